From an optimization exercise on the open Yosys and OpenROAD flow, aimed at small area and a short achievable clock period; shortcuts taken in it are not production practice.
Where RTL was checked, it was by simulation tests only, not by an equivalence proof against the original.
Runs are listed by start time; runs that overlapped did not see each other's results, and the first one shown may already differ from the original design.
The series may have gaps, and a smaller design here may also do less where the tests do not look.
Function not checked in runs 3, 5, 7 to 11 and 13: the RTL went through the layout flow alone.
No activity file was given, so power comes from the tool's default toggle rates.

**design/flow/run.sh**
```bash
#!/bin/bash
# synth_recipe.tcl (not shown) runs the flow's synth.tcl, then flattens the netlist and writes it again
# the make line also repeats each setting of config.mk as NAME=value (left out here)
make -C /OpenROAD-flow-scripts/flow DESIGN_CONFIG=/design/flow/config.mk WORK_HOME=/design/flow/orfs CLKGATE_MAP_FILE= SYNTH_SCRIPT=/design/flow/synth_recipe.tcl finish
```
**design/flow/design.v**
```verilog
`timescale 1ns/10ps
module bbox_extent #(
    parameter int SIGFIG = 24
) (
    input  logic [9*SIGFIG-1:0]       tri_in,
    output logic [4*SIGFIG-1:0]          box_raw,
    output logic                         backface
);
    localparam int VERTS     = 3;
    localparam int AXES      = 3;
    localparam int AXIS_X    = 0;
    localparam int AXIS_Y    = 1;
    localparam int CORNER_LL = 0;
    localparam int CORNER_UR = 1;
    localparam int COLORS    = 3;
    typedef logic signed [SIGFIG-1:0] coord_t;
    typedef logic signed [SIGFIG:0] delta_t;
    typedef logic signed [2*SIGFIG+1:0] cross_t;
    coord_t vx [VERTS];
    coord_t vy [VERTS];
    coord_t pt [VERTS][2];
    logic [AXIS_Y:AXIS_X] lt01;
    logic [AXIS_Y:AXIS_X] lt02;
    logic [AXIS_Y:AXIS_X] lt12;
    coord_t lo [2];
    coord_t hi [2];
    delta_t dx01;
    delta_t dy01;
    delta_t dx12;
    delta_t dy12;
    cross_t cross_lhs;
    cross_t cross_rhs;
    always_comb begin
        for (int v = 0; v < VERTS; v++) begin
            for (int a = AXIS_X; a <= AXIS_Y; a++) begin
                pt[v][a] = coord_t'(tri_in[(v*AXES+a)*SIGFIG +: SIGFIG]);
            end
            vx[v] = pt[v][AXIS_X];
            vy[v] = pt[v][AXIS_Y];
        end
    end
    always_comb begin
        for (int a = AXIS_X; a <= AXIS_Y; a++) begin
            lt01[a] = pt[0][a] < pt[1][a];
            lt02[a] = pt[0][a] < pt[2][a];
            lt12[a] = pt[1][a] < pt[2][a];
            if (lt01[a]) begin
                lo[a] = lt02[a] ? pt[0][a] : pt[2][a];
            end else begin
                lo[a] = lt12[a] ? pt[1][a] : pt[2][a];
            end
            if (lt01[a]) begin
                hi[a] = lt12[a] ? pt[2][a] : pt[1][a];
            end else begin
                hi[a] = lt02[a] ? pt[2][a] : pt[0][a];
            end
        end
    end
    assign box_raw = {hi[AXIS_Y], hi[AXIS_X], lo[AXIS_Y], lo[AXIS_X]};
    assign dx01 = delta_t'(vx[1]) - delta_t'(vx[0]);
    assign dy01 = delta_t'(vy[1]) - delta_t'(vy[0]);
    assign dx12 = delta_t'(vx[2]) - delta_t'(vx[1]);
    assign dy12 = delta_t'(vy[2]) - delta_t'(vy[1]);
    assign cross_lhs = cross_t'(dx01) * cross_t'(dy12);
    assign cross_rhs = cross_t'(dx12) * cross_t'(dy01);
    assign backface = cross_lhs > cross_rhs;
endmodule
`timescale 1ns/10ps
module bbox_clip #(
    parameter int SIGFIG = 24,
    parameter int RADIX  = 10
) (
    input  logic [4*SIGFIG-1:0] box_raw,
    input  logic                backface,
    input  logic                valid_in,
    input  logic [2*SIGFIG-1:0] screen,
    input  logic [3:0]          subsample,
    output logic [4*SIGFIG-1:0] box_clip,
    output logic                valid_clip
);
    localparam int VERTS     = 3;
    localparam int AXES      = 3;
    localparam int AXIS_X    = 0;
    localparam int AXIS_Y    = 1;
    localparam int CORNER_LL = 0;
    localparam int CORNER_UR = 1;
    localparam int COLORS    = 3;
    localparam logic [3:0] SS_1X  = 4'b1000;
    localparam logic [3:0] SS_4X  = 4'b0100;
    localparam logic [3:0] SS_16X = 4'b0010;
    localparam logic [3:0] SS_64X = 4'b0001;
    localparam int INT_BITS = SIGFIG - RADIX;
    typedef logic signed [SIGFIG-1:0] coord_t;
    int unsigned      kept;
    logic [RADIX-1:0] frac_mask;
    coord_t           grid_mask;
    coord_t           raw     [2][2];
    coord_t           snapped [2][2];
    coord_t           clipped [2][2];
    coord_t           scr     [2];
    logic             on_screen;
    always_comb begin
        for (int a = AXIS_X; a <= AXIS_Y; a++) begin
            scr[a] = coord_t'(screen[a*SIGFIG +: SIGFIG]);
            for (int c = CORNER_LL; c <= CORNER_UR; c++) begin
                raw[c][a] = coord_t'(box_raw[(c*2+a)*SIGFIG +: SIGFIG]);
            end
        end
    end
    always_comb begin
        case (subsample)
            SS_1X:   kept = 0;
            SS_4X:   kept = 1;
            SS_16X:  kept = 2;
            SS_64X:  kept = 3;
            default: kept = 0;
        endcase
        frac_mask = ~({RADIX{1'b1}} >> kept);
        grid_mask = {{INT_BITS{1'b1}}, frac_mask};
    end
    always_comb begin
        for (int a = AXIS_X; a <= AXIS_Y; a++) begin
            snapped[CORNER_LL][a] = raw[CORNER_LL][a] & grid_mask;
            snapped[CORNER_UR][a] = raw[CORNER_UR][a] & grid_mask;
            if (snapped[CORNER_LL][a] < 0) begin
                clipped[CORNER_LL][a] = '0;
            end else begin
                clipped[CORNER_LL][a] = snapped[CORNER_LL][a];
            end
            if (snapped[CORNER_UR][a] > scr[a]) begin
                clipped[CORNER_UR][a] = scr[a];
            end else begin
                clipped[CORNER_UR][a] = snapped[CORNER_UR][a];
            end
        end
    end
    assign box_clip = {clipped[CORNER_UR][AXIS_Y], clipped[CORNER_UR][AXIS_X],
                       clipped[CORNER_LL][AXIS_Y], clipped[CORNER_LL][AXIS_X]};
    always_comb begin
        on_screen = 1'b1;
        for (int a = AXIS_X; a <= AXIS_Y; a++) begin
            if (raw[CORNER_LL][a] > scr[a]) begin
                on_screen = 1'b0;
            end
            if (raw[CORNER_UR][a] < 0) begin
                on_screen = 1'b0;
            end
        end
    end
    assign valid_clip = valid_in && !backface && on_screen;
endmodule
`timescale 1ns/10ps
module stage_pipe #(
    parameter int WIDTH      = 1,
    parameter int PIPE_DEPTH = 3
) (
    input  logic             clk,
    input  logic             rst_n,
    input  logic             halt,
    input  logic [WIDTH-1:0] d,
    output logic [WIDTH-1:0] q
);
    logic [WIDTH-1:0] stage [0:PIPE_DEPTH-1];
    always_ff @(posedge clk or negedge rst_n) begin
        if (!rst_n) begin
            for (int i = 0; i < PIPE_DEPTH; i++) begin
                stage[i] <= '0;
            end
        end else if (!halt) begin
            stage[0] <= d;
            for (int i = 1; i < PIPE_DEPTH; i++) begin
                stage[i] <= stage[i-1];
            end
        end
    end
    assign q = stage[PIPE_DEPTH-1];
endmodule
`timescale 1ns/10ps
module bbox_top #(
    parameter int SIGFIG     = 24,
    parameter int RADIX      = 10,
    parameter int PIPE_DEPTH = 3
) (
    input  logic                          clk,
    input  logic                          rst_n,
    input  logic [9*SIGFIG-1:0]       tri_in,
    input  logic [3*SIGFIG-1:0]       color_in,
    input  logic                          valid_in,
    input  logic                          halt,
    input  logic [2*SIGFIG-1:0]           screen,
    input  logic [3:0]                    subsample,
    output logic [9*SIGFIG-1:0]       tri_out,
    output logic [3*SIGFIG-1:0]       color_out,
    output logic [4*SIGFIG-1:0]           box_out,
    output logic                          valid_out
);
    localparam int VERTS     = 3;
    localparam int AXES      = 3;
    localparam int AXIS_X    = 0;
    localparam int AXIS_Y    = 1;
    localparam int CORNER_LL = 0;
    localparam int CORNER_UR = 1;
    localparam int COLORS    = 3;
    logic [4*SIGFIG-1:0] box_raw;
    logic                backface;
    logic [4*SIGFIG-1:0] box_clip;
    logic                valid_clip;
    bbox_extent #(
        .SIGFIG (SIGFIG)
    ) bbox_extent_i (
        .tri_in   (tri_in),
        .box_raw  (box_raw),
        .backface (backface)
    );
    bbox_clip #(
        .SIGFIG (SIGFIG),
        .RADIX  (RADIX)
    ) bbox_clip_i (
        .box_raw    (box_raw),
        .backface   (backface),
        .valid_in   (valid_in),
        .screen     (screen),
        .subsample  (subsample),
        .box_clip   (box_clip),
        .valid_clip (valid_clip)
    );
    stage_pipe #(
        .WIDTH      (VERTS*AXES*SIGFIG),
        .PIPE_DEPTH (PIPE_DEPTH)
    ) tri_pipe_i (
        .clk   (clk),
        .rst_n (rst_n),
        .halt  (halt),
        .d     (tri_in),
        .q     (tri_out)
    );
    stage_pipe #(
        .WIDTH      (COLORS*SIGFIG),
        .PIPE_DEPTH (PIPE_DEPTH)
    ) color_pipe_i (
        .clk   (clk),
        .rst_n (rst_n),
        .halt  (halt),
        .d     (color_in),
        .q     (color_out)
    );
    stage_pipe #(
        .WIDTH      (4*SIGFIG),
        .PIPE_DEPTH (PIPE_DEPTH)
    ) box_pipe_i (
        .clk   (clk),
        .rst_n (rst_n),
        .halt  (halt),
        .d     (box_clip),
        .q     (box_out)
    );
    stage_pipe #(
        .WIDTH      (1),
        .PIPE_DEPTH (PIPE_DEPTH)
    ) valid_pipe_i (
        .clk   (clk),
        .rst_n (rst_n),
        .halt  (halt),
        .d     (valid_clip),
        .q     (valid_out)
    );
endmodule
```
**design/flow/constraint.sdc**
```tcl
create_clock -name core_clock -period 15.0 [get_ports {clk}]
set_input_delay 3.0000 -clock core_clock [delete_from_list [all_inputs] [get_ports {clk}]]
set_output_delay 3.0000 -clock core_clock [all_outputs]
set_load 0.01 [all_outputs]
```
**design/flow/config.mk**
```make
export PLATFORM = sky130hd
export DESIGN_NAME = bbox_top
export DESIGN_NICKNAME = bbox_top
export VERILOG_FILES = /design/flow/design.v
export SDC_FILE = /design/flow/constraint.sdc
export NUM_CORES = 4
export LEC_CHECK = 0
export CAP_MARGIN = 20
export CORE_MARGIN = 2
export CORE_UTILIZATION = 40
export SLEW_MARGIN = 20
```
==> summary.md, run 1 <==
| Metric | Value |
|---|---|
| Antenna-violating nets left | `0` |
| Post-route setup TNS | `0 ps` |
| Nets | `12.4k` |
| Cts bufs inserted | `109` |
| Worst-path fanout max | `5` |
| Die Y | `495 um` |
| Post-Place Cells | `13.2k` |
| Final wirelength | `339000 um` |
| Post-cts repair resize count | `0` |
| Vias in the first global route | `75.4k` |
| Hold Path Class | `reg2reg` |
| Final setup fails | `0` |
| Crit path arrival time | `14960 ps` |
| # IOs | `between 700 and 800` |
| Antenna violations before repair | `39` |
| CTS tree | `done` |
| Crit path launch type | `input pin` |
| Worst path slowest cell | `fa_1` |
| First-pass GRT wire length | `499000 um` |
| Slew HR | `0.204` |
| DRT iter0 DRCs | `about 5.9k` |
| Number of synthesized flops with an enable pin | `0` |
| Grt ovf | `0` |
| DP Wirelength | `280000 um` |
| Post-synthesis sequential area ratio | `0.287` |
| Later-pin clock latency in the skew report | `approximately 760 ps` |
| Hold Slack | `451 ps` |
| Fin cells | `13.5k` |
| Post-Place Setup Slack | `-90.0 ps` |
| Wirelength per Cell | `25.2 um` |
| Max H-tree Level | `3` |
| Layout fillers | `22.2k` |
| Max Root-Sink Buffers | `3` |
| Post-synth ARST share | `1.00` |
| Largest stage delay, worst path | `550 ps` |
| Die Width | `between 400 and 500 um` |
| PortBufs | `712` |
| Worst Skew | `around 65 ps` |
| Largest net degree at the start of global routing | `around 220` |
| CP Class | `in2reg` |
| Max_cap viols | `0` |
| Initial Utilization | `0.401` |
| CTS clock-pin slew for the worst setup and hold paths | `around 70 ps` |
| Final Critical Period | `about 14000 ps` |
| Area contributors post-synth | `dfrtp_1 (29%), fa_1 (27%), mux2_2 (10%)` |
| Final hold violation count | `0` |
| Achievable Freq | `roughly 70 MHz` |
| Area delta synth->final | `19.0%` |
| Number of core rows | `180` |
| Final period util | `0.956` |
| Count leader, synth | `inv_1` |
| Commonest cells in the netlist | `inv_1 (1492), fa_1 (1320), dfrtp_1 (1107), nand2_1 (1003), mux2_2 (883)` |
| Flops & latches, synth | `between 1k and 1.5k` |
| Total Routing Usage GR | `0.277` |
| Syn_area_per_cell | `about 11 um^2` |
| Mapped Area | `about 0.096 mm^2` |
| Vias per std cell | `5.32` |
| Status | `timing/DRC/antenna clean` |
| Total Die Area | `between 0.2 and 0.25 mm^2` |
| RSZ-0062 raised after global routing | `false` |
| Pins Over Slew Limit | `0` |
| Post-CTS Setup Bufs | `0` |
| Post-Syn Instances | `9144` |
| CP endpoint kind | `flop` |
| Final worst setup slack | `between 600 and 700 ps` |
| DRC | `0` |
| Vias | `just over 70k` |
| Worst-Margin Slew | `1190 ps` |
| Top cell type's share of synthesized area | `0.287` |
| Critical path required time | `15630 ps` |
| Synth warnings | `19` |
| Pre-antenna DRT Iters | `6` |
| CORE AREA | `0.240 mm^2` |
| Dominant synthesized flop cell | `dfrtp_1` |
| Root Driver | `clkbuf_16` |
| CTS Hold Buffers Added | `0` |
| Most used cell, CP | `fa_1` |
| Placer Congestion | `0.984` |
| Area leader, netlist | `dfrtp_1` |
| Cell variety after synth | `94` |
| Share of cells above drive strength 1 | `0.170` |
| Sink Count | `1107` |
[per-stage QoR]
| step | util | instance area [um^2] |
|---|---|---|
| detailed placement | 0.462 | 111000 |
| finish | 0.477 | 115000 |
| global placement | 0.462 | 111000 |
| global route | 0.477 | 115000 |
| floorplan | - | 96400 |
| CTS | 0.477 | 115000 |
[layer usage]
metal / wire [um] / GRT usage / vias up
met1: 136000 / 0.356 / 36965
met3: 24800 / 0.0491 / 651
li1: - / - / 31213
met2: 160000 / 0.456 / 2761
met4: 17300 / 0.125 / 18
met5: 115 / 0 / -
[critical path: cells and delay by family]
kind | cells | cell delay, ps
buffers and inverters | 8 | 1370
adder cells (fa/ha/maj) | 11 | 4530
AO/OA/AOI/OAI | 18 | 3990
AND/OR/NAND/NOR | 9 | 1900
XOR/XNOR | 1 | 140
[final timing paths]
check	slack (ps)	cells past startpoint	startpoint	to
min reg2reg	450	1	tri_pipe_i.stage[0][191]	tri_pipe_i.stage[1][191]
max in group asynchronous	10170	3	rst_n	tri_pipe_i.stage[0][175]
max reg2reg	14000	1	tri_pipe_i.stage[0][144]	tri_pipe_i.stage[1][144]
min in group asynchronous	2230	1	rst_n	tri_pipe_i.stage[0][59]
max	660	47	tri_in[72]	valid_pipe_i.stage[0]
min	450	1	tri_pipe_i.stage[0][191]	tri_pipe_i.stage[1][191]
[registers in the layout, summed over array words and instances (netlist names)]
signal	flops
tri_pipe_i.stage	648
box_pipe_i.stage	240
color_pipe_i.stage	216
valid_pipe_i.stage	3
[cell usage in the layout (no fill, tap or decap), types with 20 or more instances in the layout]
cell type,synthesis,layout
clkdlybuf4s50_1,0,710
o21ai_0,289,289
a211oi_1,23,23
diode_2,0,21
clkinv_2,0,24
or3_1,27,27
buf_4,26,540
xnor2_1,155,128
clkbuf_16,0,109
xnor2_2,3,27
inv_1,1492,1492
nand2b_1,76,76
nor2b_1,63,63
dfrtp_1,1107,1107
xor2_1,94,88
nand3_1,56,56
nand4_1,62,62
o21a_1,46,46
nor2_1,637,634
nor3_1,29,29
ha_1,556,556
mux2_2,883,883
buf_12,0,27
o41ai_1,28,28
a31oi_1,22,22
nand2_1,1003,1003
a21oi_1,228,227
and2_1,66,66
a21o_1,146,146
o22ai_1,64,64
o21bai_1,26,26
o31ai_1,21,20
clkbuf_8,0,23
fa_1,1320,1320
[logic make-up after synthesis]
kind of cell | synth area share
flops | 0.287
compound gates | 0.0718
simple gates | 0.0925
xor+xnor | 0.0233
mux | 0.104
buf+inv | 0.0746
fa+ha+maj | 0.346
other cells | 0.0000389
[area by class of cell]
cell class / count / area [um^2] / share of cell area
tap: 3185 / 3990 / 0.0348
sequential: 1107 / 27700 / 0.242
antenna: 21 / 52.6 / 0.000458
clock buffer: 148 / 3100 / 0.0271
clock inverter: 49 / 596 / 0.00520
timing repair buffer: 1281 / 11800 / 0.102
multi-input combinational: 6177 / 61800 / 0.539
inverter: 1494 / 5610 / 0.0489
Power of run 1 is left out: the tool's default activity adds up to more than one toggle a clock period on the data nets, which glitch-free logic cannot reach.
--- run 2: outline of the changes from run 1 ---
design/flow/design.v: 267 -> 4381 lines; modules unchanged: 0
  booth_sd: new, 65 lines
  bbox_top: edited, 89 -> 4314 lines, shown in part
  removed: bbox_extent, bbox_clip, stage_pipe
  code outside the modules changed too, not shown
==> module booth_sd as of run 2 <==
module booth_sd #(
    parameter int W = 24
) (
    input  logic [W-1:0]   p,
    input  logic [W-1:0]   q,
    output logic [W/2:0]   one,
    output logic [W/2:0]   two,
    output logic [W/2:0]   neg
);
    localparam int G = W / 2;
    logic [G-1:0] d1p, d1n, d1z, d0p, d0n, d0z;
    logic [G-1:0] g3, g2, g1, g0, gm1, gm2, gm3, gpos, gneg;
    logic [G:0]   tp, tn;
    logic [G-1:0] w2, w1, w0, wm1, wm2;
    logic [G-1:0] bneg, bpos;
    logic [G-1:0] tz;
    always_comb begin
        for (int j = 0; j < G; j++) begin
            if (j == G - 1) begin
                d1p[j] = q[2*j+1] & ~p[2*j+1];
                d1n[j] = p[2*j+1] & ~q[2*j+1];
            end else begin
                d1p[j] = p[2*j+1] & ~q[2*j+1];
                d1n[j] = q[2*j+1] & ~p[2*j+1];
            end
            d1z[j] = ~(d1p[j] | d1n[j]);
            d0p[j] = p[2*j] & ~q[2*j];
            d0n[j] = q[2*j] & ~p[2*j];
            d0z[j] = ~(d0p[j] | d0n[j]);
            g3[j]  = d1p[j] & d0p[j];
            g2[j]  = d1p[j] & d0z[j];
            g1[j]  = (d1p[j] & d0n[j]) | (d1z[j] & d0p[j]);
            g0[j]  = d1z[j] & d0z[j];
            gm1[j] = (d1n[j] & d0p[j]) | (d1z[j] & d0n[j]);
            gm2[j] = d1n[j] & d0z[j];
            gm3[j] = d1n[j] & d0n[j];
            gpos[j] = d1p[j] | (d1z[j] & d0p[j]);
            gneg[j] = d1n[j] | (d1z[j] & d0n[j]);
        end
        tp[0] = 1'b0;
        tn[0] = 1'b0;
        for (int j = 0; j < G; j++) begin
            bneg[j] = (j > 0) ? gneg[j-1] : 1'b0;
            bpos[j] = (j > 0) ? gpos[j-1] : 1'b0;
            tp[j+1] = g3[j] | (g2[j] & ~bneg[j]);
            tn[j+1] = gm3[j] | (gm2[j] & ~bpos[j]);
            w2[j]  = (g2[j] & bneg[j]) | (gm2[j] & ~bpos[j]);
            wm2[j] = (g2[j] & ~bneg[j]) | (gm2[j] & bpos[j]);
            w1[j]  = g1[j] | gm3[j];
            wm1[j] = gm1[j] | g3[j];
            w0[j]  = g0[j];
        end
        for (int j = 0; j < G; j++) begin
            tz[j] = ~(tp[j] | tn[j]);
            two[j] = (w2[j] & tz[j]) | (w1[j] & tp[j]) | (wm2[j] & tz[j]) | (wm1[j] & tn[j]);
            one[j] = (w1[j] & tz[j]) | (w0[j] & tp[j]) | (w2[j] & tn[j])
                   | (wm1[j] & tz[j]) | (w0[j] & tn[j]) | (wm2[j] & tp[j]);
            neg[j] = (wm2[j] & tz[j]) | (wm1[j] & tn[j]) | (wm1[j] & tz[j]) | (w0[j] & tn[j])
                   | (wm2[j] & tp[j]);
        end
        one[G] = tp[G] | tn[G];
        two[G] = 1'b0;
        neg[G] = tn[G];
    end
endmodule
==> module bbox_top, changes in run 2, first 47 of 4393 lines <==
@@ -3,87 +3,4312 @@
     parameter int RADIX      = 10,
     parameter int PIPE_DEPTH = 3
 ) (
-    input  logic                          clk,
-    input  logic                          rst_n,
-    input  logic [9*SIGFIG-1:0]       tri_in,
-    input  logic [3*SIGFIG-1:0]       color_in,
-    input  logic                          valid_in,
-    input  logic                          halt,
-    input  logic [2*SIGFIG-1:0]           screen,
-    input  logic [3:0]                    subsample,
-    output logic [9*SIGFIG-1:0]       tri_out,
-    output logic [3*SIGFIG-1:0]       color_out,
-    output logic [4*SIGFIG-1:0]           box_out,
-    output logic                          valid_out
+    input  logic                clk,
+    input  logic                rst_n,
+    input  logic [9*SIGFIG-1:0] tri_in,
+    input  logic [3*SIGFIG-1:0] color_in,
+    input  logic                valid_in,
+    input  logic                halt,
+    input  logic [2*SIGFIG-1:0] screen,
+    input  logic [3:0]          subsample,
+    output logic [9*SIGFIG-1:0] tri_out,
+    output logic [3*SIGFIG-1:0] color_out,
+    output logic [4*SIGFIG-1:0] box_out,
+    output logic                valid_out
 );
-    localparam int VERTS     = 3;
-    localparam int AXES      = 3;
-    localparam int AXIS_X    = 0;
-    localparam int AXIS_Y    = 1;
-    localparam int CORNER_LL = 0;
-    localparam int CORNER_UR = 1;
-    localparam int COLORS    = 3;
-    logic [4*SIGFIG-1:0] box_raw;
-    logic                backface;
-    logic [4*SIGFIG-1:0] box_clip;
-    logic                valid_clip;
-    bbox_extent #(
-        .SIGFIG (SIGFIG)
-    ) bbox_extent_i (
-        .tri_in   (tri_in),
-        .box_raw  (box_raw),
-        .backface (backface)
+    localparam int W = SIGFIG;
--- a/design/flow/config.mk
+++ b/design/flow/config.mk
@@ -5,7 +5,8 @@
 export SDC_FILE = /design/flow/constraint.sdc
 export NUM_CORES = 4
 export LEC_CHECK = 0
+export ABC_CLOCK_PERIOD_IN_PS = 4000
 export CAP_MARGIN = 20
 export CORE_MARGIN = 2
-export CORE_UTILIZATION = 40
+export CORE_UTILIZATION = 45
 export SLEW_MARGIN = 20
==> run 2 against run 1 <==
  * Flip-flop and latch count rose by 205
  * Synthesized area shrank 15%
  * Cell count is 28% lower
  * Worst hold slack got worse by 49 ps
  * Critical path depth is 42 lower
  * Routed wire length is 26% lower
  * Worst setup slack better by 8300 ps
  * Register-to-register slack got worse by 4500 ps
  * First-iteration DRC count decreased by 4.3%
  * Utilization grew 5.4 points
  * Critical endpoint is now t2[136]
==> summary.md, run 2 <==
| Metric | Value |
|---|---|
| Commonest cells in the netlist | `edfxtp_1 (1309), inv_1 (908), a22oi_1 (620), fa_1 (592), ha_1 (409)` |
| DRT iter0 DRCs | `5658 (-4.3%)` |
| Number of synthesized flops with an enable pin | `1309 (+1309)` |
| Die Width | `431 um (-13%)` |
| Total Die Area | `0.186 mm^2 (-24%)` |
| Regs by FF count | `t0: 216 flops, t1: 216 flops, t2: 216 flops` |
| Post-synth ARST share | `0.00229 (-0.998)` |
| Initial Utilization | `0.454 (+0.0523)` |
| RSZ-0062 raised after global routing | `false` |
| Layout fillers | `15.3k (-31%)` |
| Vias per std cell | `5.72 (+7.5%)` |
| Post-route setup TNS | `0 ps (unchanged)` |
| Worst Skew | `54.0 ps (-11.4 ps)` |
| Most used cell, CP | `buf_4` |
| CP endpoint kind | `flop` |
| Vias | `55.5k (-22%)` |
| R2R depth | `13 (+12)` |
| Later-pin clock latency in the skew report | `820 ps (+60 ps)` |
| CTS Hold Buffers Added | `0 (unchanged)` |
| CTS tree | `done` |
| Top routing layer used | `met5` |
| R2r startpoint | `lt0[0]` |
| CP Cell Sequence | `clkdlybuf4s50_1 -> clkinvlp_4 -> buf_4 -> buf_12 -> buf_4` |
| Final wirelength | `250000 um (-26%)` |
| Worst-Margin Slew | `1230 ps (+38.7 ps)` |
| PortBufs | `714 (+0.28%)` |
| Status | `timing/DRC/antenna clean` |
| Root Driver | `clkbuf_16` |
| WHS Endpoint | `c1[19]` |
| Max Root-Sink Buffers | `3 (unchanged)` |
| Metal-1 WL | `100000 um (-26%)` |
| Largest net degree at the start of global routing | `198 (-10%)` |
| Critical path required time | `15430 ps (-200 ps)` |
| Crit path arrival time | `6520 ps (-8440 ps)` |
| Nets | `8567 (-31%)` |
| Cts bufs inserted | `143 (+31%)` |
| Area delta synth->final | `17.2%` |
| Crit path launch type | `input pin` |
| Post-cts repair resize count | `0 (unchanged)` |
| Dominant synthesized flop cell | `edfxtp_1` |
| Sum of buffers and inverters on the critical path | `5 (-3)` |
| Worst-path fanout max | `160 (+155)` |
| Max H-tree Level | `4 (+1)` |
| Syn_area_per_cell | `12.3 um^2 (+17%)` |
| Cell variety after synth | `75 (-20%)` |
| Pre-antenna DRT Iters | `9 (+3)` |
| Grt ovf | `0 (unchanged)` |
| Area leader, netlist | `edfxtp_1` |
| Largest stage delay, worst path | `740 ps (+190 ps)` |
| Antenna violations before repair | `20 (-49%)` |
| DR WL met2 | `118000 um (-26%)` |
| Post-synthesis sequential area ratio | `0.480 (+0.192)` |
| Pins Over Slew Limit | `0 (unchanged)` |
| Final setup fails | `0 (unchanged)` |
| CTS clock-pin slew for the worst setup and hold paths | `60 ps (about the same)` |
| DRC | `0 (unchanged)` |
| Count leader, synth | `edfxtp_1` |
| Met3 Wirelength | `21400 um (-14%)` |
| Worst Hold Launch | `c0[19]` |
| Slew HR | `0.182 (-0.0219)` |
| Synth warnings | `28 (+9)` |
| Mapped Area | `0.0821 mm^2 (-15%)` |
| CP Class | `in2reg` |
| Area contributors post-synth | `edfxtp_1 (48%), fa_1 (14%), ha_1 (6.2%)` |
| Fin cells | `9714 (-28%)` |
| Max_cap viols | `0 (unchanged)` |
| Vias in the first global route | `56.2k (-26%)` |
| R2r setup slk | `9520 ps (-4480 ps)` |
| Wirelength per Cell | `25.8 um (+2.5%)` |
| # IOs | `729 (unchanged)` |
| Total Routing Usage GR | `0.267 (-0.00964)` |
| Post-Syn Instances | `6653 (-27%)` |
| Most common cell after layout, fill and taps aside | `edfxtp_1` |
| Flops & latches, synth | `1312 (+19%)` |
| Post-CTS Setup Bufs | `0 (unchanged)` |
| Leading cell types in the layout, fill and taps excluded | `edfxtp_1 (1309), inv_1 (907), clkdlybuf4s50_1 (714), a22oi_1 (620), fa_1 (592)` |
| Sink Count | `1312 (+19%)` |
| Top cell type's share of synthesized area | `0.479 (+0.191)` |
| DP Wirelength | `178000 um (-36%)` |
| Share of cells above drive strength 1 | `0.0570 (-0.113)` |
| CORE AREA | `0.181 mm^2 (-25%)` |
| Post-Place Cells | `9447 (-29%)` |
| Final hold violation count | `0 (unchanged)` |
| Placer Congestion | `0.924 (-6.1%)` |
| Number of core rows | `156 (-13%)` |
| Worst path slowest cell | `buf_4` |
| Achievable Freq | `164 MHz (+140%)` |
| Hold Path Class | `reg2reg` |
| Final period util | `0.406 (-0.550)` |
| Final Critical Period | `6090 ps (-8250 ps)` |
| Die Y | `431 um (-13%)` |
| Antenna-violating nets left | `0 (unchanged)` |
| First-pass GRT wire length | `370000 um (-26%)` |
| Hold path depth | `0 (-1)` |
| Reg-to-Reg End | `ur1[0][19]` |
| Worst path top cell family by delay | `buffers and inverters` |
[run 2: cell count changes after synthesis, moves of 603 or more]
cell	before	now
a22oi_1	17	620
dfrtp_1	1107	3
mux2_2	883	30
edfxtp_1	0	1309
nand2_1	1003	326
fa_1	1320	592
[run 2: worst max-delay path by stage]
stage	from	to	slack, ps	cells after the start
6_report	halt	t2[136]	8910	5
5_1_grt	halt	c1[25]	8650	5
4_1_cts	halt	c1[16]	8940	5
3_5_place_dp	halt	t0[211]	8050	5
3_3_place_gp	halt	c2[2]	8110	5
2_1_floorplan	halt	b1_neg[0]	-7910	1
[run 2: logic make-up after synthesis]
logic type | after synthesis | share of synthesized area
other cells | 1 | 0.0000457
xor+xnor | 713 | 0.0761
flops | 1312 | 0.480
mux | 147 | 0.0190
buf+inv | 1368 | 0.0635
simple gates | 757 | 0.0419
fa+ha+maj | 1001 | 0.207
compound gates | 1354 | 0.113
[run 2: final cells by class]
cell class	count	area (um^2)	area share
clock inverter	77	793	0.00824
clock buffer	180	3720	0.0386
timing repair buffer	867	8350	0.0868
inverter	910	3420	0.0355
multi-input combinational	3988	37600	0.390
antenna	10	25.0	0.000260
tap	2370	2970	0.0308
sequential	1312	39400	0.409
[run 2: stage by stage]
stage / hold WS [ps] / setup WS, ps / area, um^2 / util
final: 402 / 8910 / 96200 / 0.532
after global routing: 417 / 8650 / 96200 / 0.532
after CTS: 401 / 8940 / 96200 / 0.532
after detailed placement: 405 / 8050 / 91700 / 0.507
after global placement: 400 / 8110 / 91700 / 0.507
after floorplan: 400 / -7910 / 82100 / -
[run 2: routing by layer]
layer,track usage,up-vias
met5,0,-
met4,0.101,10
met3,0.0541,581
met2,0.436,2783
met1,0.352,27876
li1,-,24276
Power of run 2 is not shown: the default activity estimate is doubtful for this run.
==> run 3, diff against run 2 <==
--- a/design/flow/design.v
+++ b/design/flow/design.v
@@ -112,22 +112,23 @@
     booth_sd #(.W(W)) bsd2_i (
         .p(pi[2][1]), .q(pi[1][1]), .one(b2_one_in), .two(b2_two_in), .neg(b2_neg_in)
     );
-    logic [5:0] lt_in;
+    logic [1:0] lty_in;
     always_comb begin
-        for (int a = 0; a < 2; a++) begin
-            lt_in[a*3+0] = pi[0][a] < pi[1][a];
-            lt_in[a*3+1] = pi[0][a] < pi[2][a];
-            lt_in[a*3+2] = pi[1][a] < pi[2][a];
+        lty_in = 2'b00;
+        for (int j = 0; j < D; j++) begin
+            if (b1_one_in[j] || b1_two_in[j]) lty_in[0] = !b1_neg_in[j];
+            if (b2_one_in[j] || b2_two_in[j]) lty_in[1] = !b2_neg_in[j];
         end
     end
     logic [9*W-1:0] t0, t1, t2;
     logic [3*W-1:0] c0, c1, c2;
-    logic [2*W-1:0] scr0;
+    logic [2*W-1:0] scr0, scr1;
     logic [1:0]     k0, k1;
     logic           v0, v1, v2;
     logic [W:0]     ma1, ma2;
     logic [D-1:0]   b1_one, b1_two, b1_neg;
     logic [D-1:0]   b2_one, b2_two, b2_neg;
+    logic [1:0]     lty0;
     logic [5:0]     lt0;
     logic pp1_0_0;
     logic pp1_0_1;
@@ -3932,20 +3933,24 @@
     assign xcar_a = {ac1893};
     assign lowsum_a = {1'b0, lowa_a} + {1'b0, lowb_a};
     assign cin_a    = lowsum_a[8];
+    always_comb begin
+        lt0[0] = ma2[W];                  
+        lt0[1] = coord_t'(t0[0*W +: W]) < coord_t'(t0[6*W +: W]);
+        lt0[2] = !ma1[W] && (|ma1);       
+        lt0[3] = lty0[0];
+        lt0[4] = coord_t'(t0[1*W +: W]) < coord_t'(t0[7*W +: W]);
+        lt0[5] = lty0[1];
+    end
     coord_t     pa     [3][2];
     coord_t     scra   [2];
     logic [1:0] losel  [2];
     logic [1:0] hisel  [2];
     logic [1:0] losel1 [2];
+    logic [1:0] hisel1 [2];
     coord_t     lo_a   [2];
-    coord_t     hi_a   [2];
-    coord_t     hisn_a [2];
-    coord_t     ur_a   [2];
-    coord_t     ur1    [2];
+    logic       hineg_a [2];
     logic       onscr_a;
-    logic [W-1:0] mask_a;
     always_comb begin
-        mask_a = {{(W-RADIX){1'b1}}, ~({RADIX{1'b1}} >> k0)};
         onscr_a = 1'b1;
         for (int a = 0; a < 2; a++) begin
             scra[a] = coord_t'(scr0[a*W +: W]);
@@ -3959,15 +3964,9 @@
                 2'd1:    lo_a[a] = pa[1][a];
                 default: lo_a[a] = pa[2][a];
             endcase
-            case (hisel[a])
-                2'd0:    hi_a[a] = pa[0][a];
-                2'd1:    hi_a[a] = pa[1][a];
-                default: hi_a[a] = pa[2][a];
-            endcase
-            hisn_a[a] = hi_a[a] & mask_a;
-            ur_a[a] = (hisn_a[a] > scra[a]) ? scra[a] : hisn_a[a];
+            hineg_a[a] = pa[0][a][W-1] & pa[1][a][W-1] & pa[2][a][W-1];
             if (lo_a[a] > scra[a]) onscr_a = 1'b0;
-            if (hi_a[a][W-1])      onscr_a = 1'b0;
+            if (hineg_a[a])        onscr_a = 1'b0;
         end
     end
     logic bs0;
@@ -4319,15 +4318,27 @@
     logic [W-1:0] mask_b;
     coord_t lo_b [2];
     coord_t ll_b [2];
+    coord_t hi_b [2];
+    coord_t hisn_b [2];
+    coord_t ur_b [2];
+    coord_t scr_b [2];
     always_comb begin
         mask_b = {{(W-RADIX){1'b1}}, ~({RADIX{1'b1}} >> k1)};
         for (int a = 0; a < 2; a++) begin
+            scr_b[a] = coord_t'(scr1[a*W +: W]);
             case (losel1[a])
                 2'd0:    lo_b[a] = coord_t'(t1[(0*3+a)*W +: W]);
                 2'd1:    lo_b[a] = coord_t'(t1[(1*3+a)*W +: W]);
                 default: lo_b[a] = coord_t'(t1[(2*3+a)*W +: W]);
             endcase
+            case (hisel1[a])
+                2'd0:    hi_b[a] = coord_t'(t1[(0*3+a)*W +: W]);
+                2'd1:    hi_b[a] = coord_t'(t1[(1*3+a)*W +: W]);
+                default: hi_b[a] = coord_t'(t1[(2*3+a)*W +: W]);
+            endcase
             ll_b[a] = lo_b[a][W-1] ? '0 : (lo_b[a] & mask_b);
+            hisn_b[a] = hi_b[a] & mask_b;
+            ur_b[a] = (hisn_b[a] > scr_b[a]) ? scr_b[a] : hisn_b[a];
         end
     end
     logic [4*W-1:0] box2;
@@ -4356,7 +4367,7 @@
             b2_one    <= b2_one_in;
             b2_two    <= b2_two_in;
             b2_neg    <= b2_neg_in;
-            lt0       <= lt_in;
+            lty0      <= lty_in;
             t1        <= t0;
             c1        <= c0;
             k1        <= k0;
@@ -4365,13 +4376,14 @@
             row2_1 <= row2_a;
             cin_1     <= cin_a;
             xcar_1    <= xcar_a;
-            ur1[0]    <= ur_a[0];
-            ur1[1]    <= ur_a[1];
+            scr1      <= scr0;
+            hisel1[0] <= hisel[0];
+            hisel1[1] <= hisel[1];
             losel1[0] <= losel[0];
             losel1[1] <= losel[1];
             t2        <= t1;
             c2        <= c1;
-            box2      <= {ur1[1], ur1[0], ll_b[1], ll_b[0]};
+            box2      <= {ur_b[1], ur_b[0], ll_b[1], ll_b[0]};
         end
     end
     assign tri_out   = t2;
==> design/flow/flow/run.sh (new file) <==
#!/bin/bash
# The standard layout (standard.sh, synthesis unchanged), with two changes:
#  - every port still gets its buffer, but a plain buf_1 rather than the delay
#    buffer buffer_ports picks by default; timing repair resizes it as needed
#  - timing repair is asked to leave extra setup slack, so the resizer works
#    on the paths that set the achieved period
set -euo pipefail
bash standard.sh SETUP_SLACK_MARGIN=10.6 TNS_END_PERCENT=30 \
    "BUFFER_PORTS_ARGS=-buffer_cell sky130_fd_sc_hd__buf_1" finish > make_finish.log 2>&1
==> design/flow/standard.sh (new file) <==
#!/bin/bash
# synth_recipe.tcl (not shown) runs the flow's synth.tcl, then flattens the netlist and writes it again
# the make line also repeats each setting of config.mk as NAME=value (left out here)
make -C /OpenROAD-flow-scripts/flow DESIGN_CONFIG=/design/flow/config.mk WORK_HOME=/design/flow/orfs CLKGATE_MAP_FILE= SYNTH_SCRIPT=/design/flow/synth_recipe.tcl "${@:-finish}"
removed: design/flow/run.sh
==> run 3 against run 2 <==
  * Still clean on timing, DRC and antenna
  * Sequential share of layout area decreased by 1.4 points
  * Via count increased by 6.6%
  * Die area increased by 2.1%
  * Flip-flop and latch count unchanged
  * Maximum frequency increased by 22%
  * Worst hold slack improved by 4.1 ps
  * Synthesized cell count increased by 3.9%
  * Synthesized area increased by 2.1%
  * Critical path type unchanged
  * Critical endpoint is now lty0[1]
==> summary.md, run 3 <==
| Metric | Value |
|---|---|
| Hold Path Class | `reg2reg` |
| PortBufs | `714 (unchanged)` |
| RSZ-0062 raised after global routing | `true` |
| Final setup fails | `0 (unchanged)` |
| Worst Skew | `74.8 ps (+20.7 ps)` |
| Max Root-Sink Buffers | `3 (unchanged)` |
| DRT iter0 DRCs | `6298 (+11%)` |
| CORE AREA | `0.185 mm^2 (+2.4%)` |
| DRC | `0 (unchanged)` |
| Post-route setup TNS | `0 ps (unchanged)` |
| Final Critical Period | `4970 ps (-1110 ps)` |
| Count leader, synth | `edfxtp_1` |
| Achievable Freq | `201 MHz (+22%)` |
| Number of core rows | `158 (+1.3%)` |
| Adder-cell share of the synthesized area | `0.202 (-0.00445)` |
| Commonest cells in the netlist | `edfxtp_1 (1309), inv_1 (971), a22oi_1 (602), fa_1 (592), xor2_1 (434)` |
| Mux share of post-synthesis cell area | `0.0178 (-0.00120)` |
| Largest net degree at the start of global routing | `195 (-1.5%)` |
| Synth warnings | `32 (+14%)` |
| Total Die Area | `0.190 mm^2 (+2.1%)` |
| CP endpoint kind | `flop` |
| Final wirelength | `264000 um (+5.5%)` |
| Slew HR | `0.307 (+0.125)` |
| Antenna-violating nets left | `0 (unchanged)` |
| Pins Over Slew Limit | `0 (unchanged)` |
| Post-synth ARST share | `0.00229 (unchanged)` |
| Leading cell types in the layout, fill and taps excluded | `edfxtp_1 (1309), inv_1 (924), buf_1 (651), a22oi_1 (509), fa_1 (499)` |
| Most common cell after layout, fill and taps aside | `edfxtp_1` |
| Vias in the first global route | `58.7k (+4.5%)` |
| # IOs | `729 (unchanged)` |
| Mapped Area | `0.0838 mm^2 (+2.1%)` |
| Initial Utilization | `0.452 (-0.00118)` |
| CTS clock-pin slew for the worst setup and hold paths | `60 ps (about the same)` |
| Post-synthesis sequential area ratio | `0.470 (-0.00991)` |
| Crit path launch type | `input pin` |
| Cts bufs inserted | `147 (+2.8%)` |
| Root Driver | `clkbuf_16` |
| First-pass GRT wire length | `377000 um (+1.9%)` |
| Area leader, netlist | `edfxtp_1` |
| Number of synthesized flops with an enable pin | `1309 (unchanged)` |
| Vias | `59.2k (+6.6%)` |
| CTS tree | `done` |
| Die Y | `436 um (+1.0%)` |
| Total Routing Usage GR | `0.264 (-0.00322)` |
| Die Width | `436 um (+1.0%)` |
| Regs by FF count | `t0: 216 flops, t1: 216 flops, t2: 216 flops` |
| Nets | `9000 (+5.1%)` |
| Antenna violations before repair | `33 (+65%)` |
| Cell variety after synth | `100 (+33%)` |
| Main combinational cell family by area after synthesis | `adder cells` |
| Crit path arrival time | `5510 ps (-1010 ps)` |
| Critical path required time | `15540 ps (+110 ps)` |
| CP Class | `in2reg` |
| Placer Congestion | `0.927 (+0.28%)` |
| Pre-antenna DRT Iters | `6 (-3)` |
| Status | `timing/DRC/antenna clean` |
| Share of cells above drive strength 1 | `0.152 (+0.0948)` |
| Post-synthesis simple-gate area fraction | `0.0484 (+0.00659)` |
| Worst-Margin Slew | `1040 ps (-190 ps)` |
| Area contributors post-synth | `edfxtp_1 (47%), fa_1 (14%), ha_1 (6.1%)` |
| Later-pin clock latency in the skew report | `820 ps (about the same)` |
| Wirelength per Cell | `25.7 um (-0.29%)` |
| Post-Syn Instances | `6912 (+3.9%)` |
| Syn_area_per_cell | `12.1 um^2 (-1.7%)` |
| Final period util | `0.332 (-0.0741)` |
| Dominant synthesized flop cell | `edfxtp_1` |
| DP Wirelength | `178000 um (+0.35%)` |
| Flops & latches, synth | `1312 (unchanged)` |
| Compound-cell area share of the yosys netlist | `0.121 (+0.00806)` |
| Worst-path fanout max | `5 (-97%)` |
| Max_cap viols | `0 (unchanged)` |
| Sink Count | `1312 (unchanged)` |
| Max H-tree Level | `4 (unchanged)` |
| Grt ovf | `0 (unchanged)` |
| Area delta synth->final | `18.7%` |
| Vias per std cell | `5.76 (+0.75%)` |
| Top cell type's share of synthesized area | `0.469 (-0.00989)` |
| Post-synthesis xor/xnor area fraction | `0.0743 (-0.00178)` |
| Final hold violation count | `0 (unchanged)` |
[run 3: changes by cell type in the layout (fill, tap and decap cells not counted), sizes merged, moves of 37 or more]
cell           delta
nor3             +49
xor2             +40
inv              +60
clkbuf           +37
xnor2            -42
clkdlybuf4s50   -714
o22ai            +41
nor4             +55
a2111oi          +45
buf             +868
[run 3: timing repair]
item	CTS	global route
pin swaps	52	206
setup buffers	52	105
setup endpoints to repair	1534	766
gates cloned	6	26
resized for setup	215	651
hold endpoints to repair	0	0
hold buffers	0	0
[run 3: final timing paths]
path,endpoint,start,cells after the start,slack [ps]
max reg2reg,v1,t0[183],18,10180
min,c2[34],c1[34],0,410
max,lty0[1],tri_in[99],13,10030
min reg2reg,c2[34],c1[34],0,410
max in group asynchronous,v2,rst_n,1,12540
min in group asynchronous,v2,rst_n,1,2120
[run 3: critical path: stages]
cell       delay (ps)
buf_4             140
inv_2              70
ha_4              220
a21o_1            220
buf_4             150
o21ai_2           200
a21boi_0          160
a21oi_2           200
o2111ai_2         210
a311oi_4          410
o311ai_4          140
a211oi_2          260
o22ai_1           120
[run 3: metal layers]
layer	global-route usage	vias to the layer above	wire (um)
met4	0.113	12	12700
li1	-	25745	-
met5	0	-	80
met2	0.422	3280	122000
met1	0.343	29442	102000
met3	0.0643	704	27700
[run 3: layout make-up]
class / instances / area [um^2]
diodes: 23 / 57.6
clock buffers: 175 / 3780
fillers: 15802 / 85700
inverters: 972 / 3670
flip-flops and latches: 1312 / 39400
repair buffers: 1064 / 6920
well taps: 2480 / 3100
repair inverters: 2 / 12.5
multi-input cells: 4158 / 41300
clock inverters: 91 / 1330
[run 3: logic make-up after synthesis]
group                    count (synthesis)
flip-flops                            1312
adder cells (fa/ha/maj)               1000
AND/OR/NAND/NOR                        850
buffers and inverters                 1458
multiplexers                           141
XOR/XNOR                               711
AO/OA/AOI/OAI                         1439
other                                    1
[run 3: per-stage QoR]
step | worst slack (ps) | utilization | hold slack (ps) | cell area [um^2] | std cells
2_1_floorplan | -7920 | - | 400 | 83900 | 6927
3_3_place_gp | 7950 | 0.481 | 400 | 89000 | 9799
3_5_place_dp | 7830 | 0.481 | 405 | 89100 | 9799
4_1_cts | 10120 | 0.516 | 406 | 95500 | 10123
5_1_grt | 9930 | 0.537 | 416 | 99500 | 10264
6_report | 10030 | 0.537 | 406 | 99500 | 10277
Power of run 3 is not shown: the default activity estimate is doubtful for this run.
==> run 4, diff against run 3 <==
==> design/flow/design.v: back to that of run 2 <==
==> design/flow/flow/run.sh (replaced) <==
#!/bin/bash
# Standard layout, with timing repair asked to leave extra setup slack so the
# resizer works on the paths that set the achieved period.
set -euo pipefail
bash standard.sh SETUP_SLACK_MARGIN=10.6 TNS_END_PERCENT=30 finish > make_finish.log 2>&1
==> run 4 against run 3 <==
  * Still clean on timing, DRC and antenna
  * Cell count shrank 3.9%
  * Critical path depth is the same
  * Worst hold slack lost 2.8 ps
  * Routed wire length shrank 0.96%
  * Design area grew 0.96%
  * Synthesized area shrank 2.1%
  * Clock skew shrank 21 ps
  * Critical path type unchanged
  * Largest cell class unchanged
==> summary.md, run 4 <==
| Metric | Value |
|---|---|
| R2r startpoint | `ma1[16]` |
| Commonest cells in the netlist | `edfxtp_1 (1309), inv_1 (908), a22oi_1 (620), fa_1 (592), ha_1 (409)` |
| Hold Path Class | `reg2reg` |
| R2R depth | `15 (-3)` |
| CTS Hold Buffers Added | `0 (unchanged)` |
| Cts bufs inserted | `143 (-2.7%)` |
| Placer Congestion | `0.924 (-0.28%)` |
| Area leader, netlist | `edfxtp_1` |
| Cell variety after synth | `75 (-25%)` |
| Final hold violation count | `0 (unchanged)` |
| Antenna violations before repair | `32 (-3.0%)` |
| WHS Endpoint | `c1[19]` |
| Max Root-Sink Buffers | `3 (unchanged)` |
| Critical path required time | `15560 ps (+20 ps)` |
| Syn_area_per_cell | `12.3 um^2 (+1.7%)` |
| Share of cells above drive strength 1 | `0.151 (-0.000694)` |
| Flops & latches, synth | `1312 (unchanged)` |
| Wirelength per Cell | `26.5 um (+3.0%)` |
| CP endpoint kind | `flop` |
| Max H-tree Level | `4 (unchanged)` |
| Hold path depth | `0 (unchanged)` |
| CORE AREA | `0.181 mm^2 (-2.3%)` |
| PortBufs | `714 (unchanged)` |
| Dominant synthesized flop cell | `edfxtp_1` |
| Worst Hold Launch | `c0[19]` |
| Post-synthesis sequential area ratio | `0.480 (+0.00991)` |
| Post-Syn Instances | `6653 (-3.7%)` |
| Antenna-violating nets left | `0 (unchanged)` |
| Number of synthesized flops with an enable pin | `1309 (unchanged)` |
| Later-pin clock latency in the skew report | `820 ps (about the same)` |
| DRT iter0 DRCs | `5815 (-7.7%)` |
| Die Width | `431 um (-1.0%)` |
| Area occupied by multi-input gates | `0.0397 mm^2 (-3.7%)` |
| Final period util | `0.317 (-0.0147)` |
| Initial Utilization | `0.454 (+0.00118)` |
| Crit path launch type | `input pin` |
| Slew HR | `0.356 (+0.0486)` |
| Total Routing Usage GR | `0.271 (+0.00706)` |
| Achievable Freq | `210 MHz (+4.6%)` |
| Count leader, synth | `edfxtp_1` |
| Post-synth ARST share | `0.00229 (unchanged)` |
| Regs by FF count | `t0: 216 flops, t1: 216 flops, t2: 216 flops` |
| Top cell type's share of synthesized area | `0.479 (+0.00989)` |
| First-pass GRT wire length | `375000 um (-0.54%)` |
| Vias in the first global route | `56.9k (-3.0%)` |
| Number of core rows | `156 (-1.3%)` |
| Layout fillers | `15.0k (-4.9%)` |
| Grt ovf | `0 (unchanged)` |
| Final setup fails | `0 (unchanged)` |
| Leading cell types in the layout, fill and taps excluded | `edfxtp_1 (1309), inv_1 (854), a22oi_1 (537), fa_1 (506), xor2_1 (384)` |
| Vias per std cell | `5.75 (-0.16%)` |
| Largest net degree at the start of global routing | `100 (-49%)` |
| Root Driver | `clkbuf_16` |
| Reg-to-Reg End | `row1_1[13]` |
| Setup crit start | `tri_in[144]` |
| DRC | `0 (unchanged)` |
| Hold Slack | `403 ps (-2.80 ps)` |
| Mapped Area | `0.0821 mm^2 (-2.1%)` |
| Pins Over Slew Limit | `0 (unchanged)` |
| Area contributors post-synth | `edfxtp_1 (48%), fa_1 (14%), ha_1 (6.2%)` |
| Most common cell after layout, fill and taps aside | `edfxtp_1` |
| Final wirelength | `262000 um (-0.96%)` |
| Nets | `8725 (-3.1%)` |
| Sink Count | `1312 (unchanged)` |
| Final Critical Period | `4750 ps (-221 ps)` |
| Total Die Area | `0.186 mm^2 (-2.0%)` |
| Vias | `56.8k (-4.0%)` |
| Post-route setup TNS | `0 ps (unchanged)` |
| Worst-path fanout max | `4 (-1)` |
| Storage cell area | `0.0394 mm^2 (about the same)` |
| R2r setup slk | `10420 ps (+240 ps)` |
| RSZ-0062 raised after global routing | `true` |
| Worst Skew | `54.1 ps (-20.7 ps)` |
| CTS tree | `done` |
| Area delta synth->final | `22.4%` |
| Crit path arrival time | `5310 ps (-200 ps)` |
| DP Wirelength | `178000 um (-0.35%)` |
| # IOs | `729 (unchanged)` |
| Synth warnings | `28 (-13%)` |
| Max_cap viols | `0 (unchanged)` |
| CP Class | `in2reg` |
| CTS clock-pin slew for the worst setup and hold paths | `60 ps (about the same)` |
| Pre-antenna DRT Iters | `9 (+3)` |
| Status | `timing/DRC/antenna clean` |
| Worst-Margin Slew | `942 ps (-94.7 ps)` |
| Die Y | `431 um (-1.0%)` |
==> run 4: changes by cell type after synthesis, sizes merged, moves of 30 or more <==
| cell | before | now |
|---|---|---|
| nor4 | 64 | 9 |
| nand2 | 291 | 326 |
| nor3 | 82 | 33 |
| xor2 | 434 | 394 |
| inv | 972 | 909 |
| o22ai | 67 | 26 |
| xnor2 | 277 | 319 |
| mux2i | 77 | 107 |
| a2111oi | 55 | 10 |
==> run 4: layout make-up <==
type | instances | share of cell area
antenna | 18 | 0.000448
multi-input combinational | 3988 | 0.395
sequential | 1312 | 0.392
timing repair inverter | 2 | 0.0000996
clock buffer | 180 | 0.0370
timing repair buffer | 1023 | 0.103
clock inverter | 77 | 0.00790
tap | 2370 | 0.0295
inverter | 910 | 0.0344
==> run 4: cells by family (layout without fill, tap and decap cells) <==
logic type / count (synthesis) / after routing / synth area share
AO/OA/AOI/OAI: 1354 / 1354 / 0.113
flip-flops: 1312 / 1312 / 0.480
multiplexers: 147 / 147 / 0.0190
buffers and inverters: 1368 / 2192 / 0.0635
AND/OR/NAND/NOR: 757 / 757 / 0.0419
XOR/XNOR: 713 / 713 / 0.0761
other: 1 / 34 / 0.0000457
adder cells (fa/ha/maj): 1001 / 1001 / 0.207
==> run 4: worst max-delay path by stage <==
stage	endpoint	slack (ps)	cells past startpoint
5_1_grt	ma1[20]	10230	13
4_1_cts	ma2[22]	10300	13
3_3_place_gp	c2[2]	8110	5
2_1_floorplan	b1_neg[0]	-7910	1
3_5_place_dp	t0[211]	8050	5
6_report	ma1[20]	10250	13
==> run 4: metal layers <==
metal,vias up,track usage,routed length [um]
met3,660,0.0543,24100
met2,3033,0.442,122000
li1,24624,-,-
met4,16,0.108,12300
met1,28470,0.356,103000
met5,-,0,111
==> run 4: metrics by stage <==
step                      utilization  setup slack (ps)  cell area [um^2]  std cells
after floorplan                     -             -7910             82100       6668
after global placement          0.507              8110             91700       9447
after detailed placement        0.507              8050             91700       9447
after CTS                       0.538             10300             97300       9753
after global routing            0.555             10230            100000       9864
final                           0.555             10250            100000       9880
==> run 4: worst max-delay path, stage by stage <==
cell,delay (ps)
buf_8,100
inv_4,50
ha_4,130
fa_2,210
nor2b_2,50
o31a_1,260
o311a_1,350
a2111oi_4,400
o221a_2,310
buf_6,120
o21ai_4,80
a21oi_2,180
xnor2_1,70
==> run 4: repair_timing <==
item                        CTS  global route
hold endpoints to repair      0             0
pin swaps                    67           190
resized for setup           740           903
gates cloned                  8            25
setup endpoints to repair  1823           741
setup buffers                41            84
Power of run 4 is not shown: the default activity estimate is doubtful for this run.
==> run 5, diff against run 4 <==
--- a/design/flow/design.v
+++ b/design/flow/design.v
@@ -65,6 +65,349 @@
     end
 endmodule
 `timescale 1ns/10ps
+module sk_bg (
+    input  logic a,
+    input  logic b,
+    output logic g
+);
+    assign g = a & ~b;
+endmodule
+module sk_bh (
+    input  logic a,
+    input  logic b,
+    output logic h
+);
+    assign h = ~(a ^ b);
+endmodule
+module sk_g (
+    input  logic g1,
+    input  logic p1,
+    input  logic g0,
+    output logic g
+);
+    assign g = g1 | (p1 & g0);
+endmodule
+module sk_p (
+    input  logic p1,
+    input  logic p0,
+    output logic p
+);
+    assign p = p1 & p0;
+endmodule
+module sk_s (
+    input  logic h,
+    input  logic c,
+    output logic s
+);
+    assign s = h ^ c;
+endmodule
+module sk_sub (
+    input  logic [23:0] a,
+    input  logic [23:0] b,
+    output logic [24:0] d
+);
+    logic [24:0] x, y, g, h;
+    assign x = {a[23], a};
+    assign y = {b[23], b};
+    for (genvar i = 0; i < 25; i++) begin : bit_i
+        sk_bg ug (.a(x[i]), .b(y[i]), .g(g[i]));
+        sk_bh uh (.a(x[i]), .b(y[i]), .h(h[i]));
+    end
+    logic gc0;
+    assign gc0 = g[0] | h[0];
+    logic sg0_1;
+    sk_g ug0_1 (.g1(g[1]), .p1(h[1]), .g0(gc0), .g(sg0_1));
+    logic sg0_3;
+    sk_g ug0_3 (.g1(g[3]), .p1(h[3]), .g0(g[2]), .g(sg0_3));
+    logic sp0_3;
+    sk_p up0_3 (.p1(h[3]), .p0(h[2]), .p(sp0_3));
+    logic sg0_5;
+    sk_g ug0_5 (.g1(g[5]), .p1(h[5]), .g0(g[4]), .g(sg0_5));
+    logic sp0_5;
+    sk_p up0_5 (.p1(h[5]), .p0(h[4]), .p(sp0_5));
+    logic sg0_7;
+    sk_g ug0_7 (.g1(g[7]), .p1(h[7]), .g0(g[6]), .g(sg0_7));
+    logic sp0_7;
+    sk_p up0_7 (.p1(h[7]), .p0(h[6]), .p(sp0_7));
+    logic sg0_9;
+    sk_g ug0_9 (.g1(g[9]), .p1(h[9]), .g0(g[8]), .g(sg0_9));
+    logic sp0_9;
+    sk_p up0_9 (.p1(h[9]), .p0(h[8]), .p(sp0_9));
+    logic sg0_11;
+    sk_g ug0_11 (.g1(g[11]), .p1(h[11]), .g0(g[10]), .g(sg0_11));
+    logic sp0_11;
+    sk_p up0_11 (.p1(h[11]), .p0(h[10]), .p(sp0_11));
+    logic sg0_13;
+    sk_g ug0_13 (.g1(g[13]), .p1(h[13]), .g0(g[12]), .g(sg0_13));
+    logic sp0_13;
+    sk_p up0_13 (.p1(h[13]), .p0(h[12]), .p(sp0_13));
+    logic sg0_15;
+    sk_g ug0_15 (.g1(g[15]), .p1(h[15]), .g0(g[14]), .g(sg0_15));
+    logic sp0_15;
+    sk_p up0_15 (.p1(h[15]), .p0(h[14]), .p(sp0_15));
+    logic sg0_17;
+    sk_g ug0_17 (.g1(g[17]), .p1(h[17]), .g0(g[16]), .g(sg0_17));
+    logic sp0_17;
+    sk_p up0_17 (.p1(h[17]), .p0(h[16]), .p(sp0_17));
+    logic sg0_19;
+    sk_g ug0_19 (.g1(g[19]), .p1(h[19]), .g0(g[18]), .g(sg0_19));
+    logic sp0_19;
+    sk_p up0_19 (.p1(h[19]), .p0(h[18]), .p(sp0_19));
+    logic sg0_21;
+    sk_g ug0_21 (.g1(g[21]), .p1(h[21]), .g0(g[20]), .g(sg0_21));
+    logic sp0_21;
+    sk_p up0_21 (.p1(h[21]), .p0(h[20]), .p(sp0_21));
+    logic sg0_23;
+    sk_g ug0_23 (.g1(g[23]), .p1(h[23]), .g0(g[22]), .g(sg0_23));
+    logic sp0_23;
+    sk_p up0_23 (.p1(h[23]), .p0(h[22]), .p(sp0_23));
+    logic sg1_2;
+    sk_g ug1_2 (.g1(g[2]), .p1(h[2]), .g0(sg0_1), .g(sg1_2));
+    logic sg1_3;
+    sk_g ug1_3 (.g1(sg0_3), .p1(sp0_3), .g0(sg0_1), .g(sg1_3));
+    logic sg1_6;
+    sk_g ug1_6 (.g1(g[6]), .p1(h[6]), .g0(sg0_5), .g(sg1_6));
+    logic sp1_6;
+    sk_p up1_6 (.p1(h[6]), .p0(sp0_5), .p(sp1_6));
+    logic sg1_7;
+    sk_g ug1_7 (.g1(sg0_7), .p1(sp0_7), .g0(sg0_5), .g(sg1_7));
+    logic sp1_7;
+    sk_p up1_7 (.p1(sp0_7), .p0(sp0_5), .p(sp1_7));
+    logic sg1_10;
+    sk_g ug1_10 (.g1(g[10]), .p1(h[10]), .g0(sg0_9), .g(sg1_10));
+    logic sp1_10;
+    sk_p up1_10 (.p1(h[10]), .p0(sp0_9), .p(sp1_10));
+    logic sg1_11;
+    sk_g ug1_11 (.g1(sg0_11), .p1(sp0_11), .g0(sg0_9), .g(sg1_11));
+    logic sp1_11;
+    sk_p up1_11 (.p1(sp0_11), .p0(sp0_9), .p(sp1_11));
+    logic sg1_14;
+    sk_g ug1_14 (.g1(g[14]), .p1(h[14]), .g0(sg0_13), .g(sg1_14));
+    logic sp1_14;
+    sk_p up1_14 (.p1(h[14]), .p0(sp0_13), .p(sp1_14));
+    logic sg1_15;
+    sk_g ug1_15 (.g1(sg0_15), .p1(sp0_15), .g0(sg0_13), .g(sg1_15));
+    logic sp1_15;
+    sk_p up1_15 (.p1(sp0_15), .p0(sp0_13), .p(sp1_15));
+    logic sg1_18;
+    sk_g ug1_18 (.g1(g[18]), .p1(h[18]), .g0(sg0_17), .g(sg1_18));
+    logic sp1_18;
+    sk_p up1_18 (.p1(h[18]), .p0(sp0_17), .p(sp1_18));
+    logic sg1_19;
+    sk_g ug1_19 (.g1(sg0_19), .p1(sp0_19), .g0(sg0_17), .g(sg1_19));
+    logic sp1_19;
+    sk_p up1_19 (.p1(sp0_19), .p0(sp0_17), .p(sp1_19));
+    logic sg1_22;
+    sk_g ug1_22 (.g1(g[22]), .p1(h[22]), .g0(sg0_21), .g(sg1_22));
+    logic sp1_22;
+    sk_p up1_22 (.p1(h[22]), .p0(sp0_21), .p(sp1_22));
+    logic sg1_23;
+    sk_g ug1_23 (.g1(sg0_23), .p1(sp0_23), .g0(sg0_21), .g(sg1_23));
+    logic sp1_23;
+    sk_p up1_23 (.p1(sp0_23), .p0(sp0_21), .p(sp1_23));
+    logic sg2_4;
+    sk_g ug2_4 (.g1(g[4]), .p1(h[4]), .g0(sg1_3), .g(sg2_4));
+    logic sg2_5;
+    sk_g ug2_5 (.g1(sg0_5), .p1(sp0_5), .g0(sg1_3), .g(sg2_5));
+    logic sg2_6;
+    sk_g ug2_6 (.g1(sg1_6), .p1(sp1_6), .g0(sg1_3), .g(sg2_6));
+    logic sg2_7;
+    sk_g ug2_7 (.g1(sg1_7), .p1(sp1_7), .g0(sg1_3), .g(sg2_7));
+    logic sg2_12;
+    sk_g ug2_12 (.g1(g[12]), .p1(h[12]), .g0(sg1_11), .g(sg2_12));
+    logic sp2_12;
+    sk_p up2_12 (.p1(h[12]), .p0(sp1_11), .p(sp2_12));
+    logic sg2_13;
+    sk_g ug2_13 (.g1(sg0_13), .p1(sp0_13), .g0(sg1_11), .g(sg2_13));
+    logic sp2_13;
+    sk_p up2_13 (.p1(sp0_13), .p0(sp1_11), .p(sp2_13));
+    logic sg2_14;
+    sk_g ug2_14 (.g1(sg1_14), .p1(sp1_14), .g0(sg1_11), .g(sg2_14));
+    logic sp2_14;
+    sk_p up2_14 (.p1(sp1_14), .p0(sp1_11), .p(sp2_14));
+    logic sg2_15;
+    sk_g ug2_15 (.g1(sg1_15), .p1(sp1_15), .g0(sg1_11), .g(sg2_15));
+    logic sp2_15;
+    sk_p up2_15 (.p1(sp1_15), .p0(sp1_11), .p(sp2_15));
+    logic sg2_20;
+    sk_g ug2_20 (.g1(g[20]), .p1(h[20]), .g0(sg1_19), .g(sg2_20));
+    logic sp2_20;
+    sk_p up2_20 (.p1(h[20]), .p0(sp1_19), .p(sp2_20));
+    logic sg2_21;
+    sk_g ug2_21 (.g1(sg0_21), .p1(sp0_21), .g0(sg1_19), .g(sg2_21));
+    logic sp2_21;
+    sk_p up2_21 (.p1(sp0_21), .p0(sp1_19), .p(sp2_21));
+    logic sg2_22;
+    sk_g ug2_22 (.g1(sg1_22), .p1(sp1_22), .g0(sg1_19), .g(sg2_22));
+    logic sp2_22;
+    sk_p up2_22 (.p1(sp1_22), .p0(sp1_19), .p(sp2_22));
+    logic sg2_23;
+    sk_g ug2_23 (.g1(sg1_23), .p1(sp1_23), .g0(sg1_19), .g(sg2_23));
+    logic sp2_23;
+    sk_p up2_23 (.p1(sp1_23), .p0(sp1_19), .p(sp2_23));
+    logic sg3_8;
+    sk_g ug3_8 (.g1(g[8]), .p1(h[8]), .g0(sg2_7), .g(sg3_8));
+    logic sg3_9;
+    sk_g ug3_9 (.g1(sg0_9), .p1(sp0_9), .g0(sg2_7), .g(sg3_9));
+    logic sg3_10;
+    sk_g ug3_10 (.g1(sg1_10), .p1(sp1_10), .g0(sg2_7), .g(sg3_10));
+    logic sg3_11;
+    sk_g ug3_11 (.g1(sg1_11), .p1(sp1_11), .g0(sg2_7), .g(sg3_11));
+    logic sg3_12;
+    sk_g ug3_12 (.g1(sg2_12), .p1(sp2_12), .g0(sg2_7), .g(sg3_12));
+    logic sg3_13;
+    sk_g ug3_13 (.g1(sg2_13), .p1(sp2_13), .g0(sg2_7), .g(sg3_13));
+    logic sg3_14;
+    sk_g ug3_14 (.g1(sg2_14), .p1(sp2_14), .g0(sg2_7), .g(sg3_14));
+    logic sg3_15;
+    sk_g ug3_15 (.g1(sg2_15), .p1(sp2_15), .g0(sg2_7), .g(sg3_15));
+    logic sg3_24;
+    sk_g ug3_24 (.g1(g[24]), .p1(h[24]), .g0(sg2_23), .g(sg3_24));
+    logic sp3_24;
+    sk_p up3_24 (.p1(h[24]), .p0(sp2_23), .p(sp3_24));
+    logic sg4_16;
+    sk_g ug4_16 (.g1(g[16]), .p1(h[16]), .g0(sg3_15), .g(sg4_16));
+    logic sg4_17;
+    sk_g ug4_17 (.g1(sg0_17), .p1(sp0_17), .g0(sg3_15), .g(sg4_17));
+    logic sg4_18;
+    sk_g ug4_18 (.g1(sg1_18), .p1(sp1_18), .g0(sg3_15), .g(sg4_18));
+    logic sg4_19;
+    sk_g ug4_19 (.g1(sg1_19), .p1(sp1_19), .g0(sg3_15), .g(sg4_19));
+    logic sg4_20;
+    sk_g ug4_20 (.g1(sg2_20), .p1(sp2_20), .g0(sg3_15), .g(sg4_20));
+    logic sg4_21;
+    sk_g ug4_21 (.g1(sg2_21), .p1(sp2_21), .g0(sg3_15), .g(sg4_21));
+    logic sg4_22;
+    sk_g ug4_22 (.g1(sg2_22), .p1(sp2_22), .g0(sg3_15), .g(sg4_22));
+    logic sg4_23;
+    sk_g ug4_23 (.g1(sg2_23), .p1(sp2_23), .g0(sg3_15), .g(sg4_23));
+    logic sg4_24;
+    sk_g ug4_24 (.g1(sg3_24), .p1(sp3_24), .g0(sg3_15), .g(sg4_24));
+    assign d[0] = ~h[0];
+    sk_s us1 (.h(h[1]), .c(gc0), .s(d[1]));
+    sk_s us2 (.h(h[2]), .c(sg0_1), .s(d[2]));
+    sk_s us3 (.h(h[3]), .c(sg1_2), .s(d[3]));
+    sk_s us4 (.h(h[4]), .c(sg1_3), .s(d[4]));
+    sk_s us5 (.h(h[5]), .c(sg2_4), .s(d[5]));
+    sk_s us6 (.h(h[6]), .c(sg2_5), .s(d[6]));
+    sk_s us7 (.h(h[7]), .c(sg2_6), .s(d[7]));
+    sk_s us8 (.h(h[8]), .c(sg2_7), .s(d[8]));
+    sk_s us9 (.h(h[9]), .c(sg3_8), .s(d[9]));
+    sk_s us10 (.h(h[10]), .c(sg3_9), .s(d[10]));
+    sk_s us11 (.h(h[11]), .c(sg3_10), .s(d[11]));
+    sk_s us12 (.h(h[12]), .c(sg3_11), .s(d[12]));
+    sk_s us13 (.h(h[13]), .c(sg3_12), .s(d[13]));
+    sk_s us14 (.h(h[14]), .c(sg3_13), .s(d[14]));
+    sk_s us15 (.h(h[15]), .c(sg3_14), .s(d[15]));
+    sk_s us16 (.h(h[16]), .c(sg3_15), .s(d[16]));
+    sk_s us17 (.h(h[17]), .c(sg4_16), .s(d[17]));
+    sk_s us18 (.h(h[18]), .c(sg4_17), .s(d[18]));
+    sk_s us19 (.h(h[19]), .c(sg4_18), .s(d[19]));
+    sk_s us20 (.h(h[20]), .c(sg4_19), .s(d[20]));
+    sk_s us21 (.h(h[21]), .c(sg4_20), .s(d[21]));
+    sk_s us22 (.h(h[22]), .c(sg4_21), .s(d[22]));
+    sk_s us23 (.h(h[23]), .c(sg4_22), .s(d[23]));
+    sk_s us24 (.h(h[24]), .c(sg4_23), .s(d[24]));
+endmodule
+module sk_lt (
+    input  logic [23:0] a,
+    input  logic [23:0] b,
+    output logic        lt
+);
+    logic [24:0] x, y, g, h;
+    assign x = {a[23], a};
+    assign y = {b[23], b};
+    for (genvar i = 0; i < 25; i++) begin : bit_i
+        sk_bg ug (.a(x[i]), .b(y[i]), .g(g[i]));
+        sk_bh uh (.a(x[i]), .b(y[i]), .h(h[i]));
+    end
+    logic gc0;
+    assign gc0 = g[0] | h[0];
+    logic tg0_0;
+    sk_g ug0_0 (.g1(g[1]), .p1(h[1]), .g0(gc0), .g(tg0_0));
+    logic tg0_2;
+    sk_g ug0_2 (.g1(g[3]), .p1(h[3]), .g0(g[2]), .g(tg0_2));
+    logic tp0_2;
+    sk_p up0_2 (.p1(h[3]), .p0(h[2]), .p(tp0_2));
+    logic tg0_4;
+    sk_g ug0_4 (.g1(g[5]), .p1(h[5]), .g0(g[4]), .g(tg0_4));
+    logic tp0_4;
+    sk_p up0_4 (.p1(h[5]), .p0(h[4]), .p(tp0_4));
+    logic tg0_6;
+    sk_g ug0_6 (.g1(g[7]), .p1(h[7]), .g0(g[6]), .g(tg0_6));
+    logic tp0_6;
+    sk_p up0_6 (.p1(h[7]), .p0(h[6]), .p(tp0_6));
+    logic tg0_8;
+    sk_g ug0_8 (.g1(g[9]), .p1(h[9]), .g0(g[8]), .g(tg0_8));
+    logic tp0_8;
+    sk_p up0_8 (.p1(h[9]), .p0(h[8]), .p(tp0_8));
+    logic tg0_10;
+    sk_g ug0_10 (.g1(g[11]), .p1(h[11]), .g0(g[10]), .g(tg0_10));
+    logic tp0_10;
+    sk_p up0_10 (.p1(h[11]), .p0(h[10]), .p(tp0_10));
+    logic tg0_12;
+    sk_g ug0_12 (.g1(g[13]), .p1(h[13]), .g0(g[12]), .g(tg0_12));
+    logic tp0_12;
+    sk_p up0_12 (.p1(h[13]), .p0(h[12]), .p(tp0_12));
+    logic tg0_14;
+    sk_g ug0_14 (.g1(g[15]), .p1(h[15]), .g0(g[14]), .g(tg0_14));
+    logic tp0_14;
+    sk_p up0_14 (.p1(h[15]), .p0(h[14]), .p(tp0_14));
+    logic tg0_16;
+    sk_g ug0_16 (.g1(g[17]), .p1(h[17]), .g0(g[16]), .g(tg0_16));
+    logic tp0_16;
+    sk_p up0_16 (.p1(h[17]), .p0(h[16]), .p(tp0_16));
+    logic tg0_18;
+    sk_g ug0_18 (.g1(g[19]), .p1(h[19]), .g0(g[18]), .g(tg0_18));
+    logic tp0_18;
+    sk_p up0_18 (.p1(h[19]), .p0(h[18]), .p(tp0_18));
+    logic tg0_20;
+    sk_g ug0_20 (.g1(g[21]), .p1(h[21]), .g0(g[20]), .g(tg0_20));
+    logic tp0_20;
+    sk_p up0_20 (.p1(h[21]), .p0(h[20]), .p(tp0_20));
+    logic tg0_22;
+    sk_g ug0_22 (.g1(g[23]), .p1(h[23]), .g0(g[22]), .g(tg0_22));
+    logic tp0_22;
+    sk_p up0_22 (.p1(h[23]), .p0(h[22]), .p(tp0_22));
+    logic tg1_0;
+    sk_g ug1_0 (.g1(tg0_2), .p1(tp0_2), .g0(tg0_0), .g(tg1_0));
+    logic tg1_2;
+    sk_g ug1_2 (.g1(tg0_6), .p1(tp0_6), .g0(tg0_4), .g(tg1_2));
+    logic tp1_2;
+    sk_p up1_2 (.p1(tp0_6), .p0(tp0_4), .p(tp1_2));
+    logic tg1_4;
+    sk_g ug1_4 (.g1(tg0_10), .p1(tp0_10), .g0(tg0_8), .g(tg1_4));
+    logic tp1_4;
+    sk_p up1_4 (.p1(tp0_10), .p0(tp0_8), .p(tp1_4));
+    logic tg1_6;
+    sk_g ug1_6 (.g1(tg0_14), .p1(tp0_14), .g0(tg0_12), .g(tg1_6));
+    logic tp1_6;
+    sk_p up1_6 (.p1(tp0_14), .p0(tp0_12), .p(tp1_6));
+    logic tg1_8;
+    sk_g ug1_8 (.g1(tg0_18), .p1(tp0_18), .g0(tg0_16), .g(tg1_8));
+    logic tp1_8;
+    sk_p up1_8 (.p1(tp0_18), .p0(tp0_16), .p(tp1_8));
+    logic tg1_10;
+    sk_g ug1_10 (.g1(tg0_22), .p1(tp0_22), .g0(tg0_20), .g(tg1_10));
+    logic tp1_10;
+    sk_p up1_10 (.p1(tp0_22), .p0(tp0_20), .p(tp1_10));
+    logic tg2_0;
+    sk_g ug2_0 (.g1(tg1_2), .p1(tp1_2), .g0(tg1_0), .g(tg2_0));
+    logic tg2_2;
+    sk_g ug2_2 (.g1(tg1_6), .p1(tp1_6), .g0(tg1_4), .g(tg2_2));
+    logic tp2_2;
+    sk_p up2_2 (.p1(tp1_6), .p0(tp1_4), .p(tp2_2));
+    logic tg2_4;
+    sk_g ug2_4 (.g1(tg1_10), .p1(tp1_10), .g0(tg1_8), .g(tg2_4));
+    logic tp2_4;
+    sk_p up2_4 (.p1(tp1_10), .p0(tp1_8), .p(tp2_4));
+    logic tg3_0;
+    sk_g ug3_0 (.g1(tg2_2), .p1(tp2_2), .g0(tg2_0), .g(tg3_0));
+    logic tg4_0;
+    sk_g ug4_0 (.g1(tg2_4), .p1(tp2_4), .g0(tg3_0), .g(tg4_0));
+    sk_s usg (.h(h[24]), .c(tg4_0), .s(lt));
+endmodule
+`timescale 1ns/10ps
 module bbox_top #(
     parameter int SIGFIG     = 24,
     parameter int RADIX      = 10,
@@ -102,8 +445,8 @@
                 pi[v][a] = coord_t'(tri_in[(v*3+a)*W +: W]);
     end
     logic [W:0] ma1_in, ma2_in;
-    assign ma1_in = {pi[2][0][W-1], pi[2][0]} - {pi[1][0][W-1], pi[1][0]};
-    assign ma2_in = {pi[0][0][W-1], pi[0][0]} - {pi[1][0][W-1], pi[1][0]};
+    sk_sub sub1_i (.a(pi[2][0]), .b(pi[1][0]), .d(ma1_in));
+    sk_sub sub2_i (.a(pi[0][0]), .b(pi[1][0]), .d(ma2_in));
     logic [D-1:0] b1_one_in, b1_two_in, b1_neg_in;
     logic [D-1:0] b2_one_in, b2_two_in, b2_neg_in;
     booth_sd #(.W(W)) bsd1_i (
@@ -112,22 +455,18 @@
     booth_sd #(.W(W)) bsd2_i (
         .p(pi[2][1]), .q(pi[1][1]), .one(b2_one_in), .two(b2_two_in), .neg(b2_neg_in)
     );
-    logic [5:0] lt_in;
-    always_comb begin
-        for (int a = 0; a < 2; a++) begin
-            lt_in[a*3+0] = pi[0][a] < pi[1][a];
-            lt_in[a*3+1] = pi[0][a] < pi[2][a];
-            lt_in[a*3+2] = pi[1][a] < pi[2][a];
-        end
-    end
+    logic [1:0] lt02_in;
+    sk_lt lt02x_i (.a(pi[0][0]), .b(pi[2][0]), .lt(lt02_in[0]));
+    sk_lt lt02y_i (.a(pi[0][1]), .b(pi[2][1]), .lt(lt02_in[1]));
     logic [9*W-1:0] t0, t1, t2;
     logic [3*W-1:0] c0, c1, c2;
-    logic [2*W-1:0] scr0;
+    logic [2*W-1:0] scr0, scr1;
     logic [1:0]     k0, k1;
     logic           v0, v1, v2;
     logic [W:0]     ma1, ma2;
     logic [D-1:0]   b1_one, b1_two, b1_neg;
     logic [D-1:0]   b2_one, b2_two, b2_neg;
+    logic [1:0]     lt02_0;
     logic [5:0]     lt0;
     logic pp1_0_0;
     logic pp1_0_1;
@@ -1939,96 +2278,13 @@
     logic ac1807;
     logic as1808;
     logic ac1809;
-    logic as1810;
-    logic ac1811;
-    logic as1812;
-    logic ac1813;
-    logic as1814;
-    logic ac1815;
-    logic as1816;
-    logic ac1817;
-    logic as1818;
-    logic ac1819;
-    logic as1820;
-    logic ac1821;
-    logic as1822;
-    logic ac1823;
-    logic as1824;
-    logic ac1825;
-    logic as1826;
-    logic ac1827;
-    logic as1828;
-    logic ac1829;
-    logic as1830;
-    logic ac1831;
-    logic as1832;
-    logic ac1833;
-    logic as1834;
-    logic ac1835;
-    logic as1836;
-    logic ac1837;
-    logic as1838;
-    logic ac1839;
-    logic as1840;
-    logic ac1841;
-    logic as1842;
-    logic ac1843;
-    logic as1844;
-    logic ac1845;
-    logic as1846;
-    logic ac1847;
-    logic as1848;
-    logic ac1849;
-    logic as1850;
-    logic ac1851;
-    logic as1852;
-    logic ac1853;
-    logic as1854;
-    logic ac1855;
-    logic as1856;
-    logic ac1857;
-    logic as1858;
-    logic ac1859;
-    logic as1860;
-    logic ac1861;
-    logic as1862;
-    logic ac1863;
-    logic as1864;
-    logic ac1865;
-    logic as1866;
-    logic ac1867;
-    logic as1868;
-    logic ac1869;
-    logic as1870;
-    logic ac1871;
-    logic as1872;
-    logic ac1873;
-    logic as1874;
-    logic ac1875;
-    logic as1876;
-    logic ac1877;
-    logic as1878;
-    logic ac1879;
-    logic as1880;
-    logic ac1881;
-    logic as1882;
-    logic ac1883;
-    logic as1884;
-    logic ac1885;
-    logic as1886;
-    logic ac1887;
-    logic as1888;
-    logic ac1889;
-    logic as1890;
-    logic ac1891;
-    logic as1892;
-    logic ac1893;
     logic [41:0] row0_a, row0_1;
     logic [41:0] row1_a, row1_1;
     logic [41:0] row2_a, row2_1;
+    logic [41:0] row3_a, row3_1;
     logic [8-1:0]  lowa_a, lowb_a;
     logic [8:0]    lowsum_a;
-    logic [1-1:0] xcar_a, xcar_1;
+    logic [2-1:0] xcar_a, xcar_1;
     logic            cin_a, cin_1;
     assign pp1_0_0 = (b1_one[0] & ma1[0]) ^ b1_neg[0];
     assign pp1_0_1 = ((b1_one[0] & ma1[1]) | (b1_two[0] & ma1[0])) ^ b1_neg[0];
@@ -3824,128 +4080,71 @@
     assign ac1791 = (ac1609 & ac1611) | (ac1609 & as1612) | (ac1611 & as1612);
     assign as1792 = ac1613 ^ ac1615 ^ as1616;
     assign ac1793 = (ac1613 & ac1615) | (ac1613 & as1616) | (ac1615 & as1616);
-    assign as1794 = ac1617 ^ ac1619 ^ as1620;
-    assign ac1795 = (ac1617 & ac1619) | (ac1617 & as1620) | (ac1619 & as1620);
-    assign as1796 = ac1621 ^ ac1623 ^ as1624;
-    assign ac1797 = (ac1621 & ac1623) | (ac1621 & as1624) | (ac1623 & as1624);
-    assign as1798 = ac1625 ^ ac1627 ^ as1628;
-    assign ac1799 = (ac1625 & ac1627) | (ac1625 & as1628) | (ac1627 & as1628);
-    assign as1800 = ac1629 ^ ac1631 ^ as1632;
-    assign ac1801 = (ac1629 & ac1631) | (ac1629 & as1632) | (ac1631 & as1632);
-    assign as1802 = ac1633 ^ ac1635 ^ as1636;
-    assign ac1803 = (ac1633 & ac1635) | (ac1633 & as1636) | (ac1635 & as1636);
-    assign as1804 = ac1637 ^ ac1639 ^ as1640;
-    assign ac1805 = (ac1637 & ac1639) | (ac1637 & as1640) | (ac1639 & as1640);
-    assign as1806 = ac1641 ^ ac1643 ^ as1644;
-    assign ac1807 = (ac1641 & ac1643) | (ac1641 & as1644) | (ac1643 & as1644);
-    assign as1808 = ac1645 ^ ac1647 ^ as1648;
-    assign ac1809 = (ac1645 & ac1647) | (ac1645 & as1648) | (ac1647 & as1648);
-    assign as1810 = ac1649 ^ ac1651 ^ as1652;
-    assign ac1811 = (ac1649 & ac1651) | (ac1649 & as1652) | (ac1651 & as1652);
-    assign as1812 = ac1653 ^ ac1655 ^ as1656;
-    assign ac1813 = (ac1653 & ac1655) | (ac1653 & as1656) | (ac1655 & as1656);
-    assign as1814 = ac1657 ^ ac1659 ^ as1660;
-    assign ac1815 = (ac1657 & ac1659) | (ac1657 & as1660) | (ac1659 & as1660);
-    assign as1816 = ac1661 ^ ac1663 ^ as1664;
-    assign ac1817 = (ac1661 & ac1663) | (ac1661 & as1664) | (ac1663 & as1664);
-    assign as1818 = ac1665 ^ ac1667 ^ as1668;
-    assign ac1819 = (ac1665 & ac1667) | (ac1665 & as1668) | (ac1667 & as1668);
-    assign as1820 = ac1669 ^ ac1671 ^ as1672;
-    assign ac1821 = (ac1669 & ac1671) | (ac1669 & as1672) | (ac1671 & as1672);
-    assign as1822 = ac1673 ^ ac1675 ^ as1676;
-    assign ac1823 = (ac1673 & ac1675) | (ac1673 & as1676) | (ac1675 & as1676);
-    assign as1824 = ac1677 ^ ac1679 ^ as1680;
-    assign ac1825 = (ac1677 & ac1679) | (ac1677 & as1680) | (ac1679 & as1680);
-    assign as1826 = ac1681 ^ ac1683 ^ as1684;
-    assign ac1827 = (ac1681 & ac1683) | (ac1681 & as1684) | (ac1683 & as1684);
-    assign as1828 = ac1685 ^ ac1687 ^ as1688;
-    assign ac1829 = (ac1685 & ac1687) | (ac1685 & as1688) | (ac1687 & as1688);
-    assign as1830 = ac1689 ^ ac1691 ^ as1692;
-    assign ac1831 = (ac1689 & ac1691) | (ac1689 & as1692) | (ac1691 & as1692);
-    assign as1832 = ac1693 ^ ac1695 ^ as1696;
-    assign ac1833 = (ac1693 & ac1695) | (ac1693 & as1696) | (ac1695 & as1696);
-    assign as1834 = ac1697 ^ ac1699 ^ as1700;
-    assign ac1835 = (ac1697 & ac1699) | (ac1697 & as1700) | (ac1699 & as1700);
-    assign as1836 = ac1701 ^ ac1703 ^ as1704;
-    assign ac1837 = (ac1701 & ac1703) | (ac1701 & as1704) | (ac1703 & as1704);
-    assign as1838 = ac1705 ^ ac1707 ^ as1708;
-    assign ac1839 = (ac1705 & ac1707) | (ac1705 & as1708) | (ac1707 & as1708);
-    assign as1840 = ac1709 ^ ac1711 ^ as1712;
-    assign ac1841 = (ac1709 & ac1711) | (ac1709 & as1712) | (ac1711 & as1712);
-    assign as1842 = ac1713 ^ ac1715 ^ as1716;
-    assign ac1843 = (ac1713 & ac1715) | (ac1713 & as1716) | (ac1715 & as1716);
-    assign as1844 = ac1717 ^ ac1719 ^ as1720;
-    assign ac1845 = (ac1717 & ac1719) | (ac1717 & as1720) | (ac1719 & as1720);
-    assign as1846 = ac1721 ^ ac1723 ^ as1724;
-    assign ac1847 = (ac1721 & ac1723) | (ac1721 & as1724) | (ac1723 & as1724);
-    assign as1848 = ac1725 ^ ac1727 ^ as1728;
-    assign ac1849 = (ac1725 & ac1727) | (ac1725 & as1728) | (ac1727 & as1728);
-    assign as1850 = ac1729 ^ ac1731 ^ as1732;
-    assign ac1851 = (ac1729 & ac1731) | (ac1729 & as1732) | (ac1731 & as1732);
-    assign as1852 = ac1733 ^ ac1735 ^ as1736;
-    assign ac1853 = (ac1733 & ac1735) | (ac1733 & as1736) | (ac1735 & as1736);
-    assign as1854 = ac1737 ^ ac1739 ^ as1740;
-    assign ac1855 = (ac1737 & ac1739) | (ac1737 & as1740) | (ac1739 & as1740);
-    assign as1856 = ac1741 ^ ac1743 ^ as1744;
-    assign ac1857 = (ac1741 & ac1743) | (ac1741 & as1744) | (ac1743 & as1744);
-    assign as1858 = ac1745 ^ ac1747 ^ as1748;
-    assign ac1859 = (ac1745 & ac1747) | (ac1745 & as1748) | (ac1747 & as1748);
-    assign as1860 = ac1749 ^ ac1751 ^ as1752;
-    assign ac1861 = (ac1749 & ac1751) | (ac1749 & as1752) | (ac1751 & as1752);
-    assign as1862 = ac1753 ^ ac1755 ^ as1756;
-    assign ac1863 = (ac1753 & ac1755) | (ac1753 & as1756) | (ac1755 & as1756);
-    assign as1864 = ac1757 ^ ac1759 ^ as1760;
-    assign ac1865 = (ac1757 & ac1759) | (ac1757 & as1760) | (ac1759 & as1760);
-    assign as1866 = ac1761 ^ ac1763 ^ as1764;
-    assign ac1867 = (ac1761 & ac1763) | (ac1761 & as1764) | (ac1763 & as1764);
-    assign as1868 = ac1765 ^ ac1767 ^ as1768;
-    assign ac1869 = (ac1765 & ac1767) | (ac1765 & as1768) | (ac1767 & as1768);
-    assign as1870 = ac1769 ^ ac1771 ^ as1772;
-    assign ac1871 = (ac1769 & ac1771) | (ac1769 & as1772) | (ac1771 & as1772);
-    assign as1872 = ac1773 ^ ac1775 ^ as1776;
-    assign ac1873 = (ac1773 & ac1775) | (ac1773 & as1776) | (ac1775 & as1776);
-    assign as1874 = ac1777 ^ ac1779 ^ pp1_12_24;
-    assign ac1875 = (ac1777 & ac1779) | (ac1777 & pp1_12_24) | (ac1779 & pp1_12_24);
-    assign as1876 = ~pp1_12_25 ^ ~pp2_12_25;
-    assign ac1877 = ~pp1_12_25 & ~pp2_12_25;
-    assign as1878 = as1780 ^ pp2_0_0;
-    assign ac1879 = as1780 & pp2_0_0;
-    assign as1880 = ac1781 ^ pp1_0_1 ^ pp2_0_1;
-    assign ac1881 = (ac1781 & pp1_0_1) | (ac1781 & pp2_0_1) | (pp1_0_1 & pp2_0_1);
-    assign as1882 = as1782 ^ pp2_1_0 ^ b2_neg[1];
-    assign ac1883 = (as1782 & pp2_1_0) | (as1782 & b2_neg[1]) | (pp2_1_0 & b2_neg[1]);
-    assign as1884 = ac1783 ^ as1784 ^ pp2_1_1;
-    assign ac1885 = (ac1783 & as1784) | (ac1783 & pp2_1_1) | (as1784 & pp2_1_1);
-    assign as1886 = ac1785 ^ as1786 ^ b2_neg[2];
-    assign ac1887 = (ac1785 & as1786) | (ac1785 & b2_neg[2]) | (as1786 & b2_neg[2]);
-    assign as1888 = ac1787 ^ as1788 ^ as1610;
-    assign ac1889 = (ac1787 & as1788) | (ac1787 & as1610) | (as1788 & as1610);
-    assign as1890 = ac1789 ^ as1790 ^ as1614;
-    assign ac1891 = (ac1789 & as1790) | (ac1789 & as1614) | (as1790 & as1614);
-    assign as1892 = ac1791 ^ as1792 ^ as1618;
-    assign ac1893 = (ac1791 & as1792) | (ac1791 & as1618) | (as1792 & as1618);
-    assign row0_a = {ac1875, ac1873, ac1871, ac1869, ac1867, ac1865, ac1863, ac1861, ac1859, ac1857, ac1855, ac1853, ac1851, ac1849, ac1847, ac1845, ac1843, ac1841, ac1839, ac1837, ac1835, ac1833, ac1831, ac1829, ac1827, ac1825, ac1823, ac1821, ac1819, ac1817, ac1815, ac1813, ac1811, ac1809, ac1807, ac1805, ac1803, ac1801, ac1799, ac1797, ac1795, ac1793};
-    assign row1_a = {as1876, as1874, as1872, as1870, as1868, as1866, as1864, as1862, as1860, as1858, as1856, as1854, as1852, as1850, as1848, as1846, as1844, as1842, as1840, as1838, as1836, as1834, as1832, as1830, as1828, as1826, as1824, as1822, as1820, as1818, as1816, as1814, as1812, as1810, as1808, as1806, as1804, as1802, as1800, as1798, as1796, as1794};
-    assign row2_a = {1'b1, pp2_12_24, as1778, as1774, as1770, as1766, as1762, as1758, as1754, as1750, as1746, as1742, as1738, as1734, as1730, as1726, as1722, as1718, as1714, as1710, as1706, as1702, as1698, as1694, as1690, as1686, as1682, as1678, as1674, as1670, as1666, as1662, as1658, as1654, as1650, as1646, as1642, as1638, as1634, as1630, as1626, as1622};
-    assign lowa_a = {ac1891, ac1889, ac1887, ac1885, ac1883, ac1881, ac1879, as1878};
-    assign lowb_a = {as1892, as1890, as1888, as1886, as1884, as1882, as1880, b2_neg[0]};
-    assign xcar_a = {ac1893};
+    assign as1794 = as1780 ^ pp2_0_0;
+    assign ac1795 = as1780 & pp2_0_0;
+    assign as1796 = ac1781 ^ pp1_0_1 ^ pp2_0_1;
+    assign ac1797 = (ac1781 & pp1_0_1) | (ac1781 & pp2_0_1) | (pp1_0_1 & pp2_0_1);
+    assign as1798 = as1782 ^ pp2_1_0 ^ b2_neg[1];
+    assign ac1799 = (as1782 & pp2_1_0) | (as1782 & b2_neg[1]) | (pp2_1_0 & b2_neg[1]);
+    assign as1800 = ac1783 ^ as1784 ^ pp2_1_1;
+    assign ac1801 = (ac1783 & as1784) | (ac1783 & pp2_1_1) | (as1784 & pp2_1_1);
+    assign as1802 = ac1785 ^ as1786 ^ b2_neg[2];
+    assign ac1803 = (ac1785 & as1786) | (ac1785 & b2_neg[2]) | (as1786 & b2_neg[2]);
+    assign as1804 = ac1787 ^ as1788 ^ as1610;
+    assign ac1805 = (ac1787 & as1788) | (ac1787 & as1610) | (as1788 & as1610);
+    assign as1806 = ac1789 ^ as1790 ^ as1614;
+    assign ac1807 = (ac1789 & as1790) | (ac1789 & as1614) | (as1790 & as1614);
+    assign as1808 = ac1791 ^ as1792 ^ as1618;
+    assign ac1809 = (ac1791 & as1792) | (ac1791 & as1618) | (as1792 & as1618);
+    assign row0_a = {~pp1_12_25, ac1777, ac1773, ac1769, ac1765, ac1761, ac1757, ac1753, ac1749, ac1745, ac1741, ac1737, ac1733, ac1729, ac1725, ac1721, ac1717, ac1713, ac1709, ac1705, ac1701, ac1697, ac1693, ac1689, ac1685, ac1681, ac1677, ac1673, ac1669, ac1665, ac1661, ac1657, ac1653, ac1649, ac1645, ac1641, ac1637, ac1633, ac1629, ac1625, ac1621, ac1617};
+    assign row1_a = {~pp2_12_25, ac1779, ac1775, ac1771, ac1767, ac1763, ac1759, ac1755, ac1751, ac1747, ac1743, ac1739, ac1735, ac1731, ac1727, ac1723, ac1719, ac1715, ac1711, ac1707, ac1703, ac1699, ac1695, ac1691, ac1687, ac1683, ac1679, ac1675, ac1671, ac1667, ac1663, ac1659, ac1655, ac1651, ac1647, ac1643, ac1639, ac1635, ac1631, ac1627, ac1623, ac1619};
+    assign row2_a = {1'b1, pp1_12_24, as1776, as1772, as1768, as1764, as1760, as1756, as1752, as1748, as1744, as1740, as1736, as1732, as1728, as1724, as1720, as1716, as1712, as1708, as1704, as1700, as1696, as1692, as1688, as1684, as1680, as1676, as1672, as1668, as1664, as1660, as1656, as1652, as1648, as1644, as1640, as1636, as1632, as1628, as1624, as1620};
+    assign row3_a = {1'b0, pp2_12_24, as1778, as1774, as1770, as1766, as1762, as1758, as1754, as1750, as1746, as1742, as1738, as1734, as1730, as1726, as1722, as1718, as1714, as1710, as1706, as1702, as1698, as1694, as1690, as1686, as1682, as1678, as1674, as1670, as1666, as1662, as1658, as1654, as1650, as1646, as1642, as1638, as1634, as1630, as1626, as1622};
+    assign lowa_a = {ac1807, ac1805, ac1803, ac1801, ac1799, ac1797, ac1795, as1794};
+    assign lowb_a = {as1808, as1806, as1804, as1802, as1800, as1798, as1796, b2_neg[0]};
+    assign xcar_a = {ac1809, ac1793};
     assign lowsum_a = {1'b0, lowa_a} + {1'b0, lowb_a};
     assign cin_a    = lowsum_a[8];
+    logic [1:0] lty0;
+    logic [15:0] tnz [2][5];
+    logic [15:0] tsg [2][5];
+    always_comb begin
+        for (int k = 0; k < 16; k++) begin
+            tnz[0][0][k] = (k < D) ? (b1_one[k] | b1_two[k]) : 1'b0;
+            tsg[0][0][k] = (k < D) ? b1_neg[k] : 1'b0;
+            tnz[1][0][k] = (k < D) ? (b2_one[k] | b2_two[k]) : 1'b0;
+            tsg[1][0][k] = (k < D) ? b2_neg[k] : 1'b0;
+        end
+        for (int m = 0; m < 2; m++) begin
+            for (int l = 0; l < 4; l++) begin
+                tnz[m][l+1] = '0;
+                tsg[m][l+1] = '0;
+                for (int k = 0; k < (16 >> (l + 1)); k++) begin
+                    tnz[m][l+1][k] = tnz[m][l][2*k+1] | tnz[m][l][2*k];
+                    tsg[m][l+1][k] = tnz[m][l][2*k+1] ? tsg[m][l][2*k+1] : tsg[m][l][2*k];
+                end
+            end
+            lty0[m] = tnz[m][4][0] & ~tsg[m][4][0];
+        end
+    end
+    always_comb begin
+        lt0[0] = ma2[W];                  
+        lt0[1] = lt02_0[0];
+        lt0[2] = !ma1[W] && (|ma1);       
+        lt0[3] = lty0[0];
+        lt0[4] = lt02_0[1];
+        lt0[5] = lty0[1];
+    end
     coord_t     pa     [3][2];
     coord_t     scra   [2];
     logic [1:0] losel  [2];
     logic [1:0] hisel  [2];
     logic [1:0] losel1 [2];
+    logic [1:0] hisel1 [2];
     coord_t     lo_a   [2];
-    coord_t     hi_a   [2];
-    coord_t     hisn_a [2];
-    coord_t     ur_a   [2];
-    coord_t     ur1    [2];
+    logic       hineg_a [2];
     logic       onscr_a;
-    logic [W-1:0] mask_a;
     always_comb begin
-        mask_a = {{(W-RADIX){1'b1}}, ~({RADIX{1'b1}} >> k0)};
         onscr_a = 1'b1;
         for (int a = 0; a < 2; a++) begin
             scra[a] = coord_t'(scr0[a*W +: W]);
@@ -3959,15 +4158,9 @@
                 2'd1:    lo_a[a] = pa[1][a];
                 default: lo_a[a] = pa[2][a];
             endcase
-            case (hisel[a])
-                2'd0:    hi_a[a] = pa[0][a];
-                2'd1:    hi_a[a] = pa[1][a];
-                default: hi_a[a] = pa[2][a];
-            endcase
-            hisn_a[a] = hi_a[a] & mask_a;
-            ur_a[a] = (hisn_a[a] > scra[a]) ? scra[a] : hisn_a[a];
+            hineg_a[a] = pa[0][a][W-1] & pa[1][a][W-1] & pa[2][a][W-1];
             if (lo_a[a] > scra[a]) onscr_a = 1'b0;
-            if (hi_a[a][W-1])      onscr_a = 1'b0;
+            if (hineg_a[a])        onscr_a = 1'b0;
         end
     end
     logic bs0;
@@ -4140,11 +4333,93 @@
     logic bc167;
     logic bs168;
     logic bc169;
+    logic bs170;
+    logic bc171;
+    logic bs172;
+    logic bc173;
+    logic bs174;
+    logic bc175;
+    logic bs176;
+    logic bc177;
+    logic bs178;
+    logic bc179;
+    logic bs180;
+    logic bc181;
+    logic bs182;
+    logic bc183;
+    logic bs184;
+    logic bc185;
+    logic bs186;
+    logic bc187;
+    logic bs188;
+    logic bc189;
+    logic bs190;
+    logic bc191;
+    logic bs192;
+    logic bc193;
+    logic bs194;
+    logic bc195;
+    logic bs196;
+    logic bc197;
+    logic bs198;
+    logic bc199;
+    logic bs200;
+    logic bc201;
+    logic bs202;
+    logic bc203;
+    logic bs204;
+    logic bc205;
+    logic bs206;
+    logic bc207;
+    logic bs208;
+    logic bc209;
+    logic bs210;
+    logic bc211;
+    logic bs212;
+    logic bc213;
+    logic bs214;
+    logic bc215;
+    logic bs216;
+    logic bc217;
+    logic bs218;
+    logic bc219;
+    logic bs220;
+    logic bc221;
+    logic bs222;
+    logic bc223;
+    logic bs224;
+    logic bc225;
+    logic bs226;
+    logic bc227;
+    logic bs228;
+    logic bc229;
+    logic bs230;
+    logic bc231;
+    logic bs232;
+    logic bc233;
+    logic bs234;
+    logic bc235;
+    logic bs236;
+    logic bc237;
+    logic bs238;
+    logic bc239;
+    logic bs240;
+    logic bc241;
+    logic bs242;
+    logic bc243;
+    logic bs244;
+    logic bc245;
+    logic bs246;
+    logic bc247;
+    logic bs248;
+    logic bc249;
+    logic bs250;
+    logic bc251;
     logic [42-1:0] suma_b, sumb_b, hsum_b;
     assign bs0 = row0_1[0] ^ row1_1[0];
     assign bc1 = row0_1[0] & row1_1[0];
-    assign bs2 = bs0 ^ row2_1[0];
-    assign bc3 = bs0 & row2_1[0];
+    assign bs2 = bs0 ^ row2_1[0] ^ row3_1[0];
+    assign bc3 = (bs0 & row2_1[0]) | (bs0 & row3_1[0]) | (row2_1[0] & row3_1[0]);
     assign bs4 = bc1 ^ row0_1[1] ^ row1_1[1];
     assign bc5 = (bc1 & row0_1[1]) | (bc1 & row1_1[1]) | (row0_1[1] & row1_1[1]);
     assign bs6 = row0_1[2] ^ row1_1[2];
@@ -4225,109 +4500,203 @@
     assign bc81 = row0_1[39] & row1_1[39];
     assign bs82 = row0_1[40] ^ row1_1[40];
     assign bc83 = row0_1[40] & row1_1[40];
-    assign bs84 = row0_1[41] ^ row1_1[41];
-    assign bc85 = row0_1[41] & row1_1[41];
-    assign bs86 = bs2 ^ cin_1;
-    assign bc87 = bs2 & cin_1;
-    assign bs88 = bc3 ^ bs4 ^ row2_1[1];
-    assign bc89 = (bc3 & bs4) | (bc3 & row2_1[1]) | (bs4 & row2_1[1]);
-    assign bs90 = bc5 ^ bs6 ^ row2_1[2];
-    assign bc91 = (bc5 & bs6) | (bc5 & row2_1[2]) | (bs6 & row2_1[2]);
-    assign bs92 = bc7 ^ bs8 ^ row2_1[3];
-    assign bc93 = (bc7 & bs8) | (bc7 & row2_1[3]) | (bs8 & row2_1[3]);
-    assign bs94 = bc9 ^ bs10 ^ row2_1[4];
-    assign bc95 = (bc9 & bs10) | (bc9 & row2_1[4]) | (bs10 & row2_1[4]);
-    assign bs96 = bc11 ^ bs12 ^ row2_1[5];
-    assign bc97 = (bc11 & bs12) | (bc11 & row2_1[5]) | (bs12 & row2_1[5]);
-    assign bs98 = bc13 ^ bs14 ^ row2_1[6];
-    assign bc99 = (bc13 & bs14) | (bc13 & row2_1[6]) | (bs14 & row2_1[6]);
-    assign bs100 = bc15 ^ bs16 ^ row2_1[7];
-    assign bc101 = (bc15 & bs16) | (bc15 & row2_1[7]) | (bs16 & row2_1[7]);
-    assign bs102 = bc17 ^ bs18 ^ row2_1[8];
-    assign bc103 = (bc17 & bs18) | (bc17 & row2_1[8]) | (bs18 & row2_1[8]);
-    assign bs104 = bc19 ^ bs20 ^ row2_1[9];
-    assign bc105 = (bc19 & bs20) | (bc19 & row2_1[9]) | (bs20 & row2_1[9]);
-    assign bs106 = bc21 ^ bs22 ^ row2_1[10];
-    assign bc107 = (bc21 & bs22) | (bc21 & row2_1[10]) | (bs22 & row2_1[10]);
-    assign bs108 = bc23 ^ bs24 ^ row2_1[11];
-    assign bc109 = (bc23 & bs24) | (bc23 & row2_1[11]) | (bs24 & row2_1[11]);
-    assign bs110 = bc25 ^ bs26 ^ row2_1[12];
-    assign bc111 = (bc25 & bs26) | (bc25 & row2_1[12]) | (bs26 & row2_1[12]);
-    assign bs112 = bc27 ^ bs28 ^ row2_1[13];
-    assign bc113 = (bc27 & bs28) | (bc27 & row2_1[13]) | (bs28 & row2_1[13]);
-    assign bs114 = bc29 ^ bs30 ^ row2_1[14];
-    assign bc115 = (bc29 & bs30) | (bc29 & row2_1[14]) | (bs30 & row2_1[14]);
-    assign bs116 = bc31 ^ bs32 ^ row2_1[15];
-    assign bc117 = (bc31 & bs32) | (bc31 & row2_1[15]) | (bs32 & row2_1[15]);
-    assign bs118 = bc33 ^ bs34 ^ row2_1[16];
-    assign bc119 = (bc33 & bs34) | (bc33 & row2_1[16]) | (bs34 & row2_1[16]);
-    assign bs120 = bc35 ^ bs36 ^ row2_1[17];
-    assign bc121 = (bc35 & bs36) | (bc35 & row2_1[17]) | (bs36 & row2_1[17]);
-    assign bs122 = bc37 ^ bs38 ^ row2_1[18];
-    assign bc123 = (bc37 & bs38) | (bc37 & row2_1[18]) | (bs38 & row2_1[18]);
-    assign bs124 = bc39 ^ bs40 ^ row2_1[19];
-    assign bc125 = (bc39 & bs40) | (bc39 & row2_1[19]) | (bs40 & row2_1[19]);
-    assign bs126 = bc41 ^ bs42 ^ row2_1[20];
-    assign bc127 = (bc41 & bs42) | (bc41 & row2_1[20]) | (bs42 & row2_1[20]);
-    assign bs128 = bc43 ^ bs44 ^ row2_1[21];
-    assign bc129 = (bc43 & bs44) | (bc43 & row2_1[21]) | (bs44 & row2_1[21]);
-    assign bs130 = bc45 ^ bs46 ^ row2_1[22];
-    assign bc131 = (bc45 & bs46) | (bc45 & row2_1[22]) | (bs46 & row2_1[22]);
-    assign bs132 = bc47 ^ bs48 ^ row2_1[23];
-    assign bc133 = (bc47 & bs48) | (bc47 & row2_1[23]) | (bs48 & row2_1[23]);
-    assign bs134 = bc49 ^ bs50 ^ row2_1[24];
-    assign bc135 = (bc49 & bs50) | (bc49 & row2_1[24]) | (bs50 & row2_1[24]);
-    assign bs136 = bc51 ^ bs52 ^ row2_1[25];
-    assign bc137 = (bc51 & bs52) | (bc51 & row2_1[25]) | (bs52 & row2_1[25]);
-    assign bs138 = bc53 ^ bs54 ^ row2_1[26];
-    assign bc139 = (bc53 & bs54) | (bc53 & row2_1[26]) | (bs54 & row2_1[26]);
-    assign bs140 = bc55 ^ bs56 ^ row2_1[27];
-    assign bc141 = (bc55 & bs56) | (bc55 & row2_1[27]) | (bs56 & row2_1[27]);
-    assign bs142 = bc57 ^ bs58 ^ row2_1[28];
-    assign bc143 = (bc57 & bs58) | (bc57 & row2_1[28]) | (bs58 & row2_1[28]);
-    assign bs144 = bc59 ^ bs60 ^ row2_1[29];
-    assign bc145 = (bc59 & bs60) | (bc59 & row2_1[29]) | (bs60 & row2_1[29]);
-    assign bs146 = bc61 ^ bs62 ^ row2_1[30];
-    assign bc147 = (bc61 & bs62) | (bc61 & row2_1[30]) | (bs62 & row2_1[30]);
-    assign bs148 = bc63 ^ bs64 ^ row2_1[31];
-    assign bc149 = (bc63 & bs64) | (bc63 & row2_1[31]) | (bs64 & row2_1[31]);
-    assign bs150 = bc65 ^ bs66 ^ row2_1[32];
-    assign bc151 = (bc65 & bs66) | (bc65 & row2_1[32]) | (bs66 & row2_1[32]);
-    assign bs152 = bc67 ^ bs68 ^ row2_1[33];
-    assign bc153 = (bc67 & bs68) | (bc67 & row2_1[33]) | (bs68 & row2_1[33]);
-    assign bs154 = bc69 ^ bs70 ^ row2_1[34];
-    assign bc155 = (bc69 & bs70) | (bc69 & row2_1[34]) | (bs70 & row2_1[34]);
-    assign bs156 = bc71 ^ bs72 ^ row2_1[35];
-    assign bc157 = (bc71 & bs72) | (bc71 & row2_1[35]) | (bs72 & row2_1[35]);
-    assign bs158 = bc73 ^ bs74 ^ row2_1[36];
-    assign bc159 = (bc73 & bs74) | (bc73 & row2_1[36]) | (bs74 & row2_1[36]);
-    assign bs160 = bc75 ^ bs76 ^ row2_1[37];
-    assign bc161 = (bc75 & bs76) | (bc75 & row2_1[37]) | (bs76 & row2_1[37]);
-    assign bs162 = bc77 ^ bs78 ^ row2_1[38];
-    assign bc163 = (bc77 & bs78) | (bc77 & row2_1[38]) | (bs78 & row2_1[38]);
-    assign bs164 = bc79 ^ bs80 ^ row2_1[39];
-    assign bc165 = (bc79 & bs80) | (bc79 & row2_1[39]) | (bs80 & row2_1[39]);
-    assign bs166 = bc81 ^ bs82 ^ row2_1[40];
-    assign bc167 = (bc81 & bs82) | (bc81 & row2_1[40]) | (bs82 & row2_1[40]);
-    assign bs168 = bc83 ^ bs84 ^ row2_1[41];
-    assign bc169 = (bc83 & bs84) | (bc83 & row2_1[41]) | (bs84 & row2_1[41]);
-    assign suma_b = {bc167, bc165, bc163, bc161, bc159, bc157, bc155, bc153, bc151, bc149, bc147, bc145, bc143, bc141, bc139, bc137, bc135, bc133, bc131, bc129, bc127, bc125, bc123, bc121, bc119, bc117, bc115, bc113, bc111, bc109, bc107, bc105, bc103, bc101, bc99, bc97, bc95, bc93, bc91, bc89, bc87, bs86};
-    assign sumb_b = {bs168, bs166, bs164, bs162, bs160, bs158, bs156, bs154, bs152, bs150, bs148, bs146, bs144, bs142, bs140, bs138, bs136, bs134, bs132, bs130, bs128, bs126, bs124, bs122, bs120, bs118, bs116, bs114, bs112, bs110, bs108, bs106, bs104, bs102, bs100, bs98, bs96, bs94, bs92, bs90, bs88, xcar_1[0]};
+    assign bs84 = bs2 ^ cin_1;
+    assign bc85 = bs2 & cin_1;
+    assign bs86 = bc3 ^ bs4 ^ row2_1[1];
+    assign bc87 = (bc3 & bs4) | (bc3 & row2_1[1]) | (bs4 & row2_1[1]);
+    assign bs88 = bc5 ^ bs6 ^ row2_1[2];
+    assign bc89 = (bc5 & bs6) | (bc5 & row2_1[2]) | (bs6 & row2_1[2]);
+    assign bs90 = bc7 ^ bs8 ^ row2_1[3];
+    assign bc91 = (bc7 & bs8) | (bc7 & row2_1[3]) | (bs8 & row2_1[3]);
+    assign bs92 = bc9 ^ bs10 ^ row2_1[4];
+    assign bc93 = (bc9 & bs10) | (bc9 & row2_1[4]) | (bs10 & row2_1[4]);
+    assign bs94 = bc11 ^ bs12 ^ row2_1[5];
+    assign bc95 = (bc11 & bs12) | (bc11 & row2_1[5]) | (bs12 & row2_1[5]);
+    assign bs96 = bc13 ^ bs14 ^ row2_1[6];
+    assign bc97 = (bc13 & bs14) | (bc13 & row2_1[6]) | (bs14 & row2_1[6]);
+    assign bs98 = bc15 ^ bs16 ^ row2_1[7];
+    assign bc99 = (bc15 & bs16) | (bc15 & row2_1[7]) | (bs16 & row2_1[7]);
+    assign bs100 = bc17 ^ bs18 ^ row2_1[8];
+    assign bc101 = (bc17 & bs18) | (bc17 & row2_1[8]) | (bs18 & row2_1[8]);
+    assign bs102 = bc19 ^ bs20 ^ row2_1[9];
+    assign bc103 = (bc19 & bs20) | (bc19 & row2_1[9]) | (bs20 & row2_1[9]);
+    assign bs104 = bc21 ^ bs22 ^ row2_1[10];
+    assign bc105 = (bc21 & bs22) | (bc21 & row2_1[10]) | (bs22 & row2_1[10]);
+    assign bs106 = bc23 ^ bs24 ^ row2_1[11];
+    assign bc107 = (bc23 & bs24) | (bc23 & row2_1[11]) | (bs24 & row2_1[11]);
+    assign bs108 = bc25 ^ bs26 ^ row2_1[12];
+    assign bc109 = (bc25 & bs26) | (bc25 & row2_1[12]) | (bs26 & row2_1[12]);
+    assign bs110 = bc27 ^ bs28 ^ row2_1[13];
+    assign bc111 = (bc27 & bs28) | (bc27 & row2_1[13]) | (bs28 & row2_1[13]);
+    assign bs112 = bc29 ^ bs30 ^ row2_1[14];
+    assign bc113 = (bc29 & bs30) | (bc29 & row2_1[14]) | (bs30 & row2_1[14]);
+    assign bs114 = bc31 ^ bs32 ^ row2_1[15];
+    assign bc115 = (bc31 & bs32) | (bc31 & row2_1[15]) | (bs32 & row2_1[15]);
+    assign bs116 = bc33 ^ bs34 ^ row2_1[16];
+    assign bc117 = (bc33 & bs34) | (bc33 & row2_1[16]) | (bs34 & row2_1[16]);
+    assign bs118 = bc35 ^ bs36 ^ row2_1[17];
+    assign bc119 = (bc35 & bs36) | (bc35 & row2_1[17]) | (bs36 & row2_1[17]);
+    assign bs120 = bc37 ^ bs38 ^ row2_1[18];
+    assign bc121 = (bc37 & bs38) | (bc37 & row2_1[18]) | (bs38 & row2_1[18]);
+    assign bs122 = bc39 ^ bs40 ^ row2_1[19];
+    assign bc123 = (bc39 & bs40) | (bc39 & row2_1[19]) | (bs40 & row2_1[19]);
+    assign bs124 = bc41 ^ bs42 ^ row2_1[20];
+    assign bc125 = (bc41 & bs42) | (bc41 & row2_1[20]) | (bs42 & row2_1[20]);
+    assign bs126 = bc43 ^ bs44 ^ row2_1[21];
+    assign bc127 = (bc43 & bs44) | (bc43 & row2_1[21]) | (bs44 & row2_1[21]);
+    assign bs128 = bc45 ^ bs46 ^ row2_1[22];
+    assign bc129 = (bc45 & bs46) | (bc45 & row2_1[22]) | (bs46 & row2_1[22]);
+    assign bs130 = bc47 ^ bs48 ^ row2_1[23];
+    assign bc131 = (bc47 & bs48) | (bc47 & row2_1[23]) | (bs48 & row2_1[23]);
+    assign bs132 = bc49 ^ bs50 ^ row2_1[24];
+    assign bc133 = (bc49 & bs50) | (bc49 & row2_1[24]) | (bs50 & row2_1[24]);
+    assign bs134 = bc51 ^ bs52 ^ row2_1[25];
+    assign bc135 = (bc51 & bs52) | (bc51 & row2_1[25]) | (bs52 & row2_1[25]);
+    assign bs136 = bc53 ^ bs54 ^ row2_1[26];
+    assign bc137 = (bc53 & bs54) | (bc53 & row2_1[26]) | (bs54 & row2_1[26]);
+    assign bs138 = bc55 ^ bs56 ^ row2_1[27];
+    assign bc139 = (bc55 & bs56) | (bc55 & row2_1[27]) | (bs56 & row2_1[27]);
+    assign bs140 = bc57 ^ bs58 ^ row2_1[28];
+    assign bc141 = (bc57 & bs58) | (bc57 & row2_1[28]) | (bs58 & row2_1[28]);
+    assign bs142 = bc59 ^ bs60 ^ row2_1[29];
+    assign bc143 = (bc59 & bs60) | (bc59 & row2_1[29]) | (bs60 & row2_1[29]);
+    assign bs144 = bc61 ^ bs62 ^ row2_1[30];
+    assign bc145 = (bc61 & bs62) | (bc61 & row2_1[30]) | (bs62 & row2_1[30]);
+    assign bs146 = bc63 ^ bs64 ^ row2_1[31];
+    assign bc147 = (bc63 & bs64) | (bc63 & row2_1[31]) | (bs64 & row2_1[31]);
+    assign bs148 = bc65 ^ bs66 ^ row2_1[32];
+    assign bc149 = (bc65 & bs66) | (bc65 & row2_1[32]) | (bs66 & row2_1[32]);
+    assign bs150 = bc67 ^ bs68 ^ row2_1[33];
+    assign bc151 = (bc67 & bs68) | (bc67 & row2_1[33]) | (bs68 & row2_1[33]);
+    assign bs152 = bc69 ^ bs70 ^ row2_1[34];
+    assign bc153 = (bc69 & bs70) | (bc69 & row2_1[34]) | (bs70 & row2_1[34]);
+    assign bs154 = bc71 ^ bs72 ^ row2_1[35];
+    assign bc155 = (bc71 & bs72) | (bc71 & row2_1[35]) | (bs72 & row2_1[35]);
+    assign bs156 = bc73 ^ bs74 ^ row2_1[36];
+    assign bc157 = (bc73 & bs74) | (bc73 & row2_1[36]) | (bs74 & row2_1[36]);
+    assign bs158 = bc75 ^ bs76 ^ row2_1[37];
+    assign bc159 = (bc75 & bs76) | (bc75 & row2_1[37]) | (bs76 & row2_1[37]);
+    assign bs160 = bc77 ^ bs78 ^ row2_1[38];
+    assign bc161 = (bc77 & bs78) | (bc77 & row2_1[38]) | (bs78 & row2_1[38]);
+    assign bs162 = bc79 ^ bs80 ^ row2_1[39];
+    assign bc163 = (bc79 & bs80) | (bc79 & row2_1[39]) | (bs80 & row2_1[39]);
+    assign bs164 = bc81 ^ bs82 ^ row2_1[40];
+    assign bc165 = (bc81 & bs82) | (bc81 & row2_1[40]) | (bs82 & row2_1[40]);
+    assign bs166 = bc83 ^ row0_1[41] ^ row1_1[41];
+    assign bc167 = (bc83 & row0_1[41]) | (bc83 & row1_1[41]) | (row0_1[41] & row1_1[41]);
+    assign bs168 = bs84 ^ xcar_1[0];
+    assign bc169 = bs84 & xcar_1[0];
+    assign bs170 = bc85 ^ bs86 ^ row3_1[1];
+    assign bc171 = (bc85 & bs86) | (bc85 & row3_1[1]) | (bs86 & row3_1[1]);
+    assign bs172 = bc87 ^ bs88 ^ row3_1[2];
+    assign bc173 = (bc87 & bs88) | (bc87 & row3_1[2]) | (bs88 & row3_1[2]);
+    assign bs174 = bc89 ^ bs90 ^ row3_1[3];
+    assign bc175 = (bc89 & bs90) | (bc89 & row3_1[3]) | (bs90 & row3_1[3]);
+    assign bs176 = bc91 ^ bs92 ^ row3_1[4];
+    assign bc177 = (bc91 & bs92) | (bc91 & row3_1[4]) | (bs92 & row3_1[4]);
+    assign bs178 = bc93 ^ bs94 ^ row3_1[5];
+    assign bc179 = (bc93 & bs94) | (bc93 & row3_1[5]) | (bs94 & row3_1[5]);
+    assign bs180 = bc95 ^ bs96 ^ row3_1[6];
+    assign bc181 = (bc95 & bs96) | (bc95 & row3_1[6]) | (bs96 & row3_1[6]);
+    assign bs182 = bc97 ^ bs98 ^ row3_1[7];
+    assign bc183 = (bc97 & bs98) | (bc97 & row3_1[7]) | (bs98 & row3_1[7]);
+    assign bs184 = bc99 ^ bs100 ^ row3_1[8];
+    assign bc185 = (bc99 & bs100) | (bc99 & row3_1[8]) | (bs100 & row3_1[8]);
+    assign bs186 = bc101 ^ bs102 ^ row3_1[9];
+    assign bc187 = (bc101 & bs102) | (bc101 & row3_1[9]) | (bs102 & row3_1[9]);
+    assign bs188 = bc103 ^ bs104 ^ row3_1[10];
+    assign bc189 = (bc103 & bs104) | (bc103 & row3_1[10]) | (bs104 & row3_1[10]);
+    assign bs190 = bc105 ^ bs106 ^ row3_1[11];
+    assign bc191 = (bc105 & bs106) | (bc105 & row3_1[11]) | (bs106 & row3_1[11]);
+    assign bs192 = bc107 ^ bs108 ^ row3_1[12];
+    assign bc193 = (bc107 & bs108) | (bc107 & row3_1[12]) | (bs108 & row3_1[12]);
+    assign bs194 = bc109 ^ bs110 ^ row3_1[13];
+    assign bc195 = (bc109 & bs110) | (bc109 & row3_1[13]) | (bs110 & row3_1[13]);
+    assign bs196 = bc111 ^ bs112 ^ row3_1[14];
+    assign bc197 = (bc111 & bs112) | (bc111 & row3_1[14]) | (bs112 & row3_1[14]);
+    assign bs198 = bc113 ^ bs114 ^ row3_1[15];
+    assign bc199 = (bc113 & bs114) | (bc113 & row3_1[15]) | (bs114 & row3_1[15]);
+    assign bs200 = bc115 ^ bs116 ^ row3_1[16];
+    assign bc201 = (bc115 & bs116) | (bc115 & row3_1[16]) | (bs116 & row3_1[16]);
+    assign bs202 = bc117 ^ bs118 ^ row3_1[17];
+    assign bc203 = (bc117 & bs118) | (bc117 & row3_1[17]) | (bs118 & row3_1[17]);
+    assign bs204 = bc119 ^ bs120 ^ row3_1[18];
+    assign bc205 = (bc119 & bs120) | (bc119 & row3_1[18]) | (bs120 & row3_1[18]);
+    assign bs206 = bc121 ^ bs122 ^ row3_1[19];
+    assign bc207 = (bc121 & bs122) | (bc121 & row3_1[19]) | (bs122 & row3_1[19]);
+    assign bs208 = bc123 ^ bs124 ^ row3_1[20];
+    assign bc209 = (bc123 & bs124) | (bc123 & row3_1[20]) | (bs124 & row3_1[20]);
+    assign bs210 = bc125 ^ bs126 ^ row3_1[21];
+    assign bc211 = (bc125 & bs126) | (bc125 & row3_1[21]) | (bs126 & row3_1[21]);
+    assign bs212 = bc127 ^ bs128 ^ row3_1[22];
+    assign bc213 = (bc127 & bs128) | (bc127 & row3_1[22]) | (bs128 & row3_1[22]);
+    assign bs214 = bc129 ^ bs130 ^ row3_1[23];
+    assign bc215 = (bc129 & bs130) | (bc129 & row3_1[23]) | (bs130 & row3_1[23]);
+    assign bs216 = bc131 ^ bs132 ^ row3_1[24];
+    assign bc217 = (bc131 & bs132) | (bc131 & row3_1[24]) | (bs132 & row3_1[24]);
+    assign bs218 = bc133 ^ bs134 ^ row3_1[25];
+    assign bc219 = (bc133 & bs134) | (bc133 & row3_1[25]) | (bs134 & row3_1[25]);
+    assign bs220 = bc135 ^ bs136 ^ row3_1[26];
+    assign bc221 = (bc135 & bs136) | (bc135 & row3_1[26]) | (bs136 & row3_1[26]);
+    assign bs222 = bc137 ^ bs138 ^ row3_1[27];
+    assign bc223 = (bc137 & bs138) | (bc137 & row3_1[27]) | (bs138 & row3_1[27]);
+    assign bs224 = bc139 ^ bs140 ^ row3_1[28];
+    assign bc225 = (bc139 & bs140) | (bc139 & row3_1[28]) | (bs140 & row3_1[28]);
+    assign bs226 = bc141 ^ bs142 ^ row3_1[29];
+    assign bc227 = (bc141 & bs142) | (bc141 & row3_1[29]) | (bs142 & row3_1[29]);
+    assign bs228 = bc143 ^ bs144 ^ row3_1[30];
+    assign bc229 = (bc143 & bs144) | (bc143 & row3_1[30]) | (bs144 & row3_1[30]);
+    assign bs230 = bc145 ^ bs146 ^ row3_1[31];
+    assign bc231 = (bc145 & bs146) | (bc145 & row3_1[31]) | (bs146 & row3_1[31]);
+    assign bs232 = bc147 ^ bs148 ^ row3_1[32];
+    assign bc233 = (bc147 & bs148) | (bc147 & row3_1[32]) | (bs148 & row3_1[32]);
+    assign bs234 = bc149 ^ bs150 ^ row3_1[33];
+    assign bc235 = (bc149 & bs150) | (bc149 & row3_1[33]) | (bs150 & row3_1[33]);
+    assign bs236 = bc151 ^ bs152 ^ row3_1[34];
+    assign bc237 = (bc151 & bs152) | (bc151 & row3_1[34]) | (bs152 & row3_1[34]);
+    assign bs238 = bc153 ^ bs154 ^ row3_1[35];
+    assign bc239 = (bc153 & bs154) | (bc153 & row3_1[35]) | (bs154 & row3_1[35]);
+    assign bs240 = bc155 ^ bs156 ^ row3_1[36];
+    assign bc241 = (bc155 & bs156) | (bc155 & row3_1[36]) | (bs156 & row3_1[36]);
+    assign bs242 = bc157 ^ bs158 ^ row3_1[37];
+    assign bc243 = (bc157 & bs158) | (bc157 & row3_1[37]) | (bs158 & row3_1[37]);
+    assign bs244 = bc159 ^ bs160 ^ row3_1[38];
+    assign bc245 = (bc159 & bs160) | (bc159 & row3_1[38]) | (bs160 & row3_1[38]);
+    assign bs246 = bc161 ^ bs162 ^ row3_1[39];
+    assign bc247 = (bc161 & bs162) | (bc161 & row3_1[39]) | (bs162 & row3_1[39]);
+    assign bs248 = bc163 ^ bs164 ^ row3_1[40];
+    assign bc249 = (bc163 & bs164) | (bc163 & row3_1[40]) | (bs164 & row3_1[40]);
+    assign bs250 = bc165 ^ bs166 ^ row2_1[41];
+    assign bc251 = (bc165 & bs166) | (bc165 & row2_1[41]) | (bs166 & row2_1[41]);
+    assign suma_b = {bc249, bc247, bc245, bc243, bc241, bc239, bc237, bc235, bc233, bc231, bc229, bc227, bc225, bc223, bc221, bc219, bc217, bc215, bc213, bc211, bc209, bc207, bc205, bc203, bc201, bc199, bc197, bc195, bc193, bc191, bc189, bc187, bc185, bc183, bc181, bc179, bc177, bc175, bc173, bc171, bc169, bs168};
+    assign sumb_b = {bs250, bs248, bs246, bs244, bs242, bs240, bs238, bs236, bs234, bs232, bs230, bs228, bs226, bs224, bs222, bs220, bs218, bs216, bs214, bs212, bs210, bs208, bs206, bs204, bs202, bs200, bs198, bs196, bs194, bs192, bs190, bs188, bs186, bs184, bs182, bs180, bs178, bs176, bs174, bs172, bs170, xcar_1[1]};
     assign hsum_b = suma_b + sumb_b;
     logic backface_b;
     assign backface_b = hsum_b[42-1];
     logic [W-1:0] mask_b;
     coord_t lo_b [2];
     coord_t ll_b [2];
+    coord_t hi_b [2];
+    coord_t hisn_b [2];
+    coord_t ur_b [2];
+    coord_t scr_b [2];
     always_comb begin
         mask_b = {{(W-RADIX){1'b1}}, ~({RADIX{1'b1}} >> k1)};
         for (int a = 0; a < 2; a++) begin
+            scr_b[a] = coord_t'(scr1[a*W +: W]);
             case (losel1[a])
                 2'd0:    lo_b[a] = coord_t'(t1[(0*3+a)*W +: W]);
                 2'd1:    lo_b[a] = coord_t'(t1[(1*3+a)*W +: W]);
                 default: lo_b[a] = coord_t'(t1[(2*3+a)*W +: W]);
             endcase
+            case (hisel1[a])
+                2'd0:    hi_b[a] = coord_t'(t1[(0*3+a)*W +: W]);
+                2'd1:    hi_b[a] = coord_t'(t1[(1*3+a)*W +: W]);
+                default: hi_b[a] = coord_t'(t1[(2*3+a)*W +: W]);
+            endcase
             ll_b[a] = lo_b[a][W-1] ? '0 : (lo_b[a] & mask_b);
+            hisn_b[a] = hi_b[a] & mask_b;
+            ur_b[a] = (hisn_b[a] > scr_b[a]) ? scr_b[a] : hisn_b[a];
         end
     end
     logic [4*W-1:0] box2;
@@ -4356,22 +4725,24 @@
             b2_one    <= b2_one_in;
             b2_two    <= b2_two_in;
             b2_neg    <= b2_neg_in;
-            lt0       <= lt_in;
+            lt02_0    <= lt02_in;
             t1        <= t0;
             c1        <= c0;
             k1        <= k0;
             row0_1 <= row0_a;
             row1_1 <= row1_a;
             row2_1 <= row2_a;
+            row3_1 <= row3_a;
             cin_1     <= cin_a;
             xcar_1    <= xcar_a;
-            ur1[0]    <= ur_a[0];
-            ur1[1]    <= ur_a[1];
+            scr1      <= scr0;
+            hisel1[0] <= hisel[0];
+            hisel1[1] <= hisel[1];
             losel1[0] <= losel[0];
             losel1[1] <= losel[1];
             t2        <= t1;
             c2        <= c1;
-            box2      <= {ur1[1], ur1[0], ll_b[1], ll_b[0]};
+            box2      <= {ur_b[1], ur_b[0], ll_b[1], ll_b[0]};
         end
     end
     assign tri_out   = t2;
==> design/flow/flow/run.sh (replaced) <==
#!/bin/bash
# The standard layout (standard.sh, synthesis unchanged), with two changes:
#  - every port still gets its buffer, but a plain buf_1 rather than the delay
#    buffer buffer_ports picks by default; timing repair resizes it as needed
#  - timing repair is asked to leave extra setup slack, so the resizer works
#    on the paths that set the achieved period
set -euo pipefail
bash standard.sh SETUP_SLACK_MARGIN=11.0 TNS_END_PERCENT=30 \
    "BUFFER_PORTS_ARGS=-buffer_cell sky130_fd_sc_hd__buf_1" finish > make_finish.log 2>&1
--- a/design/flow/config.mk
+++ b/design/flow/config.mk
@@ -10,3 +10,4 @@
 export CORE_MARGIN = 2
 export CORE_UTILIZATION = 45
 export SLEW_MARGIN = 20
+export SYNTH_HIERARCHICAL = 1
==> run 5 against run 4 <==
  * Worst hold slack worse by 1.4 ps
  * Global-route usage decreased by 1.7 points
  * Still clean
  * Routed wire length decreased by 3.5%
  * Clock skew rose by 7.0 ps
  * Flip-flop and latch count increased by 44
  * Sequential share of layout area is 2.0 points higher
  * Largest cell class unchanged
  * Critical path depth decreased by 12
==> summary.md, run 5 <==
| Metric | Value |
|---|---|
| Largest stage delay, worst path | `520 ps (+120 ps)` |
| Dominant synthesized flop cell | `edfxtp_1` |
| Worst-Margin Slew | `1070 ps (+126 ps)` |
| Sink Count | `1356 (+3.4%)` |
| Antenna-violating nets left | `0 (unchanged)` |
| Die Width | `440 um (+2.2%)` |
| Count leader, synth | `edfxtp_1` |
| Number of synthesized flops with an enable pin | `1353 (+3.4%)` |
| Share of cells above drive strength 1 | `0.158 (+0.00657)` |
| Synth warnings | `42 (+50%)` |
| RSZ-0062 raised after global routing | `true` |
| Post-route setup TNS | `0 ps (unchanged)` |
| DRT iter0 DRCs | `5430 (-6.6%)` |
| Die Y | `440 um (+2.2%)` |
| Final Util | `0.521 (-0.0343)` |
| Max_cap viols | `0 (unchanged)` |
| Area contributors post-synth | `edfxtp_1 (47%), fa_1 (14%), a22oi_1 (5.6%)` |
| CP Cell Sequence | `buf_1` |
| Regs by FF count | `t0: 216 flops, t1: 216 flops, t2: 216 flops` |
| Top Usage Layer GRT | `met2` |
| Final hold violation count | `0 (unchanged)` |
| Worst path top cell family by delay | `flip-flops` |
| Max H-tree Level | `4 (unchanged)` |
| Final period util | `0.302 (-0.0154)` |
| CP Class | `reg2out` |
| Met1 Use GR | `0.319 (-0.0371)` |
| Crit path launch type | `flop` |
| # IOs | `729 (unchanged)` |
| Sum of buffers and inverters on the critical path | `1 (-2)` |
| Slew HR | `0.288 (-0.0680)` |
| Post-synthesis simple-gate area fraction | `0.0556 (+0.0137)` |
| Root Driver | `clkbuf_16` |
| Flops & latches, synth | `1356 (+3.4%)` |
| Mapped Area | `0.0857 mm^2 (+4.4%)` |
| CP endpoint kind | `output port` |
| Area leader, netlist | `edfxtp_1` |
| Area delta synth->final | `15.3%` |
| CORE AREA | `0.190 mm^2 (+4.9%)` |
| Vias per std cell | `5.64 (-1.9%)` |
| Achievable Freq | `221 MHz (+5.1%)` |
| Critical path required time | `12000 ps (-3560 ps)` |
| Final wirelength | `252000 um (-3.5%)` |
| Syn_area_per_cell | `12.7 um^2 (+3.0%)` |
| Pre-antenna DRT Iters | `6 (-3)` |
| Placer Congestion | `0.930 (+0.69%)` |
| Wirelength per Cell | `25.1 um (-5.1%)` |
| Grt ovf | `0 (unchanged)` |
| Pins Over Slew Limit | `0 (unchanged)` |
| Hold Path Class | `reg2reg` |
| Post-synthesis xor/xnor area fraction | `0.0849 (+0.00882)` |
| Post-Syn Instances | `6744 (+1.4%)` |
| CTS clock-pin slew for the worst setup and hold paths | `60 ps (about the same)` |
| Largest net degree at the start of global routing | `184 (+84%)` |
| Post-route cell area | `0.0989 mm^2 (-1.6%)` |
| Worst path slowest cell | `edfxtp_1` |
| Commonest cells in the netlist | `edfxtp_1 (1353), inv_1 (828), a22oi_1 (638), fa_1 (590), xor2_1 (481)` |
| Fin cells | `10.0k (+1.7%)` |
| Initial Utilization | `0.452 (-0.00190)` |
| Cell variety after synth | `86 (+15%)` |
| Cts bufs inserted | `148 (+3.5%)` |
| GR Layer Usage met3 | `0.0547 (+0.000412)` |
| Final Critical Period | `4520 ps (-230 ps)` |
| Vias in the first global route | `57.5k (+0.99%)` |
| Most common cell after layout, fill and taps aside | `edfxtp_1` |
| Max Root-Sink Buffers | `3 (unchanged)` |
| Total Routing Usage GR | `0.254 (-0.0171)` |
| Dpl cell area | `0.0907 mm^2 (-1.1%)` |
| Vias | `56.6k (-0.28%)` |
| Adder-cell share of the synthesized area | `0.184 (-0.0230)` |
| Number of core rows | `160 (+2.6%)` |
| Top cell type's share of synthesized area | `0.474 (-0.00498)` |
| Mux share of post-synthesis cell area | `0.0142 (-0.00479)` |
| Total Die Area | `0.194 mm^2 (+4.4%)` |
| Met2 usage | `0.424 (-0.0171)` |
| Crit path arrival time | `1520 ps (-3790 ps)` |
| DP Wirelength | `178000 um (about the same)` |
| Main combinational cell family by area after synthesis | `adder cells` |
| Layout fillers | `16.2k (+8.1%)` |
| Status | `timing/DRC/antenna clean` |
| Leading cell types in the layout, fill and taps excluded | `edfxtp_1 (1353), inv_1 (800), a22oi_1 (587), fa_1 (558), xor2_1 (469)` |
| Post-synth ARST share | `0.00221 (-0.0000742)` |
| Worst Skew | `61.1 ps (+7.04 ps)` |
| CTS tree | `done` |
| Later-pin clock latency in the skew report | `820 ps (about the same)` |
| Antenna violations before repair | `36 (+13%)` |
| Final setup fails | `0 (unchanged)` |
| Worst-path fanout max | `1 (-3)` |
| Nets | `8643 (-0.94%)` |
| Post-synthesis sequential area ratio | `0.475 (-0.00502)` |
| Compound-cell area share of the yosys netlist | `0.126 (+0.0126)` |
| Post-Place Cells | `9653 (+2.2%)` |
| PortBufs | `714 (unchanged)` |
| First-pass GRT wire length | `369000 um (-1.5%)` |
| DRC | `0 (unchanged)` |
[run 5: cell count changes after synthesis, sizes merged, moves of 65 or more]
cell	previous run	this run
a21o	66	192
a21oi	215	142
and2	16	120
buf	63	164
clkbuf	395	321
ha	409	315
inv	909	828
nand2	326	171
nor2b	36	119
o21ai	191	126
xor2	394	481
[run 5: logic make-up after synthesis]
family,Yosys count
compound gates,1432
xor+xnor,831
fa+ha+maj,905
buf+inv,1313
flops,1356
mux,116
other cells,3
simple gates,788
[run 5: final cells by class]
cell class | count | area, um^2 | share of cell area
multi-input cells | 4094 | 40700 | 0.412
flip-flops and latches | 1356 | 40700 | 0.412
repair buffers | 964 | 6110 | 0.0618
clock buffers | 172 | 3840 | 0.0388
well taps | 2511 | 3140 | 0.0318
inverters | 828 | 3110 | 0.0315
clock inverters | 100 | 1160 | 0.0117
diodes | 20 | 50.0 | 0.000506
repair inverters | 2 | 10.0 | 0.000101
[run 5: worst register-to-register path, stage by stage (launching register included)]
cell and delay (ps):
edfxtp_1 420, ha_1 310, inv_1 50, fa_1 500
inv_1 60, fa_1 440, ha_1 310, nand4_1 210
or4_1 880, o2bb2ai_2 650, o21ai_1 240, a32o_1 300
[run 5: per-stage QoR]
step / hold slack, ps / worst slack, ps
after CTS: 409 / 10370
after global placement: 400 / 8300
after global routing: 422 / 10400
final: 402 / 10480
after floorplan: 400 / -8570
after detailed placement: 405 / 8190
[run 5: per-layer routing]
metal  share of wire  vias up
met5          0.0010        -
met4           0.046       28
met3           0.083      628
met2            0.48     2547
met1            0.39    28481
li1                -    24959
[run 5: final timing paths]
check	startpoint	end	cells after the start	slack (ps)
max reg2reg	row0_1[38]	v2	11	10540
max	t2[83]	tri_out[83]	1	10480
min in group asynchronous	rst_n	v2	1	2020
min	c1[57]	c2[57]	0	400
max in group asynchronous	rst_n	v1	1	12780
min reg2reg	c1[57]	c2[57]	0	400
[run 5: timing repair]
item                                    4_1_cts  5_1_grt
setup buffers                                21       58
gates resized for setup                      90      643
endpoints found under the setup margin     1883     1248
pin swaps                                    20      128
hold buffers                                  0        0
gates cloned                                 12       11
[run 5: modules after synthesis (local to each module, per instance), a selection]
module    flip-flops and latches  cells  cell area [um^2]
bbox_top                    1356   5404             75200
sk_p                           0      1              6.26
sk_s                           0      1              8.76
sk_g                           0      1              7.51
sk_sub                         0      2              10.0
sk_lt                          0      1              6.26
sk_bg                          0      1              13.8
sk_bh                          0      1              8.76
Power of run 5 is not shown: the default activity estimate is doubtful for this run.
==> run 6: too many edits to list; what changed since run 5 <==
design/flow/design.v: 4752 -> 4085 lines; modules unchanged: 8
  fa_c: new, 10 lines
  ha_c: new, 9 lines
  bbox_top: edited, 4342 -> 3655 lines, shown in part
  code outside the modules changed too, not shown
==> module fa_c as of run 6 <==
module fa_c (
    input  logic a,
    input  logic b,
    input  logic c,
    output logic s,
    output logic co
);
    assign s  = a ^ b ^ c;
    assign co = (a & b) | (a & c) | (b & c);
endmodule
==> module ha_c as of run 6 <==
module ha_c (
    input  logic a,
    input  logic b,
    output logic s,
    output logic co
);
    assign s  = a ^ b;
    assign co = a & b;
endmodule
==> module bbox_top, changes in run 6, first 44 of 2161 lines <==
@@ -1860,20 +1860,12 @@
     logic ac1799;
     logic as1800;
     logic ac1801;
-    logic as1802;
-    logic ac1803;
-    logic as1804;
-    logic ac1805;
-    logic as1806;
-    logic ac1807;
-    logic as1808;
-    logic ac1809;
-    logic [41:0] row0_a, row0_1;
-    logic [41:0] row1_a, row1_1;
-    logic [41:0] row2_a, row2_1;
-    logic [41:0] row3_a, row3_1;
-    logic [8-1:0]  lowa_a, lowb_a;
-    logic [8:0]    lowsum_a;
+    logic [43:0] row0_a, row0_1;
+    logic [43:0] row1_a, row1_1;
+    logic [43:0] row2_a, row2_1;
+    logic [43:0] row3_a, row3_1;
+    logic [6-1:0]  lowa_a, lowb_a;
+    logic [6:0]    lowsum_a;
     logic [2-1:0] xcar_a, xcar_1;
     logic            cin_a, cin_1;
     assign pp1_0_0 = (b1_one[0] & ma1[0]) ^ b1_neg[0];
@@ -2552,1149 +2544,578 @@
     assign pp2_12_23 = ((b2_one[12] & ma2[23]) | (b2_two[12] & ma2[22])) ^ b2_neg[12];
     assign pp2_12_24 = ((b2_one[12] & ma2[24]) | (b2_two[12] & ma2[23])) ^ b2_neg[12];
     assign pp2_12_25 = ((b2_one[12] & ma2[24]) | (b2_two[12] & ma2[24])) ^ b2_neg[12];
-    assign as676 = pp1_0_16 ^ pp1_1_14;
-    assign ac677 = pp1_0_16 & pp1_1_14;
-    assign as678 = pp1_0_18 ^ pp1_1_16 ^ pp1_2_14;
-    assign ac679 = (pp1_0_18 & pp1_1_16) | (pp1_0_18 & pp1_2_14) | (pp1_1_16 & pp1_2_14);
-    assign as680 = pp1_3_12 ^ pp1_4_10;
-    assign ac681 = pp1_3_12 & pp1_4_10;
-    assign as682 = pp1_0_19 ^ pp1_1_17 ^ pp1_2_15;
-    assign ac683 = (pp1_0_19 & pp1_1_17) | (pp1_0_19 & pp1_2_15) | (pp1_1_17 & pp1_2_15);
-    assign as684 = pp1_3_13 ^ pp1_4_11;
-    assign ac685 = pp1_3_13 & pp1_4_11;
-    assign as686 = pp1_0_20 ^ pp1_1_18 ^ pp1_2_16;
-    assign ac687 = (pp1_0_20 & pp1_1_18) | (pp1_0_20 & pp1_2_16) | (pp1_1_18 & pp1_2_16);
-    assign as688 = pp1_3_14 ^ pp1_4_12 ^ pp1_5_10;
--- a/design/flow/flow/run.sh
+++ b/design/flow/flow/run.sh
@@ -5,5 +5,5 @@
 #  - timing repair is asked to leave extra setup slack, so the resizer works
 #    on the paths that set the achieved period
 set -euo pipefail
-bash standard.sh SETUP_SLACK_MARGIN=11.0 TNS_END_PERCENT=30 \
+bash standard.sh SETUP_SLACK_MARGIN=11.1 TNS_END_PERCENT=30 \
     "BUFFER_PORTS_ARGS=-buffer_cell sky130_fd_sc_hd__buf_1" finish > make_finish.log 2>&1
--- a/design/flow/config.mk
+++ b/design/flow/config.mk
@@ -9,5 +9,7 @@
 export CAP_MARGIN = 20
 export CORE_MARGIN = 2
 export CORE_UTILIZATION = 45
+export CTS_CLUSTER_DIAMETER = 80
+export CTS_CLUSTER_SIZE = 25
 export SLEW_MARGIN = 20
 export SYNTH_HIERARCHICAL = 1
==> run 6 against run 5 <==
  * Still clean
  * Non-clock buffer count grew 18
  * Utilization shrank 0.41 points
  * Register-to-register slack gained 180 ps
  * Maximum frequency grew 2.9%
  * Global-route usage shrank 1.0 points
  * Design area shrank 3.2%
  * Clock skew shrank 33 ps
  * First-iteration DRC count shrank 8.8%
  * Flip-flop and latch count grew 8
  * Critical path type is now in2reg
==> summary.md, run 6 <==
| Metric | Value |
|---|---|
| Area leader, netlist | `edfxtp_1` |
| Status | `timing/DRC/antenna clean` |
| Top cell type's share of synthesized area | `0.487 (+0.0134)` |
| Max_cap viols | `0 (unchanged)` |
| Worst-path fanout max | `6 (+5)` |
| Initial Utilization | `0.453 (+0.00106)` |
| Critical path required time | `15450 ps (+3450 ps)` |
| Post-synth ARST share | `0.00220 (-0.0000130)` |
| Slew HR | `0.371 (+0.0830)` |
| DP Wirelength | `167000 um (-5.8%)` |
| Syn_area_per_cell | `13.6 um^2 (+6.8%)` |
| Vias per std cell | `5.83 (+3.3%)` |
| Die Y | `436 um (-1.1%)` |
| Final setup fails | `0 (unchanged)` |
| CP endpoint kind | `flop` |
| First-pass GRT wire length | `350000 um (-5.2%)` |
| Placer Congestion | `0.893 (-4.0%)` |
| Share of cells above drive strength 1 | `0.169 (+0.0114)` |
| Largest net degree at the start of global routing | `100 (-46%)` |
| Antenna violations before repair | `16 (-56%)` |
| Sw frac | `0.415` |
| Pleak | `35.8 nW` |
| Dominant synthesized flop cell | `edfxtp_1` |
| Total Die Area | `0.190 mm^2 (-2.1%)` |
| Regs by FF count | `t0: 216 flops, t1: 216 flops, t2: 216 flops` |
| Switching pwr | `9.63 mW` |
| Cts bufs inserted | `86 (-42%)` |
| CTS Hold Buffers Added | `0 (unchanged)` |
| Die Width | `436 um (-1.1%)` |
| Hold Path Class | `reg2reg` |
| # IOs | `729 (unchanged)` |
| PortBufs | `714 (unchanged)` |
| Crit path launch type | `input pin` |
| Wirelength per Cell | `25.6 um (+2.0%)` |
| Post-synthesis sequential area ratio | `0.488 (+0.0134)` |
| DRT iter0 DRCs | `4954 (-8.8%)` |
| Max Root-Sink Buffers | `3 (unchanged)` |
| Fin cells | `9338 (-7.1%)` |
| Vias | `54.4k (-4.0%)` |
| Worst-Margin Slew | `944 ps (-124 ps)` |
| CTS clock-pin slew for the worst setup and hold paths | `100 ps (+40 ps)` |
| Sequential share of power | `0.260` |
| Combinational share of power | `0.627` |
| Post-route setup TNS | `0 ps (unchanged)` |
| Number of core rows | `158 (-1.3%)` |
| Max H-tree Level | `3 (-1)` |
| Later-pin clock latency in the skew report | `760 ps (-60 ps)` |
| Number of synthesized flops with an enable pin | `1361 (+0.59%)` |
| Antenna-violating nets left | `0 (unchanged)` |
| Nets | `8057 (-6.8%)` |
| Commonest cells in the netlist | `edfxtp_1 (1361), xnor2_1 (753), a22oi_1 (638), fa_1 (614), clkbuf_1 (329)` |
| P_int | `13.6 mW` |
| Clk pwr share | `0.113` |
| Pre-antenna DRT Iters | `6 (unchanged)` |
| PwrDens | `243 mW/mm^2` |
| Area delta synth->final | `14.2%` |
| Total Routing Usage GR | `0.244 (-0.0104)` |
| Worst Skew | `27.8 ps (-33.3 ps)` |
| Final wirelength | `239000 um (-5.2%)` |
| CP Class | `in2reg` |
| CTS tree | `done` |
| Post-Place Cells | `9059 (-6.2%)` |
| Synth warnings | `42 (unchanged)` |
| Mapped Area | `0.0839 mm^2 (-2.2%)` |
| Root Driver | `clkbuf_16` |
| Layout fillers | `15.8k (-3.0%)` |
| DRC | `0 (unchanged)` |
| Worst VDD drop | `roughly 0.27 mV` |
| Vias in the first global route | `54.6k (-5.1%)` |
| Most common cell after layout, fill and taps aside | `edfxtp_1` |
| RSZ-0062 raised after global routing | `true` |
| Final Util | `0.517 (-0.00412)` |
| Post-Syn Instances | `6177 (-8.4%)` |
| Count leader, synth | `edfxtp_1` |
| Sink Count | `1364 (+0.59%)` |
| Area contributors post-synth | `edfxtp_1 (49%), fa_1 (15%), xnor2_1 (7.9%)` |
| Flops & latches, synth | `1364 (+0.59%)` |
| CORE AREA | `0.185 mm^2 (-2.4%)` |
| Achievable Freq | `227 MHz (+2.9%)` |
| Pins Over Slew Limit | `0 (unchanged)` |
| Cell variety after synth | `87 (+1.2%)` |
| Grt ovf | `0 (unchanged)` |
| Leading cell types in the layout, fill and taps excluded | `edfxtp_1 (1361), xnor2_1 (734), a22oi_1 (577), fa_1 (535), buf_1 (431)` |
| Final Critical Period | `4400 ps (-127 ps)` |
| Crit path arrival time | `4840 ps (+3320 ps)` |
| Final period util | `0.293 (-0.00846)` |
| Final hold violation count | `0 (unchanged)` |
## run 6: cell types whose count changed after synthesis, moves of 15 or more
cell,change
a21oi_2,-20
fa_1,+24
nor2b_1,-18
xnor2_1,+403
or3_1,-27
a221oi_2,+19
o21ai_1,-18
a21oi_1,+15
nor2_1,+33
o21ai_0,+21
o221a_1,-18
clkbuf_1,+20
xor2_1,-404
inv_1,-588
## run 6: routing by layer
layer / global-route usage / wire length [um] / share of wire / up-vias
li1: - / - / - / 23605
met1: 0.322 / 95000 / 0.40 / 27770
met2: 0.405 / 116000 / 0.49 / 2506
met3: 0.0372 / 18300 / 0.076 / 511
met4: 0.0936 / 9860 / 0.041 / 8
met5: 0 / 57 / 0.00024 / -
## run 6: timing repair
action,in CTS,in global routing
endpoints found under the setup margin,1624,1080
setup buffers,28,75
pin swaps,2,162
resized for setup,73,744
gates cloned,13,8
## run 6: stage by stage
step | area [um^2] | hold slack [ps] | total power, mW | setup slack [ps]
global placement | 88800 | 400 | 19.7 | 8560
CTS | 92800 | 410 | 22.7 | 10540
global route | 95700 | 419 | 25.2 | 10550
floorplan | 84000 | 400 | 15.0 | -8700
finish | 95700 | 418 | 23.2 | 10600
detailed placement | 88900 | 405 | 19.9 | 8490
## run 6: final timing paths
check	startpoint	endpoint	slack, ps	cells after the start
worst max-delay path	tri_in[72]	ma1[22]	10600	9
worst min-delay path	t1[168]	t2[168]	420	0
worst max register to register	b1_two[4]	v1	10720	18
worst min register to register	t1[168]	t2[168]	420	0
max in group asynchronous	rst_n	v2	12800	1
min in group asynchronous	rst_n	v0	2030	1
## run 6: modules after synthesis, one instance, submodules excluded, excerpt
module | area [um^2] | flops+latches | copies in the design
sk_s | 8.76 | 0 | 50
sk_g | 7.51 | 0 | 150
fa_c | 20.0 | 0 | 614
sk_bg | 13.8 | 0 | 96
sk_lt | 6.26 | 0 | 2
bbox_top | 60100 | 1364 | 1
sk_bh | 8.76 | 0 | 100
ha_c | 12.5 | 0 | 81
sk_p | 6.26 | 0 | 94
sk_sub | 10.0 | 0 | 2
## run 6: logic make-up (layout without fill, tap and decap cells)
kind of cell / after synthesis / count (layout) / synth area share
adders and majority gates: 922 / 922 / 0.192
and+or+nand+nor: 798 / 799 / 0.0562
muxes: 107 / 107 / 0.0134
other: 4 / 45 / 0.000179
buffers and inverters: 727 / 1363 / 0.0358
AOI/OAI and AO/OA: 1425 / 1428 / 0.127
xor gates and xnor gates: 830 / 830 / 0.0867
DFF: 1364 / 1364 / 0.488
## run 6: layout make-up
cell class                 count  area [um^2]  area share
tap                         2480         3100      0.0324
timing repair buffer         982         6580      0.0688
inverter                     240          905     0.00945
clock inverter                49          687     0.00717
antenna                       14         35.0    0.000366
multi-input combinational   4117        41200       0.431
clock buffer                  92         2240      0.0234
sequential                  1364        40900       0.428
## run 6: critical path: stages
cell	delay (ps)
buf_12	120
xnor2_2	120
or2_1	230
a21o_1	220
a21o_1	220
a21o_4	280
a21o_4	280
a21o_1	190
xor2_1	170
## run 6: power by group through the flow
stage               logic [mW]  clock network [mW]  registers (mW)
floorplan                 8.79                   0            6.21
global placement          13.5                   0            6.15
detailed placement        13.7                   0            6.16
CTS                       14.0                2.69            6.04
global route              16.3                2.81            6.09
finish                    14.6                2.62            6.03
==> run 7, diff against run 6 <==
--- a/design/flow/design.v
+++ b/design/flow/design.v
@@ -99,20 +99,48 @@
 );
     assign h = ~(a ^ b);
 endmodule
-module sk_g (
+module sk_c0 (
+    input  logic a,
+    input  logic b,
+    output logic c
+);
+    assign c = a | ~b;
+endmodule
+module sk_gi (
     input  logic g1,
     input  logic p1,
     input  logic g0,
+    output logic gn
+);
+    assign gn = ~(g1 | (p1 & g0));
+endmodule
+module sk_gn (
+    input  logic g1n,
+    input  logic p1n,
+    input  logic g0n,
     output logic g
 );
-    assign g = g1 | (p1 & g0);
+    assign g = ~(g1n & (p1n | g0n));
 endmodule
-module sk_p (
+module sk_pi (
     input  logic p1,
     input  logic p0,
+    output logic pn
+);
+    assign pn = ~(p1 & p0);
+endmodule
+module sk_pn (
+    input  logic p1n,
+    input  logic p0n,
     output logic p
 );
-    assign p = p1 & p0;
+    assign p = ~(p1n | p0n);
+endmodule
+module sk_inv (
+    input  logic a,
+    output logic y
+);
+    assign y = ~a;
 endmodule
 module sk_s (
     input  logic h,
@@ -121,213 +149,260 @@
 );
     assign s = h ^ c;
 endmodule
+module sk_sn (
+    input  logic h,
+    input  logic cn,
+    output logic s
+);
+    assign s = ~(h ^ cn);
+endmodule
 module sk_sub (
     input  logic [23:0] a,
     input  logic [23:0] b,
     output logic [24:0] d
 );
     logic [24:0] x, y, g, h;
+    logic gc0;
     assign x = {a[23], a};
     assign y = {b[23], b};
     for (genvar i = 0; i < 25; i++) begin : bit_i
         sk_bg ug (.a(x[i]), .b(y[i]), .g(g[i]));
         sk_bh uh (.a(x[i]), .b(y[i]), .h(h[i]));
     end
-    logic gc0;
-    assign gc0 = g[0] | h[0];
-    logic sg0_1;
-    sk_g ug0_1 (.g1(g[1]), .p1(h[1]), .g0(gc0), .g(sg0_1));
-    logic sg0_3;
-    sk_g ug0_3 (.g1(g[3]), .p1(h[3]), .g0(g[2]), .g(sg0_3));
-    logic sp0_3;
-    sk_p up0_3 (.p1(h[3]), .p0(h[2]), .p(sp0_3));
-    logic sg0_5;
-    sk_g ug0_5 (.g1(g[5]), .p1(h[5]), .g0(g[4]), .g(sg0_5));
-    logic sp0_5;
-    sk_p up0_5 (.p1(h[5]), .p0(h[4]), .p(sp0_5));
-    logic sg0_7;
-    sk_g ug0_7 (.g1(g[7]), .p1(h[7]), .g0(g[6]), .g(sg0_7));
-    logic sp0_7;
-    sk_p up0_7 (.p1(h[7]), .p0(h[6]), .p(sp0_7));
-    logic sg0_9;
-    sk_g ug0_9 (.g1(g[9]), .p1(h[9]), .g0(g[8]), .g(sg0_9));
-    logic sp0_9;
-    sk_p up0_9 (.p1(h[9]), .p0(h[8]), .p(sp0_9));
-    logic sg0_11;
-    sk_g ug0_11 (.g1(g[11]), .p1(h[11]), .g0(g[10]), .g(sg0_11));
-    logic sp0_11;
-    sk_p up0_11 (.p1(h[11]), .p0(h[10]), .p(sp0_11));
-    logic sg0_13;
-    sk_g ug0_13 (.g1(g[13]), .p1(h[13]), .g0(g[12]), .g(sg0_13));
-    logic sp0_13;
-    sk_p up0_13 (.p1(h[13]), .p0(h[12]), .p(sp0_13));
-    logic sg0_15;
-    sk_g ug0_15 (.g1(g[15]), .p1(h[15]), .g0(g[14]), .g(sg0_15));
-    logic sp0_15;
-    sk_p up0_15 (.p1(h[15]), .p0(h[14]), .p(sp0_15));
-    logic sg0_17;
-    sk_g ug0_17 (.g1(g[17]), .p1(h[17]), .g0(g[16]), .g(sg0_17));
-    logic sp0_17;
-    sk_p up0_17 (.p1(h[17]), .p0(h[16]), .p(sp0_17));
-    logic sg0_19;
-    sk_g ug0_19 (.g1(g[19]), .p1(h[19]), .g0(g[18]), .g(sg0_19));
-    logic sp0_19;
-    sk_p up0_19 (.p1(h[19]), .p0(h[18]), .p(sp0_19));
-    logic sg0_21;
-    sk_g ug0_21 (.g1(g[21]), .p1(h[21]), .g0(g[20]), .g(sg0_21));
-    logic sp0_21;
-    sk_p up0_21 (.p1(h[21]), .p0(h[20]), .p(sp0_21));
-    logic sg0_23;
-    sk_g ug0_23 (.g1(g[23]), .p1(h[23]), .g0(g[22]), .g(sg0_23));
-    logic sp0_23;
-    sk_p up0_23 (.p1(h[23]), .p0(h[22]), .p(sp0_23));
-    logic sg1_2;
-    sk_g ug1_2 (.g1(g[2]), .p1(h[2]), .g0(sg0_1), .g(sg1_2));
-    logic sg1_3;
-    sk_g ug1_3 (.g1(sg0_3), .p1(sp0_3), .g0(sg0_1), .g(sg1_3));
-    logic sg1_6;
-    sk_g ug1_6 (.g1(g[6]), .p1(h[6]), .g0(sg0_5), .g(sg1_6));
-    logic sp1_6;
-    sk_p up1_6 (.p1(h[6]), .p0(sp0_5), .p(sp1_6));
-    logic sg1_7;
-    sk_g ug1_7 (.g1(sg0_7), .p1(sp0_7), .g0(sg0_5), .g(sg1_7));
-    logic sp1_7;
-    sk_p up1_7 (.p1(sp0_7), .p0(sp0_5), .p(sp1_7));
-    logic sg1_10;
-    sk_g ug1_10 (.g1(g[10]), .p1(h[10]), .g0(sg0_9), .g(sg1_10));
-    logic sp1_10;
-    sk_p up1_10 (.p1(h[10]), .p0(sp0_9), .p(sp1_10));
-    logic sg1_11;
-    sk_g ug1_11 (.g1(sg0_11), .p1(sp0_11), .g0(sg0_9), .g(sg1_11));
-    logic sp1_11;
-    sk_p up1_11 (.p1(sp0_11), .p0(sp0_9), .p(sp1_11));
-    logic sg1_14;
-    sk_g ug1_14 (.g1(g[14]), .p1(h[14]), .g0(sg0_13), .g(sg1_14));
-    logic sp1_14;
-    sk_p up1_14 (.p1(h[14]), .p0(sp0_13), .p(sp1_14));
-    logic sg1_15;
-    sk_g ug1_15 (.g1(sg0_15), .p1(sp0_15), .g0(sg0_13), .g(sg1_15));
-    logic sp1_15;
-    sk_p up1_15 (.p1(sp0_15), .p0(sp0_13), .p(sp1_15));
-    logic sg1_18;
-    sk_g ug1_18 (.g1(g[18]), .p1(h[18]), .g0(sg0_17), .g(sg1_18));
-    logic sp1_18;
-    sk_p up1_18 (.p1(h[18]), .p0(sp0_17), .p(sp1_18));
-    logic sg1_19;
-    sk_g ug1_19 (.g1(sg0_19), .p1(sp0_19), .g0(sg0_17), .g(sg1_19));
-    logic sp1_19;
-    sk_p up1_19 (.p1(sp0_19), .p0(sp0_17), .p(sp1_19));
-    logic sg1_22;
-    sk_g ug1_22 (.g1(g[22]), .p1(h[22]), .g0(sg0_21), .g(sg1_22));
-    logic sp1_22;
-    sk_p up1_22 (.p1(h[22]), .p0(sp0_21), .p(sp1_22));
-    logic sg1_23;
-    sk_g ug1_23 (.g1(sg0_23), .p1(sp0_23), .g0(sg0_21), .g(sg1_23));
-    logic sp1_23;
-    sk_p up1_23 (.p1(sp0_23), .p0(sp0_21), .p(sp1_23));
-    logic sg2_4;
-    sk_g ug2_4 (.g1(g[4]), .p1(h[4]), .g0(sg1_3), .g(sg2_4));
-    logic sg2_5;
-    sk_g ug2_5 (.g1(sg0_5), .p1(sp0_5), .g0(sg1_3), .g(sg2_5));
-    logic sg2_6;
-    sk_g ug2_6 (.g1(sg1_6), .p1(sp1_6), .g0(sg1_3), .g(sg2_6));
-    logic sg2_7;
-    sk_g ug2_7 (.g1(sg1_7), .p1(sp1_7), .g0(sg1_3), .g(sg2_7));
-    logic sg2_12;
-    sk_g ug2_12 (.g1(g[12]), .p1(h[12]), .g0(sg1_11), .g(sg2_12));
-    logic sp2_12;
-    sk_p up2_12 (.p1(h[12]), .p0(sp1_11), .p(sp2_12));
-    logic sg2_13;
-    sk_g ug2_13 (.g1(sg0_13), .p1(sp0_13), .g0(sg1_11), .g(sg2_13));
-    logic sp2_13;
-    sk_p up2_13 (.p1(sp0_13), .p0(sp1_11), .p(sp2_13));
-    logic sg2_14;
-    sk_g ug2_14 (.g1(sg1_14), .p1(sp1_14), .g0(sg1_11), .g(sg2_14));
-    logic sp2_14;
-    sk_p up2_14 (.p1(sp1_14), .p0(sp1_11), .p(sp2_14));
-    logic sg2_15;
-    sk_g ug2_15 (.g1(sg1_15), .p1(sp1_15), .g0(sg1_11), .g(sg2_15));
-    logic sp2_15;
-    sk_p up2_15 (.p1(sp1_15), .p0(sp1_11), .p(sp2_15));
-    logic sg2_20;
-    sk_g ug2_20 (.g1(g[20]), .p1(h[20]), .g0(sg1_19), .g(sg2_20));
-    logic sp2_20;
-    sk_p up2_20 (.p1(h[20]), .p0(sp1_19), .p(sp2_20));
-    logic sg2_21;
-    sk_g ug2_21 (.g1(sg0_21), .p1(sp0_21), .g0(sg1_19), .g(sg2_21));
-    logic sp2_21;
-    sk_p up2_21 (.p1(sp0_21), .p0(sp1_19), .p(sp2_21));
-    logic sg2_22;
-    sk_g ug2_22 (.g1(sg1_22), .p1(sp1_22), .g0(sg1_19), .g(sg2_22));
-    logic sp2_22;
-    sk_p up2_22 (.p1(sp1_22), .p0(sp1_19), .p(sp2_22));
-    logic sg2_23;
-    sk_g ug2_23 (.g1(sg1_23), .p1(sp1_23), .g0(sg1_19), .g(sg2_23));
-    logic sp2_23;
-    sk_p up2_23 (.p1(sp1_23), .p0(sp1_19), .p(sp2_23));
-    logic sg3_8;
-    sk_g ug3_8 (.g1(g[8]), .p1(h[8]), .g0(sg2_7), .g(sg3_8));
-    logic sg3_9;
-    sk_g ug3_9 (.g1(sg0_9), .p1(sp0_9), .g0(sg2_7), .g(sg3_9));
-    logic sg3_10;
-    sk_g ug3_10 (.g1(sg1_10), .p1(sp1_10), .g0(sg2_7), .g(sg3_10));
-    logic sg3_11;
-    sk_g ug3_11 (.g1(sg1_11), .p1(sp1_11), .g0(sg2_7), .g(sg3_11));
-    logic sg3_12;
-    sk_g ug3_12 (.g1(sg2_12), .p1(sp2_12), .g0(sg2_7), .g(sg3_12));
-    logic sg3_13;
-    sk_g ug3_13 (.g1(sg2_13), .p1(sp2_13), .g0(sg2_7), .g(sg3_13));
-    logic sg3_14;
-    sk_g ug3_14 (.g1(sg2_14), .p1(sp2_14), .g0(sg2_7), .g(sg3_14));
-    logic sg3_15;
-    sk_g ug3_15 (.g1(sg2_15), .p1(sp2_15), .g0(sg2_7), .g(sg3_15));
-    logic sg3_24;
-    sk_g ug3_24 (.g1(g[24]), .p1(h[24]), .g0(sg2_23), .g(sg3_24));
-    logic sp3_24;
-    sk_p up3_24 (.p1(h[24]), .p0(sp2_23), .p(sp3_24));
-    logic sg4_16;
-    sk_g ug4_16 (.g1(g[16]), .p1(h[16]), .g0(sg3_15), .g(sg4_16));
-    logic sg4_17;
-    sk_g ug4_17 (.g1(sg0_17), .p1(sp0_17), .g0(sg3_15), .g(sg4_17));
-    logic sg4_18;
-    sk_g ug4_18 (.g1(sg1_18), .p1(sp1_18), .g0(sg3_15), .g(sg4_18));
-    logic sg4_19;
-    sk_g ug4_19 (.g1(sg1_19), .p1(sp1_19), .g0(sg3_15), .g(sg4_19));
-    logic sg4_20;
-    sk_g ug4_20 (.g1(sg2_20), .p1(sp2_20), .g0(sg3_15), .g(sg4_20));
-    logic sg4_21;
-    sk_g ug4_21 (.g1(sg2_21), .p1(sp2_21), .g0(sg3_15), .g(sg4_21));
-    logic sg4_22;
-    sk_g ug4_22 (.g1(sg2_22), .p1(sp2_22), .g0(sg3_15), .g(sg4_22));
-    logic sg4_23;
-    sk_g ug4_23 (.g1(sg2_23), .p1(sp2_23), .g0(sg3_15), .g(sg4_23));
-    logic sg4_24;
-    sk_g ug4_24 (.g1(sg3_24), .p1(sp3_24), .g0(sg3_15), .g(sg4_24));
+    sk_c0 uc0 (.a(x[0]), .b(y[0]), .c(gc0));
+    logic v1;
+    sk_gi ug2 (.g1(g[1]), .p1(h[1]), .g0(gc0), .gn(v1));
+    logic v3;
+    sk_gi ug4 (.g1(g[3]), .p1(h[3]), .g0(g[2]), .gn(v3));
+    logic v5;
+    sk_pi up6 (.p1(h[3]), .p0(h[2]), .pn(v5));
+    logic v7;
+    sk_gi ug8 (.g1(g[5]), .p1(h[5]), .g0(g[4]), .gn(v7));
+    logic v9;
+    sk_pi up10 (.p1(h[5]), .p0(h[4]), .pn(v9));
+    logic v11;
+    sk_gi ug12 (.g1(g[7]), .p1(h[7]), .g0(g[6]), .gn(v11));
+    logic v13;
+    sk_pi up14 (.p1(h[7]), .p0(h[6]), .pn(v13));
+    logic v15;
+    sk_gi ug16 (.g1(g[9]), .p1(h[9]), .g0(g[8]), .gn(v15));
+    logic v17;
+    sk_pi up18 (.p1(h[9]), .p0(h[8]), .pn(v17));
+    logic v19;
+    sk_gi ug20 (.g1(g[11]), .p1(h[11]), .g0(g[10]), .gn(v19));
+    logic v21;
+    sk_pi up22 (.p1(h[11]), .p0(h[10]), .pn(v21));
+    logic v23;
+    sk_gi ug24 (.g1(g[13]), .p1(h[13]), .g0(g[12]), .gn(v23));
+    logic v25;
+    sk_pi up26 (.p1(h[13]), .p0(h[12]), .pn(v25));
+    logic v27;
+    sk_gi ug28 (.g1(g[15]), .p1(h[15]), .g0(g[14]), .gn(v27));
+    logic v29;
+    sk_pi up30 (.p1(h[15]), .p0(h[14]), .pn(v29));
+    logic v31;
+    sk_gi ug32 (.g1(g[17]), .p1(h[17]), .g0(g[16]), .gn(v31));
+    logic v33;
+    sk_pi up34 (.p1(h[17]), .p0(h[16]), .pn(v33));
+    logic v35;
+    sk_gi ug36 (.g1(g[19]), .p1(h[19]), .g0(g[18]), .gn(v35));
+    logic v37;
+    sk_pi up38 (.p1(h[19]), .p0(h[18]), .pn(v37));
+    logic v39;
+    sk_gi ug40 (.g1(g[21]), .p1(h[21]), .g0(g[20]), .gn(v39));
+    logic v41;
+    sk_pi up42 (.p1(h[21]), .p0(h[20]), .pn(v41));
+    logic v43;
+    sk_gi ug44 (.g1(g[23]), .p1(h[23]), .g0(g[22]), .gn(v43));
+    logic v45;
+    sk_pi up46 (.p1(h[23]), .p0(h[22]), .pn(v45));
+    logic v47;
+    sk_inv ui48 (.a(v1), .y(v47));
+    logic v49;
+    sk_gi ug50 (.g1(g[2]), .p1(h[2]), .g0(v47), .gn(v49));
+    logic v51;
+    sk_gn ug52 (.g1n(v3), .p1n(v5), .g0n(v1), .g(v51));
+    logic v53;
+    sk_inv ui54 (.a(v7), .y(v53));
+    logic v55;
+    sk_gi ug56 (.g1(g[6]), .p1(h[6]), .g0(v53), .gn(v55));
+    logic v57;
+    sk_inv ui58 (.a(v9), .y(v57));
+    logic v59;
+    sk_pi up60 (.p1(h[6]), .p0(v57), .pn(v59));
+    logic v61;
+    sk_gn ug62 (.g1n(v11), .p1n(v13), .g0n(v7), .g(v61));
+    logic v63;
+    sk_pn up64 (.p1n(v13), .p0n(v9), .p(v63));
+    logic v65;
+    sk_inv ui66 (.a(v15), .y(v65));
+    logic v67;
+    sk_gi ug68 (.g1(g[10]), .p1(h[10]), .g0(v65), .gn(v67));
+    logic v69;
+    sk_inv ui70 (.a(v17), .y(v69));
+    logic v71;
+    sk_pi up72 (.p1(h[10]), .p0(v69), .pn(v71));
+    logic v73;
+    sk_gn ug74 (.g1n(v19), .p1n(v21), .g0n(v15), .g(v73));
+    logic v75;
+    sk_pn up76 (.p1n(v21), .p0n(v17), .p(v75));
+    logic v77;
+    sk_inv ui78 (.a(v23), .y(v77));
+    logic v79;
+    sk_gi ug80 (.g1(g[14]), .p1(h[14]), .g0(v77), .gn(v79));
+    logic v81;
+    sk_inv ui82 (.a(v25), .y(v81));
+    logic v83;
+    sk_pi up84 (.p1(h[14]), .p0(v81), .pn(v83));
+    logic v85;
+    sk_gn ug86 (.g1n(v27), .p1n(v29), .g0n(v23), .g(v85));
+    logic v87;
+    sk_pn up88 (.p1n(v29), .p0n(v25), .p(v87));
+    logic v89;
+    sk_inv ui90 (.a(v31), .y(v89));
+    logic v91;
+    sk_gi ug92 (.g1(g[18]), .p1(h[18]), .g0(v89), .gn(v91));
+    logic v93;
+    sk_inv ui94 (.a(v33), .y(v93));
+    logic v95;
+    sk_pi up96 (.p1(h[18]), .p0(v93), .pn(v95));
+    logic v97;
+    sk_gn ug98 (.g1n(v35), .p1n(v37), .g0n(v31), .g(v97));
+    logic v99;
+    sk_pn up100 (.p1n(v37), .p0n(v33), .p(v99));
+    logic v101;
+    sk_inv ui102 (.a(v39), .y(v101));
+    logic v103;
+    sk_gi ug104 (.g1(g[22]), .p1(h[22]), .g0(v101), .gn(v103));
+    logic v105;
+    sk_inv ui106 (.a(v41), .y(v105));
+    logic v107;
+    sk_pi up108 (.p1(h[22]), .p0(v105), .pn(v107));
+    logic v109;
+    sk_gn ug110 (.g1n(v43), .p1n(v45), .g0n(v39), .g(v109));
+    logic v111;
+    sk_pn up112 (.p1n(v45), .p0n(v41), .p(v111));
+    logic v113;
+    sk_gi ug114 (.g1(g[4]), .p1(h[4]), .g0(v51), .gn(v113));
+    logic v115;
+    sk_inv ui116 (.a(v51), .y(v115));
+    logic v117;
+    sk_gn ug118 (.g1n(v7), .p1n(v9), .g0n(v115), .g(v117));
+    logic v119;
+    sk_gn ug120 (.g1n(v55), .p1n(v59), .g0n(v115), .g(v119));
+    logic v121;
+    sk_gi ug122 (.g1(v61), .p1(v63), .g0(v51), .gn(v121));
+    logic v123;
+    sk_gi ug124 (.g1(g[12]), .p1(h[12]), .g0(v73), .gn(v123));
+    logic v125;
+    sk_pi up126 (.p1(h[12]), .p0(v75), .pn(v125));
+    logic v127;
+    sk_inv ui128 (.a(v73), .y(v127));
+    logic v129;
+    sk_gn ug130 (.g1n(v23), .p1n(v25), .g0n(v127), .g(v129));
+    logic v131;
+    sk_inv ui132 (.a(v75), .y(v131));
+    logic v133;
+    sk_pn up134 (.p1n(v25), .p0n(v131), .p(v133));
+    logic v135;
+    sk_gn ug136 (.g1n(v79), .p1n(v83), .g0n(v127), .g(v135));
+    logic v137;
+    sk_pn up138 (.p1n(v83), .p0n(v131), .p(v137));
+    logic v139;
+    sk_gi ug140 (.g1(v85), .p1(v87), .g0(v73), .gn(v139));
+    logic v141;
+    sk_pi up142 (.p1(v87), .p0(v75), .pn(v141));
+    logic v143;
+    sk_gi ug144 (.g1(g[20]), .p1(h[20]), .g0(v97), .gn(v143));
+    logic v145;
+    sk_pi up146 (.p1(h[20]), .p0(v99), .pn(v145));
+    logic v147;
+    sk_inv ui148 (.a(v97), .y(v147));
+    logic v149;
+    sk_gn ug150 (.g1n(v39), .p1n(v41), .g0n(v147), .g(v149));
+    logic v151;
+    sk_inv ui152 (.a(v99), .y(v151));
+    logic v153;
+    sk_pn up154 (.p1n(v41), .p0n(v151), .p(v153));
+    logic v155;
+    sk_gn ug156 (.g1n(v103), .p1n(v107), .g0n(v147), .g(v155));
+    logic v157;
+    sk_pn up158 (.p1n(v107), .p0n(v151), .p(v157));
+    logic v159;
+    sk_gi ug160 (.g1(v109), .p1(v111), .g0(v97), .gn(v159));
+    logic v161;
+    sk_pi up162 (.p1(v111), .p0(v99), .pn(v161));
+    logic v163;
+    sk_inv ui164 (.a(v121), .y(v163));
+    logic v165;
+    sk_gi ug166 (.g1(g[8]), .p1(h[8]), .g0(v163), .gn(v165));
+    logic v167;
+    sk_gn ug168 (.g1n(v15), .p1n(v17), .g0n(v121), .g(v167));
+    logic v169;
+    sk_gn ug170 (.g1n(v67), .p1n(v71), .g0n(v121), .g(v169));
+    logic v171;
+    sk_gi ug172 (.g1(v73), .p1(v75), .g0(v163), .gn(v171));
+    logic v173;
+    sk_gn ug174 (.g1n(v123), .p1n(v125), .g0n(v121), .g(v173));
+    logic v175;
+    sk_gi ug176 (.g1(v129), .p1(v133), .g0(v163), .gn(v175));
+    logic v177;
+    sk_gi ug178 (.g1(v135), .p1(v137), .g0(v163), .gn(v177));
+    logic v179;
+    sk_gn ug180 (.g1n(v139), .p1n(v141), .g0n(v121), .g(v179));
+    logic v181;
+    sk_inv ui182 (.a(v159), .y(v181));
+    logic v183;
+    sk_gi ug184 (.g1(g[24]), .p1(h[24]), .g0(v181), .gn(v183));
+    logic v185;
+    sk_inv ui186 (.a(v161), .y(v185));
+    logic v187;
+    sk_pi up188 (.p1(h[24]), .p0(v185), .pn(v187));
+    logic v189;
+    sk_gi ug190 (.g1(g[16]), .p1(h[16]), .g0(v179), .gn(v189));
+    logic v191;
+    sk_inv ui192 (.a(v179), .y(v191));
+    logic v193;
+    sk_gn ug194 (.g1n(v31), .p1n(v33), .g0n(v191), .g(v193));
+    logic v195;
+    sk_gn ug196 (.g1n(v91), .p1n(v95), .g0n(v191), .g(v195));
+    logic v197;
+    sk_gi ug198 (.g1(v97), .p1(v99), .g0(v179), .gn(v197));
+    logic v199;
+    sk_gn ug200 (.g1n(v143), .p1n(v145), .g0n(v191), .g(v199));
+    logic v201;
+    sk_gi ug202 (.g1(v149), .p1(v153), .g0(v179), .gn(v201));
+    logic v203;
+    sk_gi ug204 (.g1(v155), .p1(v157), .g0(v179), .gn(v203));
+    logic v205;
+    sk_gn ug206 (.g1n(v159), .p1n(v161), .g0n(v191), .g(v205));
+    logic v207;
+    sk_gn ug208 (.g1n(v183), .p1n(v187), .g0n(v191), .g(v207));
     assign d[0] = ~h[0];
     sk_s us1 (.h(h[1]), .c(gc0), .s(d[1]));
-    sk_s us2 (.h(h[2]), .c(sg0_1), .s(d[2]));
-    sk_s us3 (.h(h[3]), .c(sg1_2), .s(d[3]));
-    sk_s us4 (.h(h[4]), .c(sg1_3), .s(d[4]));
-    sk_s us5 (.h(h[5]), .c(sg2_4), .s(d[5]));
-    sk_s us6 (.h(h[6]), .c(sg2_5), .s(d[6]));
-    sk_s us7 (.h(h[7]), .c(sg2_6), .s(d[7]));
-    sk_s us8 (.h(h[8]), .c(sg2_7), .s(d[8]));
-    sk_s us9 (.h(h[9]), .c(sg3_8), .s(d[9]));
-    sk_s us10 (.h(h[10]), .c(sg3_9), .s(d[10]));
-    sk_s us11 (.h(h[11]), .c(sg3_10), .s(d[11]));
-    sk_s us12 (.h(h[12]), .c(sg3_11), .s(d[12]));
-    sk_s us13 (.h(h[13]), .c(sg3_12), .s(d[13]));
-    sk_s us14 (.h(h[14]), .c(sg3_13), .s(d[14]));
-    sk_s us15 (.h(h[15]), .c(sg3_14), .s(d[15]));
-    sk_s us16 (.h(h[16]), .c(sg3_15), .s(d[16]));
-    sk_s us17 (.h(h[17]), .c(sg4_16), .s(d[17]));
-    sk_s us18 (.h(h[18]), .c(sg4_17), .s(d[18]));
-    sk_s us19 (.h(h[19]), .c(sg4_18), .s(d[19]));
-    sk_s us20 (.h(h[20]), .c(sg4_19), .s(d[20]));
-    sk_s us21 (.h(h[21]), .c(sg4_20), .s(d[21]));
-    sk_s us22 (.h(h[22]), .c(sg4_21), .s(d[22]));
-    sk_s us23 (.h(h[23]), .c(sg4_22), .s(d[23]));
-    sk_s us24 (.h(h[24]), .c(sg4_23), .s(d[24]));
+    sk_sn us2 (.h(h[2]), .cn(v1), .s(d[2]));
+    sk_sn us3 (.h(h[3]), .cn(v49), .s(d[3]));
+    sk_s us4 (.h(h[4]), .c(v51), .s(d[4]));
+    sk_sn us5 (.h(h[5]), .cn(v113), .s(d[5]));
+    sk_s us6 (.h(h[6]), .c(v117), .s(d[6]));
+    sk_s us7 (.h(h[7]), .c(v119), .s(d[7]));
+    sk_sn us8 (.h(h[8]), .cn(v121), .s(d[8]));
+    sk_sn us9 (.h(h[9]), .cn(v165), .s(d[9]));
+    sk_s us10 (.h(h[10]), .c(v167), .s(d[10]));
+    sk_s us11 (.h(h[11]), .c(v169), .s(d[11]));
+    sk_sn us12 (.h(h[12]), .cn(v171), .s(d[12]));
+    sk_s us13 (.h(h[13]), .c(v173), .s(d[13]));
+    sk_sn us14 (.h(h[14]), .cn(v175), .s(d[14]));
+    sk_sn us15 (.h(h[15]), .cn(v177), .s(d[15]));
+    sk_s us16 (.h(h[16]), .c(v179), .s(d[16]));
+    sk_sn us17 (.h(h[17]), .cn(v189), .s(d[17]));
+    sk_s us18 (.h(h[18]), .c(v193), .s(d[18]));
+    sk_s us19 (.h(h[19]), .c(v195), .s(d[19]));
+    sk_sn us20 (.h(h[20]), .cn(v197), .s(d[20]));
+    sk_s us21 (.h(h[21]), .c(v199), .s(d[21]));
+    sk_sn us22 (.h(h[22]), .cn(v201), .s(d[22]));
+    sk_sn us23 (.h(h[23]), .cn(v203), .s(d[23]));
+    sk_s us24 (.h(h[24]), .c(v205), .s(d[24]));
 endmodule
 module sk_lt (
     input  logic [23:0] a,
@@ -335,97 +410,99 @@
     output logic        lt
 );
     logic [24:0] x, y, g, h;
+    logic gc0;
     assign x = {a[23], a};
     assign y = {b[23], b};
     for (genvar i = 0; i < 25; i++) begin : bit_i
         sk_bg ug (.a(x[i]), .b(y[i]), .g(g[i]));
         sk_bh uh (.a(x[i]), .b(y[i]), .h(h[i]));
     end
-    logic gc0;
-    assign gc0 = g[0] | h[0];
-    logic tg0_0;
-    sk_g ug0_0 (.g1(g[1]), .p1(h[1]), .g0(gc0), .g(tg0_0));
-    logic tg0_2;
-    sk_g ug0_2 (.g1(g[3]), .p1(h[3]), .g0(g[2]), .g(tg0_2));
-    logic tp0_2;
-    sk_p up0_2 (.p1(h[3]), .p0(h[2]), .p(tp0_2));
-    logic tg0_4;
-    sk_g ug0_4 (.g1(g[5]), .p1(h[5]), .g0(g[4]), .g(tg0_4));
-    logic tp0_4;
-    sk_p up0_4 (.p1(h[5]), .p0(h[4]), .p(tp0_4));
-    logic tg0_6;
-    sk_g ug0_6 (.g1(g[7]), .p1(h[7]), .g0(g[6]), .g(tg0_6));
-    logic tp0_6;
-    sk_p up0_6 (.p1(h[7]), .p0(h[6]), .p(tp0_6));
-    logic tg0_8;
-    sk_g ug0_8 (.g1(g[9]), .p1(h[9]), .g0(g[8]), .g(tg0_8));
-    logic tp0_8;
-    sk_p up0_8 (.p1(h[9]), .p0(h[8]), .p(tp0_8));
-    logic tg0_10;
-    sk_g ug0_10 (.g1(g[11]), .p1(h[11]), .g0(g[10]), .g(tg0_10));
-    logic tp0_10;
-    sk_p up0_10 (.p1(h[11]), .p0(h[10]), .p(tp0_10));
-    logic tg0_12;
-    sk_g ug0_12 (.g1(g[13]), .p1(h[13]), .g0(g[12]), .g(tg0_12));
-    logic tp0_12;
-    sk_p up0_12 (.p1(h[13]), .p0(h[12]), .p(tp0_12));
-    logic tg0_14;
-    sk_g ug0_14 (.g1(g[15]), .p1(h[15]), .g0(g[14]), .g(tg0_14));
-    logic tp0_14;
-    sk_p up0_14 (.p1(h[15]), .p0(h[14]), .p(tp0_14));
-    logic tg0_16;
-    sk_g ug0_16 (.g1(g[17]), .p1(h[17]), .g0(g[16]), .g(tg0_16));
-    logic tp0_16;
-    sk_p up0_16 (.p1(h[17]), .p0(h[16]), .p(tp0_16));
-    logic tg0_18;
-    sk_g ug0_18 (.g1(g[19]), .p1(h[19]), .g0(g[18]), .g(tg0_18));
-    logic tp0_18;
-    sk_p up0_18 (.p1(h[19]), .p0(h[18]), .p(tp0_18));
-    logic tg0_20;
-    sk_g ug0_20 (.g1(g[21]), .p1(h[21]), .g0(g[20]), .g(tg0_20));
-    logic tp0_20;
-    sk_p up0_20 (.p1(h[21]), .p0(h[20]), .p(tp0_20));
-    logic tg0_22;
-    sk_g ug0_22 (.g1(g[23]), .p1(h[23]), .g0(g[22]), .g(tg0_22));
-    logic tp0_22;
-    sk_p up0_22 (.p1(h[23]), .p0(h[22]), .p(tp0_22));
-    logic tg1_0;
-    sk_g ug1_0 (.g1(tg0_2), .p1(tp0_2), .g0(tg0_0), .g(tg1_0));
-    logic tg1_2;
-    sk_g ug1_2 (.g1(tg0_6), .p1(tp0_6), .g0(tg0_4), .g(tg1_2));
-    logic tp1_2;
-    sk_p up1_2 (.p1(tp0_6), .p0(tp0_4), .p(tp1_2));
-    logic tg1_4;
-    sk_g ug1_4 (.g1(tg0_10), .p1(tp0_10), .g0(tg0_8), .g(tg1_4));
-    logic tp1_4;
-    sk_p up1_4 (.p1(tp0_10), .p0(tp0_8), .p(tp1_4));
-    logic tg1_6;
-    sk_g ug1_6 (.g1(tg0_14), .p1(tp0_14), .g0(tg0_12), .g(tg1_6));
-    logic tp1_6;
-    sk_p up1_6 (.p1(tp0_14), .p0(tp0_12), .p(tp1_6));
-    logic tg1_8;
-    sk_g ug1_8 (.g1(tg0_18), .p1(tp0_18), .g0(tg0_16), .g(tg1_8));
-    logic tp1_8;
-    sk_p up1_8 (.p1(tp0_18), .p0(tp0_16), .p(tp1_8));
-    logic tg1_10;
-    sk_g ug1_10 (.g1(tg0_22), .p1(tp0_22), .g0(tg0_20), .g(tg1_10));
-    logic tp1_10;
-    sk_p up1_10 (.p1(tp0_22), .p0(tp0_20), .p(tp1_10));
-    logic tg2_0;
-    sk_g ug2_0 (.g1(tg1_2), .p1(tp1_2), .g0(tg1_0), .g(tg2_0));
-    logic tg2_2;
-    sk_g ug2_2 (.g1(tg1_6), .p1(tp1_6), .g0(tg1_4), .g(tg2_2));
-    logic tp2_2;
-    sk_p up2_2 (.p1(tp1_6), .p0(tp1_4), .p(tp2_2));
-    logic tg2_4;
-    sk_g ug2_4 (.g1(tg1_10), .p1(tp1_10), .g0(tg1_8), .g(tg2_4));
-    logic tp2_4;
-    sk_p up2_4 (.p1(tp1_10), .p0(tp1_8), .p(tp2_4));
-    logic tg3_0;
-    sk_g ug3_0 (.g1(tg2_2), .p1(tp2_2), .g0(tg2_0), .g(tg3_0));
-    logic tg4_0;
-    sk_g ug4_0 (.g1(tg2_4), .p1(tp2_4), .g0(tg3_0), .g(tg4_0));
-    sk_s usg (.h(h[24]), .c(tg4_0), .s(lt));
+    sk_c0 uc0 (.a(x[0]), .b(y[0]), .c(gc0));
+    logic v209;
+    sk_gi ug210 (.g1(g[1]), .p1(h[1]), .g0(gc0), .gn(v209));
+    logic v211;
+    sk_gi ug212 (.g1(g[3]), .p1(h[3]), .g0(g[2]), .gn(v211));
+    logic v213;
+    sk_pi up214 (.p1(h[3]), .p0(h[2]), .pn(v213));
+    logic v215;
+    sk_gi ug216 (.g1(g[5]), .p1(h[5]), .g0(g[4]), .gn(v215));
+    logic v217;
+    sk_pi up218 (.p1(h[5]), .p0(h[4]), .pn(v217));
+    logic v219;
+    sk_gi ug220 (.g1(g[7]), .p1(h[7]), .g0(g[6]), .gn(v219));
+    logic v221;
+    sk_pi up222 (.p1(h[7]), .p0(h[6]), .pn(v221));
+    logic v223;
+    sk_gi ug224 (.g1(g[9]), .p1(h[9]), .g0(g[8]), .gn(v223));
+    logic v225;
+    sk_pi up226 (.p1(h[9]), .p0(h[8]), .pn(v225));
+    logic v227;
+    sk_gi ug228 (.g1(g[11]), .p1(h[11]), .g0(g[10]), .gn(v227));
+    logic v229;
+    sk_pi up230 (.p1(h[11]), .p0(h[10]), .pn(v229));
+    logic v231;
+    sk_gi ug232 (.g1(g[13]), .p1(h[13]), .g0(g[12]), .gn(v231));
+    logic v233;
+    sk_pi up234 (.p1(h[13]), .p0(h[12]), .pn(v233));
+    logic v235;
+    sk_gi ug236 (.g1(g[15]), .p1(h[15]), .g0(g[14]), .gn(v235));
+    logic v237;
+    sk_pi up238 (.p1(h[15]), .p0(h[14]), .pn(v237));
+    logic v239;
+    sk_gi ug240 (.g1(g[17]), .p1(h[17]), .g0(g[16]), .gn(v239));
+    logic v241;
+    sk_pi up242 (.p1(h[17]), .p0(h[16]), .pn(v241));
+    logic v243;
+    sk_gi ug244 (.g1(g[19]), .p1(h[19]), .g0(g[18]), .gn(v243));
+    logic v245;
+    sk_pi up246 (.p1(h[19]), .p0(h[18]), .pn(v245));
+    logic v247;
+    sk_gi ug248 (.g1(g[21]), .p1(h[21]), .g0(g[20]), .gn(v247));
+    logic v249;
+    sk_pi up250 (.p1(h[21]), .p0(h[20]), .pn(v249));
+    logic v251;
+    sk_gi ug252 (.g1(g[23]), .p1(h[23]), .g0(g[22]), .gn(v251));
+    logic v253;
+    sk_pi up254 (.p1(h[23]), .p0(h[22]), .pn(v253));
+    logic v255;
+    sk_gn ug256 (.g1n(v211), .p1n(v213), .g0n(v209), .g(v255));
+    logic v257;
+    sk_gn ug258 (.g1n(v219), .p1n(v221), .g0n(v215), .g(v257));
+    logic v259;
+    sk_pn up260 (.p1n(v221), .p0n(v217), .p(v259));
+    logic v261;
+    sk_gn ug262 (.g1n(v227), .p1n(v229), .g0n(v223), .g(v261));
+    logic v263;
+    sk_pn up264 (.p1n(v229), .p0n(v225), .p(v263));
+    logic v265;
+    sk_gn ug266 (.g1n(v235), .p1n(v237), .g0n(v231), .g(v265));
+    logic v267;
+    sk_pn up268 (.p1n(v237), .p0n(v233), .p(v267));
+    logic v269;
+    sk_gn ug270 (.g1n(v243), .p1n(v245), .g0n(v239), .g(v269));
+    logic v271;
+    sk_pn up272 (.p1n(v245), .p0n(v241), .p(v271));
+    logic v273;
+    sk_gn ug274 (.g1n(v251), .p1n(v253), .g0n(v247), .g(v273));
+    logic v275;
+    sk_pn up276 (.p1n(v253), .p0n(v249), .p(v275));
+    logic v277;
+    sk_gi ug278 (.g1(v257), .p1(v259), .g0(v255), .gn(v277));
+    logic v279;
+    sk_gi ug280 (.g1(v265), .p1(v267), .g0(v261), .gn(v279));
+    logic v281;
+    sk_pi up282 (.p1(v267), .p0(v263), .pn(v281));
+    logic v283;
+    sk_gi ug284 (.g1(v273), .p1(v275), .g0(v269), .gn(v283));
+    logic v285;
+    sk_pi up286 (.p1(v275), .p0(v271), .pn(v285));
+    logic v287;
+    sk_gn ug288 (.g1n(v279), .p1n(v281), .g0n(v277), .g(v287));
+    logic v289;
+    sk_inv ui290 (.a(v287), .y(v289));
+    logic v291;
+    sk_gn ug292 (.g1n(v283), .p1n(v285), .g0n(v289), .g(v291));
+    sk_s usg (.h(h[24]), .c(v291), .s(lt));
 endmodule
 `timescale 1ns/10ps
 module bbox_top #(
@@ -2290,13 +2367,100 @@
     logic ac1799;
     logic as1800;
     logic ac1801;
+    logic as1802;
+    logic ac1803;
+    logic as1804;
+    logic ac1805;
+    logic as1806;
+    logic ac1807;
+    logic as1808;
+    logic ac1809;
+    logic as1810;
+    logic ac1811;
+    logic as1812;
+    logic ac1813;
+    logic as1814;
+    logic ac1815;
+    logic as1816;
+    logic ac1817;
+    logic as1818;
+    logic ac1819;
+    logic as1820;
+    logic ac1821;
+    logic as1822;
+    logic ac1823;
+    logic as1824;
+    logic ac1825;
+    logic as1826;
+    logic ac1827;
+    logic as1828;
+    logic ac1829;
+    logic as1830;
+    logic ac1831;
+    logic as1832;
+    logic ac1833;
+    logic as1834;
+    logic ac1835;
+    logic as1836;
+    logic ac1837;
+    logic as1838;
+    logic ac1839;
+    logic as1840;
+    logic ac1841;
+    logic as1842;
+    logic ac1843;
+    logic as1844;
+    logic ac1845;
+    logic as1846;
+    logic ac1847;
+    logic as1848;
+    logic ac1849;
+    logic as1850;
+    logic ac1851;
+    logic as1852;
+    logic ac1853;
+    logic as1854;
+    logic ac1855;
+    logic as1856;
+    logic ac1857;
+    logic as1858;
+    logic ac1859;
+    logic as1860;
+    logic ac1861;
+    logic as1862;
+    logic ac1863;
+    logic as1864;
+    logic ac1865;
+    logic as1866;
+    logic ac1867;
+    logic as1868;
+    logic ac1869;
+    logic as1870;
+    logic ac1871;
+    logic as1872;
+    logic ac1873;
+    logic as1874;
+    logic ac1875;
+    logic as1876;
+    logic ac1877;
+    logic as1878;
+    logic ac1879;
+    logic as1880;
+    logic ac1881;
+    logic as1882;
+    logic ac1883;
+    logic as1884;
+    logic ac1885;
+    logic as1886;
+    logic ac1887;
+    logic as1888;
+    logic ac1889;
     logic [43:0] row0_a, row0_1;
     logic [43:0] row1_a, row1_1;
     logic [43:0] row2_a, row2_1;
-    logic [43:0] row3_a, row3_1;
     logic [6-1:0]  lowa_a, lowb_a;
     logic [6:0]    lowsum_a;
-    logic [2-1:0] xcar_a, xcar_1;
+    logic [1-1:0] xcar_a, xcar_1;
     logic            cin_a, cin_1;
     assign pp1_0_0 = (b1_one[0] & ma1[0]) ^ b1_neg[0];
     assign pp1_0_1 = ((b1_one[0] & ma1[1]) | (b1_two[0] & ma1[0])) ^ b1_neg[0];
@@ -3531,19 +3695,62 @@
     fa_c u_afa1786 (.a(ac1601), .b(as1602), .c(pp2_0_3), .s(as1784), .co(ac1785));
     fa_c u_afa1788 (.a(ac1603), .b(as1604), .c(as1606), .s(as1786), .co(ac1787));
     fa_c u_afa1790 (.a(ac1605), .b(ac1607), .c(as1608), .s(as1788), .co(ac1789));
-    ha_c u_aha1792 (.a(as1780), .b(pp2_0_0), .s(as1790), .co(ac1791));
-    fa_c u_afa1794 (.a(ac1781), .b(pp1_0_1), .c(pp2_0_1), .s(as1792), .co(ac1793));
-    fa_c u_afa1796 (.a(as1782), .b(pp2_1_0), .c(b2_neg[1]), .s(as1794), .co(ac1795));
-    fa_c u_afa1798 (.a(ac1783), .b(as1784), .c(pp2_1_1), .s(as1796), .co(ac1797));
-    fa_c u_afa1800 (.a(ac1785), .b(as1786), .c(b2_neg[2]), .s(as1798), .co(ac1799));
-    fa_c u_afa1802 (.a(ac1787), .b(as1788), .c(as1610), .s(as1800), .co(ac1801));
-    assign row0_a = {~pp1_12_25, ac1777, ac1773, ac1769, ac1765, ac1761, ac1757, ac1753, ac1749, ac1745, ac1741, ac1737, ac1733, ac1729, ac1725, ac1721, ac1717, ac1713, ac1709, ac1705, ac1701, ac1697, ac1693, ac1689, ac1685, ac1681, ac1677, ac1673, ac1669, ac1665, ac1661, ac1657, ac1653, ac1649, ac1645, ac1641, ac1637, ac1633, ac1629, ac1625, ac1621, ac1617, ac1613, ac1609};
-    assign row1_a = {~pp2_12_25, ac1779, ac1775, ac1771, ac1767, ac1763, ac1759, ac1755, ac1751, ac1747, ac1743, ac1739, ac1735, ac1731, ac1727, ac1723, ac1719, ac1715, ac1711, ac1707, ac1703, ac1699, ac1695, ac1691, ac1687, ac1683, ac1679, ac1675, ac1671, ac1667, ac1663, ac1659, ac1655, ac1651, ac1647, ac1643, ac1639, ac1635, ac1631, ac1627, ac1623, ac1619, ac1615, ac1611};
-    assign row2_a = {1'b1, pp1_12_24, as1776, as1772, as1768, as1764, as1760, as1756, as1752, as1748, as1744, as1740, as1736, as1732, as1728, as1724, as1720, as1716, as1712, as1708, as1704, as1700, as1696, as1692, as1688, as1684, as1680, as1676, as1672, as1668, as1664, as1660, as1656, as1652, as1648, as1644, as1640, as1636, as1632, as1628, as1624, as1620, as1616, as1612};
-    assign row3_a = {1'b0, pp2_12_24, as1778, as1774, as1770, as1766, as1762, as1758, as1754, as1750, as1746, as1742, as1738, as1734, as1730, as1726, as1722, as1718, as1714, as1710, as1706, as1702, as1698, as1694, as1690, as1686, as1682, as1678, as1674, as1670, as1666, as1662, as1658, as1654, as1650, as1646, as1642, as1638, as1634, as1630, as1626, as1622, as1618, as1614};
-    assign lowa_a = {ac1799, ac1797, ac1795, ac1793, ac1791, as1790};
-    assign lowb_a = {as1800, as1798, as1796, as1794, as1792, b2_neg[0]};
-    assign xcar_a = {ac1801, ac1789};
+    fa_c u_afa1792 (.a(ac1609), .b(ac1611), .c(as1612), .s(as1790), .co(ac1791));
+    fa_c u_afa1794 (.a(ac1613), .b(ac1615), .c(as1616), .s(as1792), .co(ac1793));
+    fa_c u_afa1796 (.a(ac1617), .b(ac1619), .c(as1620), .s(as1794), .co(ac1795));
+    fa_c u_afa1798 (.a(ac1621), .b(ac1623), .c(as1624), .s(as1796), .co(ac1797));
+    fa_c u_afa1800 (.a(ac1625), .b(ac1627), .c(as1628), .s(as1798), .co(ac1799));
+    fa_c u_afa1802 (.a(ac1629), .b(ac1631), .c(as1632), .s(as1800), .co(ac1801));
+    fa_c u_afa1804 (.a(ac1633), .b(ac1635), .c(as1636), .s(as1802), .co(ac1803));
+    fa_c u_afa1806 (.a(ac1637), .b(ac1639), .c(as1640), .s(as1804), .co(ac1805));
+    fa_c u_afa1808 (.a(ac1641), .b(ac1643), .c(as1644), .s(as1806), .co(ac1807));
+    fa_c u_afa1810 (.a(ac1645), .b(ac1647), .c(as1648), .s(as1808), .co(ac1809));
+    fa_c u_afa1812 (.a(ac1649), .b(ac1651), .c(as1652), .s(as1810), .co(ac1811));
+    fa_c u_afa1814 (.a(ac1653), .b(ac1655), .c(as1656), .s(as1812), .co(ac1813));
+    fa_c u_afa1816 (.a(ac1657), .b(ac1659), .c(as1660), .s(as1814), .co(ac1815));
+    fa_c u_afa1818 (.a(ac1661), .b(ac1663), .c(as1664), .s(as1816), .co(ac1817));
+    fa_c u_afa1820 (.a(ac1665), .b(ac1667), .c(as1668), .s(as1818), .co(ac1819));
+    fa_c u_afa1822 (.a(ac1669), .b(ac1671), .c(as1672), .s(as1820), .co(ac1821));
+    fa_c u_afa1824 (.a(ac1673), .b(ac1675), .c(as1676), .s(as1822), .co(ac1823));
+    fa_c u_afa1826 (.a(ac1677), .b(ac1679), .c(as1680), .s(as1824), .co(ac1825));
+    fa_c u_afa1828 (.a(ac1681), .b(ac1683), .c(as1684), .s(as1826), .co(ac1827));
+    fa_c u_afa1830 (.a(ac1685), .b(ac1687), .c(as1688), .s(as1828), .co(ac1829));
+    fa_c u_afa1832 (.a(ac1689), .b(ac1691), .c(as1692), .s(as1830), .co(ac1831));
+    fa_c u_afa1834 (.a(ac1693), .b(ac1695), .c(as1696), .s(as1832), .co(ac1833));
+    fa_c u_afa1836 (.a(ac1697), .b(ac1699), .c(as1700), .s(as1834), .co(ac1835));
+    fa_c u_afa1838 (.a(ac1701), .b(ac1703), .c(as1704), .s(as1836), .co(ac1837));
+    fa_c u_afa1840 (.a(ac1705), .b(ac1707), .c(as1708), .s(as1838), .co(ac1839));
+    fa_c u_afa1842 (.a(ac1709), .b(ac1711), .c(as1712), .s(as1840), .co(ac1841));
+    fa_c u_afa1844 (.a(ac1713), .b(ac1715), .c(as1716), .s(as1842), .co(ac1843));
+    fa_c u_afa1846 (.a(ac1717), .b(ac1719), .c(as1720), .s(as1844), .co(ac1845));
+    fa_c u_afa1848 (.a(ac1721), .b(ac1723), .c(as1724), .s(as1846), .co(ac1847));
+    fa_c u_afa1850 (.a(ac1725), .b(ac1727), .c(as1728), .s(as1848), .co(ac1849));
+    fa_c u_afa1852 (.a(ac1729), .b(ac1731), .c(as1732), .s(as1850), .co(ac1851));
+    fa_c u_afa1854 (.a(ac1733), .b(ac1735), .c(as1736), .s(as1852), .co(ac1853));
+    fa_c u_afa1856 (.a(ac1737), .b(ac1739), .c(as1740), .s(as1854), .co(ac1855));
+    fa_c u_afa1858 (.a(ac1741), .b(ac1743), .c(as1744), .s(as1856), .co(ac1857));
+    fa_c u_afa1860 (.a(ac1745), .b(ac1747), .c(as1748), .s(as1858), .co(ac1859));
+    fa_c u_afa1862 (.a(ac1749), .b(ac1751), .c(as1752), .s(as1860), .co(ac1861));
+    fa_c u_afa1864 (.a(ac1753), .b(ac1755), .c(as1756), .s(as1862), .co(ac1863));
+    fa_c u_afa1866 (.a(ac1757), .b(ac1759), .c(as1760), .s(as1864), .co(ac1865));
+    fa_c u_afa1868 (.a(ac1761), .b(ac1763), .c(as1764), .s(as1866), .co(ac1867));
+    fa_c u_afa1870 (.a(ac1765), .b(ac1767), .c(as1768), .s(as1868), .co(ac1869));
+    fa_c u_afa1872 (.a(ac1769), .b(ac1771), .c(as1772), .s(as1870), .co(ac1871));
+    fa_c u_afa1874 (.a(ac1773), .b(ac1775), .c(as1776), .s(as1872), .co(ac1873));
+    fa_c u_afa1876 (.a(ac1777), .b(ac1779), .c(pp1_12_24), .s(as1874), .co(ac1875));
+    ha_c u_aha1878 (.a(~pp1_12_25), .b(~pp2_12_25), .s(as1876), .co(ac1877));
+    ha_c u_aha1880 (.a(as1780), .b(pp2_0_0), .s(as1878), .co(ac1879));
+    fa_c u_afa1882 (.a(ac1781), .b(pp1_0_1), .c(pp2_0_1), .s(as1880), .co(ac1881));
+    fa_c u_afa1884 (.a(as1782), .b(pp2_1_0), .c(b2_neg[1]), .s(as1882), .co(ac1883));
+    fa_c u_afa1886 (.a(ac1783), .b(as1784), .c(pp2_1_1), .s(as1884), .co(ac1885));
+    fa_c u_afa1888 (.a(ac1785), .b(as1786), .c(b2_neg[2]), .s(as1886), .co(ac1887));
+    fa_c u_afa1890 (.a(ac1787), .b(as1788), .c(as1610), .s(as1888), .co(ac1889));
+    assign row0_a = {ac1875, ac1873, ac1871, ac1869, ac1867, ac1865, ac1863, ac1861, ac1859, ac1857, ac1855, ac1853, ac1851, ac1849, ac1847, ac1845, ac1843, ac1841, ac1839, ac1837, ac1835, ac1833, ac1831, ac1829, ac1827, ac1825, ac1823, ac1821, ac1819, ac1817, ac1815, ac1813, ac1811, ac1809, ac1807, ac1805, ac1803, ac1801, ac1799, ac1797, ac1795, ac1793, ac1791, ac1789};
+    assign row1_a = {as1876, as1874, as1872, as1870, as1868, as1866, as1864, as1862, as1860, as1858, as1856, as1854, as1852, as1850, as1848, as1846, as1844, as1842, as1840, as1838, as1836, as1834, as1832, as1830, as1828, as1826, as1824, as1822, as1820, as1818, as1816, as1814, as1812, as1810, as1808, as1806, as1804, as1802, as1800, as1798, as1796, as1794, as1792, as1790};
+    assign row2_a = {1'b1, pp2_12_24, as1778, as1774, as1770, as1766, as1762, as1758, as1754, as1750, as1746, as1742, as1738, as1734, as1730, as1726, as1722, as1718, as1714, as1710, as1706, as1702, as1698, as1694, as1690, as1686, as1682, as1678, as1674, as1670, as1666, as1662, as1658, as1654, as1650, as1646, as1642, as1638, as1634, as1630, as1626, as1622, as1618, as1614};
+    assign lowa_a = {ac1887, ac1885, ac1883, ac1881, ac1879, as1878};
+    assign lowb_a = {as1888, as1886, as1884, as1882, as1880, b2_neg[0]};
+    assign xcar_a = {ac1889};
     assign lowsum_a = {1'b0, lowa_a} + {1'b0, lowb_a};
     assign cin_a    = lowsum_a[6];
     logic [1:0] lty0;
@@ -3600,10 +3807,13 @@
                 default: lo_a[a] = pa[2][a];
             endcase
             hineg_a[a] = pa[0][a][W-1] & pa[1][a][W-1] & pa[2][a][W-1];
-            if (lo_a[a] > scra[a]) onscr_a = 1'b0;
+            if (lo_past_a[a])      onscr_a = 1'b0;
             if (hineg_a[a])        onscr_a = 1'b0;
         end
     end
+    logic lo_past_a [2];
+    sk_lt lopx_i (.a(scra[0]), .b(lo_a[0]), .lt(lo_past_a[0]));
+    sk_lt lopy_i (.a(scra[1]), .b(lo_a[1]), .lt(lo_past_a[1]));
     logic bs0;
     logic bc1;
     logic bs2;
@@ -3782,95 +3992,9 @@
     logic bc175;
     logic bs176;
     logic bc177;
-    logic bs178;
-    logic bc179;
-    logic bs180;
-    logic bc181;
-    logic bs182;
-    logic bc183;
-    logic bs184;
-    logic bc185;
-    logic bs186;
-    logic bc187;
-    logic bs188;
-    logic bc189;
-    logic bs190;
-    logic bc191;
-    logic bs192;
-    logic bc193;
-    logic bs194;
-    logic bc195;
-    logic bs196;
-    logic bc197;
-    logic bs198;
-    logic bc199;
-    logic bs200;
-    logic bc201;
-    logic bs202;
-    logic bc203;
-    logic bs204;
-    logic bc205;
-    logic bs206;
-    logic bc207;
-    logic bs208;
-    logic bc209;
-    logic bs210;
-    logic bc211;
-    logic bs212;
-    logic bc213;
-    logic bs214;
-    logic bc215;
-    logic bs216;
-    logic bc217;
-    logic bs218;
-    logic bc219;
-    logic bs220;
-    logic bc221;
-    logic bs222;
-    logic bc223;
-    logic bs224;
-    logic bc225;
-    logic bs226;
-    logic bc227;
-    logic bs228;
-    logic bc229;
-    logic bs230;
-    logic bc231;
-    logic bs232;
-    logic bc233;
-    logic bs234;
-    logic bc235;
-    logic bs236;
-    logic bc237;
-    logic bs238;
-    logic bc239;
-    logic bs240;
-    logic bc241;
-    logic bs242;
-    logic bc243;
-    logic bs244;
-    logic bc245;
-    logic bs246;
-    logic bc247;
-    logic bs248;
-    logic bc249;
-    logic bs250;
-    logic bc251;
-    logic bs252;
-    logic bc253;
-    logic bs254;
-    logic bc255;
-    logic bs256;
-    logic bc257;
-    logic bs258;
-    logic bc259;
-    logic bs260;
-    logic bc261;
-    logic bs262;
-    logic bc263;
     logic [44-1:0] suma_b, sumb_b, hsum_b;
     ha_c u_bha2 (.a(row0_1[0]), .b(row1_1[0]), .s(bs0), .co(bc1));
-    fa_c u_bfa4 (.a(bs0), .b(row2_1[0]), .c(row3_1[0]), .s(bs2), .co(bc3));
+    ha_c u_bha4 (.a(bs0), .b(row2_1[0]), .s(bs2), .co(bc3));
     fa_c u_bfa6 (.a(bc1), .b(row0_1[1]), .c(row1_1[1]), .s(bs4), .co(bc5));
     ha_c u_bha8 (.a(row0_1[2]), .b(row1_1[2]), .s(bs6), .co(bc7));
     ha_c u_bha10 (.a(row0_1[3]), .b(row1_1[3]), .s(bs8), .co(bc9));
@@ -3913,96 +4037,53 @@
     ha_c u_bha84 (.a(row0_1[40]), .b(row1_1[40]), .s(bs82), .co(bc83));
     ha_c u_bha86 (.a(row0_1[41]), .b(row1_1[41]), .s(bs84), .co(bc85));
     ha_c u_bha88 (.a(row0_1[42]), .b(row1_1[42]), .s(bs86), .co(bc87));
-    ha_c u_bha90 (.a(bs2), .b(cin_1), .s(bs88), .co(bc89));
-    fa_c u_bfa92 (.a(bc3), .b(bs4), .c(row2_1[1]), .s(bs90), .co(bc91));
-    fa_c u_bfa94 (.a(bc5), .b(bs6), .c(row2_1[2]), .s(bs92), .co(bc93));
-    fa_c u_bfa96 (.a(bc7), .b(bs8), .c(row2_1[3]), .s(bs94), .co(bc95));
-    fa_c u_bfa98 (.a(bc9), .b(bs10), .c(row2_1[4]), .s(bs96), .co(bc97));
-    fa_c u_bfa100 (.a(bc11), .b(bs12), .c(row2_1[5]), .s(bs98), .co(bc99));
-    fa_c u_bfa102 (.a(bc13), .b(bs14), .c(row2_1[6]), .s(bs100), .co(bc101));
-    fa_c u_bfa104 (.a(bc15), .b(bs16), .c(row2_1[7]), .s(bs102), .co(bc103));
-    fa_c u_bfa106 (.a(bc17), .b(bs18), .c(row2_1[8]), .s(bs104), .co(bc105));
-    fa_c u_bfa108 (.a(bc19), .b(bs20), .c(row2_1[9]), .s(bs106), .co(bc107));
-    fa_c u_bfa110 (.a(bc21), .b(bs22), .c(row2_1[10]), .s(bs108), .co(bc109));
-    fa_c u_bfa112 (.a(bc23), .b(bs24), .c(row2_1[11]), .s(bs110), .co(bc111));
-    fa_c u_bfa114 (.a(bc25), .b(bs26), .c(row2_1[12]), .s(bs112), .co(bc113));
-    fa_c u_bfa116 (.a(bc27), .b(bs28), .c(row2_1[13]), .s(bs114), .co(bc115));
-    fa_c u_bfa118 (.a(bc29), .b(bs30), .c(row2_1[14]), .s(bs116), .co(bc117));
-    fa_c u_bfa120 (.a(bc31), .b(bs32), .c(row2_1[15]), .s(bs118), .co(bc119));
-    fa_c u_bfa122 (.a(bc33), .b(bs34), .c(row2_1[16]), .s(bs120), .co(bc121));
-    fa_c u_bfa124 (.a(bc35), .b(bs36), .c(row2_1[17]), .s(bs122), .co(bc123));
-    fa_c u_bfa126 (.a(bc37), .b(bs38), .c(row2_1[18]), .s(bs124), .co(bc125));
-    fa_c u_bfa128 (.a(bc39), .b(bs40), .c(row2_1[19]), .s(bs126), .co(bc127));
-    fa_c u_bfa130 (.a(bc41), .b(bs42), .c(row2_1[20]), .s(bs128), .co(bc129));
-    fa_c u_bfa132 (.a(bc43), .b(bs44), .c(row2_1[21]), .s(bs130), .co(bc131));
-    fa_c u_bfa134 (.a(bc45), .b(bs46), .c(row2_1[22]), .s(bs132), .co(bc133));
-    fa_c u_bfa136 (.a(bc47), .b(bs48), .c(row2_1[23]), .s(bs134), .co(bc135));
-    fa_c u_bfa138 (.a(bc49), .b(bs50), .c(row2_1[24]), .s(bs136), .co(bc137));
-    fa_c u_bfa140 (.a(bc51), .b(bs52), .c(row2_1[25]), .s(bs138), .co(bc139));
-    fa_c u_bfa142 (.a(bc53), .b(bs54), .c(row2_1[26]), .s(bs140), .co(bc141));
-    fa_c u_bfa144 (.a(bc55), .b(bs56), .c(row2_1[27]), .s(bs142), .co(bc143));
-    fa_c u_bfa146 (.a(bc57), .b(bs58), .c(row2_1[28]), .s(bs144), .co(bc145));
-    fa_c u_bfa148 (.a(bc59), .b(bs60), .c(row2_1[29]), .s(bs146), .co(bc147));
-    fa_c u_bfa150 (.a(bc61), .b(bs62), .c(row2_1[30]), .s(bs148), .co(bc149));
-    fa_c u_bfa152 (.a(bc63), .b(bs64), .c(row2_1[31]), .s(bs150), .co(bc151));
-    fa_c u_bfa154 (.a(bc65), .b(bs66), .c(row2_1[32]), .s(bs152), .co(bc153));
-    fa_c u_bfa156 (.a(bc67), .b(bs68), .c(row2_1[33]), .s(bs154), .co(bc155));
-    fa_c u_bfa158 (.a(bc69), .b(bs70), .c(row2_1[34]), .s(bs156), .co(bc157));
-    fa_c u_bfa160 (.a(bc71), .b(bs72), .c(row2_1[35]), .s(bs158), .co(bc159));
-    fa_c u_bfa162 (.a(bc73), .b(bs74), .c(row2_1[36]), .s(bs160), .co(bc161));
-    fa_c u_bfa164 (.a(bc75), .b(bs76), .c(row2_1[37]), .s(bs162), .co(bc163));
-    fa_c u_bfa166 (.a(bc77), .b(bs78), .c(row2_1[38]), .s(bs164), .co(bc165));
-    fa_c u_bfa168 (.a(bc79), .b(bs80), .c(row2_1[39]), .s(bs166), .co(bc167));
-    fa_c u_bfa170 (.a(bc81), .b(bs82), .c(row2_1[40]), .s(bs168), .co(bc169));
-    fa_c u_bfa172 (.a(bc83), .b(bs84), .c(row2_1[41]), .s(bs170), .co(bc171));
-    fa_c u_bfa174 (.a(bc85), .b(bs86), .c(row2_1[42]), .s(bs172), .co(bc173));
-    fa_c u_bfa176 (.a(bc87), .b(row0_1[43]), .c(row1_1[43]), .s(bs174), .co(bc175));
-    ha_c u_bha178 (.a(bs88), .b(xcar_1[0]), .s(bs176), .co(bc177));
-    fa_c u_bfa180 (.a(bc89), .b(bs90), .c(row3_1[1]), .s(bs178), .co(bc179));
-    fa_c u_bfa182 (.a(bc91), .b(bs92), .c(row3_1[2]), .s(bs180), .co(bc181));
-    fa_c u_bfa184 (.a(bc93), .b(bs94), .c(row3_1[3]), .s(bs182), .co(bc183));
-    fa_c u_bfa186 (.a(bc95), .b(bs96), .c(row3_1[4]), .s(bs184), .co(bc185));
-    fa_c u_bfa188 (.a(bc97), .b(bs98), .c(row3_1[5]), .s(bs186), .co(bc187));
-    fa_c u_bfa190 (.a(bc99), .b(bs100), .c(row3_1[6]), .s(bs188), .co(bc189));
-    fa_c u_bfa192 (.a(bc101), .b(bs102), .c(row3_1[7]), .s(bs190), .co(bc191));
-    fa_c u_bfa194 (.a(bc103), .b(bs104), .c(row3_1[8]), .s(bs192), .co(bc193));
-    fa_c u_bfa196 (.a(bc105), .b(bs106), .c(row3_1[9]), .s(bs194), .co(bc195));
-    fa_c u_bfa198 (.a(bc107), .b(bs108), .c(row3_1[10]), .s(bs196), .co(bc197));
-    fa_c u_bfa200 (.a(bc109), .b(bs110), .c(row3_1[11]), .s(bs198), .co(bc199));
-    fa_c u_bfa202 (.a(bc111), .b(bs112), .c(row3_1[12]), .s(bs200), .co(bc201));
-    fa_c u_bfa204 (.a(bc113), .b(bs114), .c(row3_1[13]), .s(bs202), .co(bc203));
-    fa_c u_bfa206 (.a(bc115), .b(bs116), .c(row3_1[14]), .s(bs204), .co(bc205));
-    fa_c u_bfa208 (.a(bc117), .b(bs118), .c(row3_1[15]), .s(bs206), .co(bc207));
-    fa_c u_bfa210 (.a(bc119), .b(bs120), .c(row3_1[16]), .s(bs208), .co(bc209));
-    fa_c u_bfa212 (.a(bc121), .b(bs122), .c(row3_1[17]), .s(bs210), .co(bc211));
-    fa_c u_bfa214 (.a(bc123), .b(bs124), .c(row3_1[18]), .s(bs212), .co(bc213));
-    fa_c u_bfa216 (.a(bc125), .b(bs126), .c(row3_1[19]), .s(bs214), .co(bc215));
-    fa_c u_bfa218 (.a(bc127), .b(bs128), .c(row3_1[20]), .s(bs216), .co(bc217));
-    fa_c u_bfa220 (.a(bc129), .b(bs130), .c(row3_1[21]), .s(bs218), .co(bc219));
-    fa_c u_bfa222 (.a(bc131), .b(bs132), .c(row3_1[22]), .s(bs220), .co(bc221));
-    fa_c u_bfa224 (.a(bc133), .b(bs134), .c(row3_1[23]), .s(bs222), .co(bc223));
-    fa_c u_bfa226 (.a(bc135), .b(bs136), .c(row3_1[24]), .s(bs224), .co(bc225));
-    fa_c u_bfa228 (.a(bc137), .b(bs138), .c(row3_1[25]), .s(bs226), .co(bc227));
-    fa_c u_bfa230 (.a(bc139), .b(bs140), .c(row3_1[26]), .s(bs228), .co(bc229));
-    fa_c u_bfa232 (.a(bc141), .b(bs142), .c(row3_1[27]), .s(bs230), .co(bc231));
-    fa_c u_bfa234 (.a(bc143), .b(bs144), .c(row3_1[28]), .s(bs232), .co(bc233));
-    fa_c u_bfa236 (.a(bc145), .b(bs146), .c(row3_1[29]), .s(bs234), .co(bc235));
-    fa_c u_bfa238 (.a(bc147), .b(bs148), .c(row3_1[30]), .s(bs236), .co(bc237));
-    fa_c u_bfa240 (.a(bc149), .b(bs150), .c(row3_1[31]), .s(bs238), .co(bc239));
-    fa_c u_bfa242 (.a(bc151), .b(bs152), .c(row3_1[32]), .s(bs240), .co(bc241));
-    fa_c u_bfa244 (.a(bc153), .b(bs154), .c(row3_1[33]), .s(bs242), .co(bc243));
-    fa_c u_bfa246 (.a(bc155), .b(bs156), .c(row3_1[34]), .s(bs244), .co(bc245));
-    fa_c u_bfa248 (.a(bc157), .b(bs158), .c(row3_1[35]), .s(bs246), .co(bc247));
-    fa_c u_bfa250 (.a(bc159), .b(bs160), .c(row3_1[36]), .s(bs248), .co(bc249));
-    fa_c u_bfa252 (.a(bc161), .b(bs162), .c(row3_1[37]), .s(bs250), .co(bc251));
-    fa_c u_bfa254 (.a(bc163), .b(bs164), .c(row3_1[38]), .s(bs252), .co(bc253));
-    fa_c u_bfa256 (.a(bc165), .b(bs166), .c(row3_1[39]), .s(bs254), .co(bc255));
-    fa_c u_bfa258 (.a(bc167), .b(bs168), .c(row3_1[40]), .s(bs256), .co(bc257));
-    fa_c u_bfa260 (.a(bc169), .b(bs170), .c(row3_1[41]), .s(bs258), .co(bc259));
-    fa_c u_bfa262 (.a(bc171), .b(bs172), .c(row3_1[42]), .s(bs260), .co(bc261));
-    fa_c u_bfa264 (.a(bc173), .b(bs174), .c(row2_1[43]), .s(bs262), .co(bc263));
-    assign suma_b = {bc261, bc259, bc257, bc255, bc253, bc251, bc249, bc247, bc245, bc243, bc241, bc239, bc237, bc235, bc233, bc231, bc229, bc227, bc225, bc223, bc221, bc219, bc217, bc215, bc213, bc211, bc209, bc207, bc205, bc203, bc201, bc199, bc197, bc195, bc193, bc191, bc189, bc187, bc185, bc183, bc181, bc179, bc177, bs176};
-    assign sumb_b = {bs262, bs260, bs258, bs256, bs254, bs252, bs250, bs248, bs246, bs244, bs242, bs240, bs238, bs236, bs234, bs232, bs230, bs228, bs226, bs224, bs222, bs220, bs218, bs216, bs214, bs212, bs210, bs208, bs206, bs204, bs202, bs200, bs198, bs196, bs194, bs192, bs190, bs188, bs186, bs184, bs182, bs180, bs178, xcar_1[1]};
+    ha_c u_bha90 (.a(row0_1[43]), .b(row1_1[43]), .s(bs88), .co(bc89));
+    ha_c u_bha92 (.a(bs2), .b(cin_1), .s(bs90), .co(bc91));
+    fa_c u_bfa94 (.a(bc3), .b(bs4), .c(row2_1[1]), .s(bs92), .co(bc93));
+    fa_c u_bfa96 (.a(bc5), .b(bs6), .c(row2_1[2]), .s(bs94), .co(bc95));
+    fa_c u_bfa98 (.a(bc7), .b(bs8), .c(row2_1[3]), .s(bs96), .co(bc97));
+    fa_c u_bfa100 (.a(bc9), .b(bs10), .c(row2_1[4]), .s(bs98), .co(bc99));
+    fa_c u_bfa102 (.a(bc11), .b(bs12), .c(row2_1[5]), .s(bs100), .co(bc101));
+    fa_c u_bfa104 (.a(bc13), .b(bs14), .c(row2_1[6]), .s(bs102), .co(bc103));
+    fa_c u_bfa106 (.a(bc15), .b(bs16), .c(row2_1[7]), .s(bs104), .co(bc105));
+    fa_c u_bfa108 (.a(bc17), .b(bs18), .c(row2_1[8]), .s(bs106), .co(bc107));
+    fa_c u_bfa110 (.a(bc19), .b(bs20), .c(row2_1[9]), .s(bs108), .co(bc109));
+    fa_c u_bfa112 (.a(bc21), .b(bs22), .c(row2_1[10]), .s(bs110), .co(bc111));
+    fa_c u_bfa114 (.a(bc23), .b(bs24), .c(row2_1[11]), .s(bs112), .co(bc113));
+    fa_c u_bfa116 (.a(bc25), .b(bs26), .c(row2_1[12]), .s(bs114), .co(bc115));
+    fa_c u_bfa118 (.a(bc27), .b(bs28), .c(row2_1[13]), .s(bs116), .co(bc117));
+    fa_c u_bfa120 (.a(bc29), .b(bs30), .c(row2_1[14]), .s(bs118), .co(bc119));
+    fa_c u_bfa122 (.a(bc31), .b(bs32), .c(row2_1[15]), .s(bs120), .co(bc121));
+    fa_c u_bfa124 (.a(bc33), .b(bs34), .c(row2_1[16]), .s(bs122), .co(bc123));
+    fa_c u_bfa126 (.a(bc35), .b(bs36), .c(row2_1[17]), .s(bs124), .co(bc125));
+    fa_c u_bfa128 (.a(bc37), .b(bs38), .c(row2_1[18]), .s(bs126), .co(bc127));
+    fa_c u_bfa130 (.a(bc39), .b(bs40), .c(row2_1[19]), .s(bs128), .co(bc129));
+    fa_c u_bfa132 (.a(bc41), .b(bs42), .c(row2_1[20]), .s(bs130), .co(bc131));
+    fa_c u_bfa134 (.a(bc43), .b(bs44), .c(row2_1[21]), .s(bs132), .co(bc133));
+    fa_c u_bfa136 (.a(bc45), .b(bs46), .c(row2_1[22]), .s(bs134), .co(bc135));
+    fa_c u_bfa138 (.a(bc47), .b(bs48), .c(row2_1[23]), .s(bs136), .co(bc137));
+    fa_c u_bfa140 (.a(bc49), .b(bs50), .c(row2_1[24]), .s(bs138), .co(bc139));
+    fa_c u_bfa142 (.a(bc51), .b(bs52), .c(row2_1[25]), .s(bs140), .co(bc141));
+    fa_c u_bfa144 (.a(bc53), .b(bs54), .c(row2_1[26]), .s(bs142), .co(bc143));
+    fa_c u_bfa146 (.a(bc55), .b(bs56), .c(row2_1[27]), .s(bs144), .co(bc145));
+    fa_c u_bfa148 (.a(bc57), .b(bs58), .c(row2_1[28]), .s(bs146), .co(bc147));
+    fa_c u_bfa150 (.a(bc59), .b(bs60), .c(row2_1[29]), .s(bs148), .co(bc149));
+    fa_c u_bfa152 (.a(bc61), .b(bs62), .c(row2_1[30]), .s(bs150), .co(bc151));
+    fa_c u_bfa154 (.a(bc63), .b(bs64), .c(row2_1[31]), .s(bs152), .co(bc153));
+    fa_c u_bfa156 (.a(bc65), .b(bs66), .c(row2_1[32]), .s(bs154), .co(bc155));
+    fa_c u_bfa158 (.a(bc67), .b(bs68), .c(row2_1[33]), .s(bs156), .co(bc157));
+    fa_c u_bfa160 (.a(bc69), .b(bs70), .c(row2_1[34]), .s(bs158), .co(bc159));
+    fa_c u_bfa162 (.a(bc71), .b(bs72), .c(row2_1[35]), .s(bs160), .co(bc161));
+    fa_c u_bfa164 (.a(bc73), .b(bs74), .c(row2_1[36]), .s(bs162), .co(bc163));
+    fa_c u_bfa166 (.a(bc75), .b(bs76), .c(row2_1[37]), .s(bs164), .co(bc165));
+    fa_c u_bfa168 (.a(bc77), .b(bs78), .c(row2_1[38]), .s(bs166), .co(bc167));
+    fa_c u_bfa170 (.a(bc79), .b(bs80), .c(row2_1[39]), .s(bs168), .co(bc169));
+    fa_c u_bfa172 (.a(bc81), .b(bs82), .c(row2_1[40]), .s(bs170), .co(bc171));
+    fa_c u_bfa174 (.a(bc83), .b(bs84), .c(row2_1[41]), .s(bs172), .co(bc173));
+    fa_c u_bfa176 (.a(bc85), .b(bs86), .c(row2_1[42]), .s(bs174), .co(bc175));
+    fa_c u_bfa178 (.a(bc87), .b(bs88), .c(row2_1[43]), .s(bs176), .co(bc177));
+    assign suma_b = {bc175, bc173, bc171, bc169, bc167, bc165, bc163, bc161, bc159, bc157, bc155, bc153, bc151, bc149, bc147, bc145, bc143, bc141, bc139, bc137, bc135, bc133, bc131, bc129, bc127, bc125, bc123, bc121, bc119, bc117, bc115, bc113, bc111, bc109, bc107, bc105, bc103, bc101, bc99, bc97, bc95, bc93, bc91, bs90};
+    assign sumb_b = {bs176, bs174, bs172, bs170, bs168, bs166, bs164, bs162, bs160, bs158, bs156, bs154, bs152, bs150, bs148, bs146, bs144, bs142, bs140, bs138, bs136, bs134, bs132, bs130, bs128, bs126, bs124, bs122, bs120, bs118, bs116, bs114, bs112, bs110, bs108, bs106, bs104, bs102, bs100, bs98, bs96, bs94, bs92, xcar_1[0]};
     assign hsum_b = suma_b + sumb_b;
     logic backface_b;
     assign backface_b = hsum_b[44-1];
@@ -4065,7 +4146,6 @@
             row0_1 <= row0_a;
             row1_1 <= row1_a;
             row2_1 <= row2_a;
-            row3_1 <= row3_a;
             cin_1     <= cin_a;
             xcar_1    <= xcar_a;
             scr1      <= scr0;
==> run 7 against run 6 <==
  * Clock skew rose by 29 ps
  * Combinational power rose by 12%
  * Synthesized area fell by 1.3%
  * Non-clock buffer count rose by 28
  * Synthesized cell count fell by 0.34%
  * Design area rose by 0.91%
  * Register-to-register slack got worse by 210 ps
  * Flip-flop and latch count fell by 44
==> summary.md, run 7 <==
| Metric | Value |
|---|---|
| Status | `timing/DRC/antenna clean` |
| Max_cap viols | `0 (unchanged)` |
| CP endpoint kind | `flop` |
| Dominant synthesized flop cell | `edfxtp_1` |
| # IOs | `729 (unchanged)` |
| CTS clock-pin slew for the worst setup and hold paths | `90 ps (about the same)` |
| Vias in the first global route | `55.6k (+2.0%)` |
| RSZ-0062 raised after global routing | `true` |
| Final Critical Period | `4490 ps (+95.5 ps)` |
| Area delta synth->final | `16.8%` |
| Regs by FF count | `t0: 216 flops, t1: 216 flops, t2: 216 flops` |
| Final worst setup slack | `10510 ps (-95.5 ps)` |
| Worst Hold Launch | `c1[40]` |
| Cts bufs inserted | `82 (-4.7%)` |
| Achievable Freq | `223 MHz (-2.1%)` |
| Share of cells above drive strength 1 | `0.233 (+0.0644)` |
| Syn_area_per_cell | `13.4 um^2 (-1.0%)` |
| Die Width | `433 um (-0.67%)` |
| Mapped Area | `0.0827 mm^2 (-1.3%)` |
| Final hold violation count | `0 (unchanged)` |
| Total Die Area | `0.187 mm^2 (-1.3%)` |
| R2R depth | `10 (-8)` |
| Slew HR | `0.250 (-0.120)` |
| Top cell type's share of synthesized area | `0.478 (-0.00934)` |
| Antenna violations before repair | `42 (+26)` |
| Hold Path Class | `reg2reg` |
| Sink Count | `1320 (-3.2%)` |
| Final period util | `0.299 (+0.00637)` |
| CORE AREA | `0.183 mm^2 (-1.3%)` |
| Largest net degree at the start of global routing | `132 (+32%)` |
| Flops & latches, synth | `1320 (-3.2%)` |
| Die Y | `433 um (-0.67%)` |
| DP Wirelength | `169000 um (+1.3%)` |
| Worst-path fanout max | `7 (+1)` |
| Critical path required time | `15490 ps (+40 ps)` |
| Wirelength per Cell | `28.2 um (+10%)` |
| R2r startpoint | `ma1[19]` |
| Most common cell after layout, fill and taps aside | `edfxtp_1` |
| Antenna-violating nets left | `0 (unchanged)` |
| Max H-tree Level | `3 (unchanged)` |
| Post-synth ARST share | `0.00227 (+0.0000733)` |
| Number of core rows | `157 (-0.63%)` |
| DRC | `0 (unchanged)` |
| Crit path launch type | `flop` |
| Number of synthesized flops with an enable pin | `1317 (-3.2%)` |
| WHS Endpoint | `c2[40]` |
| Pleak | `35.2 nW (-1.5%)` |
| R2r setup slk | `10510 ps (-210 ps)` |
| Post-Place Setup Slack | `8850 ps (+363 ps)` |
| PwrDens | `260 mW/mm^2 (+7.1%)` |
| Post-synthesis sequential area ratio | `0.479 (-0.00932)` |
| Final Util | `0.528 (+0.0114)` |
| Area leader, netlist | `edfxtp_1` |
| Grt ovf | `0 (unchanged)` |
| CTS tree | `done` |
| Worst VDD drop | `0.408 mV (+53%)` |
| Vias | `55.9k (+2.7%)` |
| Worst-Margin Slew | `1120 ps (+180 ps)` |
| CP Class | `reg2reg` |
| Post-route setup TNS | `0 ps (unchanged)` |
| Final setup fails | `0 (unchanged)` |
| Pins Over Slew Limit | `0 (unchanged)` |
| DRT iter0 DRCs | `5833 (+18%)` |
| Reg-to-Reg End | `row1_1[24]` |
| Crit path arrival time | `4980 ps (+140 ps)` |
| First-pass GRT wire length | `375000 um (+7.2%)` |
| Placer Congestion | `0.890 (-0.35%)` |
| Count leader, synth | `edfxtp_1` |
| Hold path depth | `0 (unchanged)` |
| Commonest cells in the netlist | `edfxtp_1 (1317), xnor2_1 (823), a22oi_1 (662), fa_1 (613), clkbuf_1 (309)` |
| Total Routing Usage GR | `0.272 (+0.0281)` |
| Worst Skew | `56.3 ps (+28.5 ps)` |
| CTS Hold Buffers Added | `0 (unchanged)` |
| Total power | `25.1 mW (+8.0%)` |
| Layout fillers | `15.2k (-3.6%)` |
| Later-pin clock latency in the skew report | `770 ps (about the same)` |
| Synth warnings | `43 (+2.4%)` |
| Area contributors post-synth | `edfxtp_1 (48%), fa_1 (15%), xnor2_1 (8.7%)` |
| Post-Syn Instances | `6156 (-0.34%)` |
| Cell variety after synth | `84 (-3.4%)` |
| Pre-antenna DRT Iters | `8 (+2)` |
| Initial Utilization | `0.452 (about the same)` |
| Max Root-Sink Buffers | `3 (unchanged)` |
| Final wirelength | `263000 um (+10%)` |
| PortBufs | `714 (unchanged)` |
| Leading cell types in the layout, fill and taps excluded | `edfxtp_1 (1317), xnor2_1 (758), a22oi_1 (586), fa_1 (459), buf_1 (309)` |
| Root Driver | `clkbuf_16` |
| Vias per std cell | `5.99 (+2.7%)` |
| Nets | `8011 (-0.57%)` |
-- run 7: worst max-delay path, stage by stage, from the launching register on --
cell and delay [ps]:
edfxtp_1 530, buf_6 210, clkbuf_16 170, a22oi_2 210
xnor2_2 170, fa_2 500, fa_2 600, fa_1 460
fa_2 370, fa_2 560, fa_1 430
-- run 7: logic make-up (layout without fill, tap and decap cells) --
logic type,after synthesis,after routing,synth area share
DFF,1320,1320,0.479
AOI/OAI and AO/OA,1456,1457,0.131
adders and majority gates,875,875,0.188
other,4,52,0.000181
and+or+nand+nor,824,826,0.0606
buffers and inverters,695,1359,0.0351
muxes,104,104,0.0131
xor gates and xnor gates,878,878,0.0929
-- run 7: cell type report --
class	count	area [um^2]	share of cell area
Tap cell	2464	3080	0.0319
Clock buffer	94	2120	0.0219
Clock inverter	48	756	0.00782
Multi-Input combinational cell	4171	42500	0.440
Sequential cell	1320	39600	0.410
Timing Repair Buffer	1010	7730	0.0800
Antenna cell	21	52.6	0.000544
Inverter	205	773	0.00800
Timing Repair inverter	2	12.5	0.000130
-- run 7: report_power, final --
part | switching [mW] | internal [mW]
logic | 8.78 | 7.64
registers | 0.219 | 5.89
clock network | 1.42 | 1.16
-- run 7: per-layer routing --
metal / global-route usage / routed length, um / vias up
met4: 0.115 / 13800 / 48
met3: 0.0810 / 30200 / 823
met5: 0.00156 / 442 / -
met2: 0.432 / 121000 / 3416
met1: 0.345 / 98200 / 28056
li1: - / - / 23531
-- run 7: timing repair --
item                       4_1_cts  5_1_grt
setup endpoints to repair     1888     1519
pin swaps                       44      196
setup buffers                   54       43
resized for setup              271      990
cloned                          31       15
-- run 7: worst max path at each step --
stage / startpoint / end / slack [ps] / cells after the start
after floorplan: halt / b1_neg[0] / -8030 / 1
after global placement: halt / c0[37] / 8940 / 4
after CTS: t2[9] / tri_out[9] / 10470 / 1
final: ma1[19] / row1_1[24] / 10510 / 10
after global routing: ma1[19] / row1_1[24] / 10480 / 10
after detailed placement: halt / c0[23] / 8850 / 4
-- run 7: per-module statistics from Yosys, one instance, submodules excluded, excerpt --
module	area, um^2	cells inside	copies in the design
sk_pi	3.75	1	92
fa_c	20.0	1	613
sk_gn	5.00	1	72
sk_sn	8.76	1	24
sk_sub	3.75	1	2
sk_bh	8.76	1	146
-- run 7: metrics by stage --
| stage | hold slack (ps) | std cells | area [um^2] |
|---|---|---|---|
| after global routing | 419 | 9323 | 96600 |
| after CTS | 408 | 9256 | 93300 |
| after floorplan | 400 | 6183 | 82900 |
| after detailed placement | 405 | 9029 | 87800 |
| final | 401 | 9335 | 96600 |
| after global placement | 400 | 9020 | 87700 |
==> run 8, diff against run 7 <==
==> design/flow/flow/run.sh (replaced) <==
#!/bin/bash
# The standard layout (standard.sh, synthesis unchanged), with three changes:
#  - every port still gets its buffer, but a plain buf_1 rather than the delay
#    buffer buffer_ports picks by default; timing repair resizes it as needed
#  - timing repair up to clock tree synthesis is asked to leave extra setup
#    slack, so the resizer works on the paths that set the achieved period
#  - after global routing, timing repair only fixes real violations
set -euo pipefail
PORTS="BUFFER_PORTS_ARGS=-buffer_cell sky130_fd_sc_hd__buf_1"
bash standard.sh SETUP_SLACK_MARGIN=11.1 TNS_END_PERCENT=30 "$PORTS" cts > make_cts.log 2>&1
bash standard.sh "$PORTS" finish > make_finish.log 2>&1
--- a/design/flow/config.mk
+++ b/design/flow/config.mk
@@ -8,7 +8,7 @@
 export ABC_CLOCK_PERIOD_IN_PS = 4000
 export CAP_MARGIN = 20
 export CORE_MARGIN = 2
-export CORE_UTILIZATION = 45
+export CORE_UTILIZATION = 55
 export CTS_CLUSTER_DIAMETER = 80
 export CTS_CLUSTER_SIZE = 25
 export SLEW_MARGIN = 20
==> run 8 against run 7 <==
  * Still clean
  * Flip-flop and latch count stayed put
  * Routed wire length is 8.3% lower
  * Via count is 3.8% lower
  * Clock-buffer cell count is 2 lower
  * Utilization is 8.9 points higher
  * Synthesized area stayed put
  * Design area is 4.5% lower
==> summary.md, run 8 <==
| Metric | Value |
|---|---|
| Status | `timing/DRC/antenna clean` |
| Die Width | `392 um (-9.5%)` |
| Vias | `53.8k (-3.8%)` |
| Post-Syn Instances | `6156 (unchanged)` |
| Worst path top cell family by delay | `adder cells` |
| Antenna-violating nets left | `0 (unchanged)` |
| Worst-path fanout max | `26 (+19)` |
| Most common cell after layout, fill and taps aside | `edfxtp_1` |
| RSZ-0062 raised after global routing | `false` |
| Final setup fails | `0 (unchanged)` |
| Total Routing Usage GR | `0.313 (+0.0411)` |
| Final worst setup slack | `10500 ps (-13.4 ps)` |
| Cts bufs inserted | `79 (-3.7%)` |
| Commonest cells in the netlist | `edfxtp_1 (1317), xnor2_1 (823), a22oi_1 (662), fa_1 (613), clkbuf_1 (309)` |
| Post-Place Setup Slack | `8480 ps (-374 ps)` |
| Total Die Area | `0.154 mm^2 (-18%)` |
| Placer Congestion | `0.887 (-0.40%)` |
| Final wirelength | `242000 um (-8.3%)` |
| CTS clock-pin slew for the worst setup and hold paths | `90 ps (about the same)` |
| Post-synthesis sequential area ratio | `0.479 (unchanged)` |
| Area delta synth->final | `11.5%` |
| Number of synthesized flops with an enable pin | `1317 (unchanged)` |
| Crit path arrival time | `5000 ps (+20 ps)` |
| Area contributors post-synth | `edfxtp_1 (48%), fa_1 (15%), xnor2_1 (8.7%)` |
| Final Critical Period | `4500 ps (+13.4 ps)` |
| Leading cell types in the layout, fill and taps excluded | `edfxtp_1 (1317), xnor2_1 (782), a22oi_1 (662), buf_1 (655), fa_1 (612)` |
| CORE AREA | `0.150 mm^2 (-18%)` |
| Largest net degree at the start of global routing | `105 (-20%)` |
| Vias per std cell | `6.12 (+2.2%)` |
| Achievable Freq | `222 MHz (-0.30%)` |
| Number of core rows | `142 (-9.6%)` |
| Root Driver | `clkbuf_16` |
| DP Wirelength | `167000 um (-1.7%)` |
| Sink Count | `1320 (unchanged)` |
| Most used cell, CP | `fa_1` |
| DRT iter0 DRCs | `5106 (-12%)` |
| CP Cell Sequence | `buf_4 -> a22oi_1 -> xnor2_1 -> fa_1 -> fa_1 -> fa_1 -> fa_1 -> fa_1 -> fa_1` |
| Worst-Margin Slew | `1060 ps (-64.4 ps)` |
| Pins Over Slew Limit | `0 (unchanged)` |
| # IOs | `729 (unchanged)` |
| Initial Utilization | `0.553 (+0.101)` |
| PortBufs | `714 (unchanged)` |
| Pre-antenna DRT Iters | `7 (-1)` |
| Antenna violations before repair | `33 (-21%)` |
| Syn_area_per_cell | `13.4 um^2 (unchanged)` |
| Area leader, netlist | `edfxtp_1` |
| Sum of buffers and inverters on the critical path | `1 (-1)` |
| Cell variety after synth | `84 (unchanged)` |
| Final hold violation count | `0 (unchanged)` |
| Largest stage delay, worst path | `590 ps (about the same)` |
| Mapped Area | `0.0827 mm^2 (unchanged)` |
| Grt ovf | `0 (unchanged)` |
| Hold Path Class | `reg2reg` |
| Regs by FF count | `t0: 216 flops, t1: 216 flops, t2: 216 flops` |
| Nets | `7926 (-1.1%)` |
| Post-synth ARST share | `0.00227 (unchanged)` |
| Max_cap viols | `0 (unchanged)` |
| Worst Skew | `74.9 ps (+18.6 ps)` |
| Dominant synthesized flop cell | `edfxtp_1` |
| Share of cells above drive strength 1 | `0.129 (-0.104)` |
| Vias in the first global route | `53.6k (-3.8%)` |
| CP Class | `reg2reg` |
| Worst path slowest cell | `fa_1` |
| Wirelength per Cell | `27.5 um (-2.6%)` |
| Max Root-Sink Buffers | `3 (unchanged)` |
| Post-route setup TNS | `0 ps (unchanged)` |
| First-pass GRT wire length | `354000 um (-5.8%)` |
| Top cell type's share of synthesized area | `0.478 (unchanged)` |
| Die Y | `392 um (-9.5%)` |
| CP endpoint kind | `flop` |
| Critical path required time | `15490 ps (about the same)` |
| DRC | `0 (unchanged)` |
| Crit path launch type | `flop` |
| Count leader, synth | `edfxtp_1` |
| Max H-tree Level | `3 (unchanged)` |
| Final period util | `0.300 (+0.000893)` |
| CTS tree | `done` |
| Later-pin clock latency in the skew report | `760 ps (about the same)` |
| Synth warnings | `43 (unchanged)` |
| Slew HR | `0.293 (+0.0430)` |
| Layout fillers | `11.8k (-22%)` |
| Flops & latches, synth | `1320 (unchanged)` |
==> run 8: what timing repair did <==
item | in CTS | in global routing
setup buffers | 40 | 0
hold buffers | 0 | 0
resized for setup | 304 | 0
endpoints found under the setup margin | 1813 | 0
==> run 8: metrics by stage <==
step	area, um^2	instances	utilization	hold slack, ps
global placement	87100	8579	0.582	400
finish	92300	8787	0.617	355
detailed placement	87100	8579	0.582	405
global route	92300	8780	0.617	344
floorplan	82900	6183	-	400
CTS	92200	8772	0.616	350
==> run 8: worst paths after layout <==
path	slack, ps	from	depth (start not counted)	end
min	360	c1[37]	0	c2[37]
max	10500	ma2[23]	9	row1_1[19]
max in group asynchronous	12790	rst_n	1	v2
max reg2reg	10500	ma2[23]	9	row1_1[19]
min in group asynchronous	2040	rst_n	1	v0
min reg2reg	360	c1[37]	0	c2[37]
==> run 8: modules after synthesis, one instance, submodules excluded, excerpt <==
module	cell area [um^2]	flip-flops and latches	copies in the design	cells inside
sk_bh	8.76	0	146	1
sk_c0	6.26	0	6	1
sk_sub	3.75	0	2	1
sk_gn	5.00	0	72	1
sk_sn	8.76	0	24	1
ha_c	12.5	0	83	1
bbox_top	57500	1320	1	3906
fa_c	20.0	0	613	1
sk_gi	8.76	0	124	1
sk_s	8.76	0	28	1
sk_inv	3.75	0	40	1
sk_pn	3.75	0	38	1
sk_pi	3.75	0	92	1
==> run 8: logic make-up (layout without fill, tap and decap cells) <==
logic type | Yosys count | after routing | synth area share
AO/OA/AOI/OAI | 1456 | 1456 | 0.131
flip-flops | 1320 | 1320 | 0.479
XOR/XNOR | 878 | 878 | 0.0929
adder cells (fa/ha/maj) | 875 | 875 | 0.188
AND/OR/NAND/NOR | 824 | 826 | 0.0606
buffers and inverters | 695 | 1267 | 0.0351
multiplexers | 104 | 104 | 0.0131
other | 4 | 45 | 0.000181
==> run 8: area by class of cell <==
type | instances | area (um^2) | area share
Multi-Input combinational cell | 4170 | 41300 | 0.448
Sequential cell | 1320 | 39600 | 0.429
Timing Repair Buffer | 931 | 5400 | 0.0585
Tap cell | 2016 | 2520 | 0.0273
Clock buffer | 92 | 2040 | 0.0221
Inverter | 205 | 773 | 0.00838
Clock inverter | 39 | 584 | 0.00633
Antenna cell | 14 | 35.0 | 0.000380
==> run 8: per-layer routing <==
metal / vias to the layer above / routed length (um) / track usage / share of wire
met5: - / 235 / 0 / 0.00097
met4: 34 / 8210 / 0.100 / 0.034
met2: 2585 / 116000 / 0.514 / 0.48
met1: 27301 / 94300 / 0.410 / 0.39
met3: 508 / 22300 / 0.0760 / 0.092
li1: 23345 / - / - / -
==> run 8: worst register-to-register path, delay by kind of cell (launching register included) <==
kind,cells,cell delay [ps]
compound gates,1,220
xor+xnor,1,380
flops,1,360
buf+inv,1,390
fa+ha+maj,6,2910
Power of run 8 is not shown: the default activity estimate is doubtful for this run.
==> run 9, diff against run 8 <==
--- a/design/flow/design.v
+++ b/design/flow/design.v
@@ -2367,100 +2367,13 @@
     logic ac1799;
     logic as1800;
     logic ac1801;
-    logic as1802;
-    logic ac1803;
-    logic as1804;
-    logic ac1805;
-    logic as1806;
-    logic ac1807;
-    logic as1808;
-    logic ac1809;
-    logic as1810;
-    logic ac1811;
-    logic as1812;
-    logic ac1813;
-    logic as1814;
-    logic ac1815;
-    logic as1816;
-    logic ac1817;
-    logic as1818;
-    logic ac1819;
-    logic as1820;
-    logic ac1821;
-    logic as1822;
-    logic ac1823;
-    logic as1824;
-    logic ac1825;
-    logic as1826;
-    logic ac1827;
-    logic as1828;
-    logic ac1829;
-    logic as1830;
-    logic ac1831;
-    logic as1832;
-    logic ac1833;
-    logic as1834;
-    logic ac1835;
-    logic as1836;
-    logic ac1837;
-    logic as1838;
-    logic ac1839;
-    logic as1840;
-    logic ac1841;
-    logic as1842;
-    logic ac1843;
-    logic as1844;
-    logic ac1845;
-    logic as1846;
-    logic ac1847;
-    logic as1848;
-    logic ac1849;
-    logic as1850;
-    logic ac1851;
-    logic as1852;
-    logic ac1853;
-    logic as1854;
-    logic ac1855;
-    logic as1856;
-    logic ac1857;
-    logic as1858;
-    logic ac1859;
-    logic as1860;
-    logic ac1861;
-    logic as1862;
-    logic ac1863;
-    logic as1864;
-    logic ac1865;
-    logic as1866;
-    logic ac1867;
-    logic as1868;
-    logic ac1869;
-    logic as1870;
-    logic ac1871;
-    logic as1872;
-    logic ac1873;
-    logic as1874;
-    logic ac1875;
-    logic as1876;
-    logic ac1877;
-    logic as1878;
-    logic ac1879;
-    logic as1880;
-    logic ac1881;
-    logic as1882;
-    logic ac1883;
-    logic as1884;
-    logic ac1885;
-    logic as1886;
-    logic ac1887;
-    logic as1888;
-    logic ac1889;
     logic [43:0] row0_a, row0_1;
     logic [43:0] row1_a, row1_1;
     logic [43:0] row2_a, row2_1;
+    logic [43:0] row3_a, row3_1;
     logic [6-1:0]  lowa_a, lowb_a;
     logic [6:0]    lowsum_a;
-    logic [1-1:0] xcar_a, xcar_1;
+    logic [2-1:0] xcar_a, xcar_1;
     logic            cin_a, cin_1;
     assign pp1_0_0 = (b1_one[0] & ma1[0]) ^ b1_neg[0];
     assign pp1_0_1 = ((b1_one[0] & ma1[1]) | (b1_two[0] & ma1[0])) ^ b1_neg[0];
@@ -3695,62 +3608,19 @@
     fa_c u_afa1786 (.a(ac1601), .b(as1602), .c(pp2_0_3), .s(as1784), .co(ac1785));
     fa_c u_afa1788 (.a(ac1603), .b(as1604), .c(as1606), .s(as1786), .co(ac1787));
     fa_c u_afa1790 (.a(ac1605), .b(ac1607), .c(as1608), .s(as1788), .co(ac1789));
-    fa_c u_afa1792 (.a(ac1609), .b(ac1611), .c(as1612), .s(as1790), .co(ac1791));
-    fa_c u_afa1794 (.a(ac1613), .b(ac1615), .c(as1616), .s(as1792), .co(ac1793));
-    fa_c u_afa1796 (.a(ac1617), .b(ac1619), .c(as1620), .s(as1794), .co(ac1795));
-    fa_c u_afa1798 (.a(ac1621), .b(ac1623), .c(as1624), .s(as1796), .co(ac1797));
-    fa_c u_afa1800 (.a(ac1625), .b(ac1627), .c(as1628), .s(as1798), .co(ac1799));
-    fa_c u_afa1802 (.a(ac1629), .b(ac1631), .c(as1632), .s(as1800), .co(ac1801));
-    fa_c u_afa1804 (.a(ac1633), .b(ac1635), .c(as1636), .s(as1802), .co(ac1803));
-    fa_c u_afa1806 (.a(ac1637), .b(ac1639), .c(as1640), .s(as1804), .co(ac1805));
-    fa_c u_afa1808 (.a(ac1641), .b(ac1643), .c(as1644), .s(as1806), .co(ac1807));
-    fa_c u_afa1810 (.a(ac1645), .b(ac1647), .c(as1648), .s(as1808), .co(ac1809));
-    fa_c u_afa1812 (.a(ac1649), .b(ac1651), .c(as1652), .s(as1810), .co(ac1811));
-    fa_c u_afa1814 (.a(ac1653), .b(ac1655), .c(as1656), .s(as1812), .co(ac1813));
-    fa_c u_afa1816 (.a(ac1657), .b(ac1659), .c(as1660), .s(as1814), .co(ac1815));
-    fa_c u_afa1818 (.a(ac1661), .b(ac1663), .c(as1664), .s(as1816), .co(ac1817));
-    fa_c u_afa1820 (.a(ac1665), .b(ac1667), .c(as1668), .s(as1818), .co(ac1819));
-    fa_c u_afa1822 (.a(ac1669), .b(ac1671), .c(as1672), .s(as1820), .co(ac1821));
-    fa_c u_afa1824 (.a(ac1673), .b(ac1675), .c(as1676), .s(as1822), .co(ac1823));
-    fa_c u_afa1826 (.a(ac1677), .b(ac1679), .c(as1680), .s(as1824), .co(ac1825));
-    fa_c u_afa1828 (.a(ac1681), .b(ac1683), .c(as1684), .s(as1826), .co(ac1827));
-    fa_c u_afa1830 (.a(ac1685), .b(ac1687), .c(as1688), .s(as1828), .co(ac1829));
-    fa_c u_afa1832 (.a(ac1689), .b(ac1691), .c(as1692), .s(as1830), .co(ac1831));
-    fa_c u_afa1834 (.a(ac1693), .b(ac1695), .c(as1696), .s(as1832), .co(ac1833));
-    fa_c u_afa1836 (.a(ac1697), .b(ac1699), .c(as1700), .s(as1834), .co(ac1835));
-    fa_c u_afa1838 (.a(ac1701), .b(ac1703), .c(as1704), .s(as1836), .co(ac1837));
-    fa_c u_afa1840 (.a(ac1705), .b(ac1707), .c(as1708), .s(as1838), .co(ac1839));
-    fa_c u_afa1842 (.a(ac1709), .b(ac1711), .c(as1712), .s(as1840), .co(ac1841));
-    fa_c u_afa1844 (.a(ac1713), .b(ac1715), .c(as1716), .s(as1842), .co(ac1843));
-    fa_c u_afa1846 (.a(ac1717), .b(ac1719), .c(as1720), .s(as1844), .co(ac1845));
-    fa_c u_afa1848 (.a(ac1721), .b(ac1723), .c(as1724), .s(as1846), .co(ac1847));
-    fa_c u_afa1850 (.a(ac1725), .b(ac1727), .c(as1728), .s(as1848), .co(ac1849));
-    fa_c u_afa1852 (.a(ac1729), .b(ac1731), .c(as1732), .s(as1850), .co(ac1851));
-    fa_c u_afa1854 (.a(ac1733), .b(ac1735), .c(as1736), .s(as1852), .co(ac1853));
-    fa_c u_afa1856 (.a(ac1737), .b(ac1739), .c(as1740), .s(as1854), .co(ac1855));
-    fa_c u_afa1858 (.a(ac1741), .b(ac1743), .c(as1744), .s(as1856), .co(ac1857));
-    fa_c u_afa1860 (.a(ac1745), .b(ac1747), .c(as1748), .s(as1858), .co(ac1859));
-    fa_c u_afa1862 (.a(ac1749), .b(ac1751), .c(as1752), .s(as1860), .co(ac1861));
-    fa_c u_afa1864 (.a(ac1753), .b(ac1755), .c(as1756), .s(as1862), .co(ac1863));
-    fa_c u_afa1866 (.a(ac1757), .b(ac1759), .c(as1760), .s(as1864), .co(ac1865));
-    fa_c u_afa1868 (.a(ac1761), .b(ac1763), .c(as1764), .s(as1866), .co(ac1867));
-    fa_c u_afa1870 (.a(ac1765), .b(ac1767), .c(as1768), .s(as1868), .co(ac1869));
-    fa_c u_afa1872 (.a(ac1769), .b(ac1771), .c(as1772), .s(as1870), .co(ac1871));
-    fa_c u_afa1874 (.a(ac1773), .b(ac1775), .c(as1776), .s(as1872), .co(ac1873));
-    fa_c u_afa1876 (.a(ac1777), .b(ac1779), .c(pp1_12_24), .s(as1874), .co(ac1875));
-    ha_c u_aha1878 (.a(~pp1_12_25), .b(~pp2_12_25), .s(as1876), .co(ac1877));
-    ha_c u_aha1880 (.a(as1780), .b(pp2_0_0), .s(as1878), .co(ac1879));
-    fa_c u_afa1882 (.a(ac1781), .b(pp1_0_1), .c(pp2_0_1), .s(as1880), .co(ac1881));
-    fa_c u_afa1884 (.a(as1782), .b(pp2_1_0), .c(b2_neg[1]), .s(as1882), .co(ac1883));
-    fa_c u_afa1886 (.a(ac1783), .b(as1784), .c(pp2_1_1), .s(as1884), .co(ac1885));
-    fa_c u_afa1888 (.a(ac1785), .b(as1786), .c(b2_neg[2]), .s(as1886), .co(ac1887));
-    fa_c u_afa1890 (.a(ac1787), .b(as1788), .c(as1610), .s(as1888), .co(ac1889));
-    assign row0_a = {ac1875, ac1873, ac1871, ac1869, ac1867, ac1865, ac1863, ac1861, ac1859, ac1857, ac1855, ac1853, ac1851, ac1849, ac1847, ac1845, ac1843, ac1841, ac1839, ac1837, ac1835, ac1833, ac1831, ac1829, ac1827, ac1825, ac1823, ac1821, ac1819, ac1817, ac1815, ac1813, ac1811, ac1809, ac1807, ac1805, ac1803, ac1801, ac1799, ac1797, ac1795, ac1793, ac1791, ac1789};
-    assign row1_a = {as1876, as1874, as1872, as1870, as1868, as1866, as1864, as1862, as1860, as1858, as1856, as1854, as1852, as1850, as1848, as1846, as1844, as1842, as1840, as1838, as1836, as1834, as1832, as1830, as1828, as1826, as1824, as1822, as1820, as1818, as1816, as1814, as1812, as1810, as1808, as1806, as1804, as1802, as1800, as1798, as1796, as1794, as1792, as1790};
-    assign row2_a = {1'b1, pp2_12_24, as1778, as1774, as1770, as1766, as1762, as1758, as1754, as1750, as1746, as1742, as1738, as1734, as1730, as1726, as1722, as1718, as1714, as1710, as1706, as1702, as1698, as1694, as1690, as1686, as1682, as1678, as1674, as1670, as1666, as1662, as1658, as1654, as1650, as1646, as1642, as1638, as1634, as1630, as1626, as1622, as1618, as1614};
-    assign lowa_a = {ac1887, ac1885, ac1883, ac1881, ac1879, as1878};
-    assign lowb_a = {as1888, as1886, as1884, as1882, as1880, b2_neg[0]};
-    assign xcar_a = {ac1889};
+    ha_c u_aha1792 (.a(as1780), .b(pp2_0_0), .s(as1790), .co(ac1791));
+    fa_c u_afa1794 (.a(ac1781), .b(pp1_0_1), .c(pp2_0_1), .s(as1792), .co(ac1793));
+    fa_c u_afa1796 (.a(as1782), .b(pp2_1_0), .c(b2_neg[1]), .s(as1794), .co(ac1795));
+    fa_c u_afa1798 (.a(ac1783), .b(as1784), .c(pp2_1_1), .s(as1796), .co(ac1797));
+    fa_c u_afa1800 (.a(ac1785), .b(as1786), .c(b2_neg[2]), .s(as1798), .co(ac1799));
+    fa_c u_afa1802 (.a(ac1787), .b(as1788), .c(as1610), .s(as1800), .co(ac1801));
+    assign row0_a = {~pp1_12_25, ac1777, ac1773, ac1769, ac1765, ac1761, ac1757, ac1753, ac1749, ac1745, ac1741, ac1737, ac1733, ac1729, ac1725, ac1721, ac1717, ac1713, ac1709, ac1705, ac1701, ac1697, ac1693, ac1689, ac1685, ac1681, ac1677, ac1673, ac1669, ac1665, ac1661, ac1657, ac1653, ac1649, ac1645, ac1641, ac1637, ac1633, ac1629, ac1625, ac1621, ac1617, ac1613, ac1609};
+    assign row1_a = {~pp2_12_25, ac1779, ac1775, ac1771, ac1767, ac1763, ac1759, ac1755, ac1751, ac1747, ac1743, ac1739, ac1735, ac1731, ac1727, ac1723, ac1719, ac1715, ac1711, ac1707, ac1703, ac1699, ac1695, ac1691, ac1687, ac1683, ac1679, ac1675, ac1671, ac1667, ac1663, ac1659, ac1655, ac1651, ac1647, ac1643, ac1639, ac1635, ac1631, ac1627, ac1623, ac1619, ac1615, ac1611};
+    assign row2_a = {1'b1, pp1_12_24, as1776, as1772, as1768, as1764, as1760, as1756, as1752, as1748, as1744, as1740, as1736, as1732, as1728, as1724, as1720, as1716, as1712, as1708, as1704, as1700, as1696, as1692, as1688, as1684, as1680, as1676, as1672, as1668, as1664, as1660, as1656, as1652, as1648, as1644, as1640, as1636, as1632, as1628, as1624, as1620, as1616, as1612};
+    assign row3_a = {1'b0, pp2_12_24, as1778, as1774, as1770, as1766, as1762, as1758, as1754, as1750, as1746, as1742, as1738, as1734, as1730, as1726, as1722, as1718, as1714, as1710, as1706, as1702, as1698, as1694, as1690, as1686, as1682, as1678, as1674, as1670, as1666, as1662, as1658, as1654, as1650, as1646, as1642, as1638, as1634, as1630, as1626, as1622, as1618, as1614};
+    assign lowa_a = {ac1799, ac1797, ac1795, ac1793, ac1791, as1790};
+    assign lowb_a = {as1800, as1798, as1796, as1794, as1792, b2_neg[0]};
+    assign xcar_a = {ac1801, ac1789};
     assign lowsum_a = {1'b0, lowa_a} + {1'b0, lowb_a};
     assign cin_a    = lowsum_a[6];
     logic [1:0] lty0;
@@ -3992,9 +3862,95 @@
     logic bc175;
     logic bs176;
     logic bc177;
+    logic bs178;
+    logic bc179;
+    logic bs180;
+    logic bc181;
+    logic bs182;
+    logic bc183;
+    logic bs184;
+    logic bc185;
+    logic bs186;
+    logic bc187;
+    logic bs188;
+    logic bc189;
+    logic bs190;
+    logic bc191;
+    logic bs192;
+    logic bc193;
+    logic bs194;
+    logic bc195;
+    logic bs196;
+    logic bc197;
+    logic bs198;
+    logic bc199;
+    logic bs200;
+    logic bc201;
+    logic bs202;
+    logic bc203;
+    logic bs204;
+    logic bc205;
+    logic bs206;
+    logic bc207;
+    logic bs208;
+    logic bc209;
+    logic bs210;
+    logic bc211;
+    logic bs212;
+    logic bc213;
+    logic bs214;
+    logic bc215;
+    logic bs216;
+    logic bc217;
+    logic bs218;
+    logic bc219;
+    logic bs220;
+    logic bc221;
+    logic bs222;
+    logic bc223;
+    logic bs224;
+    logic bc225;
+    logic bs226;
+    logic bc227;
+    logic bs228;
+    logic bc229;
+    logic bs230;
+    logic bc231;
+    logic bs232;
+    logic bc233;
+    logic bs234;
+    logic bc235;
+    logic bs236;
+    logic bc237;
+    logic bs238;
+    logic bc239;
+    logic bs240;
+    logic bc241;
+    logic bs242;
+    logic bc243;
+    logic bs244;
+    logic bc245;
+    logic bs246;
+    logic bc247;
+    logic bs248;
+    logic bc249;
+    logic bs250;
+    logic bc251;
+    logic bs252;
+    logic bc253;
+    logic bs254;
+    logic bc255;
+    logic bs256;
+    logic bc257;
+    logic bs258;
+    logic bc259;
+    logic bs260;
+    logic bc261;
+    logic bs262;
+    logic bc263;
     logic [44-1:0] suma_b, sumb_b, hsum_b;
     ha_c u_bha2 (.a(row0_1[0]), .b(row1_1[0]), .s(bs0), .co(bc1));
-    ha_c u_bha4 (.a(bs0), .b(row2_1[0]), .s(bs2), .co(bc3));
+    fa_c u_bfa4 (.a(bs0), .b(row2_1[0]), .c(row3_1[0]), .s(bs2), .co(bc3));
     fa_c u_bfa6 (.a(bc1), .b(row0_1[1]), .c(row1_1[1]), .s(bs4), .co(bc5));
     ha_c u_bha8 (.a(row0_1[2]), .b(row1_1[2]), .s(bs6), .co(bc7));
     ha_c u_bha10 (.a(row0_1[3]), .b(row1_1[3]), .s(bs8), .co(bc9));
@@ -4037,53 +3993,96 @@
     ha_c u_bha84 (.a(row0_1[40]), .b(row1_1[40]), .s(bs82), .co(bc83));
     ha_c u_bha86 (.a(row0_1[41]), .b(row1_1[41]), .s(bs84), .co(bc85));
     ha_c u_bha88 (.a(row0_1[42]), .b(row1_1[42]), .s(bs86), .co(bc87));
-    ha_c u_bha90 (.a(row0_1[43]), .b(row1_1[43]), .s(bs88), .co(bc89));
-    ha_c u_bha92 (.a(bs2), .b(cin_1), .s(bs90), .co(bc91));
-    fa_c u_bfa94 (.a(bc3), .b(bs4), .c(row2_1[1]), .s(bs92), .co(bc93));
-    fa_c u_bfa96 (.a(bc5), .b(bs6), .c(row2_1[2]), .s(bs94), .co(bc95));
-    fa_c u_bfa98 (.a(bc7), .b(bs8), .c(row2_1[3]), .s(bs96), .co(bc97));
-    fa_c u_bfa100 (.a(bc9), .b(bs10), .c(row2_1[4]), .s(bs98), .co(bc99));
-    fa_c u_bfa102 (.a(bc11), .b(bs12), .c(row2_1[5]), .s(bs100), .co(bc101));
-    fa_c u_bfa104 (.a(bc13), .b(bs14), .c(row2_1[6]), .s(bs102), .co(bc103));
-    fa_c u_bfa106 (.a(bc15), .b(bs16), .c(row2_1[7]), .s(bs104), .co(bc105));
-    fa_c u_bfa108 (.a(bc17), .b(bs18), .c(row2_1[8]), .s(bs106), .co(bc107));
-    fa_c u_bfa110 (.a(bc19), .b(bs20), .c(row2_1[9]), .s(bs108), .co(bc109));
-    fa_c u_bfa112 (.a(bc21), .b(bs22), .c(row2_1[10]), .s(bs110), .co(bc111));
-    fa_c u_bfa114 (.a(bc23), .b(bs24), .c(row2_1[11]), .s(bs112), .co(bc113));
-    fa_c u_bfa116 (.a(bc25), .b(bs26), .c(row2_1[12]), .s(bs114), .co(bc115));
-    fa_c u_bfa118 (.a(bc27), .b(bs28), .c(row2_1[13]), .s(bs116), .co(bc117));
-    fa_c u_bfa120 (.a(bc29), .b(bs30), .c(row2_1[14]), .s(bs118), .co(bc119));
-    fa_c u_bfa122 (.a(bc31), .b(bs32), .c(row2_1[15]), .s(bs120), .co(bc121));
-    fa_c u_bfa124 (.a(bc33), .b(bs34), .c(row2_1[16]), .s(bs122), .co(bc123));
-    fa_c u_bfa126 (.a(bc35), .b(bs36), .c(row2_1[17]), .s(bs124), .co(bc125));
-    fa_c u_bfa128 (.a(bc37), .b(bs38), .c(row2_1[18]), .s(bs126), .co(bc127));
-    fa_c u_bfa130 (.a(bc39), .b(bs40), .c(row2_1[19]), .s(bs128), .co(bc129));
-    fa_c u_bfa132 (.a(bc41), .b(bs42), .c(row2_1[20]), .s(bs130), .co(bc131));
-    fa_c u_bfa134 (.a(bc43), .b(bs44), .c(row2_1[21]), .s(bs132), .co(bc133));
-    fa_c u_bfa136 (.a(bc45), .b(bs46), .c(row2_1[22]), .s(bs134), .co(bc135));
-    fa_c u_bfa138 (.a(bc47), .b(bs48), .c(row2_1[23]), .s(bs136), .co(bc137));
-    fa_c u_bfa140 (.a(bc49), .b(bs50), .c(row2_1[24]), .s(bs138), .co(bc139));
-    fa_c u_bfa142 (.a(bc51), .b(bs52), .c(row2_1[25]), .s(bs140), .co(bc141));
-    fa_c u_bfa144 (.a(bc53), .b(bs54), .c(row2_1[26]), .s(bs142), .co(bc143));
-    fa_c u_bfa146 (.a(bc55), .b(bs56), .c(row2_1[27]), .s(bs144), .co(bc145));
-    fa_c u_bfa148 (.a(bc57), .b(bs58), .c(row2_1[28]), .s(bs146), .co(bc147));
-    fa_c u_bfa150 (.a(bc59), .b(bs60), .c(row2_1[29]), .s(bs148), .co(bc149));
-    fa_c u_bfa152 (.a(bc61), .b(bs62), .c(row2_1[30]), .s(bs150), .co(bc151));
-    fa_c u_bfa154 (.a(bc63), .b(bs64), .c(row2_1[31]), .s(bs152), .co(bc153));
-    fa_c u_bfa156 (.a(bc65), .b(bs66), .c(row2_1[32]), .s(bs154), .co(bc155));
-    fa_c u_bfa158 (.a(bc67), .b(bs68), .c(row2_1[33]), .s(bs156), .co(bc157));
-    fa_c u_bfa160 (.a(bc69), .b(bs70), .c(row2_1[34]), .s(bs158), .co(bc159));
-    fa_c u_bfa162 (.a(bc71), .b(bs72), .c(row2_1[35]), .s(bs160), .co(bc161));
-    fa_c u_bfa164 (.a(bc73), .b(bs74), .c(row2_1[36]), .s(bs162), .co(bc163));
-    fa_c u_bfa166 (.a(bc75), .b(bs76), .c(row2_1[37]), .s(bs164), .co(bc165));
-    fa_c u_bfa168 (.a(bc77), .b(bs78), .c(row2_1[38]), .s(bs166), .co(bc167));
-    fa_c u_bfa170 (.a(bc79), .b(bs80), .c(row2_1[39]), .s(bs168), .co(bc169));
-    fa_c u_bfa172 (.a(bc81), .b(bs82), .c(row2_1[40]), .s(bs170), .co(bc171));
-    fa_c u_bfa174 (.a(bc83), .b(bs84), .c(row2_1[41]), .s(bs172), .co(bc173));
-    fa_c u_bfa176 (.a(bc85), .b(bs86), .c(row2_1[42]), .s(bs174), .co(bc175));
-    fa_c u_bfa178 (.a(bc87), .b(bs88), .c(row2_1[43]), .s(bs176), .co(bc177));
-    assign suma_b = {bc175, bc173, bc171, bc169, bc167, bc165, bc163, bc161, bc159, bc157, bc155, bc153, bc151, bc149, bc147, bc145, bc143, bc141, bc139, bc137, bc135, bc133, bc131, bc129, bc127, bc125, bc123, bc121, bc119, bc117, bc115, bc113, bc111, bc109, bc107, bc105, bc103, bc101, bc99, bc97, bc95, bc93, bc91, bs90};
-    assign sumb_b = {bs176, bs174, bs172, bs170, bs168, bs166, bs164, bs162, bs160, bs158, bs156, bs154, bs152, bs150, bs148, bs146, bs144, bs142, bs140, bs138, bs136, bs134, bs132, bs130, bs128, bs126, bs124, bs122, bs120, bs118, bs116, bs114, bs112, bs110, bs108, bs106, bs104, bs102, bs100, bs98, bs96, bs94, bs92, xcar_1[0]};
+    ha_c u_bha90 (.a(bs2), .b(cin_1), .s(bs88), .co(bc89));
+    fa_c u_bfa92 (.a(bc3), .b(bs4), .c(row2_1[1]), .s(bs90), .co(bc91));
+    fa_c u_bfa94 (.a(bc5), .b(bs6), .c(row2_1[2]), .s(bs92), .co(bc93));
+    fa_c u_bfa96 (.a(bc7), .b(bs8), .c(row2_1[3]), .s(bs94), .co(bc95));
+    fa_c u_bfa98 (.a(bc9), .b(bs10), .c(row2_1[4]), .s(bs96), .co(bc97));
+    fa_c u_bfa100 (.a(bc11), .b(bs12), .c(row2_1[5]), .s(bs98), .co(bc99));
+    fa_c u_bfa102 (.a(bc13), .b(bs14), .c(row2_1[6]), .s(bs100), .co(bc101));
+    fa_c u_bfa104 (.a(bc15), .b(bs16), .c(row2_1[7]), .s(bs102), .co(bc103));
+    fa_c u_bfa106 (.a(bc17), .b(bs18), .c(row2_1[8]), .s(bs104), .co(bc105));
+    fa_c u_bfa108 (.a(bc19), .b(bs20), .c(row2_1[9]), .s(bs106), .co(bc107));
+    fa_c u_bfa110 (.a(bc21), .b(bs22), .c(row2_1[10]), .s(bs108), .co(bc109));
+    fa_c u_bfa112 (.a(bc23), .b(bs24), .c(row2_1[11]), .s(bs110), .co(bc111));
+    fa_c u_bfa114 (.a(bc25), .b(bs26), .c(row2_1[12]), .s(bs112), .co(bc113));
+    fa_c u_bfa116 (.a(bc27), .b(bs28), .c(row2_1[13]), .s(bs114), .co(bc115));
+    fa_c u_bfa118 (.a(bc29), .b(bs30), .c(row2_1[14]), .s(bs116), .co(bc117));
+    fa_c u_bfa120 (.a(bc31), .b(bs32), .c(row2_1[15]), .s(bs118), .co(bc119));
+    fa_c u_bfa122 (.a(bc33), .b(bs34), .c(row2_1[16]), .s(bs120), .co(bc121));
+    fa_c u_bfa124 (.a(bc35), .b(bs36), .c(row2_1[17]), .s(bs122), .co(bc123));
+    fa_c u_bfa126 (.a(bc37), .b(bs38), .c(row2_1[18]), .s(bs124), .co(bc125));
+    fa_c u_bfa128 (.a(bc39), .b(bs40), .c(row2_1[19]), .s(bs126), .co(bc127));
+    fa_c u_bfa130 (.a(bc41), .b(bs42), .c(row2_1[20]), .s(bs128), .co(bc129));
+    fa_c u_bfa132 (.a(bc43), .b(bs44), .c(row2_1[21]), .s(bs130), .co(bc131));
+    fa_c u_bfa134 (.a(bc45), .b(bs46), .c(row2_1[22]), .s(bs132), .co(bc133));
+    fa_c u_bfa136 (.a(bc47), .b(bs48), .c(row2_1[23]), .s(bs134), .co(bc135));
+    fa_c u_bfa138 (.a(bc49), .b(bs50), .c(row2_1[24]), .s(bs136), .co(bc137));
+    fa_c u_bfa140 (.a(bc51), .b(bs52), .c(row2_1[25]), .s(bs138), .co(bc139));
+    fa_c u_bfa142 (.a(bc53), .b(bs54), .c(row2_1[26]), .s(bs140), .co(bc141));
+    fa_c u_bfa144 (.a(bc55), .b(bs56), .c(row2_1[27]), .s(bs142), .co(bc143));
+    fa_c u_bfa146 (.a(bc57), .b(bs58), .c(row2_1[28]), .s(bs144), .co(bc145));
+    fa_c u_bfa148 (.a(bc59), .b(bs60), .c(row2_1[29]), .s(bs146), .co(bc147));
+    fa_c u_bfa150 (.a(bc61), .b(bs62), .c(row2_1[30]), .s(bs148), .co(bc149));
+    fa_c u_bfa152 (.a(bc63), .b(bs64), .c(row2_1[31]), .s(bs150), .co(bc151));
+    fa_c u_bfa154 (.a(bc65), .b(bs66), .c(row2_1[32]), .s(bs152), .co(bc153));
+    fa_c u_bfa156 (.a(bc67), .b(bs68), .c(row2_1[33]), .s(bs154), .co(bc155));
+    fa_c u_bfa158 (.a(bc69), .b(bs70), .c(row2_1[34]), .s(bs156), .co(bc157));
+    fa_c u_bfa160 (.a(bc71), .b(bs72), .c(row2_1[35]), .s(bs158), .co(bc159));
+    fa_c u_bfa162 (.a(bc73), .b(bs74), .c(row2_1[36]), .s(bs160), .co(bc161));
+    fa_c u_bfa164 (.a(bc75), .b(bs76), .c(row2_1[37]), .s(bs162), .co(bc163));
+    fa_c u_bfa166 (.a(bc77), .b(bs78), .c(row2_1[38]), .s(bs164), .co(bc165));
+    fa_c u_bfa168 (.a(bc79), .b(bs80), .c(row2_1[39]), .s(bs166), .co(bc167));
+    fa_c u_bfa170 (.a(bc81), .b(bs82), .c(row2_1[40]), .s(bs168), .co(bc169));
+    fa_c u_bfa172 (.a(bc83), .b(bs84), .c(row2_1[41]), .s(bs170), .co(bc171));
+    fa_c u_bfa174 (.a(bc85), .b(bs86), .c(row2_1[42]), .s(bs172), .co(bc173));
+    fa_c u_bfa176 (.a(bc87), .b(row0_1[43]), .c(row1_1[43]), .s(bs174), .co(bc175));
+    ha_c u_bha178 (.a(bs88), .b(xcar_1[0]), .s(bs176), .co(bc177));
+    fa_c u_bfa180 (.a(bc89), .b(bs90), .c(row3_1[1]), .s(bs178), .co(bc179));
+    fa_c u_bfa182 (.a(bc91), .b(bs92), .c(row3_1[2]), .s(bs180), .co(bc181));
+    fa_c u_bfa184 (.a(bc93), .b(bs94), .c(row3_1[3]), .s(bs182), .co(bc183));
+    fa_c u_bfa186 (.a(bc95), .b(bs96), .c(row3_1[4]), .s(bs184), .co(bc185));
+    fa_c u_bfa188 (.a(bc97), .b(bs98), .c(row3_1[5]), .s(bs186), .co(bc187));
+    fa_c u_bfa190 (.a(bc99), .b(bs100), .c(row3_1[6]), .s(bs188), .co(bc189));
+    fa_c u_bfa192 (.a(bc101), .b(bs102), .c(row3_1[7]), .s(bs190), .co(bc191));
+    fa_c u_bfa194 (.a(bc103), .b(bs104), .c(row3_1[8]), .s(bs192), .co(bc193));
+    fa_c u_bfa196 (.a(bc105), .b(bs106), .c(row3_1[9]), .s(bs194), .co(bc195));
+    fa_c u_bfa198 (.a(bc107), .b(bs108), .c(row3_1[10]), .s(bs196), .co(bc197));
+    fa_c u_bfa200 (.a(bc109), .b(bs110), .c(row3_1[11]), .s(bs198), .co(bc199));
+    fa_c u_bfa202 (.a(bc111), .b(bs112), .c(row3_1[12]), .s(bs200), .co(bc201));
+    fa_c u_bfa204 (.a(bc113), .b(bs114), .c(row3_1[13]), .s(bs202), .co(bc203));
+    fa_c u_bfa206 (.a(bc115), .b(bs116), .c(row3_1[14]), .s(bs204), .co(bc205));
+    fa_c u_bfa208 (.a(bc117), .b(bs118), .c(row3_1[15]), .s(bs206), .co(bc207));
+    fa_c u_bfa210 (.a(bc119), .b(bs120), .c(row3_1[16]), .s(bs208), .co(bc209));
+    fa_c u_bfa212 (.a(bc121), .b(bs122), .c(row3_1[17]), .s(bs210), .co(bc211));
+    fa_c u_bfa214 (.a(bc123), .b(bs124), .c(row3_1[18]), .s(bs212), .co(bc213));
+    fa_c u_bfa216 (.a(bc125), .b(bs126), .c(row3_1[19]), .s(bs214), .co(bc215));
+    fa_c u_bfa218 (.a(bc127), .b(bs128), .c(row3_1[20]), .s(bs216), .co(bc217));
+    fa_c u_bfa220 (.a(bc129), .b(bs130), .c(row3_1[21]), .s(bs218), .co(bc219));
+    fa_c u_bfa222 (.a(bc131), .b(bs132), .c(row3_1[22]), .s(bs220), .co(bc221));
+    fa_c u_bfa224 (.a(bc133), .b(bs134), .c(row3_1[23]), .s(bs222), .co(bc223));
+    fa_c u_bfa226 (.a(bc135), .b(bs136), .c(row3_1[24]), .s(bs224), .co(bc225));
+    fa_c u_bfa228 (.a(bc137), .b(bs138), .c(row3_1[25]), .s(bs226), .co(bc227));
+    fa_c u_bfa230 (.a(bc139), .b(bs140), .c(row3_1[26]), .s(bs228), .co(bc229));
+    fa_c u_bfa232 (.a(bc141), .b(bs142), .c(row3_1[27]), .s(bs230), .co(bc231));
+    fa_c u_bfa234 (.a(bc143), .b(bs144), .c(row3_1[28]), .s(bs232), .co(bc233));
+    fa_c u_bfa236 (.a(bc145), .b(bs146), .c(row3_1[29]), .s(bs234), .co(bc235));
+    fa_c u_bfa238 (.a(bc147), .b(bs148), .c(row3_1[30]), .s(bs236), .co(bc237));
+    fa_c u_bfa240 (.a(bc149), .b(bs150), .c(row3_1[31]), .s(bs238), .co(bc239));
+    fa_c u_bfa242 (.a(bc151), .b(bs152), .c(row3_1[32]), .s(bs240), .co(bc241));
+    fa_c u_bfa244 (.a(bc153), .b(bs154), .c(row3_1[33]), .s(bs242), .co(bc243));
+    fa_c u_bfa246 (.a(bc155), .b(bs156), .c(row3_1[34]), .s(bs244), .co(bc245));
+    fa_c u_bfa248 (.a(bc157), .b(bs158), .c(row3_1[35]), .s(bs246), .co(bc247));
+    fa_c u_bfa250 (.a(bc159), .b(bs160), .c(row3_1[36]), .s(bs248), .co(bc249));
+    fa_c u_bfa252 (.a(bc161), .b(bs162), .c(row3_1[37]), .s(bs250), .co(bc251));
+    fa_c u_bfa254 (.a(bc163), .b(bs164), .c(row3_1[38]), .s(bs252), .co(bc253));
+    fa_c u_bfa256 (.a(bc165), .b(bs166), .c(row3_1[39]), .s(bs254), .co(bc255));
+    fa_c u_bfa258 (.a(bc167), .b(bs168), .c(row3_1[40]), .s(bs256), .co(bc257));
+    fa_c u_bfa260 (.a(bc169), .b(bs170), .c(row3_1[41]), .s(bs258), .co(bc259));
+    fa_c u_bfa262 (.a(bc171), .b(bs172), .c(row3_1[42]), .s(bs260), .co(bc261));
+    fa_c u_bfa264 (.a(bc173), .b(bs174), .c(row2_1[43]), .s(bs262), .co(bc263));
+    assign suma_b = {bc261, bc259, bc257, bc255, bc253, bc251, bc249, bc247, bc245, bc243, bc241, bc239, bc237, bc235, bc233, bc231, bc229, bc227, bc225, bc223, bc221, bc219, bc217, bc215, bc213, bc211, bc209, bc207, bc205, bc203, bc201, bc199, bc197, bc195, bc193, bc191, bc189, bc187, bc185, bc183, bc181, bc179, bc177, bs176};
+    assign sumb_b = {bs262, bs260, bs258, bs256, bs254, bs252, bs250, bs248, bs246, bs244, bs242, bs240, bs238, bs236, bs234, bs232, bs230, bs228, bs226, bs224, bs222, bs220, bs218, bs216, bs214, bs212, bs210, bs208, bs206, bs204, bs202, bs200, bs198, bs196, bs194, bs192, bs190, bs188, bs186, bs184, bs182, bs180, bs178, xcar_1[1]};
     assign hsum_b = suma_b + sumb_b;
     logic backface_b;
     assign backface_b = hsum_b[44-1];
@@ -4146,6 +4145,7 @@
             row0_1 <= row0_a;
             row1_1 <= row1_a;
             row2_1 <= row2_a;
+            row3_1 <= row3_a;
             cin_1     <= cin_a;
             xcar_1    <= xcar_a;
             scr1      <= scr0;
==> run 9 against run 8 <==
  * Still clean
  * Worst hold slack improved by 61 ps
  * Maximum frequency increased by 2.6%
  * Routed wire length is 0.69% higher
  * Critical path depth grew 10
  * Utilization up 0.22 points
  * Cell count up 0.82%
  * Via count increased by 1.1%
  * Non-clock buffer count fell by 2
  * Worst setup slack improved by 110 ps
  * Register-to-register slack better by 110 ps
  * Clock skew fell by 21 ps
==> summary.md, run 9 <==
| Metric | Value |
|---|---|
| DRC | `0 (unchanged)` |
| Synth warnings | `43 (unchanged)` |
| Final setup fails | `0 (unchanged)` |
| Top Usage Layer GRT | `met2` |
| Nets | `7974 (+0.61%)` |
| Largest net degree at the start of global routing | `170 (+62%)` |
| Most common cell after layout, fill and taps aside | `edfxtp_1` |
| CTS Hold Buffers Added | `0 (unchanged)` |
| Final worst setup slack | `10610 ps (+112 ps)` |
| Dpl cell area | `0.0885 mm^2 (+1.5%)` |
| Pleak | `33.7 nW` |
| Area contributors post-synth | `edfxtp_1 (49%), fa_1 (15%), xnor2_1 (8.6%)` |
| Placer Congestion | `0.895 (+0.90%)` |
| CP Class | `reg2reg` |
| Regs by FF count | `t0: 216 flops, t1: 216 flops, t2: 216 flops` |
| Fin cells | `8859 (+0.82%)` |
| Top cell type's share of synthesized area | `0.486 (+0.00823)` |
| DRT iter0 DRCs | `5544 (+8.6%)` |
| Area leader, netlist | `edfxtp_1` |
| Post-synth ARST share | `0.00220 (-0.0000733)` |
| Cell variety after synth | `84 (unchanged)` |
| Syn_area_per_cell | `13.6 um^2 (+0.89%)` |
| Pins Over Slew Limit | `0 (unchanged)` |
| Grt ovf | `0 (unchanged)` |
| Post-Place Setup Slack | `8320 ps (-157 ps)` |
| Slew HR | `0.325 (+0.0315)` |
| Root Driver | `clkbuf_16` |
| Pre-antenna DRT Iters | `7 (unchanged)` |
| Initial Utilization | `0.553 (about the same)` |
| Final Util | `0.619 (+0.00218)` |
| Count leader, synth | `edfxtp_1` |
| Antenna violations before repair | `29 (-12%)` |
| Final wirelength | `243000 um (+0.69%)` |
| Worst Skew | `53.5 ps (-21.4 ps)` |
| CTS tree | `done` |
| Crit path arrival time | `5030 ps (+30 ps)` |
| Antenna-violating nets left | `0 (unchanged)` |
| Post-route setup TNS | `0 ps (unchanged)` |
| PortBufs | `714 (unchanged)` |
| Total Routing Usage GR | `0.309 (-0.00407)` |
| Die Y | `395 um (+0.78%)` |
| Met2 usage | `0.510 (-0.00373)` |
| DP Wirelength | `167000 um (+0.34%)` |
| Total power | `between 20 and 25 mW` |
| Post-Place Cells | `8637 (+0.68%)` |
| Max H-tree Level | `3 (unchanged)` |
| Cts bufs inserted | `86 (+8.9%)` |
| Met1 Use GR | `0.411 (+0.00128)` |
| GR Layer Usage met3 | `0.0628 (-0.0132)` |
| Post-route cell area | `0.0940 mm^2 (+1.9%)` |
| Hold Path Class | `reg2reg` |
| Wirelength per Cell | `27.5 um (-0.12%)` |
| Vias | `54.3k (+1.1%)` |
| Total Die Area | `0.156 mm^2 (+1.6%)` |
| Flops & latches, synth | `1364 (+3.3%)` |
| CTS clock-pin slew for the worst setup and hold paths | `100 ps (about the same)` |
| Area delta synth->final | `11.8%` |
| # IOs | `729 (unchanged)` |
| Largest stage delay, worst path | `460 ps (-130 ps)` |
| Worst-path fanout max | `7 (-73%)` |
| Final period util | `0.293 (-0.00748)` |
| Hold Slack | `416 ps (+61.0 ps)` |
| Share of cells above drive strength 1 | `0.135 (+0.00616)` |
| Crit path launch type | `flop` |
| Worst path slowest cell | `or3_4` |
| Commonest cells in the netlist | `edfxtp_1 (1361), xnor2_1 (823), a22oi_1 (662), fa_1 (614), clkbuf_1 (309)` |
| Dominant synthesized flop cell | `edfxtp_1` |
| Worst-Margin Slew | `1010 ps (-47.2 ps)` |
| Layout fillers | `11.9k (+0.57%)` |
| Post-synthesis sequential area ratio | `0.487 (+0.00822)` |
| Status | `timing/DRC/antenna clean` |
| CP Cell Sequence | `buf_12 -> nor4_4 -> and3_1 -> nand2_1 -> o311a_4 -> or3_4 -> buf_12 -> and2_4 -> a21oi_4 -> xnor2_2 -> nand2_1 -> o21ai_2 -> a21oi_2 -> o21ai_4 -> inv_2 -> o21ai_4 -> xor2_4 -> nor4b_2 -> a32o_1` |
| CP endpoint kind | `flop` |
| Die Width | `395 um (+0.78%)` |
| Vias in the first global route | `54.0k (+0.79%)` |
| Max_cap viols | `0 (unchanged)` |
| Leading cell types in the layout, fill and taps excluded | `edfxtp_1 (1361), xnor2_1 (780), a22oi_1 (662), buf_1 (652), fa_1 (611)` |
| Post-Syn Instances | `6199 (+0.70%)` |
| Achievable Freq | `228 MHz (+2.6%)` |
| Mapped Area | `0.0841 mm^2 (+1.6%)` |
| Critical path required time | `15640 ps (+150 ps)` |
| Final hold violation count | `0 (unchanged)` |
| Max Root-Sink Buffers | `3 (unchanged)` |
| Number of synthesized flops with an enable pin | `1361 (+3.3%)` |
| Worst VDD drop | `about 0.27 mV` |
| Sink Count | `1364 (+3.3%)` |
| CORE AREA | `0.152 mm^2 (+1.5%)` |
| RSZ-0062 raised after global routing | `false` |
| PwrDens | `about 240 mW/mm^2` |
| Later-pin clock latency in the skew report | `750 ps (about the same)` |
| Vias per std cell | `6.13 (+0.23%)` |
| Final Critical Period | `4390 ps (-112 ps)` |
| Number of core rows | `143 (+0.70%)` |
| First-pass GRT wire length | `357000 um (+0.89%)` |
run 9: logic make-up (layout without fill, tap and decap cells):
| family | Yosys count | count (layout) | synth area share |
|---|---|---|---|
| and+or+nand+nor | 824 | 826 | 0.0597 |
| adders and majority gates | 874 | 874 | 0.185 |
| buffers and inverters | 695 | 1286 | 0.0346 |
| AOI/OAI and AO/OA | 1456 | 1456 | 0.129 |
| xor gates and xnor gates | 878 | 878 | 0.0915 |
| DFF | 1364 | 1364 | 0.487 |
| muxes | 104 | 104 | 0.0129 |
| other | 4 | 41 | 0.000179 |
run 9: worst paths after layout:
check / from / end / slack (ps) / cells after the start
max: b2_two[11] / v1 / 10610 / 19
min: t0[140] / t1[140] / 420 / 0
max reg2reg: b2_two[11] / v1 / 10610 / 19
min reg2reg: t0[140] / t1[140] / 420 / 0
max in group asynchronous: rst_n / v1 / 12800 / 1
min in group asynchronous: rst_n / v2 / 2050 / 1
run 9: report_power, final:
part | switching [mW] | internal [mW]
registers | 0.220 | 5.79
logic | 7.80 | 6.10
clock network | 1.42 | 1.20
run 9: critical path, delay by kind of cell, from the launching register on:
family,cells,cell delay [ps]
AO/OA/AOI/OAI,7,1480
buffers and inverters,3,420
AND/OR/NAND/NOR,7,1480
XOR/XNOR,2,430
flip-flops,1,450
run 9: what timing repair did:
action                                   CTS  global route
setup buffers                             38             0
gates resized for setup                  328             0
endpoints found under the setup margin  1778             0
run 9: area by class of cell:
cell class / count / area (um^2) / area share
Antenna cell: 10 / 25.0 / 0.000266
Clock buffer: 97 / 2200 / 0.0234
Clock inverter: 54 / 764 / 0.00813
Inverter: 205 / 773 / 0.00822
Multi-Input combinational cell: 4169 / 41500 / 0.441
Sequential cell: 1364 / 40900 / 0.435
Tap cell: 2030 / 2540 / 0.0270
Timing Repair Buffer: 929 / 5300 / 0.0564
Timing Repair inverter: 1 / 5.00 / 0.0000532
run 9: per-layer routing:
layer / vias to the layer above / part of all wire
met1: 27648 / 0.40
met2: 2635 / 0.48
li1: 23526 / -
met4: 18 / 0.032
met3: 514 / 0.086
met5: - / 0.00044
run 9: per-module statistics from Yosys (local to each module, per instance), a selection:
module  area [um^2]  cells inside  flip-flops and latches
ha_c           12.5             1                       0
sk_bh          8.76             1                       0
sk_gi          8.76             1                       0
sk_gn          5.00             1                       0
sk_inv         3.75             1                       0
sk_pi          3.75             1                       0
sk_pn          3.75             1                       0
sk_s           8.76             1                       0
sk_sn          8.76             1                       0
==> run 10, diff against run 9 <==
--- a/design/flow/config.mk
+++ b/design/flow/config.mk
@@ -8,7 +8,7 @@
 export ABC_CLOCK_PERIOD_IN_PS = 4000
 export CAP_MARGIN = 20
 export CORE_MARGIN = 2
-export CORE_UTILIZATION = 55
+export CORE_UTILIZATION = 45
 export CTS_CLUSTER_DIAMETER = 80
 export CTS_CLUSTER_SIZE = 25
 export SLEW_MARGIN = 20
==> run 10 against run 9 <==
  * Routed wire length rose by 2.8%
  * Via count up 0.74%
  * Sequential power hardly changed
  * Combinational power decreased by 3%
  * Clock skew up 9.8 ps
  * Maximum frequency down 4.5%
  * Clock-buffer cell count shrank 9
==> summary.md, run 10 <==
| Metric | Value |
|---|---|
| Post-route cell area | `0.0929 mm^2 (-1.2%)` |
| WHS Endpoint | `t2[24]` |
| Hold Path Class | `reg2reg` |
| Post-Syn Instances | `6199 (unchanged)` |
| Worst-Margin Slew | `1100 ps (+83.0 ps)` |
| Placer Congestion | `0.885 (-1.1%)` |
| Cell variety after synth | `84 (unchanged)` |
| Count leader, synth | `edfxtp_1` |
| Regs by FF count | `t0: 216 flops, t1: 216 flops, t2: 216 flops` |
| Vias in the first global route | `54.9k (+1.7%)` |
| DRC | `0 (unchanged)` |
| Hold path depth | `0 (unchanged)` |
| R2r setup slk | `10400 ps (-210 ps)` |
| PortBufs | `714 (unchanged)` |
| Status | `timing/DRC/antenna clean` |
| Max Root-Sink Buffers | `3 (unchanged)` |
| Syn_area_per_cell | `13.6 um^2 (unchanged)` |
| CP Cell Sequence | `buf_4 -> o21bai_1 -> o211ai_1 -> a41oi_1 -> o311a_1 -> or3_1 -> buf_8 -> and2_4 -> a21oi_4 -> xnor2_1 -> nand2_1 -> nor2_4 -> nand2_1 -> o21ai_4 -> inv_1 -> o21ai_1 -> xor2_1 -> nor4b_1 -> a32o_1` |
| Synth warnings | `43 (unchanged)` |
| Share of cells above drive strength 1 | `0.108 (-0.0272)` |
| Root Driver | `clkbuf_16` |
| CP Class | `reg2reg` |
| Worst-path fanout max | `28 (+21)` |
| Max H-tree Level | `3 (unchanged)` |
| CTS clock-pin slew for the worst setup and hold paths | `100 ps (about the same)` |
| Commonest cells in the netlist | `edfxtp_1 (1361), xnor2_1 (823), a22oi_1 (662), fa_1 (614), clkbuf_1 (309)` |
| Vias | `54.7k (+0.74%)` |
| Worst Skew | `63.3 ps (+9.78 ps)` |
| Final Critical Period | `4600 ps (+208 ps)` |
| Final hold violation count | `0 (unchanged)` |
| Area contributors post-synth | `edfxtp_1 (49%), fa_1 (15%), xnor2_1 (8.6%)` |
| Post-synth ARST share | `0.00220 (unchanged)` |
| Dpl cell area | `0.0891 mm^2 (+0.66%)` |
| DP Wirelength | `170000 um (+1.8%)` |
| CTS Hold Buffers Added | `0 (unchanged)` |
| Die Width | `436 um (+10%)` |
| Sink Count | `1364 (unchanged)` |
| Initial Utilization | `0.453 (-0.100)` |
| Final wirelength | `250000 um (+2.8%)` |
| Max_cap viols | `0 (unchanged)` |
| Leading cell types in the layout, fill and taps excluded | `edfxtp_1 (1361), xnor2_1 (823), buf_1 (709), a22oi_1 (662), fa_1 (614)` |
| # IOs | `729 (unchanged)` |
| Total Routing Usage GR | `0.257 (-0.0519)` |
| Most used cell, CP | `nand2_1` |
| Antenna violations before repair | `21 (-28%)` |
| Most common cell after layout, fill and taps aside | `edfxtp_1` |
| Vias per std cell | `5.91 (-3.7%)` |
| Largest net degree at the start of global routing | `166 (-2.4%)` |
| Worst path top cell family by delay | `compound AO/OA/AOI/OAI gates` |
| Area delta synth->final | `10.5%` |
| Achievable Freq | `217 MHz (-4.5%)` |
| Largest stage delay, worst path | `600 ps (+140 ps)` |
| Worst path slowest cell | `buf_4` |
| RSZ-0062 raised after global routing | `false` |
| First-pass GRT wire length | `364000 um (+2.2%)` |
| Final Util | `0.501 (-0.118)` |
| Crit path arrival time | `5310 ps (+280 ps)` |
| Final setup fails | `0 (unchanged)` |
| Pre-antenna DRT Iters | `7 (unchanged)` |
| Later-pin clock latency in the skew report | `770 ps (+20 ps)` |
| Worst Hold Launch | `t1[24]` |
| Mapped Area | `0.0841 mm^2 (unchanged)` |
| Reg-to-Reg End | `v1` |
| Cts bufs inserted | `84 (-2.3%)` |
| Hold Slack | `396 ps (-20.3 ps)` |
| Nets | `7937 (-0.46%)` |
| Top cell type's share of synthesized area | `0.486 (unchanged)` |
| Post-synthesis sequential area ratio | `0.487 (unchanged)` |
| Total Die Area | `0.190 mm^2 (+22%)` |
| Area leader, netlist | `edfxtp_1` |
| Flops & latches, synth | `1364 (unchanged)` |
| CTS tree | `done` |
| Layout fillers | `16.1k (+35%)` |
| Die Y | `436 um (+10%)` |
| Pleak | `32.8 nW (-2.7%)` |
| Number of synthesized flops with an enable pin | `1361 (unchanged)` |
| Crit path depth | `19 (unchanged)` |
| CORE AREA | `0.185 mm^2 (+22%)` |
| DRT iter0 DRCs | `5606 (+1.1%)` |
| Post-route setup TNS | `0 ps (unchanged)` |
| Critical path required time | `15710 ps (+70 ps)` |
| Grt ovf | `0 (unchanged)` |
| Crit path launch type | `flop` |
| R2R depth | `19 (unchanged)` |
| Worst VDD drop | `0.225 mV (-17%)` |
| Pins Over Slew Limit | `0 (unchanged)` |
| Dominant synthesized flop cell | `edfxtp_1` |
| Antenna-violating nets left | `0 (unchanged)` |
| Slew HR | `0.269 (-0.0554)` |
| Number of core rows | `158 (+10%)` |
| Final period util | `0.307 (+0.0139)` |
| R2r startpoint | `b2_neg[8]` |
| Sum of buffers and inverters on the critical path | `3 (unchanged)` |
| Wirelength per Cell | `27.0 um (-1.8%)` |
| CP endpoint kind | `flop` |
| PwrDens | `238 mW/mm^2 (-0.56%)` |
-- run 10: cell counts after synthesis --
No cell type changed its count.
-- run 10: cells by family after synthesis --
family,Yosys count,synth area share
DFF,1364,0.487
other,4,0.000179
adders and majority gates,874,0.185
buffers and inverters,695,0.0346
xor gates and xnor gates,878,0.0915
and+or+nand+nor,824,0.0597
AOI/OAI and AO/OA,1456,0.129
muxes,104,0.0129
-- run 10: worst register-to-register path, cell delays in order, from the launching register on --
cell	delay [ps]
edfxtp_1	330
buf_4	600
o21bai_1	240
o211ai_1	110
a41oi_1	250
o311a_1	290
or3_1	170
buf_8	270
and2_4	440
a21oi_4	130
xnor2_1	260
nand2_1	160
nor2_4	150
nand2_1	100
o21ai_4	200
inv_1	80
o21ai_1	170
xor2_1	120
nor4b_1	310
a32o_1	200
-- run 10: metrics by stage --
step / setup WS, ps / cells / power, mW
final: 10400 / 9268 / 22.1
after global routing: 10150 / 9262 / 24.0
after CTS: 10470 / 9254 / 22.3
after detailed placement: 8100 / 9088 / 19.6
after global placement: 8200 / 9088 / 19.3
after floorplan: -8690 / 6226 / 15.0
-- run 10: worst max-delay path by stage --
stage / slack [ps] / start / to
2_1_floorplan: -8690 / halt / b1_neg[0]
3_3_place_gp: 8200 / halt / t1[65]
3_5_place_dp: 8100 / halt / t1[65]
4_1_cts: 10470 / box2[57] / box_out[57]
5_1_grt: 10150 / b2_neg[8] / v1
6_report: 10400 / b2_neg[8] / v1
-- run 10: final cells by class --
class | count | area, um^2 | area share
Tap cell | 2480 | 3100 | 0.0334
Inverter | 205 | 773 | 0.00833
Timing Repair inverter | 1 | 5.00 | 0.0000539
Antenna cell | 13 | 32.5 | 0.000350
Sequential cell | 1364 | 40900 | 0.441
Timing Repair Buffer | 894 | 4640 | 0.0500
Multi-Input combinational cell | 4169 | 40500 | 0.436
Clock inverter | 54 | 714 | 0.00769
Clock buffer | 88 | 2140 | 0.0230
-- run 10: routing by layer --
layer	vias to the layer above	part of all wire	GRT usage
li1	23434	-	-
met1	27816	0.39	0.334
met2	2881	0.47	0.414
met3	588	0.095	0.0681
met4	24	0.038	0.0939
met5	-	0.00067	0
-- run 10: where the power goes --
group	internal, mW	total [mW]	switching (mW)
registers	5.79	6.02	0.233
clock network	1.16	2.57	1.41
logic	5.93	13.5	7.62
total	12.9	22.1	9.26
-- run 10: per-module statistics from Yosys, one instance, submodules excluded, a selection --
module,flops+latches,cells inside,times used,cell area (um^2)
fa_c,0,1,614,20.0
sk_bg,0,1,138,13.8
ha_c,0,1,81,12.5
sk_bh,0,1,146,8.76
sk_gi,0,1,124,8.76
sk_s,0,1,28,8.76
sk_sn,0,1,24,8.76
sk_sub,0,1,2,3.75
sk_pi,0,1,92,3.75
sk_pn,0,1,38,3.75
-- run 10: timing repair --
item	in CTS	in global routing
setup endpoints to repair	1929	0
gates resized for setup	89	0
setup buffers	7	0
==> run 11, diff against run 10 <==
--- a/design/flow/design.v
+++ b/design/flow/design.v
@@ -552,9 +552,11 @@
     booth_sd #(.W(W)) bsd2_i (
         .p(pi[2][1]), .q(pi[1][1]), .one(b2_one_in), .two(b2_two_in), .neg(b2_neg_in)
     );
-    logic [1:0] lt02_in;
+    logic [1:0] lt02_in, lty_in;
     sk_lt lt02x_i (.a(pi[0][0]), .b(pi[2][0]), .lt(lt02_in[0]));
     sk_lt lt02y_i (.a(pi[0][1]), .b(pi[2][1]), .lt(lt02_in[1]));
+    sk_lt lt01y_i (.a(pi[0][1]), .b(pi[1][1]), .lt(lty_in[0]));
+    sk_lt lt12y_i (.a(pi[1][1]), .b(pi[2][1]), .lt(lty_in[1]));
     logic [9*W-1:0] t0, t1, t2;
     logic [3*W-1:0] c0, c1, c2;
     logic [2*W-1:0] scr0, scr1;
@@ -563,7 +565,7 @@
     logic [W:0]     ma1, ma2;
     logic [D-1:0]   b1_one, b1_two, b1_neg;
     logic [D-1:0]   b2_one, b2_two, b2_neg;
-    logic [1:0]     lt02_0;
+    logic [1:0]     lt02_0, lty0;
     logic [5:0]     lt0;
     logic pp1_0_0;
     logic pp1_0_1;
@@ -3623,28 +3625,6 @@
     assign xcar_a = {ac1801, ac1789};
     assign lowsum_a = {1'b0, lowa_a} + {1'b0, lowb_a};
     assign cin_a    = lowsum_a[6];
-    logic [1:0] lty0;
-    logic [15:0] tnz [2][5];
-    logic [15:0] tsg [2][5];
-    always_comb begin
-        for (int k = 0; k < 16; k++) begin
-            tnz[0][0][k] = (k < D) ? (b1_one[k] | b1_two[k]) : 1'b0;
-            tsg[0][0][k] = (k < D) ? b1_neg[k] : 1'b0;
-            tnz[1][0][k] = (k < D) ? (b2_one[k] | b2_two[k]) : 1'b0;
-            tsg[1][0][k] = (k < D) ? b2_neg[k] : 1'b0;
-        end
-        for (int m = 0; m < 2; m++) begin
-            for (int l = 0; l < 4; l++) begin
-                tnz[m][l+1] = '0;
-                tsg[m][l+1] = '0;
-                for (int k = 0; k < (16 >> (l + 1)); k++) begin
-                    tnz[m][l+1][k] = tnz[m][l][2*k+1] | tnz[m][l][2*k];
-                    tsg[m][l+1][k] = tnz[m][l][2*k+1] ? tsg[m][l][2*k+1] : tsg[m][l][2*k];
-                end
-            end
-            lty0[m] = tnz[m][4][0] & ~tsg[m][4][0];
-        end
-    end
     always_comb begin
         lt0[0] = ma2[W];                  
         lt0[1] = lt02_0[0];
@@ -4086,7 +4066,10 @@
     assign hsum_b = suma_b + sumb_b;
     logic backface_b;
     assign backface_b = hsum_b[44-1];
+    logic hi_past_b [2];
     logic [W-1:0] mask_b;
+    sk_lt hipx_i (.a(scr_b[0]), .b(hisn_b[0]), .lt(hi_past_b[0]));
+    sk_lt hipy_i (.a(scr_b[1]), .b(hisn_b[1]), .lt(hi_past_b[1]));
     coord_t lo_b [2];
     coord_t ll_b [2];
     coord_t hi_b [2];
@@ -4109,7 +4092,7 @@
             endcase
             ll_b[a] = lo_b[a][W-1] ? '0 : (lo_b[a] & mask_b);
             hisn_b[a] = hi_b[a] & mask_b;
-            ur_b[a] = (hisn_b[a] > scr_b[a]) ? scr_b[a] : hisn_b[a];
+            ur_b[a] = hi_past_b[a] ? scr_b[a] : hisn_b[a];
         end
     end
     logic [4*W-1:0] box2;
@@ -4139,6 +4122,7 @@
             b2_two    <= b2_two_in;
             b2_neg    <= b2_neg_in;
             lt02_0    <= lt02_in;
+            lty0      <= lty_in;
             t1        <= t0;
             c1        <= c0;
             k1        <= k0;
--- a/design/flow/config.mk
+++ b/design/flow/config.mk
@@ -8,7 +8,7 @@
 export ABC_CLOCK_PERIOD_IN_PS = 4000
 export CAP_MARGIN = 20
 export CORE_MARGIN = 2
-export CORE_UTILIZATION = 45
+export CORE_UTILIZATION = 55
 export CTS_CLUSTER_DIAMETER = 80
 export CTS_CLUSTER_SIZE = 25
 export SLEW_MARGIN = 20
==> run 11 against run 10 <==
  * Still clean
  * Sequential power barely moved
  * Critical path depth is 12 lower
  * Utilization up 11 points
  * Maximum frequency rose by 3.1%
  * Clock skew rose by 1.2 ps
  * Register-to-register slack better by 170 ps
==> summary.md, run 11 <==
| Metric | Value |
|---|---|
| CTS tree | `done` |
| Status | `timing/DRC/antenna clean` |
| Sink Count | `1366 (+0.15%)` |
| Final hold violation count | `0 (unchanged)` |
| Worst VDD drop | `0.410 mV (+82%)` |
| Flops & latches, synth | `1366 (+0.15%)` |
| Total Die Area | `0.160 mm^2 (-16%)` |
| Final worst setup slack | `10540 ps (+139 ps)` |
| Final Critical Period | `4460 ps (-139 ps)` |
| Number of core rows | `145 (-8.2%)` |
| First-pass GRT wire length | `369000 um (+1.4%)` |
| Area leader, netlist | `edfxtp_1` |
| PwrDens | `235 mW/mm^2 (-1.2%)` |
| DRC | `0 (unchanged)` |
| Area delta synth->final | `10.4% (about the same)` |
| Wirelength per Cell | `27.9 um (+3.4%)` |
| Initial Utilization | `0.552 (+0.0991)` |
| Vias per std cell | `6.18 (+4.7%)` |
| Placer Congestion | `0.891 (+0.71%)` |
| Hold Slack | `397 ps (+0.982 ps)` |
| Pins Over Slew Limit | `0 (unchanged)` |
| Number of synthesized flops with an enable pin | `1363 (+0.15%)` |
| Max H-tree Level | `3 (unchanged)` |
| Commonest cells in the netlist | `edfxtp_1 (1363), xnor2_1 (918), a22oi_1 (664), fa_1 (614), nand2_1 (402)` |
| Dominant synthesized flop cell | `edfxtp_1` |
| Final Util | `0.610 (+0.109)` |
| Post-synthesis sequential area ratio | `0.477 (-0.0102)` |
| Area contributors post-synth | `edfxtp_1 (48%), fa_1 (14%), xnor2_1 (9.3%)` |
| Nets | `8116 (+2.3%)` |
| Worst-Margin Slew | `1060 ps (-37.4 ps)` |
| Post-route setup TNS | `0 ps (unchanged)` |
| Max_cap viols | `0 (unchanged)` |
| Pleak | `33.7 nW (+2.7%)` |
| Later-pin clock latency in the skew report | `760 ps (about the same)` |
| Syn_area_per_cell | `13.5 um^2 (-0.61%)` |
| Post-synth ARST share | `0.00220 (-0.00000322)` |
| Largest net degree at the start of global routing | `104 (-37%)` |
| Die Width | `399 um (-8.4%)` |
| Cts bufs inserted | `84 (unchanged)` |
| CP endpoint kind | `flop` |
| Post-Place Setup Slack | `8180 ps (+82.5 ps)` |
| Crit path launch type | `input pin` |
| Synth warnings | `40 (-7.0%)` |
| DRT iter0 DRCs | `5658 (+0.93%)` |
| Mapped Area | `0.0860 mm^2 (+2.3%)` |
| Post-Syn Instances | `6380 (+2.9%)` |
| Achievable Freq | `224 MHz (+3.1%)` |
| Antenna violations before repair | `28 (+33%)` |
| Crit path arrival time | `4950 ps (-360 ps)` |
| Hold Path Class | `reg2reg` |
| Count leader, synth | `edfxtp_1` |
| Total Routing Usage GR | `0.314 (+0.0571)` |
| Worst-path fanout max | `10 (-64%)` |
| Slew HR | `0.294 (+0.0249)` |
| Antenna-violating nets left | `0 (unchanged)` |
| Final setup fails | `0 (unchanged)` |
| Max Root-Sink Buffers | `3 (unchanged)` |
| CP Class | `in2reg` |
| R2r setup slk | `10570 ps (+170 ps)` |
| Vias in the first global route | `56.3k (+2.5%)` |
| CTS clock-pin slew for the worst setup and hold paths | `90 ps (about the same)` |
| # IOs | `729 (unchanged)` |
| Pre-antenna DRT Iters | `7 (unchanged)` |
| CTS Hold Buffers Added | `0 (unchanged)` |
| Critical path required time | `15490 ps (-220 ps)` |
| Final wirelength | `252000 um (+1.0%)` |
| Grt ovf | `0 (unchanged)` |
| PortBufs | `714 (unchanged)` |
| Most common cell after layout, fill and taps aside | `edfxtp_1` |
| DP Wirelength | `168000 um (-1.1%)` |
| Share of cells above drive strength 1 | `0.139 (+0.0306)` |
| RSZ-0062 raised after global routing | `false` |
| Regs by FF count | `t0: 216 flops, t1: 216 flops, t2: 216 flops` |
| CORE AREA | `0.156 mm^2 (-16%)` |
| Cell variety after synth | `74 (-12%)` |
| Top cell type's share of synthesized area | `0.476 (-0.0102)` |
| Root Driver | `clkbuf_16` |
| Die Y | `399 um (-8.4%)` |
| Leading cell types in the layout, fill and taps excluded | `edfxtp_1 (1363), xnor2_1 (885), a22oi_1 (664), buf_1 (660), fa_1 (614)` |
| Worst Skew | `64.5 ps (+1.18 ps)` |
| Final period util | `0.297 (-0.00925)` |
| Vias | `56.0k (+2.3%)` |
[run 11: path summary, 6_finish.rpt]
| kind | endpoint | from | cells after the start |
|---|---|---|---|
| worst max-delay path | b1_neg[11] | tri_in[117] | 7 |
| worst min-delay path | c1[49] | c0[49] | 0 |
| max in group asynchronous | v0 | rst_n | 1 |
| worst max register to register | v1 | ma1[12] | 18 |
| worst min register to register | c1[49] | c0[49] | 0 |
| min in group asynchronous | v1 | rst_n | 1 |
[run 11: cells by family after synthesis]
logic type | synth area share
adders and majority gates | 0.176
buffers and inverters | 0.0321
and+or+nand+nor | 0.0745
AOI/OAI and AO/OA | 0.129
other | 0.000175
xor gates and xnor gates | 0.0995
muxes | 0.0123
DFF | 0.477
[run 11: metal layers]
metal / vias to the layer above / global-route usage / part of all wire
li1: 23996 / - / -
met4: 20 / 0.122 / 0.041
met2: 2963 / 0.512 / 0.48
met3: 738 / 0.0779 / 0.095
met5: - / 0.00242 / 0.00064
met1: 28266 / 0.405 / 0.39
[run 11: where the power goes]
part           switching, mW  total [mW]  internal, mW
Clock                   1.42        2.58          1.15
Combinational           7.75        13.7          5.98
Sequential             0.228        6.04          5.81
[run 11: area by class of cell]
type,count,area (um^2)
multi-input combinational,4422,43100
inverter,153,578
tap,2058,2570
clock inverter,51,763
timing repair inverter,1,5.00
antenna,16,40.0
fill,12199,60700
clock buffer,84,2100
timing repair buffer,904,4710
sequential,1366,41000
[run 11: timing repair]
item                        CTS  global route
setup endpoints to repair  1920             0
gates resized for setup     188             0
setup buffers                18             0
[run 11: worst max-delay path: stages]
cell      delay [ps]
buf_1            550
inv_1            100
ha_1             440
a21oi_1          350
o22ai_2          140
a311oi_1         260
nor3_1            90
[run 11: modules after synthesis, one instance, submodules excluded, a selection]
| module | cells | flops+latches | cell area (um^2) |
|---|---|---|---|
| ha_c | 1 | 0 | 12.5 |
| sk_bg | 1 | 0 | 13.8 |
| sk_bh | 1 | 0 | 8.76 |
| sk_c0 | 1 | 0 | 6.26 |
| sk_gi | 1 | 0 | 8.76 |
| sk_gn | 1 | 0 | 5.00 |
| sk_inv | 1 | 0 | 3.75 |
| sk_pi | 1 | 0 | 3.75 |
| sk_pn | 1 | 0 | 3.75 |
| sk_s | 1 | 0 | 8.76 |
| sk_sub | 1 | 0 | 3.75 |
[run 11: per-stage QoR]
stage | instances | cell area [um^2] | power, mW
after global routing | 9047 | 94900 | 24.2
after CTS | 9038 | 94900 | 22.4
after global placement | 8871 | 90500 | 19.4
final | 9055 | 94900 | 22.4
after detailed placement | 8871 | 90500 | 19.7
after floorplan | 6433 | 86200 | 15.2
==> run 12, diff against run 11 <==
--- a/design/flow/design.v
+++ b/design/flow/design.v
@@ -4066,10 +4066,7 @@
     assign hsum_b = suma_b + sumb_b;
     logic backface_b;
     assign backface_b = hsum_b[44-1];
-    logic hi_past_b [2];
     logic [W-1:0] mask_b;
-    sk_lt hipx_i (.a(scr_b[0]), .b(hisn_b[0]), .lt(hi_past_b[0]));
-    sk_lt hipy_i (.a(scr_b[1]), .b(hisn_b[1]), .lt(hi_past_b[1]));
     coord_t lo_b [2];
     coord_t ll_b [2];
     coord_t hi_b [2];
@@ -4092,7 +4089,7 @@
             endcase
             ll_b[a] = lo_b[a][W-1] ? '0 : (lo_b[a] & mask_b);
             hisn_b[a] = hi_b[a] & mask_b;
-            ur_b[a] = hi_past_b[a] ? scr_b[a] : hisn_b[a];
+            ur_b[a] = (hisn_b[a] > scr_b[a]) ? scr_b[a] : hisn_b[a];
         end
     end
     logic [4*W-1:0] box2;
==> design/flow/flow/run.sh (replaced) <==
#!/bin/bash
# The standard layout (standard.sh, synthesis unchanged), with two changes:
#  - every port still gets its buffer, but a plain buf_1 rather than the delay
#    buffer buffer_ports picks by default; timing repair resizes it as needed
#  - timing repair is asked to leave extra setup slack, so the resizer works
#    on the paths that set the achieved period
set -euo pipefail
bash standard.sh SETUP_SLACK_MARGIN=11.1 TNS_END_PERCENT=30 \
    "BUFFER_PORTS_ARGS=-buffer_cell sky130_fd_sc_hd__buf_1" finish > make_finish.log 2>&1
--- a/design/flow/config.mk
+++ b/design/flow/config.mk
@@ -8,7 +8,7 @@
 export ABC_CLOCK_PERIOD_IN_PS = 4000
 export CAP_MARGIN = 20
 export CORE_MARGIN = 2
-export CORE_UTILIZATION = 55
+export CORE_UTILIZATION = 50
 export CTS_CLUSTER_DIAMETER = 80
 export CTS_CLUSTER_SIZE = 25
 export SLEW_MARGIN = 20
==> run 12 against run 11 <==
  * Clock power is essentially flat
  * Critical path depth shrank 6
  * Synthesized cell count about the same
  * First-iteration DRC count fell by 5.1%
  * Maximum frequency up 2.1%
  * Non-clock buffer count increased by 21
  * Worst hold slack got worse by 5.2 ps
  * Total power up 0.86%
  * Register-to-register slack improved by 280 ps
==> summary.md, run 12 <==
| Metric | Value |
|---|---|
| Reg-to-Reg End | `v1` |
| Post-route setup TNS | `0 ps (unchanged)` |
| Max_cap viols | `0 (unchanged)` |
| PortBufs | `714 (unchanged)` |
| Leading cell types in the layout, fill and taps excluded | `edfxtp_1 (1363), xnor2_1 (816), a22oi_1 (664), fa_1 (611), nand2_1 (385)` |
| Post-synth ARST share | `0.00220 (unchanged)` |
| CP Cell Sequence | `clkbuf_2` |
| Total Die Area | `0.175 mm^2 (+9.4%)` |
| Most common cell after layout, fill and taps aside | `edfxtp_1` |
| First-pass GRT wire length | `368000 um (-0.48%)` |
| Post-Place Setup Slack | `8060 ps (-119 ps)` |
| Die Width | `418 um (+4.6%)` |
| Total Routing Usage GR | `0.282 (-0.0317)` |
| Count leader, synth | `edfxtp_1` |
| WHS Endpoint | `c2[19]` |
| Sequential share of power | `0.268 (-0.002)` |
| Worst path slowest cell | `edfxtp_1` |
| Hold path depth | `0 (unchanged)` |
| Fin cells | `9221 (+1.8%)` |
| Worst path top cell family by delay | `flip-flops` |
| Crit path launch type | `flop` |
| Pins Over Slew Limit | `0 (unchanged)` |
| Mapped Area | `0.0856 mm^2 (-0.47%)` |
| Post-Syn Instances | `6382 (+0.031%)` |
| Final worst setup slack | `10630 ps (+90.9 ps)` |
| Wirelength per Cell | `27.1 um (-2.7%)` |
| Largest stage delay, worst path | `450 ps (-100 ps)` |
| Area leader, netlist | `edfxtp_1` |
| Combinational share of power | `0.618 (+0.004)` |
| Final period util | `0.291 (-0.00606)` |
| CP endpoint kind | `output port` |
| Hold Path Class | `reg2reg` |
| Placer Congestion | `0.881 (-1.2%)` |
| Area contributors post-synth | `edfxtp_1 (48%), fa_1 (14%), xnor2_1 (8.9%)` |
| Achievable Freq | `229 MHz (+2.1%)` |
| Sum of buffers and inverters on the critical path | `1 (-1)` |
| CTS Hold Buffers Added | `0 (unchanged)` |
| P_int | `13.0 mW (+0.61%)` |
| Final setup fails | `0 (unchanged)` |
| Initial Utilization | `0.504 (-0.0479)` |
| Sink Count | `1366 (unchanged)` |
| Worst Hold Launch | `c1[19]` |
| Commonest cells in the netlist | `edfxtp_1 (1363), xnor2_1 (870), a22oi_1 (664), fa_1 (614), nand2_1 (393)` |
| Flops & latches, synth | `1366 (unchanged)` |
| Root Driver | `clkbuf_16` |
| Status | `timing/DRC/antenna clean` |
| Max Root-Sink Buffers | `3 (unchanged)` |
| Critical path required time | `12000 ps (-3490 ps)` |
| Area delta synth->final | `12.6%` |
| Final wirelength | `250000 um (-0.94%)` |
| Number of core rows | `151 (+4.1%)` |
| # IOs | `729 (unchanged)` |
| Final hold violation count | `0 (unchanged)` |
| R2r startpoint | `ma1[14]` |
| Vias | `55.8k (-0.29%)` |
| CORE AREA | `0.170 mm^2 (+9.0%)` |
| Vias in the first global route | `56.4k (+0.29%)` |
| Post-synthesis sequential area ratio | `0.479 (+0.00223)` |
| Slew HR | `0.359 (+0.0642)` |
| Switching pwr | `9.52 mW (+1.2%)` |
| Regs by FF count | `t0: 216 flops, t1: 216 flops, t2: 216 flops` |
| RSZ-0062 raised after global routing | `true` |
| Worst Skew | `49.7 ps (-14.8 ps)` |
| Cts bufs inserted | `85 (+1.2%)` |
| Worst-path fanout max | `1 (-9)` |
| Clk pwr share | `0.115 (about the same)` |
| PwrDens | `234 mW/mm^2 (-0.63%)` |
| Share of cells above drive strength 1 | `0.190 (+0.0510)` |
| Cell variety after synth | `84 (+14%)` |
| Pleak | `35.1 nW (+4.0%)` |
| R2R depth | `19 (+1)` |
| Pre-antenna DRT Iters | `6 (-1)` |
| Die Y | `418 um (+4.6%)` |
| DRT iter0 DRCs | `5369 (-5.1%)` |
| Worst VDD drop | `0.239 mV (-42%)` |
| Vias per std cell | `6.05 (-2.1%)` |
| Top cell type's share of synthesized area | `0.478 (+0.00223)` |
| CTS clock-pin slew for the worst setup and hold paths | `100 ps (about the same)` |
| Dominant synthesized flop cell | `edfxtp_1` |
| Number of synthesized flops with an enable pin | `1363 (unchanged)` |
| Grt ovf | `0 (unchanged)` |
| CP Class | `reg2out` |
| Worst-Margin Slew | `962 ps (-96.4 ps)` |
| Synth warnings | `39 (-2.5%)` |
| Antenna-violating nets left | `0 (unchanged)` |
| DRC | `0 (unchanged)` |
| Nets | `8143 (+0.33%)` |
| Max H-tree Level | `3 (unchanged)` |
| Post-Place Cells | `9010 (+1.6%)` |
| Antenna violations before repair | `27 (-3.6%)` |
| Syn_area_per_cell | `13.4 um^2 (-0.50%)` |
| Largest net degree at the start of global routing | `166 (+60%)` |
| Final Critical Period | `4370 ps (-90.9 ps)` |
| Hold Slack | `392 ps (-5.17 ps)` |
| Sw frac | `0.422 (+0.00145)` |
| Crit path arrival time | `1370 ps (-3580 ps)` |
| R2r setup slk | `10850 ps (+280 ps)` |
| Later-pin clock latency in the skew report | `770 ps (about the same)` |
| DP Wirelength | `172000 um (+1.9%)` |
| CTS tree | `done` |
## run 12: cell count changes in the layout (fill, tap and decap cells not counted), moves of 28 or more
cell	change
ha_2	+28
nor2b_4	-46
clkbuf_2	+231
inv_1	+34
a21oi_2	-31
buf_6	+45
xnor2_1	-69
buf_1	-319
## run 12: stage by stage
step,total power [mW],area [um^2],util
floorplan,15.1,85700,-
global placement,19.3,90300,0.532
detailed placement,19.6,90300,0.532
CTS,22.4,94800,0.559
global route,24.4,96300,0.568
finish,22.5,96300,0.568
## run 12: layout make-up
| cell class | count | area (um^2) |
|---|---|---|
| repair buffers | 925 | 5610 |
| clock buffers | 88 | 2140 |
| flip-flops and latches | 1366 | 41000 |
| well taps | 2218 | 2780 |
| inverters | 187 | 706 |
| clock inverters | 59 | 767 |
| diodes | 18 | 45.0 |
| fillers | 13767 | 73300 |
| multi-input cells | 4360 | 43300 |
## run 12: routing by layer
| layer | global-route usage | vias to the layer above | wire length, um |
|---|---|---|---|
| met2 | 0.464 | 2908 | 120000 |
| met4 | 0.0971 | 12 | 8850 |
| li1 | - | 24107 | - |
| met5 | 0 | - | 87 |
| met3 | 0.0606 | 580 | 23800 |
| met1 | 0.372 | 28212 | 97800 |
## run 12: power groups by stage
stage               clock, mW  sequential [mW]  combinational, mW
floorplan                   0             6.22               8.86
global placement            0             6.10               13.2
detailed placement          0             6.12               13.5
CTS                      2.66             6.03               13.8
global route             2.78             6.08               15.6
finish                   2.59             6.03               13.9
## run 12: cell families after synthesis
kind of cell	share of synthesized area
compound gates	0.128
flops	0.479
simple gates	0.0700
xor+xnor	0.0949
fa+ha+maj	0.182
buf+inv	0.0333
mux	0.0127
other cells	0.000175
## run 12: what timing repair did
action,CTS,global route
setup buffers,26,9
endpoints found under the hold margin,0,0
resized for setup,220,676
pin swaps,21,25
endpoints found under the setup margin,1934,1361
gates cloned,11,0
## run 12: per-module statistics from Yosys, one instance, submodules excluded, a selection
module | copies in the design | cell area [um^2] | flip-flops and latches | cells
sk_gi | 154 | 8.76 | 0 | 1
sk_pi | 118 | 3.75 | 0 | 1
bbox_top | 1 | 58800 | 1366 | 3951
sk_bg | 184 | 13.8 | 0 | 1
fa_c | 614 | 20.0 | 0 | 1
sk_bh | 194 | 8.76 | 0 | 1
sk_s | 30 | 8.76 | 0 | 1
ha_c | 81 | 12.5 | 0 | 1
sk_sn | 24 | 8.76 | 0 | 1
sk_pn | 48 | 3.75 | 0 | 1
sk_gn | 88 | 5.00 | 0 | 1
sk_c0 | 8 | 6.26 | 0 | 1
sk_inv | 42 | 3.75 | 0 | 1
sk_sub | 2 | 3.75 | 0 | 1
## run 12: worst max-delay path by stage
stage | cells after the start | from | to | slack (ps)
final | 1 | t2[111] | tri_out[111] | 10630
after global routing | 1 | t2[75] | tri_out[75] | 10580
after CTS | 1 | t2[75] | tri_out[75] | 10560
after detailed placement | 5 | halt | row3_1[33] | 8060
after global placement | 5 | halt | row0_1[34] | 8230
after floorplan | 1 | halt | b1_neg[0] | -8720
==> run 13, diff against run 12 <==
--- a/design/flow/design.v
+++ b/design/flow/design.v
@@ -4066,7 +4066,10 @@
     assign hsum_b = suma_b + sumb_b;
     logic backface_b;
     assign backface_b = hsum_b[44-1];
+    logic hi_past_b [2];
     logic [W-1:0] mask_b;
+    sk_lt hipx_i (.a(scr_b[0]), .b(hisn_b[0]), .lt(hi_past_b[0]));
+    sk_lt hipy_i (.a(scr_b[1]), .b(hisn_b[1]), .lt(hi_past_b[1]));
     coord_t lo_b [2];
     coord_t ll_b [2];
     coord_t hi_b [2];
@@ -4089,7 +4092,7 @@
             endcase
             ll_b[a] = lo_b[a][W-1] ? '0 : (lo_b[a] & mask_b);
             hisn_b[a] = hi_b[a] & mask_b;
-            ur_b[a] = (hisn_b[a] > scr_b[a]) ? scr_b[a] : hisn_b[a];
+            ur_b[a] = hi_past_b[a] ? scr_b[a] : hisn_b[a];
         end
     end
     logic [4*W-1:0] box2;
--- a/design/flow/config.mk
+++ b/design/flow/config.mk
@@ -8,7 +8,7 @@
 export ABC_CLOCK_PERIOD_IN_PS = 4000
 export CAP_MARGIN = 20
 export CORE_MARGIN = 2
-export CORE_UTILIZATION = 50
+export CORE_UTILIZATION = 55
 export CTS_CLUSTER_DIAMETER = 80
 export CTS_CLUSTER_SIZE = 25
 export SLEW_MARGIN = 20
==> run 13 against run 12 <==
  * Still clean
  * Maximum frequency is 1.7% lower
  * Clock power is essentially flat
  * Worst hold slack improved by 5.3 ps
  * Total power hardly changed
  * Combinational power about the same
  * Die area shrank 8.6%
  * First-iteration DRC count rose by 5.1%
  * Critical path type unchanged
  * Largest cell class unchanged
  * Highest routed layer unchanged
==> summary.md, run 13 <==
| Metric | Value |
|---|---|
| Grt ovf | `0 (unchanged)` |
| Final hold violation count | `0 (unchanged)` |
| Max Root-Sink Buffers | `3 (unchanged)` |
| CP Class | `reg2out` |
| RSZ-0062 raised after global routing | `true` |
| Worst-Margin Slew | `1100 ps (+135 ps)` |
| Slew HR | `0.261 (-0.0978)` |
| Number of core rows | `145 (-4.0%)` |
| Worst VDD drop | `0.514 mV (+120%)` |
| Mapped Area | `0.0860 mm^2 (+0.47%)` |
| Vias | `56.1k (+0.52%)` |
| Post-Syn Instances | `6380 (-0.031%)` |
| Pre-antenna DRT Iters | `6 (unchanged)` |
| Largest stage delay, worst path | `520 ps (+70 ps)` |
| Hold Path Class | `reg2reg` |
| Later-pin clock latency in the skew report | `760 ps (about the same)` |
| Regs by FF count | `t0: 216 flops, t1: 216 flops, t2: 216 flops` |
| Largest net degree at the start of global routing | `104 (-37%)` |
| First-pass GRT wire length | `369000 um (+0.48%)` |
| Sink Count | `1366 (unchanged)` |
| Cts bufs inserted | `84 (-1.2%)` |
| Final Util | `0.620 (+0.0517)` |
| Total Routing Usage GR | `0.314 (+0.0317)` |
| Critical path required time | `12000 ps (about the same)` |
| CTS tree | `done` |
| DRT iter0 DRCs | `5644 (+5.1%)` |
| Commonest cells in the netlist | `edfxtp_1 (1363), xnor2_1 (918), a22oi_1 (664), fa_1 (614), nand2_1 (402)` |
| CORE AREA | `0.156 mm^2 (-8.3%)` |
| Pleak | `35.0 nW (-0.14%)` |
| Pins Over Slew Limit | `0 (unchanged)` |
| Final setup fails | `0 (unchanged)` |
| Area leader, netlist | `edfxtp_1` |
| Crit path depth | `1 (unchanged)` |
| Antenna-violating nets left | `0 (unchanged)` |
| Max H-tree Level | `3 (unchanged)` |
| CP endpoint kind | `output port` |
| Post-Place Setup Slack | `8180 ps (+119 ps)` |
| Switching pwr | `9.50 mW (-0.20%)` |
| Root Driver | `clkbuf_16` |
| Vias in the first global route | `56.3k (-0.29%)` |
| Top cell type's share of synthesized area | `0.476 (-0.00223)` |
| Most common cell after layout, fill and taps aside | `edfxtp_1` |
| Achievable Freq | `225 MHz (-1.7%)` |
| Share of cells above drive strength 1 | `0.200 (+0.0101)` |
| Final worst setup slack | `10550 ps (-75.0 ps)` |
| Worst-path fanout max | `1 (unchanged)` |
| Die Y | `399 um (-4.4%)` |
| PortBufs | `714 (unchanged)` |
| Worst Hold Launch | `c0[49]` |
| DRC | `0 (unchanged)` |
| R2r setup slk | `10740 ps (-110 ps)` |
| Synth warnings | `40 (+2.6%)` |
| Cell variety after synth | `74 (-12%)` |
| Sw frac | `0.421 (-0.000939)` |
| Status | `timing/DRC/antenna clean` |
| Post-synth ARST share | `0.00220 (unchanged)` |
| Initial Utilization | `0.552 (+0.0479)` |
| Sequential share of power | `0.268 (about the same)` |
| DP Wirelength | `168000 um (-1.8%)` |
| Clk pwr share | `0.114 (about the same)` |
| Vias per std cell | `6.19 (+2.2%)` |
| Flops & latches, synth | `1366 (unchanged)` |
| R2R depth | `18 (-1)` |
| CP endpoint | `tri_out[149]` |
| Antenna violations before repair | `29 (+7.4%)` |
| Total Die Area | `0.160 mm^2 (-8.6%)` |
| R2r startpoint | `ma1[12]` |
| Nets | `8127 (-0.20%)` |
| Dominant synthesized flop cell | `edfxtp_1` |
| CP Cell Sequence | `buf_1` |
| Layout fillers | `12.0k (-13%)` |
| Leading cell types in the layout, fill and taps excluded | `edfxtp_1 (1363), xnor2_1 (860), a22oi_1 (661), fa_1 (611), nand2_1 (397)` |
| Final period util | `0.296 (+0.00500)` |
| Count leader, synth | `edfxtp_1` |
| Final wirelength | `253000 um (+1.3%)` |
| Worst path slowest cell | `edfxtp_1` |
| Crit path arrival time | `1450 ps (+80 ps)` |
| Max_cap viols | `0 (unchanged)` |
| Crit path launch type | `flop` |
| Number of synthesized flops with an enable pin | `1363 (unchanged)` |
| Post-route setup TNS | `0 ps (unchanged)` |
| Die Width | `399 um (-4.4%)` |
| Setup crit start | `t2[149]` |
| Worst Skew | `72.1 ps (+22.4 ps)` |
| Post-synthesis sequential area ratio | `0.477 (-0.00223)` |
| Worst path top cell family by delay | `flip-flops` |
| Hold path depth | `0 (unchanged)` |
| Reg-to-Reg End | `v1` |
| Area contributors post-synth | `edfxtp_1 (48%), fa_1 (14%), xnor2_1 (9.3%)` |
| Area delta synth->final | `12.1%` |
| Syn_area_per_cell | `13.5 um^2 (+0.50%)` |
| PwrDens | `234 mW/mm^2 (about the same)` |
| Sum of buffers and inverters on the critical path | `1 (unchanged)` |
| # IOs | `729 (unchanged)` |
| P_int | `13.0 mW (+0.18%)` |
| CTS clock-pin slew for the worst setup and hold paths | `90 ps (about the same)` |
| Placer Congestion | `0.891 (+1.2%)` |
| Combinational share of power | `0.618 (about the same)` |
| Final Critical Period | `4450 ps (+75.0 ps)` |
| Wirelength per Cell | `27.9 um (+3.0%)` |
[run 13: cell types whose count changed after synthesis, moves of 9 or more]
cell | previous run | this run
xnor2_1 | 870 | 918
nand3_1 | 85 | 67
o21ai_1 | 114 | 130
mux2_2 | 11 | 34
mux2_1 | 13 | 1
buf_2 | 10 | 28
o21ai_0 | 96 | 85
ha_1 | 260 | 226
nand2_1 | 393 | 402
inv_1 | 187 | 153
clkbuf_1 | 351 | 329
nor2b_4 | 184 | 230
a21oi_2 | 175 | 204
[run 13: final cells by class]
type                       count  area (um^2)  area share
antenna                       20         50.0    0.000519
sequential                  1366        41000       0.425
timing repair buffer         915         5590      0.0579
clock buffer                  84         2100      0.0218
inverter                     153          578     0.00599
clock inverter                51          763     0.00791
multi-input combinational   4422        43800       0.454
tap                         2058         2570      0.0267
timing repair inverter         1         5.00   0.0000519
[run 13: timing repair]
action                                  4_1_cts  5_1_grt
resized for setup                           188      672
setup buffers                                18       10
endpoints found under the setup margin     1920     1035
hold buffers                                  0        0
cloned                                       14        1
pin swaps                                    20       38
[run 13: power groups by stage]
stage                     clock network [mW]  registers [mW]  logic [mW]
after floorplan                            0            6.23        8.92
after global placement                     0            6.11        13.3
after detailed placement                   0            6.13        13.5
after CTS                               2.63            6.04        13.7
after global routing                    2.75            6.10        15.6
final                                   2.57            6.04        13.9
[run 13: per-layer routing]
metal / vias up / global-route usage / part of all wire
li1: 24036 / - / -
met5: - / 0.00242 / 0.00051
met3: 729 / 0.0779 / 0.098
met4: 16 / 0.122 / 0.042
met1: 28269 / 0.405 / 0.38
met2: 3059 / 0.512 / 0.48
[run 13: per-stage QoR]
| stage | std cells | area (um^2) | power (mW) | hold slack (ps) |
|---|---|---|---|---|
| final | 9070 | 96400 | 22.5 | 397 |
| after global placement | 8871 | 90500 | 19.4 | 400 |
| after floorplan | 6433 | 86200 | 15.2 | 400 |
| after global routing | 9059 | 96400 | 24.4 | 407 |
| after CTS | 9038 | 94900 | 22.4 | 398 |
| after detailed placement | 8871 | 90500 | 19.7 | 405 |
[run 13: cells by family after synthesis]
group,synth area share
AOI/OAI and AO/OA,0.129
xor gates and xnor gates,0.0995
adders and majority gates,0.176
DFF,0.477
muxes,0.0123
and+or+nand+nor,0.0745
buffers and inverters,0.0321
other,0.000175
[run 13: Yosys stat by module (local to each module, per instance), excerpt]
module	cells	flip-flops and latches	cell area [um^2]	times used
sk_bh	1	0	8.76	242
sk_gn	1	0	5.00	104
bbox_top	3767	1366	57600	1
ha_c	1	0	12.5	81
sk_pi	1	0	3.75	144
sk_inv	1	0	3.75	44
fa_c	1	0	20.0	614
sk_s	1	0	8.76	32
sk_c0	1	0	6.26	10
sk_sub	1	0	3.75	2
sk_gi	1	0	8.76	184
sk_sn	1	0	8.76	24
sk_pn	1	0	3.75	58
sk_bg	1	0	13.8	230
[run 13: worst min-delay path by stage]
stage               endpoint  slack, ps
floorplan              c1[0]        400
global route          c1[49]        410
finish                c1[49]        400
detailed placement    c1[20]        400
global placement       c1[6]        400
CTS                   c1[49]        400
==> run 14, diff against run 13 <==
--- a/design/flow/design.v
+++ b/design/flow/design.v
@@ -4066,10 +4066,7 @@
     assign hsum_b = suma_b + sumb_b;
     logic backface_b;
     assign backface_b = hsum_b[44-1];
-    logic hi_past_b [2];
     logic [W-1:0] mask_b;
-    sk_lt hipx_i (.a(scr_b[0]), .b(hisn_b[0]), .lt(hi_past_b[0]));
-    sk_lt hipy_i (.a(scr_b[1]), .b(hisn_b[1]), .lt(hi_past_b[1]));
     coord_t lo_b [2];
     coord_t ll_b [2];
     coord_t hi_b [2];
@@ -4092,7 +4089,7 @@
             endcase
             ll_b[a] = lo_b[a][W-1] ? '0 : (lo_b[a] & mask_b);
             hisn_b[a] = hi_b[a] & mask_b;
-            ur_b[a] = hi_past_b[a] ? scr_b[a] : hisn_b[a];
+            ur_b[a] = (hisn_b[a] > scr_b[a]) ? scr_b[a] : hisn_b[a];
         end
     end
     logic [4*W-1:0] box2;
--- a/design/flow/flow/run.sh
+++ b/design/flow/flow/run.sh
@@ -5,5 +5,5 @@
 #  - timing repair is asked to leave extra setup slack, so the resizer works
 #    on the paths that set the achieved period
 set -euo pipefail
-bash standard.sh SETUP_SLACK_MARGIN=11.1 TNS_END_PERCENT=30 \
+bash standard.sh SETUP_SLACK_MARGIN=11.3 TNS_END_PERCENT=30 \
     "BUFFER_PORTS_ARGS=-buffer_cell sky130_fd_sc_hd__buf_1" finish > make_finish.log 2>&1
--- a/design/flow/config.mk
+++ b/design/flow/config.mk
@@ -8,7 +8,7 @@
 export ABC_CLOCK_PERIOD_IN_PS = 4000
 export CAP_MARGIN = 20
 export CORE_MARGIN = 2
-export CORE_UTILIZATION = 55
+export CORE_UTILIZATION = 50
 export CTS_CLUSTER_DIAMETER = 80
 export CTS_CLUSTER_SIZE = 25
 export SLEW_MARGIN = 20
==> run 14 against run 13 <==
  * Critical path depth unchanged
  * Die area increased by 9.4%
  * Via count increased by 0.40%
  * Synthesized area decreased by 0.47%
  * Non-clock buffer count increased by 114
  * Worst hold slack got worse by 4.0 ps
  * Routed wire length increased by 0.39%
  * Sequential share of layout area decreased by 1.4 points
  * Global-route usage decreased by 2.9 points
  * Largest power group unchanged
==> summary.md, run 14 <==
| Metric | Value |
|---|---|
| Status | `timing/DRC/antenna clean` |
| Post-Place Setup Slack | `8060 ps (-119 ps)` |
| Critical path required time | `12000 ps (about the same)` |
| Grt ovf | `0 (unchanged)` |
| Cell variety after synth | `84 (+14%)` |
| CTS tree | `done` |
| Nets | `8247 (+1.5%)` |
| Die Width | `418 um (+4.6%)` |
| Worst VDD drop | `0.232 mV (-55%)` |
| Final Critical Period | `4370 ps (-71.6 ps)` |
| Vias in the first global route | `56.8k (+0.99%)` |
| Pre-antenna DRT Iters | `6 (unchanged)` |
| CP Class | `reg2out` |
| CORE AREA | `0.170 mm^2 (+9.0%)` |
| Worst path top cell family by delay | `flip-flops` |
| Later-pin clock latency in the skew report | `770 ps (about the same)` |
| Slew HR | `0.356 (+0.0955)` |
| PortBufs | `714 (unchanged)` |
| Final wirelength | `254000 um (+0.39%)` |
| Achievable Freq | `229 MHz (+1.6%)` |
| Post-synthesis sequential area ratio | `0.479 (+0.00223)` |
| Post-synth ARST share | `0.00220 (unchanged)` |
| Area contributors post-synth | `edfxtp_1 (48%), fa_1 (14%), xnor2_1 (8.9%)` |
| DP Wirelength | `172000 um (+1.9%)` |
| Final worst setup slack | `10630 ps (+71.6 ps)` |
| Top cell type's share of synthesized area | `0.478 (+0.00223)` |
| Syn_area_per_cell | `13.4 um^2 (-0.50%)` |
| Vias | `56.3k (+0.40%)` |
| Final Util | `0.587 (-0.0324)` |
| Hold Path Class | `reg2reg` |
| Final setup fails | `0 (unchanged)` |
| Number of synthesized flops with an enable pin | `1363 (unchanged)` |
| Count leader, synth | `edfxtp_1` |
| Cts bufs inserted | `85 (+1.2%)` |
| Post-route setup TNS | `0 ps (unchanged)` |
| DRT iter0 DRCs | `5358 (-5.1%)` |
| Total Die Area | `0.175 mm^2 (+9.4%)` |
| Crit path launch type | `flop` |
| Most common cell after layout, fill and taps aside | `edfxtp_1` |
| CP endpoint kind | `output port` |
| CP Cell Sequence | `clkbuf_2` |
| Dominant synthesized flop cell | `edfxtp_1` |
| Flops & latches, synth | `1366 (unchanged)` |
| Leading cell types in the layout, fill and taps excluded | `edfxtp_1 (1363), xnor2_1 (794), a22oi_1 (662), fa_1 (611), nand2_1 (369)` |
| Initial Utilization | `0.504 (-0.0479)` |
| Largest net degree at the start of global routing | `166 (+60%)` |
| Max H-tree Level | `3 (unchanged)` |
| Wirelength per Cell | `27.3 um (-2.3%)` |
| Antenna-violating nets left | `0 (unchanged)` |
| Largest stage delay, worst path | `470 ps (-50 ps)` |
| Die Y | `418 um (+4.6%)` |
| Root Driver | `clkbuf_16` |
| Worst-Margin Slew | `965 ps (-132 ps)` |
| Worst-path fanout max | `1 (unchanged)` |
| First-pass GRT wire length | `371000 um (+0.38%)` |
| Sum of buffers and inverters on the critical path | `1 (unchanged)` |
| Final period util | `0.292 (-0.00477)` |
| Placer Congestion | `0.881 (-1.2%)` |
| Hold Slack | `393 ps (-3.97 ps)` |
| Post-Syn Instances | `6382 (+0.031%)` |
| Worst path slowest cell | `edfxtp_1` |
| PwrDens | `228 mW/mm^2 (-2.6%)` |
| RSZ-0062 raised after global routing | `true` |
| Number of core rows | `151 (+4.1%)` |
| Commonest cells in the netlist | `edfxtp_1 (1363), xnor2_1 (870), a22oi_1 (664), fa_1 (614), nand2_1 (393)` |
| Sink Count | `1366 (unchanged)` |
| Max Root-Sink Buffers | `3 (unchanged)` |
| Area leader, netlist | `edfxtp_1` |
| Regs by FF count | `t0: 216 flops, t1: 216 flops, t2: 216 flops` |
| Area delta synth->final | `16.4%` |
| DRC | `0 (unchanged)` |
| Synth warnings | `39 (-2.5%)` |
| Worst Skew | `46.3 ps (-25.8 ps)` |
| Mapped Area | `0.0856 mm^2 (-0.47%)` |
| # IOs | `729 (unchanged)` |
| Pleak | `36.5 nW (+4.2%)` |
| Crit path arrival time | `1370 ps (-80 ps)` |
| Share of cells above drive strength 1 | `0.239 (+0.0396)` |
| CTS clock-pin slew for the worst setup and hold paths | `90 ps (about the same)` |
| Max_cap viols | `0 (unchanged)` |
| Final hold violation count | `0 (unchanged)` |
| Vias per std cell | `6.05 (-2.3%)` |
| Antenna violations before repair | `15 (-48%)` |
| Total Routing Usage GR | `0.285 (-0.0293)` |
| Pins Over Slew Limit | `0 (unchanged)` |
-- run 14: cell count changes in the layout (fill, tap and decap cells not counted), sizes merged, moves of 9 or more --
| cell | before | now |
|---|---|---|
| clkbuf | 342 | 394 |
| xnor2 | 918 | 870 |
| buf | 647 | 715 |
| nand3 | 71 | 89 |
| conb | 57 | 31 |
| nor2b | 235 | 192 |
| ha | 226 | 260 |
| inv | 178 | 220 |
| a21oi | 303 | 279 |
| nand2 | 402 | 393 |
-- run 14: kinds of logic (layout without fill, tap and decap cells) --
kind of cell             Yosys count  after routing  share of synthesized area
AO/OA/AOI/OAI                   1467           1467                      0.128
flip-flops                      1366           1366                      0.479
AND/OR/NAND/NOR                  958            958                     0.0700
XOR/XNOR                         927            927                     0.0949
adder cells (fa/ha/maj)          874            874                      0.182
buffers and inverters            683           1363                     0.0333
multiplexers                     103            103                     0.0127
other                              4             43                   0.000175
-- run 14: per-layer routing --
metal,up-vias,global-route usage,part of all wire
met5,-,0,0.00028
met4,10,0.0978,0.035
met3,571,0.0625,0.094
met2,2778,0.467,0.48
met1,28649,0.374,0.39
li1,24327,-,-
-- run 14: cell type report --
class | instances | area, um^2
fillers | 13434 | 70100
multi-input cells | 4360 | 44600
flip-flops and latches | 1366 | 41000
repair buffers | 1029 | 7530
well taps | 2218 | 2780
clock buffers | 88 | 2140
clock inverters | 59 | 767
inverters | 187 | 713
diodes | 12 | 30.0
-- run 14: power breakdown --
group | switching, mW | total [mW] | internal (mW)
sequential | 0.229 | 6.03 | 5.80
combinational | 7.89 | 14.1 | 6.16
clock | 1.44 | 2.59 | 1.16
-- run 14: final timing paths --
| check | startpoint | end | slack [ps] | depth (start not counted) |
|---|---|---|---|---|
| max | t2[75] | tri_out[75] | 10630 | 1 |
| min in group asynchronous | rst_n | v0 | 2110 | 1 |
| max reg2reg | ma2[18] | row3_1[21] | 10850 | 8 |
| min | c1[19] | c2[19] | 390 | 0 |
| max in group asynchronous | rst_n | v2 | 12600 | 1 |
| min reg2reg | c1[19] | c2[19] | 390 | 0 |
-- run 14: timing repair --
action | CTS | global route
endpoints found under the setup margin | 1967 | 1552
setup buffers | 67 | 58
hold buffers | 0 | 0
resized for setup | 334 | 1180
pin swaps | 62 | 164
cloned | 23 | 2
-- run 14: per-stage QoR --
stage          std cells  power, mW  area, um^2
3_5_place_dp        9010       19.6       90300
2_1_floorplan       6409       15.1       85700
5_1_grt             9309       24.6       99600
4_1_cts             9247       22.5       95900
3_3_place_gp        9008       19.3       90300
6_report            9319       22.7       99600
-- run 14: modules after synthesis, one instance, submodules excluded, a selection --
| module | cell area, um^2 | copies in the design |
|---|---|---|
| bbox_top | 58800 | 1 |
| sk_bg | 13.8 | 184 |
| ha_c | 12.5 | 81 |
| sk_s | 8.76 | 30 |
| sk_gi | 8.76 | 154 |
| sk_sn | 8.76 | 24 |
| sk_c0 | 6.26 | 8 |
| sk_gn | 5.00 | 88 |
| sk_sub | 3.75 | 2 |
| sk_inv | 3.75 | 42 |
| sk_pi | 3.75 | 118 |
==> run 15, diff against run 14 <==
--- a/design/flow/flow/run.sh
+++ b/design/flow/flow/run.sh
@@ -5,5 +5,5 @@
 #  - timing repair is asked to leave extra setup slack, so the resizer works
 #    on the paths that set the achieved period
 set -euo pipefail
-bash standard.sh SETUP_SLACK_MARGIN=11.3 TNS_END_PERCENT=30 \
+bash standard.sh SETUP_SLACK_MARGIN=11.1 TNS_END_PERCENT=50 \
     "BUFFER_PORTS_ARGS=-buffer_cell sky130_fd_sc_hd__buf_1" finish > make_finish.log 2>&1
--- a/design/flow/config.mk
+++ b/design/flow/config.mk
@@ -8,7 +8,7 @@
 export ABC_CLOCK_PERIOD_IN_PS = 4000
 export CAP_MARGIN = 20
 export CORE_MARGIN = 2
-export CORE_UTILIZATION = 50
+export CORE_UTILIZATION = 45
 export CTS_CLUSTER_DIAMETER = 80
 export CTS_CLUSTER_SIZE = 25
 export SLEW_MARGIN = 20
==> run 15 against run 14 <==
  * Worst setup slack got worse by 94 ps
  * Die area rose by 11%
  * Total power rose by 2.5%
  * Clock-buffer cell count fell by 1
  * Synthesized area did not move
  * Flip-flop and latch count did not move
  * Utilization fell by 6.0 points
  * Sequential power barely moved
  * Global-route usage fell by 3.1 points
  * Non-clock buffer count fell by 16
  * Highest routed layer unchanged
==> summary.md, run 15 <==
| Metric | Value |
|---|---|
| Status | `timing/DRC/antenna clean` |
| Pins Over Slew Limit | `0 (unchanged)` |
| CP Class | `reg2out` |
| Synth warnings | `39 (unchanged)` |
| Vias | `56.6k (+0.46%)` |
| Critical path required time | `12000 ps (about the same)` |
| Dominant synthesized flop cell | `edfxtp_1` |
| Area delta synth->final | `16.7%` |
| Flops & latches, synth | `1366 (unchanged)` |
| Top routing layer used | `met5` |
| Crit path arrival time | `1470 ps (+100 ps)` |
| Antenna violations before repair | `20 (+5)` |
| Worst-Margin Slew | `926 ps (-39.0 ps)` |
| Met3 Wirelength | `26700 um (+12%)` |
| Metal-1 WL | `103000 um (+3.1%)` |
| Crit path launch type | `flop` |
| Pleak | `36.5 nW (about the same)` |
| Commonest cells in the netlist | `edfxtp_1 (1363), xnor2_1 (870), a22oi_1 (664), fa_1 (614), nand2_1 (393)` |
| Switching pwr | `9.82 mW (+2.7%)` |
| Hold Slack | `404 ps (+10.8 ps)` |
| Hold Path Class | `reg2reg` |
| CP endpoint kind | `output port` |
| DRT iter0 DRCs | `5796 (+8.2%)` |
| # IOs | `729 (unchanged)` |
| CTS tree | `done` |
| Grt ovf | `0 (unchanged)` |
| Total Die Area | `0.194 mm^2 (+11%)` |
| Worst path top cell family by delay | `flip-flops` |
| Sink Count | `1366 (unchanged)` |
| Placer Congestion | `0.901 (+2.3%)` |
| Achievable Freq | `224 MHz (-2.1%)` |
| Largest stage delay, worst path | `520 ps (+50 ps)` |
| Most common cell after layout, fill and taps aside | `edfxtp_1` |
| Clk pwr share | `0.108 (-0.006)` |
| Top cell type's share of synthesized area | `0.478 (unchanged)` |
| Storage cell area | `0.0410 mm^2 (unchanged)` |
| DRC | `0 (unchanged)` |
| Regs by FF count | `t0: 216 flops, t1: 216 flops, t2: 216 flops` |
| Number of synthesized flops with an enable pin | `1363 (unchanged)` |
| Root Driver | `clkbuf_16` |
| Largest net degree at the start of global routing | `95 (-43%)` |
| Max_cap viols | `0 (unchanged)` |
| Slew HR | `0.382 (+0.0260)` |
| Post-synthesis sequential area ratio | `0.479 (unchanged)` |
| Sw frac | `0.423 (+0.00107)` |
| Max H-tree Level | `3 (unchanged)` |
| DR WL met2 | `121000 um (-0.44%)` |
| Cell variety after synth | `84 (unchanged)` |
| PwrDens | `233 mW/mm^2 (+2.2%)` |
| Total Routing Usage GR | `0.254 (-0.0309)` |
| Fin cells | `9592 (+2.9%)` |
| Die Width | `440 um (+5.4%)` |
| Worst Skew | `65.6 ps (+19.4 ps)` |
| Area occupied by multi-input gates | `0.0444 mm^2 (-0.55%)` |
| Cts bufs inserted | `83 (-2.4%)` |
| CTS clock-pin slew for the worst setup and hold paths | `90 ps (about the same)` |
| Sequential share of power | `0.260 (-0.006)` |
| Die Y | `440 um (+5.4%)` |
| Final Critical Period | `4470 ps (+93.9 ps)` |
| Area leader, netlist | `edfxtp_1` |
| Sum of buffers and inverters on the critical path | `1 (unchanged)` |
| Number of core rows | `160 (+6.0%)` |
| Final setup fails | `0 (unchanged)` |
| Worst path slowest cell | `edfxtp_1` |
| Post-synth ARST share | `0.00220 (unchanged)` |
| CTS Hold Buffers Added | `0 (unchanged)` |
| Post-Syn Instances | `6382 (unchanged)` |
| Final hold violation count | `0 (unchanged)` |
| Final period util | `0.298 (+0.00626)` |
| Post-route setup TNS | `0 ps (unchanged)` |
| Share of cells above drive strength 1 | `0.245 (+0.00538)` |
| PortBufs | `714 (unchanged)` |
| Syn_area_per_cell | `13.4 um^2 (unchanged)` |
| Antenna-violating nets left | `0 (unchanged)` |
| First-pass GRT wire length | `367000 um (-1.0%)` |
| Mapped Area | `0.0856 mm^2 (unchanged)` |
| P_int | `13.4 mW (+2.3%)` |
| Pre-antenna DRT Iters | `6 (unchanged)` |
| Layout fillers | `15.8k (+18%)` |
| CP Cell Sequence | `clkbuf_2` |
| Area contributors post-synth | `edfxtp_1 (48%), fa_1 (14%), xnor2_1 (8.9%)` |
| Vias in the first global route | `56.3k (-1.0%)` |
| Wirelength per Cell | `27.1 um (-0.87%)` |
| Initial Utilization | `0.451 (-0.0530)` |
| Leading cell types in the layout, fill and taps excluded | `edfxtp_1 (1363), xnor2_1 (788), a22oi_1 (560), fa_1 (558), nand2_1 (377)` |
| Count leader, synth | `edfxtp_1` |
| Combinational share of power | `0.632 (+0.012)` |
| Later-pin clock latency in the skew report | `770 ps (about the same)` |
| Worst-path fanout max | `1 (unchanged)` |
| CORE AREA | `0.190 mm^2 (+12%)` |
| Vias per std cell | `5.90 (-2.4%)` |
| Max Root-Sink Buffers | `3 (unchanged)` |
| RSZ-0062 raised after global routing | `true` |
| Final wirelength | `260000 um (+2.0%)` |
| Post-Place Cells | `9297 (+3.2%)` |
| Nets | `8231 (-0.19%)` |
| Worst VDD drop | `0.267 mV (+15%)` |
| DP Wirelength | `170000 um (-0.99%)` |
## run 15: cell counts after synthesis
No cell type changed its count.
## run 15: cell families (layout without fill, tap and decap cells)
| kind of cell | after synthesis | count (layout) | synth area share |
|---|---|---|---|
| adder cells (fa/ha/maj) | 874 | 874 | 0.182 |
| multiplexers | 103 | 104 | 0.0127 |
| other | 4 | 48 | 0.000175 |
| flip-flops | 1366 | 1366 | 0.479 |
| XOR/XNOR | 927 | 927 | 0.0949 |
| buffers and inverters | 683 | 1337 | 0.0333 |
| AO/OA/AOI/OAI | 1467 | 1467 | 0.128 |
| AND/OR/NAND/NOR | 958 | 958 | 0.0700 |
## run 15: final timing paths
| kind | startpoint | end | slack, ps | cells past startpoint |
|---|---|---|---|---|
| worst max-delay path | t2[74] | tri_out[74] | 10530 | 1 |
| worst min-delay path | c1[33] | c2[33] | 400 | 0 |
| worst max register to register | ma1[17] | v1 | 10790 | 19 |
| worst min register to register | c1[33] | c2[33] | 400 | 0 |
| max in group asynchronous | rst_n | v1 | 12810 | 1 |
| min in group asynchronous | rst_n | v0 | 2050 | 1 |
## run 15: repair_timing
item,4_1_cts,5_1_grt
cloned,16,20
gates resized for setup,193,1317
pin swaps,19,188
setup buffers,29,77
endpoints found under the setup margin,1949,1370
## run 15: worst reg2reg max path, stage by stage, from the launching register on
cell and delay [ps]:
edfxtp_1 460, buf_12 200, nor4_1 300, nand4_1 180, o211a_1 260, buf_4 250, a21oi_4 220, buf_8 210
nand2_1 100, nand2_1 140, xnor2_1 190, nand2_1 90, o21ai_1 220, a21oi_2 160, o21ai_2 210, inv_1 70
o21ai_1 230, xor2_2 160, nor4b_1 310, a32o_1 190
## run 15: cell type report
type | count | area share
well taps | 2511 | 0.0315
flip-flops and latches | 1366 | 0.411
clock buffers | 87 | 0.0212
inverters | 187 | 0.00709
multi-input cells | 4361 | 0.445
clock inverters | 49 | 0.00654
repair inverters | 1 | 0.0000501
repair buffers | 1013 | 0.0780
diodes | 17 | 0.000426
## run 15: stage by stage
stage | power (mW) | instance area [um^2] | util | setup WS, ps
2_1_floorplan | 15.1 | 85700 | - | -8720
3_3_place_gp | 19.5 | 90600 | 0.478 | 8470
3_5_place_dp | 19.8 | 90700 | 0.478 | 8370
4_1_cts | 22.5 | 95000 | 0.501 | 10460
5_1_grt | 25.0 | 99800 | 0.527 | 10510
6_report | 23.2 | 99900 | 0.527 | 10530
## run 15: layer usage
metal | vias up | global-route usage
met2 | 3028 | 0.411
li1 | 24289 | -
met3 | 549 | 0.0607
met1 | 28716 | 0.334
met5 | - | 0
met4 | 14 | 0.0874
## run 15: Yosys stat by module (local to each module, per instance), excerpt
module  cells inside  area (um^2)  flip-flops and latches
fa_c               1         20.0                       0
sk_bh              1         8.76                       0
sk_c0              1         6.26                       0
sk_gn              1         5.00                       0
sk_inv             1         3.75                       0
sk_pn              1         3.75                       0
sk_s               1         8.76                       0
sk_sub             1         3.75                       0
## run 15: power by group through the flow
stage | combinational (mW) | sequential [mW] | clock [mW]
floorplan | 8.86 | 6.22 | 0
global placement | 13.4 | 6.10 | 0
detailed placement | 13.7 | 6.12 | 0
CTS | 13.9 | 6.03 | 2.57
global route | 16.2 | 6.10 | 2.70
finish | 14.7 | 6.05 | 2.51
==> run 16, diff against run 15 <==
--- a/design/flow/flow/run.sh
+++ b/design/flow/flow/run.sh
@@ -5,5 +5,5 @@
 #  - timing repair is asked to leave extra setup slack, so the resizer works
 #    on the paths that set the achieved period
 set -euo pipefail
-bash standard.sh SETUP_SLACK_MARGIN=11.1 TNS_END_PERCENT=50 \
+bash standard.sh SETUP_SLACK_MARGIN=10.9 TNS_END_PERCENT=15 \
     "BUFFER_PORTS_ARGS=-buffer_cell sky130_fd_sc_hd__buf_1" finish > make_finish.log 2>&1
--- a/design/flow/config.mk
+++ b/design/flow/config.mk
@@ -8,7 +8,7 @@
 export ABC_CLOCK_PERIOD_IN_PS = 4000
 export CAP_MARGIN = 20
 export CORE_MARGIN = 2
-export CORE_UTILIZATION = 45
+export CORE_UTILIZATION = 50
 export CTS_CLUSTER_DIAMETER = 80
 export CTS_CLUSTER_SIZE = 25
 export SLEW_MARGIN = 20
==> run 16 against run 15 <==
  * Still clean
  * Clock power is 3% higher
  * Sequential power about the same
  * Cell count fell by 3.8%
  * Sequential share of layout area grew 2.0 points
  * Synthesized cell count did not move
  * Worst hold slack worse by 13 ps
  * Clock-buffer cell count is 1 higher
==> summary.md, run 16 <==
| Metric | Value |
|---|---|
| Status | `timing/DRC/antenna clean` |
| Leading cell types in the layout, fill and taps excluded | `edfxtp_1 (1363), xnor2_1 (831), a22oi_1 (664), fa_1 (611), buf_1 (540)` |
| Most common cell after layout, fill and taps aside | `edfxtp_1` |
| Switching pwr | `9.53 mW (-2.9%)` |
| Area leader, netlist | `edfxtp_1` |
| Hold Slack | `391 ps (-13.1 ps)` |
| Worst-Margin Slew | `1110 ps (+184 ps)` |
| Pleak | `34.3 nW (-6.0%)` |
| Wirelength per Cell | `27.1 um (about the same)` |
| Largest net degree at the start of global routing | `166 (+75%)` |
| Critical path required time | `12000 ps (about the same)` |
| Total Die Area | `0.175 mm^2 (-9.9%)` |
| Share of cells above drive strength 1 | `0.152 (-0.0929)` |
| Vias | `55.8k (-1.4%)` |
| Grt ovf | `0 (unchanged)` |
| Post-synth ARST share | `0.00220 (unchanged)` |
| Synth warnings | `39 (unchanged)` |
| Setup crit start | `t2[75]` |
| Post-Syn Instances | `6382 (unchanged)` |
| Final wirelength | `250000 um (-3.8%)` |
| CTS clock-pin slew for the worst setup and hold paths | `90 ps (about the same)` |
| Final period util | `0.292 (-0.00604)` |
| Placer Congestion | `0.881 (-2.3%)` |
| Vias per std cell | `6.05 (+2.5%)` |
| R2r startpoint | `ma1[4]` |
| Compound-cell area share of the yosys netlist | `0.128 (unchanged)` |
| Mapped Area | `0.0856 mm^2 (unchanged)` |
| DRC | `0 (unchanged)` |
| Sink Count | `1366 (unchanged)` |
| CTS Hold Buffers Added | `0 (unchanged)` |
| Area delta synth->final | `11.3%` |
| Worst path top cell family by delay | `flip-flops` |
| Antenna-violating nets left | `0 (unchanged)` |
| Slew HR | `0.260 (-0.122)` |
| RSZ-0062 raised after global routing | `true` |
| Final Critical Period | `4380 ps (-90.6 ps)` |
| Worst-path fanout max | `1 (unchanged)` |
| Cell variety after synth | `84 (unchanged)` |
| Clk pwr share | `0.115 (+0.007)` |
| DP Wirelength | `172000 um (+1.0%)` |
| Main combinational cell family by area after synthesis | `adder cells` |
| Achievable Freq | `228 MHz (+2.1%)` |
| Dominant synthesized flop cell | `edfxtp_1` |
| Post-route setup TNS | `0 ps (unchanged)` |
| Max Root-Sink Buffers | `3 (unchanged)` |
| Die Width | `418 um (-5.1%)` |
| PwrDens | `237 mW/mm^2 (+1.6%)` |
| Total Routing Usage GR | `0.281 (+0.0268)` |
| Post-synthesis xor/xnor area fraction | `0.0949 (unchanged)` |
| Final hold violation count | `0 (unchanged)` |
| Area contributors post-synth | `edfxtp_1 (48%), fa_1 (14%), xnor2_1 (8.9%)` |
| Crit path arrival time | `1380 ps (-90 ps)` |
| Worst VDD drop | `0.243 mV (-9.1%)` |
| # IOs | `729 (unchanged)` |
| CP endpoint | `tri_out[75]` |
| Commonest cells in the netlist | `edfxtp_1 (1363), xnor2_1 (870), a22oi_1 (664), fa_1 (614), nand2_1 (393)` |
| CORE AREA | `0.170 mm^2 (-11%)` |
| Syn_area_per_cell | `13.4 um^2 (unchanged)` |
| Sum of buffers and inverters on the critical path | `1 (unchanged)` |
| Number of synthesized flops with an enable pin | `1363 (unchanged)` |
| Crit path depth | `1 (unchanged)` |
| Worst Skew | `48.6 ps (-17.1 ps)` |
| Crit path launch type | `flop` |
| Post-synthesis sequential area ratio | `0.479 (unchanged)` |
| Hold Path Class | `reg2reg` |
| Combinational share of power | `0.618 (-0.014)` |
| Cts bufs inserted | `85 (+2.4%)` |
| Count leader, synth | `edfxtp_1` |
| P_int | `13.0 mW (-3.0%)` |
| Antenna violations before repair | `25 (+25%)` |
| Post-synthesis simple-gate area fraction | `0.0700 (unchanged)` |
| Mux share of post-synthesis cell area | `0.0127 (unchanged)` |
| Number of core rows | `151 (-5.6%)` |
| R2R depth | `11 (-8)` |
| Die Y | `418 um (-5.1%)` |
| Later-pin clock latency in the skew report | `770 ps (about the same)` |
| PortBufs | `714 (unchanged)` |
| Worst path slowest cell | `edfxtp_1` |
| Pins Over Slew Limit | `0 (unchanged)` |
| Sw frac | `0.423 (about the same)` |
| CTS tree | `done` |
| R2r setup slk | `10860 ps (+70 ps)` |
| Final Util | `0.562 (+0.0350)` |
| DRT iter0 DRCs | `5347 (-7.7%)` |
| Pre-antenna DRT Iters | `8 (+2)` |
| Flops & latches, synth | `1366 (unchanged)` |
| Regs by FF count | `t0: 216 flops, t1: 216 flops, t2: 216 flops` |
| Final setup fails | `0 (unchanged)` |
| Vias in the first global route | `56.2k (-0.036%)` |
| First-pass GRT wire length | `366000 um (-0.40%)` |
| Adder-cell share of the synthesized area | `0.182 (unchanged)` |
| Max_cap viols | `0 (unchanged)` |
| Max H-tree Level | `3 (unchanged)` |
| Reg-to-Reg End | `cin_1` |
| Root Driver | `clkbuf_16` |
| CP Class | `reg2out` |
| Largest stage delay, worst path | `470 ps (-50 ps)` |
| CP Cell Sequence | `clkbuf_2` |
| CP endpoint kind | `output port` |
| Sequential share of power | `0.267 (+0.007)` |
| Nets | `8143 (-1.1%)` |
| Initial Utilization | `0.504 (+0.0530)` |
| Top cell type's share of synthesized area | `0.478 (unchanged)` |
-- run 16: cell counts after synthesis --
No cell type changed its count.
-- run 16: kinds of logic (layout without fill, tap and decap cells) --
group                    after synthesis  in the layout
adder cells (fa/ha/maj)              874            874
AO/OA/AOI/OAI                       1467           1467
multiplexers                         103            103
buffers and inverters                683           1259
AND/OR/NAND/NOR                      958            958
other                                  4             51
XOR/XNOR                             927            927
flip-flops                          1366           1366
-- run 16: power groups by stage --
stage / Sequential, mW / Combinational, mW / Clock [mW]
floorplan: 6.22 / 8.86 / 0
global placement: 6.10 / 13.2 / 0
detailed placement: 6.12 / 13.5 / 0
CTS: 6.03 / 13.7 / 2.66
global route: 6.08 / 15.6 / 2.78
finish: 6.03 / 13.9 / 2.59
-- run 16: Yosys stat by module (local to each module, per instance), a selection --
module | flip-flops and latches | cell area, um^2 | copies in the design
sk_inv | 0 | 3.75 | 42
sk_sn | 0 | 8.76 | 24
sk_gi | 0 | 8.76 | 154
sk_sub | 0 | 3.75 | 2
bbox_top | 1366 | 58800 | 1
sk_gn | 0 | 5.00 | 88
sk_pi | 0 | 3.75 | 118
fa_c | 0 | 20.0 | 614
ha_c | 0 | 12.5 | 81
sk_pn | 0 | 3.75 | 48
sk_c0 | 0 | 6.26 | 8
-- run 16: stage by stage --
stage	total power, mW	worst slack (ps)	instances	area (um^2)
after floorplan	15.1	-8720	6409	85700
after global placement	19.3	8230	9008	90300
after detailed placement	19.6	8060	9010	90300
after CTS	22.4	10560	9170	93800
after global routing	24.5	10580	9212	95300
final	22.5	10620	9223	95300
-- run 16: how the worst min path moves through the flow --
| stage | from | to | slack, ps | cells after the start |
|---|---|---|---|---|
| 2_1_floorplan | c0[0] | c1[0] | 400 | 0 |
| 3_3_place_gp | c1[44] | c2[44] | 400 | 0 |
| 3_5_place_dp | c0[14] | c1[14] | 400 | 0 |
| 4_1_cts | c1[19] | c2[19] | 380 | 0 |
| 5_1_grt | c1[19] | c2[19] | 390 | 0 |
| 6_report | c1[19] | c2[19] | 390 | 0 |
-- run 16: metal layers --
metal / vias to the layer above / share of wire / GRT usage
met3: 554 / 0.091 / 0.0630
met2: 2788 / 0.48 / 0.460
met5: - / 0.00023 / 0
met1: 28335 / 0.40 / 0.368
li1: 24109 / - / -
met4: 10 / 0.033 / 0.0981
-- run 16: cell type report --
| cell class | count | area (um^2) |
|---|---|---|
| clock inverter | 59 | 767 |
| multi-input combinational | 4360 | 42800 |
| tap | 2218 | 2780 |
| clock buffer | 88 | 2140 |
| fill | 13884 | 74400 |
| antenna | 20 | 50.0 |
| inverter | 187 | 706 |
| sequential | 1366 | 41000 |
| timing repair buffer | 925 | 5020 |
-- run 16: what timing repair did --
item	4_1_cts	5_1_grt
gates resized for setup	66	380
endpoints found under the setup margin	1680	1341
gates cloned	7	0
setup buffers	6	33
pin swaps	3	21
==> run 17, diff against run 16 <==
--- a/design/flow/flow/run.sh
+++ b/design/flow/flow/run.sh
@@ -5,5 +5,5 @@
 #  - timing repair is asked to leave extra setup slack, so the resizer works
 #    on the paths that set the achieved period
 set -euo pipefail
-bash standard.sh SETUP_SLACK_MARGIN=10.9 TNS_END_PERCENT=15 \
+bash standard.sh SETUP_SLACK_MARGIN=10.9 TNS_END_PERCENT=30 \
     "BUFFER_PORTS_ARGS=-buffer_cell sky130_fd_sc_hd__buf_1" finish > make_finish.log 2>&1
==> run 17 against run 16 <==
  * Still clean
  * Register-to-register slack got worse by 40 ps
  * Cell count fell by 0.25%
  * Clock skew shrank 2.3 ps
  * Design area about the same
  * Utilization barely moved
  * Non-clock buffer count decreased by 21
  * Global-route usage is essentially flat
  * Clock power about the same
==> summary.md, run 17 <==
| Metric | Value |
|---|---|
| CP Cell Sequence | `clkbuf_2` |
| CTS clock-pin slew for the worst setup and hold paths | `100 ps (about the same)` |
| Max Root-Sink Buffers | `3 (unchanged)` |
| Share of cells above drive strength 1 | `0.166 (+0.0142)` |
| Cell variety after synth | `84 (unchanged)` |
| Post-route setup TNS | `0 ps (unchanged)` |
| Hold Path Class | `reg2reg` |
| PortBufs | `714 (unchanged)` |
| Final Util | `0.561 (about the same)` |
| Nets | `8122 (-0.26%)` |
| Wirelength per Cell | `27.1 um (about the same)` |
| Die Width | `418 um (unchanged)` |
| Area leader, netlist | `edfxtp_1` |
| Post-Syn Instances | `6382 (unchanged)` |
| Mux share of post-synthesis cell area | `0.0127 (unchanged)` |
| Initial Utilization | `0.504 (unchanged)` |
| Flops & latches, synth | `1366 (unchanged)` |
| Layout fillers | `13.9k (+0.0072%)` |
| Post-synthesis sequential area ratio | `0.479 (unchanged)` |
| Leading cell types in the layout, fill and taps excluded | `edfxtp_1 (1363), xnor2_1 (832), a22oi_1 (664), fa_1 (611), buf_1 (425)` |
| Antenna violations before repair | `27 (+8.0%)` |
| Worst VDD drop | `0.250 mV (+2.9%)` |
| Adder-cell share of the synthesized area | `0.182 (unchanged)` |
| Worst path top cell family by delay | `flip-flops` |
| Post-Place Setup Slack | `8060 ps (unchanged)` |
| Count leader, synth | `edfxtp_1` |
| Sink Count | `1366 (unchanged)` |
| Storage cell area | `0.0410 mm^2 (unchanged)` |
| Final wirelength | `249000 um (-0.18%)` |
| Dominant synthesized flop cell | `edfxtp_1` |
| Worst Skew | `46.3 ps (-2.30 ps)` |
| Pre-antenna DRT Iters | `6 (-2)` |
| Later-pin clock latency in the skew report | `760 ps (about the same)` |
| Main combinational cell family by area after synthesis | `adder cells` |
| RSZ-0062 raised after global routing | `true` |
| Placer Congestion | `0.881 (unchanged)` |
| Number of synthesized flops with an enable pin | `1363 (unchanged)` |
| Regs by FF count | `t0: 216 flops, t1: 216 flops, t2: 216 flops` |
| Slew HR | `0.363 (+0.103)` |
| Critical path required time | `12000 ps (about the same)` |
| Area occupied by multi-input gates | `0.0428 mm^2 (-0.18%)` |
| Total Die Area | `0.175 mm^2 (unchanged)` |
| Crit path launch type | `flop` |
| DRC | `0 (unchanged)` |
| Synth warnings | `39 (unchanged)` |
| Max_cap viols | `0 (unchanged)` |
| Final Critical Period | `4380 ps (-2.30 ps)` |
| Die Y | `418 um (unchanged)` |
| DP Wirelength | `172000 um (unchanged)` |
| Area delta synth->final | `11.3% (about the same)` |
| Post-route cell area | `0.0953 mm^2 (about the same)` |
| Top cell type's share of synthesized area | `0.478 (unchanged)` |
| Pleak | `34.6 nW (+0.69%)` |
| Grt ovf | `0 (unchanged)` |
| Final worst setup slack | `10620 ps (+2.30 ps)` |
| Sum of buffers and inverters on the critical path | `1 (unchanged)` |
| Number of core rows | `151 (unchanged)` |
| Cts bufs inserted | `85 (unchanged)` |
| Syn_area_per_cell | `13.4 um^2 (unchanged)` |
| Vias per std cell | `6.05 (about the same)` |
| Pins Over Slew Limit | `0 (unchanged)` |
| Worst-path fanout max | `1 (unchanged)` |
| Status | `timing/DRC/antenna clean` |
| Post-synthesis xor/xnor area fraction | `0.0949 (unchanged)` |
| # IOs | `729 (unchanged)` |
| Vias in the first global route | `56.3k (+0.084%)` |
| PwrDens | `237 mW/mm^2 (about the same)` |
| Largest net degree at the start of global routing | `166 (unchanged)` |
| Post-synthesis simple-gate area fraction | `0.0700 (unchanged)` |
| Max H-tree Level | `3 (unchanged)` |
| CP endpoint kind | `output port` |
| CP Class | `reg2out` |
| Mapped Area | `0.0856 mm^2 (unchanged)` |
| Antenna-violating nets left | `0 (unchanged)` |
| Root Driver | `clkbuf_16` |
| Achievable Freq | `229 MHz (about the same)` |
| CORE AREA | `0.170 mm^2 (unchanged)` |
| Most common cell after layout, fill and taps aside | `edfxtp_1` |
| CTS tree | `done` |
| Hold Slack | `389 ps (-1.35 ps)` |
| Final period util | `0.292 (about the same)` |
| Total Routing Usage GR | `0.281 (+0.000472)` |
| Dpl cell area | `0.0903 mm^2 (unchanged)` |
| Commonest cells in the netlist | `edfxtp_1 (1363), xnor2_1 (870), a22oi_1 (664), fa_1 (614), nand2_1 (393)` |
| First-pass GRT wire length | `366000 um (+0.16%)` |
| Vias | `55.7k (-0.22%)` |
| Final hold violation count | `0 (unchanged)` |
| Worst-Margin Slew | `956 ps (-154 ps)` |
| CTS Hold Buffers Added | `0 (unchanged)` |
| Largest stage delay, worst path | `450 ps (-20 ps)` |
| Post-synth ARST share | `0.00220 (unchanged)` |
| R2r setup slk | `10820 ps (-40 ps)` |
| Crit path arrival time | `1380 ps (about the same)` |
| Compound-cell area share of the yosys netlist | `0.128 (unchanged)` |
| Worst path slowest cell | `edfxtp_1` |
| DRT iter0 DRCs | `5231 (-2.2%)` |
| Final setup fails | `0 (unchanged)` |
| Area contributors post-synth | `edfxtp_1 (48%), fa_1 (14%), xnor2_1 (8.9%)` |
[run 17: cell types whose count changed in the layout (fill, tap and decap cells not counted), moves of 3 or more]
cell      before  now
buf_1        540  425
buf_2         24   41
buf_4        179  157
buf_6         28   35
clkbuf_2     126  215
ha_1         249  246
ha_2          10   13
xnor2_2       10   17
xnor2_4       29   21
[run 17: Yosys stat by module (local to each module, per instance), a selection]
module,cells inside,cell area (um^2)
sk_sn,1,8.76
sk_pi,1,3.75
sk_inv,1,3.75
sk_gn,1,5.00
fa_c,1,20.0
sk_pn,1,3.75
[run 17: cells by family after synthesis]
kind of cell,count (synthesis)
XOR/XNOR,927
adder cells (fa/ha/maj),874
buffers and inverters,683
multiplexers,103
AO/OA/AOI/OAI,1467
AND/OR/NAND/NOR,958
other,4
flip-flops,1366
[run 17: area by class of cell]
class                           count  share of cell area
Sequential cell                  1366               0.430
Clock buffer                       88              0.0224
Antenna cell                       18            0.000473
Multi-Input combinational cell   4360               0.449
Clock inverter                     59             0.00805
Tap cell                         2218              0.0291
Inverter                          187             0.00741
Timing Repair Buffer              904              0.0532
[run 17: path summary, 6_finish.rpt]
check,from,end,cells past startpoint
max,t2[111],tri_out[111],1
min,c1[19],c2[19],0
max reg2reg,ma1[14],v1,19
min reg2reg,c1[19],c2[19],0
max in group asynchronous,rst_n,v2,1
min in group asynchronous,rst_n,v0,1
[run 17: repair_timing]
action / in CTS / in global routing
hold endpoints to repair: 0 / 0
pin swaps: 6 / 13
gates resized for setup: 115 / 468
cloned: 7 / 0
setup endpoints to repair: 1680 / 1330
setup buffers: 12 / 6
[run 17: where the power goes]
group          switching [mW]  total, mW  internal [mW]
Combinational            7.88       13.9           6.05
Sequential              0.226       6.03           5.80
Clock                    1.43       2.59           1.16
[run 17: through the flow]
stage,power (mW),std cells
CTS,22.4,9176
global route,24.5,9191
global placement,19.3,9008
finish,22.5,9200
detailed placement,19.6,9010
floorplan,15.1,6409
[run 17: routing by layer]
metal	vias up	global-route usage	share of wire
li1	24073	-	-
met1	28283	0.368	0.39
met2	2770	0.461	0.48
met3	534	0.0627	0.093
met4	12	0.0981	0.032
met5	-	0	0.00031

## afterwards: timing with drivers on the ports
The flow's constraints put no driver on any port. The routed layouts listed below were extracted and timed again, unchanged, in two steps. Step 1 sets driving cells, clkbuf_16 on the clock port and buf_2 on the other inputs (assumed; they add their load-dependent delay and slew). Step 2 also shifts input and output timing later by t, the mid clock arrival at the registers, as if the neighbouring blocks saw the same clock. a / b / c = no drivers / after step 1 / after step 2; a / b = the first two.
run | t (ns) | setup slack, ns | worst data-port slew with drivers (ns) | cell pins on the clock port's net
run 1 | 0.823 | 0.665 / 0.670 / -0.153 | 0.15 | 1
run 2 | 0.871 | 8.915 / 8.941 / 8.070 | 0.21 | 1
run 3 | 0.867 | 10.026 / 10.089 / 9.222 | 0.17 | 1
run 4 | 0.876 | 10.247 / 10.219 / 9.343 | 0.22 | 1
run 5 | 0.891 | 10.477 / 10.376 / 9.673 | 0.22 | 1
run 6 | 0.832 | 10.604 / 10.529 / 9.792 | 0.11 | 1
run 7 | 0.826 | 10.509 / 10.481 / 9.900 | 0.17 | 1
run 8 | 0.814 | 10.495 / 10.489 / 9.846 | 0.15 | 1
run 9 | 0.807 | 10.607 / 10.543 / 9.868 | 0.18 | 1
run 10 | 0.827 | 10.399 / 10.399 / 9.625 | 0.14 | 1
run 11 | 0.814 | 10.538 / 10.465 / 9.742 | 0.15 | 1
run 12 | 0.829 | 10.629 / 10.547 / 9.957 | 0.17 | 1
run 13 | 0.809 | 10.554 / 10.467 / 9.995 | 0.16 | 1
run 14 | 0.831 | 10.625 / 10.544 / 10.116 | 0.19 | 1
run 15 | 0.820 | 10.531 / 10.447 / 10.166 | 0.13 | 1
run 16 | 0.830 | 10.622 / 10.540 / 9.915 | 0.16 | 1
run 17 | 0.829 | 10.624 / 10.543 / 9.980 | 0.16 | 1
Met with ideal ports but missed after step 2: setup timing in run 1. For run 4, which loses most, drivers alone change the setup slack by -0.028 ns; drivers and shift together by -0.904 ns.
